This design comes from an exercise in tuning for small area and a short achievable clock period on the open sky130 flow, not from production work. Function was checked by simulation only, so behaviour that the tests miss may differ from the original. Runs are listed by start time; runs that overlapped did not see each other's results, and the first one shown may already differ from the original design. The series may have gaps, and a smaller design here may also do less where the tests do not look.

==> flow/design.v <==
module pe_pipelined #(
    parameter int unsigned W_DEPTH = 4,
    parameter int unsigned PIPE    = 2,
    localparam int unsigned ADDR_W = (W_DEPTH > 1) ? $clog2(W_DEPTH) : 1
) (
    input  logic              clk,
    input  logic              reset,
    input  logic              load_cfg,
    input  logic [2:0]        load_op,
    input  logic              load_wen,
    input  logic [ADDR_W-1:0] load_addr,
    input  logic [31:0]       load_data,
    input  logic              in_valid,
    output logic              in_ready,
    input  logic [31:0]       a,
    input  logic [31:0]       b,
    input  logic [31:0]       c,
    output logic              out_valid,
    input  logic              out_ready,
    output logic [31:0]       out_data,
    output logic              busy
);
    localparam logic [2:0] OP_ADD  = 3'b000;
    localparam logic [2:0] OP_MUL  = 3'b001;
    localparam logic [2:0] OP_FMA  = 3'b010;
    localparam logic [2:0] OP_SYS  = 3'b011;
    localparam logic [2:0] OP_ACC  = 3'b100;
    localparam logic [2:0] OP_RELU = 3'b101;
    localparam logic [31:0] FP_ONE   = 32'h3F80_0000;
    localparam logic [31:0] FP_NZERO = 32'h8000_0000;
    localparam logic [31:0] FP_QNAN  = 32'h7FC0_0000;
    localparam int unsigned FW = 77;
    function automatic logic [FW-1:0] shr_sticky(input logic [FW-1:0] v,
                                                 input logic [31:0] sh);
        logic [FW-1:0] r;
        logic [FW-1:0] mask;
        if (sh >= FW) begin
            r    = '0;
            r[0] = |v;
        end else begin
            mask = (FW'(1) << sh) - FW'(1);
            r    = v >> sh;
            r[0] = r[0] | (|(v & mask));
        end
        shr_sticky = r;
    endfunction
    function automatic logic [31:0] lzc(input logic [FW-1:0] v);
        logic [31:0] n;
        n = FW;
        for (int i = 0; i < FW; i++) begin
            if (v[i]) n = FW - 1 - i;
        end
        lzc = n;
    endfunction
    function automatic logic [31:0] fma32(input logic [31:0] x,
                                          input logic [31:0] y,
                                          input logic [31:0] z);
        logic          xs, ys, zs, ps, rs;
        logic [7:0]    xe, ye, ze, xe_eff, ye_eff, ze_eff;
        logic [22:0]   xm, ym, zm;
        logic          x_nan, y_nan, z_nan, x_inf, y_inf, z_inf;
        logic          x_zero, y_zero, z_zero;
        logic [23:0]   xsig, ysig, zsig;
        logic [47:0]   prod;
        logic [FW-1:0] fp, fz, mag, nrm;
        logic          g, st, rnd;
        logic [30:0]   body;
        logic [31:0]   res;
        int            tp, tz, big, e;
        logic [31:0]   lz;
        {xs, xe, xm} = x;
        {ys, ye, ym} = y;
        {zs, ze, zm} = z;
        x_nan  = (xe == 8'hFF) && (xm != 23'h0);
        y_nan  = (ye == 8'hFF) && (ym != 23'h0);
        z_nan  = (ze == 8'hFF) && (zm != 23'h0);
        x_inf  = (xe == 8'hFF) && (xm == 23'h0);
        y_inf  = (ye == 8'hFF) && (ym == 23'h0);
        z_inf  = (ze == 8'hFF) && (zm == 23'h0);
        x_zero = (xe == 8'h00) && (xm == 23'h0);
        y_zero = (ye == 8'h00) && (ym == 23'h0);
        z_zero = (ze == 8'h00) && (zm == 23'h0);
        ps     = xs ^ ys;
        xe_eff = (xe == 8'h00) ? 8'd1 : xe;
        ye_eff = (ye == 8'h00) ? 8'd1 : ye;
        ze_eff = (ze == 8'h00) ? 8'd1 : ze;
        xsig   = {xe != 8'h00, xm};
        ysig   = {ye != 8'h00, ym};
        zsig   = {ze != 8'h00, zm};
        prod   = 48'(xsig) * 48'(ysig);
        res  = 32'h0;
        fp   = '0;
        fz   = '0;
        mag  = '0;
        nrm  = '0;
        rs   = 1'b0;
        g    = 1'b0;
        st   = 1'b0;
        rnd  = 1'b0;
        body = '0;
        tp   = 0;
        tz   = 0;
        big  = 0;
        e    = 0;
        lz   = 0;
        if (x_nan || y_nan || z_nan) begin
            res = FP_QNAN;
        end else if (x_inf || y_inf) begin
            if (x_zero || y_zero)         res = FP_QNAN;
            else if (z_inf && (zs != ps)) res = FP_QNAN;
            else                          res = {ps, 8'hFF, 23'h0};
        end else if (z_inf) begin
            res = z;
        end else if (x_zero || y_zero) begin
            res = z_zero ? {ps & zs, 31'h0} : z;
        end else begin
            tp = $signed({24'h0, xe_eff}) + $signed({24'h0, ye_eff}) - 253;
            tz = $signed({24'h0, ze_eff}) - 127;
            fp = {1'b0, prod, 28'h0};
            fz = {1'b0, zsig, 52'h0};
            big = (z_zero || (tp > tz)) ? tp : tz;
            fp = shr_sticky(fp, $unsigned(big - tp));
            if (!z_zero) fz = shr_sticky(fz, $unsigned(big - tz));
            if (ps == zs) begin
                mag = fp + fz;
                rs  = ps;
            end else if (fp >= fz) begin
                mag = fp - fz;
                rs  = ps;
            end else begin
                mag = fz - fp;
                rs  = zs;
            end
            if (mag == '0) begin
                res = 32'h0;
            end else begin
                lz  = lzc(mag);
                e   = big + 128 - $signed(lz);
                nrm = mag << lz;
                if (e >= 255) begin
                    res = {rs, 8'hFF, 23'h0};
                end else begin
                    if (e < 1) begin
                        nrm = shr_sticky(nrm, $unsigned(1 - e));
                        e   = 0;
                    end
                    g    = nrm[52];
                    st   = |nrm[51:0];
                    rnd  = g & (st | nrm[53]);
                    body = {8'(e), nrm[75:53]} + 31'(rnd);
                    res  = {rs, body};
                end
            end
        end
        fma32 = res;
    endfunction
    logic [2:0]        cfg;
    logic [31:0]       wbank [W_DEPTH];
    logic [ADDR_W-1:0] wptr;
    logic [31:0]       acc;
    logic [PIPE-1:0]   vld;
    logic [PIPE-1:0]   vld_nxt;
    logic [31:0]       dat [PIPE];
    logic              stall;
    logic              accept;
    logic [31:0]       fx, fy, fz;
    logic [31:0]       fma_res;
    logic [31:0]       result;
    assign stall     = out_valid && !out_ready;
    assign in_ready  = !stall && !load_cfg && !load_wen;
    assign accept    = in_valid && in_ready;
    assign out_valid = vld[PIPE-1];
    assign out_data  = dat[PIPE-1];
    always_comb begin : operand_sel
        fx = a;
        fy = FP_ONE;
        fz = b;
        case (cfg)
            OP_MUL: begin
                fy = b;
                fz = FP_NZERO;
            end
            OP_FMA: begin
                fy = b;
                fz = c;
            end
            OP_SYS: begin
                fy = wbank[wptr];
                fz = b;
            end
            OP_ACC: begin
                fy = b;
                fz = acc;
            end
            default: ;
        endcase
    end
    assign fma_res = fma32(fx, fy, fz);
    always_comb begin : result_sel
        result = fma_res;
        case (cfg)
            OP_RELU: result = a[31] ? 32'h0 : a;
            3'b110,
            3'b111:  result = 32'h0;
            default: ;
        endcase
    end
    always_ff @(posedge clk or posedge reset) begin : ctrl_regs
        if (reset) begin
            cfg  <= OP_ADD;
            wptr <= '0;
            acc  <= '0;
        end else if (load_cfg) begin
            cfg  <= load_op;
            wptr <= '0;
            acc  <= '0;
        end else if (accept) begin
            if (cfg == OP_SYS) begin
                wptr <= (32'(wptr) == W_DEPTH - 1) ? '0 : wptr + ADDR_W'(1);
            end
            if (cfg == OP_ACC) acc <= fma_res;
        end
    end
    always_ff @(posedge clk or posedge reset) begin : weight_bank
        if (reset) begin
            for (int i = 0; i < W_DEPTH; i++) wbank[i] <= '0;
        end else if (load_wen && (32'(load_addr) < W_DEPTH)) begin
            wbank[load_addr] <= load_data;
        end
    end
    always_comb begin : valid_next
        vld_nxt = vld;
        if (!stall) begin
            vld_nxt[0] = accept;
            for (int i = 1; i < PIPE; i++) vld_nxt[i] = vld[i-1];
        end
    end
    always_ff @(posedge clk or posedge reset) begin : pipe_regs
        if (reset) begin
            vld  <= '0;
            busy <= 1'b0;
            for (int i = 0; i < PIPE; i++) dat[i] <= '0;
        end else begin
            vld  <= vld_nxt;
            busy <= |vld_nxt;
            if (!stall) begin
                if (accept) dat[0] <= result;
                for (int i = 1; i < PIPE; i++) dat[i] <= dat[i-1];
            end
        end
    end
endmodule
==> flow/run.sh <==
#!/bin/bash
# synth_recipe.tcl (not shown) runs the flow's synth.tcl, then flattens the netlist and writes it again
# the make line also repeats each setting of config.mk as NAME=value (left out here)
make -C /OpenROAD-flow-scripts/flow DESIGN_CONFIG=/design/flow/config.mk WORK_HOME=/design/flow/orfs CLKGATE_MAP_FILE= SYNTH_SCRIPT=/design/flow/synth_recipe.tcl finish
==> flow/config.mk <==
export PLATFORM = sky130hd
export DESIGN_NAME = pe_pipelined
export DESIGN_NICKNAME = pe_pipelined
export VERILOG_FILES = /design/flow/design.v
export SDC_FILE = /design/flow/constraint.sdc
export NUM_CORES = 4
export LEC_CHECK = 0
export CAP_MARGIN = 20
export CORE_MARGIN = 2
export CORE_UTILIZATION = 40
export SLEW_MARGIN = 20
==> flow/constraint.sdc <==
create_clock -name core_clock -period 30.0 [get_ports {clk}]
set_input_delay 6.0000 -clock core_clock [delete_from_list [all_inputs] [get_ports {clk}]]
set_output_delay 6.0000 -clock core_clock [all_outputs]
set_load 0.01 [all_outputs]
==> out/summary.txt, run 1 <==
Final Cycle Share -> 97.15%
Longest Clk Path Bufs -> 3
IO Count -> 174
Unique masters post-synth -> 145
CTS Buf Count -> 22
Main flop type after synthesis -> dfrtp_1
Worst Skew -> 0.03185 ns
CP Launch Type -> input port
Final Hold Viols -> 0
Synth Instances -> 10020
Slew margin rel. -> 12.31%
Post-DP HPWL -> 362900 um
Critical path endpoint -> dat[0][24]
Initial DRC Count -> 13540
Reg2reg start -> wptr[0]
Layout area overhead -> 17.19%
Die Width -> 429.7 um
Crit path arrival time -> 29.56 ns
Die Area -> 184700 um^2
Reg2reg path depth -> 108
Via density -> 6.815
Critical Path End Type -> flip-flop
Synthesis-stage register bit count -> 232
Core Region -> 180400 um^2
Effective utilization at floorplan -> 40.20%
Max Slew Vio Count -> 0
Beginning of the critical path -> b[28]
All-layer global routing usage -> 45.85%
Die Span Y -> 429.7 um
Final instance area -> 84960 um^2
Largest net degree at the start of global routing -> 85
DRC viols -> 0
Post-detailed-route count of antenna-violating nets -> 0
Vias -> 89380
First-pass GRT wire length -> 625900 um
CP max stage delay -> 0.68 ns
Worst setup margin -> 0.8565 ns
Placed cells -> 13060
F_max -> 0.03431 GHz
WP data required -> 30.41 ns
Hold path depth -> 2
R2r endpoint -> dat[0][24]
Min cycle time layout -> 29.14 ns
Row Count -> 156
Most frequent cells in the layout -> nand2_1, buf_4, nor2_1
Crit-path slowest cell -> xnor2_1
Outcome -> timing/DRC/antenna clean
Flip-flop and latch area -> 5807 um^2
DP Area -> 83660 um^2
Worst-Margin Slew -> 1.305 ns
Share of cells above drive strength 1 -> 16.56%
CTS tree -> built
Clock Sink Count -> 232
Routed wire per std cell -> 33.75 um
DP Worst Slack -> -0.1576 ns
Leading cell type in the layout, fill and taps excluded -> nand2_1
Global route overflow -> 0
Htree depth -> 1
Vias in the first global route -> 85870
Root Buffer -> clkbuf_16
Post-Route WL -> 442600 um
Crit path max fanout -> 12
Setup violators final -> 0
IO buf count -> 173
Total Nets Final -> 11840
Clock-pin slew on the worst setup and hold paths -> 0.07 ns
Asr flop ratio synth -> 100.0%
Syn Area/Cell -> 7.239 um^2
Placer congestion estimate -> 1.146
FF-to-FF setup slack -> 4.81 ns
Critical path class -> input port to flip-flop
Initial antenna violation count -> 22
Hold Worst Slack -> 0.5018 ns
Worst path most repeated cell -> buf_4
Seq/Total Area, Yosys -> 8.008%
Synth warnings -> 3
Mapped cell area -> 72500 um^2
Pre-antenna DRT Iters -> 10
Hold WC Path Type -> flip-flop to flip-flop
Clock Latency Late Sink -> 0.56 ns
Post-CTS Hold Fix Bufs -> 0
Layout Cells excl Fill -> 13110
MaxCap Viol Count -> 0
Multi-input logic area -> 61880 um^2
Post-synth EDFFs -> 0
Fillers -> 18390
[cell type report]
cell class | instances | share of cell area, %
Clock buffer | 27 | 0.7054
Clock inverter | 11 | 0.2135
Tap cell | 2370 | 3.490
Sequential cell | 232 | 6.835
Multi-Input combinational cell | 8382 | 72.84
Antenna cell | 6 | 0.01767
Timing Repair Buffer | 1319 | 12.50
Inverter | 767 | 3.406
[layer usage]
metal / up-vias / part of all wire [%] / track usage (%)
met4: 16 / 8.2 / 28.48
met3: 1641 / 12 / 11.70
met2: 6858 / 41 / 68.15
met5: - / 0.026 / 0
met1: 43510 / 39 / 59.25
li1: 37350 / - / -
[per-stage QoR]
step | setup TNS, ns | util [%]
after global routing | -0.4124 | 47.11
after global placement | 0 | 46.38
after floorplan | 0 | -
final | 0 | 47.11
after detailed placement | -0.2119 | 46.39
after CTS | 0 | 46.82
[critical path, delay by kind of cell]
kind | cells | cell delay (ns)
AO/OA/AOI/OAI | 36 | 7.17
XOR/XNOR | 2 | 0.78
adder cells (fa/ha/maj) | 12 | 4.11
buffers and inverters | 20 | 3.30
multiplexers | 3 | 1.36
AND/OR/NAND/NOR | 29 | 6.78
[what timing repair did]
action / 4_1_cts / 5_1_grt
resized for setup: 0 / 105
endpoints found under the setup margin: 0 / 62
setup buffers: 0 / 6
[worst min-delay path by stage]
stage	startpoint	end	slack (ns)
after floorplan	vld[0]	vld[0]	0.44
after CTS	acc[16]	acc[16]	0.50
final	acc[16]	acc[16]	0.50
after detailed placement	vld[0]	vld[1]	0.48
after global routing	wbank[2][16]	wbank[2][16]	0.52
after global placement	vld[0]	vld[0]	0.46
[Yosys cell counts (63+ instances only)]
cell type | n | area (um^2)
a211oi_1 | 98 | 735.7
a21o_1 | 129 | 968.4
a21oi_1 | 741 | 3709
a22oi_1 | 86 | 645.6
a31oi_1 | 109 | 681.9
and2_1 | 211 | 1320
and3_1 | 68 | 425.4
buf_2 | 90 | 450.4
clkbuf_1 | 428 | 1607
dfrtp_1 | 232 | 5806
fa_1 | 505 | 10110
ha_1 | 471 | 5893
inv_1 | 744 | 2793
mux2_2 | 231 | 2601
mux2i_1 | 327 | 3273
nand2_1 | 1370 | 5142
nand2b_1 | 74 | 462.9
nand3_1 | 253 | 1266
nand4_1 | 140 | 875.8
nor2_1 | 857 | 3217
nor3_1 | 240 | 1201
nor4_1 | 87 | 544.3
o211ai_1 | 96 | 720.7
o21a_1 | 65 | 488.0
o21ai_0 | 579 | 2898
o21bai_1 | 109 | 818.3
o221ai_1 | 75 | 656.9
o22ai_1 | 188 | 1176
o31ai_1 | 71 | 533.0
xnor2_1 | 146 | 1279
xor2_1 | 63 | 551.8
[cell families after synthesis]
logic type               after synthesis  synth area share (%)
AND/OR/NAND/NOR                     3602                 23.14
flip-flops                           232                 8.008
buffers and inverters               1401                 7.851
XOR/XNOR                             211                 2.570
AO/OA/AOI/OAI                       3015                 27.74
adder cells (fa/ha/maj)              976                 22.07
multiplexers                         578                 8.619
[registers in the layout (all words and copies together) (netlist names)]
signal,flops
acc,32
wbank,128
cfg,3
wptr,2
busy,1
dat,64
vld,2
Power of run 1 is not shown: default switching activity piles up to over one toggle a cycle in this logic, so the estimate is an artifact.
==> inputs of run 2 (changes only) <==
==> flow/design.v (replaced) <==
module pe_fma32 (
    input  logic [31:0] x,
    input  logic [31:0] y,
    input  logic [31:0] z,
    output logic [31:0] r
);
    logic        sx, sy, sz, ps, sub, rs, neg;
    logic [7:0]  ex, ey, ez, exe, eye, eze;
    logic [22:0] mx, my, mz;
    logic        x_nan, y_nan, z_nan, x_inf, y_inf, z_inf;
    logic        x_zero, y_zero, z_zero;
    logic [23:0] xs, ys, zs;
    logic [47:0] prod;
    logic signed [10:0] sh;
    logic        clamp;
    logic [6:0]  shc;
    logic [76:0] al;
    logic        ast;
    logic [77:0] aw, pw, mag;
    logic [78:0] t;
    logic [6:0]  lz, tz;
    logic signed [10:0] e;
    logic [7:0]  gx;
    logic [101:0] ext;
    logic [24:0] o;
    logic        st, rnd;
    logic [30:0] body;
    logic [31:0] res;
    assign {sx, ex, mx} = x;
    assign {sy, ey, my} = y;
    assign {sz, ez, mz} = z;
    always_comb begin
        x_nan  = (&ex) && (|mx);
        y_nan  = (&ey) && (|my);
        z_nan  = (&ez) && (|mz);
        x_inf  = (&ex) && !(|mx);
        y_inf  = (&ey) && !(|my);
        z_inf  = (&ez) && !(|mz);
        x_zero = !(|ex) && !(|mx);
        y_zero = !(|ey) && !(|my);
        z_zero = !(|ez) && !(|mz);
        ps     = sx ^ sy;
        sub    = ps ^ sz;
        exe    = {ex[7:1], ex[0] | ~(|ex)};
        eye    = {ey[7:1], ey[0] | ~(|ey)};
        eze    = {ez[7:1], ez[0] | ~(|ez)};
        xs     = {|ex, mx};
        ys     = {|ey, my};
        zs     = {|ez, mz};
        prod   = xs * ys;
        sh    = $signed({3'b0, exe}) + $signed({3'b0, eye}) - $signed({3'b0, eze}) - 11'sd100;
        clamp = sh[10] && !z_zero;
        if (sh[10])            shc = 7'd0;
        else if (sh > 11'sd77) shc = 7'd77;
        else                   shc = sh[6:0];
        al  = {zs, 53'b0} >> shc;
        ast = 1'b0;
        for (int j = 0; j < 24; j++)
            if ($signed({4'b0, shc}) >= $signed(11'(53 + j))) ast = ast | zs[j];
        aw  = {1'b0, al[76:1], al[0] | ast};
        pw  = {27'b0, prod, 3'b0};
        t   = {1'b0, pw} + (sub ? ~{1'b0, aw} : {1'b0, aw}) + {78'b0, sub};
        neg = sub && t[78];
        mag = neg ? (~t[77:0] + 78'd1) : t[77:0];
        rs  = ps ^ neg;
        lz = 7'd78;
        for (int i = 0; i < 78; i++) if (mag[i]) lz = 7'(77 - i);
        tz = 7'd78;
        for (int i = 77; i >= 0; i--) if (mag[i]) tz = 7'(i);
        if (clamp) e = $signed({3'b0, eze}) + 11'sd1 - $signed({4'b0, lz});
        else       e = $signed({3'b0, exe}) + $signed({3'b0, eye}) - 11'sd99 - $signed({4'b0, lz});
        if (e < 11'sd1) begin
            if (e < -11'sd30) gx = 8'd127;
            else              gx = 8'(11'sd78 - $signed({4'b0, lz}) - e);
        end else begin
            gx = 8'(7'd77 - lz);
        end
        ext = {mag, 24'b0} >> gx;
        o   = ext[24:0];
        st  = ({1'b0, tz} + 8'd24) < gx;
        rnd = o[0] & (st | o[1]);
        body = {((e < 11'sd1) ? 8'd0 : e[7:0]), o[23:1]} + {30'b0, rnd};
        if (x_nan || y_nan || z_nan) begin
            res = 32'h7FC0_0000;
        end else if (x_inf || y_inf) begin
            if (x_zero || y_zero)         res = 32'h7FC0_0000;
            else if (z_inf && (sz != ps)) res = 32'h7FC0_0000;
            else                          res = {ps, 8'hFF, 23'h0};
        end else if (z_inf) begin
            res = z;
        end else if (x_zero || y_zero) begin
            res = z_zero ? {ps & sz, 31'h0} : z;
        end else if (mag == 78'd0) begin
            res = 32'h0;
        end else if (e > 11'sd254) begin
            res = {rs, 8'hFF, 23'h0};
        end else begin
            res = {rs, body};
        end
    end
    assign r = res;
endmodule
module pe_pipelined #(
    parameter int unsigned W_DEPTH = 4,
    parameter int unsigned PIPE    = 2,
    localparam int unsigned ADDR_W = (W_DEPTH > 1) ? $clog2(W_DEPTH) : 1
) (
    input  logic              clk,
    input  logic              reset,
    input  logic              load_cfg,
    input  logic [2:0]        load_op,
    input  logic              load_wen,
    input  logic [ADDR_W-1:0] load_addr,
    input  logic [31:0]       load_data,
    input  logic              in_valid,
    output logic              in_ready,
    input  logic [31:0]       a,
    input  logic [31:0]       b,
    input  logic [31:0]       c,
    output logic              out_valid,
    input  logic              out_ready,
    output logic [31:0]       out_data,
    output logic              busy
);
    localparam logic [2:0] OP_ADD  = 3'b000;
    localparam logic [2:0] OP_MUL  = 3'b001;
    localparam logic [2:0] OP_FMA  = 3'b010;
    localparam logic [2:0] OP_SYS  = 3'b011;
    localparam logic [2:0] OP_ACC  = 3'b100;
    localparam logic [2:0] OP_RELU = 3'b101;
    localparam logic [31:0] FP_ONE   = 32'h3F80_0000;
    localparam logic [31:0] FP_NZERO = 32'h8000_0000;
    logic [2:0]        cfg;
    logic [31:0]       wbank [W_DEPTH];
    logic [ADDR_W-1:0] wptr;
    logic [31:0]       acc;
    logic              v1, v2;
    logic [31:0]       s1_x, s1_y, s1_z;
    logic              s1_byp, s1_acc;
    logic [31:0]       dat;
    logic              stall, accept;
    logic [31:0]       x_in, y_in, z_in;
    logic              byp_in;
    logic [31:0]       fma_res, result;
    assign stall     = v2 && !out_ready;
    assign in_ready  = !stall && !load_cfg && !load_wen;
    assign accept    = in_valid && in_ready;
    assign out_valid = v2;
    assign out_data  = dat;
    pe_fma32 u_fma (.x(s1_x), .y(s1_y), .z(s1_z), .r(fma_res));
    assign result = s1_byp ? s1_x : fma_res;
    always_comb begin : operand_sel
        x_in   = a;
        y_in   = FP_ONE;
        z_in   = b;
        byp_in = 1'b0;
        case (cfg)
            OP_MUL: begin
                y_in = b;
                z_in = FP_NZERO;
            end
            OP_FMA: begin
                y_in = b;
                z_in = c;
            end
            OP_SYS: begin
                y_in = wbank[wptr];
                z_in = b;
            end
            OP_ACC: begin
                y_in = b;
                z_in = (v1 && s1_acc) ? fma_res : acc;
            end
            OP_RELU: begin
                x_in   = a[31] ? 32'h0 : a;
                byp_in = 1'b1;
            end
            3'b110, 3'b111: begin
                x_in   = 32'h0;
                byp_in = 1'b1;
            end
            default: ;
        endcase
    end
    always_ff @(posedge clk or posedge reset) begin : ctrl_regs
        if (reset) begin
            cfg    <= OP_ADD;
            wptr   <= '0;
            acc    <= '0;
            s1_acc <= 1'b0;
        end else if (load_cfg) begin
            cfg    <= load_op;
            wptr   <= '0;
            acc    <= '0;
            s1_acc <= 1'b0;
        end else begin
            if (accept && cfg == OP_SYS) begin
                wptr <= (32'(wptr) == W_DEPTH - 1) ? '0 : wptr + ADDR_W'(1);
            end
            if (!stall && v1 && s1_acc) acc <= fma_res;
            if (accept) s1_acc <= (cfg == OP_ACC);
        end
    end
    always_ff @(posedge clk or posedge reset) begin : weight_bank
        if (reset) begin
            for (int i = 0; i < W_DEPTH; i++) wbank[i] <= '0;
        end else if (load_wen && (32'(load_addr) < W_DEPTH)) begin
            wbank[load_addr] <= load_data;
        end
    end
    always_ff @(posedge clk or posedge reset) begin : valid_regs
        if (reset) begin
            v1   <= 1'b0;
            v2   <= 1'b0;
            busy <= 1'b0;
        end else begin
            if (!stall) begin
                v1 <= accept;
                v2 <= v1;
            end
            busy <= stall || accept || v1;
        end
    end
    always_ff @(posedge clk) begin : data_regs
        if (accept) begin
            s1_x   <= x_in;
            s1_y   <= y_in;
            s1_z   <= z_in;
            s1_byp <= byp_in;
        end
        if (!stall && v1) dat <= result;
    end
endmodule
==> run 2 against run 1 <==
Compared with the run above: routed wire length down 50%; first-iteration DRC count fell by 50%; via count down 39%; clock-buffer cell count is 14 higher; die area shrank 22%.
==> out/summary.txt, run 2 <==
Worst path most repeated cell -> o21ai_0
Die Area -> 144100 um^2
Vias -> 54790
DP Worst Slack -> 3.368 ns
Vias in the first global route -> 53090
CTS Buf Count -> 30
Syn Area/Cell -> 8.185 um^2
Largest area contributor in the netlist -> fa_1
Post-CTS Hold Fix Bufs -> 0
WP data required -> 30.29 ns
Worst-Margin Slew -> 1.156 ns
Post-synth EDFFs -> 129
Hold WC Path Type -> flip-flop to flip-flop
Leading cell type in the layout, fill and taps excluded -> nand2_1
MaxCap Viol Count -> 0
Largest net degree at the start of global routing -> 92
IO buf count -> 173
Die Span Y -> 379.6 um
Worst setup margin -> 3.062 ns
Max Slew Vio Count -> 0
Core Region -> 139700 um^2
Effective utilization at floorplan -> 40.39%
Largest family of logic cells by synthesized area -> adder cells
First-pass GRT wire length -> 338100 um
Layout area overhead -> 8.094%
FF-to-FF setup slack -> 3.06 ns
Area share of the largest cell type after synthesis -> 17.28%
Clock Sink Count -> 298
Critical path class -> flip-flop to flip-flop
Pre-antenna DRT Iters -> 9
CP Launch Type -> flip-flop
Initial DRC Count -> 6788
Clock-pin slew on the worst setup and hold paths -> 0.06 ns
PostCTS Resize Cnt -> 0
Global route overflow -> 0
Critical Path End Type -> flip-flop
Main flop type after synthesis -> dfrtp_1
Top reg by flops -> wbank
Post-Route WL -> 222800 um
Xor/xnor share of the synthesized area -> 4.748%
Mapped cell area -> 56420 um^2
RSZ-0062 raised after global routing -> false
Max reg flops -> 128
Crit path max fanout -> 41
Post-CTS Setup Inserts -> 0
Longest Clk Path Bufs -> 3
Synth Instances -> 6893
Most frequent cells in the layout -> nand2_1, inv_1, fa_1
Routed wire per std cell -> 25.58 um
Compound-gate portion of the synthesized area -> 20.77%
DRC viols -> 0
Crit path arrival time -> 27.23 ns
Count leader, synth -> nand2_1
Share of cells above drive strength 1 -> 8.742%
Outcome -> timing/DRC/antenna clean
Final Cycle Share -> 89.79%
Synth warnings -> 3
Top cells by area, synth -> fa_1, dfrtp_1, edfxtp_1, ha_1, nand2_1
Crit-path slowest cell -> a31oi_2
Die Width -> 379.6 um
F_max -> 0.03712 GHz
Mux cell area share after synthesis -> 8.148%
Unique masters post-synth -> 142
Setup TNS -> 0 ns
Synthesis-stage register bit count -> 298
Worst Skew -> 0.04902 ns
CTS tree -> built
Bufs and invs on worst path -> 9
Root Buffer -> clkbuf_16
Synth top cells by count -> nand2_1, inv_1, fa_1
Synthesized-area fraction occupied by and/or/nand/nor cells -> 20.29%
CP max stage delay -> 0.79 ns
Initial antenna violation count -> 14
Asr flop ratio synth -> 56.71%
Post-synthesis adder-cell area fraction -> 23.89%
Final Hold Viols -> 0
Post-detailed-route count of antenna-violating nets -> 0
Htree depth -> 1
Min cycle time layout -> 26.94 ns
CP top delay family -> compound AO/OA/AOI/OAI gates
Via density -> 6.288
IO Count -> 174
All-layer global routing usage -> 30.03%
Slew margin rel. -> 22.31%
Total Nets Final -> 7729
Placer congestion estimate -> 1.016
Post-DP HPWL -> 175000 um
Setup violators final -> 0
Row Count -> 137
Seq/Total Area, Yosys -> 14.36%
Clock Latency Late Sink -> 0.61 ns
## run 2: cell count changes after synthesis, sizes merged, moves of 147 or more
cell   delta
nand2   -565
a21oi   -393
ha      -173
nor2    -424
o21ai   -269
mux2i   -159
o22ai   -147
## run 2: path summary, 6_finish.rpt
check	startpoint	to	cells after the start
setup / recovery	s1_y[0]	dat[17]	92
max in group asynchronous	reset	acc[0]	3
setup reg to reg	s1_y[0]	dat[17]	92
hold reg to reg	acc[3]	acc[3]	2
hold / removal	acc[3]	acc[3]	2
min in group asynchronous	reset	wbank[2][29]	2
## run 2: cells by family after synthesis
logic type      Yosys count
compound gates         1669
xor+xnor                301
fa+ha+maj               785
buf+inv                1108
flops                   298
mux                     397
other cells               1
simple gates           2334
## run 2: metrics by stage
| step | hold WS (ns) | area (um^2) | cells | utilization, % |
|---|---|---|---|---|
| floorplan | 0.4484 | 56420 | 6893 | - |
| global placement | 0.4641 | 59910 | 8649 | 42.88 |
| detailed placement | 0.4720 | 59910 | 8649 | 42.89 |
| CTS | 0.4864 | 60950 | 8705 | 43.63 |
| global route | 0.5115 | 60980 | 8709 | 43.65 |
| finish | 0.4841 | 60990 | 8713 | 43.66 |
## run 2: tightest hold or removal path, cell delays in order (launching register included)
cell and delay [ns]:
dfrtp_1 0.34, nand2_1 0.04, o21ai_0 0.06
## run 2: cell type report
type | instances | area (um^2)
diodes | 8 | 20.02
clock inverters | 15 | 175.2
repair buffers | 323 | 2861
fillers | 13990 | 78720
inverters | 665 | 2507
multi-input cells | 5487 | 44110
well taps | 1876 | 2347
flip-flops and latches | 298 | 8103
clock buffers | 41 | 863.3
## run 2: metal layers
layer | wire (um) | track usage (%) | part of all wire [%] | vias up
li1 | - | - | - | 24250
met1 | 92740 | 41.03 | 42 | 27280
met2 | 99780 | 47.51 | 45 | 2803
met3 | 20740 | 5.091 | 9.3 | 452
met4 | 9541 | 11.17 | 4.3 | 4
met5 | 34 | 0 | 0.015 | -
Power of run 2 is left out for the same reason.
--- run 3: outline of the changes from run 2 ---
flow/design.v: 233 -> 2388 lines; modules unchanged: 0
  pe_fma_pre: new, 35 lines
  pe_fma_core: new, 2202 lines, shown in part
  pe_pipelined: edited, 131 -> 151 lines
  removed: pe_fma32
==> module pe_fma_pre as of run 3 <==
module pe_fma_pre (
    input  logic [31:0] x,
    input  logic [31:0] y,
    output logic [22:0] mx,
    output logic [22:0] my,
    output logic        hx,
    output logic        hy,
    output logic [9:0]  pe,      
    output logic        ps,
    output logic        pnan,    
    output logic        pinf,    
    output logic        pzero    
);
    logic [7:0] ex, ey;
    logic       xnan, ynan, xinf, yinf, xz, yz;
    always_comb begin
        ex    = x[30:23];
        ey    = y[30:23];
        mx    = x[22:0];
        my    = y[22:0];
        hx    = |ex;
        hy    = |ey;
        ps    = x[31] ^ y[31];
        xnan  = (&ex) && (|mx);
        ynan  = (&ey) && (|my);
        xinf  = (&ex) && !(|mx);
        yinf  = (&ey) && !(|my);
        xz    = !hx && !(|mx);
        yz    = !hy && !(|my);
        pnan  = xnan || ynan || ((xinf || yinf) && (xz || yz));
        pinf  = (xinf || yinf) && !pnan;
        pzero = (xz || yz) && !pnan && !pinf;
        pe    = 10'({2'b0, ex[7:1], ex[0] | !hx}) + 10'({2'b0, ey[7:1], ey[0] | !hy}) - 10'd100;
    end
endmodule
==> module pe_fma_core as of run 3, first 51 of 2202 lines <==
module pe_fma_core (
    input  logic [22:0] mx,
    input  logic [22:0] my,
    input  logic        hx,
    input  logic        hy,
    input  logic [9:0]  pe,
    input  logic        ps,
    input  logic        pnan,
    input  logic        pinf,
    input  logic        pzero,
    input  logic [31:0] z,
    input  logic        byp,
    output logic [31:0] r
);
    wire        sz = z[31];
    wire [7:0]  ez = z[30:23];
    wire [22:0] mz = z[22:0];
    wire        hz = |ez;
    wire        znan = (&ez) && (|mz);
    wire        zinf = (&ez) && !(|mz);
    wire        zzero = !hz && !(|mz);
    wire [23:0] zs = {hz, mz};
    wire        sub = ps ^ sz;
    wire [9:0]  sh = pe - 10'({2'b0, ez[7:1], ez[0] | !hz});
    wire        clamp = sh[9] && !zzero;
    wire [6:0]  shc = sh[9] ? 7'd0 : ((sh > 10'd77) ? 7'd77 : sh[6:0]);
    wire [76:0] al = {zs, 53'b0} >> shc;
    logic       ast;
    always_comb begin
        ast = 1'b0;
        for (int j = 0; j < 24; j++)
            if (shc >= 7'(53 + j)) ast = ast | zs[j];
    end
    wire [78:0] ad = {2'b0, al[76:1], al[0] | ast} ^ {79{sub}};
    wire [25:-1] yb = {2'b0, hy, my, 1'b0};
    wire [24:-1] xb = {1'b0, hx, mx, 1'b0};
    wire bo0 = yb[0] ^ yb[-1];
    wire bt0 = (yb[1] & ~yb[0] & ~yb[-1]) | (~yb[1] & yb[0] & yb[-1]);
    wire bn0 = yb[1];
    wire bo1 = yb[2] ^ yb[1];
    wire bt1 = (yb[3] & ~yb[2] & ~yb[1]) | (~yb[3] & yb[2] & yb[1]);
    wire bn1 = yb[3];
    wire bo2 = yb[4] ^ yb[3];
    wire bt2 = (yb[5] & ~yb[4] & ~yb[3]) | (~yb[5] & yb[4] & yb[3]);
    wire bn2 = yb[5];
    wire bo3 = yb[6] ^ yb[5];
    wire bt3 = (yb[7] & ~yb[6] & ~yb[5]) | (~yb[7] & yb[6] & yb[5]);
    wire bn3 = yb[7];
    wire bo4 = yb[8] ^ yb[7];
    wire bt4 = (yb[9] & ~yb[8] & ~yb[7]) | (~yb[9] & yb[8] & yb[7]);
    wire bn4 = yb[9];
==> module pe_pipelined, changes in run 3 <==
@@ -33,5 +33,8 @@
     logic [ADDR_W-1:0] wptr;
-    logic [31:0]       acc;
+    logic              accv;        
     logic              v1, v2;
-    logic [31:0]       s1_x, s1_y, s1_z;
+    logic [22:0]       s1_mx, s1_my;
+    logic              s1_hx, s1_hy, s1_ps, s1_pnan, s1_pinf, s1_pzero;
+    logic [9:0]        s1_pe;
+    logic [31:0]       s1_z;
     logic              s1_byp, s1_acc;
@@ -41,3 +44,6 @@
     logic              byp_in;
-    logic [31:0]       fma_res, result;
+    logic [22:0]       p_mx, p_my;
+    logic              p_hx, p_hy, p_ps, p_pnan, p_pinf, p_pzero;
+    logic [9:0]        p_pe;
+    logic [31:0]       fma_res;
     assign stall     = v2 && !out_ready;
@@ -47,4 +53,11 @@
     assign out_data  = dat;
-    pe_fma32 u_fma (.x(s1_x), .y(s1_y), .z(s1_z), .r(fma_res));
-    assign result = s1_byp ? s1_x : fma_res;
+    pe_fma_pre u_pre (
+        .x(x_in), .y(y_in), .mx(p_mx), .my(p_my), .hx(p_hx), .hy(p_hy),
+        .pe(p_pe), .ps(p_ps), .pnan(p_pnan), .pinf(p_pinf), .pzero(p_pzero)
+    );
+    pe_fma_core u_core (
+        .mx(s1_mx), .my(s1_my), .hx(s1_hx), .hy(s1_hy), .pe(s1_pe), .ps(s1_ps),
+        .pnan(s1_pnan), .pinf(s1_pinf), .pzero(s1_pzero), .z(s1_z), .byp(s1_byp),
+        .r(fma_res)
+    );
     always_comb begin : operand_sel
@@ -69,6 +82,6 @@
                 y_in = b;
-                z_in = (v1 && s1_acc) ? fma_res : acc;
+                z_in = (v1 && s1_acc) ? fma_res : (accv ? dat : 32'h0);
             end
             OP_RELU: begin
-                x_in   = a[31] ? 32'h0 : a;
+                z_in   = a[31] ? 32'h0 : a;
                 byp_in = 1'b1;
@@ -76,3 +89,3 @@
             3'b110, 3'b111: begin
-                x_in   = 32'h0;
+                z_in   = 32'h0;
                 byp_in = 1'b1;
@@ -86,3 +99,3 @@
             wptr   <= '0;
-            acc    <= '0;
+            accv   <= 1'b0;
             s1_acc <= 1'b0;
@@ -91,3 +104,3 @@
             wptr   <= '0;
-            acc    <= '0;
+            accv   <= 1'b0;
             s1_acc <= 1'b0;
@@ -97,3 +110,3 @@
             end
-            if (!stall && v1 && s1_acc) acc <= fma_res;
+            if (!stall && v1 && s1_acc) accv <= 1'b1;
             if (accept) s1_acc <= (cfg == OP_ACC);
@@ -123,8 +136,15 @@
         if (accept) begin
-            s1_x   <= x_in;
-            s1_y   <= y_in;
-            s1_z   <= z_in;
-            s1_byp <= byp_in;
+            s1_mx    <= p_mx;
+            s1_my    <= p_my;
+            s1_hx    <= p_hx;
+            s1_hy    <= p_hy;
+            s1_pe    <= p_pe;
+            s1_ps    <= p_ps;
+            s1_pnan  <= p_pnan;
+            s1_pinf  <= p_pinf;
+            s1_pzero <= p_pzero;
+            s1_z     <= z_in;
+            s1_byp   <= byp_in;
         end
-        if (!stall && v1) dat <= result;
+        if (!stall && v1) dat <= fma_res;
     end
--- a/flow/config.mk
+++ b/flow/config.mk
@@ -7,2 +7,3 @@
 export LEC_CHECK = 0
+export ABC_AREA = 1
 export CAP_MARGIN = 20
==> run 3 against run 2 <==
Compared with the run above: still clean; core utilization is 0.17 points lower; worst setup slack better by 8.1 ns; worst hold slack worse by 0.0051 ns; fmax is 43% higher.
==> out/summary.txt, run 3 <==
Outcome -> timing/DRC/antenna clean
Asr flop ratio synth -> 52.08%
Beginning of the critical path -> s1_my[11]
Main flop type after synthesis -> dfrtp_1
IO buf count -> 173
Critical path class -> flip-flop to flip-flop
Critical Path End Type -> flip-flop
CP max stage delay -> 1.05 ns
Worst path most repeated cell -> nand2_1
Clock Latency Late Sink -> 0.55 ns
CTS Buf Count -> 26
F_max -> 0.05312 GHz
Seq/Total Area, Yosys -> 16.16%
Unique masters post-synth -> 61
Synth Instances -> 6770
Area share of the largest cell type after synthesis -> 15.27%
Post-CTS Setup Inserts -> 0
FF-to-FF setup slack -> 11.18 ns
Die Area -> 115100 um^2
Crit-path slowest cell -> edfxtp_1
Post-CTS Hold Fix Bufs -> 0
Placer congestion estimate -> 1.039
Reg2reg start -> s1_my[11]
Setup violators final -> 0
PostCTS Resize Cnt -> 0
Most frequent cells in the layout -> nand2_1, inv_1, nand3_1
Top flop regs -> wbank x128, dat x32, s1_z x32
Setup TNS -> 0 ns
Slew margin rel. -> 21.53%
Vias -> 47680
Min cycle time layout -> 18.82 ns
Synth warnings -> 4
Initial antenna violation count -> 8
Post-detailed-route count of antenna-violating nets -> 0
Post-synth EDFFs -> 127
Crit path arrival time -> 19.12 ns
Critical path endpoint -> s1_z[1]
Worst Skew -> 0.01385 ns
Worst-Margin Slew -> 1.176 ns
Crit path max fanout -> 38
Total Nets Final -> 7338
Pre-antenna DRT Iters -> 8
CP Launch Type -> flip-flop
Effective utilization at floorplan -> 40.13%
RSZ-0062 raised after global routing -> false
Routed wire per std cell -> 23.34 um
CTS tree -> built
Final Hold Viols -> 0
Post-DP HPWL -> 148500 um
First-pass GRT wire length -> 285600 um
DRC viols -> 0
MaxCap Viol Count -> 0
Row Count -> 123
Count leader, synth -> nand2_1
Top cells by area, synth -> fa_1, nand2_1, inv_1, edfxtp_1, nand3_1
Max reg flops -> 128
Longest Clk Path Bufs -> 3
Final Cycle Share -> 62.75%
R2r endpoint -> s1_z[1]
Hold WC Path Type -> flip-flop to flip-flop
Syn Area/Cell -> 6.642 um^2
Synth top cells by count -> nand2_1, inv_1, nand3_1
Htree depth -> 1
Largest area contributor in the netlist -> fa_1
Max Slew Vio Count -> 0
All-layer global routing usage -> 32.25%
Global route overflow -> 0
Hold path depth -> 2
IO Count -> 174
Root Buffer -> clkbuf_16
Clock-pin slew on the worst setup and hold paths -> 0.07 ns
Post-Route WL -> 191900 um
Initial DRC Count -> 6220
Largest net degree at the start of global routing -> 81
Top reg by flops -> wbank
Mapped cell area -> 44970 um^2
Layout area overhead -> 8.342%
Die Span Y -> 339.3 um
Via density -> 5.798
Reg2reg path depth -> 71
Leading cell type in the layout, fill and taps excluded -> nand2_1
Core Region -> 112000 um^2
WP data required -> 30.29 ns
Die Width -> 339.3 um
Synthesis-stage register bit count -> 265
Vias in the first global route -> 45040
Clock Sink Count -> 265
Share of cells above drive strength 1 -> 4.195%
run 3: cell type report:
cell class	instances	area (um^2)
Antenna cell	2	5.005
Clock buffer	39	782.0
Clock inverter	9	45.04
Fill cell	11940	63320
Inverter	1079	4059
Multi-Input combinational cell	5069	32290
Sequential cell	265	7267
Tap cell	1500	1877
Timing Repair Buffer	261	2396
run 3: routing by layer:
| layer | wire [um] | vias to the layer above | global-route usage, % |
|---|---|---|---|
| li1 | - | 21840 | - |
| met4 | 8524 | 12 | 12.13 |
| met1 | 78940 | 22670 | 43.58 |
| met2 | 85650 | 2683 | 51.41 |
| met3 | 18740 | 471 | 5.768 |
| met5 | 69 | - | 0 |
run 3: cell families after synthesis:
logic type / share of synthesized area, %
muxes: 0.08905
adders and majority gates: 19.56
and+or+nand+nor: 28.88
DFF: 16.16
xor gates and xnor gates: 8.220
AOI/OAI and AO/OA: 14.69
buffers and inverters: 12.40
run 3: how the worst min path moves through the flow:
stage	startpoint	endpoint	slack, ns
floorplan	wbank[0][0]	wbank[0][0]	0.45
global placement	wbank[0][16]	wbank[0][16]	0.46
detailed placement	wbank[0][2]	wbank[0][2]	0.47
CTS	wbank[0][14]	wbank[0][14]	0.48
global route	wbank[0][13]	wbank[0][13]	0.50
finish	wbank[0][27]	wbank[0][27]	0.48
run 3: critical path: cells and delay by family (launching register included):
| family | cells | cell delay (ns) |
|---|---|---|
| compound gates | 17 | 4.15 |
| xor+xnor | 3 | 0.67 |
| fa+ha+maj | 10 | 4.64 |
| buf+inv | 13 | 2.92 |
| flops | 1 | 1.05 |
| simple gates | 28 | 4.96 |
run 3: stage by stage:
stage | util, % | instances | worst slack, ns | instance area [um^2] | hold slack (ns)
CTS | 43.47 | 8222 | 11.59 | 48700 | 0.4827
floorplan | - | 6770 | 16.82 | 44970 | 0.4478
global placement | 42.73 | 8174 | 11.76 | 47880 | 0.4595
detailed placement | 42.73 | 8174 | 11.64 | 47880 | 0.4677
global route | 43.48 | 8222 | 9.762 | 48710 | 0.5022
finish | 43.48 | 8224 | 11.18 | 48720 | 0.4790
Power of run 3 is left out for the same reason.
==> inputs of run 4 (changes only) <==
--- a/flow/config.mk
+++ b/flow/config.mk
@@ -10,3 +10,3 @@
 export CORE_MARGIN = 2
-export CORE_UTILIZATION = 40
+export CORE_UTILIZATION = 60
 export SLEW_MARGIN = 20
==> run 4 against run 3 <==
Compared with the run above: sequential share of layout area rose by 0.23 points; still clean on timing, DRC and antenna; flip-flop and latch count did not move; via count rose by 3.5%; clock-buffer cell count fell by 9; cell area fell by 1.5%; worst hold slack improved by 0.0032 ns; clock skew fell by 0.0039 ns; critical endpoint is now s1_z[14]; core utilization rose by 21 points; first-iteration DRC count rose by 21%; routed wire length fell by 4.5%; die area fell by 33%; highest routed layer unchanged.
==> out/summary.txt, run 4 <==
Largest net degree at the start of global routing -> 80
Max Slew Vio Count -> 0
Placer congestion estimate -> 1.171
Critical Path End Type -> flip-flop
Pre-antenna DRT Iters -> 10
Core Region -> 74320 um^2
DRC viols -> 0
Post-DP HPWL -> 141200 um
Placed cells -> 7639
Longest Clk Path Bufs -> 3
Total Nets Final -> 7333
Routed wire per std cell -> 23.81 um
Initial DRC Count -> 7518
Share of cells above drive strength 1 -> 4.021%
Max reg flops -> 128
IO Count -> 174
CTS tree -> built
Critical path class -> flip-flop to flip-flop
Synthesis-stage register bit count -> 265
Post-synth EDFFs -> 127
CP max stage delay -> 1.11 ns
Hold WC Path Type -> flip-flop to flip-flop
Core Util, Final -> 64.56%
Clock Sink Count -> 265
Mapped cell area -> 44970 um^2
Synth top cells by count -> nand2_1, inv_1, nand3_1
Seq/Total Area, Yosys -> 16.16%
Clock Latency Late Sink -> 0.53 ns
Die Width -> 277.8 um
IO buf count -> 173
Top flop regs -> wbank x128, dat x32, s1_z x32
Top reg by flops -> wbank
Layout area overhead -> 6.712%
Post-detailed-route count of antenna-violating nets -> 0
Global route overflow -> 0
Asr flop ratio synth -> 52.08%
CP Launch Type -> flip-flop
Final Cycle Share -> 60.16%
Unique masters post-synth -> 61
RSZ-0062 raised after global routing -> false
Main flop type after synthesis -> dfrtp_1
Crit-path slowest cell -> edfxtp_1
Leading cell type in the layout, fill and taps excluded -> nand2_1
Initial antenna violation count -> 14
Crit path arrival time -> 18.32 ns
Top cells by area, synth -> fa_1, nand2_1, inv_1, edfxtp_1, nand3_1
Vias -> 49340
MaxCap Viol Count -> 0
Clock-pin slew on the worst setup and hold paths -> 0.07 ns
Worst-Margin Slew -> 1.133 ns
PostCTS Resize Cnt -> 0
Largest area contributor in the netlist -> fa_1
Layout Cells excl Fill -> 7699
CTS Buf Count -> 25
Htree depth -> 1
Die Span Y -> 277.8 um
Area share of the largest cell type after synthesis -> 15.27%
Die Area -> 77150 um^2
Post-CTS Hold Fix Bufs -> 0
Post-CTS Setup Inserts -> 0
Worst Skew -> 0.009980 ns
Slew margin rel. -> 24.01%
Synth Instances -> 6770
Count leader, synth -> nand2_1
All-layer global routing usage -> 46.40%
Row Count -> 100
Most frequent cells in the layout -> nand2_1, inv_1, nand3_1
Hold Worst Slack -> 0.4822 ns
Fillers -> 6904
Root Buffer -> clkbuf_16
Crit path max fanout -> 51
F_max -> 0.05541 GHz
Syn Area/Cell -> 6.642 um^2
Setup TNS -> 0 ns
Vias in the first global route -> 45940
Post-Route WL -> 183300 um
Setup violators final -> 0
First-pass GRT wire length -> 275600 um
Final Hold Viols -> 0
Min cycle time layout -> 18.05 ns
Via density -> 6.409
Worst path most repeated cell -> nand2_1
WP data required -> 30.27 ns
Outcome -> timing/DRC/antenna clean
Synth warnings -> 4
Effective utilization at floorplan -> 60.50%
## run 4: final timing paths
| kind | start | end | slack (ns) | cells after the start |
|---|---|---|---|---|
| max reg2reg | s1_my[11] | s1_z[14] | 11.95 | 72 |
| min | wbank[0][30] | wbank[0][30] | 0.48 | 2 |
| min reg2reg | wbank[0][30] | wbank[0][30] | 0.48 | 2 |
| max in group asynchronous | reset | wbank[1][6] | 22.73 | 3 |
| min in group asynchronous | reset | wbank[3][28] | 5.94 | 2 |
| max | s1_my[11] | s1_z[14] | 11.95 | 72 |
## run 4: layout make-up
type                       instances  area (um^2)  share of cell area, %
tap                              969         1212                  2.527
multi-input combinational       5069        32270                  67.25
timing repair buffer             257         2362                  4.923
inverter                        1079         4056                  8.454
clock buffer                      30        654.4                  1.364
clock inverter                    15        123.9                 0.2581
antenna                           15        37.54                0.07823
sequential                       265         7267                  15.14
## run 4: critical path: cells and delay by family, from the launching register on
kind                     cells  cell delay [ns]
flip-flops                   1             1.11
buffers and inverters       14             3.03
XOR/XNOR                     2             0.40
AND/OR/NAND/NOR             29             4.53
adder cells (fa/ha/maj)      9             4.37
AO/OA/AOI/OAI               18             4.20
## run 4: per-stage QoR
| stage | setup WS [ns] | cell area [um^2] |
|---|---|---|
| 2_1_floorplan | 16.82 | 44970 |
| 3_3_place_gp | 12.93 | 47170 |
| 3_5_place_dp | 12.58 | 47170 |
| 4_1_cts | 12.53 | 47950 |
| 5_1_grt | 10.55 | 47950 |
| 6_report | 11.95 | 47980 |
## run 4: logic make-up after synthesis
kind of cell	after synthesis	share of synthesized area (%)
flip-flops	265	16.16
adder cells (fa/ha/maj)	497	19.56
AO/OA/AOI/OAI	1143	14.69
buffers and inverters	1436	12.40
XOR/XNOR	422	8.220
multiplexers	4	0.08905
AND/OR/NAND/NOR	3003	28.88
## run 4: routing by layer
metal  GRT usage (%)  vias up  routed length [um]
li1                -    21860                   -
met1           58.45    22770               66080
met2           69.36     3759               76260
met3           12.96      942               24240
met4           31.25       10               16660
met5          0.3752        -                  67
Power of run 4 is left out for the same reason.
--- run 5: outline of the changes from run 4 ---
flow/design.v: 2388 -> 3030 lines; modules unchanged: 1
  pe_fa: new, 10 lines
  pe_fma_core: edited, 2202 -> 2828 lines, shown in part
  pe_pipelined: edited, 151 -> 157 lines
==> module pe_fa as of run 5 <==
module pe_fa (
    input  logic a,
    input  logic b,
    input  logic c,
    output logic s,
    output logic co
);
    assign s  = ~(~(a ^ b) ^ c);
    assign co = ~((~a & ~b) | (~a & ~c) | (~b & ~c));
endmodule
==> module pe_fma_core, changes in run 5, first 41 of 2794 lines <==
@@ -23,6 +23,6 @@
     wire        sub = ps ^ sz;
-    wire [9:0]  sh = pe - 10'({2'b0, ez[7:1], ez[0] | !hz});
-    wire        clamp = sh[9] && !zzero;
-    wire [6:0]  shc = sh[9] ? 7'd0 : ((sh > 10'd77) ? 7'd77 : sh[6:0]);
-    wire [76:0] al = {zs, 53'b0} >> shc;
+    wire [9:0]  sh = pe + {2'b11, ~ez} + 10'(hz);
+    wire        shbig = !sh[9] && (sh[8:7] != 2'b00);
+    wire [76:0] alr = {zs, 53'b0} >> sh[6:0];
+    wire [76:0] al = sh[9] ? {zs, 53'b0} : (shbig ? 77'd0 : alr);
     logic       ast;
@@ -31,1068 +31,1693 @@
         for (int j = 0; j < 24; j++)
-            if (shc >= 7'(53 + j)) ast = ast | zs[j];
+            if (sh[6:0] >= 7'(53 + j)) ast = ast | zs[j];
+        if (sh[9]) ast = 1'b0;
+        if (shbig) ast = |zs;
     end
+    wire        clamp = sh[9] && (|zs);
     wire [78:0] ad = {2'b0, al[76:1], al[0] | ast} ^ {79{sub}};
-    wire [25:-1] yb = {2'b0, hy, my, 1'b0};
-    wire [24:-1] xb = {1'b0, hx, mx, 1'b0};
-    wire bo0 = yb[0] ^ yb[-1];
-    wire bt0 = (yb[1] & ~yb[0] & ~yb[-1]) | (~yb[1] & yb[0] & yb[-1]);
-    wire bn0 = yb[1];
-    wire bo1 = yb[2] ^ yb[1];
-    wire bt1 = (yb[3] & ~yb[2] & ~yb[1]) | (~yb[3] & yb[2] & yb[1]);
-    wire bn1 = yb[3];
-    wire bo2 = yb[4] ^ yb[3];
-    wire bt2 = (yb[5] & ~yb[4] & ~yb[3]) | (~yb[5] & yb[4] & yb[3]);
-    wire bn2 = yb[5];
-    wire bo3 = yb[6] ^ yb[5];
-    wire bt3 = (yb[7] & ~yb[6] & ~yb[5]) | (~yb[7] & yb[6] & yb[5]);
-    wire bn3 = yb[7];
-    wire bo4 = yb[8] ^ yb[7];
-    wire bt4 = (yb[9] & ~yb[8] & ~yb[7]) | (~yb[9] & yb[8] & yb[7]);
-    wire bn4 = yb[9];
-    wire bo5 = yb[10] ^ yb[9];
-    wire bt5 = (yb[11] & ~yb[10] & ~yb[9]) | (~yb[11] & yb[10] & yb[9]);
-    wire bn5 = yb[11];
-    wire bo6 = yb[12] ^ yb[11];
==> module pe_pipelined, changes in run 5 <==
@@ -32,2 +32,3 @@
     logic [31:0]       wbank [W_DEPTH];
+    logic [W_DEPTH-1:0] wvalid;     
     logic [ADDR_W-1:0] wptr;
@@ -77,3 +78,3 @@
             OP_SYS: begin
-                y_in = wbank[wptr];
+                y_in = wvalid[wptr] ? wbank[wptr] : 32'h0;
                 z_in = b;
@@ -114,6 +115,11 @@
     end
-    always_ff @(posedge clk or posedge reset) begin : weight_bank
+    always_ff @(posedge clk or posedge reset) begin : weight_valid
         if (reset) begin
-            for (int i = 0; i < W_DEPTH; i++) wbank[i] <= '0;
+            wvalid <= '0;
         end else if (load_wen && (32'(load_addr) < W_DEPTH)) begin
+            wvalid[load_addr] <= 1'b1;
+        end
+    end
+    always_ff @(posedge clk) begin : weight_bank
+        if (load_wen && (32'(load_addr) < W_DEPTH)) begin
             wbank[load_addr] <= load_data;
--- a/flow/config.mk
+++ b/flow/config.mk
@@ -10,3 +10,4 @@
 export CORE_MARGIN = 2
-export CORE_UTILIZATION = 60
+export CORE_UTILIZATION = 40
 export SLEW_MARGIN = 20
+export SYNTH_HIERARCHICAL = 1
==> run 5 against run 4 <==
Compared with the run above: still clean on timing, DRC and antenna; clock-buffer cell count up 3; worst hold slack worse by 0.013 ns; non-clock buffer count up 10; cell count up 4.8%; via count down 6.9%; synthesized cell count down 2.3%; critical endpoint is now s1_z[7]; largest cell class unchanged; highest routed layer is now met4.
==> out/summary.txt, run 5 <==
Outcome -> timing/DRC/antenna clean
Post-DP HPWL -> 145200 um
Syn Area/Cell -> 6.915 um^2
Unique masters post-synth -> 72
CP max stage delay -> 0.79 ns
Synth Instances -> 6614
Placer congestion estimate -> 1.010
Top reg by flops -> wbank
Die Area -> 117100 um^2
Clock Sink Count -> 269
RSZ-0062 raised after global routing -> false
Layout Cells excl Fill -> 8069
Area share of the largest cell type after synthesis -> 23.33%
Share of cells above drive strength 1 -> 4.499%
Top cells by area, synth -> fa_1, nand2_1, edfxtp_1, nand3_1, inv_1
Count leader, synth -> nand2_1
Global route overflow -> 0
Pre-antenna DRT Iters -> 6
DRC viols -> 0
CP top delay family -> simple AND/OR/NAND/NOR gates
Post-detailed-route count of antenna-violating nets -> 0
Worst path most repeated cell -> nand2_1
Setup violators final -> 0
Core Region -> 113900 um^2
Min cycle time layout -> 17.56 ns
Largest area contributor in the netlist -> fa_1
Crit path max fanout -> 72
Main flop type after synthesis -> edfxtp_1
Row Count -> 124
Crit-path slowest cell -> nand2_4
Die Span Y -> 342.1 um
Vias in the first global route -> 45350
Vias -> 45960
Longest Clk Path Bufs -> 3
First-pass GRT wire length -> 280600 um
Max Slew Vio Count -> 0
WP data required -> 30.22 ns
Final Hold Viols -> 0
Post-CTS Hold Fix Bufs -> 0
Worst setup margin -> 12.44 ns
Crit path arrival time -> 17.78 ns
Post-synth EDFFs -> 255
Top flop regs -> wbank x128, dat x32, s1_z x32
Synthesis-stage register bit count -> 269
Max reg flops -> 128
Asr flop ratio synth -> 5.204%
Clock-pin slew on the worst setup and hold paths -> 0.07 ns
Routed wire per std cell -> 23.23 um
Via density -> 5.696
MaxCap Viol Count -> 0
Placed cells -> 8021
PostCTS Resize Cnt -> 0
F_max -> 0.05695 GHz
DP Worst Slack -> 13.00 ns
Post-Route WL -> 187500 um
CTS Buf Count -> 26
Critical path class -> flip-flop to flip-flop
Final Cycle Share -> 58.53%
Largest net degree at the start of global routing -> 107
Mapped cell area -> 45740 um^2
Seq/Total Area, Yosys -> 17.51%
Slew margin rel. -> 12.76%
CTS tree -> built
Post-CTS Setup Inserts -> 0
Setup TNS -> 0 ns
N_diodes -> 0
CP Launch Type -> flip-flop
Root Buffer -> clkbuf_16
Worst Skew -> 0.02372 ns
Initial DRC Count -> 5068
Leading cell type in the layout, fill and taps excluded -> nand2_1
Synth top cells by count -> nand2_1, nand3_1, inv_1
Bufs and invs on worst path -> 15
Initial antenna violation count -> 0
Total Nets Final -> 7326
Worst-Margin Slew -> 1.295 ns
Hold WC Path Type -> flip-flop to flip-flop
Htree depth -> 1
Layout area overhead -> 6.951%
IO Count -> 174
Effective utilization at floorplan -> 40.16%
Synth warnings -> 9
All-layer global routing usage -> 31.56%
Clock Latency Late Sink -> 0.58 ns
IO buf count -> 173
Fillers -> 11970
Critical Path End Type -> flip-flop
Die Width -> 342.1 um
Most frequent cells in the layout -> nand2_1, nand3_1, inv_1
==> run 5: cell types whose count changed after synthesis, moves of 69 or more <==
cell / previous run / this run
a21oi_1: 194 / 125
clkbuf_1: 226 / 154
dfrtp_1: 138 / 14
edfxtp_1: 127 / 255
fa_1: 343 / 533
inv_1: 1034 / 673
nand2_1: 1621 / 2372
nand3_1: 759 / 992
o21ai_0: 413 / 162
o22ai_1: 291 / 23
xor2_1: 405 / 76
==> run 5: kinds of logic after synthesis <==
| logic type | Yosys count | share of synthesized area [%] |
|---|---|---|
| XOR/XNOR | 81 | 1.551 |
| multiplexers | 1 | 0.02189 |
| AND/OR/NAND/NOR | 4071 | 38.10 |
| adder cells (fa/ha/maj) | 650 | 26.53 |
| buffers and inverters | 1078 | 10.38 |
| AO/OA/AOI/OAI | 464 | 5.909 |
| flip-flops | 269 | 17.51 |
==> run 5: area by class of cell <==
cell class / count / area [um^2] / area share [%]
Clock inverter: 15 / 158.9 / 0.3248
Sequential cell: 269 / 8011 / 16.38
Tap cell: 1512 / 1892 / 3.867
Inverter: 706 / 2665 / 5.448
Timing Repair Buffer: 267 / 2437 / 4.983
Multi-Input combinational cell: 5267 / 33070 / 67.60
Clock buffer: 33 / 686.9 / 1.404
==> run 5: Yosys stat by module, one instance, submodules excluded <==
| module | cells | copies in the design | cell area, um^2 |
|---|---|---|---|
| pe_fa | 1 | 529 | 20.02 |
| pe_pipelined | 1097 | 1 | 11490 |
| pe_fma_pre | 207 | 1 | 1227 |
| pe_fma_core | 4781 | 1 | 22430 |
==> run 5: worst paths after layout <==
kind,start,endpoint,slack [ns],cells past startpoint
worst min register to register,wvalid[3],wvalid[3],0.47,2
worst max register to register,s1_z[24],s1_z[7],12.44,80
max in group asynchronous,reset,wptr[0],23.67,2
min in group asynchronous,reset,wvalid[1],5.83,2
worst min-delay path,wvalid[3],wvalid[3],0.47,2
worst max-delay path,s1_z[24],s1_z[7],12.44,80
==> run 5: metal layers <==
metal	part of all wire [%]	vias up	global-route usage, %
li1	-	20970	-
met1	39	22230	39.89
met5	0	-	0
met4	6.0	0	16.18
met2	46	2315	51.97
met3	8.3	442	5.271
==> run 5: worst reg2reg max path: cells and delay by family (launching register included) <==
kind	cells	cell delay, ns
AOI/OAI and AO/OA	6	2.50
DFF	1	0.50
and+or+nand+nor	52	8.79
xor gates and xnor gates	1	0.19
adders and majority gates	6	2.43
buffers and inverters	15	2.80
==> run 5: per-stage QoR <==
stage          area [um^2]  hold slack [ns]  util, %
6_report             48920           0.4689    42.96
5_1_grt              48920           0.5095    42.96
4_1_cts              48920           0.4666    42.96
3_5_place_dp         48070           0.4508    42.21
3_3_place_gp         48060           0.4398    42.21
2_1_floorplan        45740           0.4274        -
Power of run 5 is left out for the same reason.
==> inputs of run 6 (changes only) <==
==> flow/flow/run.sh (new file) <==
#!/bin/bash
# Standard layout (standard.sh: ORFS synthesis through final routing), with the timing
# repair steps asked to keep a setup margin, so that they keep improving the worst path below
# the 30 ns clock. Clock, I/O delays and all other constraints are the design's own.
set -euo pipefail
export SETUP_SLACK_MARGIN=14
export TNS_END_PERCENT=10
bash standard.sh > standard_make.log 2>&1
==> flow/standard.sh (new file) <==
#!/bin/bash
# synth_recipe.tcl (not shown) runs the flow's synth.tcl, then flattens the netlist and writes it again
# the make line also repeats each setting of config.mk as NAME=value (left out here)
make -C /OpenROAD-flow-scripts/flow DESIGN_CONFIG=/design/flow/config.mk WORK_HOME=/design/flow/orfs CLKGATE_MAP_FILE= SYNTH_SCRIPT=/design/flow/synth_recipe.tcl "${@:-finish}"
removed: flow/run.sh
==> run 6 against run 5 <==
Compared with the run above: still clean on timing, DRC and antenna; flip-flop and latch count unchanged; synthesized cell count unchanged; cell count increased by 0.21%; register-to-register slack improved by 2.3 ns; worst hold slack hardly changed; clock skew up 0.00098 ns; fmax rose by 15%; largest cell class unchanged.
==> out/summary.txt, run 6 <==
Synth warnings -> 9
Root Buffer -> clkbuf_16
Vias -> 46120
Leading cell type in the layout, fill and taps excluded -> nand2_1
Die Width -> 342.1 um
Die Area -> 117100 um^2
N_diodes -> 0
Critical path endpoint -> s1_z[7]
Slew margin rel. -> 13.90%
Outcome -> timing/DRC/antenna clean
Min cycle time layout -> 15.24 ns
CP Launch Type -> flip-flop
Flip-flop and latch area -> 8011 um^2
Most frequent cells in the layout -> nand2_1, nand3_1, inv_1
Crit path arrival time -> 15.46 ns
Global route overflow -> 0
RSZ-0062 raised after global routing -> true
Seq/Total Area, Yosys -> 17.51%
Largest area contributor in the netlist -> fa_1
Setup TNS -> 0 ns
Post-Route WL -> 189800 um
Max reg flops -> 128
Post-detailed-route count of antenna-violating nets -> 0
Beginning of the critical path -> s1_my[14]
Stages on the worst setup path -> 65
Crit-path slowest cell -> nor2_2
Htree depth -> 1
Longest Clk Path Bufs -> 3
CTS tree -> built
All-layer global routing usage -> 31.70%
CTS Buf Count -> 26
Asr flop ratio synth -> 5.204%
MaxCap Viol Count -> 0
Top cells by area, synth -> fa_1, nand2_1, edfxtp_1, nand3_1, inv_1
Layout area overhead -> 7.766%
Final Cycle Share -> 50.79%
Share of cells above drive strength 1 -> 4.974%
Via density -> 5.704
Worst-Margin Slew -> 1.278 ns
Clock-pin slew on the worst setup and hold paths -> 0.07 ns
Synth Instances -> 6614
Main flop type after synthesis -> edfxtp_1
R2r endpoint -> s1_z[7]
Placed cells -> 8021
Clock Latency Late Sink -> 0.58 ns
Layout Cells excl Fill -> 8086
Initial DRC Count -> 5310
Worst Skew -> 0.02471 ns
DRC viols -> 0
Syn Area/Cell -> 6.915 um^2
Die Span Y -> 342.1 um
Critical path class -> flip-flop to flip-flop
Effective utilization at floorplan -> 40.16%
IO buf count -> 173
IO Count -> 174
Multi-input logic area -> 33220 um^2
F_max -> 0.06563 GHz
Pre-antenna DRT Iters -> 8
Total Nets Final -> 7343
WP data required -> 30.22 ns
Mapped cell area -> 45740 um^2
Fillers -> 11950
Crit path max fanout -> 31
Hold WC Path Type -> flip-flop to flip-flop
Setup violators final -> 0
CP max stage delay -> 0.69 ns
Synthesis-stage register bit count -> 269
Clock Sink Count -> 269
Core Region -> 113900 um^2
Top reg by flops -> wbank
CP top delay family -> simple AND/OR/NAND/NOR gates
Area share of the largest cell type after synthesis -> 23.33%
Final Hold Viols -> 0
Post-DP HPWL -> 145200 um
Reg2reg path depth -> 65
Reg2reg start -> s1_my[14]
Placer congestion estimate -> 1.010
Worst path most repeated cell -> nand2_1
Largest net degree at the start of global routing -> 107
Post-synth EDFFs -> 255
Max Slew Vio Count -> 0
Count leader, synth -> nand2_1
Initial antenna violation count -> 0
Critical Path End Type -> flip-flop
Row Count -> 124
FF-to-FF setup slack -> 14.76 ns
Synth top cells by count -> nand2_1, nand3_1, inv_1
First-pass GRT wire length -> 281600 um
Routed wire per std cell -> 23.47 um
Vias in the first global route -> 45370
Top flop regs -> wbank x128, dat x32, s1_z x32
Bufs and invs on worst path -> 11
Unique masters post-synth -> 72
Post-CTS Hold Fix Bufs -> 0
==> run 6: repair_timing <==
action	CTS	global route
setup endpoints to repair	60	62
pin swaps	1	1
gates cloned	2	5
gates resized for setup	12	51
setup buffers	0	10
==> run 6: worst reg2reg max path: cells and delay by family, from the launching register on <==
kind                       cells  cell delay (ns)
buffers and inverters         11             2.24
adders and majority gates     10             4.62
AOI/OAI and AO/OA              3             0.36
DFF                            1             0.33
and+or+nand+nor               41             7.32
==> run 6: per-stage QoR <==
stage / hold slack [ns] / setup WS, ns / area, um^2 / util, %
after detailed placement: 0.4508 / 13.00 / 48070 / 42.21
after floorplan: 0.4274 / 17.59 / 45740 / -
after global routing: 0.5095 / 13.92 / 49290 / 43.28
final: 0.4691 / 14.76 / 49290 / 43.28
after global placement: 0.4398 / 12.99 / 48060 / 42.21
after CTS: 0.4666 / 14.07 / 48980 / 43.01
==> run 6: final cells by class <==
type / instances / area share (%)
Inverter: 706 / 5.473
Timing Repair Buffer: 278 / 5.298
Clock buffer: 33 / 1.394
Multi-Input combinational cell: 5271 / 67.39
Timing Repair inverter: 2 / 0.03046
Tap cell: 1512 / 3.838
Clock inverter: 15 / 0.3224
Sequential cell: 269 / 16.25
==> run 6: worst min-delay path by stage <==
stage	start	slack, ns	end	cells past startpoint
final	wvalid[3]	0.47	wvalid[3]	2
after detailed placement	wvalid[3]	0.45	wvalid[3]	2
after CTS	wvalid[3]	0.47	wvalid[3]	2
after global routing	wvalid[1]	0.51	wvalid[1]	2
after global placement	wvalid[3]	0.44	wvalid[3]	2
after floorplan	wvalid[0]	0.43	wvalid[0]	2
==> run 6: cell families after synthesis <==
family	count (synthesis)	share of synthesized area [%]
simple gates	4071	38.10
buf+inv	1078	10.38
fa+ha+maj	650	26.53
compound gates	464	5.909
flops	269	17.51
xor+xnor	81	1.551
mux	1	0.02189
==> run 6: Yosys stat by module (local to each module, per instance) <==
module	flip-flops and latches	times used	cells inside
pe_fa	0	529	1
pe_fma_core	0	1	4781
pe_fma_pre	0	1	207
pe_pipelined	269	1	1097
==> run 6: layer usage <==
layer  vias up  share of wire [%]  global-route usage (%)
met5         -                  0                       0
met4         0                6.0                   16.08
met3       455                8.3                   5.326
met2      2316                 46                   52.13
met1     22320                 40                   40.16
li1      21030                  -                       -
Power of run 6 is left out for the same reason.
==> run 7: too many edits to list; what changed since run 6 <==
flow/design.v: 3030 -> 2408 lines; modules unchanged: 3
  pe_fma_core: edited, 2828 -> 2206 lines, shown in part
==> module pe_fma_core as of run 7, first 51 of 2206 lines <==
module pe_fma_core (
    input  logic [22:0] mx,
    input  logic [22:0] my,
    input  logic        hx,
    input  logic        hy,
    input  logic [9:0]  pe,
    input  logic        ps,
    input  logic        pnan,
    input  logic        pinf,
    input  logic        pzero,
    input  logic [31:0] z,
    input  logic        byp,
    output logic [31:0] r
);
    wire        sz = z[31];
    wire [7:0]  ez = z[30:23];
    wire [22:0] mz = z[22:0];
    wire        hz = |ez;
    wire        znan = (&ez) && (|mz);
    wire        zinf = (&ez) && !(|mz);
    wire        zzero = !hz && !(|mz);
    wire [23:0] zs = {hz, mz};
    wire        sub = ps ^ sz;
    wire [9:0]  sh = pe + {2'b11, ~ez} + 10'(hz);
    wire        shbig = !sh[9] && (sh[8:7] != 2'b00);
    wire [76:0] alr = {zs, 53'b0} >> sh[6:0];
    wire [76:0] al = sh[9] ? {zs, 53'b0} : (shbig ? 77'd0 : alr);
    logic       ast;
    always_comb begin
        ast = 1'b0;
        for (int j = 0; j < 24; j++)
            if (sh[6:0] >= 7'(53 + j)) ast = ast | zs[j];
        if (sh[9]) ast = 1'b0;
        if (shbig) ast = |zs;
    end
    wire        clamp = sh[9] && (|zs);
    wire [78:0] ad = {2'b0, al[76:1], al[0] | ast} ^ {79{sub}};
    wire [25:-1] yb = {2'b0, hy, my, 1'b0};
    wire [24:-1] xb = {1'b0, hx, mx, 1'b0};
    wire bo0 = yb[0] ^ yb[-1];
    wire bt0 = (yb[1] & ~yb[0] & ~yb[-1]) | (~yb[1] & yb[0] & yb[-1]);
    wire bn0 = yb[1];
    wire bo1 = yb[2] ^ yb[1];
    wire bt1 = (yb[3] & ~yb[2] & ~yb[1]) | (~yb[3] & yb[2] & yb[1]);
    wire bn1 = yb[3];
    wire bo2 = yb[4] ^ yb[3];
    wire bt2 = (yb[5] & ~yb[4] & ~yb[3]) | (~yb[5] & yb[4] & yb[3]);
    wire bn2 = yb[5];
    wire bo3 = yb[6] ^ yb[5];
    wire bt3 = (yb[7] & ~yb[6] & ~yb[5]) | (~yb[7] & yb[6] & yb[5]);
    wire bn3 = yb[7];
--- a/flow/flow/run.sh
+++ b/flow/flow/run.sh
@@ -5,3 +5,3 @@
 set -euo pipefail
-export SETUP_SLACK_MARGIN=14
+export SETUP_SLACK_MARGIN=18
 export TNS_END_PERCENT=10
--- a/flow/config.mk
+++ b/flow/config.mk
@@ -10,3 +10,3 @@
 export CORE_MARGIN = 2
-export CORE_UTILIZATION = 40
+export CORE_UTILIZATION = 50
 export SLEW_MARGIN = 20
==> run 7 against run 6 <==
Compared with the run above: routed wire length is 12% higher; highest routed layer is now met5; flip-flop and latch count did not move; worst hold slack worse by 0.015 ns; die area is 23% lower; still clean on timing, DRC and antenna; non-clock buffer count up 385; clock skew increased by 0.013 ns.
==> out/summary.txt, run 7 <==
Outcome -> timing/DRC/antenna clean
CTS Buf Count -> 26
Asr flop ratio synth -> 5.204%
Total Nets Final -> 7413
Clock-pin slew on the worst setup and hold paths -> 0.07 ns
Synthesis-stage register bit count -> 269
Final Hold Viols -> 0
All-layer global routing usage -> 43.99%
Initial antenna violation count -> 11
Longest Clk Path Bufs -> 3
Placer congestion estimate -> 1.063
Mapped cell area -> 44160 um^2
Largest net degree at the start of global routing -> 81
Die Span Y -> 301.2 um
Vias -> 50840
WP data required -> 30.31 ns
CTS tree -> built
First-pass GRT wire length -> 299600 um
Clock Latency Late Sink -> 0.59 ns
Layout area overhead -> 27.13%
Most frequent cells in the layout -> nand2_1, nand3_1, inv_1
Crit-path slowest cell -> edfxtp_1
Share of cells above drive strength 1 -> 20.48%
R2r endpoint -> s1_z[13]
Largest area contributor in the netlist -> edfxtp_1
Setup TNS -> 0 ns
Via density -> 6.364
Worst-Margin Slew -> 1.214 ns
Main flop type after synthesis -> edfxtp_1
Htree depth -> 1
Synth top cells by count -> nand2_1, nand3_1, inv_1
Max Slew Vio Count -> 0
Clock Sink Count -> 269
Global route overflow -> 0
Effective utilization at floorplan -> 50.66%
Count leader, synth -> nand2_1
Post-Route WL -> 212400 um
DRC viols -> 0
Core Region -> 87160 um^2
Leading cell type in the layout, fill and taps excluded -> nand2_1
CP Launch Type -> flip-flop
IO buf count -> 173
Hold path depth -> 2
Pre-antenna DRT Iters -> 13
IO Count -> 174
Min cycle time layout -> 13.38 ns
Hold Crit Endpoint -> wvalid[3]
Seq/Total Area, Yosys -> 18.13%
Crit path arrival time -> 13.69 ns
Top reg by flops -> wbank
Root Buffer -> clkbuf_16
Reg2reg path depth -> 79
Reg2reg start -> s1_mx[9]
F_max -> 0.07474 GHz
Routed wire per std cell -> 26.59 um
Critical path class -> flip-flop to flip-flop
Top cells by area, synth -> edfxtp_1, nand2_1, fa_1, nand3_1, xor2_1
Top flop regs -> wbank x128, dat x32, s1_z x32
Post-DP HPWL -> 140800 um
Initial DRC Count -> 7419
MaxCap Viol Count -> 0
Die Area -> 90710 um^2
Die Width -> 301.2 um
Area share of the largest cell type after synthesis -> 17.34%
Post-detailed-route count of antenna-violating nets -> 0
Hold_sp -> wvalid[3]
CP max stage delay -> 0.70 ns
Synth Instances -> 6495
Crit path max fanout -> 8
Setup violators final -> 0
Post-synth EDFFs -> 255
Worst path most repeated cell -> nand2_2
Unique masters post-synth -> 71
Vias in the first global route -> 47330
Row Count -> 108
Critical Path End Type -> flip-flop
Worst Skew -> 0.03757 ns
Slew margin rel. -> 18.21%
Max reg flops -> 128
Hold WC Path Type -> flip-flop to flip-flop
Synth warnings -> 9
Syn Area/Cell -> 6.799 um^2
Final Cycle Share -> 44.60%
FF-to-FF setup slack -> 16.62 ns
RSZ-0062 raised after global routing -> true
## run 7: changes by cell type in the layout (fill, tap and decap cells not counted), sizes merged, moves of 50 or more
| cell | previous run | this run |
|---|---|---|
| nand4 | 103 | 53 |
| nand3 | 1009 | 855 |
| buf | 103 | 444 |
| o21ai | 190 | 296 |
| o22ai | 23 | 315 |
| fa | 533 | 315 |
| inv | 702 | 628 |
| nand2 | 2410 | 1877 |
| xor2 | 76 | 379 |
## run 7: cell families after synthesis
kind of cell	synth area share [%]
simple gates	33.05
buf+inv	10.05
compound gates	12.50
fa+ha+maj	18.53
xor+xnor	7.656
flops	18.13
mux	0.06800
other cells	0.008492
## run 7: Yosys stat by module (local to each module, per instance)
module        area [um^2]  cells inside
pe_fa               20.02             1
pe_fma_pre           1227           207
pe_fma_core         25070          4857
pe_pipelined        11640          1120
## run 7: how the worst max path moves through the flow
stage | endpoint | start
final | s1_z[13] | s1_mx[9]
after floorplan | in_ready | load_cfg
after global routing | s1_z[14] | s1_my[21]
after CTS | in_ready | out_ready
after global placement | s1_z[5] | s1_z[23]
after detailed placement | s1_z[5] | s1_z[23]
## run 7: cell type report
class | instances | area (um^2)
Multi-Input combinational cell | 5172 | 35290
Fill cell | 7828 | 31020
Sequential cell | 269 | 8009
Timing Repair Buffer | 663 | 7617
Inverter | 654 | 2664
Tap cell | 1155 | 1445
Clock buffer | 30 | 665.6
Clock inverter | 16 | 240.2
Timing Repair inverter | 23 | 193.9
Antenna cell | 7 | 17.52
## run 7: critical path: cells and delay by family, from the launching register on
family / cells / cell delay [ns]
compound gates: 7 / 1.17
flops: 1 / 0.70
buf+inv: 14 / 1.92
xor+xnor: 1 / 0.26
simple gates: 49 / 5.31
fa+ha+maj: 8 / 3.62
## run 7: per-stage QoR
stage / hold WS (ns) / util (%) / instances / setup WS [ns] / instance area, um^2
floorplan: 0.4274 / - / 6500 / 17.66 / 44250
global placement: 0.4377 / 52.94 / 7507 / 12.32 / 46140
detailed placement: 0.4448 / 52.94 / 7507 / 12.44 / 46140
CTS: 0.4591 / 60.56 / 7840 / 17.07 / 52790
global route: 0.4956 / 64.39 / 7983 / 16.23 / 56120
finish: 0.4542 / 64.41 / 7989 / 16.62 / 56140
## run 7: what timing repair did
item / in CTS / in global routing
hold buffers: 0 / 0
pin swaps: 208 / 240
setup buffers: 221 / 112
resized for setup: 638 / 466
setup endpoints to repair: 63 / 63
gates cloned: 66 / 30
## run 7: per-layer routing
metal | global-route usage (%) | up-vias | share of wire (%)
met1 | 55.90 | 23780 | 37
met3 | 14.06 | 1069 | 14
li1 | - | 22120 | -
met4 | 26.39 | 27 | 8.4
met5 | 0.4762 | - | 0.19
met2 | 65.14 | 3839 | 41
Power of run 7 is left out for the same reason.
==> inputs of run 8 (changes only) <==
--- a/flow/flow/run.sh
+++ b/flow/flow/run.sh
@@ -5,3 +5,3 @@
 set -euo pipefail
-export SETUP_SLACK_MARGIN=18
+export SETUP_SLACK_MARGIN=22
 export TNS_END_PERCENT=10
==> run 8 against run 7 <==
Compared with the run above: still clean; die area is the same; first-iteration DRC count shrank 5.3%; cell area shrank 0.47%; area after synthesis is the same; non-clock buffer count grew 1; fmax shrank 0.81%; via count shrank 0.49%; sequential share of layout area grew 0.067 points; critical endpoint is now s1_z[7].
==> out/summary.txt, run 8 <==
Largest area contributor in the netlist -> edfxtp_1
Main flop type after synthesis -> edfxtp_1
Mapped cell area -> 44160 um^2
Reg2reg start -> s1_mx[1]
Layout area overhead -> 26.53%
Total Nets Final -> 7430
Syn Area/Cell -> 6.799 um^2
Die Area -> 90710 um^2
Share of cells above drive strength 1 -> 20.36%
MaxCap Viol Count -> 0
Slew margin rel. -> 14.46%
F_max -> 0.07414 GHz
Post-DP HPWL -> 142200 um
Worst path most repeated cell -> nand2_2
Worst Skew -> 0.02343 ns
Top cells by area, synth -> edfxtp_1, nand2_1, fa_1, nand3_1, xor2_1
FF-to-FF setup slack -> 16.51 ns
Htree depth -> 1
Initial antenna violation count -> 8
RSZ-0062 raised after global routing -> true
Root Buffer -> clkbuf_16
Final Hold Viols -> 0
Longest Clk Path Bufs -> 3
Row Count -> 108
Pre-antenna DRT Iters -> 10
CP max stage delay -> 0.83 ns
Global route overflow -> 0
Metal-1 WL -> 76710 um
Setup TNS -> 0 ns
Compound-gate portion of the synthesized area -> 12.50%
Placer congestion estimate -> 1.036
Crit path max fanout -> 15
Post-detailed-route count of antenna-violating nets -> 0
Vias in the first global route -> 47360
Hold Crit Endpoint -> wvalid[2]
Placed cells -> 7498
Max reg flops -> 128
Synth warnings -> 9
Xor/xnor share of the synthesized area -> 7.656%
CTS Buf Count -> 27
Post-synth EDFFs -> 255
Post-synthesis adder-cell area fraction -> 18.53%
Core Region -> 87160 um^2
DRC viols -> 0
Hold WC Path Type -> flip-flop to flip-flop
Top layer in use -> met5
Post-Route WL -> 209700 um
Initial DRC Count -> 7026
Met2 Wirelength -> 87260 um
Unique masters post-synth -> 71
Max Slew Vio Count -> 0
CTS tree -> built
Fillers -> 7768
Synth Instances -> 6495
Synthesized-area fraction occupied by and/or/nand/nor cells -> 33.05%
Asr flop ratio synth -> 5.204%
Vias -> 50590
IO buf count -> 173
Final Cycle Share -> 44.96%
Mux cell area share after synthesis -> 0.06800%
Hold_sp -> wvalid[2]
First-pass GRT wire length -> 299300 um
R2r endpoint -> s1_z[7]
All-layer global routing usage -> 43.93%
Setup violators final -> 0
Clock-pin slew on the worst setup and hold paths -> 0.07 ns
Die Span Y -> 301.2 um
Most frequent cells in the layout -> nand2_1, nand3_1, inv_1
Worst-Margin Slew -> 1.270 ns
CP Launch Type -> flip-flop
IO Count -> 174
Synthesis-stage register bit count -> 269
Leading cell type in the layout, fill and taps excluded -> nand2_1
DP Worst Slack -> 12.69 ns
Routed wire per std cell -> 26.21 um
Die Width -> 301.2 um
Min cycle time layout -> 13.49 ns
Worst setup margin -> 16.51 ns
Critical Path End Type -> flip-flop
Crit-path slowest cell -> edfxtp_1
Largest family of logic cells by synthesized area -> simple AND/OR/NAND/NOR gates
Hold path depth -> 2
Effective utilization at floorplan -> 50.66%
Clock Latency Late Sink -> 0.58 ns
Reg2reg path depth -> 74
Layout Cells excl Fill -> 8001
Seq/Total Area, Yosys -> 18.13%
Clock Sink Count -> 269
Top flop regs -> wbank x128, dat x32, s1_z x32
Outcome -> timing/DRC/antenna clean
Post-CTS Hold Fix Bufs -> 0
Synth top cells by count -> nand2_1, nand3_1, inv_1
Area share of the largest cell type after synthesis -> 17.34%
WP data required -> 30.29 ns
Largest net degree at the start of global routing -> 79
Count leader, synth -> nand2_1
Crit path arrival time -> 13.78 ns
Critical path class -> flip-flop to flip-flop
Via density -> 6.323
Top reg by flops -> wbank
Metal3 WL -> 28710 um
==> run 8: cell counts after synthesis <==
No cell type changed its count.
==> run 8: worst max-delay path, delay by kind of cell, from the launching register on <==
kind	cells	cell delay, ns
compound gates	10	1.82
xor+xnor	2	0.53
fa+ha+maj	10	4.19
buf+inv	14	2.05
flops	1	0.83
simple gates	38	3.70
==> run 8: metal layers <==
layer / vias up / track usage [%]
met5: - / 1.746
met2: 3726 / 65.97
met3: 1061 / 13.77
li1: 22170 / -
met1: 23610 / 55.33
met4: 22 / 25.82
==> run 8: repair_timing <==
action                     4_1_cts  5_1_grt
pin swaps                      199      253
gates cloned                    67       15
hold endpoints to repair         0        0
setup endpoints to repair      145      145
gates resized for setup        550      429
setup buffers                  222      150
==> run 8: cells by family after synthesis <==
group,count (synthesis)
xor+xnor,386
flops,269
mux,3
simple gates,3383
compound gates,922
fa+ha+maj,465
buf+inv,1066
other cells,1
==> run 8: stage by stage <==
step / hold WS [ns] / utilization (%) / instance area (um^2)
6_report: 0.4550 / 64.11 / 55870
5_1_grt: 0.4845 / 64.10 / 55870
4_1_cts: 0.4593 / 60.35 / 52600
3_5_place_dp: 0.4457 / 53.48 / 46610
3_3_place_gp: 0.4496 / 53.48 / 46610
2_1_floorplan: 0.4274 / - / 45070
==> run 8: per-module statistics from Yosys, one instance, submodules excluded <==
module | copies in the design | cell area [um^2]
pe_fa | 311 | 20.02
pe_fma_core | 1 | 25070
pe_fma_pre | 1 | 1227
pe_pipelined | 1 | 11640
==> run 8: worst max-delay path by stage <==
stage                     startpoint  endpoint  slack (ns)  cells past startpoint
after detailed placement    s1_z[28]   s1_z[6]       12.69                     83
after CTS                  out_ready  in_ready       16.67                      6
after floorplan             load_cfg  in_ready       17.66                      4
after global placement      s1_z[28]   s1_z[6]       12.75                     81
after global routing        s1_mx[1]   s1_z[9]       16.27                     81
final                       s1_mx[1]   s1_z[7]       16.51                     74
==> run 8: cell type report <==
type | instances | area, um^2 | area share, %
Clock buffer | 30 | 686.9 | 1.229
Antenna cell | 3 | 7.507 | 0.01344
Tap cell | 1155 | 1445 | 2.586
Clock inverter | 16 | 127.6 | 0.2284
Timing Repair inverter | 29 | 255.2 | 0.4568
Inverter | 654 | 2689 | 4.812
Multi-Input combinational cell | 5181 | 35460 | 63.47
Timing Repair Buffer | 664 | 7192 | 12.87
Sequential cell | 269 | 8009 | 14.33
Power of run 8 is left out for the same reason.
==> inputs of run 9 (changes only) <==
--- a/flow/design.v
+++ b/flow/design.v
@@ -1606,80 +1606,86 @@
     wire        rs    = ps ^ neg;
-    wire lz_v0 = mag[77] | mag[76];
-    wire [0:0] lz_c0 = ~mag[77];
-    wire lz_v1 = mag[75] | mag[74];
-    wire [0:0] lz_c1 = ~mag[75];
-    wire lz_v2 = mag[73] | mag[72];
-    wire [0:0] lz_c2 = ~mag[73];
-    wire lz_v3 = mag[71] | mag[70];
-    wire [0:0] lz_c3 = ~mag[71];
-    wire lz_v4 = mag[69] | mag[68];
-    wire [0:0] lz_c4 = ~mag[69];
-    wire lz_v5 = mag[67] | mag[66];
-    wire [0:0] lz_c5 = ~mag[67];
-    wire lz_v6 = mag[65] | mag[64];
-    wire [0:0] lz_c6 = ~mag[65];
-    wire lz_v7 = mag[63] | mag[62];
-    wire [0:0] lz_c7 = ~mag[63];
-    wire lz_v8 = mag[61] | mag[60];
-    wire [0:0] lz_c8 = ~mag[61];
-    wire lz_v9 = mag[59] | mag[58];
-    wire [0:0] lz_c9 = ~mag[59];
-    wire lz_v10 = mag[57] | mag[56];
-    wire [0:0] lz_c10 = ~mag[57];
-    wire lz_v11 = mag[55] | mag[54];
-    wire [0:0] lz_c11 = ~mag[55];
-    wire lz_v12 = mag[53] | mag[52];
-    wire [0:0] lz_c12 = ~mag[53];
-    wire lz_v13 = mag[51] | mag[50];
-    wire [0:0] lz_c13 = ~mag[51];
-    wire lz_v14 = mag[49] | mag[48];
-    wire [0:0] lz_c14 = ~mag[49];
-    wire lz_v15 = mag[47] | mag[46];
-    wire [0:0] lz_c15 = ~mag[47];
-    wire lz_v16 = mag[45] | mag[44];
-    wire [0:0] lz_c16 = ~mag[45];
-    wire lz_v17 = mag[43] | mag[42];
-    wire [0:0] lz_c17 = ~mag[43];
-    wire lz_v18 = mag[41] | mag[40];
-    wire [0:0] lz_c18 = ~mag[41];
-    wire lz_v19 = mag[39] | mag[38];
-    wire [0:0] lz_c19 = ~mag[39];
-    wire lz_v20 = mag[37] | mag[36];
-    wire [0:0] lz_c20 = ~mag[37];
-    wire lz_v21 = mag[35] | mag[34];
-    wire [0:0] lz_c21 = ~mag[35];
-    wire lz_v22 = mag[33] | mag[32];
-    wire [0:0] lz_c22 = ~mag[33];
-    wire lz_v23 = mag[31] | mag[30];
-    wire [0:0] lz_c23 = ~mag[31];
-    wire lz_v24 = mag[29] | mag[28];
-    wire [0:0] lz_c24 = ~mag[29];
-    wire lz_v25 = mag[27] | mag[26];
-    wire [0:0] lz_c25 = ~mag[27];
-    wire lz_v26 = mag[25] | mag[24];
-    wire [0:0] lz_c26 = ~mag[25];
-    wire lz_v27 = mag[23] | mag[22];
-    wire [0:0] lz_c27 = ~mag[23];
-    wire lz_v28 = mag[21] | mag[20];
-    wire [0:0] lz_c28 = ~mag[21];
-    wire lz_v29 = mag[19] | mag[18];
-    wire [0:0] lz_c29 = ~mag[19];
-    wire lz_v30 = mag[17] | mag[16];
-    wire [0:0] lz_c30 = ~mag[17];
-    wire lz_v31 = mag[15] | mag[14];
-    wire [0:0] lz_c31 = ~mag[15];
-    wire lz_v32 = mag[13] | mag[12];
-    wire [0:0] lz_c32 = ~mag[13];
-    wire lz_v33 = mag[11] | mag[10];
-    wire [0:0] lz_c33 = ~mag[11];
-    wire lz_v34 = mag[9] | mag[8];
-    wire [0:0] lz_c34 = ~mag[9];
-    wire lz_v35 = mag[7] | mag[6];
-    wire [0:0] lz_c35 = ~mag[7];
-    wire lz_v36 = mag[5] | mag[4];
-    wire [0:0] lz_c36 = ~mag[5];
-    wire lz_v37 = mag[3] | mag[2];
-    wire [0:0] lz_c37 = ~mag[3];
-    wire lz_v38 = mag[1] | mag[0];
-    wire [0:0] lz_c38 = ~mag[1];
+    wire [9:0]  lim = clamp ? 10'({2'b0, ez[7:1], ez[0] | !hz}) : pe;
+    logic [77:0] lmask;
+    always_comb begin
+        for (int j = 0; j < 78; j++) lmask[j] = (lim == 10'(77 - j));
+    end
+    wire [77:0] magl = mag | lmask;
+    wire lz_v0 = magl[77] | magl[76];
+    wire [0:0] lz_c0 = ~magl[77];
+    wire lz_v1 = magl[75] | magl[74];
+    wire [0:0] lz_c1 = ~magl[75];
+    wire lz_v2 = magl[73] | magl[72];
+    wire [0:0] lz_c2 = ~magl[73];
+    wire lz_v3 = magl[71] | magl[70];
+    wire [0:0] lz_c3 = ~magl[71];
+    wire lz_v4 = magl[69] | magl[68];
+    wire [0:0] lz_c4 = ~magl[69];
+    wire lz_v5 = magl[67] | magl[66];
+    wire [0:0] lz_c5 = ~magl[67];
+    wire lz_v6 = magl[65] | magl[64];
+    wire [0:0] lz_c6 = ~magl[65];
+    wire lz_v7 = magl[63] | magl[62];
+    wire [0:0] lz_c7 = ~magl[63];
+    wire lz_v8 = magl[61] | magl[60];
+    wire [0:0] lz_c8 = ~magl[61];
+    wire lz_v9 = magl[59] | magl[58];
+    wire [0:0] lz_c9 = ~magl[59];
+    wire lz_v10 = magl[57] | magl[56];
+    wire [0:0] lz_c10 = ~magl[57];
+    wire lz_v11 = magl[55] | magl[54];
+    wire [0:0] lz_c11 = ~magl[55];
+    wire lz_v12 = magl[53] | magl[52];
+    wire [0:0] lz_c12 = ~magl[53];
+    wire lz_v13 = magl[51] | magl[50];
+    wire [0:0] lz_c13 = ~magl[51];
+    wire lz_v14 = magl[49] | magl[48];
+    wire [0:0] lz_c14 = ~magl[49];
+    wire lz_v15 = magl[47] | magl[46];
+    wire [0:0] lz_c15 = ~magl[47];
+    wire lz_v16 = magl[45] | magl[44];
+    wire [0:0] lz_c16 = ~magl[45];
+    wire lz_v17 = magl[43] | magl[42];
+    wire [0:0] lz_c17 = ~magl[43];
+    wire lz_v18 = magl[41] | magl[40];
+    wire [0:0] lz_c18 = ~magl[41];
+    wire lz_v19 = magl[39] | magl[38];
+    wire [0:0] lz_c19 = ~magl[39];
+    wire lz_v20 = magl[37] | magl[36];
+    wire [0:0] lz_c20 = ~magl[37];
+    wire lz_v21 = magl[35] | magl[34];
+    wire [0:0] lz_c21 = ~magl[35];
+    wire lz_v22 = magl[33] | magl[32];
+    wire [0:0] lz_c22 = ~magl[33];
+    wire lz_v23 = magl[31] | magl[30];
+    wire [0:0] lz_c23 = ~magl[31];
+    wire lz_v24 = magl[29] | magl[28];
+    wire [0:0] lz_c24 = ~magl[29];
+    wire lz_v25 = magl[27] | magl[26];
+    wire [0:0] lz_c25 = ~magl[27];
+    wire lz_v26 = magl[25] | magl[24];
+    wire [0:0] lz_c26 = ~magl[25];
+    wire lz_v27 = magl[23] | magl[22];
+    wire [0:0] lz_c27 = ~magl[23];
+    wire lz_v28 = magl[21] | magl[20];
+    wire [0:0] lz_c28 = ~magl[21];
+    wire lz_v29 = magl[19] | magl[18];
+    wire [0:0] lz_c29 = ~magl[19];
+    wire lz_v30 = magl[17] | magl[16];
+    wire [0:0] lz_c30 = ~magl[17];
+    wire lz_v31 = magl[15] | magl[14];
+    wire [0:0] lz_c31 = ~magl[15];
+    wire lz_v32 = magl[13] | magl[12];
+    wire [0:0] lz_c32 = ~magl[13];
+    wire lz_v33 = magl[11] | magl[10];
+    wire [0:0] lz_c33 = ~magl[11];
+    wire lz_v34 = magl[9] | magl[8];
+    wire [0:0] lz_c34 = ~magl[9];
+    wire lz_v35 = magl[7] | magl[6];
+    wire [0:0] lz_c35 = ~magl[7];
+    wire lz_v36 = magl[5] | magl[4];
+    wire [0:0] lz_c36 = ~magl[5];
+    wire lz_v37 = magl[3] | magl[2];
+    wire [0:0] lz_c37 = ~magl[3];
+    wire lz_v38 = magl[1] | magl[0];
+    wire [0:0] lz_c38 = ~magl[1];
     wire lz_v39 = 1'b0 | 1'b0;
@@ -2120,8 +2126,292 @@
     wire [6:0]  tzn = tz_c126[6:0];
-    wire [9:0]  lim = clamp ? 10'({2'b0, ez[7:1], ez[0] | !hz}) : pe;
     wire        tiny = lim[9];
-    wire        uselim = !lim[9] && (lim[8:7] == 2'b00) && (7'(lim) < lzn);
-    wire [6:0]  L = uselim ? lim[6:0] : lzn;
-    wire [77:0] nsh = mag << L;
-    wire [24:0] o = tiny ? 25'd0 : nsh[77:53];
+    wire [6:0]  L = lzn;
+    wire [24:0] nsh;
+    wire nsh_s6_0 = mag[0] & ~L[6];
+    wire nsh_s6_1 = mag[1] & ~L[6];
+    wire nsh_s6_2 = mag[2] & ~L[6];
+    wire nsh_s6_3 = mag[3] & ~L[6];
+    wire nsh_s6_4 = mag[4] & ~L[6];
+    wire nsh_s6_5 = mag[5] & ~L[6];
+    wire nsh_s6_6 = mag[6] & ~L[6];
+    wire nsh_s6_7 = mag[7] & ~L[6];
+    wire nsh_s6_8 = mag[8] & ~L[6];
+    wire nsh_s6_9 = mag[9] & ~L[6];
+    wire nsh_s6_10 = mag[10] & ~L[6];
+    wire nsh_s6_11 = mag[11] & ~L[6];
+    wire nsh_s6_12 = mag[12] & ~L[6];
+    wire nsh_s6_13 = mag[13] & ~L[6];
+    wire nsh_s6_14 = mag[14] & ~L[6];
+    wire nsh_s6_15 = mag[15] & ~L[6];
+    wire nsh_s6_16 = mag[16] & ~L[6];
+    wire nsh_s6_17 = mag[17] & ~L[6];
+    wire nsh_s6_18 = mag[18] & ~L[6];
+    wire nsh_s6_19 = mag[19] & ~L[6];
+    wire nsh_s6_20 = mag[20] & ~L[6];
+    wire nsh_s6_21 = mag[21] & ~L[6];
+    wire nsh_s6_22 = mag[22] & ~L[6];
+    wire nsh_s6_23 = mag[23] & ~L[6];
+    wire nsh_s6_24 = mag[24] & ~L[6];
+    wire nsh_s6_25 = mag[25] & ~L[6];
+    wire nsh_s6_26 = mag[26] & ~L[6];
+    wire nsh_s6_27 = mag[27] & ~L[6];
+    wire nsh_s6_28 = mag[28] & ~L[6];
+    wire nsh_s6_29 = mag[29] & ~L[6];
+    wire nsh_s6_30 = mag[30] & ~L[6];
+    wire nsh_s6_31 = mag[31] & ~L[6];
+    wire nsh_s6_32 = mag[32] & ~L[6];
+    wire nsh_s6_33 = mag[33] & ~L[6];
+    wire nsh_s6_34 = mag[34] & ~L[6];
+    wire nsh_s6_35 = mag[35] & ~L[6];
+    wire nsh_s6_36 = mag[36] & ~L[6];
+    wire nsh_s6_37 = mag[37] & ~L[6];
+    wire nsh_s6_38 = mag[38] & ~L[6];
+    wire nsh_s6_39 = mag[39] & ~L[6];
+    wire nsh_s6_40 = mag[40] & ~L[6];
+    wire nsh_s6_41 = mag[41] & ~L[6];
+    wire nsh_s6_42 = mag[42] & ~L[6];
+    wire nsh_s6_43 = mag[43] & ~L[6];
+    wire nsh_s6_44 = mag[44] & ~L[6];
+    wire nsh_s6_45 = mag[45] & ~L[6];
+    wire nsh_s6_46 = mag[46] & ~L[6];
+    wire nsh_s6_47 = mag[47] & ~L[6];
+    wire nsh_s6_48 = mag[48] & ~L[6];
+    wire nsh_s6_49 = mag[49] & ~L[6];
+    wire nsh_s6_50 = mag[50] & ~L[6];
+    wire nsh_s6_51 = mag[51] & ~L[6];
+    wire nsh_s6_52 = mag[52] & ~L[6];
+    wire nsh_s6_53 = mag[53] & ~L[6];
+    wire nsh_s6_54 = mag[54] & ~L[6];
+    wire nsh_s6_55 = mag[55] & ~L[6];
+    wire nsh_s6_56 = mag[56] & ~L[6];
+    wire nsh_s6_57 = mag[57] & ~L[6];
+    wire nsh_s6_58 = mag[58] & ~L[6];
+    wire nsh_s6_59 = mag[59] & ~L[6];
+    wire nsh_s6_60 = mag[60] & ~L[6];
+    wire nsh_s6_61 = mag[61] & ~L[6];
+    wire nsh_s6_62 = mag[62] & ~L[6];
+    wire nsh_s6_63 = mag[63] & ~L[6];
+    wire nsh_s6_64 = L[6] ? mag[0] : mag[64];
+    wire nsh_s6_65 = L[6] ? mag[1] : mag[65];
+    wire nsh_s6_66 = L[6] ? mag[2] : mag[66];
+    wire nsh_s6_67 = L[6] ? mag[3] : mag[67];
+    wire nsh_s6_68 = L[6] ? mag[4] : mag[68];
+    wire nsh_s6_69 = L[6] ? mag[5] : mag[69];
+    wire nsh_s6_70 = L[6] ? mag[6] : mag[70];
+    wire nsh_s6_71 = L[6] ? mag[7] : mag[71];
+    wire nsh_s6_72 = L[6] ? mag[8] : mag[72];
+    wire nsh_s6_73 = L[6] ? mag[9] : mag[73];
+    wire nsh_s6_74 = L[6] ? mag[10] : mag[74];
+    wire nsh_s6_75 = L[6] ? mag[11] : mag[75];
+    wire nsh_s6_76 = L[6] ? mag[12] : mag[76];
+    wire nsh_s6_77 = L[6] ? mag[13] : mag[77];
+    wire nsh_s5_22 = nsh_s6_22 & ~L[5];
+    wire nsh_s5_23 = nsh_s6_23 & ~L[5];
+    wire nsh_s5_24 = nsh_s6_24 & ~L[5];
+    wire nsh_s5_25 = nsh_s6_25 & ~L[5];
+    wire nsh_s5_26 = nsh_s6_26 & ~L[5];
+    wire nsh_s5_27 = nsh_s6_27 & ~L[5];
+    wire nsh_s5_28 = nsh_s6_28 & ~L[5];
+    wire nsh_s5_29 = nsh_s6_29 & ~L[5];
+    wire nsh_s5_30 = nsh_s6_30 & ~L[5];
+    wire nsh_s5_31 = nsh_s6_31 & ~L[5];
+    wire nsh_s5_32 = L[5] ? nsh_s6_0 : nsh_s6_32;
+    wire nsh_s5_33 = L[5] ? nsh_s6_1 : nsh_s6_33;
+    wire nsh_s5_34 = L[5] ? nsh_s6_2 : nsh_s6_34;
+    wire nsh_s5_35 = L[5] ? nsh_s6_3 : nsh_s6_35;
+    wire nsh_s5_36 = L[5] ? nsh_s6_4 : nsh_s6_36;
+    wire nsh_s5_37 = L[5] ? nsh_s6_5 : nsh_s6_37;
+    wire nsh_s5_38 = L[5] ? nsh_s6_6 : nsh_s6_38;
+    wire nsh_s5_39 = L[5] ? nsh_s6_7 : nsh_s6_39;
+    wire nsh_s5_40 = L[5] ? nsh_s6_8 : nsh_s6_40;
+    wire nsh_s5_41 = L[5] ? nsh_s6_9 : nsh_s6_41;
+    wire nsh_s5_42 = L[5] ? nsh_s6_10 : nsh_s6_42;
+    wire nsh_s5_43 = L[5] ? nsh_s6_11 : nsh_s6_43;
+    wire nsh_s5_44 = L[5] ? nsh_s6_12 : nsh_s6_44;
+    wire nsh_s5_45 = L[5] ? nsh_s6_13 : nsh_s6_45;
+    wire nsh_s5_46 = L[5] ? nsh_s6_14 : nsh_s6_46;
+    wire nsh_s5_47 = L[5] ? nsh_s6_15 : nsh_s6_47;
+    wire nsh_s5_48 = L[5] ? nsh_s6_16 : nsh_s6_48;
+    wire nsh_s5_49 = L[5] ? nsh_s6_17 : nsh_s6_49;
+    wire nsh_s5_50 = L[5] ? nsh_s6_18 : nsh_s6_50;
+    wire nsh_s5_51 = L[5] ? nsh_s6_19 : nsh_s6_51;
+    wire nsh_s5_52 = L[5] ? nsh_s6_20 : nsh_s6_52;
+    wire nsh_s5_53 = L[5] ? nsh_s6_21 : nsh_s6_53;
+    wire nsh_s5_54 = L[5] ? nsh_s6_22 : nsh_s6_54;
+    wire nsh_s5_55 = L[5] ? nsh_s6_23 : nsh_s6_55;
+    wire nsh_s5_56 = L[5] ? nsh_s6_24 : nsh_s6_56;
+    wire nsh_s5_57 = L[5] ? nsh_s6_25 : nsh_s6_57;
+    wire nsh_s5_58 = L[5] ? nsh_s6_26 : nsh_s6_58;
+    wire nsh_s5_59 = L[5] ? nsh_s6_27 : nsh_s6_59;
+    wire nsh_s5_60 = L[5] ? nsh_s6_28 : nsh_s6_60;
+    wire nsh_s5_61 = L[5] ? nsh_s6_29 : nsh_s6_61;
+    wire nsh_s5_62 = L[5] ? nsh_s6_30 : nsh_s6_62;
+    wire nsh_s5_63 = L[5] ? nsh_s6_31 : nsh_s6_63;
+    wire nsh_s5_64 = L[5] ? nsh_s6_32 : nsh_s6_64;
+    wire nsh_s5_65 = L[5] ? nsh_s6_33 : nsh_s6_65;
+    wire nsh_s5_66 = L[5] ? nsh_s6_34 : nsh_s6_66;
+    wire nsh_s5_67 = L[5] ? nsh_s6_35 : nsh_s6_67;
+    wire nsh_s5_68 = L[5] ? nsh_s6_36 : nsh_s6_68;
+    wire nsh_s5_69 = L[5] ? nsh_s6_37 : nsh_s6_69;
+    wire nsh_s5_70 = L[5] ? nsh_s6_38 : nsh_s6_70;
+    wire nsh_s5_71 = L[5] ? nsh_s6_39 : nsh_s6_71;
+    wire nsh_s5_72 = L[5] ? nsh_s6_40 : nsh_s6_72;
+    wire nsh_s5_73 = L[5] ? nsh_s6_41 : nsh_s6_73;
+    wire nsh_s5_74 = L[5] ? nsh_s6_42 : nsh_s6_74;
+    wire nsh_s5_75 = L[5] ? nsh_s6_43 : nsh_s6_75;
+    wire nsh_s5_76 = L[5] ? nsh_s6_44 : nsh_s6_76;
+    wire nsh_s5_77 = L[5] ? nsh_s6_45 : nsh_s6_77;
+    wire nsh_s4_38 = L[4] ? nsh_s5_22 : nsh_s5_38;
+    wire nsh_s4_39 = L[4] ? nsh_s5_23 : nsh_s5_39;
+    wire nsh_s4_40 = L[4] ? nsh_s5_24 : nsh_s5_40;
+    wire nsh_s4_41 = L[4] ? nsh_s5_25 : nsh_s5_41;
+    wire nsh_s4_42 = L[4] ? nsh_s5_26 : nsh_s5_42;
+    wire nsh_s4_43 = L[4] ? nsh_s5_27 : nsh_s5_43;
+    wire nsh_s4_44 = L[4] ? nsh_s5_28 : nsh_s5_44;
+    wire nsh_s4_45 = L[4] ? nsh_s5_29 : nsh_s5_45;
+    wire nsh_s4_46 = L[4] ? nsh_s5_30 : nsh_s5_46;
+    wire nsh_s4_47 = L[4] ? nsh_s5_31 : nsh_s5_47;
+    wire nsh_s4_48 = L[4] ? nsh_s5_32 : nsh_s5_48;
+    wire nsh_s4_49 = L[4] ? nsh_s5_33 : nsh_s5_49;
+    wire nsh_s4_50 = L[4] ? nsh_s5_34 : nsh_s5_50;
+    wire nsh_s4_51 = L[4] ? nsh_s5_35 : nsh_s5_51;
+    wire nsh_s4_52 = L[4] ? nsh_s5_36 : nsh_s5_52;
+    wire nsh_s4_53 = L[4] ? nsh_s5_37 : nsh_s5_53;
+    wire nsh_s4_54 = L[4] ? nsh_s5_38 : nsh_s5_54;
+    wire nsh_s4_55 = L[4] ? nsh_s5_39 : nsh_s5_55;
+    wire nsh_s4_56 = L[4] ? nsh_s5_40 : nsh_s5_56;
+    wire nsh_s4_57 = L[4] ? nsh_s5_41 : nsh_s5_57;
+    wire nsh_s4_58 = L[4] ? nsh_s5_42 : nsh_s5_58;
+    wire nsh_s4_59 = L[4] ? nsh_s5_43 : nsh_s5_59;
+    wire nsh_s4_60 = L[4] ? nsh_s5_44 : nsh_s5_60;
+    wire nsh_s4_61 = L[4] ? nsh_s5_45 : nsh_s5_61;
+    wire nsh_s4_62 = L[4] ? nsh_s5_46 : nsh_s5_62;
+    wire nsh_s4_63 = L[4] ? nsh_s5_47 : nsh_s5_63;
+    wire nsh_s4_64 = L[4] ? nsh_s5_48 : nsh_s5_64;
+    wire nsh_s4_65 = L[4] ? nsh_s5_49 : nsh_s5_65;
+    wire nsh_s4_66 = L[4] ? nsh_s5_50 : nsh_s5_66;
+    wire nsh_s4_67 = L[4] ? nsh_s5_51 : nsh_s5_67;
+    wire nsh_s4_68 = L[4] ? nsh_s5_52 : nsh_s5_68;
+    wire nsh_s4_69 = L[4] ? nsh_s5_53 : nsh_s5_69;
+    wire nsh_s4_70 = L[4] ? nsh_s5_54 : nsh_s5_70;
+    wire nsh_s4_71 = L[4] ? nsh_s5_55 : nsh_s5_71;
+    wire nsh_s4_72 = L[4] ? nsh_s5_56 : nsh_s5_72;
+    wire nsh_s4_73 = L[4] ? nsh_s5_57 : nsh_s5_73;
+    wire nsh_s4_74 = L[4] ? nsh_s5_58 : nsh_s5_74;
+    wire nsh_s4_75 = L[4] ? nsh_s5_59 : nsh_s5_75;
+    wire nsh_s4_76 = L[4] ? nsh_s5_60 : nsh_s5_76;
+    wire nsh_s4_77 = L[4] ? nsh_s5_61 : nsh_s5_77;
+    wire nsh_s3_46 = L[3] ? nsh_s4_38 : nsh_s4_46;
+    wire nsh_s3_47 = L[3] ? nsh_s4_39 : nsh_s4_47;
+    wire nsh_s3_48 = L[3] ? nsh_s4_40 : nsh_s4_48;
+    wire nsh_s3_49 = L[3] ? nsh_s4_41 : nsh_s4_49;
+    wire nsh_s3_50 = L[3] ? nsh_s4_42 : nsh_s4_50;
+    wire nsh_s3_51 = L[3] ? nsh_s4_43 : nsh_s4_51;
+    wire nsh_s3_52 = L[3] ? nsh_s4_44 : nsh_s4_52;
+    wire nsh_s3_53 = L[3] ? nsh_s4_45 : nsh_s4_53;
+    wire nsh_s3_54 = L[3] ? nsh_s4_46 : nsh_s4_54;
+    wire nsh_s3_55 = L[3] ? nsh_s4_47 : nsh_s4_55;
+    wire nsh_s3_56 = L[3] ? nsh_s4_48 : nsh_s4_56;
+    wire nsh_s3_57 = L[3] ? nsh_s4_49 : nsh_s4_57;
+    wire nsh_s3_58 = L[3] ? nsh_s4_50 : nsh_s4_58;
+    wire nsh_s3_59 = L[3] ? nsh_s4_51 : nsh_s4_59;
+    wire nsh_s3_60 = L[3] ? nsh_s4_52 : nsh_s4_60;
+    wire nsh_s3_61 = L[3] ? nsh_s4_53 : nsh_s4_61;
+    wire nsh_s3_62 = L[3] ? nsh_s4_54 : nsh_s4_62;
+    wire nsh_s3_63 = L[3] ? nsh_s4_55 : nsh_s4_63;
+    wire nsh_s3_64 = L[3] ? nsh_s4_56 : nsh_s4_64;
+    wire nsh_s3_65 = L[3] ? nsh_s4_57 : nsh_s4_65;
+    wire nsh_s3_66 = L[3] ? nsh_s4_58 : nsh_s4_66;
+    wire nsh_s3_67 = L[3] ? nsh_s4_59 : nsh_s4_67;
+    wire nsh_s3_68 = L[3] ? nsh_s4_60 : nsh_s4_68;
+    wire nsh_s3_69 = L[3] ? nsh_s4_61 : nsh_s4_69;
+    wire nsh_s3_70 = L[3] ? nsh_s4_62 : nsh_s4_70;
+    wire nsh_s3_71 = L[3] ? nsh_s4_63 : nsh_s4_71;
+    wire nsh_s3_72 = L[3] ? nsh_s4_64 : nsh_s4_72;
+    wire nsh_s3_73 = L[3] ? nsh_s4_65 : nsh_s4_73;
+    wire nsh_s3_74 = L[3] ? nsh_s4_66 : nsh_s4_74;
+    wire nsh_s3_75 = L[3] ? nsh_s4_67 : nsh_s4_75;
+    wire nsh_s3_76 = L[3] ? nsh_s4_68 : nsh_s4_76;
+    wire nsh_s3_77 = L[3] ? nsh_s4_69 : nsh_s4_77;
+    wire nsh_s2_50 = L[2] ? nsh_s3_46 : nsh_s3_50;
+    wire nsh_s2_51 = L[2] ? nsh_s3_47 : nsh_s3_51;
+    wire nsh_s2_52 = L[2] ? nsh_s3_48 : nsh_s3_52;
+    wire nsh_s2_53 = L[2] ? nsh_s3_49 : nsh_s3_53;
+    wire nsh_s2_54 = L[2] ? nsh_s3_50 : nsh_s3_54;
+    wire nsh_s2_55 = L[2] ? nsh_s3_51 : nsh_s3_55;
+    wire nsh_s2_56 = L[2] ? nsh_s3_52 : nsh_s3_56;
+    wire nsh_s2_57 = L[2] ? nsh_s3_53 : nsh_s3_57;
+    wire nsh_s2_58 = L[2] ? nsh_s3_54 : nsh_s3_58;
+    wire nsh_s2_59 = L[2] ? nsh_s3_55 : nsh_s3_59;
+    wire nsh_s2_60 = L[2] ? nsh_s3_56 : nsh_s3_60;
+    wire nsh_s2_61 = L[2] ? nsh_s3_57 : nsh_s3_61;
+    wire nsh_s2_62 = L[2] ? nsh_s3_58 : nsh_s3_62;
+    wire nsh_s2_63 = L[2] ? nsh_s3_59 : nsh_s3_63;
+    wire nsh_s2_64 = L[2] ? nsh_s3_60 : nsh_s3_64;
+    wire nsh_s2_65 = L[2] ? nsh_s3_61 : nsh_s3_65;
+    wire nsh_s2_66 = L[2] ? nsh_s3_62 : nsh_s3_66;
+    wire nsh_s2_67 = L[2] ? nsh_s3_63 : nsh_s3_67;
+    wire nsh_s2_68 = L[2] ? nsh_s3_64 : nsh_s3_68;
+    wire nsh_s2_69 = L[2] ? nsh_s3_65 : nsh_s3_69;
+    wire nsh_s2_70 = L[2] ? nsh_s3_66 : nsh_s3_70;
+    wire nsh_s2_71 = L[2] ? nsh_s3_67 : nsh_s3_71;
+    wire nsh_s2_72 = L[2] ? nsh_s3_68 : nsh_s3_72;
+    wire nsh_s2_73 = L[2] ? nsh_s3_69 : nsh_s3_73;
+    wire nsh_s2_74 = L[2] ? nsh_s3_70 : nsh_s3_74;
+    wire nsh_s2_75 = L[2] ? nsh_s3_71 : nsh_s3_75;
+    wire nsh_s2_76 = L[2] ? nsh_s3_72 : nsh_s3_76;
+    wire nsh_s2_77 = L[2] ? nsh_s3_73 : nsh_s3_77;
+    wire nsh_s1_52 = L[1] ? nsh_s2_50 : nsh_s2_52;
+    wire nsh_s1_53 = L[1] ? nsh_s2_51 : nsh_s2_53;
+    wire nsh_s1_54 = L[1] ? nsh_s2_52 : nsh_s2_54;
+    wire nsh_s1_55 = L[1] ? nsh_s2_53 : nsh_s2_55;
+    wire nsh_s1_56 = L[1] ? nsh_s2_54 : nsh_s2_56;
+    wire nsh_s1_57 = L[1] ? nsh_s2_55 : nsh_s2_57;
+    wire nsh_s1_58 = L[1] ? nsh_s2_56 : nsh_s2_58;
+    wire nsh_s1_59 = L[1] ? nsh_s2_57 : nsh_s2_59;
+    wire nsh_s1_60 = L[1] ? nsh_s2_58 : nsh_s2_60;
+    wire nsh_s1_61 = L[1] ? nsh_s2_59 : nsh_s2_61;
+    wire nsh_s1_62 = L[1] ? nsh_s2_60 : nsh_s2_62;
+    wire nsh_s1_63 = L[1] ? nsh_s2_61 : nsh_s2_63;
+    wire nsh_s1_64 = L[1] ? nsh_s2_62 : nsh_s2_64;
+    wire nsh_s1_65 = L[1] ? nsh_s2_63 : nsh_s2_65;
+    wire nsh_s1_66 = L[1] ? nsh_s2_64 : nsh_s2_66;
+    wire nsh_s1_67 = L[1] ? nsh_s2_65 : nsh_s2_67;
+    wire nsh_s1_68 = L[1] ? nsh_s2_66 : nsh_s2_68;
+    wire nsh_s1_69 = L[1] ? nsh_s2_67 : nsh_s2_69;
+    wire nsh_s1_70 = L[1] ? nsh_s2_68 : nsh_s2_70;
+    wire nsh_s1_71 = L[1] ? nsh_s2_69 : nsh_s2_71;
+    wire nsh_s1_72 = L[1] ? nsh_s2_70 : nsh_s2_72;
+    wire nsh_s1_73 = L[1] ? nsh_s2_71 : nsh_s2_73;
+    wire nsh_s1_74 = L[1] ? nsh_s2_72 : nsh_s2_74;
+    wire nsh_s1_75 = L[1] ? nsh_s2_73 : nsh_s2_75;
+    wire nsh_s1_76 = L[1] ? nsh_s2_74 : nsh_s2_76;
+    wire nsh_s1_77 = L[1] ? nsh_s2_75 : nsh_s2_77;
+    wire nsh_s0_53 = L[0] ? nsh_s1_52 : nsh_s1_53;
+    wire nsh_s0_54 = L[0] ? nsh_s1_53 : nsh_s1_54;
+    wire nsh_s0_55 = L[0] ? nsh_s1_54 : nsh_s1_55;
+    wire nsh_s0_56 = L[0] ? nsh_s1_55 : nsh_s1_56;
+    wire nsh_s0_57 = L[0] ? nsh_s1_56 : nsh_s1_57;
+    wire nsh_s0_58 = L[0] ? nsh_s1_57 : nsh_s1_58;
+    wire nsh_s0_59 = L[0] ? nsh_s1_58 : nsh_s1_59;
+    wire nsh_s0_60 = L[0] ? nsh_s1_59 : nsh_s1_60;
+    wire nsh_s0_61 = L[0] ? nsh_s1_60 : nsh_s1_61;
+    wire nsh_s0_62 = L[0] ? nsh_s1_61 : nsh_s1_62;
+    wire nsh_s0_63 = L[0] ? nsh_s1_62 : nsh_s1_63;
+    wire nsh_s0_64 = L[0] ? nsh_s1_63 : nsh_s1_64;
+    wire nsh_s0_65 = L[0] ? nsh_s1_64 : nsh_s1_65;
+    wire nsh_s0_66 = L[0] ? nsh_s1_65 : nsh_s1_66;
+    wire nsh_s0_67 = L[0] ? nsh_s1_66 : nsh_s1_67;
+    wire nsh_s0_68 = L[0] ? nsh_s1_67 : nsh_s1_68;
+    wire nsh_s0_69 = L[0] ? nsh_s1_68 : nsh_s1_69;
+    wire nsh_s0_70 = L[0] ? nsh_s1_69 : nsh_s1_70;
+    wire nsh_s0_71 = L[0] ? nsh_s1_70 : nsh_s1_71;
+    wire nsh_s0_72 = L[0] ? nsh_s1_71 : nsh_s1_72;
+    wire nsh_s0_73 = L[0] ? nsh_s1_72 : nsh_s1_73;
+    wire nsh_s0_74 = L[0] ? nsh_s1_73 : nsh_s1_74;
+    wire nsh_s0_75 = L[0] ? nsh_s1_74 : nsh_s1_75;
+    wire nsh_s0_76 = L[0] ? nsh_s1_75 : nsh_s1_76;
+    wire nsh_s0_77 = L[0] ? nsh_s1_76 : nsh_s1_77;
+    assign nsh = {nsh_s0_77, nsh_s0_76, nsh_s0_75, nsh_s0_74, nsh_s0_73, nsh_s0_72, nsh_s0_71, nsh_s0_70, nsh_s0_69, nsh_s0_68, nsh_s0_67, nsh_s0_66, nsh_s0_65, nsh_s0_64, nsh_s0_63, nsh_s0_62, nsh_s0_61, nsh_s0_60, nsh_s0_59, nsh_s0_58, nsh_s0_57, nsh_s0_56, nsh_s0_55, nsh_s0_54, nsh_s0_53};
+    wire [24:0] o = tiny ? 25'd0 : nsh;
     wire        st = ({1'b0, tzn} + {1'b0, L}) < 8'd53;
--- a/flow/flow/run.sh
+++ b/flow/flow/run.sh
@@ -5,4 +5,4 @@
 set -euo pipefail
-export SETUP_SLACK_MARGIN=22
-export TNS_END_PERCENT=10
+export SETUP_SLACK_MARGIN=15.5
+export TNS_END_PERCENT=5
 bash standard.sh > standard_make.log 2>&1
==> run 9 against run 8 <==
Compared with the run above: non-clock buffer count is 372 lower; sequential share of layout area is 2.7 points higher; register-to-register slack worse by 0.42 ns; worst setup slack got worse by 0.42 ns; area after synthesis shrank 3.8%; critical path type unchanged; largest cell class unchanged; clock-buffer cell count rose by 1; first-iteration DRC count is 17% lower.
==> out/summary.txt, run 9 <==
Share of cells above drive strength 1 -> 7.505%
Die Span Y -> 295.4 um
Worst path most repeated cell -> nand2_1
Htree depth -> 1
Asr flop ratio synth -> 5.204%
CTS Buf Count -> 27
Min cycle time layout -> 13.91 ns
Core Util, Final -> 55.98%
Largest area contributor in the netlist -> edfxtp_1
Critical Path End Type -> flip-flop
Synth top cells by count -> nand2_1, nand3_1, inv_1
Placer congestion estimate -> 1.069
Count leader, synth -> nand2_1
Unique masters post-synth -> 69
Hold Worst Slack -> 0.4619 ns
Synth Instances -> 6085
MaxCap Viol Count -> 0
Top reg by flops -> wbank
Clock Sink Count -> 269
Via density -> 6.203
Routed wire per std cell -> 25.25 um
Max reg flops -> 128
Initial antenna violation count -> 4
Initial DRC Count -> 5825
CP max stage delay -> 0.56 ns
Mapped cell area -> 42470 um^2
Core Region -> 83820 um^2
Largest net degree at the start of global routing -> 115
N_diodes -> 0
Top flop regs -> wbank x128, dat x32, s1_z x32
CTS tree -> built
Most frequent cells in the layout -> nand2_1, nand3_1, inv_1
Longest Clk Path Bufs -> 3
Worst-Margin Slew -> 1.244 ns
Leading cell type in the layout, fill and taps excluded -> nand2_1
First-pass GRT wire length -> 264400 um
Setup violators final -> 0
Die Width -> 295.4 um
Max Slew Vio Count -> 0
Area share of the largest cell type after synthesis -> 18.03%
CP Launch Type -> flip-flop
Fillers -> 8250
Flip-flop and latch area -> 8011 um^2
Multi-input logic area -> 31000 um^2
Outcome -> timing/DRC/antenna clean
Vias -> 44720
Layout area overhead -> 10.50%
RSZ-0062 raised after global routing -> false
Root Buffer -> clkbuf_16
Top cells by area, synth -> edfxtp_1, fa_1, nand2_1, xor2_1, nand3_1
Seq/Total Area, Yosys -> 18.86%
WP data required -> 30.27 ns
Post-synth EDFFs -> 255
Total Nets Final -> 6657
Row Count -> 106
Vias in the first global route -> 40890
Die Area -> 87280 um^2
Crit path max fanout -> 45
Syn Area/Cell -> 6.979 um^2
Slew margin rel. -> 16.96%
Bufs and invs on worst path -> 10
Final Cycle Share -> 46.35%
Crit-path slowest cell -> fa_1
DRC viols -> 0
CP top delay family -> simple AND/OR/NAND/NOR gates
Crit path arrival time -> 14.17 ns
All-layer global routing usage -> 40.56%
Effective utilization at floorplan -> 50.67%
IO buf count -> 173
Post-CTS Hold Fix Bufs -> 0
Final Hold Viols -> 0
Hold WC Path Type -> flip-flop to flip-flop
IO Count -> 174
Main flop type after synthesis -> edfxtp_1
Setup TNS -> 0 ns
Critical path class -> flip-flop to flip-flop
Synth warnings -> 9
Global route overflow -> 0
Clock-pin slew on the worst setup and hold paths -> 0.06 ns
Post-detailed-route count of antenna-violating nets -> 0
Pre-antenna DRT Iters -> 8
Synthesis-stage register bit count -> 269
Clock Latency Late Sink -> 0.58 ns
Post-Route WL -> 182100 um
Worst Skew -> 0.02698 ns
Post-DP HPWL -> 137800 um
F_max -> 0.07191 GHz
==> run 9: changes by cell type after synthesis, moves of 26 or more <==
| cell | previous run | this run |
|---|---|---|
| o21ai_0 | 255 | 216 |
| nor2_1 | 433 | 514 |
| nand4_1 | 49 | 93 |
| nand3_1 | 839 | 661 |
| buf_2 | 106 | 67 |
| nor3_1 | 62 | 36 |
| nand2_1 | 1843 | 1539 |
==> run 9: timing repair <==
item,4_1_cts,5_1_grt
setup buffers,21,20
endpoints found under the setup margin,62,62
endpoints found under the hold margin,0,0
pin swaps,2,10
gates cloned,15,5
resized for setup,73,136
==> run 9: modules after synthesis (local to each module, per instance) <==
module	area [um^2]	cells	times used
pe_pipelined	11490	1097	1
pe_fma_pre	1227	207	1
pe_fa	20.02	1	311
pe_fma_core	23520	4470	1
==> run 9: routing by layer <==
layer	up-vias	wire length (um)	track usage, %
li1	20080	-	-
met4	10	10850	19.09
met1	21070	72680	56.00
met5	-	110	0.6098
met3	558	21420	8.487
met2	3012	77000	60.64
==> run 9: path summary, 6_finish.rpt <==
| check | from | endpoint | slack (ns) | cells past startpoint |
|---|---|---|---|---|
| max | s1_my[7] | s1_z[5] | 16.09 | 66 |
| min | wvalid[0] | wvalid[0] | 0.46 | 2 |
| max reg2reg | s1_my[7] | s1_z[5] | 16.09 | 66 |
| min reg2reg | wvalid[0] | wvalid[0] | 0.46 | 2 |
| max in group asynchronous | reset | wptr[0] | 23.76 | 2 |
| min in group asynchronous | reset | cfg[1] | 5.79 | 2 |
==> run 9: cell type report <==
cell class | count | share of cell area, %
multi-input combinational | 4807 | 66.06
sequential | 269 | 17.07
timing repair buffer | 292 | 6.194
inverter | 645 | 5.381
tap | 1134 | 3.024
clock buffer | 31 | 1.472
clock inverter | 19 | 0.5999
timing repair inverter | 13 | 0.2026
==> run 9: cells by family (layout without fill, tap and decap cells) <==
family                     after synthesis  count (layout)  share of synthesized area (%)
adders and majority gates              463             463                          19.23
and+or+nand+nor                       2998            3004                          30.58
DFF                                    269             269                          18.86
AOI/OAI and AO/OA                      935             936                          13.18
muxes                                    4               4                        0.09723
xor gates and xnor gates               394             394                          8.126
buffers and inverters                 1021            1000                          9.923
other                                    1               6                       0.008830
==> run 9: per-stage QoR <==
stage | instance area, um^2 | setup slack, ns | std cells
floorplan | 42490 | 17.59 | 6090
global placement | 44500 | 13.96 | 7093
detailed placement | 44520 | 13.90 | 7094
CTS | 46040 | 15.50 | 7180
global route | 46930 | 15.46 | 7210
finish | 46930 | 16.09 | 7210
==> run 9: tightest hold or removal path, cell delays in order (launching register included) <==
cell and delay (ns):
dfrtp_1 0.32, inv_1 0.04, o21ai_0 0.06
Power of run 9 is left out for the same reason.
==> inputs of run 10 (changes only) <==
--- a/flow/flow/run.sh
+++ b/flow/flow/run.sh
@@ -5,3 +5,3 @@
 set -euo pipefail
-export SETUP_SLACK_MARGIN=15.5
+export SETUP_SLACK_MARGIN=16.5
 export TNS_END_PERCENT=5
==> run 10 against run 9 <==
Compared with the run above: clock-buffer cell count is the same; core utilization grew 1.5 points; cell area grew 2.7%; flip-flop and latch count is the same; worst setup slack gained 0.53 ns; non-clock buffer count grew 48; global-route usage grew 0.37 points; die area is the same; worst hold slack lost 0.0019 ns; critical endpoint is now in_ready.
==> out/summary.txt, run 10 <==
Pre-antenna DRT Iters -> 9
Largest area contributor in the netlist -> edfxtp_1
MaxCap Viol Count -> 0
Root Buffer -> clkbuf_16
Clock Latency Late Sink -> 0.58 ns
Longest Clk Path Bufs -> 3
Busiest grt layer -> met2
Flip-flop and latch area -> 8011 um^2
Worst-Margin Slew -> 1.097 ns
Min cycle time layout -> 13.37 ns
Routed wire per std cell -> 25.58 um
FF-to-FF setup slack -> 16.83 ns
Beginning of the critical path -> out_ready
Synthesis-stage register bit count -> 269
DRC viols -> 0
N_diodes -> 0
CP Launch Type -> input port
Critical path class -> input port to output port
Share of cells above drive strength 1 -> 9.772%
Fillers -> 8134
Top cells by area, synth -> edfxtp_1, fa_1, nand2_1, xor2_1, nand3_1
F_max -> 0.07479 GHz
First-pass GRT wire length -> 266600 um
Syn Area/Cell -> 6.979 um^2
Post-DP HPWL -> 137800 um
CTS Buf Count -> 27
Effective utilization at floorplan -> 50.67%
All-layer global routing usage -> 40.93%
R2r endpoint -> s1_z[12]
Worst Skew -> 0.02976 ns
Crit path arrival time -> 7.37 ns
Multi-input logic area -> 31500 um^2
Die Width -> 295.4 um
Reg2reg path depth -> 70
Vias -> 45290
Hold WC Path Type -> flip-flop to flip-flop
Main flop type after synthesis -> edfxtp_1
Worst setup margin -> 16.63 ns
Vias in the first global route -> 41180
Clock Sink Count -> 269
Critical Path End Type -> output port
Global route overflow -> 0
Top reg by flops -> wbank
Setup TNS -> 0 ns
Final Hold Viols -> 0
Post-synth EDFFs -> 255
Initial antenna violation count -> 5
Htree depth -> 1
Asr flop ratio synth -> 5.204%
Slew margin rel. -> 26.81%
Setup violators final -> 0
GRT met2 Usage -> 61.30%
Count leader, synth -> nand2_1
Synth Instances -> 6085
IO Count -> 174
Post-detailed-route count of antenna-violating nets -> 0
Max Slew Vio Count -> 0
Final Cycle Share -> 44.57%
Area share of the largest cell type after synthesis -> 18.03%
Via density -> 6.235
Initial DRC Count -> 6059
IO buf count -> 173
Placer congestion estimate -> 1.069
Seq/Total Area, Yosys -> 18.86%
Row Count -> 106
Clock-pin slew on the worst setup and hold paths -> 0.06 ns
Post-Route WL -> 185800 um
Most frequent cells in the layout -> nand2_1, nand3_1, inv_1
RSZ-0062 raised after global routing -> true
Outcome -> timing/DRC/antenna clean
Unique masters post-synth -> 69
Largest net degree at the start of global routing -> 115
Die Span Y -> 295.4 um
Met3 usage -> 9.818%
Top flop regs -> wbank x128, dat x32, s1_z x32
Post-CTS Hold Fix Bufs -> 0
Die Area -> 87280 um^2
Critical path endpoint -> in_ready
Mapped cell area -> 42470 um^2
Layout area overhead -> 13.45%
DP Worst Slack -> 13.90 ns
Total Nets Final -> 6711
CTS tree -> built
Reg2reg start -> s1_my[13]
Synth top cells by count -> nand2_1, nand3_1, inv_1
Synth warnings -> 9
WP data required -> 24.00 ns
Met1 usage -> 55.78%
Max reg flops -> 128
Core Region -> 83820 um^2
Leading cell type in the layout, fill and taps excluded -> nand2_1
Crit path max fanout -> 4
## run 10: cell counts after synthesis
No cell type changed its count.
## run 10: kinds of logic after synthesis
group                    count (synthesis)  share of synthesized area, %
buffers and inverters                 1021                         9.923
adder cells (fa/ha/maj)                463                         19.23
AND/OR/NAND/NOR                       2998                         30.58
AO/OA/AOI/OAI                          935                         13.18
flip-flops                             269                         18.86
other                                    1                      0.008830
XOR/XNOR                               394                         8.126
multiplexers                             4                       0.09723
## run 10: worst min-delay path by stage
stage | startpoint | endpoint | cells after the start
after global placement | wvalid[0] | wvalid[0] | 2
after CTS | wvalid[0] | wvalid[0] | 2
after detailed placement | wvalid[0] | wvalid[0] | 2
final | wvalid[0] | wvalid[0] | 2
after global routing | wvalid[1] | wvalid[1] | 2
after floorplan | wvalid[0] | wvalid[0] | 2
## run 10: area by class of cell
| cell class | instances | area share, % |
|---|---|---|
| clock buffer | 31 | 1.434 |
| clock inverter | 19 | 0.5843 |
| inverter | 645 | 5.290 |
| multi-input combinational | 4809 | 65.39 |
| sequential | 269 | 16.63 |
| tap | 1134 | 2.945 |
| timing repair buffer | 340 | 7.466 |
| timing repair inverter | 17 | 0.2623 |
## run 10: worst max-delay path: stages
cell,delay [ns]
clkdlybuf4s50_1,0.45
inv_1,0.07
nand2_1,0.12
nand2_1,0.12
inv_1,0.09
clkdlybuf4s50_1,0.53
## run 10: Yosys stat by module (local to each module, per instance)
module | cells inside | area [um^2] | copies in the design | flip-flops and latches
pe_fma_core | 4470 | 23520 | 1 | 0
pe_pipelined | 1097 | 11490 | 1 | 269
pe_fma_pre | 207 | 1227 | 1 | 0
pe_fa | 1 | 20.02 | 311 | 0
## run 10: timing repair
action                                 CTS  global route
setup buffers                           28            50
resized for setup                      165           191
setup endpoints to repair               62            63
endpoints found under the hold margin    0             0
gates cloned                            22            14
pin swaps                               10            44
## run 10: per-stage QoR
| stage | hold slack [ns] | cells | util (%) | instance area (um^2) |
|---|---|---|---|---|
| floorplan | 0.4274 | 6090 | - | 42490 |
| global placement | 0.4393 | 7093 | 53.09 | 44500 |
| detailed placement | 0.4505 | 7094 | 53.12 | 44520 |
| CTS | 0.4649 | 7194 | 55.57 | 46580 |
| global route | 0.5000 | 7264 | 57.48 | 48180 |
| finish | 0.4600 | 7264 | 57.48 | 48180 |
## run 10: per-layer routing
layer / vias up / routed length (um)
met5: - / 68
met4: 10 / 10780
met3: 610 / 23150
met2: 3061 / 78750
met1: 21400 / 73060
li1: 20210 / -
Power of run 10 is left out for the same reason.
==> inputs of run 11 (changes only) <==
--- a/flow/design.v
+++ b/flow/design.v
@@ -447,700 +447,696 @@
     wire pp12_23 = bo12 & xb[23];
-    wire fs0 = 1'b1 ^ ~bn0;
-    wire fc0 = 1'b1 & ~bn0;
-    wire fs1 = 1'b1 ^ pp12_2;
-    wire fc1 = 1'b1 & pp12_2;
-    wire fs2 = bn8 ^ pp0_16;
-    wire fc2 = bn8 & pp0_16;
-    wire fs3 = pp0_17 ^ pp1_15;
-    wire fc3 = pp0_17 & pp1_15;
+    wire fs0 = bn8 ^ pp0_16;
+    wire fc0 = bn8 & pp0_16;
+    wire fs1 = pp0_17 ^ pp1_15;
+    wire fc1 = pp0_17 & pp1_15;
+    wire fs2, fc2;
+    pe_fa u_fa2 (.a(bn9), .b(pp0_18), .c(pp1_16), .s(fs2), .co(fc2));
+    wire fs3 = pp2_14 ^ pp3_12;
+    wire fc3 = pp2_14 & pp3_12;
     wire fs4, fc4;
-    pe_fa u_fa4 (.a(bn9), .b(pp0_18), .c(pp1_16), .s(fs4), .co(fc4));
-    wire fs5 = pp2_14 ^ pp3_12;
-    wire fc5 = pp2_14 & pp3_12;
+    pe_fa u_fa4 (.a(pp0_19), .b(pp1_17), .c(pp2_15), .s(fs4), .co(fc4));
+    wire fs5 = pp3_13 ^ pp4_11;
+    wire fc5 = pp3_13 & pp4_11;
     wire fs6, fc6;
-    pe_fa u_fa6 (.a(pp0_19), .b(pp1_17), .c(pp2_15), .s(fs6), .co(fc6));
-    wire fs7 = pp3_13 ^ pp4_11;
-    wire fc7 = pp3_13 & pp4_11;
-    wire fs8, fc8;
-    pe_fa u_fa8 (.a(bn10), .b(pp0_20), .c(pp10_0), .s(fs8), .co(fc8));
+    pe_fa u_fa6 (.a(bn10), .b(pp0_20), .c(pp10_0), .s(fs6), .co(fc6));
+    wire fs7, fc7;
+    pe_fa u_fa7 (.a(pp1_18), .b(pp2_16), .c(pp3_14), .s(fs7), .co(fc7));
+    wire fs8 = pp4_12 ^ pp5_10;
+    wire fc8 = pp4_12 & pp5_10;
     wire fs9, fc9;
-    pe_fa u_fa9 (.a(pp1_18), .b(pp2_16), .c(pp3_14), .s(fs9), .co(fc9));
-    wire fs10 = pp4_12 ^ pp5_10;
-    wire fc10 = pp4_12 & pp5_10;
-    wire fs11, fc11;
-    pe_fa u_fa11 (.a(pp0_21), .b(pp10_1), .c(pp1_19), .s(fs11), .co(fc11));
+    pe_fa u_fa9 (.a(pp0_21), .b(pp10_1), .c(pp1_19), .s(fs9), .co(fc9));
+    wire fs10, fc10;
+    pe_fa u_fa10 (.a(pp2_17), .b(pp3_15), .c(pp4_13), .s(fs10), .co(fc10));
+    wire fs11 = pp5_11 ^ pp6_9;
+    wire fc11 = pp5_11 & pp6_9;
     wire fs12, fc12;
-    pe_fa u_fa12 (.a(pp2_17), .b(pp3_15), .c(pp4_13), .s(fs12), .co(fc12));
-    wire fs13 = pp5_11 ^ pp6_9;
-    wire fc13 = pp5_11 & pp6_9;
+    pe_fa u_fa12 (.a(bn11), .b(pp0_22), .c(pp10_2), .s(fs12), .co(fc12));
+    wire fs13, fc13;
+    pe_fa u_fa13 (.a(pp11_0), .b(pp1_20), .c(pp2_18), .s(fs13), .co(fc13));
     wire fs14, fc14;
-    pe_fa u_fa14 (.a(bn11), .b(pp0_22), .c(pp10_2), .s(fs14), .co(fc14));
-    wire fs15, fc15;
-    pe_fa u_fa15 (.a(pp11_0), .b(pp1_20), .c(pp2_18), .s(fs15), .co(fc15));
+    pe_fa u_fa14 (.a(pp3_16), .b(pp4_14), .c(pp5_12), .s(fs14), .co(fc14));
+    wire fs15 = pp6_10 ^ pp7_8;
+    wire fc15 = pp6_10 & pp7_8;
     wire fs16, fc16;
-    pe_fa u_fa16 (.a(pp3_16), .b(pp4_14), .c(pp5_12), .s(fs16), .co(fc16));
-    wire fs17 = pp6_10 ^ pp7_8;
-    wire fc17 = pp6_10 & pp7_8;
+    pe_fa u_fa16 (.a(pp0_23), .b(pp10_3), .c(pp11_1), .s(fs16), .co(fc16));
+    wire fs17, fc17;
+    pe_fa u_fa17 (.a(pp1_21), .b(pp2_19), .c(pp3_17), .s(fs17), .co(fc17));
     wire fs18, fc18;
-    pe_fa u_fa18 (.a(pp0_23), .b(pp10_3), .c(pp11_1), .s(fs18), .co(fc18));
-    wire fs19, fc19;
-    pe_fa u_fa19 (.a(pp1_21), .b(pp2_19), .c(pp3_17), .s(fs19), .co(fc19));
+    pe_fa u_fa18 (.a(pp4_15), .b(pp5_13), .c(pp6_11), .s(fs18), .co(fc18));
+    wire fs19 = pp7_9 ^ pp8_7;
+    wire fc19 = pp7_9 & pp8_7;
     wire fs20, fc20;
-    pe_fa u_fa20 (.a(pp4_15), .b(pp5_13), .c(pp6_11), .s(fs20), .co(fc20));
-    wire fs21 = pp7_9 ^ pp8_7;
-    wire fc21 = pp7_9 & pp8_7;
+    pe_fa u_fa20 (.a(pp12_0), .b(pp0_24), .c(pp10_4), .s(fs20), .co(fc20));
+    wire fs21, fc21;
+    pe_fa u_fa21 (.a(pp11_2), .b(pp1_22), .c(pp2_20), .s(fs21), .co(fc21));
     wire fs22, fc22;
-    pe_fa u_fa22 (.a(pp12_0), .b(pp0_24), .c(pp10_4), .s(fs22), .co(fc22));
+    pe_fa u_fa22 (.a(pp3_18), .b(pp4_16), .c(pp5_14), .s(fs22), .co(fc22));
     wire fs23, fc23;
-    pe_fa u_fa23 (.a(pp11_2), .b(pp1_22), .c(pp2_20), .s(fs23), .co(fc23));
+    pe_fa u_fa23 (.a(pp6_12), .b(pp7_10), .c(pp8_8), .s(fs23), .co(fc23));
     wire fs24, fc24;
-    pe_fa u_fa24 (.a(pp3_18), .b(pp4_16), .c(pp5_14), .s(fs24), .co(fc24));
+    pe_fa u_fa24 (.a(bn0), .b(pp12_1), .c(pp10_5), .s(fs24), .co(fc24));
     wire fs25, fc25;
-    pe_fa u_fa25 (.a(pp6_12), .b(pp7_10), .c(pp8_8), .s(fs25), .co(fc25));
+    pe_fa u_fa25 (.a(pp11_3), .b(pp1_23), .c(pp2_21), .s(fs25), .co(fc25));
     wire fs26, fc26;
-    pe_fa u_fa26 (.a(fs0), .b(pp12_1), .c(pp10_5), .s(fs26), .co(fc26));
+    pe_fa u_fa26 (.a(pp3_19), .b(pp4_17), .c(pp5_15), .s(fs26), .co(fc26));
     wire fs27, fc27;
-    pe_fa u_fa27 (.a(pp11_3), .b(pp1_23), .c(pp2_21), .s(fs27), .co(fc27));
+    pe_fa u_fa27 (.a(pp6_13), .b(pp7_11), .c(pp8_9), .s(fs27), .co(fc27));
     wire fs28, fc28;
-    pe_fa u_fa28 (.a(pp3_19), .b(pp4_17), .c(pp5_15), .s(fs28), .co(fc28));
+    pe_fa u_fa28 (.a(bn0), .b(pp12_2), .c(pp10_6), .s(fs28), .co(fc28));
     wire fs29, fc29;
-    pe_fa u_fa29 (.a(pp6_13), .b(pp7_11), .c(pp8_9), .s(fs29), .co(fc29));
+    pe_fa u_fa29 (.a(pp11_4), .b(pp1_24), .c(pp2_22), .s(fs29), .co(fc29));
     wire fs30, fc30;
-    pe_fa u_fa30 (.a(fc0), .b(pp10_6), .c(pp11_4), .s(fs30), .co(fc30));
+    pe_fa u_fa30 (.a(pp3_20), .b(pp4_18), .c(pp5_16), .s(fs30), .co(fc30));
     wire fs31, fc31;
-    pe_fa u_fa31 (.a(pp1_24), .b(pp2_22), .c(pp3_20), .s(fs31), .co(fc31));
+    pe_fa u_fa31 (.a(pp6_14), .b(pp7_12), .c(pp8_10), .s(fs31), .co(fc31));
     wire fs32, fc32;
-    pe_fa u_fa32 (.a(pp4_18), .b(pp5_16), .c(pp6_14), .s(fs32), .co(fc32));
+    pe_fa u_fa32 (.a(~bn0), .b(~bn1), .c(pp12_3), .s(fs32), .co(fc32));
     wire fs33, fc33;
-    pe_fa u_fa33 (.a(pp7_12), .b(pp8_10), .c(pp9_8), .s(fs33), .co(fc33));
+    pe_fa u_fa33 (.a(pp10_7), .b(pp11_5), .c(pp2_23), .s(fs33), .co(fc33));
     wire fs34, fc34;
-    pe_fa u_fa34 (.a(~bn1), .b(pp12_3), .c(pp10_7), .s(fs34), .co(fc34));
+    pe_fa u_fa34 (.a(pp3_21), .b(pp4_19), .c(pp5_17), .s(fs34), .co(fc34));
     wire fs35, fc35;
-    pe_fa u_fa35 (.a(pp11_5), .b(pp2_23), .c(pp3_21), .s(fs35), .co(fc35));
+    pe_fa u_fa35 (.a(pp6_15), .b(pp7_13), .c(pp8_11), .s(fs35), .co(fc35));
     wire fs36, fc36;
-    pe_fa u_fa36 (.a(pp4_19), .b(pp5_17), .c(pp6_15), .s(fs36), .co(fc36));
+    pe_fa u_fa36 (.a(1'b1), .b(pp12_4), .c(pp10_8), .s(fs36), .co(fc36));
     wire fs37, fc37;
-    pe_fa u_fa37 (.a(pp7_13), .b(pp8_11), .c(pp9_9), .s(fs37), .co(fc37));
+    pe_fa u_fa37 (.a(pp11_6), .b(pp2_24), .c(pp3_22), .s(fs37), .co(fc37));
     wire fs38, fc38;
-    pe_fa u_fa38 (.a(1'b1), .b(pp12_4), .c(pp10_8), .s(fs38), .co(fc38));
-    wire fs39, fc39;
-    pe_fa u_fa39 (.a(pp11_6), .b(pp2_24), .c(pp3_22), .s(fs39), .co(fc39));
+    pe_fa u_fa38 (.a(pp4_20), .b(pp5_18), .c(pp6_16), .s(fs38), .co(fc38));
+    wire fs39 = pp7_14 ^ pp8_12;
+    wire fc39 = pp7_14 & pp8_12;
     wire fs40, fc40;
-    pe_fa u_fa40 (.a(pp4_20), .b(pp5_18), .c(pp6_16), .s(fs40), .co(fc40));
-    wire fs41 = pp7_14 ^ pp8_12;
-    wire fc41 = pp7_14 & pp8_12;
+    pe_fa u_fa40 (.a(~bn2), .b(pp12_5), .c(pp10_9), .s(fs40), .co(fc40));
+    wire fs41, fc41;
+    pe_fa u_fa41 (.a(pp11_7), .b(pp3_23), .c(pp4_21), .s(fs41), .co(fc41));
     wire fs42, fc42;
-    pe_fa u_fa42 (.a(~bn2), .b(pp12_5), .c(pp10_9), .s(fs42), .co(fc42));
+    pe_fa u_fa42 (.a(pp5_19), .b(pp6_17), .c(pp7_15), .s(fs42), .co(fc42));
     wire fs43, fc43;
-    pe_fa u_fa43 (.a(pp11_7), .b(pp3_23), .c(pp4_21), .s(fs43), .co(fc43));
+    pe_fa u_fa43 (.a(1'b1), .b(pp12_6), .c(pp10_10), .s(fs43), .co(fc43));
     wire fs44, fc44;
-    pe_fa u_fa44 (.a(pp5_19), .b(pp6_17), .c(pp7_15), .s(fs44), .co(fc44));
-    wire fs45, fc45;
-    pe_fa u_fa45 (.a(1'b1), .b(pp12_6), .c(pp10_10), .s(fs45), .co(fc45));
+    pe_fa u_fa44 (.a(pp11_8), .b(pp3_24), .c(pp4_22), .s(fs44), .co(fc44));
+    wire fs45 = pp5_20 ^ pp6_18;
+    wire fc45 = pp5_20 & pp6_18;
     wire fs46, fc46;
-    pe_fa u_fa46 (.a(pp11_8), .b(pp3_24), .c(pp4_22), .s(fs46), .co(fc46));
-    wire fs47 = pp5_20 ^ pp6_18;
-    wire fc47 = pp5_20 & pp6_18;
+    pe_fa u_fa46 (.a(~bn3), .b(pp12_7), .c(pp10_11), .s(fs46), .co(fc46));
+    wire fs47, fc47;
+    pe_fa u_fa47 (.a(pp11_9), .b(pp4_23), .c(pp5_21), .s(fs47), .co(fc47));
     wire fs48, fc48;
-    pe_fa u_fa48 (.a(~bn3), .b(pp12_7), .c(pp10_11), .s(fs48), .co(fc48));
-    wire fs49, fc49;
-    pe_fa u_fa49 (.a(pp11_9), .b(pp4_23), .c(pp5_21), .s(fs49), .co(fc49));
+    pe_fa u_fa48 (.a(1'b1), .b(pp12_8), .c(pp10_12), .s(fs48), .co(fc48));
+    wire fs49 = pp11_10 ^ pp4_24;
+    wire fc49 = pp11_10 & pp4_24;
     wire fs50, fc50;
-    pe_fa u_fa50 (.a(1'b1), .b(pp12_8), .c(pp10_12), .s(fs50), .co(fc50));
-    wire fs51 = pp11_10 ^ pp4_24;
-    wire fc51 = pp11_10 & pp4_24;
-    wire fs52, fc52;
-    pe_fa u_fa52 (.a(~bn4), .b(pp12_9), .c(pp10_13), .s(fs52), .co(fc52));
-    wire fs53 = 1'b1 ^ pp12_10;
-    wire fc53 = 1'b1 & pp12_10;
-    wire fs54 = bn5 ^ pp0_10;
-    wire fc54 = bn5 & pp0_10;
-    wire fs55 = pp0_11 ^ pp1_9;
-    wire fc55 = pp0_11 & pp1_9;
+    pe_fa u_fa50 (.a(~bn4), .b(pp12_9), .c(pp10_13), .s(fs50), .co(fc50));
+    wire fs51 = 1'b1 ^ pp12_10;
+    wire fc51 = 1'b1 & pp12_10;
+    wire fs52 = bn5 ^ pp0_10;
+    wire fc52 = bn5 & pp0_10;
+    wire fs53 = pp0_11 ^ pp1_9;
+    wire fc53 = pp0_11 & pp1_9;
+    wire fs54, fc54;
+    pe_fa u_fa54 (.a(bn6), .b(pp0_12), .c(pp1_10), .s(fs54), .co(fc54));
+    wire fs55 = pp2_8 ^ pp3_6;
+    wire fc55 = pp2_8 & pp3_6;
     wire fs56, fc56;
-    pe_fa u_fa56 (.a(bn6), .b(pp0_12), .c(pp1_10), .s(fs56), .co(fc56));
-    wire fs57 = pp2_8 ^ pp3_6;
-    wire fc57 = pp2_8 & pp3_6;
+    pe_fa u_fa56 (.a(pp0_13), .b(pp1_11), .c(pp2_9), .s(fs56), .co(fc56));
+    wire fs57 = pp3_7 ^ pp4_5;
+    wire fc57 = pp3_7 & pp4_5;
     wire fs58, fc58;
-    pe_fa u_fa58 (.a(pp0_13), .b(pp1_11), .c(pp2_9), .s(fs58), .co(fc58));
-    wire fs59 = pp3_7 ^ pp4_5;
-    wire fc59 = pp3_7 & pp4_5;
-    wire fs60, fc60;
-    pe_fa u_fa60 (.a(bn7), .b(pp0_14), .c(pp1_12), .s(fs60), .co(fc60));
+    pe_fa u_fa58 (.a(bn7), .b(pp0_14), .c(pp1_12), .s(fs58), .co(fc58));
+    wire fs59, fc59;
+    pe_fa u_fa59 (.a(pp2_10), .b(pp3_8), .c(pp4_6), .s(fs59), .co(fc59));
+    wire fs60 = pp5_4 ^ pp6_2;
+    wire fc60 = pp5_4 & pp6_2;
     wire fs61, fc61;
-    pe_fa u_fa61 (.a(pp2_10), .b(pp3_8), .c(pp4_6), .s(fs61), .co(fc61));
-    wire fs62 = pp5_4 ^ pp6_2;
-    wire fc62 = pp5_4 & pp6_2;
-    wire fs63, fc63;
-    pe_fa u_fa63 (.a(pp0_15), .b(pp1_13), .c(pp2_11), .s(fs63), .co(fc63));
+    pe_fa u_fa61 (.a(pp0_15), .b(pp1_13), .c(pp2_11), .s(fs61), .co(fc61));
+    wire fs62, fc62;
+    pe_fa u_fa62 (.a(pp3_9), .b(pp4_7), .c(pp5_5), .s(fs62), .co(fc62));
+    wire fs63 = pp6_3 ^ pp7_1;
+    wire fc63 = pp6_3 & pp7_1;
     wire fs64, fc64;
-    pe_fa u_fa64 (.a(pp3_9), .b(pp4_7), .c(pp5_5), .s(fs64), .co(fc64));
-    wire fs65 = pp6_3 ^ pp7_1;
-    wire fc65 = pp6_3 & pp7_1;
+    pe_fa u_fa64 (.a(pp1_14), .b(pp2_12), .c(pp3_10), .s(fs64), .co(fc64));
+    wire fs65, fc65;
+    pe_fa u_fa65 (.a(pp4_8), .b(pp5_6), .c(pp6_4), .s(fs65), .co(fc65));
     wire fs66, fc66;
-    pe_fa u_fa66 (.a(pp1_14), .b(pp2_12), .c(pp3_10), .s(fs66), .co(fc66));
+    pe_fa u_fa66 (.a(pp7_2), .b(pp8_0), .c(fs0), .s(fs66), .co(fc66));
     wire fs67, fc67;
-    pe_fa u_fa67 (.a(pp4_8), .b(pp5_6), .c(pp6_4), .s(fs67), .co(fc67));
+    pe_fa u_fa67 (.a(pp2_13), .b(pp3_11), .c(pp4_9), .s(fs67), .co(fc67));
     wire fs68, fc68;
-    pe_fa u_fa68 (.a(pp7_2), .b(pp8_0), .c(fs2), .s(fs68), .co(fc68));
+    pe_fa u_fa68 (.a(pp5_7), .b(pp6_5), .c(pp7_3), .s(fs68), .co(fc68));
     wire fs69, fc69;
-    pe_fa u_fa69 (.a(pp2_13), .b(pp3_11), .c(pp4_9), .s(fs69), .co(fc69));
+    pe_fa u_fa69 (.a(pp8_1), .b(fc0), .c(fs1), .s(fs69), .co(fc69));
     wire fs70, fc70;
-    pe_fa u_fa70 (.a(pp5_7), .b(pp6_5), .c(pp7_3), .s(fs70), .co(fc70));
+    pe_fa u_fa70 (.a(pp4_10), .b(pp5_8), .c(pp6_6), .s(fs70), .co(fc70));
     wire fs71, fc71;
-    pe_fa u_fa71 (.a(pp8_1), .b(fc2), .c(fs3), .s(fs71), .co(fc71));
+    pe_fa u_fa71 (.a(pp7_4), .b(pp8_2), .c(pp9_0), .s(fs71), .co(fc71));
     wire fs72, fc72;
-    pe_fa u_fa72 (.a(pp4_10), .b(pp5_8), .c(pp6_6), .s(fs72), .co(fc72));
+    pe_fa u_fa72 (.a(fc1), .b(fs3), .c(fs2), .s(fs72), .co(fc72));
     wire fs73, fc73;
-    pe_fa u_fa73 (.a(pp7_4), .b(pp8_2), .c(pp9_0), .s(fs73), .co(fc73));
+    pe_fa u_fa73 (.a(pp5_9), .b(pp6_7), .c(pp7_5), .s(fs73), .co(fc73));
     wire fs74, fc74;
-    pe_fa u_fa74 (.a(fc3), .b(fs5), .c(fs4), .s(fs74), .co(fc74));
+    pe_fa u_fa74 (.a(pp8_3), .b(pp9_1), .c(fc3), .s(fs74), .co(fc74));
     wire fs75, fc75;
-    pe_fa u_fa75 (.a(pp5_9), .b(pp6_7), .c(pp7_5), .s(fs75), .co(fc75));
+    pe_fa u_fa75 (.a(fs5), .b(fc2), .c(fs4), .s(fs75), .co(fc75));
     wire fs76, fc76;
-    pe_fa u_fa76 (.a(pp8_3), .b(pp9_1), .c(fc5), .s(fs76), .co(fc76));
+    pe_fa u_fa76 (.a(pp6_8), .b(pp7_6), .c(pp8_4), .s(fs76), .co(fc76));
     wire fs77, fc77;
-    pe_fa u_fa77 (.a(fs7), .b(fc4), .c(fs6), .s(fs77), .co(fc77));
+    pe_fa u_fa77 (.a(pp9_2), .b(fc5), .c(fs8), .s(fs77), .co(fc77));
     wire fs78, fc78;
-    pe_fa u_fa78 (.a(pp6_8), .b(pp7_6), .c(pp8_4), .s(fs78), .co(fc78));
+    pe_fa u_fa78 (.a(fc4), .b(fs6), .c(fs7), .s(fs78), .co(fc78));
     wire fs79, fc79;
-    pe_fa u_fa79 (.a(pp9_2), .b(fc7), .c(fs10), .s(fs79), .co(fc79));
+    pe_fa u_fa79 (.a(pp7_7), .b(pp8_5), .c(pp9_3), .s(fs79), .co(fc79));
     wire fs80, fc80;
-    pe_fa u_fa80 (.a(fc6), .b(fs8), .c(fs9), .s(fs80), .co(fc80));
+    pe_fa u_fa80 (.a(fc8), .b(fs11), .c(fc6), .s(fs80), .co(fc80));
     wire fs81, fc81;
-    pe_fa u_fa81 (.a(pp7_7), .b(pp8_5), .c(pp9_3), .s(fs81), .co(fc81));
+    pe_fa u_fa81 (.a(fc7), .b(fs10), .c(fs9), .s(fs81), .co(fc81));
     wire fs82, fc82;
-    pe_fa u_fa82 (.a(fc10), .b(fs13), .c(fc8), .s(fs82), .co(fc82));
+    pe_fa u_fa82 (.a(pp8_6), .b(pp9_4), .c(fc11), .s(fs82), .co(fc82));
     wire fs83, fc83;
-    pe_fa u_fa83 (.a(fc9), .b(fs11), .c(fs12), .s(fs83), .co(fc83));
+    pe_fa u_fa83 (.a(fs15), .b(fc10), .c(fc9), .s(fs83), .co(fc83));
     wire fs84, fc84;
-    pe_fa u_fa84 (.a(pp8_6), .b(pp9_4), .c(fc13), .s(fs84), .co(fc84));
+    pe_fa u_fa84 (.a(fs12), .b(fs13), .c(fs14), .s(fs84), .co(fc84));
     wire fs85, fc85;
-    pe_fa u_fa85 (.a(fs17), .b(fc11), .c(fc12), .s(fs85), .co(fc85));
+    pe_fa u_fa85 (.a(pp9_5), .b(fc15), .c(fs19), .s(fs85), .co(fc85));
     wire fs86, fc86;
-    pe_fa u_fa86 (.a(fs14), .b(fs15), .c(fs16), .s(fs86), .co(fc86));
+    pe_fa u_fa86 (.a(fc12), .b(fc13), .c(fc14), .s(fs86), .co(fc86));
     wire fs87, fc87;
-    pe_fa u_fa87 (.a(pp9_5), .b(fc17), .c(fs21), .s(fs87), .co(fc87));
+    pe_fa u_fa87 (.a(fs16), .b(fs17), .c(fs18), .s(fs87), .co(fc87));
     wire fs88, fc88;
-    pe_fa u_fa88 (.a(fc14), .b(fc15), .c(fc16), .s(fs88), .co(fc88));
+    pe_fa u_fa88 (.a(pp9_6), .b(fc19), .c(fc16), .s(fs88), .co(fc88));
     wire fs89, fc89;
-    pe_fa u_fa89 (.a(fs18), .b(fs19), .c(fs20), .s(fs89), .co(fc89));
+    pe_fa u_fa89 (.a(fc17), .b(fc18), .c(fs20), .s(fs89), .co(fc89));
     wire fs90, fc90;
-    pe_fa u_fa90 (.a(pp9_6), .b(fc21), .c(fc18), .s(fs90), .co(fc90));
+    pe_fa u_fa90 (.a(fs21), .b(fs22), .c(fs23), .s(fs90), .co(fc90));
     wire fs91, fc91;
-    pe_fa u_fa91 (.a(fc19), .b(fc20), .c(fs22), .s(fs91), .co(fc91));
+    pe_fa u_fa91 (.a(pp9_7), .b(fc20), .c(fc21), .s(fs91), .co(fc91));
     wire fs92, fc92;
-    pe_fa u_fa92 (.a(fs23), .b(fs24), .c(fs25), .s(fs92), .co(fc92));
+    pe_fa u_fa92 (.a(fc22), .b(fc23), .c(fs24), .s(fs92), .co(fc92));
     wire fs93, fc93;
-    pe_fa u_fa93 (.a(pp9_7), .b(fc22), .c(fc23), .s(fs93), .co(fc93));
+    pe_fa u_fa93 (.a(fs25), .b(fs26), .c(fs27), .s(fs93), .co(fc93));
     wire fs94, fc94;
-    pe_fa u_fa94 (.a(fc24), .b(fc25), .c(fs26), .s(fs94), .co(fc94));
+    pe_fa u_fa94 (.a(pp9_8), .b(fc24), .c(fc25), .s(fs94), .co(fc94));
     wire fs95, fc95;
-    pe_fa u_fa95 (.a(fs27), .b(fs28), .c(fs29), .s(fs95), .co(fc95));
+    pe_fa u_fa95 (.a(fc26), .b(fc27), .c(fs28), .s(fs95), .co(fc95));
     wire fs96, fc96;
-    pe_fa u_fa96 (.a(fs1), .b(fc26), .c(fc27), .s(fs96), .co(fc96));
+    pe_fa u_fa96 (.a(fs29), .b(fs30), .c(fs31), .s(fs96), .co(fc96));
     wire fs97, fc97;
-    pe_fa u_fa97 (.a(fc28), .b(fc29), .c(fs30), .s(fs97), .co(fc97));
+    pe_fa u_fa97 (.a(pp9_9), .b(fs32), .c(fc28), .s(fs97), .co(fc97));
     wire fs98, fc98;
-    pe_fa u_fa98 (.a(fs31), .b(fs32), .c(fs33), .s(fs98), .co(fc98));
+    pe_fa u_fa98 (.a(fc29), .b(fc30), .c(fc31), .s(fs98), .co(fc98));
     wire fs99, fc99;
-    pe_fa u_fa99 (.a(fc1), .b(fc30), .c(fc31), .s(fs99), .co(fc99));
+    pe_fa u_fa99 (.a(fs33), .b(fs34), .c(fs35), .s(fs99), .co(fc99));
     wire fs100, fc100;
-    pe_fa u_fa100 (.a(fc32), .b(fc33), .c(fs34), .s(fs100), .co(fc100));
+    pe_fa u_fa100 (.a(pp9_10), .b(fc32), .c(fs39), .s(fs100), .co(fc100));
     wire fs101, fc101;
-    pe_fa u_fa101 (.a(fs35), .b(fs36), .c(fs37), .s(fs101), .co(fc101));
+    pe_fa u_fa101 (.a(fc33), .b(fc34), .c(fc35), .s(fs101), .co(fc101));
     wire fs102, fc102;
-    pe_fa u_fa102 (.a(pp9_10), .b(fs41), .c(fc34), .s(fs102), .co(fc102));
+    pe_fa u_fa102 (.a(fs36), .b(fs37), .c(fs38), .s(fs102), .co(fc102));
     wire fs103, fc103;
-    pe_fa u_fa103 (.a(fc35), .b(fc36), .c(fc37), .s(fs103), .co(fc103));
+    pe_fa u_fa103 (.a(pp8_13), .b(pp9_11), .c(fc39), .s(fs103), .co(fc103));
     wire fs104, fc104;
-    pe_fa u_fa104 (.a(fs38), .b(fs39), .c(fs40), .s(fs104), .co(fc104));
+    pe_fa u_fa104 (.a(fc36), .b(fc37), .c(fc38), .s(fs104), .co(fc104));
     wire fs105, fc105;
-    pe_fa u_fa105 (.a(pp8_13), .b(pp9_11), .c(fc41), .s(fs105), .co(fc105));
+    pe_fa u_fa105 (.a(fs40), .b(fs41), .c(fs42), .s(fs105), .co(fc105));
     wire fs106, fc106;
-    pe_fa u_fa106 (.a(fc38), .b(fc39), .c(fc40), .s(fs106), .co(fc106));
+    pe_fa u_fa106 (.a(pp7_16), .b(pp8_14), .c(pp9_12), .s(fs106), .co(fc106));
     wire fs107, fc107;
-    pe_fa u_fa107 (.a(fs42), .b(fs43), .c(fs44), .s(fs107), .co(fc107));
+    pe_fa u_fa107 (.a(fs45), .b(fc40), .c(fc41), .s(fs107), .co(fc107));
     wire fs108, fc108;
-    pe_fa u_fa108 (.a(pp7_16), .b(pp8_14), .c(pp9_12), .s(fs108), .co(fc108));
+    pe_fa u_fa108 (.a(fc42), .b(fs43), .c(fs44), .s(fs108), .co(fc108));
     wire fs109, fc109;
-    pe_fa u_fa109 (.a(fs47), .b(fc42), .c(fc43), .s(fs109), .co(fc109));
+    pe_fa u_fa109 (.a(pp6_19), .b(pp7_17), .c(pp8_15), .s(fs109), .co(fc109));
     wire fs110, fc110;
-    pe_fa u_fa110 (.a(fc44), .b(fs45), .c(fs46), .s(fs110), .co(fc110));
+    pe_fa u_fa110 (.a(pp9_13), .b(fc45), .c(fc43), .s(fs110), .co(fc110));
     wire fs111, fc111;
-    pe_fa u_fa111 (.a(pp6_19), .b(pp7_17), .c(pp8_15), .s(fs111), .co(fc111));
+    pe_fa u_fa111 (.a(fc44), .b(fs46), .c(fs47), .s(fs111), .co(fc111));
     wire fs112, fc112;
-    pe_fa u_fa112 (.a(pp9_13), .b(fc47), .c(fc45), .s(fs112), .co(fc112));
+    pe_fa u_fa112 (.a(pp5_22), .b(pp6_20), .c(pp7_18), .s(fs112), .co(fc112));
     wire fs113, fc113;
-    pe_fa u_fa113 (.a(fc46), .b(fs48), .c(fs49), .s(fs113), .co(fc113));
+    pe_fa u_fa113 (.a(pp8_16), .b(pp9_14), .c(fs49), .s(fs113), .co(fc113));
     wire fs114, fc114;
-    pe_fa u_fa114 (.a(pp5_22), .b(pp6_20), .c(pp7_18), .s(fs114), .co(fc114));
+    pe_fa u_fa114 (.a(fc46), .b(fc47), .c(fs48), .s(fs114), .co(fc114));
     wire fs115, fc115;
-    pe_fa u_fa115 (.a(pp8_16), .b(pp9_14), .c(fs51), .s(fs115), .co(fc115));
+    pe_fa u_fa115 (.a(pp11_11), .b(pp5_23), .c(pp6_21), .s(fs115), .co(fc115));
     wire fs116, fc116;
-    pe_fa u_fa116 (.a(fc48), .b(fc49), .c(fs50), .s(fs116), .co(fc116));
+    pe_fa u_fa116 (.a(pp7_19), .b(pp8_17), .c(pp9_15), .s(fs116), .co(fc116));
     wire fs117, fc117;
-    pe_fa u_fa117 (.a(pp11_11), .b(pp5_23), .c(pp6_21), .s(fs117), .co(fc117));
+    pe_fa u_fa117 (.a(fc49), .b(fc48), .c(fs50), .s(fs117), .co(fc117));
     wire fs118, fc118;
-    pe_fa u_fa118 (.a(pp7_19), .b(pp8_17), .c(pp9_15), .s(fs118), .co(fc118));
+    pe_fa u_fa118 (.a(pp10_14), .b(pp11_12), .c(pp5_24), .s(fs118), .co(fc118));
     wire fs119, fc119;
-    pe_fa u_fa119 (.a(fc51), .b(fc50), .c(fs52), .s(fs119), .co(fc119));
+    pe_fa u_fa119 (.a(pp6_22), .b(pp7_20), .c(pp8_18), .s(fs119), .co(fc119));
     wire fs120, fc120;
-    pe_fa u_fa120 (.a(pp10_14), .b(pp11_12), .c(pp5_24), .s(fs120), .co(fc120));
+    pe_fa u_fa120 (.a(pp9_16), .b(fs51), .c(fc50), .s(fs120), .co(fc120));
     wire fs121, fc121;
-    pe_fa u_fa121 (.a(pp6_22), .b(pp7_20), .c(pp8_18), .s(fs121), .co(fc121));
+    pe_fa u_fa121 (.a(~bn5), .b(pp12_11), .c(pp10_15), .s(fs121), .co(fc121));
     wire fs122, fc122;
-    pe_fa u_fa122 (.a(pp9_16), .b(fs53), .c(fc52), .s(fs122), .co(fc122));
+    pe_fa u_fa122 (.a(pp11_13), .b(pp6_23), .c(pp7_21), .s(fs122), .co(fc122));
     wire fs123, fc123;
-    pe_fa u_fa123 (.a(~bn5), .b(pp12_11), .c(pp10_15), .s(fs123), .co(fc123));
+    pe_fa u_fa123 (.a(pp8_19), .b(pp9_17), .c(fc51), .s(fs123), .co(fc123));
     wire fs124, fc124;
-    pe_fa u_fa124 (.a(pp11_13), .b(pp6_23), .c(pp7_21), .s(fs124), .co(fc124));
+    pe_fa u_fa124 (.a(1'b1), .b(pp12_12), .c(pp10_16), .s(fs124), .co(fc124));
     wire fs125, fc125;
-    pe_fa u_fa125 (.a(pp8_19), .b(pp9_17), .c(fc53), .s(fs125), .co(fc125));
-    wire fs126, fc126;
-    pe_fa u_fa126 (.a(1'b1), .b(pp12_12), .c(pp10_16), .s(fs126), .co(fc126));
+    pe_fa u_fa125 (.a(pp11_14), .b(pp6_24), .c(pp7_22), .s(fs125), .co(fc125));
+    wire fs126 = pp8_20 ^ pp9_18;
+    wire fc126 = pp8_20 & pp9_18;
     wire fs127, fc127;
-    pe_fa u_fa127 (.a(pp11_14), .b(pp6_24), .c(pp7_22), .s(fs127), .co(fc127));
-    wire fs128 = pp8_20 ^ pp9_18;
-    wire fc128 = pp8_20 & pp9_18;
+    pe_fa u_fa127 (.a(~bn6), .b(pp12_13), .c(pp10_17), .s(fs127), .co(fc127));
+    wire fs128, fc128;
+    pe_fa u_fa128 (.a(pp11_15), .b(pp7_23), .c(pp8_21), .s(fs128), .co(fc128));
     wire fs129, fc129;
-    pe_fa u_fa129 (.a(~bn6), .b(pp12_13), .c(pp10_17), .s(fs129), .co(fc129));
-    wire fs130, fc130;
-    pe_fa u_fa130 (.a(pp11_15), .b(pp7_23), .c(pp8_21), .s(fs130), .co(fc130));
+    pe_fa u_fa129 (.a(1'b1), .b(pp12_14), .c(pp10_18), .s(fs129), .co(fc129));
+    wire fs130 = pp11_16 ^ pp7_24;
+    wire fc130 = pp11_16 & pp7_24;
     wire fs131, fc131;
-    pe_fa u_fa131 (.a(1'b1), .b(pp12_14), .c(pp10_18), .s(fs131), .co(fc131));
-    wire fs132 = pp11_16 ^ pp7_24;
-    wire fc132 = pp11_16 & pp7_24;
-    wire fs133, fc133;
-    pe_fa u_fa133 (.a(~bn7), .b(pp12_15), .c(pp10_19), .s(fs133), .co(fc133));
-    wire fs134 = 1'b1 ^ pp12_16;
-    wire fc134 = 1'b1 & pp12_16;
-    wire fs135 = bn3 ^ pp0_6;
-    wire fc135 = bn3 & pp0_6;
-    wire fs136 = pp0_7 ^ pp1_5;
-    wire fc136 = pp0_7 & pp1_5;
+    pe_fa u_fa131 (.a(~bn7), .b(pp12_15), .c(pp10_19), .s(fs131), .co(fc131));
+    wire fs132 = 1'b1 ^ pp12_16;
+    wire fc132 = 1'b1 & pp12_16;
+    wire fs133 = bn3 ^ pp0_6;
+    wire fc133 = bn3 & pp0_6;
+    wire fs134 = pp0_7 ^ pp1_5;
+    wire fc134 = pp0_7 & pp1_5;
+    wire fs135, fc135;
+    pe_fa u_fa135 (.a(bn4), .b(pp0_8), .c(pp1_6), .s(fs135), .co(fc135));
+    wire fs136 = pp2_4 ^ pp3_2;
+    wire fc136 = pp2_4 & pp3_2;
     wire fs137, fc137;
-    pe_fa u_fa137 (.a(bn4), .b(pp0_8), .c(pp1_6), .s(fs137), .co(fc137));
-    wire fs138 = pp2_4 ^ pp3_2;
-    wire fc138 = pp2_4 & pp3_2;
+    pe_fa u_fa137 (.a(pp0_9), .b(pp1_7), .c(pp2_5), .s(fs137), .co(fc137));
+    wire fs138 = pp3_3 ^ pp4_1;
+    wire fc138 = pp3_3 & pp4_1;
     wire fs139, fc139;
-    pe_fa u_fa139 (.a(pp0_9), .b(pp1_7), .c(pp2_5), .s(fs139), .co(fc139));
-    wire fs140 = pp3_3 ^ pp4_1;
-    wire fc140 = pp3_3 & pp4_1;
+    pe_fa u_fa139 (.a(pp1_8), .b(pp2_6), .c(pp3_4), .s(fs139), .co(fc139));
+    wire fs140, fc140;
+    pe_fa u_fa140 (.a(pp4_2), .b(pp5_0), .c(fs52), .s(fs140), .co(fc140));
     wire fs141, fc141;
-    pe_fa u_fa141 (.a(pp1_8), .b(pp2_6), .c(pp3_4), .s(fs141), .co(fc141));
+    pe_fa u_fa141 (.a(pp2_7), .b(pp3_5), .c(pp4_3), .s(fs141), .co(fc141));
     wire fs142, fc142;
-    pe_fa u_fa142 (.a(pp4_2), .b(pp5_0), .c(fs54), .s(fs142), .co(fc142));
+    pe_fa u_fa142 (.a(pp5_1), .b(fc52), .c(fs53), .s(fs142), .co(fc142));
     wire fs143, fc143;
-    pe_fa u_fa143 (.a(pp2_7), .b(pp3_5), .c(pp4_3), .s(fs143), .co(fc143));
+    pe_fa u_fa143 (.a(pp4_4), .b(pp5_2), .c(pp6_0), .s(fs143), .co(fc143));
     wire fs144, fc144;
-    pe_fa u_fa144 (.a(pp5_1), .b(fc54), .c(fs55), .s(fs144), .co(fc144));
+    pe_fa u_fa144 (.a(fc53), .b(fs55), .c(fs54), .s(fs144), .co(fc144));
     wire fs145, fc145;
-    pe_fa u_fa145 (.a(pp4_4), .b(pp5_2), .c(pp6_0), .s(fs145), .co(fc145));
+    pe_fa u_fa145 (.a(pp5_3), .b(pp6_1), .c(fc55), .s(fs145), .co(fc145));
     wire fs146, fc146;
-    pe_fa u_fa146 (.a(fc55), .b(fs57), .c(fs56), .s(fs146), .co(fc146));
+    pe_fa u_fa146 (.a(fs57), .b(fc54), .c(fs56), .s(fs146), .co(fc146));
     wire fs147, fc147;
-    pe_fa u_fa147 (.a(pp5_3), .b(pp6_1), .c(fc57), .s(fs147), .co(fc147));
+    pe_fa u_fa147 (.a(pp7_0), .b(fc57), .c(fs60), .s(fs147), .co(fc147));
     wire fs148, fc148;
-    pe_fa u_fa148 (.a(fs59), .b(fc56), .c(fs58), .s(fs148), .co(fc148));
+    pe_fa u_fa148 (.a(fc56), .b(fs58), .c(fs59), .s(fs148), .co(fc148));
     wire fs149, fc149;
-    pe_fa u_fa149 (.a(pp7_0), .b(fc59), .c(fs62), .s(fs149), .co(fc149));
+    pe_fa u_fa149 (.a(fc60), .b(fs63), .c(fc58), .s(fs149), .co(fc149));
     wire fs150, fc150;
-    pe_fa u_fa150 (.a(fc58), .b(fs60), .c(fs61), .s(fs150), .co(fc150));
+    pe_fa u_fa150 (.a(fc59), .b(fs61), .c(fs62), .s(fs150), .co(fc150));
     wire fs151, fc151;
-    pe_fa u_fa151 (.a(fc62), .b(fs65), .c(fc60), .s(fs151), .co(fc151));
+    pe_fa u_fa151 (.a(fc63), .b(fc61), .c(fc62), .s(fs151), .co(fc151));
     wire fs152, fc152;
-    pe_fa u_fa152 (.a(fc61), .b(fs63), .c(fs64), .s(fs152), .co(fc152));
+    pe_fa u_fa152 (.a(fs64), .b(fs65), .c(fs66), .s(fs152), .co(fc152));
     wire fs153, fc153;
-    pe_fa u_fa153 (.a(fc65), .b(fc63), .c(fc64), .s(fs153), .co(fc153));
+    pe_fa u_fa153 (.a(fc64), .b(fc65), .c(fs67), .s(fs153), .co(fc153));
     wire fs154, fc154;
-    pe_fa u_fa154 (.a(fs66), .b(fs67), .c(fs68), .s(fs154), .co(fc154));
+    pe_fa u_fa154 (.a(fs68), .b(fc66), .c(fs69), .s(fs154), .co(fc154));
     wire fs155, fc155;
-    pe_fa u_fa155 (.a(fc66), .b(fc67), .c(fs69), .s(fs155), .co(fc155));
+    pe_fa u_fa155 (.a(fc67), .b(fc68), .c(fs70), .s(fs155), .co(fc155));
     wire fs156, fc156;
-    pe_fa u_fa156 (.a(fs70), .b(fc68), .c(fs71), .s(fs156), .co(fc156));
+    pe_fa u_fa156 (.a(fs71), .b(fc69), .c(fs72), .s(fs156), .co(fc156));
     wire fs157, fc157;
-    pe_fa u_fa157 (.a(fc69), .b(fc70), .c(fs72), .s(fs157), .co(fc157));
+    pe_fa u_fa157 (.a(fc70), .b(fc71), .c(fs73), .s(fs157), .co(fc157));
     wire fs158, fc158;
-    pe_fa u_fa158 (.a(fs73), .b(fc71), .c(fs74), .s(fs158), .co(fc158));
+    pe_fa u_fa158 (.a(fs74), .b(fc72), .c(fs75), .s(fs158), .co(fc158));
     wire fs159, fc159;
-    pe_fa u_fa159 (.a(fc72), .b(fc73), .c(fs75), .s(fs159), .co(fc159));
+    pe_fa u_fa159 (.a(fc73), .b(fs76), .c(fc74), .s(fs159), .co(fc159));
     wire fs160, fc160;
-    pe_fa u_fa160 (.a(fs76), .b(fc74), .c(fs77), .s(fs160), .co(fc160));
+    pe_fa u_fa160 (.a(fs77), .b(fc75), .c(fs78), .s(fs160), .co(fc160));
     wire fs161, fc161;
-    pe_fa u_fa161 (.a(fc75), .b(fs78), .c(fc76), .s(fs161), .co(fc161));
+    pe_fa u_fa161 (.a(fc76), .b(fs79), .c(fc77), .s(fs161), .co(fc161));
     wire fs162, fc162;
-    pe_fa u_fa162 (.a(fs79), .b(fc77), .c(fs80), .s(fs162), .co(fc162));
+    pe_fa u_fa162 (.a(fc78), .b(fs80), .c(fs81), .s(fs162), .co(fc162));
     wire fs163, fc163;
-    pe_fa u_fa163 (.a(fc78), .b(fs81), .c(fc79), .s(fs163), .co(fc163));
+    pe_fa u_fa163 (.a(fc79), .b(fs82), .c(fc80), .s(fs163), .co(fc163));
     wire fs164, fc164;
-    pe_fa u_fa164 (.a(fc80), .b(fs82), .c(fs83), .s(fs164), .co(fc164));
+    pe_fa u_fa164 (.a(fc81), .b(fs83), .c(fs84), .s(fs164), .co(fc164));
     wire fs165, fc165;
-    pe_fa u_fa165 (.a(fc81), .b(fs84), .c(fc82), .s(fs165), .co(fc165));
+    pe_fa u_fa165 (.a(fc82), .b(fs85), .c(fc83), .s(fs165), .co(fc165));
     wire fs166, fc166;
-    pe_fa u_fa166 (.a(fc83), .b(fs85), .c(fs86), .s(fs166), .co(fc166));
+    pe_fa u_fa166 (.a(fc84), .b(fs86), .c(fs87), .s(fs166), .co(fc166));
     wire fs167, fc167;
-    pe_fa u_fa167 (.a(fc84), .b(fs87), .c(fc85), .s(fs167), .co(fc167));
+    pe_fa u_fa167 (.a(fc85), .b(fc86), .c(fc87), .s(fs167), .co(fc167));
     wire fs168, fc168;
-    pe_fa u_fa168 (.a(fc86), .b(fs88), .c(fs89), .s(fs168), .co(fc168));
+    pe_fa u_fa168 (.a(fs88), .b(fs89), .c(fs90), .s(fs168), .co(fc168));
     wire fs169, fc169;
-    pe_fa u_fa169 (.a(fc87), .b(fc88), .c(fc89), .s(fs169), .co(fc169));
+    pe_fa u_fa169 (.a(fc88), .b(fc89), .c(fc90), .s(fs169), .co(fc169));
     wire fs170, fc170;
-    pe_fa u_fa170 (.a(fs90), .b(fs91), .c(fs92), .s(fs170), .co(fc170));
+    pe_fa u_fa170 (.a(fs91), .b(fs92), .c(fs93), .s(fs170), .co(fc170));
     wire fs171, fc171;
-    pe_fa u_fa171 (.a(fc90), .b(fc91), .c(fc92), .s(fs171), .co(fc171));
+    pe_fa u_fa171 (.a(fc91), .b(fc92), .c(fc93), .s(fs171), .co(fc171));
     wire fs172, fc172;
-    pe_fa u_fa172 (.a(fs93), .b(fs94), .c(fs95), .s(fs172), .co(fc172));
+    pe_fa u_fa172 (.a(fs94), .b(fs95), .c(fs96), .s(fs172), .co(fc172));
     wire fs173, fc173;
-    pe_fa u_fa173 (.a(fc93), .b(fc94), .c(fc95), .s(fs173), .co(fc173));
+    pe_fa u_fa173 (.a(fc94), .b(fc95), .c(fc96), .s(fs173), .co(fc173));
     wire fs174, fc174;
-    pe_fa u_fa174 (.a(fs96), .b(fs97), .c(fs98), .s(fs174), .co(fc174));
+    pe_fa u_fa174 (.a(fs97), .b(fs98), .c(fs99), .s(fs174), .co(fc174));
     wire fs175, fc175;
-    pe_fa u_fa175 (.a(fc96), .b(fc97), .c(fc98), .s(fs175), .co(fc175));
+    pe_fa u_fa175 (.a(fs100), .b(fc97), .c(fc98), .s(fs175), .co(fc175));
     wire fs176, fc176;
-    pe_fa u_fa176 (.a(fs100), .b(fs101), .c(fs99), .s(fs176), .co(fc176));
+    pe_fa u_fa176 (.a(fc99), .b(fs101), .c(fs102), .s(fs176), .co(fc176));
     wire fs177, fc177;
-    pe_fa u_fa177 (.a(fc100), .b(fc101), .c(fc99), .s(fs177), .co(fc177));
+    pe_fa u_fa177 (.a(fc100), .b(fs103), .c(fc101), .s(fs177), .co(fc177));
     wire fs178, fc178;
-    pe_fa u_fa178 (.a(fs102), .b(fs103), .c(fs104), .s(fs178), .co(fc178));
+    pe_fa u_fa178 (.a(fc102), .b(fs104), .c(fs105), .s(fs178), .co(fc178));
     wire fs179, fc179;
-    pe_fa u_fa179 (.a(fs105), .b(fc102), .c(fc103), .s(fs179), .co(fc179));
+    pe_fa u_fa179 (.a(fs106), .b(fc103), .c(fc104), .s(fs179), .co(fc179));
     wire fs180, fc180;
-    pe_fa u_fa180 (.a(fc104), .b(fs106), .c(fs107), .s(fs180), .co(fc180));
+    pe_fa u_fa180 (.a(fc105), .b(fs107), .c(fs108), .s(fs180), .co(fc180));
     wire fs181, fc181;
-    pe_fa u_fa181 (.a(fs108), .b(fc105), .c(fc106), .s(fs181), .co(fc181));
+    pe_fa u_fa181 (.a(fc106), .b(fs109), .c(fc107), .s(fs181), .co(fc181));
     wire fs182, fc182;
-    pe_fa u_fa182 (.a(fc107), .b(fs109), .c(fs110), .s(fs182), .co(fc182));
+    pe_fa u_fa182 (.a(fc108), .b(fs110), .c(fs111), .s(fs182), .co(fc182));
     wire fs183, fc183;
-    pe_fa u_fa183 (.a(fc108), .b(fs111), .c(fc109), .s(fs183), .co(fc183));
+    pe_fa u_fa183 (.a(fc109), .b(fs112), .c(fs113), .s(fs183), .co(fc183));
     wire fs184, fc184;
-    pe_fa u_fa184 (.a(fc110), .b(fs112), .c(fs113), .s(fs184), .co(fc184));
+    pe_fa u_fa184 (.a(fc110), .b(fc111), .c(fs114), .s(fs184), .co(fc184));
     wire fs185, fc185;
-    pe_fa u_fa185 (.a(fc111), .b(fs114), .c(fs115), .s(fs185), .co(fc185));
+    pe_fa u_fa185 (.a(fc112), .b(fs115), .c(fs116), .s(fs185), .co(fc185));
     wire fs186, fc186;
-    pe_fa u_fa186 (.a(fc112), .b(fc113), .c(fs116), .s(fs186), .co(fc186));
+    pe_fa u_fa186 (.a(fc113), .b(fc114), .c(fs117), .s(fs186), .co(fc186));
     wire fs187, fc187;
-    pe_fa u_fa187 (.a(fc114), .b(fs117), .c(fs118), .s(fs187), .co(fc187));
+    pe_fa u_fa187 (.a(fc115), .b(fc116), .c(fs118), .s(fs187), .co(fc187));
     wire fs188, fc188;
-    pe_fa u_fa188 (.a(fc115), .b(fc116), .c(fs119), .s(fs188), .co(fc188));
+    pe_fa u_fa188 (.a(fs119), .b(fc117), .c(fs120), .s(fs188), .co(fc188));
     wire fs189, fc189;
-    pe_fa u_fa189 (.a(fc117), .b(fc118), .c(fs120), .s(fs189), .co(fc189));
+    pe_fa u_fa189 (.a(fc118), .b(fc119), .c(fs121), .s(fs189), .co(fc189));
     wire fs190, fc190;
-    pe_fa u_fa190 (.a(fs121), .b(fc119), .c(fs122), .s(fs190), .co(fc190));
+    pe_fa u_fa190 (.a(fs122), .b(fs123), .c(fc120), .s(fs190), .co(fc190));
     wire fs191, fc191;
-    pe_fa u_fa191 (.a(fc120), .b(fc121), .c(fs123), .s(fs191), .co(fc191));
+    pe_fa u_fa191 (.a(fs126), .b(fc121), .c(fc122), .s(fs191), .co(fc191));
     wire fs192, fc192;
-    pe_fa u_fa192 (.a(fs124), .b(fs125), .c(fc122), .s(fs192), .co(fc192));
+    pe_fa u_fa192 (.a(fs124), .b(fs125), .c(fc123), .s(fs192), .co(fc192));
     wire fs193, fc193;
-    pe_fa u_fa193 (.a(fs128), .b(fc123), .c(fc124), .s(fs193), .co(fc193));
+    pe_fa u_fa193 (.a(pp9_19), .b(fc126), .c(fc124), .s(fs193), .co(fc193));
     wire fs194, fc194;
-    pe_fa u_fa194 (.a(fs126), .b(fs127), .c(fc125), .s(fs194), .co(fc194));
+    pe_fa u_fa194 (.a(fc125), .b(fs127), .c(fs128), .s(fs194), .co(fc194));
     wire fs195, fc195;
-    pe_fa u_fa195 (.a(pp9_19), .b(fc128), .c(fc126), .s(fs195), .co(fc195));
+    pe_fa u_fa195 (.a(pp8_22), .b(pp9_20), .c(fs130), .s(fs195), .co(fc195));
     wire fs196, fc196;
-    pe_fa u_fa196 (.a(fc127), .b(fs129), .c(fs130), .s(fs196), .co(fc196));
+    pe_fa u_fa196 (.a(fc127), .b(fc128), .c(fs129), .s(fs196), .co(fc196));
     wire fs197, fc197;
-    pe_fa u_fa197 (.a(pp8_22), .b(pp9_20), .c(fs132), .s(fs197), .co(fc197));
+    pe_fa u_fa197 (.a(pp11_17), .b(pp8_23), .c(pp9_21), .s(fs197), .co(fc197));
     wire fs198, fc198;
-    pe_fa u_fa198 (.a(fc129), .b(fc130), .c(fs131), .s(fs198), .co(fc198));
+    pe_fa u_fa198 (.a(fc130), .b(fc129), .c(fs131), .s(fs198), .co(fc198));
     wire fs199, fc199;
-    pe_fa u_fa199 (.a(pp11_17), .b(pp8_23), .c(pp9_21), .s(fs199), .co(fc199));
+    pe_fa u_fa199 (.a(pp10_20), .b(pp11_18), .c(pp8_24), .s(fs199), .co(fc199));
     wire fs200, fc200;
-    pe_fa u_fa200 (.a(fc132), .b(fc131), .c(fs133), .s(fs200), .co(fc200));
+    pe_fa u_fa200 (.a(pp9_22), .b(fs132), .c(fc131), .s(fs200), .co(fc200));
     wire fs201, fc201;
-    pe_fa u_fa201 (.a(pp10_20), .b(pp11_18), .c(pp8_24), .s(fs201), .co(fc201));
+    pe_fa u_fa201 (.a(~bn8), .b(pp12_17), .c(pp10_21), .s(fs201), .co(fc201));
     wire fs202, fc202;
-    pe_fa u_fa202 (.a(pp9_22), .b(fs134), .c(fc133), .s(fs202), .co(fc202));
+    pe_fa u_fa202 (.a(pp11_19), .b(pp9_23), .c(fc132), .s(fs202), .co(fc202));
     wire fs203, fc203;
-    pe_fa u_fa203 (.a(~bn8), .b(pp12_17), .c(pp10_21), .s(fs203), .co(fc203));
-    wire fs204, fc204;
-    pe_fa u_fa204 (.a(pp11_19), .b(pp9_23), .c(fc134), .s(fs204), .co(fc204));
+    pe_fa u_fa203 (.a(1'b1), .b(pp12_18), .c(pp10_22), .s(fs203), .co(fc203));
+    wire fs204 = pp11_20 ^ pp9_24;
+    wire fc204 = pp11_20 & pp9_24;
     wire fs205, fc205;
-    pe_fa u_fa205 (.a(1'b1), .b(pp12_18), .c(pp10_22), .s(fs205), .co(fc205));
-    wire fs206 = pp11_20 ^ pp9_24;
-    wire fc206 = pp11_20 & pp9_24;
-    wire fs207, fc207;
-    pe_fa u_fa207 (.a(~bn9), .b(pp12_19), .c(pp10_23), .s(fs207), .co(fc207));
-    wire fs208 = 1'b1 ^ pp12_20;
-    wire fc208 = 1'b1 & pp12_20;
-    wire fs209 = bn2 ^ pp0_4;
-    wire fc209 = bn2 & pp0_4;
-    wire fs210 = pp0_5 ^ pp1_3;
-    wire fc210 = pp0_5 & pp1_3;
+    pe_fa u_fa205 (.a(~bn9), .b(pp12_19), .c(pp10_23), .s(fs205), .co(fc205));
+    wire fs206 = 1'b1 ^ pp12_20;
+    wire fc206 = 1'b1 & pp12_20;
+    wire fs207 = bn2 ^ pp0_4;
+    wire fc207 = bn2 & pp0_4;
+    wire fs208 = pp0_5 ^ pp1_3;
+    wire fc208 = pp0_5 & pp1_3;
+    wire fs209, fc209;
+    pe_fa u_fa209 (.a(pp1_4), .b(pp2_2), .c(pp3_0), .s(fs209), .co(fc209));
+    wire fs210, fc210;
+    pe_fa u_fa210 (.a(pp2_3), .b(pp3_1), .c(fc133), .s(fs210), .co(fc210));
     wire fs211, fc211;
-    pe_fa u_fa211 (.a(pp1_4), .b(pp2_2), .c(pp3_0), .s(fs211), .co(fc211));
+    pe_fa u_fa211 (.a(pp4_0), .b(fc134), .c(fs136), .s(fs211), .co(fc211));
     wire fs212, fc212;
-    pe_fa u_fa212 (.a(pp2_3), .b(pp3_1), .c(fc135), .s(fs212), .co(fc212));
+    pe_fa u_fa212 (.a(fc136), .b(fs138), .c(fc135), .s(fs212), .co(fc212));
     wire fs213, fc213;
-    pe_fa u_fa213 (.a(pp4_0), .b(fc136), .c(fs138), .s(fs213), .co(fc213));
+    pe_fa u_fa213 (.a(fc138), .b(fc137), .c(fs139), .s(fs213), .co(fc213));
     wire fs214, fc214;
-    pe_fa u_fa214 (.a(fc138), .b(fs140), .c(fc137), .s(fs214), .co(fc214));
+    pe_fa u_fa214 (.a(fc139), .b(fs141), .c(fc140), .s(fs214), .co(fc214));
     wire fs215, fc215;
-    pe_fa u_fa215 (.a(fc140), .b(fc139), .c(fs141), .s(fs215), .co(fc215));
+    pe_fa u_fa215 (.a(fc141), .b(fs143), .c(fc142), .s(fs215), .co(fc215));
     wire fs216, fc216;
-    pe_fa u_fa216 (.a(fc141), .b(fs143), .c(fc142), .s(fs216), .co(fc216));
+    pe_fa u_fa216 (.a(fc143), .b(fs145), .c(fc144), .s(fs216), .co(fc216));
     wire fs217, fc217;
-    pe_fa u_fa217 (.a(fc143), .b(fs145), .c(fc144), .s(fs217), .co(fc217));
+    pe_fa u_fa217 (.a(fc145), .b(fs147), .c(fc146), .s(fs217), .co(fc217));
     wire fs218, fc218;
-    pe_fa u_fa218 (.a(fc145), .b(fs147), .c(fc146), .s(fs218), .co(fc218));
+    pe_fa u_fa218 (.a(fc147), .b(fc148), .c(fs149), .s(fs218), .co(fc218));
     wire fs219, fc219;
-    pe_fa u_fa219 (.a(fc147), .b(fs149), .c(fc148), .s(fs219), .co(fc219));
+    pe_fa u_fa219 (.a(fc149), .b(fc150), .c(fs151), .s(fs219), .co(fc219));
     wire fs220, fc220;
-    pe_fa u_fa220 (.a(fc149), .b(fc150), .c(fs151), .s(fs220), .co(fc220));
+    pe_fa u_fa220 (.a(fc151), .b(fs153), .c(fc152), .s(fs220), .co(fc220));
     wire fs221, fc221;
-    pe_fa u_fa221 (.a(fc151), .b(fc152), .c(fs153), .s(fs221), .co(fc221));
+    pe_fa u_fa221 (.a(fc153), .b(fs155), .c(fc154), .s(fs221), .co(fc221));
     wire fs222, fc222;
-    pe_fa u_fa222 (.a(fc153), .b(fs155), .c(fc154), .s(fs222), .co(fc222));
+    pe_fa u_fa222 (.a(fc155), .b(fs157), .c(fc156), .s(fs222), .co(fc222));
     wire fs223, fc223;
-    pe_fa u_fa223 (.a(fc155), .b(fs157), .c(fc156), .s(fs223), .co(fc223));
+    pe_fa u_fa223 (.a(fc157), .b(fs159), .c(fc158), .s(fs223), .co(fc223));
     wire fs224, fc224;
-    pe_fa u_fa224 (.a(fc157), .b(fs159), .c(fc158), .s(fs224), .co(fc224));
+    pe_fa u_fa224 (.a(fc159), .b(fs161), .c(fc160), .s(fs224), .co(fc224));
     wire fs225, fc225;
-    pe_fa u_fa225 (.a(fc159), .b(fs161), .c(fc160), .s(fs225), .co(fc225));
+    pe_fa u_fa225 (.a(fc161), .b(fc162), .c(fs163), .s(fs225), .co(fc225));
     wire fs226, fc226;
-    pe_fa u_fa226 (.a(fc161), .b(fs163), .c(fc162), .s(fs226), .co(fc226));
+    pe_fa u_fa226 (.a(fc163), .b(fc164), .c(fs165), .s(fs226), .co(fc226));
     wire fs227, fc227;
-    pe_fa u_fa227 (.a(fc163), .b(fc164), .c(fs165), .s(fs227), .co(fc227));
+    pe_fa u_fa227 (.a(fc165), .b(fc166), .c(fs167), .s(fs227), .co(fc227));
     wire fs228, fc228;
-    pe_fa u_fa228 (.a(fc165), .b(fc166), .c(fs167), .s(fs228), .co(fc228));
+    pe_fa u_fa228 (.a(fc167), .b(fc168), .c(fs169), .s(fs228), .co(fc228));
     wire fs229, fc229;
-    pe_fa u_fa229 (.a(fc167), .b(fc168), .c(fs169), .s(fs229), .co(fc229));
+    pe_fa u_fa229 (.a(fc169), .b(fc170), .c(fs171), .s(fs229), .co(fc229));
     wire fs230, fc230;
-    pe_fa u_fa230 (.a(fc169), .b(fc170), .c(fs171), .s(fs230), .co(fc230));
+    pe_fa u_fa230 (.a(fc171), .b(fc172), .c(fs173), .s(fs230), .co(fc230));
     wire fs231, fc231;
-    pe_fa u_fa231 (.a(fc171), .b(fc172), .c(fs173), .s(fs231), .co(fc231));
+    pe_fa u_fa231 (.a(fc173), .b(fc174), .c(fs175), .s(fs231), .co(fc231));
     wire fs232, fc232;
-    pe_fa u_fa232 (.a(fc173), .b(fc174), .c(fs175), .s(fs232), .co(fc232));
+    pe_fa u_fa232 (.a(fc175), .b(fc176), .c(fs177), .s(fs232), .co(fc232));
     wire fs233, fc233;
-    pe_fa u_fa233 (.a(fc175), .b(fc176), .c(fs177), .s(fs233), .co(fc233));
+    pe_fa u_fa233 (.a(fc177), .b(fc178), .c(fs179), .s(fs233), .co(fc233));
     wire fs234, fc234;
-    pe_fa u_fa234 (.a(fc177), .b(fc178), .c(fs179), .s(fs234), .co(fc234));
+    pe_fa u_fa234 (.a(fc179), .b(fc180), .c(fs181), .s(fs234), .co(fc234));
     wire fs235, fc235;
-    pe_fa u_fa235 (.a(fc179), .b(fc180), .c(fs181), .s(fs235), .co(fc235));
+    pe_fa u_fa235 (.a(fs183), .b(fc181), .c(fc182), .s(fs235), .co(fc235));
     wire fs236, fc236;
-    pe_fa u_fa236 (.a(fc181), .b(fc182), .c(fs183), .s(fs236), .co(fc236));
+    pe_fa u_fa236 (.a(fs185), .b(fc183), .c(fc184), .s(fs236), .co(fc236));
     wire fs237, fc237;
-    pe_fa u_fa237 (.a(fs185), .b(fc183), .c(fc184), .s(fs237), .co(fc237));
+    pe_fa u_fa237 (.a(fc185), .b(fs187), .c(fc186), .s(fs237), .co(fc237));
     wire fs238, fc238;
-    pe_fa u_fa238 (.a(fs187), .b(fc185), .c(fc186), .s(fs238), .co(fc238));
+    pe_fa u_fa238 (.a(fc187), .b(fs189), .c(fc188), .s(fs238), .co(fc238));
     wire fs239, fc239;
-    pe_fa u_fa239 (.a(fc187), .b(fs189), .c(fc188), .s(fs239), .co(fc239));
+    pe_fa u_fa239 (.a(fc189), .b(fs191), .c(fs192), .s(fs239), .co(fc239));
     wire fs240, fc240;
-    pe_fa u_fa240 (.a(fc189), .b(fs191), .c(fc190), .s(fs240), .co(fc240));
+    pe_fa u_fa240 (.a(fc191), .b(fs193), .c(fs194), .s(fs240), .co(fc240));
     wire fs241, fc241;
-    pe_fa u_fa241 (.a(fc191), .b(fs193), .c(fs194), .s(fs241), .co(fc241));
+    pe_fa u_fa241 (.a(fs195), .b(fc193), .c(fc194), .s(fs241), .co(fc241));
     wire fs242, fc242;
-    pe_fa u_fa242 (.a(fc193), .b(fs195), .c(fs196), .s(fs242), .co(fc242));
+    pe_fa u_fa242 (.a(fs197), .b(fc195), .c(fc196), .s(fs242), .co(fc242));
     wire fs243, fc243;
-    pe_fa u_fa243 (.a(fs197), .b(fc195), .c(fc196), .s(fs243), .co(fc243));
+    pe_fa u_fa243 (.a(fc197), .b(fs199), .c(fc198), .s(fs243), .co(fc243));
     wire fs244, fc244;
-    pe_fa u_fa244 (.a(fs199), .b(fc197), .c(fc198), .s(fs244), .co(fc244));
+    pe_fa u_fa244 (.a(fc199), .b(fs201), .c(fs202), .s(fs244), .co(fc244));
     wire fs245, fc245;
-    pe_fa u_fa245 (.a(fc199), .b(fs201), .c(fc200), .s(fs245), .co(fc245));
+    pe_fa u_fa245 (.a(fs204), .b(fc201), .c(fs203), .s(fs245), .co(fc245));
     wire fs246, fc246;
-    pe_fa u_fa246 (.a(fc201), .b(fs203), .c(fs204), .s(fs246), .co(fc246));
+    pe_fa u_fa246 (.a(pp11_21), .b(fc204), .c(fc203), .s(fs246), .co(fc246));
     wire fs247, fc247;
-    pe_fa u_fa247 (.a(fs206), .b(fc203), .c(fs205), .s(fs247), .co(fc247));
+    pe_fa u_fa247 (.a(pp10_24), .b(pp11_22), .c(fs206), .s(fs247), .co(fc247));
     wire fs248, fc248;
-    pe_fa u_fa248 (.a(pp11_21), .b(fc206), .c(fc205), .s(fs248), .co(fc248));
-    wire fs249, fc249;
-    pe_fa u_fa249 (.a(pp10_24), .b(pp11_22), .c(fs208), .s(fs249), .co(fc249));
-    wire fs250, fc250;
-    pe_fa u_fa250 (.a(~bn10), .b(pp12_21), .c(pp11_23), .s(fs250), .co(fc250));
-    wire fs251 = 1'b1 ^ pp12_22;
-    wire fc251 = 1'b1 & pp12_22;
-    wire fs252 = bn1 ^ pp0_2;
-    wire fc252 = bn1 & pp0_2;
-    wire fs253 = pp0_3 ^ pp1_1;
-    wire fc253 = pp0_3 & pp1_1;
+    pe_fa u_fa248 (.a(~bn10), .b(pp12_21), .c(pp11_23), .s(fs248), .co(fc248));
+    wire fs249 = 1'b1 ^ pp12_22;
+    wire fc249 = 1'b1 & pp12_22;
+    wire fs250 = bn1 ^ pp0_2;
+    wire fc250 = bn1 & pp0_2;
+    wire fs251 = pp0_3 ^ pp1_1;
+    wire fc251 = pp0_3 & pp1_1;
+    wire fs252, fc252;
+    pe_fa u_fa252 (.a(pp1_2), .b(pp2_0), .c(fs207), .s(fs252), .co(fc252));
+    wire fs253, fc253;
+    pe_fa u_fa253 (.a(pp2_1), .b(fc207), .c(fs208), .s(fs253), .co(fc253));
     wire fs254, fc254;
-    pe_fa u_fa254 (.a(pp1_2), .b(pp2_0), .c(fs209), .s(fs254), .co(fc254));
+    pe_fa u_fa254 (.a(fc208), .b(fs133), .c(fs209), .s(fs254), .co(fc254));
     wire fs255, fc255;
-    pe_fa u_fa255 (.a(pp2_1), .b(fc209), .c(fs210), .s(fs255), .co(fc255));
+    pe_fa u_fa255 (.a(fs134), .b(fc209), .c(fs210), .s(fs255), .co(fc255));
     wire fs256, fc256;
-    pe_fa u_fa256 (.a(fc210), .b(fs135), .c(fs211), .s(fs256), .co(fc256));
+    pe_fa u_fa256 (.a(fs135), .b(fc210), .c(fs211), .s(fs256), .co(fc256));
     wire fs257, fc257;
-    pe_fa u_fa257 (.a(fs136), .b(fc211), .c(fs212), .s(fs257), .co(fc257));
+    pe_fa u_fa257 (.a(fs137), .b(fc211), .c(fs212), .s(fs257), .co(fc257));
     wire fs258, fc258;
-    pe_fa u_fa258 (.a(fs137), .b(fc212), .c(fs213), .s(fs258), .co(fc258));
+    pe_fa u_fa258 (.a(fs140), .b(fc212), .c(fs213), .s(fs258), .co(fc258));
     wire fs259, fc259;
-    pe_fa u_fa259 (.a(fs139), .b(fc213), .c(fs214), .s(fs259), .co(fc259));
+    pe_fa u_fa259 (.a(fs142), .b(fc213), .c(fs214), .s(fs259), .co(fc259));
     wire fs260, fc260;
-    pe_fa u_fa260 (.a(fs142), .b(fc214), .c(fs215), .s(fs260), .co(fc260));
+    pe_fa u_fa260 (.a(fs144), .b(fc214), .c(fs215), .s(fs260), .co(fc260));
     wire fs261, fc261;
-    pe_fa u_fa261 (.a(fs144), .b(fc215), .c(fs216), .s(fs261), .co(fc261));
+    pe_fa u_fa261 (.a(fs146), .b(fc215), .c(fs216), .s(fs261), .co(fc261));
     wire fs262, fc262;
-    pe_fa u_fa262 (.a(fs146), .b(fc216), .c(fs217), .s(fs262), .co(fc262));
+    pe_fa u_fa262 (.a(fs148), .b(fc216), .c(fs217), .s(fs262), .co(fc262));
     wire fs263, fc263;
-    pe_fa u_fa263 (.a(fs148), .b(fc217), .c(fs218), .s(fs263), .co(fc263));
+    pe_fa u_fa263 (.a(fs150), .b(fc217), .c(fs218), .s(fs263), .co(fc263));
     wire fs264, fc264;
-    pe_fa u_fa264 (.a(fs150), .b(fc218), .c(fs219), .s(fs264), .co(fc264));
+    pe_fa u_fa264 (.a(fs152), .b(fc218), .c(fs219), .s(fs264), .co(fc264));
     wire fs265, fc265;
-    pe_fa u_fa265 (.a(fs152), .b(fc219), .c(fs220), .s(fs265), .co(fc265));
+    pe_fa u_fa265 (.a(fs154), .b(fc219), .c(fs220), .s(fs265), .co(fc265));
     wire fs266, fc266;
-    pe_fa u_fa266 (.a(fs154), .b(fc220), .c(fs221), .s(fs266), .co(fc266));
+    pe_fa u_fa266 (.a(fs156), .b(fc220), .c(fs221), .s(fs266), .co(fc266));
     wire fs267, fc267;
-    pe_fa u_fa267 (.a(fs156), .b(fc221), .c(fs222), .s(fs267), .co(fc267));
+    pe_fa u_fa267 (.a(fs158), .b(fc221), .c(fs222), .s(fs267), .co(fc267));
     wire fs268, fc268;
-    pe_fa u_fa268 (.a(fs158), .b(fc222), .c(fs223), .s(fs268), .co(fc268));
+    pe_fa u_fa268 (.a(fs160), .b(fc222), .c(fs223), .s(fs268), .co(fc268));
     wire fs269, fc269;
-    pe_fa u_fa269 (.a(fs160), .b(fc223), .c(fs224), .s(fs269), .co(fc269));
+    pe_fa u_fa269 (.a(fs162), .b(fc223), .c(fs224), .s(fs269), .co(fc269));
     wire fs270, fc270;
-    pe_fa u_fa270 (.a(fs162), .b(fc224), .c(fs225), .s(fs270), .co(fc270));
+    pe_fa u_fa270 (.a(fs164), .b(fc224), .c(fs225), .s(fs270), .co(fc270));
     wire fs271, fc271;
-    pe_fa u_fa271 (.a(fs164), .b(fc225), .c(fs226), .s(fs271), .co(fc271));
+    pe_fa u_fa271 (.a(fs166), .b(fc225), .c(fs226), .s(fs271), .co(fc271));
     wire fs272, fc272;
-    pe_fa u_fa272 (.a(fs166), .b(fc226), .c(fs227), .s(fs272), .co(fc272));
+    pe_fa u_fa272 (.a(fs168), .b(fc226), .c(fs227), .s(fs272), .co(fc272));
     wire fs273, fc273;
-    pe_fa u_fa273 (.a(fs168), .b(fc227), .c(fs228), .s(fs273), .co(fc273));
+    pe_fa u_fa273 (.a(fs170), .b(fc227), .c(fs228), .s(fs273), .co(fc273));
     wire fs274, fc274;
-    pe_fa u_fa274 (.a(fs170), .b(fc228), .c(fs229), .s(fs274), .co(fc274));
+    pe_fa u_fa274 (.a(fs172), .b(fc228), .c(fs229), .s(fs274), .co(fc274));
     wire fs275, fc275;
-    pe_fa u_fa275 (.a(fs172), .b(fc229), .c(fs230), .s(fs275), .co(fc275));
+    pe_fa u_fa275 (.a(fs174), .b(fc229), .c(fs230), .s(fs275), .co(fc275));
     wire fs276, fc276;
-    pe_fa u_fa276 (.a(fs174), .b(fc230), .c(fs231), .s(fs276), .co(fc276));
+    pe_fa u_fa276 (.a(fs176), .b(fc230), .c(fs231), .s(fs276), .co(fc276));
     wire fs277, fc277;
-    pe_fa u_fa277 (.a(fs176), .b(fc231), .c(fs232), .s(fs277), .co(fc277));
+    pe_fa u_fa277 (.a(fs178), .b(fc231), .c(fs232), .s(fs277), .co(fc277));
     wire fs278, fc278;
-    pe_fa u_fa278 (.a(fs178), .b(fc232), .c(fs233), .s(fs278), .co(fc278));
+    pe_fa u_fa278 (.a(fs180), .b(fc232), .c(fs233), .s(fs278), .co(fc278));
     wire fs279, fc279;
-    pe_fa u_fa279 (.a(fs180), .b(fc233), .c(fs234), .s(fs279), .co(fc279));
+    pe_fa u_fa279 (.a(fs182), .b(fc233), .c(fs234), .s(fs279), .co(fc279));
     wire fs280, fc280;
-    pe_fa u_fa280 (.a(fs182), .b(fc234), .c(fs235), .s(fs280), .co(fc280));
+    pe_fa u_fa280 (.a(fs184), .b(fc234), .c(fs235), .s(fs280), .co(fc280));
     wire fs281, fc281;
-    pe_fa u_fa281 (.a(fs184), .b(fc235), .c(fs236), .s(fs281), .co(fc281));
+    pe_fa u_fa281 (.a(fs186), .b(fc235), .c(fs236), .s(fs281), .co(fc281));
     wire fs282, fc282;
-    pe_fa u_fa282 (.a(fs186), .b(fc236), .c(fs237), .s(fs282), .co(fc282));
+    pe_fa u_fa282 (.a(fs188), .b(fc236), .c(fs237), .s(fs282), .co(fc282));
     wire fs283, fc283;
-    pe_fa u_fa283 (.a(fs188), .b(fc237), .c(fs238), .s(fs283), .co(fc283));
+    pe_fa u_fa283 (.a(fs190), .b(fc237), .c(fs238), .s(fs283), .co(fc283));
     wire fs284, fc284;
-    pe_fa u_fa284 (.a(fs190), .b(fc238), .c(fs239), .s(fs284), .co(fc284));
+    pe_fa u_fa284 (.a(fc190), .b(fs239), .c(fc238), .s(fs284), .co(fc284));
     wire fs285, fc285;
-    pe_fa u_fa285 (.a(fs192), .b(fc239), .c(fs240), .s(fs285), .co(fc285));
+    pe_fa u_fa285 (.a(fc192), .b(fs240), .c(fc239), .s(fs285), .co(fc285));
     wire fs286, fc286;
-    pe_fa u_fa286 (.a(fc192), .b(fs241), .c(fc240), .s(fs286), .co(fc286));
+    pe_fa u_fa286 (.a(fs196), .b(fc240), .c(fs241), .s(fs286), .co(fc286));
     wire fs287, fc287;
-    pe_fa u_fa287 (.a(fc194), .b(fs242), .c(fc241), .s(fs287), .co(fc287));
+    pe_fa u_fa287 (.a(fs198), .b(fc241), .c(fs242), .s(fs287), .co(fc287));
     wire fs288, fc288;
-    pe_fa u_fa288 (.a(fs198), .b(fc242), .c(fs243), .s(fs288), .co(fc288));
+    pe_fa u_fa288 (.a(fs200), .b(fc242), .c(fs243), .s(fs288), .co(fc288));
     wire fs289, fc289;
-    pe_fa u_fa289 (.a(fs200), .b(fc243), .c(fs244), .s(fs289), .co(fc289));
+    pe_fa u_fa289 (.a(fc200), .b(fs244), .c(fc243), .s(fs289), .co(fc289));
     wire fs290, fc290;
-    pe_fa u_fa290 (.a(fs202), .b(fc244), .c(fs245), .s(fs290), .co(fc290));
+    pe_fa u_fa290 (.a(fc202), .b(fs245), .c(fc244), .s(fs290), .co(fc290));
     wire fs291, fc291;
-    pe_fa u_fa291 (.a(fc202), .b(fs246), .c(fc245), .s(fs291), .co(fc291));
+    pe_fa u_fa291 (.a(fs205), .b(fc245), .c(fs246), .s(fs291), .co(fc291));
     wire fs292, fc292;
-    pe_fa u_fa292 (.a(fc204), .b(fs247), .c(fc246), .s(fs292), .co(fc292));
+    pe_fa u_fa292 (.a(fc205), .b(fs247), .c(fc246), .s(fs292), .co(fc292));
     wire fs293, fc293;
-    pe_fa u_fa293 (.a(fs207), .b(fc247), .c(fs248), .s(fs293), .co(fc293));
+    pe_fa u_fa293 (.a(fc206), .b(fs248), .c(fc247), .s(fs293), .co(fc293));
     wire fs294, fc294;
-    pe_fa u_fa294 (.a(fc207), .b(fs249), .c(fc248), .s(fs294), .co(fc294));
+    pe_fa u_fa294 (.a(pp11_24), .b(fs249), .c(fc248), .s(fs294), .co(fc294));
     wire fs295, fc295;
-    pe_fa u_fa295 (.a(fc208), .b(fs250), .c(fc249), .s(fs295), .co(fc295));
+    pe_fa u_fa295 (.a(~bn11), .b(pp12_23), .c(fc249), .s(fs295), .co(fc295));
     wire fs296, fc296;
-    pe_fa u_fa296 (.a(pp11_24), .b(fs251), .c(fc250), .s(fs296), .co(fc296));
-    wire fs297, fc297;
-    pe_fa u_fa297 (.a(~bn11), .b(pp12_23), .c(fc251), .s(fs297), .co(fc297));
+    pe_fa u_fa296 (.a(bn0), .b(pp0_0), .c(ad[3]), .s(fs296), .co(fc296));
+    wire fs297 = pp0_1 ^ ad[4];
+    wire fc297 = pp0_1 & ad[4];
     wire fs298, fc298;
-    pe_fa u_fa298 (.a(bn0), .b(pp0_0), .c(ad[3]), .s(fs298), .co(fc298));
-    wire fs299 = pp0_1 ^ ad[4];
-    wire fc299 = pp0_1 & ad[4];
+    pe_fa u_fa298 (.a(pp1_0), .b(fs250), .c(ad[5]), .s(fs298), .co(fc298));
+    wire fs299, fc299;
+    pe_fa u_fa299 (.a(fc250), .b(fs251), .c(ad[6]), .s(fs299), .co(fc299));
     wire fs300, fc300;
-    pe_fa u_fa300 (.a(pp1_0), .b(fs252), .c(ad[5]), .s(fs300), .co(fc300));
+    pe_fa u_fa300 (.a(fc251), .b(fs252), .c(ad[7]), .s(fs300), .co(fc300));
     wire fs301, fc301;
-    pe_fa u_fa301 (.a(fc252), .b(fs253), .c(ad[6]), .s(fs301), .co(fc301));
+    pe_fa u_fa301 (.a(fc252), .b(fs253), .c(ad[8]), .s(fs301), .co(fc301));
     wire fs302, fc302;
-    pe_fa u_fa302 (.a(fc253), .b(fs254), .c(ad[7]), .s(fs302), .co(fc302));
+    pe_fa u_fa302 (.a(fc253), .b(fs254), .c(ad[9]), .s(fs302), .co(fc302));
     wire fs303, fc303;
-    pe_fa u_fa303 (.a(fc254), .b(fs255), .c(ad[8]), .s(fs303), .co(fc303));
+    pe_fa u_fa303 (.a(fc254), .b(fs255), .c(ad[10]), .s(fs303), .co(fc303));
     wire fs304, fc304;
-    pe_fa u_fa304 (.a(fc255), .b(fs256), .c(ad[9]), .s(fs304), .co(fc304));
+    pe_fa u_fa304 (.a(fc255), .b(fs256), .c(ad[11]), .s(fs304), .co(fc304));
     wire fs305, fc305;
-    pe_fa u_fa305 (.a(fc256), .b(fs257), .c(ad[10]), .s(fs305), .co(fc305));
+    pe_fa u_fa305 (.a(fc256), .b(fs257), .c(ad[12]), .s(fs305), .co(fc305));
     wire fs306, fc306;
-    pe_fa u_fa306 (.a(fc257), .b(fs258), .c(ad[11]), .s(fs306), .co(fc306));
+    pe_fa u_fa306 (.a(fc257), .b(fs258), .c(ad[13]), .s(fs306), .co(fc306));
     wire fs307, fc307;
-    pe_fa u_fa307 (.a(fc258), .b(fs259), .c(ad[12]), .s(fs307), .co(fc307));
+    pe_fa u_fa307 (.a(fc258), .b(fs259), .c(ad[14]), .s(fs307), .co(fc307));
     wire fs308, fc308;
-    pe_fa u_fa308 (.a(fc259), .b(fs260), .c(ad[13]), .s(fs308), .co(fc308));
+    pe_fa u_fa308 (.a(fc259), .b(fs260), .c(ad[15]), .s(fs308), .co(fc308));
     wire fs309, fc309;
-    pe_fa u_fa309 (.a(fc260), .b(fs261), .c(ad[14]), .s(fs309), .co(fc309));
+    pe_fa u_fa309 (.a(fc260), .b(fs261), .c(ad[16]), .s(fs309), .co(fc309));
     wire fs310, fc310;
-    pe_fa u_fa310 (.a(fc261), .b(fs262), .c(ad[15]), .s(fs310), .co(fc310));
+    pe_fa u_fa310 (.a(fc261), .b(fs262), .c(ad[17]), .s(fs310), .co(fc310));
     wire fs311, fc311;
-    pe_fa u_fa311 (.a(fc262), .b(fs263), .c(ad[16]), .s(fs311), .co(fc311));
+    pe_fa u_fa311 (.a(fc262), .b(fs263), .c(ad[18]), .s(fs311), .co(fc311));
     wire fs312, fc312;
-    pe_fa u_fa312 (.a(fc263), .b(fs264), .c(ad[17]), .s(fs312), .co(fc312));
+    pe_fa u_fa312 (.a(fc263), .b(fs264), .c(ad[19]), .s(fs312), .co(fc312));
     wire fs313, fc313;
-    pe_fa u_fa313 (.a(fc264), .b(fs265), .c(ad[18]), .s(fs313), .co(fc313));
+    pe_fa u_fa313 (.a(fc264), .b(fs265), .c(ad[20]), .s(fs313), .co(fc313));
     wire fs314, fc314;
-    pe_fa u_fa314 (.a(fc265), .b(fs266), .c(ad[19]), .s(fs314), .co(fc314));
+    pe_fa u_fa314 (.a(fc265), .b(fs266), .c(ad[21]), .s(fs314), .co(fc314));
     wire fs315, fc315;
-    pe_fa u_fa315 (.a(fc266), .b(fs267), .c(ad[20]), .s(fs315), .co(fc315));
+    pe_fa u_fa315 (.a(fc266), .b(fs267), .c(ad[22]), .s(fs315), .co(fc315));
     wire fs316, fc316;
-    pe_fa u_fa316 (.a(fc267), .b(fs268), .c(ad[21]), .s(fs316), .co(fc316));
+    pe_fa u_fa316 (.a(fc267), .b(fs268), .c(ad[23]), .s(fs316), .co(fc316));
     wire fs317, fc317;
-    pe_fa u_fa317 (.a(fc268), .b(fs269), .c(ad[22]), .s(fs317), .co(fc317));
+    pe_fa u_fa317 (.a(fc268), .b(fs269), .c(ad[24]), .s(fs317), .co(fc317));
     wire fs318, fc318;
-    pe_fa u_fa318 (.a(fc269), .b(fs270), .c(ad[23]), .s(fs318), .co(fc318));
+    pe_fa u_fa318 (.a(fc269), .b(fs270), .c(ad[25]), .s(fs318), .co(fc318));
     wire fs319, fc319;
-    pe_fa u_fa319 (.a(fc270), .b(fs271), .c(ad[24]), .s(fs319), .co(fc319));
+    pe_fa u_fa319 (.a(fc270), .b(fs271), .c(ad[26]), .s(fs319), .co(fc319));
     wire fs320, fc320;
-    pe_fa u_fa320 (.a(fc271), .b(fs272), .c(ad[25]), .s(fs320), .co(fc320));
+    pe_fa u_fa320 (.a(fc271), .b(fs272), .c(ad[27]), .s(fs320), .co(fc320));
     wire fs321, fc321;
-    pe_fa u_fa321 (.a(fc272), .b(fs273), .c(ad[26]), .s(fs321), .co(fc321));
+    pe_fa u_fa321 (.a(fc272), .b(fs273), .c(ad[28]), .s(fs321), .co(fc321));
     wire fs322, fc322;
-    pe_fa u_fa322 (.a(fc273), .b(fs274), .c(ad[27]), .s(fs322), .co(fc322));
+    pe_fa u_fa322 (.a(fc273), .b(fs274), .c(ad[29]), .s(fs322), .co(fc322));
     wire fs323, fc323;
-    pe_fa u_fa323 (.a(fc274), .b(fs275), .c(ad[28]), .s(fs323), .co(fc323));
+    pe_fa u_fa323 (.a(fc274), .b(fs275), .c(ad[30]), .s(fs323), .co(fc323));
     wire fs324, fc324;
-    pe_fa u_fa324 (.a(fc275), .b(fs276), .c(ad[29]), .s(fs324), .co(fc324));
+    pe_fa u_fa324 (.a(fc275), .b(fs276), .c(ad[31]), .s(fs324), .co(fc324));
     wire fs325, fc325;
-    pe_fa u_fa325 (.a(fc276), .b(fs277), .c(ad[30]), .s(fs325), .co(fc325));
+    pe_fa u_fa325 (.a(fc276), .b(fs277), .c(ad[32]), .s(fs325), .co(fc325));
     wire fs326, fc326;
-    pe_fa u_fa326 (.a(fc277), .b(fs278), .c(ad[31]), .s(fs326), .co(fc326));
+    pe_fa u_fa326 (.a(fc277), .b(fs278), .c(ad[33]), .s(fs326), .co(fc326));
     wire fs327, fc327;
-    pe_fa u_fa327 (.a(fc278), .b(fs279), .c(ad[32]), .s(fs327), .co(fc327));
+    pe_fa u_fa327 (.a(fc278), .b(fs279), .c(ad[34]), .s(fs327), .co(fc327));
     wire fs328, fc328;
-    pe_fa u_fa328 (.a(fc279), .b(fs280), .c(ad[33]), .s(fs328), .co(fc328));
+    pe_fa u_fa328 (.a(fc279), .b(fs280), .c(ad[35]), .s(fs328), .co(fc328));
     wire fs329, fc329;
-    pe_fa u_fa329 (.a(fc280), .b(fs281), .c(ad[34]), .s(fs329), .co(fc329));
+    pe_fa u_fa329 (.a(fc280), .b(fs281), .c(ad[36]), .s(fs329), .co(fc329));
     wire fs330, fc330;
-    pe_fa u_fa330 (.a(fc281), .b(fs282), .c(ad[35]), .s(fs330), .co(fc330));
+    pe_fa u_fa330 (.a(fc281), .b(fs282), .c(ad[37]), .s(fs330), .co(fc330));
     wire fs331, fc331;
-    pe_fa u_fa331 (.a(fc282), .b(fs283), .c(ad[36]), .s(fs331), .co(fc331));
+    pe_fa u_fa331 (.a(fc282), .b(fs283), .c(ad[38]), .s(fs331), .co(fc331));
     wire fs332, fc332;
-    pe_fa u_fa332 (.a(fc283), .b(fs284), .c(ad[37]), .s(fs332), .co(fc332));
+    pe_fa u_fa332 (.a(fc283), .b(fs284), .c(ad[39]), .s(fs332), .co(fc332));
     wire fs333, fc333;
-    pe_fa u_fa333 (.a(fc284), .b(fs285), .c(ad[38]), .s(fs333), .co(fc333));
+    pe_fa u_fa333 (.a(fs285), .b(fc284), .c(ad[40]), .s(fs333), .co(fc333));
     wire fs334, fc334;
-    pe_fa u_fa334 (.a(fc285), .b(fs286), .c(ad[39]), .s(fs334), .co(fc334));
+    pe_fa u_fa334 (.a(fs286), .b(fc285), .c(ad[41]), .s(fs334), .co(fc334));
     wire fs335, fc335;
-    pe_fa u_fa335 (.a(fs287), .b(fc286), .c(ad[40]), .s(fs335), .co(fc335));
+    pe_fa u_fa335 (.a(fc286), .b(fs287), .c(ad[42]), .s(fs335), .co(fc335));
     wire fs336, fc336;
-    pe_fa u_fa336 (.a(fs288), .b(fc287), .c(ad[41]), .s(fs336), .co(fc336));
+    pe_fa u_fa336 (.a(fc287), .b(fs288), .c(ad[43]), .s(fs336), .co(fc336));
     wire fs337, fc337;
-    pe_fa u_fa337 (.a(fc288), .b(fs289), .c(ad[42]), .s(fs337), .co(fc337));
+    pe_fa u_fa337 (.a(fc288), .b(fs289), .c(ad[44]), .s(fs337), .co(fc337));
     wire fs338, fc338;
-    pe_fa u_fa338 (.a(fc289), .b(fs290), .c(ad[43]), .s(fs338), .co(fc338));
+    pe_fa u_fa338 (.a(fs290), .b(fc289), .c(ad[45]), .s(fs338), .co(fc338));
     wire fs339, fc339;
-    pe_fa u_fa339 (.a(fc290), .b(fs291), .c(ad[44]), .s(fs339), .co(fc339));
+    pe_fa u_fa339 (.a(fs291), .b(fc290), .c(ad[46]), .s(fs339), .co(fc339));
     wire fs340, fc340;
-    pe_fa u_fa340 (.a(fs292), .b(fc291), .c(ad[45]), .s(fs340), .co(fc340));
+    pe_fa u_fa340 (.a(fc291), .b(fs292), .c(ad[47]), .s(fs340), .co(fc340));
     wire fs341, fc341;
-    pe_fa u_fa341 (.a(fs293), .b(fc292), .c(ad[46]), .s(fs341), .co(fc341));
+    pe_fa u_fa341 (.a(fs293), .b(fc292), .c(ad[48]), .s(fs341), .co(fc341));
     wire fs342, fc342;
-    pe_fa u_fa342 (.a(fc293), .b(fs294), .c(ad[47]), .s(fs342), .co(fc342));
+    pe_fa u_fa342 (.a(fs294), .b(fc293), .c(ad[49]), .s(fs342), .co(fc342));
     wire fs343, fc343;
-    pe_fa u_fa343 (.a(fs295), .b(fc294), .c(ad[48]), .s(fs343), .co(fc343));
-    wire fs344, fc344;
-    pe_fa u_fa344 (.a(fs296), .b(fc295), .c(ad[49]), .s(fs344), .co(fc344));
-    wire fs345, fc345;
-    pe_fa u_fa345 (.a(fs297), .b(fc296), .c(ad[50]), .s(fs345), .co(fc345));
-    wire fs346 = fc297 ^ fc345;
-    wire fc346 = fc297 & fc345;
-    wire [1:0] ovf = {fc346, fs346};
+    pe_fa u_fa343 (.a(fs295), .b(fc294), .c(ad[50]), .s(fs343), .co(fc343));
+    wire fs344 = fc295 ^ fc343;
+    wire fc344 = fc295 & fc343;
+    wire [1:0] ovf = {fc344, fs344};
     wire [27:0] yhi = (ovf == 2'd0) ? 28'hFFFFFFF : 28'(ovf - 2'd1);
-    wire [78:0] fx = {ad[78:51], {fc344, fc343, fc342, fc341, fc340, fc339, fc338, fc337, fc336, fc335, fc334, fc333, fc332, fc331, fc330, fc329, fc328, fc327, fc326, fc325, fc324, fc323, fc322, fc321, fc320, fc319, fc318, fc317, fc316, fc315, fc314, fc313, fc312, fc311, fc310, fc309, fc308, fc307, fc306, fc305, fc304, fc303, fc302, fc301, fc300, fc299, fs299, fs298, ad[2], ad[1], ad[0]}};
-    wire [78:0] fy = {yhi, {fs345, fs344, fs343, fs342, fs341, fs340, fs339, fs338, fs337, fs336, fs335, fs334, fs333, fs332, fs331, fs330, fs329, fs328, fs327, fs326, fs325, fs324, fs323, fs322, fs321, fs320, fs319, fs318, fs317, fs316, fs315, fs314, fs313, fs312, fs311, fs310, fs309, fs308, fs307, fs306, fs305, fs304, fs303, fs302, fs301, fs300, fc298, 1'b0, 1'b0, 1'b0, 1'b0}};
+    wire [78:0] fx = {ad[78:51], {fc342, fc341, fc340, fc339, fc338, fc337, fc336, fc335, fc334, fc333, fc332, fc331, fc330, fc329, fc328, fc327, fc326, fc325, fc324, fc323, fc322, fc321, fc320, fc319, fc318, fc317, fc316, fc315, fc314, fc313, fc312, fc311, fc310, fc309, fc308, fc307, fc306, fc305, fc304, fc303, fc302, fc301, fc300, fc299, fc298, fc297, fs297, fs296, ad[2], ad[1], ad[0]}};
+    wire [78:0] fy = {yhi, {fs343, fs342, fs341, fs340, fs339, fs338, fs337, fs336, fs335, fs334, fs333, fs332, fs331, fs330, fs329, fs328, fs327, fs326, fs325, fs324, fs323, fs322, fs321, fs320, fs319, fs318, fs317, fs316, fs315, fs314, fs313, fs312, fs311, fs310, fs309, fs308, fs307, fs306, fs305, fs304, fs303, fs302, fs301, fs300, fs299, fs298, fc296, 1'b0, 1'b0, 1'b0, 1'b0}};
     wire [78:0] ca_g = fx & fy;
--- a/flow/flow/run.sh
+++ b/flow/flow/run.sh
@@ -5,3 +5,3 @@
 set -euo pipefail
-export SETUP_SLACK_MARGIN=16.5
+export SETUP_SLACK_MARGIN=17
 export TNS_END_PERCENT=5
==> run 11 against run 10 <==
Compared with the run above: die area up 0.85%; first-iteration DRC count up 13%; critical path type is now flip-flop to flip-flop; cell area up 4.9%; area after synthesis up 0.86%; cell count up 2.8%.
==> out/summary.txt, run 11 <==
Outcome -> timing/DRC/antenna clean
Final Hold Viols -> 0
Stages on the worst setup path -> 59
Synth Instances -> 6121
Global route overflow -> 0
Initial DRC Count -> 6843
Initial antenna violation count -> 24
Min cycle time layout -> 12.99 ns
CP max stage delay -> 0.60 ns
Leading cell type in the layout, fill and taps excluded -> nand2_1
Worst Skew -> 0.05543 ns
Largest net degree at the start of global routing -> 110
Beginning of the critical path -> s1_mx[4]
IO Count -> 174
Post-detailed-route count of antenna-violating nets -> 0
Row Count -> 107
Seq/Total Area, Yosys -> 18.69%
Top reg by flops -> wbank
Root Buffer -> clkbuf_16
DRC viols -> 0
All-layer global routing usage -> 44.95%
Area share of the largest cell type after synthesis -> 17.88%
Max reg flops -> 128
Clock Sink Count -> 269
WP data required -> 30.30 ns
Crit path arrival time -> 13.28 ns
R2r endpoint -> s1_z[2]
First-pass GRT wire length -> 287000 um
Asr flop ratio synth -> 5.204%
Bufs and invs on worst path -> 11
CP Launch Type -> flip-flop
RSZ-0062 raised after global routing -> true
Vias in the first global route -> 42220
Post-CTS Hold Fix Bufs -> 0
Top flop regs -> wbank x128, dat x32, s1_z x32
Top cells by area, synth -> edfxtp_1, fa_1, nand2_1, nand3_1, xor2_1
Die Width -> 296.7 um
Layout area overhead -> 17.94%
Post-DP HPWL -> 144600 um
Synth top cells by count -> nand2_1, nand3_1, inv_1
Die Span Y -> 296.7 um
Reg2reg path depth -> 59
Routed wire per std cell -> 27.42 um
Unique masters post-synth -> 71
Effective utilization at floorplan -> 50.39%
Crit-path slowest cell -> fa_1
Htree depth -> 1
Syn Area/Cell -> 6.998 um^2
Vias -> 46880
CTS tree -> built
Clock Latency Late Sink -> 0.61 ns
MaxCap Viol Count -> 0
Synthesis-stage register bit count -> 269
Critical path endpoint -> s1_z[2]
Count leader, synth -> nand2_1
Placer congestion estimate -> 1.100
Max Slew Vio Count -> 0
Final Cycle Share -> 43.28%
DP Area -> 44940 um^2
Final instance area -> 50520 um^2
Worst path most repeated cell -> nand2_2
Crit path max fanout -> 24
Share of cells above drive strength 1 -> 14.54%
Critical Path End Type -> flip-flop
Hold WC Path Type -> flip-flop to flip-flop
IO buf count -> 173
Placed cells -> 7145
Longest Clk Path Bufs -> 3
Total Nets Final -> 6893
CTS Buf Count -> 30
Fillers -> 8033
Main flop type after synthesis -> edfxtp_1
Slew margin rel. -> 13.95%
Post-Route WL -> 204800 um
Core Util, Final -> 59.42%
Reg2reg start -> s1_mx[4]
Critical path class -> flip-flop to flip-flop
Clock-pin slew on the worst setup and hold paths -> 0.06 ns
Post-synth EDFFs -> 255
Die Area -> 88030 um^2
CP top delay family -> adder cells
Core Region -> 85010 um^2
Mapped cell area -> 42830 um^2
FF-to-FF setup slack -> 17.01 ns
Via density -> 6.275
Largest area contributor in the netlist -> edfxtp_1
Most frequent cells in the layout -> nand2_1, nand3_1, inv_1
Hold_sp -> wvalid[0]
Worst-Margin Slew -> 1.284 ns
Pre-antenna DRT Iters -> 7
Setup violators final -> 0
Setup TNS -> 0 ns
F_max -> 0.07701 GHz
Synth warnings -> 9
Layout Cells excl Fill -> 7470
==> run 11: cell count changes after synthesis, moves of 6 or more <==
cell | previous run | this run
nand3_1 | 661 | 681
nand4_1 | 93 | 112
buf_1 | 51 | 65
nand2_1 | 1539 | 1551
clkbuf_1 | 189 | 178
or2_2 | 21 | 10
inv_1 | 600 | 591
nand2_2 | 22 | 31
a31oi_1 | 18 | 10
inv_2 | 36 | 44
nor2_4 | 8 | 16
o21a_1 | 14 | 7
or2_1 | 3 | 9
xor2_1 | 387 | 381
==> run 11: worst min-delay path, delay by kind of cell (launching register included) <==
kind	cells	cell delay, ns
DFF	1	0.32
AOI/OAI and AO/OA	1	0.06
buffers and inverters	1	0.04
==> run 11: how the worst min path moves through the flow <==
stage	to	depth (start not counted)
5_1_grt	wvalid[1]	2
4_1_cts	wvalid[2]	2
3_5_place_dp	wvalid[0]	2
3_3_place_gp	wvalid[0]	2
2_1_floorplan	wvalid[0]	2
6_report	wvalid[0]	2
==> run 11: cell type report <==
cell class / instances / area [um^2] / area share, %
Multi-Input combinational cell: 4844 / 32490 / 64.31
Sequential cell: 269 / 8013 / 15.86
Timing Repair Buffer: 486 / 4863 / 9.627
Inverter: 644 / 2614 / 5.174
Tap cell: 1144 / 1431 / 2.833
Clock buffer: 37 / 777.0 / 1.538
Clock inverter: 19 / 177.7 / 0.3517
Timing Repair inverter: 16 / 127.6 / 0.2526
Antenna cell: 11 / 27.53 / 0.05449
==> run 11: Yosys stat by module, one instance, submodules excluded <==
| module | area [um^2] | cells | flip-flops and latches |
|---|---|---|---|
| pe_fma_core | 23890 | 4506 | 0 |
| pe_pipelined | 11490 | 1097 | 269 |
| pe_fa | 20.02 | 1 | 0 |
| pe_fma_pre | 1227 | 207 | 0 |
==> run 11: metal layers <==
metal | GRT usage (%) | vias to the layer above | wire, um
met5 | 1.774 | - | 288
met4 | 30.73 | 28 | 18370
met3 | 16.42 | 915 | 27060
met2 | 66.24 | 3417 | 86410
met1 | 54.59 | 21840 | 72680
li1 | - | 20670 | -
==> run 11: timing repair <==
item	CTS	global route
gates resized for setup	202	353
pin swaps	31	160
endpoints found under the setup margin	63	63
gates cloned	25	15
setup buffers	61	152
==> run 11: cells by family (layout without fill, tap and decap cells) <==
| kind of cell | after synthesis | in the layout | share of synthesized area (%) |
|---|---|---|---|
| muxes | 3 | 3 | 0.07011 |
| other | 1 | 17 | 0.008755 |
| DFF | 269 | 269 | 18.69 |
| AOI/OAI and AO/OA | 907 | 911 | 12.67 |
| buffers and inverters | 1023 | 1202 | 9.926 |
| and+or+nand+nor | 3069 | 3075 | 31.68 |
| adders and majority gates | 463 | 463 | 19.06 |
| xor gates and xnor gates | 386 | 386 | 7.893 |
==> run 11: through the flow <==
stage | hold WS [ns] | setup WS [ns]
2_1_floorplan | 0.4274 | 17.59
5_1_grt | 0.4904 | 16.77
4_1_cts | 0.4612 | 17.00
3_3_place_gp | 0.4393 | 12.96
3_5_place_dp | 0.4460 | 12.80
6_report | 0.4615 | 17.01
Power of run 11 is left out for the same reason.
==> inputs of run 12 (changes only) <==
--- a/flow/design.v
+++ b/flow/design.v
@@ -1862,262 +1862,3 @@
     wire [6:0] lz_c126 = lz_v124 ? {1'b0, lz_c124} : {1'b1, lz_c125};
-    wire [77:0] magr;
-    generate for (genvar i = 0; i < 78; i++) begin : g_rev
-        assign magr[i] = mag[77 - i];
-    end endgenerate
-    wire tz_v0 = magr[77] | magr[76];
-    wire [0:0] tz_c0 = ~magr[77];
-    wire tz_v1 = magr[75] | magr[74];
-    wire [0:0] tz_c1 = ~magr[75];
-    wire tz_v2 = magr[73] | magr[72];
-    wire [0:0] tz_c2 = ~magr[73];
-    wire tz_v3 = magr[71] | magr[70];
-    wire [0:0] tz_c3 = ~magr[71];
-    wire tz_v4 = magr[69] | magr[68];
-    wire [0:0] tz_c4 = ~magr[69];
-    wire tz_v5 = magr[67] | magr[66];
-    wire [0:0] tz_c5 = ~magr[67];
-    wire tz_v6 = magr[65] | magr[64];
-    wire [0:0] tz_c6 = ~magr[65];
-    wire tz_v7 = magr[63] | magr[62];
-    wire [0:0] tz_c7 = ~magr[63];
-    wire tz_v8 = magr[61] | magr[60];
-    wire [0:0] tz_c8 = ~magr[61];
-    wire tz_v9 = magr[59] | magr[58];
-    wire [0:0] tz_c9 = ~magr[59];
-    wire tz_v10 = magr[57] | magr[56];
-    wire [0:0] tz_c10 = ~magr[57];
-    wire tz_v11 = magr[55] | magr[54];
-    wire [0:0] tz_c11 = ~magr[55];
-    wire tz_v12 = magr[53] | magr[52];
-    wire [0:0] tz_c12 = ~magr[53];
-    wire tz_v13 = magr[51] | magr[50];
-    wire [0:0] tz_c13 = ~magr[51];
-    wire tz_v14 = magr[49] | magr[48];
-    wire [0:0] tz_c14 = ~magr[49];
-    wire tz_v15 = magr[47] | magr[46];
-    wire [0:0] tz_c15 = ~magr[47];
-    wire tz_v16 = magr[45] | magr[44];
-    wire [0:0] tz_c16 = ~magr[45];
-    wire tz_v17 = magr[43] | magr[42];
-    wire [0:0] tz_c17 = ~magr[43];
-    wire tz_v18 = magr[41] | magr[40];
-    wire [0:0] tz_c18 = ~magr[41];
-    wire tz_v19 = magr[39] | magr[38];
-    wire [0:0] tz_c19 = ~magr[39];
-    wire tz_v20 = magr[37] | magr[36];
-    wire [0:0] tz_c20 = ~magr[37];
-    wire tz_v21 = magr[35] | magr[34];
-    wire [0:0] tz_c21 = ~magr[35];
-    wire tz_v22 = magr[33] | magr[32];
-    wire [0:0] tz_c22 = ~magr[33];
-    wire tz_v23 = magr[31] | magr[30];
-    wire [0:0] tz_c23 = ~magr[31];
-    wire tz_v24 = magr[29] | magr[28];
-    wire [0:0] tz_c24 = ~magr[29];
-    wire tz_v25 = magr[27] | magr[26];
-    wire [0:0] tz_c25 = ~magr[27];
-    wire tz_v26 = magr[25] | magr[24];
-    wire [0:0] tz_c26 = ~magr[25];
-    wire tz_v27 = magr[23] | magr[22];
-    wire [0:0] tz_c27 = ~magr[23];
-    wire tz_v28 = magr[21] | magr[20];
-    wire [0:0] tz_c28 = ~magr[21];
-    wire tz_v29 = magr[19] | magr[18];
-    wire [0:0] tz_c29 = ~magr[19];
-    wire tz_v30 = magr[17] | magr[16];
-    wire [0:0] tz_c30 = ~magr[17];
-    wire tz_v31 = magr[15] | magr[14];
-    wire [0:0] tz_c31 = ~magr[15];
-    wire tz_v32 = magr[13] | magr[12];
-    wire [0:0] tz_c32 = ~magr[13];
-    wire tz_v33 = magr[11] | magr[10];
-    wire [0:0] tz_c33 = ~magr[11];
-    wire tz_v34 = magr[9] | magr[8];
-    wire [0:0] tz_c34 = ~magr[9];
-    wire tz_v35 = magr[7] | magr[6];
-    wire [0:0] tz_c35 = ~magr[7];
-    wire tz_v36 = magr[5] | magr[4];
-    wire [0:0] tz_c36 = ~magr[5];
-    wire tz_v37 = magr[3] | magr[2];
-    wire [0:0] tz_c37 = ~magr[3];
-    wire tz_v38 = magr[1] | magr[0];
-    wire [0:0] tz_c38 = ~magr[1];
-    wire tz_v39 = 1'b0 | 1'b0;
-    wire [0:0] tz_c39 = ~1'b0;
-    wire tz_v40 = 1'b0 | 1'b0;
-    wire [0:0] tz_c40 = ~1'b0;
-    wire tz_v41 = 1'b0 | 1'b0;
-    wire [0:0] tz_c41 = ~1'b0;
-    wire tz_v42 = 1'b0 | 1'b0;
-    wire [0:0] tz_c42 = ~1'b0;
-    wire tz_v43 = 1'b0 | 1'b0;
-    wire [0:0] tz_c43 = ~1'b0;
-    wire tz_v44 = 1'b0 | 1'b0;
-    wire [0:0] tz_c44 = ~1'b0;
-    wire tz_v45 = 1'b0 | 1'b0;
-    wire [0:0] tz_c45 = ~1'b0;
-    wire tz_v46 = 1'b0 | 1'b0;
-    wire [0:0] tz_c46 = ~1'b0;
-    wire tz_v47 = 1'b0 | 1'b0;
-    wire [0:0] tz_c47 = ~1'b0;
-    wire tz_v48 = 1'b0 | 1'b0;
-    wire [0:0] tz_c48 = ~1'b0;
-    wire tz_v49 = 1'b0 | 1'b0;
-    wire [0:0] tz_c49 = ~1'b0;
-    wire tz_v50 = 1'b0 | 1'b0;
-    wire [0:0] tz_c50 = ~1'b0;
-    wire tz_v51 = 1'b0 | 1'b0;
-    wire [0:0] tz_c51 = ~1'b0;
-    wire tz_v52 = 1'b0 | 1'b0;
-    wire [0:0] tz_c52 = ~1'b0;
-    wire tz_v53 = 1'b0 | 1'b0;
-    wire [0:0] tz_c53 = ~1'b0;
-    wire tz_v54 = 1'b0 | 1'b0;
-    wire [0:0] tz_c54 = ~1'b0;
-    wire tz_v55 = 1'b0 | 1'b0;
-    wire [0:0] tz_c55 = ~1'b0;
-    wire tz_v56 = 1'b0 | 1'b0;
-    wire [0:0] tz_c56 = ~1'b0;
-    wire tz_v57 = 1'b0 | 1'b0;
-    wire [0:0] tz_c57 = ~1'b0;
-    wire tz_v58 = 1'b0 | 1'b0;
-    wire [0:0] tz_c58 = ~1'b0;
-    wire tz_v59 = 1'b0 | 1'b0;
-    wire [0:0] tz_c59 = ~1'b0;
-    wire tz_v60 = 1'b0 | 1'b0;
-    wire [0:0] tz_c60 = ~1'b0;
-    wire tz_v61 = 1'b0 | 1'b0;
-    wire [0:0] tz_c61 = ~1'b0;
-    wire tz_v62 = 1'b0 | 1'b0;
-    wire [0:0] tz_c62 = ~1'b0;
-    wire tz_v63 = 1'b0 | 1'b0;
-    wire [0:0] tz_c63 = ~1'b0;
-    wire tz_v64 = tz_v0 | tz_v1;
-    wire [1:0] tz_c64 = tz_v0 ? {1'b0, tz_c0} : {1'b1, tz_c1};
-    wire tz_v65 = tz_v2 | tz_v3;
-    wire [1:0] tz_c65 = tz_v2 ? {1'b0, tz_c2} : {1'b1, tz_c3};
-    wire tz_v66 = tz_v4 | tz_v5;
-    wire [1:0] tz_c66 = tz_v4 ? {1'b0, tz_c4} : {1'b1, tz_c5};
-    wire tz_v67 = tz_v6 | tz_v7;
-    wire [1:0] tz_c67 = tz_v6 ? {1'b0, tz_c6} : {1'b1, tz_c7};
-    wire tz_v68 = tz_v8 | tz_v9;
-    wire [1:0] tz_c68 = tz_v8 ? {1'b0, tz_c8} : {1'b1, tz_c9};
-    wire tz_v69 = tz_v10 | tz_v11;
-    wire [1:0] tz_c69 = tz_v10 ? {1'b0, tz_c10} : {1'b1, tz_c11};
-    wire tz_v70 = tz_v12 | tz_v13;
-    wire [1:0] tz_c70 = tz_v12 ? {1'b0, tz_c12} : {1'b1, tz_c13};
-    wire tz_v71 = tz_v14 | tz_v15;
-    wire [1:0] tz_c71 = tz_v14 ? {1'b0, tz_c14} : {1'b1, tz_c15};
-    wire tz_v72 = tz_v16 | tz_v17;
-    wire [1:0] tz_c72 = tz_v16 ? {1'b0, tz_c16} : {1'b1, tz_c17};
-    wire tz_v73 = tz_v18 | tz_v19;
-    wire [1:0] tz_c73 = tz_v18 ? {1'b0, tz_c18} : {1'b1, tz_c19};
-    wire tz_v74 = tz_v20 | tz_v21;
-    wire [1:0] tz_c74 = tz_v20 ? {1'b0, tz_c20} : {1'b1, tz_c21};
-    wire tz_v75 = tz_v22 | tz_v23;
-    wire [1:0] tz_c75 = tz_v22 ? {1'b0, tz_c22} : {1'b1, tz_c23};
-    wire tz_v76 = tz_v24 | tz_v25;
-    wire [1:0] tz_c76 = tz_v24 ? {1'b0, tz_c24} : {1'b1, tz_c25};
-    wire tz_v77 = tz_v26 | tz_v27;
-    wire [1:0] tz_c77 = tz_v26 ? {1'b0, tz_c26} : {1'b1, tz_c27};
-    wire tz_v78 = tz_v28 | tz_v29;
-    wire [1:0] tz_c78 = tz_v28 ? {1'b0, tz_c28} : {1'b1, tz_c29};
-    wire tz_v79 = tz_v30 | tz_v31;
-    wire [1:0] tz_c79 = tz_v30 ? {1'b0, tz_c30} : {1'b1, tz_c31};
-    wire tz_v80 = tz_v32 | tz_v33;
-    wire [1:0] tz_c80 = tz_v32 ? {1'b0, tz_c32} : {1'b1, tz_c33};
-    wire tz_v81 = tz_v34 | tz_v35;
-    wire [1:0] tz_c81 = tz_v34 ? {1'b0, tz_c34} : {1'b1, tz_c35};
-    wire tz_v82 = tz_v36 | tz_v37;
-    wire [1:0] tz_c82 = tz_v36 ? {1'b0, tz_c36} : {1'b1, tz_c37};
-    wire tz_v83 = tz_v38 | tz_v39;
-    wire [1:0] tz_c83 = tz_v38 ? {1'b0, tz_c38} : {1'b1, tz_c39};
-    wire tz_v84 = tz_v40 | tz_v41;
-    wire [1:0] tz_c84 = tz_v40 ? {1'b0, tz_c40} : {1'b1, tz_c41};
-    wire tz_v85 = tz_v42 | tz_v43;
-    wire [1:0] tz_c85 = tz_v42 ? {1'b0, tz_c42} : {1'b1, tz_c43};
-    wire tz_v86 = tz_v44 | tz_v45;
-    wire [1:0] tz_c86 = tz_v44 ? {1'b0, tz_c44} : {1'b1, tz_c45};
-    wire tz_v87 = tz_v46 | tz_v47;
-    wire [1:0] tz_c87 = tz_v46 ? {1'b0, tz_c46} : {1'b1, tz_c47};
-    wire tz_v88 = tz_v48 | tz_v49;
-    wire [1:0] tz_c88 = tz_v48 ? {1'b0, tz_c48} : {1'b1, tz_c49};
-    wire tz_v89 = tz_v50 | tz_v51;
-    wire [1:0] tz_c89 = tz_v50 ? {1'b0, tz_c50} : {1'b1, tz_c51};
-    wire tz_v90 = tz_v52 | tz_v53;
-    wire [1:0] tz_c90 = tz_v52 ? {1'b0, tz_c52} : {1'b1, tz_c53};
-    wire tz_v91 = tz_v54 | tz_v55;
-    wire [1:0] tz_c91 = tz_v54 ? {1'b0, tz_c54} : {1'b1, tz_c55};
-    wire tz_v92 = tz_v56 | tz_v57;
-    wire [1:0] tz_c92 = tz_v56 ? {1'b0, tz_c56} : {1'b1, tz_c57};
-    wire tz_v93 = tz_v58 | tz_v59;
-    wire [1:0] tz_c93 = tz_v58 ? {1'b0, tz_c58} : {1'b1, tz_c59};
-    wire tz_v94 = tz_v60 | tz_v61;
-    wire [1:0] tz_c94 = tz_v60 ? {1'b0, tz_c60} : {1'b1, tz_c61};
-    wire tz_v95 = tz_v62 | tz_v63;
-    wire [1:0] tz_c95 = tz_v62 ? {1'b0, tz_c62} : {1'b1, tz_c63};
-    wire tz_v96 = tz_v64 | tz_v65;
-    wire [2:0] tz_c96 = tz_v64 ? {1'b0, tz_c64} : {1'b1, tz_c65};
-    wire tz_v97 = tz_v66 | tz_v67;
-    wire [2:0] tz_c97 = tz_v66 ? {1'b0, tz_c66} : {1'b1, tz_c67};
-    wire tz_v98 = tz_v68 | tz_v69;
-    wire [2:0] tz_c98 = tz_v68 ? {1'b0, tz_c68} : {1'b1, tz_c69};
-    wire tz_v99 = tz_v70 | tz_v71;
-    wire [2:0] tz_c99 = tz_v70 ? {1'b0, tz_c70} : {1'b1, tz_c71};
-    wire tz_v100 = tz_v72 | tz_v73;
-    wire [2:0] tz_c100 = tz_v72 ? {1'b0, tz_c72} : {1'b1, tz_c73};
-    wire tz_v101 = tz_v74 | tz_v75;
-    wire [2:0] tz_c101 = tz_v74 ? {1'b0, tz_c74} : {1'b1, tz_c75};
-    wire tz_v102 = tz_v76 | tz_v77;
-    wire [2:0] tz_c102 = tz_v76 ? {1'b0, tz_c76} : {1'b1, tz_c77};
-    wire tz_v103 = tz_v78 | tz_v79;
-    wire [2:0] tz_c103 = tz_v78 ? {1'b0, tz_c78} : {1'b1, tz_c79};
-    wire tz_v104 = tz_v80 | tz_v81;
-    wire [2:0] tz_c104 = tz_v80 ? {1'b0, tz_c80} : {1'b1, tz_c81};
-    wire tz_v105 = tz_v82 | tz_v83;
-    wire [2:0] tz_c105 = tz_v82 ? {1'b0, tz_c82} : {1'b1, tz_c83};
-    wire tz_v106 = tz_v84 | tz_v85;
-    wire [2:0] tz_c106 = tz_v84 ? {1'b0, tz_c84} : {1'b1, tz_c85};
-    wire tz_v107 = tz_v86 | tz_v87;
-    wire [2:0] tz_c107 = tz_v86 ? {1'b0, tz_c86} : {1'b1, tz_c87};
-    wire tz_v108 = tz_v88 | tz_v89;
-    wire [2:0] tz_c108 = tz_v88 ? {1'b0, tz_c88} : {1'b1, tz_c89};
-    wire tz_v109 = tz_v90 | tz_v91;
-    wire [2:0] tz_c109 = tz_v90 ? {1'b0, tz_c90} : {1'b1, tz_c91};
-    wire tz_v110 = tz_v92 | tz_v93;
-    wire [2:0] tz_c110 = tz_v92 ? {1'b0, tz_c92} : {1'b1, tz_c93};
-    wire tz_v111 = tz_v94 | tz_v95;
-    wire [2:0] tz_c111 = tz_v94 ? {1'b0, tz_c94} : {1'b1, tz_c95};
-    wire tz_v112 = tz_v96 | tz_v97;
-    wire [3:0] tz_c112 = tz_v96 ? {1'b0, tz_c96} : {1'b1, tz_c97};
-    wire tz_v113 = tz_v98 | tz_v99;
-    wire [3:0] tz_c113 = tz_v98 ? {1'b0, tz_c98} : {1'b1, tz_c99};
-    wire tz_v114 = tz_v100 | tz_v101;
-    wire [3:0] tz_c114 = tz_v100 ? {1'b0, tz_c100} : {1'b1, tz_c101};
-    wire tz_v115 = tz_v102 | tz_v103;
-    wire [3:0] tz_c115 = tz_v102 ? {1'b0, tz_c102} : {1'b1, tz_c103};
-    wire tz_v116 = tz_v104 | tz_v105;
-    wire [3:0] tz_c116 = tz_v104 ? {1'b0, tz_c104} : {1'b1, tz_c105};
-    wire tz_v117 = tz_v106 | tz_v107;
-    wire [3:0] tz_c117 = tz_v106 ? {1'b0, tz_c106} : {1'b1, tz_c107};
-    wire tz_v118 = tz_v108 | tz_v109;
-    wire [3:0] tz_c118 = tz_v108 ? {1'b0, tz_c108} : {1'b1, tz_c109};
-    wire tz_v119 = tz_v110 | tz_v111;
-    wire [3:0] tz_c119 = tz_v110 ? {1'b0, tz_c110} : {1'b1, tz_c111};
-    wire tz_v120 = tz_v112 | tz_v113;
-    wire [4:0] tz_c120 = tz_v112 ? {1'b0, tz_c112} : {1'b1, tz_c113};
-    wire tz_v121 = tz_v114 | tz_v115;
-    wire [4:0] tz_c121 = tz_v114 ? {1'b0, tz_c114} : {1'b1, tz_c115};
-    wire tz_v122 = tz_v116 | tz_v117;
-    wire [4:0] tz_c122 = tz_v116 ? {1'b0, tz_c116} : {1'b1, tz_c117};
-    wire tz_v123 = tz_v118 | tz_v119;
-    wire [4:0] tz_c123 = tz_v118 ? {1'b0, tz_c118} : {1'b1, tz_c119};
-    wire tz_v124 = tz_v120 | tz_v121;
-    wire [5:0] tz_c124 = tz_v120 ? {1'b0, tz_c120} : {1'b1, tz_c121};
-    wire tz_v125 = tz_v122 | tz_v123;
-    wire [5:0] tz_c125 = tz_v122 ? {1'b0, tz_c122} : {1'b1, tz_c123};
-    wire tz_v126 = tz_v124 | tz_v125;
-    wire [6:0] tz_c126 = tz_v124 ? {1'b0, tz_c124} : {1'b1, tz_c125};
     wire [6:0]  lzn = lz_c126[6:0];
-    wire [6:0]  tzn = tz_c126[6:0];
     wire        tiny = lim[9];
@@ -2412,3 +2153,200 @@
     wire [24:0] o = tiny ? 25'd0 : nsh;
-    wire        st = ({1'b0, tzn} + {1'b0, L}) < 8'd53;
+    wire sml_o0 = magl[76] | magl[77];
+    wire sml_o1 = magl[74] | magl[75];
+    wire sml_o2 = magl[72] | magl[73];
+    wire sml_o3 = magl[70] | magl[71];
+    wire sml_o4 = magl[68] | magl[69];
+    wire sml_o5 = magl[66] | magl[67];
+    wire sml_o6 = magl[64] | magl[65];
+    wire sml_o7 = magl[62] | magl[63];
+    wire sml_o8 = magl[60] | magl[61];
+    wire sml_o9 = magl[58] | magl[59];
+    wire sml_o10 = magl[56] | magl[57];
+    wire sml_o11 = magl[54] | magl[55];
+    wire sml_o12 = magl[52] | magl[53];
+    wire sml_o13 = magl[50] | magl[51];
+    wire sml_o14 = magl[48] | magl[49];
+    wire sml_o15 = magl[46] | magl[47];
+    wire sml_o16 = magl[44] | magl[45];
+    wire sml_o17 = magl[42] | magl[43];
+    wire sml_o18 = magl[40] | magl[41];
+    wire sml_o19 = magl[38] | magl[39];
+    wire sml_o20 = magl[36] | magl[37];
+    wire sml_o21 = magl[34] | magl[35];
+    wire sml_o22 = magl[32] | magl[33];
+    wire sml_o23 = magl[30] | magl[31];
+    wire sml_o24 = magl[28] | magl[29];
+    wire sml_o25 = magl[26] | magl[27];
+    wire sml_o26 = magl[75] | sml_o0;
+    wire sml_o27 = sml_o1 | sml_o0;
+    wire sml_o28 = magl[71] | sml_o2;
+    wire sml_o29 = sml_o3 | sml_o2;
+    wire sml_o30 = magl[67] | sml_o4;
+    wire sml_o31 = sml_o5 | sml_o4;
+    wire sml_o32 = magl[63] | sml_o6;
+    wire sml_o33 = sml_o7 | sml_o6;
+    wire sml_o34 = magl[59] | sml_o8;
+    wire sml_o35 = sml_o9 | sml_o8;
+    wire sml_o36 = magl[55] | sml_o10;
+    wire sml_o37 = sml_o11 | sml_o10;
+    wire sml_o38 = magl[51] | sml_o12;
+    wire sml_o39 = sml_o13 | sml_o12;
+    wire sml_o40 = magl[47] | sml_o14;
+    wire sml_o41 = sml_o15 | sml_o14;
+    wire sml_o42 = magl[43] | sml_o16;
+    wire sml_o43 = sml_o17 | sml_o16;
+    wire sml_o44 = magl[39] | sml_o18;
+    wire sml_o45 = sml_o19 | sml_o18;
+    wire sml_o46 = magl[35] | sml_o20;
+    wire sml_o47 = sml_o21 | sml_o20;
+    wire sml_o48 = magl[31] | sml_o22;
+    wire sml_o49 = sml_o23 | sml_o22;
+    wire sml_o50 = magl[27] | sml_o24;
+    wire sml_o51 = sml_o25 | sml_o24;
+    wire sml_o52 = magl[73] | sml_o27;
+    wire sml_o53 = sml_o2 | sml_o27;
+    wire sml_o54 = sml_o28 | sml_o27;
+    wire sml_o55 = sml_o29 | sml_o27;
+    wire sml_o56 = magl[65] | sml_o31;
+    wire sml_o57 = sml_o6 | sml_o31;
+    wire sml_o58 = sml_o32 | sml_o31;
+    wire sml_o59 = sml_o33 | sml_o31;
+    wire sml_o60 = magl[57] | sml_o35;
+    wire sml_o61 = sml_o10 | sml_o35;
+    wire sml_o62 = sml_o36 | sml_o35;
+    wire sml_o63 = sml_o37 | sml_o35;
+    wire sml_o64 = magl[49] | sml_o39;
+    wire sml_o65 = sml_o14 | sml_o39;
+    wire sml_o66 = sml_o40 | sml_o39;
+    wire sml_o67 = sml_o41 | sml_o39;
+    wire sml_o68 = magl[41] | sml_o43;
+    wire sml_o69 = sml_o18 | sml_o43;
+    wire sml_o70 = sml_o44 | sml_o43;
+    wire sml_o71 = sml_o45 | sml_o43;
+    wire sml_o72 = magl[33] | sml_o47;
+    wire sml_o73 = sml_o22 | sml_o47;
+    wire sml_o74 = sml_o48 | sml_o47;
+    wire sml_o75 = sml_o49 | sml_o47;
+    wire sml_o76 = magl[25] | sml_o51;
+    wire sml_o77 = magl[69] | sml_o55;
+    wire sml_o78 = sml_o4 | sml_o55;
+    wire sml_o79 = sml_o30 | sml_o55;
+    wire sml_o80 = sml_o31 | sml_o55;
+    wire sml_o81 = sml_o56 | sml_o55;
+    wire sml_o82 = sml_o57 | sml_o55;
+    wire sml_o83 = sml_o58 | sml_o55;
+    wire sml_o84 = sml_o59 | sml_o55;
+    wire sml_o85 = magl[53] | sml_o63;
+    wire sml_o86 = sml_o12 | sml_o63;
+    wire sml_o87 = sml_o38 | sml_o63;
+    wire sml_o88 = sml_o39 | sml_o63;
+    wire sml_o89 = sml_o64 | sml_o63;
+    wire sml_o90 = sml_o65 | sml_o63;
+    wire sml_o91 = sml_o66 | sml_o63;
+    wire sml_o92 = sml_o67 | sml_o63;
+    wire sml_o93 = magl[37] | sml_o71;
+    wire sml_o94 = sml_o20 | sml_o71;
+    wire sml_o95 = sml_o46 | sml_o71;
+    wire sml_o96 = sml_o47 | sml_o71;
+    wire sml_o97 = sml_o72 | sml_o71;
+    wire sml_o98 = sml_o73 | sml_o71;
+    wire sml_o99 = sml_o74 | sml_o71;
+    wire sml_o100 = sml_o75 | sml_o71;
+    wire sml_o101 = magl[61] | sml_o84;
+    wire sml_o102 = sml_o8 | sml_o84;
+    wire sml_o103 = sml_o34 | sml_o84;
+    wire sml_o104 = sml_o35 | sml_o84;
+    wire sml_o105 = sml_o60 | sml_o84;
+    wire sml_o106 = sml_o61 | sml_o84;
+    wire sml_o107 = sml_o62 | sml_o84;
+    wire sml_o108 = sml_o63 | sml_o84;
+    wire sml_o109 = sml_o85 | sml_o84;
+    wire sml_o110 = sml_o86 | sml_o84;
+    wire sml_o111 = sml_o87 | sml_o84;
+    wire sml_o112 = sml_o88 | sml_o84;
+    wire sml_o113 = sml_o89 | sml_o84;
+    wire sml_o114 = sml_o90 | sml_o84;
+    wire sml_o115 = sml_o91 | sml_o84;
+    wire sml_o116 = sml_o92 | sml_o84;
+    wire sml_o117 = magl[29] | sml_o100;
+    wire sml_o118 = sml_o24 | sml_o100;
+    wire sml_o119 = sml_o50 | sml_o100;
+    wire sml_o120 = sml_o51 | sml_o100;
+    wire sml_o121 = sml_o76 | sml_o100;
+    wire sml_o122 = magl[45] | sml_o116;
+    wire sml_o123 = sml_o16 | sml_o116;
+    wire sml_o124 = sml_o42 | sml_o116;
+    wire sml_o125 = sml_o43 | sml_o116;
+    wire sml_o126 = sml_o68 | sml_o116;
+    wire sml_o127 = sml_o69 | sml_o116;
+    wire sml_o128 = sml_o70 | sml_o116;
+    wire sml_o129 = sml_o71 | sml_o116;
+    wire sml_o130 = sml_o93 | sml_o116;
+    wire sml_o131 = sml_o94 | sml_o116;
+    wire sml_o132 = sml_o95 | sml_o116;
+    wire sml_o133 = sml_o96 | sml_o116;
+    wire sml_o134 = sml_o97 | sml_o116;
+    wire sml_o135 = sml_o98 | sml_o116;
+    wire sml_o136 = sml_o99 | sml_o116;
+    wire sml_o137 = sml_o100 | sml_o116;
+    wire sml_o138 = sml_o117 | sml_o116;
+    wire sml_o139 = sml_o118 | sml_o116;
+    wire sml_o140 = sml_o119 | sml_o116;
+    wire sml_o141 = sml_o120 | sml_o116;
+    wire sml_o142 = sml_o121 | sml_o116;
+    wire [77:25] sml;
+    assign sml[77] = magl[77];
+    assign sml[76] = sml_o0;
+    assign sml[75] = sml_o26;
+    assign sml[74] = sml_o27;
+    assign sml[73] = sml_o52;
+    assign sml[72] = sml_o53;
+    assign sml[71] = sml_o54;
+    assign sml[70] = sml_o55;
+    assign sml[69] = sml_o77;
+    assign sml[68] = sml_o78;
+    assign sml[67] = sml_o79;
+    assign sml[66] = sml_o80;
+    assign sml[65] = sml_o81;
+    assign sml[64] = sml_o82;
+    assign sml[63] = sml_o83;
+    assign sml[62] = sml_o84;
+    assign sml[61] = sml_o101;
+    assign sml[60] = sml_o102;
+    assign sml[59] = sml_o103;
+    assign sml[58] = sml_o104;
+    assign sml[57] = sml_o105;
+    assign sml[56] = sml_o106;
+    assign sml[55] = sml_o107;
+    assign sml[54] = sml_o108;
+    assign sml[53] = sml_o109;
+    assign sml[52] = sml_o110;
+    assign sml[51] = sml_o111;
+    assign sml[50] = sml_o112;
+    assign sml[49] = sml_o113;
+    assign sml[48] = sml_o114;
+    assign sml[47] = sml_o115;
+    assign sml[46] = sml_o116;
+    assign sml[45] = sml_o122;
+    assign sml[44] = sml_o123;
+    assign sml[43] = sml_o124;
+    assign sml[42] = sml_o125;
+    assign sml[41] = sml_o126;
+    assign sml[40] = sml_o127;
+    assign sml[39] = sml_o128;
+    assign sml[38] = sml_o129;
+    assign sml[37] = sml_o130;
+    assign sml[36] = sml_o131;
+    assign sml[35] = sml_o132;
+    assign sml[34] = sml_o133;
+    assign sml[33] = sml_o134;
+    assign sml[32] = sml_o135;
+    assign sml[31] = sml_o136;
+    assign sml[30] = sml_o137;
+    assign sml[29] = sml_o138;
+    assign sml[28] = sml_o139;
+    assign sml[27] = sml_o140;
+    assign sml[26] = sml_o141;
+    assign sml[25] = sml_o142;
+    wire        st = |(mag[52:0] & sml[77:25]);
     wire        rnd = o[0] & (st | o[1]);
==> flow/flow/run.sh (replaced) <==
#!/bin/bash
set -euo pipefail
export SETUP_SLACK_MARGIN=16.5
export TNS_END_PERCENT=5
export BUFFER_PORTS_ARGS="-buffer_cell sky130_fd_sc_hd__buf_2"
bash standard.sh > standard_make.log 2>&1
==> run 12 against run 11 <==
Compared with the run above: critical path depth unchanged; area after synthesis down 0.72%; core utilization is 3.5 points lower; sequential share of layout area rose by 1.2 points; worst setup slack worse by 0.15 ns; cell area shrank 7.1%; critical path type unchanged; highest routed layer unchanged.
==> out/summary.txt, run 12 <==
Syn Area/Cell -> 6.950 um^2
Clock Sink Count -> 269
Die Span Y -> 295.6 um
CTS tree -> built
Worst-Margin Slew -> 1.136 ns
Total Nets Final -> 6733
Top cells by area, synth -> edfxtp_1, fa_1, nand2_1, xor2_1, nand3_1
Post-synth EDFFs -> 255
Layout Cells excl Fill -> 7308
Htree depth -> 1
Initial DRC Count -> 6329
Most frequent cells in the layout -> nand2_1, nand3_1, inv_1
First-pass GRT wire length -> 272600 um
Pre-antenna DRT Iters -> 6
CTS Buf Count -> 27
Vias in the first global route -> 41770
R2r endpoint -> s1_z[21]
Initial antenna violation count -> 24
Unique masters post-synth -> 73
Die Width -> 295.6 um
Clock Latency Late Sink -> 0.58 ns
Count leader, synth -> nand2_1
Crit path arrival time -> 13.56 ns
Main flop type after synthesis -> edfxtp_1
Root Buffer -> clkbuf_16
Hold path depth -> 2
Seq/Total Area, Yosys -> 18.83%
Layout area overhead -> 10.31%
Hold Crit Endpoint -> wvalid[3]
Setup violators final -> 0
Global route overflow -> 0
Longest Clk Path Bufs -> 3
Vias -> 45380
Crit-path slowest cell -> inv_1
Largest area contributor in the netlist -> edfxtp_1
Worst Skew -> 0.02306 ns
Placed cells -> 7132
Max Slew Vio Count -> 0
RSZ-0062 raised after global routing -> false
Clock-pin slew on the worst setup and hold paths -> 0.06 ns
Post-DP HPWL -> 142500 um
WP data required -> 30.43 ns
Area share of the largest cell type after synthesis -> 18.01%
Core Region -> 83950 um^2
Hold_sp -> wvalid[3]
Max reg flops -> 128
CP Launch Type -> flip-flop
Outcome -> timing/DRC/antenna clean
Share of cells above drive strength 1 -> 12.57%
Crit path max fanout -> 37
IO buf count -> 173
Row Count -> 106
Synth warnings -> 9
DRC viols -> 0
Final Cycle Share -> 43.78%
Worst path most repeated cell -> nand2_1
FF-to-FF setup slack -> 16.87 ns
Mapped cell area -> 42530 um^2
Slew margin rel. -> 24.17%
Via density -> 6.210
IO Count -> 174
Largest net degree at the start of global routing -> 102
Synth Instances -> 6119
Synthesis-stage register bit count -> 269
Top reg by flops -> wbank
Placer congestion estimate -> 1.083
MaxCap Viol Count -> 0
Core Util, Final -> 55.88%
Hold WC Path Type -> flip-flop to flip-flop
Die Area -> 87400 um^2
Top flop regs -> wbank x128, dat x32, s1_z x32
All-layer global routing usage -> 42.05%
Leading cell type in the layout, fill and taps excluded -> nand2_1
CP max stage delay -> 0.83 ns
Setup TNS -> 0 ns
Post-detailed-route count of antenna-violating nets -> 0
F_max -> 0.07614 GHz
Synth top cells by count -> nand2_1, nand3_1, inv_1
Reg2reg path depth -> 59
Reg2reg start -> s1_mx[12]
Post-Route WL -> 190200 um
Min cycle time layout -> 13.13 ns
Critical Path End Type -> flip-flop
Final Hold Viols -> 0
Critical path class -> flip-flop to flip-flop
Effective utilization at floorplan -> 50.66%
Routed wire per std cell -> 26.03 um
Asr flop ratio synth -> 5.204%
==> run 12: what timing repair did <==
action	4_1_cts	5_1_grt
gates cloned	17	7
endpoints found under the hold margin	0	0
gates resized for setup	125	176
setup buffers	39	45
pin swaps	7	40
hold buffers	0	0
setup endpoints to repair	62	62
==> run 12: layout make-up <==
type	count	area, um^2
clock buffers	36	719.4
repair buffers	348	2670
flip-flops and latches	269	8011
inverters	626	2496
multi-input cells	4856	31370
diodes	17	42.54
well taps	1134	1419
repair inverters	11	82.58
fillers	8300	37040
clock inverters	11	102.6
==> run 12: worst max path at each step <==
stage               startpoint        to  slack [ns]  cells past startpoint
finish               s1_mx[12]  s1_z[21]       16.87                     59
global route          s1_my[7]   s1_z[8]       16.44                     79
CTS                   s1_my[3]   s1_z[4]       16.55                     77
global placement      s1_z[24]   s1_z[4]       14.17                     80
floorplan             load_cfg  in_ready       17.59                      4
detailed placement    s1_z[23]   s1_z[4]       14.17                     80
==> run 12: logic make-up (layout without fill, tap and decap cells) <==
kind of cell	count (synthesis)	after routing	synth area share, %
AOI/OAI and AO/OA	876	879	12.18
xor gates and xnor gates	386	386	7.950
adders and majority gates	455	455	18.95
buffers and inverters	1004	1032	9.803
DFF	269	269	18.83
muxes	6	6	0.1412
other	1	23	0.008818
and+or+nand+nor	3122	3124	32.14
==> run 12: layer usage <==
layer	up-vias	share of wire [%]	track usage, %
met5	-	0.046	0
met4	14	6.0	20.76
met3	589	12	9.765
met2	3060	43	63.50
met1	21520	39	56.57
li1	20200	-	-
==> run 12: worst max-delay path, delay by kind of cell (launching register included) <==
family,cells,cell delay [ns]
xor gates and xnor gates,1,0.22
DFF,1,0.39
buffers and inverters,5,1.59
AOI/OAI and AO/OA,5,1.22
adders and majority gates,7,3.31
and+or+nand+nor,41,6.13
==> run 12: modules after synthesis (local to each module, per instance) <==
module / cells inside / copies in the design
pe_pipelined: 1097 / 1
pe_fma_core: 4504 / 1
pe_fma_pre: 207 / 1
pe_fa: 1 / 311
==> run 12: stage by stage <==
step	worst slack (ns)	hold WS [ns]	area, um^2
final	16.87	0.4702	46910
after global routing	16.44	0.4940	46900
after CTS	16.55	0.4688	45550
after detailed placement	14.17	0.4482	43760
after global placement	14.17	0.4433	43730
after floorplan	17.59	0.4274	42550
Power of run 12 is left out for the same reason.
==> inputs of run 13 (changes only) <==
--- a/flow/config.mk
+++ b/flow/config.mk
@@ -10,3 +10,3 @@
 export CORE_MARGIN = 2
-export CORE_UTILIZATION = 50
+export CORE_UTILIZATION = 56
 export SLEW_MARGIN = 20
==> run 13 against run 12 <==
Compared with the run above: global-route usage is 3.5 points higher; clock skew is 0.0044 ns higher; non-clock buffer count is 1 lower; sequential share of layout area hardly changed; register-to-register slack worse by 0.05 ns; fmax is 0.38% lower; critical endpoint unchanged; critical path type unchanged; clock-buffer cell count is 4 lower; flip-flop and latch count stayed put; highest routed layer unchanged.
==> out/summary.txt, run 13 <==
Outcome -> timing/DRC/antenna clean
MaxCap Viol Count -> 0
F_max -> 0.07585 GHz
Total Nets Final -> 6733
Max Slew Vio Count -> 0
Via density -> 6.474
CP Launch Type -> flip-flop
Worst Skew -> 0.02742 ns
Crit-path slowest cell -> edfxtp_1
First-pass GRT wire length -> 269000 um
DP Area -> 43500 um^2
Layout Cells excl Fill -> 7147
Final Cycle Share -> 43.95%
IO Count -> 174
Clock-pin slew on the worst setup and hold paths -> 0.07 ns
Placed cells -> 6972
Post-synth EDFFs -> 255
Largest net degree at the start of global routing -> 93
Setup TNS -> 0 ns
All-layer global routing usage -> 45.53%
CTS Buf Count -> 26
Asr flop ratio synth -> 5.204%
Crit path max fanout -> 41
Mapped cell area -> 42530 um^2
Largest area contributor in the netlist -> edfxtp_1
Synthesis-stage register bit count -> 269
Max reg flops -> 128
Count leader, synth -> nand2_1
Layout area overhead -> 10.27%
Min cycle time layout -> 13.18 ns
DRC viols -> 0
Root Buffer -> clkbuf_16
Clock Sink Count -> 269
Longest Clk Path Bufs -> 3
Post-DP HPWL -> 135600 um
Routed wire per std cell -> 26.03 um
Setup violators final -> 0
IO buf count -> 173
Seq/Total Area, Yosys -> 18.83%
Pre-antenna DRT Iters -> 9
Hold WC Path Type -> flip-flop to flip-flop
Vias in the first global route -> 43220
Final Hold Viols -> 0
Bufs and invs on worst path -> 8
Most frequent cells in the layout -> nand2_1, nand3_1, inv_1
Die Area -> 78160 um^2
Htree depth -> 1
Initial DRC Count -> 6946
Critical Path End Type -> flip-flop
Final instance area -> 46900 um^2
CTS tree -> built
Clock Latency Late Sink -> 0.58 ns
RSZ-0062 raised after global routing -> true
Leading cell type in the layout, fill and taps excluded -> nand2_1
Die Span Y -> 279.6 um
Synth warnings -> 9
Vias -> 46270
Die Width -> 279.6 um
Top reg by flops -> wbank
Placer congestion estimate -> 1.091
Synth Instances -> 6119
CP top delay family -> simple AND/OR/NAND/NOR gates
Core Region -> 75570 um^2
Effective utilization at floorplan -> 56.28%
Main flop type after synthesis -> edfxtp_1
CP max stage delay -> 0.65 ns
Top cells by area, synth -> edfxtp_1, fa_1, nand2_1, xor2_1, nand3_1
Row Count -> 101
Worst path most repeated cell -> nand2_1
Syn Area/Cell -> 6.950 um^2
Post-Route WL -> 186000 um
Crit path arrival time -> 13.61 ns
Slew margin rel. -> 25.83%
Hold Worst Slack -> 0.4575 ns
Unique masters post-synth -> 73
Top flop regs -> wbank x128, dat x32, s1_z x32
Share of cells above drive strength 1 -> 12.94%
Global route overflow -> 0
Post-detailed-route count of antenna-violating nets -> 0
Synth top cells by count -> nand2_1, nand3_1, inv_1
Worst-Margin Slew -> 1.111 ns
WP data required -> 30.43 ns
Area share of the largest cell type after synthesis -> 18.01%
Critical path class -> flip-flop to flip-flop
Initial antenna violation count -> 14
run 13: cell counts after synthesis:
No cell type changed its count.
run 13: through the flow:
step / util (%) / setup slack [ns]
floorplan: - / 17.59
detailed placement: 57.56 / 13.88
CTS: 60.03 / 16.51
global route: 62.04 / 16.33
finish: 62.06 / 16.82
global placement: 57.56 / 13.81
run 13: repair_timing:
action | 4_1_cts | 5_1_grt
resized for setup | 140 | 192
setup buffers | 36 | 51
hold buffers | 0 | 0
gates cloned | 16 | 12
pin swaps | 18 | 53
setup endpoints to repair | 62 | 62
run 13: cells by family (layout without fill, tap and decap cells):
family / count (synthesis) / after routing / share of synthesized area (%)
compound gates: 876 / 880 / 12.18
xor+xnor: 386 / 386 / 7.950
fa+ha+maj: 455 / 455 / 18.95
buf+inv: 1004 / 1029 / 9.803
flops: 269 / 269 / 18.83
mux: 6 / 6 / 0.1412
other cells: 1 / 18 / 0.008818
simple gates: 3122 / 3126 / 32.14
run 13: cell type report:
class	instances	area (um^2)
Antenna cell	12	30.03
Clock buffer	32	673.1
Fill cell	6978	28670
Sequential cell	269	8011
Timing Repair Buffer	347	2696
Clock inverter	14	162.7
Timing Repair inverter	10	81.33
Multi-Input combinational cell	4859	31510
Tap cell	978	1224
Inverter	626	2505
run 13: final timing paths:
kind / startpoint / to / slack, ns / cells after the start
setup reg to reg: s1_mx[10] / s1_z[21] / 16.82 / 61
hold / removal: wvalid[2] / wvalid[2] / 0.46 / 2
hold reg to reg: wvalid[2] / wvalid[2] / 0.46 / 2
max in group asynchronous: reset / wptr[0] / 24.07 / 2
setup / recovery: s1_mx[10] / s1_z[21] / 16.82 / 61
min in group asynchronous: reset / wptr[1] / 5.48 / 2
run 13: modules after synthesis (local to each module, per instance):
| module | cell area (um^2) | copies in the design |
|---|---|---|
| pe_fma_core | 23580 | 1 |
| pe_pipelined | 11490 | 1 |
| pe_fma_pre | 1227 | 1 |
| pe_fa | 20.02 | 311 |
run 13: layer usage:
layer / vias to the layer above / GRT usage, % / wire length (um)
met2: 3701 / 67.40 / 76450
met3: 904 / 12.64 / 26880
li1: 20190 / - / -
met4: 8 / 26.41 / 14530
met1: 21460 / 59.68 / 68090
met5: - / 0 / 85
run 13: worst min-delay path, delay by kind of cell (launching register included):
family / cells / cell delay (ns)
compound gates: 1 / 0.06
flops: 1 / 0.32
buf+inv: 1 / 0.05
Power of run 13 is left out for the same reason.
==> inputs of run 14 (changes only) <==
==> flow/flow/run.sh (replaced) <==
#!/bin/bash
set -euo pipefail
export SETUP_SLACK_MARGIN=16.5
export TNS_END_PERCENT=5
export BUFFER_PORTS_ARGS="-buffer_cell sky130_fd_sc_hd__buf_1"
bash standard.sh > standard_make.log 2>&1
--- a/flow/config.mk
+++ b/flow/config.mk
@@ -10,3 +10,4 @@
 export CORE_MARGIN = 2
-export CORE_UTILIZATION = 56
+export CORE_UTILIZATION = 50
+export CTS_BUF_LIST = sky130_fd_sc_hd__clkbuf_8
 export SLEW_MARGIN = 20
==> run 14 against run 13 <==
Compared with the run above: critical path depth up 7; cell area is 0.24% lower; sequential share of layout area barely moved; synthesized cell count unchanged; routed wire length is 1.6% higher; register-to-register slack improved by 0.10 ns; largest cell class unchanged.
==> out/summary.txt, run 14 <==
Syn Area/Cell -> 6.950 um^2
Layout area overhead -> 10.01%
Htree depth -> 2
Hold WC Path Type -> flip-flop to flip-flop
Routed wire per std cell -> 25.73 um
Crit-path slowest cell -> inv_1
Setup TNS -> 0 ns
Clock Sink Count -> 269
Reg2reg start -> s1_mx[8]
Worst Skew -> 0.03523 ns
Effective utilization at floorplan -> 50.66%
Leading cell type in the layout, fill and taps excluded -> nand2_1
All-layer global routing usage -> 41.74%
Initial DRC Count -> 5751
Die Area -> 87400 um^2
Largest area contributor in the netlist -> edfxtp_1
Post-Route WL -> 189000 um
Seq/Total Area, Yosys -> 18.83%
Vias in the first global route -> 42050
Post-detailed-route count of antenna-violating nets -> 0
Core Region -> 83950 um^2
Largest net degree at the start of global routing -> 102
R2r endpoint -> s1_z[7]
Critical Path End Type -> flip-flop
Final Cycle Share -> 43.61%
Initial antenna violation count -> 12
Reg2reg path depth -> 68
Global route overflow -> 0
Outcome -> timing/DRC/antenna clean
Max reg flops -> 128
Worst path most repeated cell -> nand2_1
Bufs and invs on worst path -> 11
Synth warnings -> 9
Slew margin rel. -> 25.13%
RSZ-0062 raised after global routing -> false
Critical path class -> flip-flop to flip-flop
MaxCap Viol Count -> 0
First-pass GRT wire length -> 271100 um
Share of cells above drive strength 1 -> 10.48%
IO buf count -> 173
Row Count -> 106
Die Width -> 295.6 um
CTS tree -> built
Synth Instances -> 6119
Placer congestion estimate -> 1.061
Post-synth EDFFs -> 255
Root Buffer -> clkbuf_8
Max Slew Vio Count -> 0
Clock Latency Late Sink -> 0.62 ns
Longest Clk Path Bufs -> 3
Die Span Y -> 295.6 um
Hold_sp -> wvalid[3]
Fillers -> 8245
WP data required -> 30.33 ns
Multi-input logic area -> 31290 um^2
Top flop regs -> wbank x128, dat x32, s1_z x32
Top reg by flops -> wbank
Area share of the largest cell type after synthesis -> 18.01%
Crit path max fanout -> 24
Clock-pin slew on the worst setup and hold paths -> 0.06 ns
Hold Crit Endpoint -> wvalid[3]
CP max stage delay -> 0.83 ns
IO Count -> 174
Worst-Margin Slew -> 1.122 ns
CP Launch Type -> flip-flop
Flip-flop and latch area -> 8011 um^2
Most frequent cells in the layout -> nand2_1, nand3_1, inv_1
Count leader, synth -> nand2_1
Main flop type after synthesis -> edfxtp_1
Vias -> 45460
F_max -> 0.07643 GHz
Top cells by area, synth -> edfxtp_1, fa_1, nand2_1, xor2_1, nand3_1
Pre-antenna DRT Iters -> 8
Crit path arrival time -> 13.41 ns
Post-DP HPWL -> 142000 um
Synthesis-stage register bit count -> 269
Total Nets Final -> 6770
Final Hold Viols -> 0
Setup violators final -> 0
Hold path depth -> 2
FF-to-FF setup slack -> 16.92 ns
Via density -> 6.188
Asr flop ratio synth -> 5.204%
DRC viols -> 0
Unique masters post-synth -> 73
Min cycle time layout -> 13.08 ns
Synth top cells by count -> nand2_1, nand3_1, inv_1
CP top delay family -> simple AND/OR/NAND/NOR gates
CTS Buf Count -> 43
Mapped cell area -> 42530 um^2
run 14: Yosys stat by module (local to each module, per instance):
module	area [um^2]	copies in the design	cells inside	flops+latches
pe_fma_pre	1227	1	207	0
pe_fa	20.02	311	1	0
pe_pipelined	11490	1	1097	269
pe_fma_core	23580	1	4504	0
run 14: logic make-up (layout without fill, tap and decap cells):
| kind of cell | count (synthesis) | after routing | share of synthesized area (%) |
|---|---|---|---|
| other cells | 1 | 17 | 0.008818 |
| compound gates | 876 | 877 | 12.18 |
| simple gates | 3122 | 3123 | 32.14 |
| fa+ha+maj | 455 | 455 | 18.95 |
| xor+xnor | 386 | 386 | 7.950 |
| mux | 6 | 6 | 0.1412 |
| buf+inv | 1004 | 1080 | 9.803 |
| flops | 269 | 269 | 18.83 |
run 14: per-stage QoR:
step	util [%]	instance area (um^2)	setup WS, ns	hold WS [ns]	std cells
after floorplan	-	42550	17.59	0.4274	6124
after global routing	55.72	46780	16.43	0.4962	7344
final	55.73	46780	16.92	0.4634	7347
after global placement	51.93	43590	14.22	0.4453	7144
after detailed placement	51.96	43620	14.55	0.4518	7145
after CTS	53.93	45280	16.51	0.4674	7264
run 14: layer usage:
layer | share of wire [%] | GRT usage (%) | vias to the layer above
met5 | 0.013 | 0 | -
met3 | 12 | 10.44 | 591
met4 | 6.1 | 20.40 | 4
met2 | 42 | 62.64 | 2979
li1 | - | - | 20280
met1 | 40 | 56.09 | 21610
run 14: area by class of cell:
cell class	instances	share of cell area, %
flip-flops and latches	269	17.12
diodes	11	0.05884
repair inverters	11	0.1979
repair buffers	372	5.844
clock buffers	43	1.265
multi-input cells	4853	66.89
clock inverters	28	0.2728
well taps	1134	3.033
inverters	626	5.319
run 14: how the worst max path moves through the flow:
| stage | from | end | cells past startpoint |
|---|---|---|---|
| floorplan | load_cfg | in_ready | 4 |
| global placement | s1_z[23] | s1_z[5] | 82 |
| detailed placement | s1_z[23] | s1_z[5] | 83 |
| CTS | s1_my[3] | s1_z[7] | 70 |
| global route | s1_my[9] | s1_z[5] | 77 |
| finish | s1_mx[8] | s1_z[7] | 68 |
run 14: worst min-delay path: cells and delay by family, from the launching register on:
kind	cells	cell delay [ns]
compound gates	1	0.06
buf+inv	1	0.05
flops	1	0.32
run 14: timing repair:
item                                   in CTS  in global routing
endpoints found under the hold margin       0                  0
gates cloned                               17                 10
setup endpoints to repair                  62                 62
gates resized for setup                   129                183
pin swaps                                   9                 66
hold buffers                                0                  0
setup buffers                              31                 60
Power of run 14 is left out for the same reason.
==> inputs of run 15 (changes only) <==
--- a/flow/config.mk
+++ b/flow/config.mk
@@ -11,3 +11,3 @@
 export CORE_UTILIZATION = 50
-export CTS_BUF_LIST = sky130_fd_sc_hd__clkbuf_8
+export CTS_BUF_LIST = sky130_fd_sc_hd__clkbuf_4
 export SLEW_MARGIN = 20
==> run 15 against run 14 <==
Compared with the run above: still clean; first-iteration DRC count rose by 2.2%; cell count up 0.50%; clock skew up 0.067 ns; critical path type unchanged; highest routed layer unchanged; critical endpoint unchanged; area after synthesis unchanged; worst setup slack worse by 0.051 ns; critical path depth increased by 6; non-clock buffer count is 15 lower; via count is essentially flat.
==> out/summary.txt, run 15 <==
Outcome -> timing/DRC/antenna clean
Top reg by flops -> wbank
Routed wire per std cell -> 25.46 um
Slew margin rel. -> 27.44%
CP max stage delay -> 0.63 ns
Post-detailed-route count of antenna-violating nets -> 0
All-layer global routing usage -> 41.69%
Hold WC Path Type -> flip-flop to flip-flop
Hold path depth -> 2
WP data required -> 30.49 ns
Clock Sink Count -> 269
Top flop regs -> wbank x128, dat x32, s1_z x32
Die Width -> 295.6 um
Most frequent cells in the layout -> nand2_1, nand3_1, inv_1
Post-Route WL -> 188000 um
Placed cells -> 7145
Total Nets Final -> 6779
Crit path arrival time -> 13.62 ns
MaxCap Viol Count -> 0
Initial DRC Count -> 5876
Top cells by area, synth -> edfxtp_1, fa_1, nand2_1, xor2_1, nand3_1
CP top delay family -> simple AND/OR/NAND/NOR gates
Final Cycle Share -> 43.78%
Count leader, synth -> nand2_1
Initial antenna violation count -> 15
Layout area overhead -> 9.888%
R2r endpoint -> s1_z[7]
Worst Skew -> 0.1023 ns
Clock-pin slew on the worst setup and hold paths -> 0.09 ns
CTS Buf Count -> 68
Row Count -> 106
Bufs and invs on worst path -> 16
Reg2reg path depth -> 74
Crit-path slowest cell -> fa_2
CTS tree -> built
Setup violators final -> 0
First-pass GRT wire length -> 270600 um
Synth Instances -> 6119
Root Buffer -> clkbuf_4
Hold Crit Endpoint -> wvalid[3]
DRC viols -> 0
Placer congestion estimate -> 1.061
Die Area -> 87400 um^2
Final instance area -> 46730 um^2
Hold Worst Slack -> 0.4624 ns
RSZ-0062 raised after global routing -> false
Worst path most repeated cell -> nand2_1
Post-synth EDFFs -> 255
Vias -> 45480
Clock Latency Late Sink -> 0.83 ns
Final Hold Viols -> 0
Share of cells above drive strength 1 -> 10.87%
IO buf count -> 173
Synth warnings -> 9
Htree depth -> 3
Synthesis-stage register bit count -> 269
Setup TNS -> 0 ns
Post-DP HPWL -> 142000 um
F_max -> 0.07614 GHz
Seq/Total Area, Yosys -> 18.83%
Layout Cells excl Fill -> 7384
IO Count -> 174
DP Area -> 43620 um^2
Min cycle time layout -> 13.13 ns
Reg2reg start -> s1_my[5]
CP Launch Type -> flip-flop
Die Span Y -> 295.6 um
Leading cell type in the layout, fill and taps excluded -> nand2_1
Synth top cells by count -> nand2_1, nand3_1, inv_1
Crit path max fanout -> 20
Core Region -> 83950 um^2
Largest area contributor in the netlist -> edfxtp_1
Largest net degree at the start of global routing -> 102
Effective utilization at floorplan -> 50.66%
Global route overflow -> 0
Hold_sp -> wvalid[3]
Area share of the largest cell type after synthesis -> 18.01%
Worst-Margin Slew -> 1.087 ns
Syn Area/Cell -> 6.950 um^2
Critical Path End Type -> flip-flop
Pre-antenna DRT Iters -> 6
Critical path class -> flip-flop to flip-flop
Vias in the first global route -> 42180
FF-to-FF setup slack -> 16.87 ns
Via density -> 6.159
Max Slew Vio Count -> 0
Unique masters post-synth -> 73
Asr flop ratio synth -> 5.204%
Longest Clk Path Bufs -> 3
Max reg flops -> 128
Main flop type after synthesis -> edfxtp_1
Mapped cell area -> 42530 um^2
-- run 15: what timing repair did --
action                                  CTS  global route
pin swaps                                 9            52
setup buffers                            28            53
gates cloned                             15             6
endpoints found under the setup margin   62            62
resized for setup                       126           176
hold buffers                              0             0
-- run 15: through the flow --
step                utilization [%]  setup WS, ns
finish                        55.66         16.87
global route                  55.66         16.45
CTS                           54.08         16.52
detailed placement            51.96         14.55
global placement              51.93         14.22
floorplan                         -         17.59
-- run 15: worst max path at each step --
stage | from | end | depth (start not counted)
final | s1_my[5] | s1_z[7] | 74
after global routing | s1_my[5] | s1_z[5] | 80
after CTS | s1_my[7] | s1_z[7] | 81
after detailed placement | s1_z[23] | s1_z[5] | 83
after global placement | s1_z[23] | s1_z[5] | 82
after floorplan | load_cfg | in_ready | 4
-- run 15: worst reg2reg max path, delay by kind of cell, from the launching register on --
| kind | cells | cell delay (ns) |
|---|---|---|
| simple gates | 40 | 5.37 |
| fa+ha+maj | 8 | 3.34 |
| buf+inv | 16 | 1.99 |
| compound gates | 8 | 1.28 |
| flops | 1 | 0.44 |
| xor+xnor | 2 | 0.36 |
-- run 15: logic make-up after synthesis --
kind of cell    count (synthesis)  share of synthesized area (%)
xor+xnor                      386                          7.950
buf+inv                      1004                          9.803
other cells                     1                       0.008818
mux                             6                         0.1412
compound gates                876                          12.18
fa+ha+maj                     455                          18.95
simple gates                 3122                          32.14
flops                         269                          18.83
-- run 15: cell type report --
class	count	area (um^2)
Multi-Input combinational cell	4853	31260
Antenna cell	13	32.53
Timing Repair inverter	10	83.83
Sequential cell	269	8011
Inverter	626	2485
Tap cell	1134	1419
Clock inverter	32	239.0
Clock buffer	90	675.6
Timing Repair Buffer	357	2522
Fill cell	8266	37220
-- run 15: metal layers --
metal | up-vias | global-route usage [%] | part of all wire (%)
met5 | - | 0 | 0.014
met4 | 4 | 20.85 | 5.9
met3 | 542 | 9.803 | 12
met2 | 2903 | 62.54 | 42
met1 | 21670 | 56.27 | 40
li1 | 20360 | - | -
-- run 15: Yosys stat by module (local to each module, per instance) --
module	copies in the design	area [um^2]	cells inside	flip-flops and latches
pe_fa	311	20.02	1	0
pe_pipelined	1	11490	1097	269
pe_fma_core	1	23580	4504	0
pe_fma_pre	1	1227	207	0
Power of run 15 is left out for the same reason.
==> inputs of run 16 (changes only) <==
--- a/flow/design.v
+++ b/flow/design.v
@@ -14,5 +14,6 @@
     output logic [22:0] mx,
-    output logic [22:0] my,
     output logic        hx,
-    output logic        hy,
+    output logic [12:0] bo,      
+    output logic [11:0] bt,      
+    output logic [11:0] bn,      
     output logic [9:0]  pe,      
@@ -24,2 +25,5 @@
     logic [7:0] ex, ey;
+    logic [22:0] my;
+    logic       hy;
+    logic [25:-1] yb;
     logic       xnan, ynan, xinf, yinf, xz, yz;
@@ -43,2 +47,8 @@
         pe    = 10'({2'b0, ex[7:1], ex[0] | !hx}) + 10'({2'b0, ey[7:1], ey[0] | !hy}) - 10'd100;
+        yb    = {2'b0, hy, my, 1'b0};
+        for (int i = 0; i < 13; i++) bo[i] = yb[2*i] ^ yb[2*i-1];
+        for (int i = 0; i < 12; i++) begin
+            bt[i] = (yb[2*i+1] & ~yb[2*i] & ~yb[2*i-1]) | (~yb[2*i+1] & yb[2*i] & yb[2*i-1]);
+            bn[i] = yb[2*i+1];
+        end
     end
@@ -47,5 +57,6 @@
     input  logic [22:0] mx,
-    input  logic [22:0] my,
     input  logic        hx,
-    input  logic        hy,
+    input  logic [12:0] bo,
+    input  logic [11:0] bt,
+    input  logic [11:0] bn,
     input  logic [9:0]  pe,
@@ -82,43 +93,40 @@
     wire [78:0] ad = {2'b0, al[76:1], al[0] | ast} ^ {79{sub}};
-    wire [25:-1] yb = {2'b0, hy, my, 1'b0};
     wire [24:-1] xb = {1'b0, hx, mx, 1'b0};
-    wire bo0 = yb[0] ^ yb[-1];
-    wire bt0 = (yb[1] & ~yb[0] & ~yb[-1]) | (~yb[1] & yb[0] & yb[-1]);
-    wire bn0 = yb[1];
-    wire bo1 = yb[2] ^ yb[1];
-    wire bt1 = (yb[3] & ~yb[2] & ~yb[1]) | (~yb[3] & yb[2] & yb[1]);
-    wire bn1 = yb[3];
-    wire bo2 = yb[4] ^ yb[3];
-    wire bt2 = (yb[5] & ~yb[4] & ~yb[3]) | (~yb[5] & yb[4] & yb[3]);
-    wire bn2 = yb[5];
-    wire bo3 = yb[6] ^ yb[5];
-    wire bt3 = (yb[7] & ~yb[6] & ~yb[5]) | (~yb[7] & yb[6] & yb[5]);
-    wire bn3 = yb[7];
-    wire bo4 = yb[8] ^ yb[7];
-    wire bt4 = (yb[9] & ~yb[8] & ~yb[7]) | (~yb[9] & yb[8] & yb[7]);
-    wire bn4 = yb[9];
-    wire bo5 = yb[10] ^ yb[9];
-    wire bt5 = (yb[11] & ~yb[10] & ~yb[9]) | (~yb[11] & yb[10] & yb[9]);
-    wire bn5 = yb[11];
-    wire bo6 = yb[12] ^ yb[11];
-    wire bt6 = (yb[13] & ~yb[12] & ~yb[11]) | (~yb[13] & yb[12] & yb[11]);
-    wire bn6 = yb[13];
-    wire bo7 = yb[14] ^ yb[13];
-    wire bt7 = (yb[15] & ~yb[14] & ~yb[13]) | (~yb[15] & yb[14] & yb[13]);
-    wire bn7 = yb[15];
-    wire bo8 = yb[16] ^ yb[15];
-    wire bt8 = (yb[17] & ~yb[16] & ~yb[15]) | (~yb[17] & yb[16] & yb[15]);
-    wire bn8 = yb[17];
-    wire bo9 = yb[18] ^ yb[17];
-    wire bt9 = (yb[19] & ~yb[18] & ~yb[17]) | (~yb[19] & yb[18] & yb[17]);
-    wire bn9 = yb[19];
-    wire bo10 = yb[20] ^ yb[19];
-    wire bt10 = (yb[21] & ~yb[20] & ~yb[19]) | (~yb[21] & yb[20] & yb[19]);
-    wire bn10 = yb[21];
-    wire bo11 = yb[22] ^ yb[21];
-    wire bt11 = (yb[23] & ~yb[22] & ~yb[21]) | (~yb[23] & yb[22] & yb[21]);
-    wire bn11 = yb[23];
-    wire bo12 = yb[24] ^ yb[23];
-    wire bt12 = (yb[25] & ~yb[24] & ~yb[23]) | (~yb[25] & yb[24] & yb[23]);
-    wire bn12 = yb[25];
+    wire bo0 = bo[0];
+    wire bt0 = bt[0];
+    wire bn0 = bn[0];
+    wire bo1 = bo[1];
+    wire bt1 = bt[1];
+    wire bn1 = bn[1];
+    wire bo2 = bo[2];
+    wire bt2 = bt[2];
+    wire bn2 = bn[2];
+    wire bo3 = bo[3];
+    wire bt3 = bt[3];
+    wire bn3 = bn[3];
+    wire bo4 = bo[4];
+    wire bt4 = bt[4];
+    wire bn4 = bn[4];
+    wire bo5 = bo[5];
+    wire bt5 = bt[5];
+    wire bn5 = bn[5];
+    wire bo6 = bo[6];
+    wire bt6 = bt[6];
+    wire bn6 = bn[6];
+    wire bo7 = bo[7];
+    wire bt7 = bt[7];
+    wire bn7 = bn[7];
+    wire bo8 = bo[8];
+    wire bt8 = bt[8];
+    wire bn8 = bn[8];
+    wire bo9 = bo[9];
+    wire bt9 = bt[9];
+    wire bn9 = bn[9];
+    wire bo10 = bo[10];
+    wire bt10 = bt[10];
+    wire bn10 = bn[10];
+    wire bo11 = bo[11];
+    wire bt11 = bt[11];
+    wire bn11 = bn[11];
+    wire bo12 = bo[12];
     wire pp0_0 = ((bo0 & xb[0]) | (bt0 & xb[-1])) ^ bn0;
@@ -2511,4 +2519,6 @@
     logic              v1, v2;
-    logic [22:0]       s1_mx, s1_my;
-    logic              s1_hx, s1_hy, s1_ps, s1_pnan, s1_pinf, s1_pzero;
+    logic [22:0]       s1_mx;
+    logic [12:0]       s1_bo;
+    logic [11:0]       s1_bt, s1_bn;
+    logic              s1_hx, s1_ps, s1_pnan, s1_pinf, s1_pzero;
     logic [9:0]        s1_pe;
@@ -2520,4 +2530,6 @@
     logic              byp_in;
-    logic [22:0]       p_mx, p_my;
-    logic              p_hx, p_hy, p_ps, p_pnan, p_pinf, p_pzero;
+    logic [22:0]       p_mx;
+    logic [12:0]       p_bo;
+    logic [11:0]       p_bt, p_bn;
+    logic              p_hx, p_ps, p_pnan, p_pinf, p_pzero;
     logic [9:0]        p_pe;
@@ -2530,3 +2542,3 @@
     pe_fma_pre u_pre (
-        .x(x_in), .y(y_in), .mx(p_mx), .my(p_my), .hx(p_hx), .hy(p_hy),
+        .x(x_in), .y(y_in), .mx(p_mx), .hx(p_hx), .bo(p_bo), .bt(p_bt), .bn(p_bn),
         .pe(p_pe), .ps(p_ps), .pnan(p_pnan), .pinf(p_pinf), .pzero(p_pzero)
@@ -2534,3 +2546,3 @@
     pe_fma_core u_core (
-        .mx(s1_mx), .my(s1_my), .hx(s1_hx), .hy(s1_hy), .pe(s1_pe), .ps(s1_ps),
+        .mx(s1_mx), .hx(s1_hx), .bo(s1_bo), .bt(s1_bt), .bn(s1_bn), .pe(s1_pe), .ps(s1_ps),
         .pnan(s1_pnan), .pinf(s1_pinf), .pzero(s1_pzero), .z(s1_z), .byp(s1_byp),
@@ -2618,5 +2630,6 @@
             s1_mx    <= p_mx;
-            s1_my    <= p_my;
+            s1_bo    <= p_bo;
+            s1_bt    <= p_bt;
+            s1_bn    <= p_bn;
             s1_hx    <= p_hx;
-            s1_hy    <= p_hy;
             s1_pe    <= p_pe;
--- a/flow/config.mk
+++ b/flow/config.mk
@@ -11,3 +11,3 @@
 export CORE_UTILIZATION = 50
-export CTS_BUF_LIST = sky130_fd_sc_hd__clkbuf_4
+export CTS_BUF_LIST = sky130_fd_sc_hd__clkbuf_8
 export SLEW_MARGIN = 20
==> run 16 against run 15 <==
Compared with the run above: clock-buffer cell count is 48 lower; worst setup slack got worse by 0.18 ns; cell count is 0.46% lower; core utilization is 0.50 points lower; first-iteration DRC count rose by 6.6%; die area grew 1.5%; via count fell by 0.27%; area after synthesis is 1.5% higher; flip-flop and latch count up 13; fmax is 1.4% lower; highest routed layer unchanged.
==> out/summary.txt, run 16 <==
Outcome -> timing/DRC/antenna clean
Synth top cells by count -> nand2_1, nand3_1, inv_1
F_max -> 0.07508 GHz
Worst-Margin Slew -> 1.060 ns
Vias -> 45350
Asr flop ratio synth -> 4.965%
Synthesis-stage register bit count -> 282
Compound-gate portion of the synthesized area -> 12.11%
WP data required -> 30.32 ns
Post-Route WL -> 192600 um
CP Launch Type -> flip-flop
Synthesized-area fraction occupied by and/or/nand/nor cells -> 31.19%
Syn Area/Cell -> 7.125 um^2
Clock-pin slew on the worst setup and hold paths -> 0.07 ns
Min cycle time layout -> 13.32 ns
IO Count -> 174
CTS Buf Count -> 41
Setup TNS -> 0 ns
Synth Instances -> 6060
Largest area contributor in the netlist -> edfxtp_1
Via density -> 6.170
Layout Cells excl Fill -> 7350
Routed wire per std cell -> 26.21 um
Die Width -> 297.9 um
Placed cells -> 7082
Total Nets Final -> 6756
Final Hold Viols -> 0
DRC viols -> 0
Initial antenna violation count -> 13
Share of cells above drive strength 1 -> 10.90%
Max Slew Vio Count -> 0
Htree depth -> 2
Crit path max fanout -> 26
RSZ-0062 raised after global routing -> true
Effective utilization at floorplan -> 50.55%
Die Area -> 88720 um^2
Pre-antenna DRT Iters -> 6
Worst Skew -> 0.03217 ns
Root Buffer -> clkbuf_8
Global route overflow -> 0
CTS tree -> built
Post-detailed-route count of antenna-violating nets -> 0
Clock Sink Count -> 282
Synth warnings -> 9
Top cells by area, synth -> edfxtp_1, fa_1, nand2_1, xor2_1, nand3_1
Seq/Total Area, Yosys -> 19.45%
Slew margin rel. -> 29.25%
Vias in the first global route -> 42410
Count leader, synth -> nand2_1
Post-synthesis adder-cell area fraction -> 18.66%
Most frequent cells in the layout -> nand2_1, nand3_1, inv_1
First-pass GRT wire length -> 277700 um
Longest Clk Path Bufs -> 3
Placer congestion estimate -> 1.047
All-layer global routing usage -> 41.74%
Unique masters post-synth -> 81
Top flop regs -> wbank x128, dat x32, s1_z x32
Setup violators final -> 0
CP max stage delay -> 0.67 ns
Worst path most repeated cell -> nand2_1
IO buf count -> 173
Max reg flops -> 128
Initial DRC Count -> 6263
Crit path arrival time -> 13.63 ns
DP Worst Slack -> 13.40 ns
Row Count -> 107
Top reg by flops -> wbank
Mapped cell area -> 43180 um^2
Area share of the largest cell type after synthesis -> 18.64%
Crit-path slowest cell -> fa_1
Critical path class -> flip-flop to flip-flop
Core Region -> 85410 um^2
Hold WC Path Type -> flip-flop to flip-flop
Final Cycle Share -> 44.40%
Layout area overhead -> 9.116%
Fillers -> 8612
MaxCap Viol Count -> 0
Die Span Y -> 297.9 um
Clock Latency Late Sink -> 0.59 ns
Critical Path End Type -> flip-flop
Xor/xnor share of the synthesized area -> 8.209%
Post-DP HPWL -> 142000 um
Main flop type after synthesis -> edfxtp_1
Worst setup margin -> 16.68 ns
Leading cell type in the layout, fill and taps excluded -> nand2_1
Post-synth EDFFs -> 268
Mux cell area share after synthesis -> 0.2724%
Largest family of logic cells by synthesized area -> simple AND/OR/NAND/NOR gates
Largest net degree at the start of global routing -> 86
[run 16: changes by cell type in the layout (fill, tap and decap cells not counted), moves of 15 or more]
cell,before,now
clkbuf_4,90,0
clkinvlp_4,18,44
nand4_1,92,107
buf_4,144,192
a21oi_1,140,121
inv_1,556,576
nand2_1,1632,1543
clkbuf_8,2,42
o21ai_1,69,95
[run 16: final timing paths]
| path | from | end | slack (ns) | cells past startpoint |
|---|---|---|---|---|
| worst max-delay path | s1_bo[8] | s1_z[1] | 16.68 | 58 |
| min in group asynchronous | reset | s1_acc | 5.45 | 2 |
| worst min register to register | wvalid[2] | wvalid[2] | 0.46 | 2 |
| worst min-delay path | wvalid[2] | wvalid[2] | 0.46 | 2 |
| worst max register to register | s1_bo[8] | s1_z[1] | 16.68 | 58 |
| max in group asynchronous | reset | wptr[0] | 24.13 | 2 |
[run 16: metal layers]
layer  GRT usage, %  wire length, um
met1          54.53            74200
met2          62.38            81020
met3          12.19            24820
met4          22.12            12460
met5         0.2706              132
[run 16: critical path, delay by kind of cell (launching register included)]
family	cells	cell delay, ns
XOR/XNOR	2	0.42
buffers and inverters	11	1.98
flip-flops	1	0.55
AO/OA/AOI/OAI	6	1.45
AND/OR/NAND/NOR	31	4.85
adder cells (fa/ha/maj)	8	3.75
[run 16: logic make-up (layout without fill, tap and decap cells)]
logic type,count (synthesis),in the layout
mux,11,11
other cells,1,18
buf+inv,1010,1129
flops,282,282
fa+ha+maj,455,455
simple gates,3022,3029
compound gates,876,878
xor+xnor,403,404
[run 16: final cells by class]
type	count	area [um^2]	area share, %
antenna	12	30.03	0.06373
inverter	635	2550	5.412
tap	1144	1431	3.038
sequential	282	8402	17.83
multi-input combinational	4783	31120	66.05
clock inverter	33	262.8	0.5577
timing repair buffer	390	2539	5.388
timing repair inverter	29	205.2	0.4355
clock buffer	42	578.1	1.227
[run 16: modules after synthesis (local to each module, per instance)]
module,cells,flip-flops and latches,area (um^2),times used
pe_fa,1,0,20.02,311
pe_fma_core,4394,0,23640,1
pe_fma_pre,245,0,1429,1
pe_pipelined,1110,282,11890,1
[run 16: per-stage QoR]
stage	area, um^2	hold slack, ns	util, %
after floorplan	43200	0.4274	-
after global placement	43960	0.4489	51.47
after detailed placement	43960	0.4503	51.47
after CTS	45780	0.4655	53.60
after global routing	47110	0.4877	55.16
final	47120	0.4633	55.16
[run 16: what timing repair did]
action	4_1_cts	5_1_grt
endpoints found under the hold margin	0	0
gates cloned	26	14
endpoints found under the setup margin	62	62
setup buffers	70	71
gates resized for setup	63	144
hold buffers	0	0
pin swaps	11	32
Power of run 16 is left out for the same reason.
==> inputs of run 17 (changes only) <==
--- a/flow/flow/run.sh
+++ b/flow/flow/run.sh
@@ -2,3 +2,3 @@
 set -euo pipefail
-export SETUP_SLACK_MARGIN=16.5
+export SETUP_SLACK_MARGIN=17
 export TNS_END_PERCENT=5
==> run 17 against run 16 <==
Compared with the run above: global-route usage is 0.51 points higher; die area is the same; critical path type unchanged; area after synthesis stayed put; synthesized cell count unchanged; routed wire length grew 1.1%; register-to-register slack gained 0.54 ns; worst setup slack improved by 0.54 ns; critical endpoint unchanged; cell count rose by 0.59%.
==> out/summary.txt, run 17 <==
Mapped cell area -> 43180 um^2
Die Width -> 297.9 um
Critical Path End Type -> flip-flop
Crit-path slowest cell -> fa_1
Synth top cells by count -> nand2_1, nand3_1, inv_1
Final Cycle Share -> 42.60%
Final Hold Viols -> 0
Syn Area/Cell -> 7.125 um^2
Top cells by area, synth -> edfxtp_1, fa_1, nand2_1, xor2_1, nand3_1
Die Span Y -> 297.9 um
Initial antenna violation count -> 13
Slew margin rel. -> 17.08%
Synth Instances -> 6060
MaxCap Viol Count -> 0
Row Count -> 107
Asr flop ratio synth -> 4.965%
Count leader, synth -> nand2_1
Vias in the first global route -> 42810
Area share of the largest cell type after synthesis -> 18.64%
Top reg by flops -> wbank
Crit path arrival time -> 13.10 ns
Fillers -> 8536
Vias -> 45870
Max Slew Vio Count -> 0
Worst-Margin Slew -> 1.234 ns
Share of cells above drive strength 1 -> 12.63%
Post-detailed-route count of antenna-violating nets -> 0
Root Buffer -> clkbuf_8
Clock-pin slew on the worst setup and hold paths -> 0.07 ns
DRC viols -> 0
All-layer global routing usage -> 42.26%
Placer congestion estimate -> 1.047
Clock Sink Count -> 282
First-pass GRT wire length -> 280800 um
Htree depth -> 2
WP data required -> 30.32 ns
Post-Route WL -> 194700 um
Min cycle time layout -> 12.78 ns
Pre-antenna DRT Iters -> 7
CTS tree -> built
IO buf count -> 173
Hold path depth -> 2
RSZ-0062 raised after global routing -> true
Synth warnings -> 9
Core Region -> 85410 um^2
CP Launch Type -> flip-flop
Longest Clk Path Bufs -> 3
Setup TNS -> 0 ns
Via density -> 6.205
Critical path class -> flip-flop to flip-flop
Seq/Total Area, Yosys -> 19.45%
CP max stage delay -> 0.66 ns
Global route overflow -> 0
Main flop type after synthesis -> edfxtp_1
F_max -> 0.07824 GHz
Die Area -> 88720 um^2
Top flop regs -> wbank x128, dat x32, s1_z x32
Hold WC Path Type -> flip-flop to flip-flop
Worst path most repeated cell -> nand2_1
IO Count -> 174
Post-DP HPWL -> 142000 um
Worst Skew -> 0.03345 ns
Most frequent cells in the layout -> nand2_1, nand3_1, inv_1
Clock Latency Late Sink -> 0.59 ns
Outcome -> timing/DRC/antenna clean
Largest area contributor in the netlist -> edfxtp_1
Max reg flops -> 128
Initial DRC Count -> 5827
Crit path max fanout -> 42
Largest net degree at the start of global routing -> 86
Leading cell type in the layout, fill and taps excluded -> nand2_1
Setup violators final -> 0
Unique masters post-synth -> 81
Synthesis-stage register bit count -> 282
Layout area overhead -> 10.98%
Reg2reg path depth -> 58
Post-synth EDFFs -> 268
Total Nets Final -> 6799
CTS Buf Count -> 41
Effective utilization at floorplan -> 50.55%
Routed wire per std cell -> 26.34 um
[run 17: cell count changes in the layout (fill, tap and decap cells not counted), moves of 8 or more]
cell     delta
nand2_1     -9
fa_2        +9
ha_1       -10
buf_6      +13
o21ai_2     +8
inv_1       -9
buf_4      +26
fa_1        -9
nor2_2      +8
nor2_1     -11
ha_4        +9
[run 17: cells by family after synthesis]
kind of cell | Yosys count | synth area share [%]
simple gates | 3022 | 31.19
buf+inv | 1010 | 10.10
compound gates | 876 | 12.11
fa+ha+maj | 455 | 18.66
xor+xnor | 403 | 8.209
flops | 282 | 19.45
mux | 11 | 0.2724
other cells | 1 | 0.008685
[run 17: area by class of cell]
class	instances	area, um^2	share of cell area, %
tap	1144	1431	2.987
clock inverter	33	262.8	0.5483
sequential	282	8402	17.53
inverter	635	2557	5.337
clock buffer	42	578.1	1.206
multi-input combinational	4782	31490	65.71
antenna	12	30.03	0.06266
timing repair buffer	432	2940	6.136
timing repair inverter	31	229.0	0.4778
[run 17: repair_timing]
action	4_1_cts	5_1_grt
hold buffers	0	0
setup buffers	98	83
setup endpoints to repair	62	62
pin swaps	14	54
gates resized for setup	94	231
cloned	35	8
[run 17: per-layer routing]
layer  part of all wire, %  global-route usage [%]  vias up
met5                 0.065                  0.5952        -
met4                   6.7                   22.80        8
met3                    13                   12.59      669
met2                    42                   62.94     3157
met1                    39                   55.03    21720
li1                      -                       -    20310
[run 17: critical path: cells and delay by family, from the launching register on]
kind                     cells  cell delay (ns)
AO/OA/AOI/OAI                8             1.93
XOR/XNOR                     3             0.88
adder cells (fa/ha/maj)      8             3.67
buffers and inverters       10             1.70
flip-flops                   1             0.54
AND/OR/NAND/NOR             29             3.72
[run 17: path summary, 6_finish.rpt]
path                            slack [ns]       from   endpoint
worst max-delay path                 17.22  s1_mx[10]    s1_z[1]
worst min-delay path                  0.47  wvalid[3]  wvalid[3]
min in group asynchronous             5.45      reset     s1_acc
max in group asynchronous            24.13      reset    wptr[0]
worst max register to register       17.22  s1_mx[10]    s1_z[1]
worst min register to register        0.47  wvalid[3]  wvalid[3]
[run 17: metrics by stage]
stage          instances  cell area, um^2  util, %  hold WS, ns  setup slack [ns]
4_1_cts             7290            46220    54.11       0.4655             16.94
2_1_floorplan       6065            43200        -       0.4274             17.59
5_1_grt             7392            47920    56.10       0.4877             16.83
3_3_place_gp        7082            43960    51.47       0.4489             13.75
3_5_place_dp        7082            43960    51.47       0.4503             13.40
6_report            7393            47920    56.10       0.4673             17.22
[run 17: modules after synthesis (local to each module, per instance)]
module | flip-flops and latches | area [um^2] | times used | cells
pe_fma_core | 0 | 23640 | 1 | 4394
pe_pipelined | 282 | 11890 | 1 | 1110
pe_fma_pre | 0 | 1429 | 1 | 245
pe_fa | 0 | 20.02 | 311 | 1
Power of run 17 is left out for the same reason.
==> inputs of run 18 (changes only) <==
==> flow/design.v: back to that of run 12 <==
--- a/flow/flow/run.sh
+++ b/flow/flow/run.sh
@@ -2,3 +2,3 @@
 set -euo pipefail
-export SETUP_SLACK_MARGIN=17
+export SETUP_SLACK_MARGIN=16.5
 export TNS_END_PERCENT=5
--- a/flow/config.mk
+++ b/flow/config.mk
@@ -8,3 +8,3 @@
 export ABC_AREA = 1
-export CAP_MARGIN = 20
+export CAP_MARGIN = 10
 export CORE_MARGIN = 2
@@ -12,3 +12,3 @@
 export CTS_BUF_LIST = sky130_fd_sc_hd__clkbuf_8
-export SLEW_MARGIN = 20
+export SLEW_MARGIN = 10
 export SYNTH_HIERARCHICAL = 1
==> run 18 against run 17 <==
Compared with the run above: register-to-register slack worse by 0.35 ns; clock skew increased by 0.023 ns; cell area is 2.7% lower; routed wire length down 3.4%; via count fell by 1.3%; synthesized cell count rose by 0.97%; global-route usage down 0.59 points; non-clock buffer count is 76 lower; sequential share of layout area decreased by 0.35 points; worst setup slack worse by 0.35 ns; clock-buffer cell count is 3 higher; critical path type unchanged.
==> out/summary.txt, run 18 <==
Outcome -> timing/DRC/antenna clean
Seq/Total Area, Yosys -> 18.83%
Initial DRC Count -> 5634
Flip-flop and latch area -> 8011 um^2
Pre-antenna DRT Iters -> 8
Top layer in use -> met5
Critical path class -> flip-flop to flip-flop
Via density -> 6.163
Synth Instances -> 6119
Largest net degree at the start of global routing -> 102
CTS tree -> built
Asr flop ratio synth -> 5.204%
Leading cell type in the layout, fill and taps excluded -> nand2_1
First-pass GRT wire length -> 271100 um
Layout Cells excl Fill -> 7344
Final Cycle Share -> 43.76%
Synth top cells by count -> nand2_1, nand3_1, inv_1
Vias in the first global route -> 42120
Clock Sink Count -> 269
Core Region -> 83950 um^2
RSZ-0062 raised after global routing -> false
Worst-Margin Slew -> 1.154 ns
Routed wire per std cell -> 25.61 um
Effective utilization at floorplan -> 50.66%
Syn Area/Cell -> 6.950 um^2
Post-Route WL -> 188000 um
Placer congestion estimate -> 1.061
Top flop regs -> wbank x128, dat x32, s1_z x32
Post-detailed-route count of antenna-violating nets -> 0
Worst path most repeated cell -> nand2_1
IO buf count -> 173
WP data required -> 30.28 ns
Setup violators final -> 0
Clock-pin slew on the worst setup and hold paths -> 0.06 ns
Metal3 WL -> 23110 um
Critical Path End Type -> flip-flop
Crit path max fanout -> 28
Longest Clk Path Bufs -> 3
Root Buffer -> clkbuf_8
All-layer global routing usage -> 41.66%
Post-synth EDFFs -> 255
Die Width -> 295.6 um
Total Nets Final -> 6756
Vias -> 45260
Initial antenna violation count -> 16
Synth warnings -> 9
Multi-input logic area -> 31250 um^2
Metal-1 WL -> 74180 um
Most frequent cells in the layout -> nand2_1, nand3_1, inv_1
Mapped cell area -> 42530 um^2
Clock Latency Late Sink -> 0.61 ns
CP Launch Type -> flip-flop
Placed cells -> 7144
Top reg by flops -> wbank
Top cells by area, synth -> edfxtp_1, fa_1, nand2_1, xor2_1, nand3_1
Count leader, synth -> nand2_1
IO Count -> 174
Area share of the largest cell type after synthesis -> 18.01%
Hold WC Path Type -> flip-flop to flip-flop
Largest area contributor in the netlist -> edfxtp_1
Crit-path slowest cell -> fa_1
Htree depth -> 2
Max Slew Vio Count -> 0
Crit path arrival time -> 13.41 ns
Setup TNS -> 0 ns
Max reg flops -> 128
Global route overflow -> 0
Row Count -> 106
Die Span Y -> 295.6 um
Die Area -> 87400 um^2
Main flop type after synthesis -> edfxtp_1
Layout area overhead -> 9.606%
Synthesis-stage register bit count -> 269
Fillers -> 8300
F_max -> 0.07618 GHz
Worst Skew -> 0.05676 ns
CP max stage delay -> 0.59 ns
DRC viols -> 0
Unique masters post-synth -> 73
Share of cells above drive strength 1 -> 10.20%
Post-DP HPWL -> 141900 um
Slew margin rel. -> 22.91%
Met2 Wirelength -> 78840 um
CTS Buf Count -> 44
Final Hold Viols -> 0
MaxCap Viol Count -> 0
Post-CTS Hold Fix Bufs -> 0
Min cycle time layout -> 13.13 ns
[run 18: per-module statistics from Yosys (local to each module, per instance)]
module,area [um^2],flops+latches
pe_fa,20.02,0
pe_fma_pre,1227,0
pe_pipelined,11490,269
pe_fma_core,23580,0
[run 18: per-stage QoR]
stage               instance area [um^2]  hold WS, ns  worst slack [ns]  util, %
finish                             46610       0.4717             16.87    55.52
global route                       46600       0.4976             16.41    55.51
CTS                                45380       0.4673             16.51    54.06
detailed placement                 43590       0.4518             14.20    51.93
global placement                   43590       0.4453             14.22    51.93
floorplan                          42550       0.4274             17.59        -
[run 18: repair_timing]
action / CTS / global route
resized for setup: 138 / 174
pin swaps: 11 / 52
setup endpoints to repair: 62 / 62
hold endpoints to repair: 0 / 0
cloned: 16 / 9
setup buffers: 34 / 47
[run 18: worst paths after layout]
| check | cells past startpoint | slack (ns) | from | endpoint |
|---|---|---|---|---|
| setup / recovery | 74 | 16.87 | s1_my[19] | s1_z[7] |
| setup reg to reg | 74 | 16.87 | s1_my[19] | s1_z[7] |
| hold / removal | 2 | 0.47 | wvalid[3] | wvalid[3] |
| min in group asynchronous | 2 | 5.46 | reset | wvalid[1] |
| hold reg to reg | 2 | 0.47 | wvalid[3] | wvalid[3] |
| max in group asynchronous | 2 | 24.09 | reset | wptr[0] |
[run 18: cell families (layout without fill, tap and decap cells)]
| logic type | count (synthesis) | count (layout) | synth area share (%) |
|---|---|---|---|
| AOI/OAI and AO/OA | 876 | 877 | 12.18 |
| xor gates and xnor gates | 386 | 386 | 7.950 |
| adders and majority gates | 455 | 455 | 18.95 |
| buffers and inverters | 1004 | 1075 | 9.803 |
| DFF | 269 | 269 | 18.83 |
| muxes | 6 | 6 | 0.1412 |
| other | 1 | 19 | 0.008818 |
| and+or+nand+nor | 3122 | 3123 | 32.14 |
[run 18: cell type report]
class | count | area share, %
Antenna cell | 13 | 0.06979
Clock buffer | 45 | 1.329
Clock inverter | 36 | 0.3865
Inverter | 626 | 5.307
Multi-Input combinational cell | 4853 | 67.04
Sequential cell | 269 | 17.19
Tap cell | 1134 | 3.044
Timing Repair Buffer | 356 | 5.428
Timing Repair inverter | 12 | 0.2121
[run 18: layer usage]
layer  vias up  global-route usage (%)
li1      20270                       -
met1     21420                   56.11
met2      2985                   61.36
met3       588                   10.70
met4         6                   22.11
met5         -                       0
[run 18: critical path: cells and delay by family, from the launching register on]
family	cells	cell delay, ns
compound gates	11	1.75
buf+inv	14	1.87
simple gates	39	4.56
xor+xnor	2	0.39
flops	1	0.43
fa+ha+maj	8	3.70
Power of run 18 is left out for the same reason.
==> inputs of run 19 (changes only) <==
--- a/flow/config.mk
+++ b/flow/config.mk
@@ -8,3 +8,3 @@
 export ABC_AREA = 1
-export CAP_MARGIN = 10
+export CAP_MARGIN = 20
 export CORE_MARGIN = 2
@@ -12,3 +12,4 @@
 export CTS_BUF_LIST = sky130_fd_sc_hd__clkbuf_8
-export SLEW_MARGIN = 10
+export CTS_CLUSTER_SIZE = 24
+export SLEW_MARGIN = 20
 export SYNTH_HIERARCHICAL = 1
==> run 19 against run 18 <==
Compared with the run above: worst hold slack worse by 0.0083 ns; first-iteration DRC count rose by 2.1%; synthesized cell count stayed put; highest routed layer unchanged; via count rose by 0.44%; register-to-register slack better by 0.04 ns; critical endpoint unchanged; core utilization up 0.20 points; still clean; critical path type unchanged; cell area up 0.37%; cell count barely moved; clock skew down 0.022 ns; clock-buffer cell count fell by 2; area after synthesis unchanged.
==> out/summary.txt, run 19 <==
Outcome -> timing/DRC/antenna clean
Count leader, synth -> nand2_1
Multi-input logic area -> 31290 um^2
Crit path max fanout -> 24
DP Area -> 43620 um^2
Global route overflow -> 0
Layout area overhead -> 10.01%
Setup violators final -> 0
Die Area -> 87400 um^2
Metal3 WL -> 22510 um
Share of cells above drive strength 1 -> 10.48%
Worst-Margin Slew -> 1.122 ns
FF-to-FF setup slack -> 16.92 ns
Slew margin rel. -> 25.13%
CP max stage delay -> 0.83 ns
Hold_sp -> wvalid[3]
Largest net degree at the start of global routing -> 102
Synthesized-area fraction occupied by and/or/nand/nor cells -> 32.14%
Initial DRC Count -> 5751
IO buf count -> 173
Synth top cells by count -> nand2_1, nand3_1, inv_1
Longest Clk Path Bufs -> 3
Placer congestion estimate -> 1.061
Critical path class -> flip-flop to flip-flop
First-pass GRT wire length -> 271100 um
Unique masters post-synth -> 73
Mux cell area share after synthesis -> 0.1412%
Max Slew Vio Count -> 0
Met2 Wirelength -> 79700 um
Synthesis-stage register bit count -> 269
Setup TNS -> 0 ns
Hold WC Path Type -> flip-flop to flip-flop
Post-synthesis adder-cell area fraction -> 18.95%
Worst Skew -> 0.03523 ns
Clock-pin slew on the worst setup and hold paths -> 0.06 ns
Fillers -> 8245
Final instance area -> 46780 um^2
Synth warnings -> 9
Core Region -> 83950 um^2
Htree depth -> 2
Xor/xnor share of the synthesized area -> 7.950%
Initial antenna violation count -> 12
Post-detailed-route count of antenna-violating nets -> 0
DRC viols -> 0
Effective utilization at floorplan -> 50.66%
Die Span Y -> 295.6 um
Top flop regs -> wbank x128, dat x32, s1_z x32
WP data required -> 30.33 ns
Hold Crit Endpoint -> wvalid[3]
DP Worst Slack -> 14.55 ns
Main flop type after synthesis -> edfxtp_1
CP Launch Type -> flip-flop
Crit-path slowest cell -> inv_1
Post-DP HPWL -> 142000 um
Mapped cell area -> 42530 um^2
Reg2reg start -> s1_mx[8]
Top reg by flops -> wbank
CTS tree -> built
RSZ-0062 raised after global routing -> false
Total Nets Final -> 6770
Worst path most repeated cell -> nand2_1
Top cells by area, synth -> edfxtp_1, fa_1, nand2_1, xor2_1, nand3_1
Largest family of logic cells by synthesized area -> simple AND/OR/NAND/NOR gates
Metal-1 WL -> 75280 um
MaxCap Viol Count -> 0
Row Count -> 106
Syn Area/Cell -> 6.950 um^2
Max reg flops -> 128
Asr flop ratio synth -> 5.204%
Post-synth EDFFs -> 255
Seq/Total Area, Yosys -> 18.83%
IO Count -> 174
CTS Buf Count -> 43
Leading cell type in the layout, fill and taps excluded -> nand2_1
Compound-gate portion of the synthesized area -> 12.18%
Hold Worst Slack -> 0.4634 ns
Min cycle time layout -> 13.08 ns
Top layer in use -> met5
Beginning of the critical path -> s1_mx[8]
All-layer global routing usage -> 41.74%
F_max -> 0.07643 GHz
Largest area contributor in the netlist -> edfxtp_1
Routed wire per std cell -> 25.73 um
Via density -> 6.188
Clock Latency Late Sink -> 0.62 ns
CP top delay family -> simple AND/OR/NAND/NOR gates
Die Width -> 295.6 um
Crit path arrival time -> 13.41 ns
Bufs and invs on worst path -> 11
Flip-flop and latch area -> 8011 um^2
Synth Instances -> 6119
Most frequent cells in the layout -> nand2_1, nand3_1, inv_1
R2r endpoint -> s1_z[7]
Final Hold Viols -> 0
Clock Sink Count -> 269
Worst setup margin -> 16.92 ns
Hold path depth -> 2
Pre-antenna DRT Iters -> 8
Vias -> 45460
Root Buffer -> clkbuf_8
Vias in the first global route -> 42050
Area share of the largest cell type after synthesis -> 18.01%
Post-Route WL -> 189000 um
Final Cycle Share -> 43.61%
Reg2reg path depth -> 68
Critical Path End Type -> flip-flop
==> run 19: per-stage QoR <==
| stage | utilization, % | cells |
|---|---|---|
| after global placement | 51.93 | 7144 |
| after floorplan | - | 6124 |
| after CTS | 53.93 | 7264 |
| final | 55.73 | 7347 |
| after detailed placement | 51.96 | 7145 |
| after global routing | 55.72 | 7344 |
==> run 19: how the worst max path moves through the flow <==
stage / endpoint / slack, ns / depth (start not counted)
3_5_place_dp: s1_z[5] / 14.55 / 83
5_1_grt: s1_z[5] / 16.43 / 77
3_3_place_gp: s1_z[5] / 14.22 / 82
2_1_floorplan: in_ready / 17.59 / 4
6_report: s1_z[7] / 16.92 / 68
4_1_cts: s1_z[7] / 16.51 / 70
==> run 19: per-layer routing <==
layer,up-vias,track usage [%]
li1,20280,-
met1,21610,56.09
met2,2979,62.64
met3,591,10.44
met4,4,20.40
met5,-,0
==> run 19: kinds of logic after synthesis <==
family,after synthesis
DFF,269
and+or+nand+nor,3122
other,1
muxes,6
adders and majority gates,455
buffers and inverters,1004
AOI/OAI and AO/OA,876
xor gates and xnor gates,386
==> run 19: worst min-delay path, stage by stage (launching register included) <==
cell and delay, ns:
dfrtp_1 0.32, inv_1 0.05, o21ai_0 0.06
==> run 19: modules after synthesis (local to each module, per instance) <==
module        flip-flops and latches  copies in the design
pe_fa                              0                   311
pe_fma_core                        0                     1
pe_fma_pre                         0                     1
pe_pipelined                     269                     1
==> run 19: area by class of cell <==
type / count / area share [%]
multi-input cells: 4853 / 66.89
flip-flops and latches: 269 / 17.12
repair buffers: 372 / 5.844
inverters: 626 / 5.319
well taps: 1134 / 3.033
clock buffers: 43 / 1.265
clock inverters: 28 / 0.2728
repair inverters: 11 / 0.1979
diodes: 11 / 0.05884
==> run 19: what timing repair did <==
item	in CTS	in global routing
cloned	17	10
hold buffers	0	0
hold endpoints to repair	0	0
pin swaps	9	66
gates resized for setup	129	183
setup buffers	31	60
endpoints found under the setup margin	62	62
Power of run 19 is left out for the same reason.
==> inputs of run 20 (changes only) <==
--- a/flow/flow/run.sh
+++ b/flow/flow/run.sh
@@ -2,3 +2,3 @@
 set -euo pipefail
-export SETUP_SLACK_MARGIN=16.5
+export SETUP_SLACK_MARGIN=16.75
 export TNS_END_PERCENT=5
--- a/flow/config.mk
+++ b/flow/config.mk
@@ -12,3 +12,2 @@
 export CTS_BUF_LIST = sky130_fd_sc_hd__clkbuf_8
-export CTS_CLUSTER_SIZE = 24
 export SLEW_MARGIN = 20
==> run 20 against run 19 <==
Compared with the run above: flip-flop and latch count is the same; clock-buffer cell count is the same; critical endpoint is now s1_z[14]; routed wire length grew 0.34%; still clean; non-clock buffer count grew 19; largest cell class unchanged.
==> out/summary.txt, run 20 <==
Die Area -> 87400 um^2
Final Cycle Share -> 43.00%
Setup TNS -> 0 ns
Total Nets Final -> 6790
Critical path endpoint -> s1_z[14]
Clock Sink Count -> 269
Row Count -> 106
Top cells by area, synth -> edfxtp_1, fa_1, nand2_1, xor2_1, nand3_1
CP Launch Type -> flip-flop
Setup violators final -> 0
Htree depth -> 2
WP data required -> 30.34 ns
Routed wire per std cell -> 25.75 um
Largest family of logic cells by synthesized area -> simple AND/OR/NAND/NOR gates
Top flop regs -> wbank x128, dat x32, s1_z x32
Mapped cell area -> 42530 um^2
Initial DRC Count -> 5715
Post-detailed-route count of antenna-violating nets -> 0
Compound-gate portion of the synthesized area -> 12.18%
Synth warnings -> 9
Xor/xnor share of the synthesized area -> 7.950%
All-layer global routing usage -> 41.79%
IO buf count -> 173
Most frequent cells in the layout -> nand2_1, nand3_1, inv_1
Reg2reg path depth -> 74
Post-synthesis adder-cell area fraction -> 18.95%
Flip-flop and latch area -> 8011 um^2
Final Hold Viols -> 0
Crit path arrival time -> 13.24 ns
Hold WC Path Type -> flip-flop to flip-flop
Fillers -> 8215
Die Width -> 295.6 um
Unique masters post-synth -> 73
Worst Skew -> 0.03087 ns
CTS tree -> built
Largest area contributor in the netlist -> edfxtp_1
Global route overflow -> 0
Largest net degree at the start of global routing -> 102
Outcome -> timing/DRC/antenna clean
Worst path most repeated cell -> nand2_1
CP max stage delay -> 0.62 ns
CTS Buf Count -> 43
Layout area overhead -> 11.17%
First-pass GRT wire length -> 271500 um
F_max -> 0.07752 GHz
Max reg flops -> 128
MaxCap Viol Count -> 0
Asr flop ratio synth -> 5.204%
Via density -> 6.215
Main flop type after synthesis -> edfxtp_1
Synth top cells by count -> nand2_1, nand3_1, inv_1
Count leader, synth -> nand2_1
Synthesized-area fraction occupied by and/or/nand/nor cells -> 32.14%
Reg2reg start -> s1_my[1]
R2r endpoint -> s1_z[14]
Pre-antenna DRT Iters -> 9
Post-CTS Hold Fix Bufs -> 0
Synthesis-stage register bit count -> 269
Placer congestion estimate -> 1.061
Longest Clk Path Bufs -> 3
Vias -> 45780
Vias in the first global route -> 42090
Critical Path End Type -> flip-flop
RSZ-0062 raised after global routing -> false
Slew margin rel. -> 28.54%
Syn Area/Cell -> 6.950 um^2
IO Count -> 174
Top reg by flops -> wbank
Critical path class -> flip-flop to flip-flop
FF-to-FF setup slack -> 17.10 ns
Synth Instances -> 6119
DRC viols -> 0
Min cycle time layout -> 12.90 ns
Worst-Margin Slew -> 1.071 ns
Initial antenna violation count -> 12
Core Region -> 83950 um^2
Hold Worst Slack -> 0.4634 ns
Root Buffer -> clkbuf_8
Crit path max fanout -> 28
Multi-input logic area -> 31540 um^2
Seq/Total Area, Yosys -> 18.83%
Post-DP HPWL -> 142000 um
Mux cell area share after synthesis -> 0.1412%
Area share of the largest cell type after synthesis -> 18.01%
Effective utilization at floorplan -> 50.66%
Post-synth EDFFs -> 255
Clock-pin slew on the worst setup and hold paths -> 0.06 ns
Max Slew Vio Count -> 0
Core Util, Final -> 56.32%
Share of cells above drive strength 1 -> 11.44%
Beginning of the critical path -> s1_my[1]
Leading cell type in the layout, fill and taps excluded -> nand2_1
Die Span Y -> 295.6 um
Post-Route WL -> 189700 um
Crit-path slowest cell -> fa_2
Clock Latency Late Sink -> 0.61 ns
==> run 20: kinds of logic after synthesis <==
family,after synthesis
AOI/OAI and AO/OA,876
DFF,269
xor gates and xnor gates,386
muxes,6
other,1
and+or+nand+nor,3122
buffers and inverters,1004
adders and majority gates,455
==> run 20: worst min path at each step <==
stage | startpoint | end | depth (start not counted)
finish | wvalid[3] | wvalid[3] | 2
global route | wvalid[1] | wvalid[1] | 2
CTS | wvalid[3] | wvalid[3] | 2
detailed placement | wvalid[3] | wvalid[3] | 2
global placement | wvalid[3] | wvalid[3] | 2
floorplan | wvalid[0] | wvalid[0] | 2
==> run 20: metrics by stage <==
step	setup slack (ns)	area, um^2	cells
CTS	16.75	45460	7273
detailed placement	14.55	43620	7145
floorplan	17.59	42550	6124
global placement	14.22	43590	7144
finish	17.10	47280	7366
global route	16.66	47270	7364
==> run 20: repair_timing <==
item                                    in CTS  in global routing
cloned                                      19                 11
endpoints found under the setup margin      62                 62
setup buffers                               38                 70
resized for setup                          147                249
pin swaps                                   11                 90
==> run 20: routing by layer <==
layer / GRT usage [%] / vias to the layer above / share of wire, %
li1: - / 20310 / -
met2: 62.61 / 3072 / 42
met1: 56.38 / 21840 / 39
met4: 20.58 / 4 / 5.9
met5: 0 / - / 0.013
met3: 10.18 / 555 / 12
==> run 20: critical path: cells and delay by family (launching register included) <==
family / cells / cell delay [ns]
AND/OR/NAND/NOR: 37 / 4.03
adder cells (fa/ha/maj): 8 / 3.66
AO/OA/AOI/OAI: 12 / 2.04
buffers and inverters: 15 / 1.98
flip-flops: 1 / 0.42
XOR/XNOR: 2 / 0.40
==> run 20: area by class of cell <==
cell class                      count  share of cell area (%)
Sequential cell                   269                   16.94
Antenna cell                       10                 0.05293
Clock inverter                     28                  0.2699
Multi-Input combinational cell   4853                   66.70
Clock buffer                       43                   1.252
Tap cell                         1134                   3.001
Timing Repair Buffer              391                   6.248
Timing Repair inverter             12                  0.2249
Inverter                          626                   5.306
==> run 20: Yosys stat by module (local to each module, per instance) <==
module        cells  times used  flops+latches  area, um^2
pe_pipelined   1097           1            269       11490
pe_fma_core    4504           1              0       23580
pe_fa             1         311              0       20.02
pe_fma_pre      207           1              0        1227
Power of run 20 is left out for the same reason.
==> inputs of run 21 (changes only) <==
--- a/flow/flow/run.sh
+++ b/flow/flow/run.sh
@@ -2,3 +2,3 @@
 set -euo pipefail
-export SETUP_SLACK_MARGIN=16.75
+export SETUP_SLACK_MARGIN=17.25
 export TNS_END_PERCENT=5
==> run 21 against run 20 <==
Compared with the run above: flip-flop and latch count did not move; clock-buffer cell count stayed put; global-route usage up 0.24 points; cell area grew 2.8%; via count up 0.27%; first-iteration DRC count rose by 0.93%; register-to-register slack better by 0.48 ns; critical path depth fell by 69; still clean on timing, DRC and antenna.
==> out/summary.txt, run 21 <==
Outcome -> timing/DRC/antenna clean
Largest net degree at the start of global routing -> 102
Placed cells -> 7145
Total Nets Final -> 6851
Hold Worst Slack -> 0.4627 ns
Seq/Total Area, Yosys -> 18.83%
Layout area overhead -> 14.34%
Worst-Margin Slew -> 0.9949 ns
CTS tree -> built
Post-DP HPWL -> 142000 um
Via density -> 6.180
Busiest grt layer -> met2
Post-Route WL -> 191300 um
Clock Sink Count -> 269
Bufs and invs on worst path -> 3
Syn Area/Cell -> 6.950 um^2
Layout Cells excl Fill -> 7428
Clock Latency Late Sink -> 0.61 ns
Htree depth -> 2
Flip-flop and latch area -> 8011 um^2
Core Region -> 83950 um^2
DRC viols -> 0
Met3 usage -> 10.26%
Setup violators final -> 0
Main flop type after synthesis -> edfxtp_1
Largest area contributor in the netlist -> edfxtp_1
Longest Clk Path Bufs -> 3
Crit-path slowest cell -> clkbuf_2
Asr flop ratio synth -> 5.204%
Initial antenna violation count -> 14
Row Count -> 106
GRT met2 Usage -> 62.94%
Multi-input logic area -> 32220 um^2
Slew margin rel. -> 33.26%
Critical Path End Type -> output port
Met1 usage -> 56.60%
Post-CTS Hold Fix Bufs -> 0
Post-synth EDFFs -> 255
Global route overflow -> 0
Die Area -> 87400 um^2
IO buf count -> 173
Effective utilization at floorplan -> 50.66%
WP data required -> 24.00 ns
Placer congestion estimate -> 1.061
Min cycle time layout -> 12.64 ns
Synth top cells by count -> nand2_1, nand3_1, inv_1
Die Width -> 295.6 um
CP Cell Sequence -> clkbuf_2 -> nor2_1 -> nand2_1 -> inv_1 -> buf_1
Fillers -> 8050
Crit path max fanout -> 9
Top flop regs -> wbank x128, dat x32, s1_z x32
Synth Instances -> 6119
Vias in the first global route -> 42420
Final Cycle Share -> 42.14%
All-layer global routing usage -> 42.04%
Final Hold Viols -> 0
Area share of the largest cell type after synthesis -> 18.01%
CP top delay family -> buffers and inverters
Leading cell type in the layout, fill and taps excluded -> nand2_1
Root Buffer -> clkbuf_8
CP max stage delay -> 0.17 ns
IO Count -> 174
CP Launch Type -> input port
Synth warnings -> 9
Share of cells above drive strength 1 -> 14.17%
Count leader, synth -> nand2_1
Critical path class -> input port to output port
F_max -> 0.07910 GHz
Routed wire per std cell -> 25.75 um
Max Slew Vio Count -> 0
Top reg by flops -> wbank
RSZ-0062 raised after global routing -> true
Initial DRC Count -> 5768
FF-to-FF setup slack -> 17.58 ns
Vias -> 45910
Worst Skew -> 0.03272 ns
Clock-pin slew on the worst setup and hold paths -> 0.06 ns
Mapped cell area -> 42530 um^2
Top cells by area, synth -> edfxtp_1, fa_1, nand2_1, xor2_1, nand3_1
Die Span Y -> 295.6 um
MaxCap Viol Count -> 0
Synthesis-stage register bit count -> 269
Post-detailed-route count of antenna-violating nets -> 0
Crit path arrival time -> 6.64 ns
Pre-antenna DRT Iters -> 8
First-pass GRT wire length -> 273000 um
Setup TNS -> 0 ns
Unique masters post-synth -> 73
Max reg flops -> 128
CTS Buf Count -> 43
Most frequent cells in the layout -> nand2_1, nand3_1, inv_1
Hold WC Path Type -> flip-flop to flip-flop
## run 21: worst min-delay path, stage by stage (launching register included)
cell,delay [ns]
dfrtp_1,0.32
inv_1,0.05
o21ai_0,0.06
## run 21: worst paths after layout
check | from | to | cells past startpoint
worst max-delay path | load_cfg | in_ready | 5
worst min-delay path | wvalid[3] | wvalid[3] | 2
worst max register to register | s1_mx[5] | s1_z[7] | 71
worst min register to register | wvalid[3] | wvalid[3] | 2
max in group asynchronous | reset | wptr[0] | 2
min in group asynchronous | reset | busy | 2
## run 21: layout make-up
type / count / share of cell area (%)
inverter: 626 / 5.211
timing repair inverter: 11 / 0.2007
timing repair buffer: 453 / 7.387
multi-input combinational: 4853 / 66.27
tap: 1134 / 2.918
antenna: 11 / 0.05661
clock buffer: 43 / 1.217
clock inverter: 28 / 0.2625
sequential: 269 / 16.48
## run 21: modules after synthesis, one instance, submodules excluded
| module | flip-flops and latches | copies in the design | cells |
|---|---|---|---|
| pe_fma_pre | 0 | 1 | 207 |
| pe_pipelined | 269 | 1 | 1097 |
| pe_fa | 0 | 311 | 1 |
| pe_fma_core | 0 | 1 | 4504 |
## run 21: timing repair
item                       4_1_cts  5_1_grt
pin swaps                       50      172
setup buffers                   59      106
resized for setup              240      331
gates cloned                    22       12
setup endpoints to repair       62       63
## run 21: cell families after synthesis
family | count (synthesis) | synth area share, %
AOI/OAI and AO/OA | 876 | 12.18
xor gates and xnor gates | 386 | 7.950
adders and majority gates | 455 | 18.95
buffers and inverters | 1004 | 9.803
DFF | 269 | 18.83
muxes | 6 | 0.1412
other | 1 | 0.008818
and+or+nand+nor | 3122 | 32.14
## run 21: stage by stage
stage                     area (um^2)  setup WS, ns  util [%]
after floorplan                 42550         17.59         -
after global placement          43590         14.22     51.93
after detailed placement        43620         14.55     51.96
after CTS                       46100         17.25     54.91
after global routing            48620         17.03     57.91
final                           48630         17.36     57.92
## run 21: routing by layer
layer | part of all wire [%] | vias to the layer above | routed length [um]
li1 | - | 20430 | -
met1 | 39 | 21690 | 74810
met2 | 42 | 3175 | 80690
met3 | 12 | 613 | 23880
met4 | 6.2 | 2 | 11880
met5 | 0.0068 | - | 13
Power of run 21 is left out for the same reason.
==> inputs of run 22 (changes only) <==
--- a/flow/flow/run.sh
+++ b/flow/flow/run.sh
@@ -2,3 +2,3 @@
 set -euo pipefail
-export SETUP_SLACK_MARGIN=17.25
+export SETUP_SLACK_MARGIN=17.75
 export TNS_END_PERCENT=5
==> run 22 against run 21 <==
Compared with the run above: global-route usage grew 1.7 points; worst hold slack lost 0.0021 ns; non-clock buffer count rose by 139; register-to-register slack better by 0.04 ns; clock-buffer cell count increased by 1; flip-flop and latch count unchanged; synthesized cell count did not move; cell area is 5.5% higher; worst setup slack improved by 0.18 ns; largest cell class unchanged; fmax rose by 1.5%; clock skew grew 0.0069 ns; routed wire length grew 6.6%.
==> out/summary.txt, run 22 <==
Outcome -> timing/DRC/antenna clean
Total Nets Final -> 7010
Via density -> 6.234
Count leader, synth -> nand2_1
Asr flop ratio synth -> 5.204%
Mapped cell area -> 42530 um^2
Min cycle time layout -> 12.46 ns
Unique masters post-synth -> 73
Routed wire per std cell -> 26.83 um
Reg2reg start -> s1_my[9]
Effective utilization at floorplan -> 50.66%
Reg2reg path depth -> 75
Post-detailed-route count of antenna-violating nets -> 0
Crit-path slowest cell -> buf_6
Layout area overhead -> 20.57%
RSZ-0062 raised after global routing -> true
CP max stage delay -> 0.11 ns
Max Slew Vio Count -> 0
F_max -> 0.08026 GHz
Critical path endpoint -> in_ready
Crit path max fanout -> 2
CTS Buf Count -> 43
Syn Area/Cell -> 6.950 um^2
CP Cell Sequence -> buf_1 -> inv_2 -> nand2_2 -> nand2_2 -> inv_2 -> buf_6
Initial DRC Count -> 6541
Die Area -> 87400 um^2
Setup violators final -> 0
CTS tree -> built
Die Span Y -> 295.6 um
Vias -> 47370
CP top delay family -> buffers and inverters
Core Region -> 83950 um^2
Top cells by area, synth -> edfxtp_1, fa_1, nand2_1, xor2_1, nand3_1
Root Buffer -> clkbuf_8
Most frequent cells in the layout -> nand2_1, nand3_1, inv_1
Longest Clk Path Bufs -> 3
Beginning of the critical path -> out_ready
Post-DP HPWL -> 142700 um
Die Width -> 295.6 um
Synth warnings -> 9
Pre-antenna DRT Iters -> 6
Slew margin rel. -> 27.07%
Clock-pin slew on the worst setup and hold paths -> 0.06 ns
Metal3 WL -> 28300 um
Synthesis-stage register bit count -> 269
Hold WC Path Type -> flip-flop to flip-flop
Clock Latency Late Sink -> 0.60 ns
Synth Instances -> 6119
Bufs and invs on worst path -> 4
Setup TNS -> 0 ns
DRC viols -> 0
Top flop regs -> wbank x128, dat x32, s1_z x32
Largest area contributor in the netlist -> edfxtp_1
Metal-1 WL -> 75890 um
Post-synth EDFFs -> 255
Area share of the largest cell type after synthesis -> 18.01%
Stages on the worst setup path -> 6
Fillers -> 7869
Vias in the first global route -> 43010
IO Count -> 174
MaxCap Viol Count -> 0
CP Launch Type -> input port
Post-Route WL -> 203900 um
Share of cells above drive strength 1 -> 19.30%
R2r endpoint -> s1_z[15]
Largest net degree at the start of global routing -> 81
Initial antenna violation count -> 19
Max reg flops -> 128
Clock Sink Count -> 269
WP data required -> 24.00 ns
Placed cells -> 7135
Critical Path End Type -> output port
Leading cell type in the layout, fill and taps excluded -> nand2_1
Crit path arrival time -> 6.46 ns
Met2 Wirelength -> 83840 um
Placer congestion estimate -> 1.062
Layout Cells excl Fill -> 7598
Top layer in use -> met5
FF-to-FF setup slack -> 17.62 ns
IO buf count -> 173
Synth top cells by count -> nand2_1, nand3_1, inv_1
Seq/Total Area, Yosys -> 18.83%
All-layer global routing usage -> 43.76%
Final Cycle Share -> 41.53%
Row Count -> 106
Main flop type after synthesis -> edfxtp_1
Htree depth -> 2
Critical path class -> input port to output port
Global route overflow -> 0
Worst Skew -> 0.03965 ns
Top reg by flops -> wbank
First-pass GRT wire length -> 282400 um
Worst-Margin Slew -> 1.090 ns
Final Hold Viols -> 0
-- run 22: cell counts after synthesis --
Identical to the previous run, type by type.
-- run 22: what timing repair did --
item | 4_1_cts | 5_1_grt
gates resized for setup | 344 | 529
gates cloned | 36 | 22
setup buffers | 153 | 158
endpoints found under the setup margin | 63 | 139
pin swaps | 77 | 244
hold buffers | 0 | 0
-- run 22: worst reg2reg max path, delay by kind of cell, from the launching register on --
kind / cells / cell delay, ns
xor gates and xnor gates: 2 / 0.39
and+or+nand+nor: 42 / 4.43
DFF: 1 / 0.40
buffers and inverters: 15 / 2.15
adders and majority gates: 8 / 3.40
AOI/OAI and AO/OA: 8 / 1.35
-- run 22: layout make-up --
type	instances	area [um^2]	area share [%]
diodes	17	42.54	0.08296
multi-input cells	4857	33210	64.77
clock inverters	32	198.9	0.3880
clock buffers	44	605.6	1.181
flip-flops and latches	269	8011	15.62
well taps	1134	1419	2.767
repair buffers	592	4977	9.707
repair inverters	27	226.5	0.4417
inverters	626	2585	5.041
-- run 22: worst min path at each step --
stage                         start         to  cells past startpoint
after global placement    wvalid[1]  wvalid[1]                      2
after detailed placement  wvalid[2]  wvalid[2]                      2
after floorplan           wvalid[0]  wvalid[0]                      2
after global routing      wvalid[2]  wvalid[2]                      2
after CTS                 wvalid[2]  wvalid[2]                      2
final                     wvalid[2]  wvalid[2]                      2
-- run 22: modules after synthesis, one instance, submodules excluded --
module / cells inside / flip-flops and latches / cell area (um^2)
pe_fma_pre: 207 / 0 / 1227
pe_pipelined: 1097 / 269 / 11490
pe_fa: 1 / 0 / 20.02
pe_fma_core: 4504 / 0 / 23580
-- run 22: cells by family after synthesis --
logic type | share of synthesized area, %
AOI/OAI and AO/OA | 12.18
buffers and inverters | 9.803
muxes | 0.1412
DFF | 18.83
adders and majority gates | 18.95
xor gates and xnor gates | 7.950
and+or+nand+nor | 32.14
other | 0.008818
-- run 22: layer usage --
metal | GRT usage, % | vias up
met5 | 0 | -
met2 | 63.92 | 3542
met4 | 26.77 | 12
met1 | 57.33 | 22200
met3 | 12.31 | 809
li1 | - | 20800
-- run 22: through the flow --
step / cell area, um^2 / setup WS, ns / utilization, % / hold WS, ns
global placement: 43530 / 14.75 / 51.86 / 0.4422
floorplan: 42560 / 17.65 / - / 0.4274
global route: 51270 / 17.27 / 61.07 / 0.4691
finish: 51280 / 17.54 / 61.08 / 0.4606
detailed placement: 43540 / 14.66 / 51.86 / 0.4443
CTS: 47470 / 17.59 / 56.54 / 0.4575
Power of run 22 is left out for the same reason.
==> inputs of run 23 (changes only) <==
--- a/flow/flow/run.sh
+++ b/flow/flow/run.sh
@@ -2,3 +2,3 @@
 set -euo pipefail
-export SETUP_SLACK_MARGIN=17.75
+export SETUP_SLACK_MARGIN=18.25
 export TNS_END_PERCENT=5
==> run 23 against run 22 <==
Compared with the run above: first-iteration DRC count shrank 1.2%; non-clock buffer count down 9; core utilization is 0.85 points lower; sequential share of layout area up 0.22 points; cell count is 0.17% lower; area after synthesis did not move; via count barely moved.
==> out/summary.txt, run 23 <==
Outcome -> timing/DRC/antenna clean
Clock Latency Late Sink -> 0.60 ns
Total Nets Final -> 6998
Initial antenna violation count -> 17
Worst-Margin Slew -> 1.069 ns
IO Count -> 174
Pre-antenna DRT Iters -> 9
Setup violators final -> 0
Slew margin rel. -> 28.46%
Die Area -> 87400 um^2
Crit-path slowest cell -> buf_6
Worst Skew -> 0.03657 ns
Crit path arrival time -> 13.07 ns
Synth Instances -> 6119
Die Span Y -> 295.6 um
Setup TNS -> 0 ns
Top cells by area, synth -> edfxtp_1, fa_1, nand2_1, xor2_1, nand3_1
Synth warnings -> 9
Final Hold Viols -> 0
Via density -> 6.248
Leading cell type in the layout, fill and taps excluded -> nand2_1
CP max stage delay -> 0.66 ns
DRC viols -> 0
Longest Clk Path Bufs -> 3
Post-detailed-route count of antenna-violating nets -> 0
CTS Buf Count -> 43
Global route overflow -> 0
Largest net degree at the start of global routing -> 81
Seq/Total Area, Yosys -> 18.83%
Core Region -> 83950 um^2
Effective utilization at floorplan -> 50.66%
Fillers -> 7944
Count leader, synth -> nand2_1
Die Width -> 295.6 um
Critical Path End Type -> flip-flop
Syn Area/Cell -> 6.950 um^2
Top reg by flops -> wbank
Unique masters post-synth -> 73
CTS tree -> built
All-layer global routing usage -> 44.57%
Placed cells -> 7135
Top flop regs -> wbank x128, dat x32, s1_z x32
Share of cells above drive strength 1 -> 17.65%
First-pass GRT wire length -> 287400 um
Initial DRC Count -> 6460
Area share of the largest cell type after synthesis -> 18.01%
WP data required -> 30.51 ns
Largest area contributor in the netlist -> edfxtp_1
Clock-pin slew on the worst setup and hold paths -> 0.07 ns
Worst path most repeated cell -> buf_4
Row Count -> 106
Placer congestion estimate -> 1.062
Htree depth -> 2
Root Buffer -> clkbuf_8
Layout Cells excl Fill -> 7585
MaxCap Viol Count -> 0
Post-CTS Hold Fix Bufs -> 0
RSZ-0062 raised after global routing -> true
Clock Sink Count -> 269
Mapped cell area -> 42530 um^2
Layout area overhead -> 18.89%
Hold WC Path Type -> flip-flop to flip-flop
Routed wire per std cell -> 26.70 um
Main flop type after synthesis -> edfxtp_1
Asr flop ratio synth -> 5.204%
Synth top cells by count -> nand2_1, nand3_1, inv_1
Max Slew Vio Count -> 0
IO buf count -> 173
CP Launch Type -> input port
Max reg flops -> 128
Synthesis-stage register bit count -> 269
Post-Route WL -> 202500 um
Post-synth EDFFs -> 255
Critical path class -> input port to flip-flop
Final Cycle Share -> 41.84%
Min cycle time layout -> 12.55 ns
Vias in the first global route -> 43770
Most frequent cells in the layout -> nand2_1, nand3_1, inv_1
F_max -> 0.07966 GHz
Crit path max fanout -> 75
Vias -> 47390
Post-DP HPWL -> 142700 um
run 23: changes by cell type in the layout (fill, tap and decap cells not counted), moves of 8 or more:
| cell | previous run | this run |
|---|---|---|
| nand2_1 | 1543 | 1573 |
| o22ai_1 | 275 | 285 |
| nand2_2 | 112 | 96 |
| nor2_1 | 427 | 442 |
| nor2_2 | 65 | 57 |
| nand2_4 | 37 | 23 |
| o22ai_2 | 33 | 24 |
| nand3_1 | 573 | 586 |
| inv_1 | 532 | 540 |
run 23: area by class of cell:
class	instances	area, um^2	share of cell area, %
multi-input cells	4857	32690	64.65
flip-flops and latches	269	8011	15.85
repair buffers	583	4826	9.545
inverters	626	2552	5.048
well taps	1134	1419	2.806
clock buffers	44	605.6	1.198
repair inverters	24	219.0	0.4331
clock inverters	32	198.9	0.3935
diodes	16	40.04	0.07919
run 23: worst max-delay path: cells and delay by family:
kind                   cells  cell delay [ns]
buffers and inverters     45             6.03
AND/OR/NAND/NOR            6             1.02
run 23: per-layer routing:
| metal | part of all wire, % | vias to the layer above | global-route usage [%] | wire length, um |
|---|---|---|---|---|
| met5 | 0.017 | - | 0 | 35 |
| met4 | 8.0 | 6 | 27.53 | 16150 |
| met2 | 41 | 3545 | 64.96 | 83210 |
| li1 | - | 20760 | - | - |
| met3 | 14 | 846 | 13.66 | 27680 |
| met1 | 37 | 22230 | 57.67 | 75430 |
run 23: Yosys stat by module, one instance, submodules excluded:
module,cells,flops+latches
pe_fma_core,4504,0
pe_pipelined,1097,269
pe_fa,1,0
pe_fma_pre,207,0
run 23: kinds of logic (layout without fill, tap and decap cells):
family	Yosys count	in the layout	synth area share [%]
and+or+nand+nor	3122	3126	32.14
adders and majority gates	455	455	18.95
buffers and inverters	1004	1309	9.803
muxes	6	6	0.1412
DFF	269	269	18.83
xor gates and xnor gates	386	386	7.950
other	1	22	0.008818
AOI/OAI and AO/OA	876	878	12.18
run 23: final timing paths:
check                                from   endpoint  slack, ns  depth (start not counted)
worst max-delay path            out_ready    wptr[0]      17.45                         51
worst min-delay path            wvalid[2]  wvalid[2]       0.46                          2
worst max register to register   s1_my[9]   s1_z[15]      17.56                         75
worst min register to register  wvalid[2]  wvalid[2]       0.46                          2
max in group asynchronous           reset    wptr[0]      24.05                          2
min in group asynchronous           reset       busy       5.46                          2
run 23: what timing repair did:
action,CTS,global route
resized for setup,504,218
endpoints found under the setup margin,63,161
setup buffers,228,74
pin swaps,157,163
cloned,45,10
run 23: per-stage QoR:
step / hold slack, ns / cell area, um^2 / setup WS [ns] / utilization, %
after floorplan: 0.4274 / 42560 / 17.65 / -
after global placement: 0.4422 / 43530 / 14.75 / 51.86
after detailed placement: 0.4443 / 43540 / 14.66 / 51.86
after global routing: 0.4691 / 50550 / 17.10 / 60.22
after CTS: 0.4575 / 48910 / 17.59 / 58.25
final: 0.4564 / 50560 / 17.45 / 60.22
Power of run 23 is left out for the same reason.
==> inputs of run 24 (changes only) <==
--- a/flow/design.v
+++ b/flow/design.v
@@ -14,5 +14,6 @@
     output logic [22:0] mx,
-    output logic [22:0] my,
     output logic        hx,
-    output logic        hy,
+    output logic [12:0] bo,      
+    output logic [11:0] bt,      
+    output logic [11:0] bn,      
     output logic [9:0]  pe,      
@@ -24,2 +25,5 @@
     logic [7:0] ex, ey;
+    logic [22:0] my;
+    logic       hy;
+    logic [25:-1] yb;
     logic       xnan, ynan, xinf, yinf, xz, yz;
@@ -43,2 +47,8 @@
         pe    = 10'({2'b0, ex[7:1], ex[0] | !hx}) + 10'({2'b0, ey[7:1], ey[0] | !hy}) - 10'd100;
+        yb    = {2'b0, hy, my, 1'b0};
+        for (int i = 0; i < 13; i++) bo[i] = yb[2*i] ^ yb[2*i-1];
+        for (int i = 0; i < 12; i++) begin
+            bt[i] = (yb[2*i+1] & ~yb[2*i] & ~yb[2*i-1]) | (~yb[2*i+1] & yb[2*i] & yb[2*i-1]);
+            bn[i] = yb[2*i+1];
+        end
     end
@@ -47,5 +57,6 @@
     input  logic [22:0] mx,
-    input  logic [22:0] my,
     input  logic        hx,
-    input  logic        hy,
+    input  logic [12:0] bo,
+    input  logic [11:0] bt,
+    input  logic [11:0] bn,
     input  logic [9:0]  pe,
@@ -82,43 +93,40 @@
     wire [78:0] ad = {2'b0, al[76:1], al[0] | ast} ^ {79{sub}};
-    wire [25:-1] yb = {2'b0, hy, my, 1'b0};
     wire [24:-1] xb = {1'b0, hx, mx, 1'b0};
-    wire bo0 = yb[0] ^ yb[-1];
-    wire bt0 = (yb[1] & ~yb[0] & ~yb[-1]) | (~yb[1] & yb[0] & yb[-1]);
-    wire bn0 = yb[1];
-    wire bo1 = yb[2] ^ yb[1];
-    wire bt1 = (yb[3] & ~yb[2] & ~yb[1]) | (~yb[3] & yb[2] & yb[1]);
-    wire bn1 = yb[3];
-    wire bo2 = yb[4] ^ yb[3];
-    wire bt2 = (yb[5] & ~yb[4] & ~yb[3]) | (~yb[5] & yb[4] & yb[3]);
-    wire bn2 = yb[5];
-    wire bo3 = yb[6] ^ yb[5];
-    wire bt3 = (yb[7] & ~yb[6] & ~yb[5]) | (~yb[7] & yb[6] & yb[5]);
-    wire bn3 = yb[7];
-    wire bo4 = yb[8] ^ yb[7];
-    wire bt4 = (yb[9] & ~yb[8] & ~yb[7]) | (~yb[9] & yb[8] & yb[7]);
-    wire bn4 = yb[9];
-    wire bo5 = yb[10] ^ yb[9];
-    wire bt5 = (yb[11] & ~yb[10] & ~yb[9]) | (~yb[11] & yb[10] & yb[9]);
-    wire bn5 = yb[11];
-    wire bo6 = yb[12] ^ yb[11];
-    wire bt6 = (yb[13] & ~yb[12] & ~yb[11]) | (~yb[13] & yb[12] & yb[11]);
-    wire bn6 = yb[13];
-    wire bo7 = yb[14] ^ yb[13];
-    wire bt7 = (yb[15] & ~yb[14] & ~yb[13]) | (~yb[15] & yb[14] & yb[13]);
-    wire bn7 = yb[15];
-    wire bo8 = yb[16] ^ yb[15];
-    wire bt8 = (yb[17] & ~yb[16] & ~yb[15]) | (~yb[17] & yb[16] & yb[15]);
-    wire bn8 = yb[17];
-    wire bo9 = yb[18] ^ yb[17];
-    wire bt9 = (yb[19] & ~yb[18] & ~yb[17]) | (~yb[19] & yb[18] & yb[17]);
-    wire bn9 = yb[19];
-    wire bo10 = yb[20] ^ yb[19];
-    wire bt10 = (yb[21] & ~yb[20] & ~yb[19]) | (~yb[21] & yb[20] & yb[19]);
-    wire bn10 = yb[21];
-    wire bo11 = yb[22] ^ yb[21];
-    wire bt11 = (yb[23] & ~yb[22] & ~yb[21]) | (~yb[23] & yb[22] & yb[21]);
-    wire bn11 = yb[23];
-    wire bo12 = yb[24] ^ yb[23];
-    wire bt12 = (yb[25] & ~yb[24] & ~yb[23]) | (~yb[25] & yb[24] & yb[23]);
-    wire bn12 = yb[25];
+    wire bo0 = bo[0];
+    wire bt0 = bt[0];
+    wire bn0 = bn[0];
+    wire bo1 = bo[1];
+    wire bt1 = bt[1];
+    wire bn1 = bn[1];
+    wire bo2 = bo[2];
+    wire bt2 = bt[2];
+    wire bn2 = bn[2];
+    wire bo3 = bo[3];
+    wire bt3 = bt[3];
+    wire bn3 = bn[3];
+    wire bo4 = bo[4];
+    wire bt4 = bt[4];
+    wire bn4 = bn[4];
+    wire bo5 = bo[5];
+    wire bt5 = bt[5];
+    wire bn5 = bn[5];
+    wire bo6 = bo[6];
+    wire bt6 = bt[6];
+    wire bn6 = bn[6];
+    wire bo7 = bo[7];
+    wire bt7 = bt[7];
+    wire bn7 = bn[7];
+    wire bo8 = bo[8];
+    wire bt8 = bt[8];
+    wire bn8 = bn[8];
+    wire bo9 = bo[9];
+    wire bt9 = bt[9];
+    wire bn9 = bn[9];
+    wire bo10 = bo[10];
+    wire bt10 = bt[10];
+    wire bn10 = bn[10];
+    wire bo11 = bo[11];
+    wire bt11 = bt[11];
+    wire bn11 = bn[11];
+    wire bo12 = bo[12];
     wire pp0_0 = ((bo0 & xb[0]) | (bt0 & xb[-1])) ^ bn0;
@@ -2511,4 +2519,6 @@
     logic              v1, v2;
-    logic [22:0]       s1_mx, s1_my;
-    logic              s1_hx, s1_hy, s1_ps, s1_pnan, s1_pinf, s1_pzero;
+    logic [22:0]       s1_mx;
+    logic [12:0]       s1_bo;
+    logic [11:0]       s1_bt, s1_bn;
+    logic              s1_hx, s1_ps, s1_pnan, s1_pinf, s1_pzero;
     logic [9:0]        s1_pe;
@@ -2520,4 +2530,6 @@
     logic              byp_in;
-    logic [22:0]       p_mx, p_my;
-    logic              p_hx, p_hy, p_ps, p_pnan, p_pinf, p_pzero;
+    logic [22:0]       p_mx;
+    logic [12:0]       p_bo;
+    logic [11:0]       p_bt, p_bn;
+    logic              p_hx, p_ps, p_pnan, p_pinf, p_pzero;
     logic [9:0]        p_pe;
@@ -2530,3 +2542,3 @@
     pe_fma_pre u_pre (
-        .x(x_in), .y(y_in), .mx(p_mx), .my(p_my), .hx(p_hx), .hy(p_hy),
+        .x(x_in), .y(y_in), .mx(p_mx), .hx(p_hx), .bo(p_bo), .bt(p_bt), .bn(p_bn),
         .pe(p_pe), .ps(p_ps), .pnan(p_pnan), .pinf(p_pinf), .pzero(p_pzero)
@@ -2534,3 +2546,3 @@
     pe_fma_core u_core (
-        .mx(s1_mx), .my(s1_my), .hx(s1_hx), .hy(s1_hy), .pe(s1_pe), .ps(s1_ps),
+        .mx(s1_mx), .hx(s1_hx), .bo(s1_bo), .bt(s1_bt), .bn(s1_bn), .pe(s1_pe), .ps(s1_ps),
         .pnan(s1_pnan), .pinf(s1_pinf), .pzero(s1_pzero), .z(s1_z), .byp(s1_byp),
@@ -2558,3 +2570,3 @@
                 y_in = b;
-                z_in = (v1 && s1_acc) ? fma_res : (accv ? dat : 32'h0);
+                z_in = accv ? dat : 32'h0;
             end
@@ -2570,2 +2582,3 @@
         endcase
+        if (cfg == OP_ACC && v1 && s1_acc) z_in = fma_res;
     end
@@ -2618,5 +2631,6 @@
             s1_mx    <= p_mx;
-            s1_my    <= p_my;
+            s1_bo    <= p_bo;
+            s1_bt    <= p_bt;
+            s1_bn    <= p_bn;
             s1_hx    <= p_hx;
-            s1_hy    <= p_hy;
             s1_pe    <= p_pe;
--- a/flow/flow/run.sh
+++ b/flow/flow/run.sh
@@ -2,3 +2,3 @@
 set -euo pipefail
-export SETUP_SLACK_MARGIN=18.25
+export SETUP_SLACK_MARGIN=17.25
 export TNS_END_PERCENT=5
==> run 24 against run 23 <==
Compared with the run above: still clean; worst setup slack worse by 0.099 ns; first-iteration DRC count down 1.7%; cell count down 1.9%; routed wire length down 3.8%; worst hold slack better by 0.018 ns; sequential share of layout area up 1.5 points; cell area down 4.2%; global-route usage down 2.6 points; largest cell class unchanged.
==> out/summary.txt, run 24 <==
Final Cycle Share -> 42.17%
All-layer global routing usage -> 41.94%
Max reg flops -> 128
Synthesis-stage register bit count -> 282
F_max -> 0.07904 GHz
Top reg by flops -> wbank
Largest area contributor in the netlist -> edfxtp_1
Crit path arrival time -> 6.65 ns
Routed wire per std cell -> 26.20 um
Final Hold Viols -> 0
Multi-input logic area -> 31860 um^2
Root Buffer -> clkbuf_8
Core Util, Final -> 56.01%
Effective utilization at floorplan -> 50.34%
Die Span Y -> 299.1 um
Top cells by area, synth -> edfxtp_1, fa_1, nand2_1, xor2_1, nand3_1
Setup violators final -> 0
Asr flop ratio synth -> 4.965%
Clock Sink Count -> 282
Die Area -> 89440 um^2
Leading cell type in the layout, fill and taps excluded -> nand2_1
MaxCap Viol Count -> 0
First-pass GRT wire length -> 280500 um
Top flop regs -> wbank x128, dat x32, s1_z x32
Initial DRC Count -> 6349
Die Width -> 299.1 um
Post-detailed-route count of antenna-violating nets -> 0
IO Count -> 174
Unique masters post-synth -> 81
CP top delay family -> buffers and inverters
Via density -> 6.202
Hold Crit Endpoint -> wvalid[1]
Clock Latency Late Sink -> 0.60 ns
Fillers -> 8488
Reg2reg path depth -> 58
Post-DP HPWL -> 144500 um
CP Launch Type -> input port
Critical Path End Type -> output port
Hold_sp -> wvalid[1]
Outcome -> timing/DRC/antenna clean
Synth top cells by count -> nand2_1, inv_1, nand3_1
Global route overflow -> 0
Min cycle time layout -> 12.65 ns
IO buf count -> 173
Crit path max fanout -> 8
Htree depth -> 2
Synth Instances -> 6120
Vias -> 46140
Post-synth EDFFs -> 268
Slew margin rel. -> 25.30%
Longest Clk Path Bufs -> 3
Flip-flop and latch area -> 8401 um^2
CTS tree -> built
Setup TNS -> 0 ns
Initial antenna violation count -> 20
Crit-path slowest cell -> inv_1
Worst path most repeated cell -> inv_1
RSZ-0062 raised after global routing -> false
Worst Skew -> 0.02366 ns
Area share of the largest cell type after synthesis -> 18.49%
DRC viols -> 0
Clock-pin slew on the worst setup and hold paths -> 0.06 ns
Synth warnings -> 9
Count leader, synth -> nand2_1
Main flop type after synthesis -> edfxtp_1
WP data required -> 24.00 ns
Pre-antenna DRT Iters -> 9
Hold WC Path Type -> flip-flop to flip-flop
CP max stage delay -> 0.20 ns
Layout area overhead -> 11.28%
CP Cell Sequence -> buf_2 -> inv_1 -> nand3_1 -> inv_1 -> buf_1
Max Slew Vio Count -> 0
Row Count -> 108
Post-CTS Hold Fix Bufs -> 0
Hold path depth -> 2
Placer congestion estimate -> 1.073
R2r endpoint -> s1_z[14]
Most frequent cells in the layout -> nand2_1, inv_1, nand3_1
Core Region -> 86480 um^2
Bufs and invs on worst path -> 4
Mapped cell area -> 43530 um^2
FF-to-FF setup slack -> 17.55 ns
Largest net degree at the start of global routing -> 97
Share of cells above drive strength 1 -> 12.92%
Critical path class -> input port to output port
Hold Worst Slack -> 0.4747 ns
Worst-Margin Slew -> 1.092 ns
Vias in the first global route -> 42930
Syn Area/Cell -> 7.113 um^2
CTS Buf Count -> 43
Post-Route WL -> 194900 um
Seq/Total Area, Yosys -> 19.29%
Reg2reg start -> s1_mx[10]
Total Nets Final -> 6831
[run 24: changes by cell type after synthesis, moves of 14 or more]
cell      change
nand2_1     -163
o21ai_1      +23
o211ai_1     +22
clkbuf_1     -30
buf_1        +14
o21ai_0      +23
nor2_1       +29
a21oi_1      -35
nand4_1      +17
nand3_1      -25
xor2_1       +16
buf_6        +19
inv_1        +48
[run 24: area by class of cell]
cell class / instances / area share (%)
repair inverters: 25 / 0.4029
repair buffers: 418 / 6.155
inverters: 671 / 5.587
clock inverters: 36 / 0.4779
multi-input cells: 4796 / 65.76
flip-flops and latches: 282 / 17.34
well taps: 1155 / 2.983
clock buffers: 43 / 1.222
diodes: 13 / 0.06716
[run 24: Yosys stat by module, one instance, submodules excluded]
module / cells / times used / flip-flops and latches / cell area, um^2
pe_fma_pre: 245 / 1 / 0 / 1429
pe_pipelined: 1170 / 1 / 282 / 12240
pe_fma_core: 4394 / 1 / 0 / 23640
pe_fa: 1 / 311 / 0 / 20.02
[run 24: kinds of logic after synthesis]
logic type	synth area share (%)
and+or+nand+nor	30.61
buffers and inverters	10.44
AOI/OAI and AO/OA	12.73
adders and majority gates	18.51
xor gates and xnor gates	8.143
DFF	19.29
muxes	0.2702
other	0.008614
[run 24: timing repair]
action | CTS | global route
resized for setup | 76 | 310
setup buffers | 79 | 76
gates cloned | 25 | 8
pin swaps | 15 | 84
setup endpoints to repair | 63 | 62
[run 24: worst max path at each step]
stage	cells past startpoint	slack (ns)	endpoint	startpoint
2_1_floorplan	3	17.70	in_ready	load_cfg
3_5_place_dp	71	13.91	s1_z[4]	s1_z[23]
5_1_grt	82	17.13	s1_z[30]	s1_z[27]
4_1_cts	73	17.24	s1_z[30]	s1_bo[4]
3_3_place_gp	72	14.13	s1_z[4]	s1_z[23]
6_report	5	17.35	in_ready	load_cfg
[run 24: worst min-delay path, stage by stage, from the launching register on]
cell and delay [ns]:
dfrtp_1 0.32, inv_1 0.05, o21ai_0 0.07
[run 24: per-layer routing]
| metal | vias up | share of wire [%] | global-route usage [%] |
|---|---|---|---|
| met5 | - | 0.034 | 0 |
| met2 | 3136 | 41 | 61.43 |
| met3 | 677 | 12 | 10.81 |
| li1 | 20470 | - | - |
| met1 | 21850 | 39 | 56.73 |
| met4 | 10 | 6.9 | 22.64 |
[run 24: stage by stage]
stage               worst slack, ns  cell area, um^2  cells
floorplan                     17.70            43550   6125
global placement              14.13            44320   7151
detailed placement            13.91            44470   7158
CTS                           17.24            46430   7341
global route                  17.13            48440   7439
finish                        17.35            48440   7439
Power of run 24 is left out for the same reason.
==> inputs of run 25 (changes only) <==
==> flow/design.v: back to that of run 12 <==
==> flow/flow/run.sh (replaced) <==
#!/bin/bash
set -euo pipefail
export SETUP_SLACK_MARGIN=17.25
export TNS_END_PERCENT=5
export BUFFER_PORTS_ARGS="-buffer_cell sky130_fd_sc_hd__buf_2"
bash standard.sh > standard_make.log 2>&1
==> run 25 against run 24 <==
Compared with the run above: fmax about the same; critical path depth increased by 1; register-to-register slack got worse by 0.15 ns; flip-flop and latch count decreased by 13; cell area increased by 2.2%; clock-buffer cell count increased by 3; via count increased by 1.4%; global-route usage increased by 0.62 points; sequential share of layout area decreased by 1.2 points; synthesized cell count about the same; first-iteration DRC count increased by 2.0%; largest cell class unchanged.
==> out/summary.txt, run 25 <==
Outcome -> timing/DRC/antenna clean
Leading cell type in the layout, fill and taps excluded -> nand2_1
IO Count -> 174
First-pass GRT wire length -> 275400 um
Via density -> 6.262
Main flop type after synthesis -> edfxtp_1
Initial antenna violation count -> 26
Reg2reg start -> s1_my[19]
Top reg by flops -> wbank
DRC viols -> 0
Clock-pin slew on the worst setup and hold paths -> 0.06 ns
Reg2reg path depth -> 60
Root Buffer -> clkbuf_8
Top cells by area, synth -> edfxtp_1, fa_1, nand2_1, xor2_1, nand3_1
Routed wire per std cell -> 26.35 um
Final Hold Viols -> 0
Largest net degree at the start of global routing -> 102
Core Util, Final -> 58.96%
Critical path class -> input port to output port
MaxCap Viol Count -> 0
Core Region -> 83950 um^2
Post-synth EDFFs -> 255
Post-detailed-route count of antenna-violating nets -> 0
DP Worst Slack -> 14.17 ns
Worst-Margin Slew -> 1.025 ns
CTS Buf Count -> 45
Max Slew Vio Count -> 0
Crit path max fanout -> 4
Synth Instances -> 6119
Syn Area/Cell -> 6.950 um^2
Vias in the first global route -> 42290
Synthesis-stage register bit count -> 269
CP Launch Type -> input port
Die Area -> 87400 um^2
Post-Route WL -> 196900 um
Vias -> 46790
Max reg flops -> 128
Seq/Total Area, Yosys -> 18.83%
F_max -> 0.07910 GHz
WP data required -> 24.00 ns
Post-CTS Hold Fix Bufs -> 0
Pre-antenna DRT Iters -> 8
Setup TNS -> 0 ns
Global route overflow -> 0
Count leader, synth -> nand2_1
Slew margin rel. -> 31.62%
IO buf count -> 173
Synth warnings -> 9
R2r endpoint -> s1_z[27]
Hold WC Path Type -> flip-flop to flip-flop
Setup violators final -> 0
Most frequent cells in the layout -> nand2_1, nand3_1, inv_1
Final Cycle Share -> 42.14%
Htree depth -> 2
Total Nets Final -> 6878
Largest area contributor in the netlist -> edfxtp_1
RSZ-0062 raised after global routing -> true
Layout area overhead -> 16.39%
Effective utilization at floorplan -> 50.66%
Min cycle time layout -> 12.64 ns
FF-to-FF setup slack -> 17.40 ns
Placer congestion estimate -> 1.083
Critical path endpoint -> in_ready
Crit path arrival time -> 6.64 ns
Critical Path End Type -> output port
CTS tree -> built
Share of cells above drive strength 1 -> 17.59%
Post-DP HPWL -> 142500 um
Row Count -> 106
Clock Latency Late Sink -> 0.62 ns
Asr flop ratio synth -> 5.204%
Clock Sink Count -> 269
Worst setup margin -> 17.36 ns
Synth top cells by count -> nand2_1, nand3_1, inv_1
Top flop regs -> wbank x128, dat x32, s1_z x32
Mapped cell area -> 42530 um^2
All-layer global routing usage -> 42.56%
Worst Skew -> 0.03038 ns
Area share of the largest cell type after synthesis -> 18.01%
Initial DRC Count -> 6474
Die Span Y -> 295.6 um
Die Width -> 295.6 um
Unique masters post-synth -> 73
Longest Clk Path Bufs -> 3
Beginning of the critical path -> out_ready
==> run 25: what timing repair did <==
action / in CTS / in global routing
pin swaps: 25 / 161
gates resized for setup: 216 / 391
cloned: 22 / 21
setup buffers: 58 / 134
setup endpoints to repair: 62 / 62
==> run 25: critical path, cell delays in order <==
cell and delay [ns]:
buf_2 0.09, inv_1 0.10, nand2_1 0.11, nand2_1 0.14
inv_1 0.07, buf_2 0.14
==> run 25: cell type report <==
class / count / area, um^2
fill: 8056 / 34450
inverter: 626 / 2566
clock buffer: 46 / 633.1
clock inverter: 38 / 301.5
tap: 1134 / 1419
timing repair buffer: 469 / 3980
multi-input combinational: 4856 / 32410
antenna: 17 / 42.54
timing repair inverter: 17 / 138.9
sequential: 269 / 8011
==> run 25: cells by family (layout without fill, tap and decap cells) <==
group	after synthesis	after routing	share of synthesized area, %
AOI/OAI and AO/OA	876	879	12.18
buffers and inverters	1004	1196	9.803
xor gates and xnor gates	386	386	7.950
and+or+nand+nor	3122	3124	32.14
muxes	6	6	0.1412
DFF	269	269	18.83
other	1	23	0.008818
adders and majority gates	455	455	18.95
==> run 25: through the flow <==
stage / area (um^2) / hold WS (ns) / cells
floorplan: 42550 / 0.4274 / 6124
global placement: 43730 / 0.4433 / 7131
detailed placement: 43760 / 0.4482 / 7132
CTS: 46300 / 0.4621 / 7296
global route: 49490 / 0.4855 / 7469
finish: 49500 / 0.4620 / 7472
==> run 25: per-layer routing <==
layer,vias to the layer above,global-route usage (%),wire [um]
li1,20510,-,-
met1,22090,57.17,75680
met2,3422,64.00,82330
met3,746,9.923,25230
met4,14,21.79,13500
met5,-,0,107
==> run 25: worst min path at each step <==
stage,slack (ns),depth (start not counted),endpoint,from
2_1_floorplan,0.43,2,wvalid[0],wvalid[0]
3_3_place_gp,0.44,2,wvalid[3],wvalid[3]
3_5_place_dp,0.45,2,wvalid[0],wvalid[0]
4_1_cts,0.46,2,wvalid[0],wvalid[0]
5_1_grt,0.49,2,wvalid[0],wvalid[0]
6_report,0.46,2,wvalid[0],wvalid[0]
==> run 25: Yosys stat by module, one instance, submodules excluded <==
| module | cells | flip-flops and latches | times used | area [um^2] |
|---|---|---|---|---|
| pe_fma_core | 4504 | 0 | 1 | 23580 |
| pe_pipelined | 1097 | 269 | 1 | 11490 |
| pe_fma_pre | 207 | 0 | 1 | 1227 |
| pe_fa | 1 | 0 | 311 | 20.02 |
Power of run 25 is left out for the same reason.
==> inputs of run 26 (changes only) <==
==> flow/design.v: back to that of run 24 <==
==> flow/flow/run.sh (replaced) <==
#!/bin/bash
set -euo pipefail
export SETUP_SLACK_MARGIN=17.5
export TNS_END_PERCENT=5
export BUFFER_PORTS_ARGS="-buffer_cell sky130_fd_sc_hd__buf_1"
bash standard.sh > standard_make.log 2>&1
==> run 26 against run 25 <==
Compared with the run above: still clean on timing, DRC and antenna; cell area decreased by 0.87%; cell count about the same; core utilization decreased by 2.2 points; synthesized cell count about the same; routed wire length decreased by 0.33%; flip-flop and latch count increased by 13; worst setup slack improved by 0.17 ns; die area increased by 2.3%; global-route usage decreased by 0.54 points; via count decreased by 0.60%; clock-buffer cell count decreased by 3.
==> out/summary.txt, run 26 <==
Initial antenna violation count -> 20
Clock-pin slew on the worst setup and hold paths -> 0.07 ns
Placed cells -> 7158
Compound-gate portion of the synthesized area -> 12.73%
IO buf count -> 173
Min cycle time layout -> 12.47 ns
Htree depth -> 2
Worst Skew -> 0.02825 ns
Area share of the largest cell type after synthesis -> 18.49%
Setup violators final -> 0
Effective utilization at floorplan -> 50.34%
Core Region -> 86480 um^2
Vias -> 46510
Slew margin rel. -> 22.40%
Critical path class -> input port to output port
Share of cells above drive strength 1 -> 14.19%
CTS Buf Count -> 43
Outcome -> timing/DRC/antenna clean
All-layer global routing usage -> 42.02%
F_max -> 0.08018 GHz
Max reg flops -> 128
Post-synth EDFFs -> 268
Largest family of logic cells by synthesized area -> simple AND/OR/NAND/NOR gates
Final Hold Viols -> 0
Root Buffer -> clkbuf_8
Via density -> 6.226
Clock Sink Count -> 282
Layout area overhead -> 12.72%
CP Launch Type -> input port
Clock Latency Late Sink -> 0.60 ns
Global route overflow -> 0
IO Count -> 174
Top reg by flops -> wbank
Top flop regs -> wbank x128, dat x32, s1_z x32
RSZ-0062 raised after global routing -> true
Post-detailed-route count of antenna-violating nets -> 0
Post-Route WL -> 196200 um
Asr flop ratio synth -> 4.965%
Crit path arrival time -> 6.47 ns
Mapped cell area -> 43530 um^2
CTS tree -> built
Main flop type after synthesis -> edfxtp_1
Syn Area/Cell -> 7.113 um^2
Critical Path End Type -> output port
Total Nets Final -> 6860
Longest Clk Path Bufs -> 3
Max Slew Vio Count -> 0
Seq/Total Area, Yosys -> 19.29%
Layout Cells excl Fill -> 7470
Most frequent cells in the layout -> nand2_1, inv_1, nand3_1
Setup TNS -> 0 ns
Crit path max fanout -> 8
Post-DP HPWL -> 144500 um
Routed wire per std cell -> 26.27 um
WP data required -> 24.00 ns
Leading cell type in the layout, fill and taps excluded -> nand2_1
Die Span Y -> 299.1 um
Synth warnings -> 9
Mux cell area share after synthesis -> 0.2702%
Initial DRC Count -> 6368
Vias in the first global route -> 43110
Pre-antenna DRT Iters -> 6
First-pass GRT wire length -> 281000 um
Count leader, synth -> nand2_1
Xor/xnor share of the synthesized area -> 8.143%
Worst-Margin Slew -> 1.135 ns
Die Width -> 299.1 um
Post-synthesis adder-cell area fraction -> 18.51%
Largest net degree at the start of global routing -> 97
Placer congestion estimate -> 1.073
Synthesized-area fraction occupied by and/or/nand/nor cells -> 30.61%
Die Area -> 89440 um^2
FF-to-FF setup slack -> 17.78 ns
Hold WC Path Type -> flip-flop to flip-flop
Row Count -> 108
Synth Instances -> 6120
MaxCap Viol Count -> 0
Synthesis-stage register bit count -> 282
DRC viols -> 0
Synth top cells by count -> nand2_1, inv_1, nand3_1
Post-CTS Hold Fix Bufs -> 0
Unique masters post-synth -> 81
Largest area contributor in the netlist -> edfxtp_1
Final Cycle Share -> 41.57%
Top cells by area, synth -> edfxtp_1, fa_1, nand2_1, xor2_1, nand3_1
-- run 26: worst max-delay path: stages --
cell and delay [ns]:
buf_2 0.18, inv_4 0.05, nand3_1 0.07, inv_1 0.04, buf_2 0.13
-- run 26: per-module statistics from Yosys (local to each module, per instance) --
module / flip-flops and latches / cells / cell area, um^2
pe_fma_core: 0 / 4394 / 23640
pe_pipelined: 282 / 1170 / 12240
pe_fma_pre: 0 / 245 / 1429
pe_fa: 0 / 1 / 20.02
-- run 26: what timing repair did --
| action | 4_1_cts | 5_1_grt |
|---|---|---|
| setup buffers | 91 | 91 |
| pin swaps | 19 | 113 |
| gates resized for setup | 126 | 359 |
| endpoints found under the setup margin | 63 | 63 |
| cloned | 26 | 9 |
-- run 26: logic make-up (layout without fill, tap and decap cells) --
| family | Yosys count | in the layout |
|---|---|---|
| AOI/OAI and AO/OA | 925 | 925 |
| xor gates and xnor gates | 403 | 403 |
| adders and majority gates | 455 | 455 |
| buffers and inverters | 1052 | 1222 |
| DFF | 282 | 282 |
| muxes | 11 | 11 |
| other | 1 | 21 |
| and+or+nand+nor | 2991 | 2996 |
-- run 26: layout make-up --
cell class / instances / area [um^2]
diodes: 15 / 37.54
well taps: 1155 / 1445
clock buffers: 43 / 591.8
inverters: 671 / 2719
repair buffers: 448 / 3338
flip-flops and latches: 282 / 8401
repair inverters: 24 / 198.9
multi-input cells: 4796 / 32100
fillers: 8398 / 37420
clock inverters: 36 / 231.5
-- run 26: final timing paths --
| kind | start | depth (start not counted) | end |
|---|---|---|---|
| max in group asynchronous | reset | 2 | accv |
| hold reg to reg | wvalid[0] | 1 | wvalid[0] |
| setup / recovery | load_cfg | 5 | in_ready |
| setup reg to reg | s1_mx[11] | 56 | s1_z[14] |
| min in group asynchronous | reset | 2 | busy |
| hold / removal | wvalid[0] | 1 | wvalid[0] |
-- run 26: metrics by stage --
step / hold slack (ns) / worst slack, ns / area, um^2 / util [%]
after detailed placement: 0.4554 / 13.91 / 44470 / 51.42
after global placement: 0.4456 / 14.13 / 44320 / 51.25
after CTS: 0.4716 / 17.49 / 46760 / 54.07
final: 0.4752 / 17.53 / 49070 / 56.74
after floorplan: 0.4276 / 17.70 / 43550 / -
after global routing: 0.4973 / 17.39 / 49060 / 56.73
-- run 26: per-layer routing --
| metal | track usage (%) | up-vias | routed length (um) |
|---|---|---|---|
| met2 | 61.66 | 3259 | 81980 |
| met4 | 22.82 | 6 | 13150 |
| li1 | - | 20530 | - |
| met5 | 0 | - | 39 |
| met1 | 56.80 | 22060 | 76100 |
| met3 | 10.67 | 648 | 24930 |
Power of run 26 is left out for the same reason.
==> inputs of run 27 (changes only) <==
--- a/flow/flow/run.sh
+++ b/flow/flow/run.sh
@@ -2,3 +2,3 @@
 set -euo pipefail
-export SETUP_SLACK_MARGIN=17.5
+export SETUP_SLACK_MARGIN=17.0
 export TNS_END_PERCENT=5
==> run 27 against run 26 <==
Compared with the run above: largest cell class unchanged; flip-flop and latch count stayed put; area after synthesis stayed put; fmax shrank 2.3%; worst hold slack worse by 0.0026 ns.
==> out/summary.txt, run 27 <==
Row Count -> 108
Vias in the first global route -> 42950
Min cycle time layout -> 12.77 ns
Placer congestion estimate -> 1.073
Flip-flop and latch area -> 8401 um^2
Effective utilization at floorplan -> 50.34%
Largest area contributor in the netlist -> edfxtp_1
Top flop regs -> wbank x128, dat x32, s1_z x32
All-layer global routing usage -> 41.77%
Post-synth EDFFs -> 268
Core Util, Final -> 55.37%
Count leader, synth -> nand2_1
Post-DP HPWL -> 144500 um
Synth warnings -> 9
WP data required -> 24.00 ns
Area share of the largest cell type after synthesis -> 18.49%
Post-detailed-route count of antenna-violating nets -> 0
Htree depth -> 2
Most frequent cells in the layout -> nand2_1, inv_1, nand3_1
Clock Latency Late Sink -> 0.60 ns
First-pass GRT wire length -> 279300 um
Initial antenna violation count -> 21
F_max -> 0.07833 GHz
DP Worst Slack -> 13.91 ns
Core Region -> 86480 um^2
Outcome -> timing/DRC/antenna clean
Layout area overhead -> 10.01%
Fillers -> 8587
Mapped cell area -> 43530 um^2
Share of cells above drive strength 1 -> 11.92%
Placed cells -> 7158
Die Width -> 299.1 um
Pre-antenna DRT Iters -> 8
Via density -> 6.193
Global route overflow -> 0
IO Count -> 174
Max Slew Vio Count -> 0
CTS Buf Count -> 43
Die Span Y -> 299.1 um
CP Launch Type -> input port
Top reg by flops -> wbank
Setup violators final -> 0
Post-Route WL -> 194000 um
Synth Instances -> 6120
Final Cycle Share -> 42.55%
Clock-pin slew on the worst setup and hold paths -> 0.06 ns
Synth top cells by count -> nand2_1, inv_1, nand3_1
Longest Clk Path Bufs -> 3
Vias -> 46010
Routed wire per std cell -> 26.12 um
Root Buffer -> clkbuf_8
Final Hold Viols -> 0
Clock Sink Count -> 282
Max reg flops -> 128
Asr flop ratio synth -> 4.965%
Leading cell type in the layout, fill and taps excluded -> nand2_1
Hold WC Path Type -> flip-flop to flip-flop
Critical Path End Type -> output port
Largest net degree at the start of global routing -> 97
Crit path arrival time -> 6.77 ns
Worst setup margin -> 17.23 ns
Total Nets Final -> 6818
MaxCap Viol Count -> 0
Worst-Margin Slew -> 1.175 ns
Post-CTS Hold Fix Bufs -> 0
Synthesis-stage register bit count -> 282
Top cells by area, synth -> edfxtp_1, fa_1, nand2_1, xor2_1, nand3_1
Setup TNS -> 0 ns
Main flop type after synthesis -> edfxtp_1
Seq/Total Area, Yosys -> 19.29%
Syn Area/Cell -> 7.113 um^2
Unique masters post-synth -> 81
Worst Skew -> 0.02461 ns
RSZ-0062 raised after global routing -> false
IO buf count -> 173
Slew margin rel. -> 19.61%
Critical path class -> input port to output port
CTS tree -> built
Multi-input logic area -> 31530 um^2
Crit path max fanout -> 8
Layout Cells excl Fill -> 7428
DRC viols -> 0
Die Area -> 89440 um^2
Initial DRC Count -> 6465
==> run 27: worst paths after layout <==
check / endpoint / slack, ns / from / depth (start not counted)
setup / recovery: in_ready / 17.23 / load_cfg / 5
hold / removal: wvalid[1] / 0.47 / wvalid[1] / 2
setup reg to reg: s1_z[14] / 17.36 / s1_mx[10] / 57
hold reg to reg: wvalid[1] / 0.47 / wvalid[1] / 2
max in group asynchronous: accv / 24.13 / reset / 2
min in group asynchronous: v2 / 5.44 / reset / 2
==> run 27: cell families (layout without fill, tap and decap cells) <==
logic type | after synthesis | after routing | synth area share, %
simple gates | 2991 | 2997 | 30.61
buf+inv | 1052 | 1179 | 10.44
compound gates | 925 | 925 | 12.73
fa+ha+maj | 455 | 455 | 18.51
xor+xnor | 403 | 403 | 8.143
flops | 282 | 282 | 19.29
mux | 11 | 11 | 0.2702
other cells | 1 | 21 | 0.008614
==> run 27: cell type report <==
type	count	share of cell area, %
Antenna cell	15	0.07838
Clock buffer	43	1.236
Clock inverter	36	0.4834
Inverter	671	5.628
Multi-Input combinational cell	4797	65.83
Sequential cell	282	17.54
Tap cell	1155	3.018
Timing Repair Buffer	405	5.827
Timing Repair inverter	24	0.3553
==> run 27: per-stage QoR <==
step	hold slack [ns]	cell area [um^2]
2_1_floorplan	0.4276	43550
3_3_place_gp	0.4456	44320
3_5_place_dp	0.4554	44470
4_1_cts	0.4716	46250
5_1_grt	0.4973	47880
6_report	0.4725	47890
==> run 27: modules after synthesis (local to each module, per instance) <==
| module | cells | copies in the design | area, um^2 |
|---|---|---|---|
| pe_fa | 1 | 311 | 20.02 |
| pe_fma_core | 4394 | 1 | 23640 |
| pe_fma_pre | 245 | 1 | 1429 |
| pe_pipelined | 1170 | 1 | 12240 |
==> run 27: layer usage <==
layer / routed length [um] / up-vias / global-route usage, %
li1: - / 20440 / -
met1: 76540 / 21850 / 56.27
met2: 81050 / 3060 / 61.28
met3: 23630 / 642 / 10.80
met4: 12710 / 12 / 22.82
met5: 83 / - / 0
==> run 27: critical path, cell delays in order <==
cell	delay, ns
buf_1	0.26
inv_1	0.22
nand3_1	0.13
inv_1	0.04
buf_1	0.11
==> run 27: timing repair <==
action / 4_1_cts / 5_1_grt
gates resized for setup: 60 / 224
hold endpoints to repair: 0 / 0
pin swaps: 9 / 51
endpoints found under the setup margin: 62 / 62
gates cloned: 23 / 9
setup buffers: 70 / 73
Power of run 27 is left out for the same reason.
==> inputs of run 28 (changes only) <==
==> flow/flow/run.sh (replaced) <==
#!/bin/bash
set -euo pipefail
export SETUP_SLACK_MARGIN=17.5
export TNS_END_PERCENT=2
export BUFFER_PORTS_ARGS="-buffer_cell sky130_fd_sc_hd__buf_1"
bash standard.sh > standard_make.log 2>&1
==> run 28 against run 27 <==
Compared with the run above: still clean; cell area up 2.2%; clock-buffer cell count stayed put; via count is 0.58% higher; sequential share of layout area decreased by 0.38 points; fmax increased by 2.3%; clock skew decreased by 0.0018 ns; die area did not move; global-route usage grew 0.25 points; cell count up 0.54%; first-iteration DRC count is 4.9% lower; critical path depth did not move; flip-flop and latch count stayed put; critical endpoint unchanged; largest cell class unchanged.
==> out/summary.txt, run 28 <==
Outcome -> timing/DRC/antenna clean
Slew margin rel. -> 22.48%
CP Launch Type -> input port
Clock Latency Late Sink -> 0.60 ns
Setup violators final -> 0
Reg2reg start -> s1_mx[10]
Synth warnings -> 9
Most frequent cells in the layout -> nand2_1, inv_1, nand3_1
Layout area overhead -> 12.46%
Largest net degree at the start of global routing -> 97
Clock-pin slew on the worst setup and hold paths -> 0.06 ns
Row Count -> 108
All-layer global routing usage -> 42.02%
Largest area contributor in the netlist -> edfxtp_1
Critical Path End Type -> output port
Syn Area/Cell -> 7.113 um^2
Final Cycle Share -> 41.58%
Global route overflow -> 0
Leading cell type in the layout, fill and taps excluded -> nand2_1
Post-CTS Hold Fix Bufs -> 0
Fillers -> 8420
Flip-flop and latch area -> 8401 um^2
Met3 usage -> 10.67%
Die Width -> 299.1 um
Root Buffer -> clkbuf_8
Pre-antenna DRT Iters -> 9
Routed wire per std cell -> 26.24 um
Placer congestion estimate -> 1.073
Initial DRC Count -> 6146
Area share of the largest cell type after synthesis -> 18.49%
Seq/Total Area, Yosys -> 19.29%
F_max -> 0.08017 GHz
Vias in the first global route -> 43110
Max reg flops -> 128
Max Slew Vio Count -> 0
Synth top cells by count -> nand2_1, inv_1, nand3_1
CTS Buf Count -> 43
DRC viols -> 0
Asr flop ratio synth -> 4.965%
Count leader, synth -> nand2_1
Unique masters post-synth -> 81
Post-DP HPWL -> 144500 um
Met1 usage -> 56.80%
Multi-input logic area -> 32030 um^2
Synth Instances -> 6120
Busiest grt layer -> met2
IO Count -> 174
IO buf count -> 173
Hold_sp -> wvalid[1]
Top reg by flops -> wbank
RSZ-0062 raised after global routing -> true
Total Nets Final -> 6855
Beginning of the critical path -> load_cfg
Final Hold Viols -> 0
Crit path arrival time -> 6.47 ns
Top cells by area, synth -> edfxtp_1, fa_1, nand2_1, xor2_1, nand3_1
Post-synth EDFFs -> 268
Setup TNS -> 0 ns
Critical path class -> input port to output port
Initial antenna violation count -> 20
GRT met2 Usage -> 61.66%
Die Span Y -> 299.1 um
Via density -> 6.196
Mapped cell area -> 43530 um^2
Effective utilization at floorplan -> 50.34%
Post-detailed-route count of antenna-violating nets -> 0
Worst-Margin Slew -> 1.134 ns
WP data required -> 24.00 ns
Synthesis-stage register bit count -> 282
MaxCap Viol Count -> 0
Worst Skew -> 0.02279 ns
Main flop type after synthesis -> edfxtp_1
Top flop regs -> wbank x128, dat x32, s1_z x32
Vias -> 46270
CTS tree -> built
Longest Clk Path Bufs -> 3
Htree depth -> 2
Crit path max fanout -> 8
Clock Sink Count -> 282
Post-Route WL -> 195900 um
Share of cells above drive strength 1 -> 13.90%
Min cycle time layout -> 12.47 ns
First-pass GRT wire length -> 281000 um
Die Area -> 89440 um^2
Core Region -> 86480 um^2
Hold WC Path Type -> flip-flop to flip-flop
==> run 28: critical path: stages <==
cell	delay [ns]
buf_2	0.18
inv_4	0.05
nand3_1	0.07
inv_1	0.04
buf_2	0.13
==> run 28: modules after synthesis (local to each module, per instance) <==
module,area [um^2],cells inside,times used
pe_fma_core,23640,4394,1
pe_fa,20.02,1,311
pe_fma_pre,1429,245,1
pe_pipelined,12240,1170,1
==> run 28: cells by family after synthesis <==
| logic type | after synthesis | synth area share [%] |
|---|---|---|
| AOI/OAI and AO/OA | 925 | 12.73 |
| xor gates and xnor gates | 403 | 8.143 |
| adders and majority gates | 455 | 18.51 |
| buffers and inverters | 1052 | 10.44 |
| DFF | 282 | 19.29 |
| muxes | 11 | 0.2702 |
| other | 1 | 0.008614 |
| and+or+nand+nor | 2991 | 30.61 |
==> run 28: final timing paths <==
kind / to / slack, ns / depth (start not counted)
max in group asynchronous: accv / 24.13 / 2
worst max-delay path: in_ready / 17.53 / 5
worst min-delay path: wvalid[1] / 0.47 / 2
min in group asynchronous: busy / 5.44 / 2
worst min register to register: wvalid[1] / 0.47 / 2
worst max register to register: s1_z[14] / 17.67 / 57
==> run 28: area by class of cell <==
type	instances	share of cell area [%]
clock buffer	43	1.209
sequential	282	17.16
tap	1155	2.952
timing repair inverter	24	0.3987
clock inverter	36	0.4728
timing repair buffer	443	6.724
inverter	671	5.554
multi-input combinational	4796	65.44
antenna	18	0.09201
==> run 28: metrics by stage <==
step	cell area [um^2]	utilization [%]	setup WS (ns)	hold slack, ns	instances
finish	48950	56.61	17.53	0.4707	7468
global route	48940	56.59	17.36	0.4973	7463
CTS	46760	54.07	17.49	0.4716	7354
detailed placement	44470	51.42	13.91	0.4554	7158
global placement	44320	51.25	14.13	0.4456	7151
floorplan	43550	-	17.70	0.4276	6125
==> run 28: layer usage <==
metal / routed length (um) / share of wire [%]
met5: 39 / 0.020
met4: 12940 / 6.6
met3: 24010 / 12
met2: 82020 / 42
met1: 76920 / 39
==> run 28: timing repair <==
item,4_1_cts,5_1_grt
gates cloned,26,9
setup endpoints to repair,63,63
setup buffers,91,86
gates resized for setup,126,335
pin swaps,19,111
Power of run 28 is left out for the same reason.

## separate check: timing with driven ports
In the flow no input, the clock included, has a driving cell. The finished layouts below were timed again as built, in two steps. Step 1 (the two cells are an assumption about what drives the block):
set clk [get_ports {clk}]
set_driving_cell -lib_cell sky130_fd_sc_hd__clkbuf_16 $clk
set_driving_cell -lib_cell sky130_fd_sc_hd__buf_2 [delete_from_list [all_inputs] $clk]
Step 2 also shifts input and output timing later by t, the mid clock arrival at the registers, as if the neighbouring blocks saw the same clock. Three values: ideal ports, drivers, drivers and shift; two values: the first two.
| run | shift t [ns] | setup WS [ns] | worst setup path after step 2 | slew at the worst register clock pin (ns) | worst data-port slew with drivers (ns) |
|---|---|---|---|---|---|
| run 1 | 0.595 | 0.856 / 0.880 / 0.285 | input to register | 0.08 / 0.08 | 0.21 |
| run 2 | 0.641 | 3.062 / 3.062 / 3.062 | register to register | 0.07 / 0.07 | 0.11 |
| run 3 | 0.597 | 11.176 / 11.176 / 11.176 | register to register | 0.07 / 0.07 | 0.11 |
| run 4 | 0.583 | 11.954 / 11.954 / 11.954 | register to register | 0.07 / 0.07 | 0.10 |
| run 5 | 0.623 | 12.440 / 12.440 / 12.440 | register to register | 0.07 / 0.07 | 0.07 |
| run 6 | 0.621 | 14.762 / 14.762 / 14.762 | register to register | 0.07 / 0.07 | 0.07 |
| run 7 | 0.632 | 16.620 / 16.620 / 16.620 | register to register | 0.08 / 0.08 | 0.10 |
| run 8 | 0.629 | 16.512 / 16.512 / 16.512 | register to register | 0.08 / 0.08 | 0.09 |
| run 9 | 0.627 | 16.094 / 16.094 / 16.094 | register to register | 0.09 / 0.09 | 0.07 |
| run 10 | 0.631 | 16.629 / 16.605 / 16.605 | input to output | 0.10 / 0.10 | 0.08 |
| run 11 | 0.637 | 17.015 / 17.012 / 17.012 | input to output | 0.07 / 0.07 | 0.11 |
| run 12 | 0.629 | 16.865 / 16.865 / 16.865 | register to register | 0.08 / 0.08 | 0.10 |
| run 13 | 0.626 | 16.816 / 16.816 / 16.816 | register to register | 0.07 / 0.07 | 0.11 |
| run 14 | 0.656 | 16.917 / 16.917 / 16.917 | register to register | 0.07 / 0.07 | 0.10 |
| run 15 | 0.834 | 16.866 / 16.866 / 16.866 | register to register | 0.10 / 0.10 | 0.10 |
| run 16 | 0.625 | 16.681 / 16.681 / 16.681 | register to register | 0.08 / 0.08 | 0.10 |
| run 17 | 0.628 | 17.219 / 17.219 / 17.219 | register to register | 0.08 / 0.08 | 0.10 |
| run 18 | 0.641 | 16.873 / 16.873 / 16.873 | register to register | 0.08 / 0.08 | 0.11 |
| run 19 | 0.656 | 16.917 / 16.917 / 16.917 | register to register | 0.07 / 0.07 | 0.10 |
| run 20 | 0.653 | 17.101 / 17.101 / 17.101 | register to register | 0.07 / 0.07 | 0.11 |
| run 21 | 0.651 | 17.358 / 17.335 / 17.335 | input to output | 0.07 / 0.07 | 0.10 |
| run 22 | 0.640 | 17.540 / 17.520 / 16.950 | input to register | 0.07 / 0.07 | 0.12 |
| run 23 | 0.637 | 17.447 / 17.465 / 16.827 | input to register | 0.07 / 0.07 | 0.12 |
| run 24 | 0.647 | 17.348 / 17.328 / 17.328 | input to output | 0.08 / 0.08 | 0.12 |
| run 25 | 0.663 | 17.357 / 17.339 / 17.339 | input to output | 0.07 / 0.07 | 0.10 |
| run 26 | 0.647 | 17.528 / 17.499 / 17.499 | input to output | 0.08 / 0.08 | 0.12 |
| run 27 | 0.649 | 17.234 / 17.211 / 17.211 | input to output | 0.08 / 0.08 | 0.12 |
| run 28 | 0.647 | 17.527 / 17.505 / 17.505 | input to output | 0.07 / 0.07 | 0.12 |
After both steps setup and hold are still met in every run listed. The setup slack of run 23, which loses most, moves by +0.018 ns with the drivers and by -0.620 ns with both steps.
